Source: an optimization exercise on an open RTL-to-GDS flow (aim: small area, a short achievable clock period and few clock cycles per item). Production flows keep margins and buffers that such runs may drop.
Where RTL was checked, it was by simulation tests only, not by an equivalence proof against the original.
The runs stand in the order in which they began. Some may have run side by side, so a run need not build on the results above it, and the first need not be the original design.
The series may have gaps, and a smaller design here may also do less where the tests do not look.
Function not checked in runs 3, 4, 7, 9 to 13 and 25: the RTL went through the layout flow alone.
Power is estimated from default activity; no workload was simulated.

<file path="flow/config.mk">
export PLATFORM = sky130hd
export DESIGN_NAME = sensor_min_max_block_average
export DESIGN_NICKNAME = sensor_min_max_block_average
export VERILOG_FILES = /design/flow/design.v
export SDC_FILE = /design/flow/constraint.sdc
export NUM_CORES = 4
export LEC_CHECK = 0
export CAP_MARGIN = 20
export CORE_MARGIN = 2
export CORE_UTILIZATION = 40
export SLEW_MARGIN = 20
</file>
<file path="flow/run.sh">
#!/bin/bash
# synth_recipe.tcl (not shown) runs the flow's synth.tcl, then flattens the netlist and writes it again
# the make line also repeats each setting of config.mk as NAME=value (left out here)
make -C /OpenROAD-flow-scripts/flow DESIGN_CONFIG=/design/flow/config.mk WORK_HOME=/design/flow/orfs CLKGATE_MAP_FILE= SYNTH_SCRIPT=/design/flow/synth_recipe.tcl finish
</file>
<file path="flow/design.v">
package smmba_pkg;
   localparam int GAS_W       = 16;
   localparam int TEMP_W      = 12;
   localparam int HUMIN_W     = 10;
   localparam int HUMID_W     = 7;
   localparam int SLOT_W      = 5;
   localparam int BYTE_W      = 8;
   localparam int POS_W       = 9;
   localparam int ACC_W       = 13;
   localparam int RECENT_DEPTH = 32;
   localparam logic [GAS_W-1:0]         GAS_MIN_RESET   = 16'd5000;
   localparam logic signed [TEMP_W-1:0] TEMP_MIN_RESET  = 12'sd1000;
   localparam logic [HUMID_W-1:0]       HUMID_MIN_RESET = 7'd100;
   localparam logic [7:0] HUMID_RECIP = 8'd205;
   localparam int         HUMID_SHIFT = 11;
   localparam int         HUMID_PROD_W = HUMIN_W + 8;
   localparam logic [SLOT_W-1:0] SLOT_LAST = SLOT_W'(RECENT_DEPTH - 1);
   typedef enum logic [1:0] {
      ST_IDLE,
      ST_LOAD,
      ST_SUM,
      ST_EMIT
   } smmba_state_type;
   typedef struct packed {
      logic load_in;
      logic update;
      logic sum_step;
      logic emit;
   } smmba_cmd_type;
   typedef struct packed {
      logic slot_zero;
      logic sum_last;
      logic out_free;
   } smmba_stat_type;
endpackage
module smmba_ctrl (
   input  logic                     clock,
   input  logic                     reset,
   input  logic                     req_valid,
   output logic                     req_ready,
   input  smmba_pkg::smmba_stat_type stat,
   output smmba_pkg::smmba_cmd_type  cmd
);
   smmba_pkg::smmba_state_type state_ff;
   smmba_pkg::smmba_state_type state_in;
   always_ff @(posedge clock) begin
      if (reset) begin
         state_ff <= smmba_pkg::ST_IDLE;
      end else begin
         state_ff <= state_in;
      end
   end
   always_comb begin
      state_in  = state_ff;
      cmd       = '0;
      req_ready = 1'b0;
      unique case (state_ff)
         smmba_pkg::ST_IDLE: begin
            req_ready = !reset;
            if (req_valid && !reset) begin
               cmd.load_in = 1'b1;
               state_in    = smmba_pkg::ST_LOAD;
            end
         end
         smmba_pkg::ST_LOAD: begin
            cmd.update = 1'b1;
            state_in   = stat.slot_zero ? smmba_pkg::ST_SUM : smmba_pkg::ST_EMIT;
         end
         smmba_pkg::ST_SUM: begin
            cmd.sum_step = 1'b1;
            if (stat.sum_last) begin
               state_in = smmba_pkg::ST_EMIT;
            end
         end
         smmba_pkg::ST_EMIT: begin
            if (stat.out_free) begin
               cmd.emit = 1'b1;
               state_in = smmba_pkg::ST_IDLE;
            end
         end
         default: state_in = smmba_pkg::ST_IDLE;
      endcase
   end
endmodule
module smmba_dp #(
   parameter int HISTORY_DEPTH = 512
) (
   input  logic                                 clock,
   input  logic                                 reset,
   input  smmba_pkg::smmba_cmd_type             cmd,
   output smmba_pkg::smmba_stat_type            stat,
   input  logic [smmba_pkg::SLOT_W-1:0]         in_slot,
   input  logic [smmba_pkg::GAS_W-1:0]          in_gas,
   input  logic signed [smmba_pkg::TEMP_W-1:0]  in_temp,
   input  logic [smmba_pkg::HUMIN_W-1:0]        in_humid,
   input  logic                                 rsp_ready,
   output logic                                 rsp_valid,
   output logic [smmba_pkg::GAS_W-1:0]          rsp_gas_max,
   output logic [smmba_pkg::GAS_W-1:0]          rsp_gas_min,
   output logic signed [smmba_pkg::TEMP_W-1:0]  rsp_temp_max,
   output logic signed [smmba_pkg::TEMP_W-1:0]  rsp_temp_min,
   output logic [smmba_pkg::HUMID_W-1:0]        rsp_humid_max,
   output logic [smmba_pkg::HUMID_W-1:0]        rsp_humid_min,
   output logic                                 rsp_avg_valid,
   output logic [smmba_pkg::BYTE_W-1:0]         rsp_avg_value,
   output logic [smmba_pkg::POS_W-1:0]          rsp_position
);
   localparam int HEAD_W = (HISTORY_DEPTH > 1) ? $clog2(HISTORY_DEPTH) : 1;
   localparam logic [HEAD_W-1:0] HEAD_LAST = HEAD_W'(HISTORY_DEPTH - 1);
   logic [smmba_pkg::SLOT_W-1:0]         slot_ff;
   logic [smmba_pkg::GAS_W-1:0]          gas_ff;
   logic signed [smmba_pkg::TEMP_W-1:0]  temp_ff;
   logic [smmba_pkg::HUMIN_W-1:0]        humid_ff;
   logic [smmba_pkg::GAS_W-1:0]          max_gas_ff, min_gas_ff;
   logic signed [smmba_pkg::TEMP_W-1:0]  max_temp_ff, min_temp_ff;
   logic [smmba_pkg::HUMID_W-1:0]        max_humid_ff, min_humid_ff;
   logic [smmba_pkg::BYTE_W-1:0]         recent_ff [smmba_pkg::RECENT_DEPTH];
   logic [smmba_pkg::SLOT_W-1:0]         sum_cnt_ff;
   logic [smmba_pkg::ACC_W-1:0]          acc_ff;
   logic [HEAD_W-1:0]         head_ff;
   logic [smmba_pkg::HUMID_PROD_W-1:0]   humid_prod;
   logic [smmba_pkg::HUMID_W-1:0]        humid_pct;
   logic [smmba_pkg::BYTE_W-1:0]         avg_byte;
   logic [HEAD_W+smmba_pkg::POS_W-1:0]   head_wide;
   logic                      out_valid_ff;
   assign humid_prod = smmba_pkg::HUMID_PROD_W'(humid_ff) * smmba_pkg::HUMID_PROD_W'(smmba_pkg::HUMID_RECIP);
   assign humid_pct  = humid_prod[smmba_pkg::HUMID_PROD_W-1:smmba_pkg::HUMID_SHIFT];
   assign avg_byte   = acc_ff[smmba_pkg::ACC_W-1:smmba_pkg::SLOT_W];
   assign head_wide  = (HEAD_W+smmba_pkg::POS_W)'(head_ff);
   assign stat.slot_zero = (slot_ff == '0);
   assign stat.sum_last  = (sum_cnt_ff == smmba_pkg::SLOT_LAST);
   assign stat.out_free  = !out_valid_ff || rsp_ready;
   always_ff @(posedge clock) begin
      if (cmd.load_in) begin
         slot_ff  <= in_slot;
         gas_ff   <= in_gas;
         temp_ff  <= in_temp;
         humid_ff <= in_humid;
      end
   end
   always_ff @(posedge clock) begin
      if (reset) begin
         max_gas_ff   <= '0;
         min_gas_ff   <= smmba_pkg::GAS_MIN_RESET;
         max_temp_ff  <= '0;
         min_temp_ff  <= smmba_pkg::TEMP_MIN_RESET;
         max_humid_ff <= '0;
         min_humid_ff <= smmba_pkg::HUMID_MIN_RESET;
         for (int i = 0; i < smmba_pkg::RECENT_DEPTH; i++) begin
            recent_ff[i] <= '0;
         end
      end else if (cmd.update) begin
         if (gas_ff > max_gas_ff)      max_gas_ff   <= gas_ff;
         if (gas_ff < min_gas_ff)      min_gas_ff   <= gas_ff;
         if (temp_ff > max_temp_ff)    max_temp_ff  <= temp_ff;
         if (temp_ff < min_temp_ff)    min_temp_ff  <= temp_ff;
         if (humid_pct > max_humid_ff) max_humid_ff <= humid_pct;
         if (humid_pct < min_humid_ff) min_humid_ff <= humid_pct;
         recent_ff[slot_ff] <= gas_ff[smmba_pkg::BYTE_W+smmba_pkg::SLOT_W-1:smmba_pkg::SLOT_W];
      end
   end
   always_ff @(posedge clock) begin
      if (cmd.update) begin
         sum_cnt_ff <= '0;
         acc_ff     <= '0;
      end else if (cmd.sum_step) begin
         sum_cnt_ff <= sum_cnt_ff + 1'b1;
         acc_ff     <= acc_ff + smmba_pkg::ACC_W'(recent_ff[sum_cnt_ff]);
      end
   end
   always_ff @(posedge clock) begin
      if (reset) begin
         head_ff <= '0;
      end else if (cmd.emit && stat.slot_zero) begin
         head_ff <= (head_ff == HEAD_LAST) ? '0 : head_ff + 1'b1;
      end
   end
   always_ff @(posedge clock) begin
      if (reset) begin
         out_valid_ff <= 1'b0;
      end else if (cmd.emit) begin
         out_valid_ff <= 1'b1;
      end else if (rsp_ready) begin
         out_valid_ff <= 1'b0;
      end
   end
   always_ff @(posedge clock) begin
      if (cmd.emit) begin
         rsp_gas_max   <= max_gas_ff;
         rsp_gas_min   <= min_gas_ff;
         rsp_temp_max  <= max_temp_ff;
         rsp_temp_min  <= min_temp_ff;
         rsp_humid_max <= max_humid_ff;
         rsp_humid_min <= min_humid_ff;
         rsp_avg_valid <= stat.slot_zero;
         rsp_avg_value <= stat.slot_zero ? avg_byte : '0;
         rsp_position  <= stat.slot_zero ? head_wide[smmba_pkg::POS_W-1:0] : '0;
      end
   end
   assign rsp_valid = out_valid_ff;
endmodule
module sensor_min_max_block_average #(
   parameter int HISTORY_DEPTH = 512
) (
   input  logic                                clock,
   input  logic                                reset,
   input  logic                                req_valid,
   output logic                                req_ready,
   input  logic [smmba_pkg::SLOT_W-1:0]        req_sample_slot,
   input  logic [smmba_pkg::GAS_W-1:0]         req_gas_ppm,
   input  logic signed [smmba_pkg::TEMP_W-1:0] req_temperature,
   input  logic [smmba_pkg::HUMIN_W-1:0]       req_humidity,
   output logic                                rsp_valid,
   input  logic                                rsp_ready,
   output logic [smmba_pkg::GAS_W-1:0]         rsp_gas_max,
   output logic [smmba_pkg::GAS_W-1:0]         rsp_gas_min,
   output logic signed [smmba_pkg::TEMP_W-1:0] rsp_temp_max,
   output logic signed [smmba_pkg::TEMP_W-1:0] rsp_temp_min,
   output logic [smmba_pkg::HUMID_W-1:0]       rsp_humid_max,
   output logic [smmba_pkg::HUMID_W-1:0]       rsp_humid_min,
   output logic                                rsp_average_valid,
   output logic [smmba_pkg::BYTE_W-1:0]        rsp_average_value,
   output logic [smmba_pkg::POS_W-1:0]         rsp_history_position
);
   smmba_pkg::smmba_cmd_type  cmd;
   smmba_pkg::smmba_stat_type stat;
   smmba_ctrl u_ctrl (
      .clock     (clock),
      .reset     (reset),
      .req_valid (req_valid),
      .req_ready (req_ready),
      .stat      (stat),
      .cmd       (cmd)
   );
   smmba_dp #(
      .HISTORY_DEPTH (HISTORY_DEPTH)
   ) u_dp (
      .clock         (clock),
      .reset         (reset),
      .cmd           (cmd),
      .stat          (stat),
      .in_slot       (req_sample_slot),
      .in_gas        (req_gas_ppm),
      .in_temp       (req_temperature),
      .in_humid      (req_humidity),
      .rsp_ready     (rsp_ready),
      .rsp_valid     (rsp_valid),
      .rsp_gas_max   (rsp_gas_max),
      .rsp_gas_min   (rsp_gas_min),
      .rsp_temp_max  (rsp_temp_max),
      .rsp_temp_min  (rsp_temp_min),
      .rsp_humid_max (rsp_humid_max),
      .rsp_humid_min (rsp_humid_min),
      .rsp_avg_valid (rsp_average_valid),
      .rsp_avg_value (rsp_average_value),
      .rsp_position  (rsp_history_position)
   );
endmodule
</file>
<file path="flow/constraint.sdc">
create_clock -name core_clock -period 7.0 [get_ports {clock}]
set_input_delay 1.4000 -clock core_clock [delete_from_list [all_inputs] [get_ports {clock}]]
set_output_delay 1.4000 -clock core_clock [all_outputs]
set_load 0.01 [all_outputs]
</file>
==> run notes, run 1 <==
outcome no timing/DRC/antenna violations; final HPWL from detailed placement 36.5 mm; most common cell type on the critical path sky130_fd_sc_hd__inv_1; number of global-route vias before repair 14400; max-slew violation count 0; RR Startpoint u_dp.humid_ff[2]; post-synth cell types 66; worst-case clock skew 29.3 ps; Met3 Routed Length 2.53 mm; global route total overflow 0; total CTS buffers 51; count of buffer and inverter cells on the critical path 5; cell depth of the worst flop-to-flop path 22; Std-Cell Rows 88; share of the synthesized area in compound gates (AO/OA/AOI/OAI) 4.32%; post-CTS setup-driven buffer insertion count 0; clock insertion delay at the later pin of the skew report 600 ps; CTS HTree Levels 2; simple logic cell fraction of the synthesized area 12.8%; highest attainable clock frequency 163 MHz; setup repair after global routing missed its margin false; share of synthesized cell area in full adder, half adder and majority cells 8.65%; Max Cap Viol 0; count of inserted antenna diode cells 0; iteration-0 DRC count of the detailed router 867; routability congestion estimate from global placement 0.825; net count of the mapped netlist 1927; # setup viols final 0; cell count along the critical path 22; top sig layer met5; final core occ 47.2%; routed length on met1 23.9 mm; fraction of layout cells with a size suffix above 1 11.2%; async set-or-reset flop fraction in the synthesized netlist 0%; met2 WL post-DR 25.2 mm; total negative setup slack 0 ps; placeable core area 57700 um^2; share of synthesized area spent on multiplexers 11.2%; largest net degree at the start of global routing 76; pwr/cell area 333 nW/um^2; shortest period the worst path allows 6130 ps; number of instances in the synthesized netlist 1729; Pre-antenna DRT Iters 6; DR vias/cell 5.11; capture endpoint of the worst hold path u_dp.rsp_temp_min[2]; instance count along the most critical hold path 0; area share of the leading cell type in the synthesized netlist 49.8%; Die H 245 um; required time at the endpoint of the critical path 7460 ps; Die Span X 245 um; Syn Std Cell Area 23300 um^2; reported leakage power 10.2 nW; leading post-synthesis cells by cell area sky130_fd_sc_hd__edfxtp_1, sky130_fd_sc_hd__dfxtp_1, sky130_fd_sc_hd__mux4_2; kind of cell with the highest combined delay on the critical path adder cells; boundary pin count 137; flip-flop and latch count after synthesis 492; endpoint arrival time on the critical path 6590 ps; number of synthesized flops with an enable pin 387; FF-to-FF setup slack 870 ps; critical-path maximum fanout 8; via count 13700; wire length per cell after detailed routing 19.8 um; initial standard-cell utilization of the core 40.4%; Die Area 60200 um^2; peak supply drop 0.257 mV; post-synthesis average cell area 13.5 um^2; Seq/Total Area, Yosys 58.9%; number of antenna violations at the first check in global routing 3; Final period util 87.6%; worst max-slew margin expressed relative to the limit 27.3%; area share of xor/xnor cells in the synthesized design 0.714%; final net count 2073; Worst R2R End u_dp.min_humid_ff[1]; CTS root buf sky130_fd_sc_hd__clkbuf_16; Fill cells 5127; critical-path cell with the highest stage delay sky130_fd_sc_hd__fa_1; sort of element at the start of the critical path register; Synthesis Warnings 2; path type of the worst setup path reg2reg; clock tree from TritonCTS done; Resize count post-CTS 0; hold_buf cts 0; slew at the pin closest to its max-slew limit 1080 ps; DRC violations left 0; Post-Route WL 53.1 mm; cell type with the highest aggregate area in the netlist sky130_fd_sc_hd__edfxtp_1; number of clock sinks 492; origin of the worst min-delay path u_dp.min_temp_ff[2]; number of routed nets with antenna violations 0; Final Hold Vio Count 0; buffers from clock root to sink, at most 3; GR Util All Layers 17.9%; wire length of the first global-routing pass 83.1 mm; critical path capture point type register; Most used DFF post-synth sky130_fd_sc_hd__edfxtp_1; Layout area overhead 16.7%; clock input transition at the sequential cells of the worst setup and hold paths 60 ps; type of the worst min-delay path reg2reg; PortBufs 136; max incr delay on CP 530 ps; largest family of logic cells by synthesized area simple AND/OR/NAND/NOR gates; cell-by-cell listing of the critical path ha_1, inv_1, fa_1, inv_1, fa_1, inv_1, fa_1, inv_1, ha_1, o21ai_0, o21bai_1, a2111o_1, and3_1, o31ai_1, inv_1, ha_1, a21o_1, a211oi_1, o21ai_0, nor2_2, mux2i_1, nor2_1
layout make-up:
cell class | instances | area [um^2] | share of cell area (%)
Clock inverter | 22 | 183 | 0.671
Sequential cell | 492 | 13700 | 50.5
Multi-Input combinational cell | 1037 | 8820 | 32.4
Timing Repair Buffer | 170 | 1620 | 5.97
Clock buffer | 70 | 1440 | 5.29
Inverter | 123 | 462 | 1.70
Tap cell | 765 | 957 | 3.52
where the power goes:
group	internal, mW	switching [mW]	leakage, nW
Combinational	1.23	1.52	4.71
Clock	1.51	1.14	0.804
Sequential	3.43	0.219	4.71
metrics by stage:
step / total power, mW / cells / setup slack (ps) / hold slack, ps / instance area [um^2]
3_3_place_gp: 6.38 / 2587 / 1090 / 439 / 25600
6_report: 9.05 / 2679 / 870 / 459 / 27200
5_1_grt: 9.59 / 2679 / 363 / 477 / 27200
2_1_floorplan: 5.65 / 1729 / 371 / 408 / 23300
3_5_place_dp: 6.46 / 2587 / 921 / 441 / 25600
4_1_cts: 9.14 / 2679 / 890 / 459 / 27200
worst max path at each step:
stage                           from                   end  slack (ps)
floorplan                  rsp_ready       u_dp.head_ff[5]         370
global placement    u_dp.humid_ff[6]  u_dp.max_humid_ff[4]        1090
detailed placement  u_dp.humid_ff[6]  u_dp.min_humid_ff[4]         920
CTS                 u_dp.humid_ff[2]  u_dp.min_humid_ff[1]         890
global route        u_dp.humid_ff[7]  u_dp.min_humid_ff[1]         360
finish              u_dp.humid_ff[2]  u_dp.min_humid_ff[1]         870
registers in the layout, indices dropped and copies added, names as in the netlist, 10 cells and up, named ones only:
signal and cells:
u_dp.acc_ff 13, u_dp.gas_ff 16, u_dp.humid_ff 10, u_dp.max_gas_ff 16, u_dp.max_temp_ff 12, u_dp.min_gas_ff 16, u_dp.min_temp_ff 12, u_dp.recent_ff 256
u_dp.rsp_gas_max 16, u_dp.rsp_gas_min 16, u_dp.rsp_temp_max 12, u_dp.rsp_temp_min 12, u_dp.temp_ff 12
synth_stat cells (all sizes together) (3+ instances only):
cell type	n
or2	3
o21ai	58
nand2b	4
mux2i	74
edfxtp	387
o31ai	4
and3	9
nor2	134
mux2	7
a21oi	28
buf	18
or3	8
nand3	13
clkbuf	59
or4	3
o21bai	3
xor2	8
inv	123
nand3b	5
dfxtp	105
a2111o	3
a31oi	4
fa	17
nand4	13
ha	134
o211ai	3
mux4	80
a211oi	9
a21o	17
xnor2	11
nand2	56
nor3	8
o21a	9
and2	275
nor2b	10
cell families after synthesis:
logic type / after synthesis
simple gates: 550
flops: 492
buf+inv: 200
mux: 161
compound gates: 156
fa+ha+maj: 151
xor+xnor: 19
cells in the final DEF, fill, tap and decap left out, drive strengths merged, types with 4 or more instances in the layout:
cell type	synthesis	final
nor2	134	134
a31oi	4	4
nand3	13	13
nor3	8	8
mux4	80	80
edfxtp	387	387
clkdlybuf4s50	0	135
nor2b	10	10
dfxtp	105	105
xnor2	11	11
and2	275	275
clkbuf	59	70
inv	123	126
ha	134	134
a21o	17	17
mux2i	74	74
a21oi	28	28
o21ai	58	58
nand2b	4	4
and3	9	9
clkinv	0	17
o31ai	4	4
nand2	56	56
nand3b	5	5
a211oi	9	9
or3	8	8
mux2	7	7
fa	17	17
xor2	8	8
o21a	9	9
nand4	13	13
buf	18	35
metal layers:
| layer | up-vias | global-route usage, % |
|---|---|---|
| met4 | 6 | 5.51 |
| met1 | 6790 | 24.1 |
| li1 | 6510 | - |
| met5 | - | 0 |
| met3 | 93 | 3.47 |
| met2 | 282 | 29.4 |
Testbench counts, summed over its fixed seeds: cycles 75,496, items 16,384.
==> inputs of run 2 (changes only) <==
==> flow/design.v (replaced) <==
package smmba_pkg;
   localparam int GAS_W        = 16;
   localparam int TEMP_W       = 12;
   localparam int HUMIN_W      = 10;
   localparam int HUMID_W      = 7;
   localparam int SLOT_W       = 5;
   localparam int BYTE_W       = 8;
   localparam int POS_W        = 9;
   localparam int ACC_W        = 13;
   localparam int RECENT_DEPTH = 32;
   localparam logic [GAS_W-1:0]         GAS_MIN_RESET   = 16'd5000;
   localparam logic signed [TEMP_W-1:0] TEMP_MIN_RESET  = 12'sd1000;
   localparam logic [HUMID_W-1:0]       HUMID_MIN_RESET = 7'd100;
   localparam logic [7:0] HUMID_RECIP  = 8'd205;
   localparam int         HUMID_SHIFT  = 11;
   localparam int         HUMID_PROD_W = HUMIN_W + 8;
endpackage
module sensor_min_max_block_average (
   input  logic                                clock,
   input  logic                                reset,
   input  logic                                req_valid,
   output logic                                req_ready,
   input  logic [smmba_pkg::SLOT_W-1:0]        req_sample_slot,
   input  logic [smmba_pkg::GAS_W-1:0]         req_gas_ppm,
   input  logic signed [smmba_pkg::TEMP_W-1:0] req_temperature,
   input  logic [smmba_pkg::HUMIN_W-1:0]       req_humidity,
   output logic                                rsp_valid,
   input  logic                                rsp_ready,
   output logic [smmba_pkg::GAS_W-1:0]         rsp_gas_max,
   output logic [smmba_pkg::GAS_W-1:0]         rsp_gas_min,
   output logic signed [smmba_pkg::TEMP_W-1:0] rsp_temp_max,
   output logic signed [smmba_pkg::TEMP_W-1:0] rsp_temp_min,
   output logic [smmba_pkg::HUMID_W-1:0]       rsp_humid_max,
   output logic [smmba_pkg::HUMID_W-1:0]       rsp_humid_min,
   output logic                                rsp_average_valid,
   output logic [smmba_pkg::BYTE_W-1:0]        rsp_average_value,
   output logic [smmba_pkg::POS_W-1:0]         rsp_history_position
);
   localparam int SLOT_W = smmba_pkg::SLOT_W;
   localparam int BYTE_W = smmba_pkg::BYTE_W;
   localparam int ACC_W  = smmba_pkg::ACC_W;
   logic                                 s0_valid;
   logic [SLOT_W-1:0]                    s0_slot;
   logic [smmba_pkg::GAS_W-1:0]          s0_gas;
   logic signed [smmba_pkg::TEMP_W-1:0]  s0_temp;
   logic [smmba_pkg::HUMIN_W-1:0]        s0_humid;
   logic                                 out_valid;
   logic [smmba_pkg::GAS_W-1:0]          max_gas, min_gas;
   logic signed [smmba_pkg::TEMP_W-1:0]  max_temp, min_temp;
   logic [smmba_pkg::HUMID_W-1:0]        max_humid, min_humid;
   logic [BYTE_W-1:0]                    recent [smmba_pkg::RECENT_DEPTH];
   logic [ACC_W-1:0]                     sum;
   logic                                 avg_valid;
   logic [smmba_pkg::POS_W-1:0]          position;
   logic                                 s1_go;
   logic                                 s1_take;
   logic [smmba_pkg::HUMID_PROD_W-1:0]   humid_prod;
   logic [smmba_pkg::HUMID_W-1:0]        humid_pct;
   logic [BYTE_W-1:0]                    new_byte;
   logic [BYTE_W-1:0]                    old_byte;
   assign s1_go     = !out_valid || rsp_ready;
   assign s1_take   = s0_valid && s1_go;
   assign req_ready = !s0_valid || s1_go;
   always_ff @(posedge clock) begin
      if (reset) begin
         s0_valid <= 1'b0;
      end else if (req_ready) begin
         s0_valid <= req_valid;
      end
   end
   always_ff @(posedge clock) begin
      if (req_ready) begin
         s0_slot  <= req_sample_slot;
         s0_gas   <= req_gas_ppm;
         s0_temp  <= req_temperature;
         s0_humid <= req_humidity;
      end
   end
   assign humid_prod = smmba_pkg::HUMID_PROD_W'(s0_humid) * smmba_pkg::HUMID_PROD_W'(smmba_pkg::HUMID_RECIP);
   assign humid_pct  = humid_prod[smmba_pkg::HUMID_PROD_W-1:smmba_pkg::HUMID_SHIFT];
   assign new_byte   = s0_gas[BYTE_W+SLOT_W-1:SLOT_W];
   assign old_byte   = recent[s0_slot];
   always_ff @(posedge clock) begin
      if (reset) begin
         out_valid <= 1'b0;
      end else if (s1_go) begin
         out_valid <= s0_valid;
      end
   end
   always_ff @(posedge clock) begin
      if (reset) begin
         max_gas   <= '0;
         min_gas   <= smmba_pkg::GAS_MIN_RESET;
         max_temp  <= '0;
         min_temp  <= smmba_pkg::TEMP_MIN_RESET;
         max_humid <= '0;
         min_humid <= smmba_pkg::HUMID_MIN_RESET;
         sum       <= '0;
         avg_valid <= 1'b0;
         position  <= '1;
      end else if (s1_take) begin
         if (s0_gas > max_gas)        max_gas   <= s0_gas;
         if (s0_gas < min_gas)        min_gas   <= s0_gas;
         if (s0_temp > max_temp)      max_temp  <= s0_temp;
         if (s0_temp < min_temp)      min_temp  <= s0_temp;
         if (humid_pct > max_humid)   max_humid <= humid_pct;
         if (humid_pct < min_humid)   min_humid <= humid_pct;
         sum       <= sum + ACC_W'(new_byte) - ACC_W'(old_byte);
         avg_valid <= (s0_slot == '0);
         if (s0_slot == '0) position <= position + 1'b1;
      end
   end
   always_ff @(posedge clock) begin
      for (int i = 0; i < smmba_pkg::RECENT_DEPTH; i++) begin
         if (reset) begin
            recent[i] <= '0;
         end else if (s1_take && s0_slot == SLOT_W'(i)) begin
            recent[i] <= new_byte;
         end
      end
   end
   assign rsp_valid            = out_valid;
   assign rsp_gas_max          = max_gas;
   assign rsp_gas_min          = min_gas;
   assign rsp_temp_max         = max_temp;
   assign rsp_temp_min         = min_temp;
   assign rsp_humid_max        = max_humid;
   assign rsp_humid_min        = min_humid;
   assign rsp_average_valid    = avg_valid;
   assign rsp_average_value    = avg_valid ? sum[ACC_W-1:SLOT_W] : '0;
   assign rsp_history_position = avg_valid ? position : '0;
endmodule
==> run 2 against run 1 <==
  * Still clean on timing, DRC and antenna
  * Sequential share of layout area down 14 points
  * Die area down 16%
  * Critical path depth down 1
  * Register-to-register slack about the same
  * Setup slack better by 5.3 ps
  * Non-clock buffer count up 6
  * Global-route usage up 7.1 points
  * Sequential power down 33%
  * Hold slack worse by 6.2 ps
  * First-iteration DRC count up 130%
  * Count of clock-buffer cells in the layout down 11
  * Fmax about the same
  * Critical path type unchanged
==> run notes, run 2 <==
outcome no timing/DRC/antenna violations (unchanged); clock insertion delay at the later pin of the skew report 590 ps (was 600 ps); Synthesis Warnings 2 (unchanged); shortest period the worst path allows 6120 ps (was 6130 ps); fraction of power consumed by sequential logic 40.5% (was 40.3%); cell depth of the worst flop-to-flop path 21 (was 22); Syn Std Cell Area 19400 um^2 (was 23300 um^2); startpoint of the most critical setup path s0_humid[7] (was u_dp.humid_ff[2]); max incr delay on CP 640 ps (was 530 ps); number of instances in the synthesized netlist 2375 (was 1729); pwr/cell area 262 nW/um^2 (was 333 nW/um^2); final HPWL from detailed placement 43.5 mm (was 36.5 mm); Most used DFF post-synth sky130_fd_sc_hd__dfxtp_1 (was sky130_fd_sc_hd__edfxtp_1); most used cells in the layout excluding fill and tap cells sky130_fd_sc_hd__nand2_1, sky130_fd_sc_hd__dfxtp_1, sky130_fd_sc_hd__a21oi_1, sky130_fd_sc_hd__inv_1, sky130_fd_sc_hd__clkdlybuf4s50_1 (was sky130_fd_sc_hd__edfxtp_1, sky130_fd_sc_hd__and2_1, sky130_fd_sc_hd__clkdlybuf4s50_1, sky130_fd_sc_hd__ha_1, sky130_fd_sc_hd__nor2_1); Final Hold Vio Count 0 (unchanged); Post-synth top cells sky130_fd_sc_hd__nand2_1, sky130_fd_sc_hd__dfxtp_1, sky130_fd_sc_hd__a21oi_1 (was sky130_fd_sc_hd__edfxtp_1, sky130_fd_sc_hd__and2_1, sky130_fd_sc_hd__ha_1); total CTS buffers 44 (was 51); instance count along the most critical hold path 2 (was 0); worst-case clock skew 19.8 ps (was 29.3 ps); net count of the mapped netlist 2576 (was 1927); CTS root buf sky130_fd_sc_hd__clkbuf_16 (unchanged); critical-path cell with the highest stage delay sky130_fd_sc_hd__a211oi_2 (was sky130_fd_sc_hd__fa_1); setup repair after global routing missed its margin false (unchanged); Final period util 87.5% (was 87.6%); cell type with the highest aggregate area in the netlist sky130_fd_sc_hd__dfxtp_1 (was sky130_fd_sc_hd__edfxtp_1); clock tree from TritonCTS done (unchanged); most frequent standard cell in the layout excluding fill and tap cells sky130_fd_sc_hd__nand2_1 (was sky130_fd_sc_hd__edfxtp_1); type of the worst min-delay path reg2reg (unchanged); share of synthesized area spent on multiplexers 2.02% (was 11.2%); wire length of the first global-routing pass 97.9 mm (was 83.1 mm); critical-path maximum fanout 8 (unchanged); endpoint arrival time on the critical path 6550 ps (was 6590 ps); share of the synthesized area in compound gates (AO/OA/AOI/OAI) 18.0% (was 4.32%); post-synth cell types 66 (unchanged); global-route met3 utilization 5.76% (was 3.47%); routability congestion estimate from global placement 0.993 (was 0.825); wire length per cell after detailed routing 20.6 um (was 19.8 um); Layout area overhead 18.1% (was 16.7%); count of buffer and inverter cells on the critical path 4 (was 5); PortBufs 136 (unchanged); sort of element at the start of the critical path register (unchanged); number of global-route vias before repair 16800 (was 14400); Seq/Total Area, Yosys 42.8% (was 58.9%); top register by number of flip-flops recent (was u_dp.recent_ff); power share of the combinational group 19.9% (was 30.4%); number of clock sinks 394 (was 492); reported leakage power 8.48 nW (was 10.2 nW); placeable core area 47800 um^2 (was 57700 um^2); net switching power 1.75 mW (was 2.88 mW); Die H 225 um (was 245 um); total negative setup slack 0 ps (unchanged); Worst Setup Slack post-DPL 879 ps (was 921 ps); # setup viols final 0 (unchanged); initial standard-cell utilization of the core 40.7% (was 40.4%); number of synthesized flops with an enable pin 43 (was 387); clock input transition at the sequential cells of the worst setup and hold paths 60 ps (about the same); leading post-synthesis cells by cell area sky130_fd_sc_hd__dfxtp_1, sky130_fd_sc_hd__nand2_1, sky130_fd_sc_hd__ha_1 (was sky130_fd_sc_hd__edfxtp_1, sky130_fd_sc_hd__dfxtp_1, sky130_fd_sc_hd__mux4_2); largest net degree at the start of global routing 152 (was 76); post-CTS setup-driven buffer insertion count 0 (unchanged); critical path capture point type register (unchanged); CTS HTree Levels 2 (unchanged); buffers from clock root to sink, at most 3 (unchanged); most common cell type on the critical path sky130_fd_sc_hd__inv_1 (unchanged); Resize count post-CTS 0 (unchanged); area share of the leading cell type in the synthesized netlist 36.1% (was 49.8%); Die Area 50400 um^2 (was 60200 um^2); number of routed nets with antenna violations 0 (unchanged); Die Span X 225 um (was 245 um); RR Startpoint s0_humid[7] (was u_dp.humid_ff[2]); highest attainable clock frequency 163 MHz (about the same); boundary pin count 137 (unchanged); max-slew violation count 0 (unchanged); global route total overflow 0 (unchanged); peak supply drop 0.195 mV (was 0.257 mV); routing usage on met2 39.5% (was 29.4%); via count 17800 (was 13700); cell-by-cell listing of the critical path ha_1, inv_1, fa_1, inv_1, fa_1, inv_1, fa_1, inv_1, ha_1, a2111o_1, or2_2, o221ai_1, a21oi_1, o21a_1, or2_2, ha_1, nand3_1, o21bai_1, a211oi_2, mux2i_1, nor2_1 (was ha_1, inv_1, fa_1, inv_1, fa_1, inv_1, fa_1, inv_1, ha_1, o21ai_0, o21bai_1, a2111o_1, and3_1, o31ai_1, inv_1, ha_1, a21o_1, a211oi_1, o21ai_0, nor2_2, mux2i_1, nor2_1); path type of the worst setup path reg2reg (unchanged); fraction of layout cells with a size suffix above 1 5.84% (was 11.2%); slew at the pin closest to its max-slew limit 1220 ps (was 1080 ps); Worst R2R End max_humid[3] (was u_dp.min_humid_ff[1]); Max Cap Viol 0 (unchanged); Post-Route WL 64.2 mm (was 53.1 mm); area share of xor/xnor cells in the synthesized design 0.720% (was 0.714%); hold_buf cts 0 (unchanged); Pre-antenna DRT Iters 5 (was 6); most common cell in the netlist sky130_fd_sc_hd__nand2_1 (was sky130_fd_sc_hd__edfxtp_1); Std-Cell Rows 80 (was 88); DR vias/cell 5.70 (was 5.11); required time at the endpoint of the critical path 7420 ps (was 7460 ps); worst path setup slack after routing 875 ps (was 870 ps); GR Util All Layers 25.1% (was 17.9%); final net count 2669 (was 2073); GRT busiest layer met2 (unchanged); crit path to max_humid[3] (was u_dp.min_humid_ff[1]); part of the power in the clock network 39.7% (was 29.4%); share of synthesized cell area in full adder, half adder and majority cells 10.9% (was 8.65%); cell count along the critical path 21 (was 22); simple logic cell fraction of the synthesized area 20.4% (was 12.8%); internal portion of total power 4.28 mW (was 6.17 mW); worst max-slew margin expressed relative to the limit 18.2% (was 27.3%); met1 demand-to-capacity share in global routing 33.1% (was 24.1%); iteration-0 DRC count of the detailed router 1968 (was 867); async set-or-reset flop fraction in the synthesized netlist 0% (unchanged); largest family of logic cells by synthesized area simple AND/OR/NAND/NOR gates (unchanged); sw frac 29.0% (was 31.8%); post-synthesis average cell area 8.19 um^2 (was 13.5 um^2); number of flip-flops in the largest register 256 (unchanged); flip-flop and latch count after synthesis 394 (was 492); DRC violations left 0 (unchanged); FF-to-FF setup slack 880 ps (was 870 ps); number of antenna violations at the first check in global routing 3 (unchanged); kind of cell with the highest combined delay on the critical path adder cells (unchanged)
==> run 2: cell count changes after synthesis, sizes merged, moves of 105 or more <==
cell | before | now
dfxtp | 105 | 351
nand2 | 56 | 615
and2 | 275 | 20
edfxtp | 387 | 43
a22oi | 0 | 105
a21oi | 28 | 309
==> run 2: layout make-up <==
type | count | area, um^2
sequential | 394 | 8320
tap | 615 | 769
fill | 4604 | 24900
multi-input combinational | 1712 | 10200
timing repair buffer | 176 | 1660
clock inverter | 19 | 200
clock buffer | 59 | 1290
inverter | 140 | 526
antenna | 2 | 5.00
==> run 2: layer usage <==
layer	vias to the layer above	wire, um
met5	-	16
met4	2	2560
met3	137	5400
met2	709	29100
met1	8514	27100
li1	8402	-
==> run 2: how the worst min path moves through the flow <==
stage | from | endpoint | slack (ps)
6_report | recent[0][5] | recent[0][5] | 450
5_1_grt | recent[10][3] | recent[10][3] | 460
4_1_cts | recent[0][5] | recent[0][5] | 450
3_5_place_dp | recent[0][5] | recent[0][5] | 440
3_3_place_gp | recent[0][5] | recent[0][5] | 440
2_1_floorplan | recent[6][0] | recent[6][0] | 430
==> run 2: power by group through the flow <==
stage / clock network [mW] / registers [mW] / logic [mW]
6_report: 2.39 / 2.44 / 1.20
3_3_place_gp: 0 / 2.48 / 1.17
4_1_cts: 2.43 / 2.43 / 1.20
5_1_grt: 2.52 / 2.45 / 1.35
3_5_place_dp: 0 / 2.48 / 1.18
2_1_floorplan: 0 / 2.47 / 0.830
==> run 2: worst reg2reg max path: stages, from the launching register on <==
cell and delay, ps:
sky130_fd_sc_hd__edfxtp_1 440, sky130_fd_sc_hd__ha_1 330, sky130_fd_sc_hd__inv_1 60, sky130_fd_sc_hd__fa_1 520, sky130_fd_sc_hd__inv_1 50, sky130_fd_sc_hd__fa_1 520, sky130_fd_sc_hd__inv_1 50, sky130_fd_sc_hd__fa_1 520
sky130_fd_sc_hd__inv_1 40, sky130_fd_sc_hd__ha_1 330, sky130_fd_sc_hd__a2111o_1 390, sky130_fd_sc_hd__or2_2 290, sky130_fd_sc_hd__o221ai_1 230, sky130_fd_sc_hd__a21oi_1 150, sky130_fd_sc_hd__o21a_1 210, sky130_fd_sc_hd__or2_2 300
sky130_fd_sc_hd__ha_1 300, sky130_fd_sc_hd__nand3_1 100, sky130_fd_sc_hd__o21bai_1 170, sky130_fd_sc_hd__a211oi_2 640, sky130_fd_sc_hd__mux2i_1 280, sky130_fd_sc_hd__nor2_1 50
==> run 2: metrics by stage <==
step                utilization, %  hold slack [ps]  cells  instance area (um^2)  power (mW)
floorplan                        -              432   2375                 19400        3.30
global placement              44.7              440   3036                 21400        3.65
detailed placement            44.8              444   3036                 21400        3.67
CTS                           47.9              452   3114                 22900        6.06
global route                  48.0              464   3117                 23000        6.32
finish                        48.0              452   3117                 23000        6.02
==> run 2: logic make-up after synthesis <==
family	after synthesis
simple gates	926
mux	39
compound gates	577
xor+xnor	16
fa+ha+maj	154
flops	394
buf+inv	269
Testbench counts for the RTL of run 2, summed over its fixed seeds: cycles 16,400, items 16,384.
==> inputs of run 3 (changes only) <==
--- a/flow/design.v
+++ b/flow/design.v
@@ -41,7 +41,128 @@
    localparam int ACC_W  = smmba_pkg::ACC_W;
-   logic                                 s0_valid;
-   logic [SLOT_W-1:0]                    s0_slot;
-   logic [smmba_pkg::GAS_W-1:0]          s0_gas;
-   logic signed [smmba_pkg::TEMP_W-1:0]  s0_temp;
-   logic [smmba_pkg::HUMIN_W-1:0]        s0_humid;
+   function automatic logic [5:0] div5_hi(input logic [4:0] g);
+      begin
+         case (g)
+         5'd0: div5_hi = 6'd0;
+         5'd1: div5_hi = 6'd1;
+         5'd2: div5_hi = 6'd2;
+         5'd3: div5_hi = 6'd3;
+         5'd4: div5_hi = 6'd4;
+         5'd5: div5_hi = 6'd8;
+         5'd6: div5_hi = 6'd9;
+         5'd7: div5_hi = 6'd10;
+         5'd8: div5_hi = 6'd11;
+         5'd9: div5_hi = 6'd12;
+         5'd10: div5_hi = 6'd16;
+         5'd11: div5_hi = 6'd17;
+         5'd12: div5_hi = 6'd18;
+         5'd13: div5_hi = 6'd19;
+         5'd14: div5_hi = 6'd20;
+         5'd15: div5_hi = 6'd24;
+         5'd16: div5_hi = 6'd25;
+         5'd17: div5_hi = 6'd26;
+         5'd18: div5_hi = 6'd27;
+         5'd19: div5_hi = 6'd28;
+         5'd20: div5_hi = 6'd32;
+         5'd21: div5_hi = 6'd33;
+         5'd22: div5_hi = 6'd34;
+         5'd23: div5_hi = 6'd35;
+         5'd24: div5_hi = 6'd36;
+         5'd25: div5_hi = 6'd40;
+         5'd26: div5_hi = 6'd41;
+         5'd27: div5_hi = 6'd42;
+         5'd28: div5_hi = 6'd43;
+         5'd29: div5_hi = 6'd44;
+         5'd30: div5_hi = 6'd48;
+         5'd31: div5_hi = 6'd49;
+         default: div5_hi = 6'bxxxxxx;
+         endcase
+      end
+   endfunction
+   function automatic logic [3:0] div5_lo(input logic [2:0] r, input logic [3:0] g);
+      begin
+         case ({r, g})
+         7'd0: div5_lo = 4'd0;
+         7'd1: div5_lo = 4'd0;
+         7'd2: div5_lo = 4'd0;
+         7'd3: div5_lo = 4'd0;
+         7'd4: div5_lo = 4'd0;
+         7'd5: div5_lo = 4'd1;
+         7'd6: div5_lo = 4'd1;
+         7'd7: div5_lo = 4'd1;
+         7'd8: div5_lo = 4'd1;
+         7'd9: div5_lo = 4'd1;
+         7'd10: div5_lo = 4'd2;
+         7'd11: div5_lo = 4'd2;
+         7'd12: div5_lo = 4'd2;
+         7'd13: div5_lo = 4'd2;
+         7'd14: div5_lo = 4'd2;
+         7'd15: div5_lo = 4'd3;
+         7'd16: div5_lo = 4'd3;
+         7'd17: div5_lo = 4'd3;
+         7'd18: div5_lo = 4'd3;
+         7'd19: div5_lo = 4'd3;
+         7'd20: div5_lo = 4'd4;
+         7'd21: div5_lo = 4'd4;
+         7'd22: div5_lo = 4'd4;
+         7'd23: div5_lo = 4'd4;
+         7'd24: div5_lo = 4'd4;
+         7'd25: div5_lo = 4'd5;
+         7'd26: div5_lo = 4'd5;
+         7'd27: div5_lo = 4'd5;
+         7'd28: div5_lo = 4'd5;
+         7'd29: div5_lo = 4'd5;
+         7'd30: div5_lo = 4'd6;
+         7'd31: div5_lo = 4'd6;
+         7'd32: div5_lo = 4'd6;
+         7'd33: div5_lo = 4'd6;
+         7'd34: div5_lo = 4'd6;
+         7'd35: div5_lo = 4'd7;
+         7'd36: div5_lo = 4'd7;
+         7'd37: div5_lo = 4'd7;
+         7'd38: div5_lo = 4'd7;
+         7'd39: div5_lo = 4'd7;
+         7'd40: div5_lo = 4'd8;
+         7'd41: div5_lo = 4'd8;
+         7'd42: div5_lo = 4'd8;
+         7'd43: div5_lo = 4'd8;
+         7'd44: div5_lo = 4'd8;
+         7'd45: div5_lo = 4'd9;
+         7'd46: div5_lo = 4'd9;
+         7'd47: div5_lo = 4'd9;
+         7'd48: div5_lo = 4'd9;
+         7'd49: div5_lo = 4'd9;
+         7'd50: div5_lo = 4'd10;
+         7'd51: div5_lo = 4'd10;
+         7'd52: div5_lo = 4'd10;
+         7'd53: div5_lo = 4'd10;
+         7'd54: div5_lo = 4'd10;
+         7'd55: div5_lo = 4'd11;
+         7'd56: div5_lo = 4'd11;
+         7'd57: div5_lo = 4'd11;
+         7'd58: div5_lo = 4'd11;
+         7'd59: div5_lo = 4'd11;
+         7'd60: div5_lo = 4'd12;
+         7'd61: div5_lo = 4'd12;
+         7'd62: div5_lo = 4'd12;
+         7'd63: div5_lo = 4'd12;
+         7'd64: div5_lo = 4'd12;
+         7'd65: div5_lo = 4'd13;
+         7'd66: div5_lo = 4'd13;
+         7'd67: div5_lo = 4'd13;
+         7'd68: div5_lo = 4'd13;
+         7'd69: div5_lo = 4'd13;
+         7'd70: div5_lo = 4'd14;
+         7'd71: div5_lo = 4'd14;
+         7'd72: div5_lo = 4'd14;
+         7'd73: div5_lo = 4'd14;
+         7'd74: div5_lo = 4'd14;
+         7'd75: div5_lo = 4'd15;
+         7'd76: div5_lo = 4'd15;
+         7'd77: div5_lo = 4'd15;
+         7'd78: div5_lo = 4'd15;
+         7'd79: div5_lo = 4'd15;
+         default: div5_lo = 4'bxxxx;
+         endcase
+      end
+   endfunction
    logic                                 out_valid;
@@ -51,8 +172,12 @@
    logic [BYTE_W-1:0]                    recent [smmba_pkg::RECENT_DEPTH];
-   logic [ACC_W-1:0]                     sum;
+   logic [ACC_W-1:0]                     rest_sum;
+   logic [BYTE_W-1:0]                    pend_new, pend_old;
+   logic                                 pend_valid;
+   logic [BYTE_W-1:0]                    avg_value;
    logic                                 avg_valid;
    logic [smmba_pkg::POS_W-1:0]          position;
-   logic                                 s1_go;
-   logic                                 s1_take;
-   logic [smmba_pkg::HUMID_PROD_W-1:0]   humid_prod;
+   logic                                 take;
+   logic                                 slot_zero;
+   logic [5:0]                           pct_hi;
+   logic [3:0]                           pct_lo;
    logic [smmba_pkg::HUMID_W-1:0]        humid_pct;
@@ -60,24 +185,18 @@
    logic [BYTE_W-1:0]                    old_byte;
-   assign s1_go     = !out_valid || rsp_ready;
-   assign s1_take   = s0_valid && s1_go;
-   assign req_ready = !s0_valid || s1_go;
-   always_ff @(posedge clock) begin
-      if (reset) begin
-         s0_valid <= 1'b0;
-      end else if (req_ready) begin
-         s0_valid <= req_valid;
-      end
-   end
-   always_ff @(posedge clock) begin
-      if (req_ready) begin
-         s0_slot  <= req_sample_slot;
-         s0_gas   <= req_gas_ppm;
-         s0_temp  <= req_temperature;
-         s0_humid <= req_humidity;
-      end
-   end
-   assign humid_prod = smmba_pkg::HUMID_PROD_W'(s0_humid) * smmba_pkg::HUMID_PROD_W'(smmba_pkg::HUMID_RECIP);
-   assign humid_pct  = humid_prod[smmba_pkg::HUMID_PROD_W-1:smmba_pkg::HUMID_SHIFT];
-   assign new_byte   = s0_gas[BYTE_W+SLOT_W-1:SLOT_W];
-   assign old_byte   = recent[s0_slot];
+   logic [ACC_W-1:0]                     rest_sum_in;
+   logic [ACC_W-1:0]                     block_sum;
+   logic [smmba_pkg::HUMIN_W:0]          humid_above;
+   logic [smmba_pkg::HUMIN_W:0]          humid_below;
+   assign req_ready = !out_valid || rsp_ready;
+   assign take      = req_valid && req_ready;
+   assign pct_hi    = div5_hi(req_humidity[9:5]);
+   assign pct_lo    = div5_lo(pct_hi[2:0], req_humidity[4:1]);
+   assign humid_pct = {pct_hi[5:3], pct_lo};
+   assign slot_zero = (req_sample_slot == '0);
+   assign new_byte  = req_gas_ppm[BYTE_W+SLOT_W-1:SLOT_W];
+   assign old_byte  = recent[req_sample_slot];
+   assign humid_above = {max_humid, 3'b000} + {2'b00, max_humid, 1'b0} + 11'd10;
+   assign humid_below = {min_humid, 3'b000} + {2'b00, min_humid, 1'b0};
+   assign rest_sum_in = pend_valid ? rest_sum + ACC_W'(pend_new) - ACC_W'(pend_old) : rest_sum;
+   assign block_sum   = rest_sum_in + ACC_W'(new_byte);
    always_ff @(posedge clock) begin
@@ -85,4 +204,6 @@
          out_valid <= 1'b0;
-      end else if (s1_go) begin
-         out_valid <= s0_valid;
+      end else if (take) begin
+         out_valid <= 1'b1;
+      end else if (rsp_ready) begin
+         out_valid <= 1'b0;
       end
@@ -97,16 +218,29 @@
          min_humid <= smmba_pkg::HUMID_MIN_RESET;
-         sum       <= '0;
          avg_valid <= 1'b0;
+         avg_value <= '0;
          position  <= '1;
-      end else if (s1_take) begin
-         if (s0_gas > max_gas)        max_gas   <= s0_gas;
-         if (s0_gas < min_gas)        min_gas   <= s0_gas;
-         if (s0_temp > max_temp)      max_temp  <= s0_temp;
-         if (s0_temp < min_temp)      min_temp  <= s0_temp;
-         if (humid_pct > max_humid)   max_humid <= humid_pct;
-         if (humid_pct < min_humid)   min_humid <= humid_pct;
-         sum       <= sum + ACC_W'(new_byte) - ACC_W'(old_byte);
-         avg_valid <= (s0_slot == '0);
-         if (s0_slot == '0) position <= position + 1'b1;
-      end
+      end else if (take) begin
+         if (req_gas_ppm > max_gas)       max_gas   <= req_gas_ppm;
+         if (req_gas_ppm < min_gas)       min_gas   <= req_gas_ppm;
+         if (req_temperature > max_temp)  max_temp  <= req_temperature;
+         if (req_temperature < min_temp)  min_temp  <= req_temperature;
+         if (11'(req_humidity) >= humid_above) max_humid <= humid_pct;
+         if (11'(req_humidity) < humid_below)  min_humid <= humid_pct;
+         avg_valid <= slot_zero;
+         avg_value <= slot_zero ? block_sum[ACC_W-1:SLOT_W] : '0;
+         if (slot_zero) position <= position + 1'b1;
+      end
+   end
+   always_ff @(posedge clock) begin
+      if (reset) begin
+         rest_sum   <= '0;
+         pend_valid <= 1'b0;
+      end else begin
+         rest_sum   <= rest_sum_in;
+         pend_valid <= take && !slot_zero;
+      end
+   end
+   always_ff @(posedge clock) begin
+      pend_new <= new_byte;
+      pend_old <= old_byte;
    end
@@ -116,3 +250,3 @@
             recent[i] <= '0;
-         end else if (s1_take && s0_slot == SLOT_W'(i)) begin
+         end else if (take && req_sample_slot == SLOT_W'(i)) begin
             recent[i] <= new_byte;
@@ -129,3 +263,3 @@
    assign rsp_average_valid    = avg_valid;
-   assign rsp_average_value    = avg_valid ? sum[ACC_W-1:SLOT_W] : '0;
+   assign rsp_average_value    = avg_value;
    assign rsp_history_position = avg_valid ? position : '0;
==> run 3 against run 2 <==
  * Critical endpoint is now avg_value[5]
  * Cell count shrank 0.90%
  * Count of clock-buffer cells in the layout grew 1
  * Utilization shrank 0.83 points
==> run notes, run 3 <==
slew at the pin closest to its max-slew limit 1170 ps (was 1220 ps); CTS root buf sky130_fd_sc_hd__clkbuf_16 (unchanged); worst max-slew margin expressed relative to the limit 21.5% (was 18.2%); Std-Cell Rows 79 (was 80); required time at the endpoint of the critical path 7450 ps (was 7420 ps); Synthesis Warnings 2 (unchanged); number of instances in the synthesized netlist 2363 (was 2375); Resize count post-CTS 0 (unchanged); number of antenna violations at the first check in global routing 2 (was 3); Post-DP Area 20400 um^2 (was 21400 um^2); most frequent standard cell in the layout excluding fill and tap cells sky130_fd_sc_hd__nand2_1 (unchanged); endpoint arrival time on the critical path 4640 ps (was 6550 ps); sequential cell area 7510 um^2 (was 8320 um^2); DRC violations left 0 (unchanged); most common cell in the netlist sky130_fd_sc_hd__nand2_1 (unchanged); final HPWL from detailed placement 43.1 mm (was 43.5 mm); initial standard-cell utilization of the core 40.3% (was 40.7%); cell type with the highest aggregate area in the netlist sky130_fd_sc_hd__dfxtp_1 (unchanged); setup repair after global routing missed its margin false (unchanged); Pre-antenna DRT Iters 6 (was 5); boundary pin count 137 (unchanged); placeable core area 46300 um^2 (was 47800 um^2); wire length per cell after detailed routing 20.4 um (was 20.6 um); PortBufs 135 (was 136); peak supply drop 0.184 mV (was 0.195 mV); DR vias/cell 5.71 (was 5.70); post-CTS setup-driven buffer insertion count 0 (unchanged); count of buffer and inverter cells on the critical path 2 (was 4); worst-case clock skew 27.4 ps (was 19.8 ps); Most used DFF post-synth sky130_fd_sc_hd__dfxtp_1 (unchanged); CTS HTree Levels 2 (unchanged); count of inserted antenna diode cells 0 (was 2); Syn Std Cell Area 18600 um^2 (was 19400 um^2); post-synthesis average cell area 7.88 um^2 (was 8.19 um^2); total negative setup slack 0 ps (unchanged); total CTS buffers 42 (was 44); number of flip-flops in the largest register 256 (unchanged); global route total overflow 0 (unchanged); Final Hold Vio Count 0 (unchanged); number of routed nets with antenna violations 0 (unchanged); wire length of the first global-routing pass 95.8 mm (was 97.9 mm); hold_buf cts 0 (unchanged); combined area of the multi-input logic cells 10200 um^2 (about the same); type of the worst min-delay path reg2reg (unchanged); sort of element at the start of the critical path register (unchanged); final standard cell area without fillers 21800 um^2 (was 23000 um^2); top register by number of flip-flops recent (unchanged); area share of the leading cell type in the synthesized netlist 40.3% (was 36.1%); Max Cap Viol 0 (unchanged); Seq/Total Area, Yosys 40.3% (was 42.8%); flip-flop and latch count after synthesis 375 (was 394); async set-or-reset flop fraction in the synthesized netlist 0% (unchanged); Fill cells 4476 (was 4604); most used cells in the layout excluding fill and tap cells sky130_fd_sc_hd__nand2_1, sky130_fd_sc_hd__dfxtp_1, sky130_fd_sc_hd__a21oi_1, sky130_fd_sc_hd__clkdlybuf4s50_1, sky130_fd_sc_hd__inv_1 (was sky130_fd_sc_hd__nand2_1, sky130_fd_sc_hd__dfxtp_1, sky130_fd_sc_hd__a21oi_1, sky130_fd_sc_hd__inv_1, sky130_fd_sc_hd__clkdlybuf4s50_1); critical-path cell with the highest stage delay sky130_fd_sc_hd__fa_1 (was sky130_fd_sc_hd__a211oi_2); post-layout instance count excluding filler cells 3089 (was 3117); number of placed instances, taps included 3009 (was 3036); shortest period the worst path allows 4200 ps (was 6120 ps); clock input transition at the sequential cells of the worst setup and hold paths 60 ps (about the same); routability congestion estimate from global placement 0.915 (was 0.993); FF-to-FF setup slack 2800 ps (was 880 ps); net count of the mapped netlist 2533 (was 2576); fraction of layout cells with a size suffix above 1 5.72% (was 5.84%); kind of cell with the highest combined delay on the critical path compound AO/OA/AOI/OAI gates (was adder cells); final core occ 47.2% (was 48.0%); worst-case hold slack 449 ps (was 452 ps); clock tree from TritonCTS done (unchanged); Die H 220 um (was 225 um); iteration-0 DRC count of the detailed router 1850 (was 1968); GR Util All Layers 25.7% (was 25.1%); via count 17600 (was 17800); clock insertion delay at the later pin of the skew report 580 ps (was 590 ps); outcome no timing/DRC/antenna violations (unchanged); cell-by-cell listing of the critical path inv_1, fa_1, inv_1, ha_1, a211o_1, a211oi_2, nor2_1, a21oi_1, nand2_1, o21ai_0, ha_1, and3_1, a211oi_1, o21ai_0, nand2b_1, nor2_1, xnor2_1, a32o_1 (was ha_1, inv_1, fa_1, inv_1, fa_1, inv_1, fa_1, inv_1, ha_1, a2111o_1, or2_2, o221ai_1, a21oi_1, o21a_1, or2_2, ha_1, nand3_1, o21bai_1, a211oi_2, mux2i_1, nor2_1); post-synth cell types 76 (was 66); # setup viols final 0 (unchanged); Die Span X 220 um (was 225 um); Post-synth top cells sky130_fd_sc_hd__nand2_1, sky130_fd_sc_hd__dfxtp_1, sky130_fd_sc_hd__a21oi_1 (unchanged); Post-Route WL 63.1 mm (was 64.2 mm); path type of the worst setup path reg2reg (unchanged); highest attainable clock frequency 238 MHz (was 163 MHz); max incr delay on CP 550 ps (was 640 ps); Final period util 59.9% (was 87.5%); max-slew violation count 0 (unchanged); pwr/cell area 258 nW/um^2 (was 262 nW/um^2); leading post-synthesis cells by cell area sky130_fd_sc_hd__dfxtp_1, sky130_fd_sc_hd__nand2_1, sky130_fd_sc_hd__a21oi_1 (was sky130_fd_sc_hd__dfxtp_1, sky130_fd_sc_hd__nand2_1, sky130_fd_sc_hd__ha_1); largest net degree at the start of global routing 179 (was 152); buffers from clock root to sink, at most 3 (unchanged); Layout area overhead 17.2% (was 18.1%); final net count 2618 (was 2669); Die Area 48300 um^2 (was 50400 um^2); number of global-route vias before repair 16200 (was 16800); critical path capture point type register (unchanged); number of synthesized flops with an enable pin 0 (was 43); critical-path maximum fanout 4 (was 8); biggest regs recent x256, max_gas x16, min_gas x16; number of clock sinks 375 (was 394); reported leakage power 7.96 nW (was 8.48 nW)
## run 3: logic make-up (layout without fill, tap and decap cells)
group	after synthesis	count (layout)	synth area share, %
AND/OR/NAND/NOR	933	933	21.3
AO/OA/AOI/OAI	624	624	20.9
flip-flops	375	375	40.3
buffers and inverters	236	355	5.01
adder cells (fa/ha/maj)	124	124	8.68
multiplexers	42	42	2.42
XOR/XNOR	29	29	1.36
## run 3: cell type report
class / instances / area share, %
Sequential cell: 375 / 34.4
Timing Repair Buffer: 157 / 6.83
Clock buffer: 60 / 5.64
Clock inverter: 18 / 0.745
Inverter: 120 / 2.07
Multi-Input combinational cell: 1752 / 46.8
Tap cell: 607 / 3.48
## run 3: stage by stage
| step | total power, mW | setup WS [ps] |
|---|---|---|
| 2_1_floorplan | 3.07 | 3340 |
| 3_3_place_gp | 3.39 | 2510 |
| 3_5_place_dp | 3.42 | 2460 |
| 4_1_cts | 5.66 | 2780 |
| 5_1_grt | 5.89 | 2460 |
| 6_report | 5.64 | 2800 |
## run 3: final timing paths
| path | from | to | depth (start not counted) |
|---|---|---|---|
| min reg2reg | avg_value[0] | avg_value[0] | 2 |
| min | avg_value[0] | avg_value[0] | 2 |
| max reg2reg | rest_sum[1] | avg_value[5] | 18 |
| max | rest_sum[1] | avg_value[5] | 18 |
## run 3: power breakdown
group          internal [mW]  switching (mW)
sequential              2.20          0.0670
clock                   1.30           0.947
combinational          0.460           0.653
total                   3.97            1.67
## run 3: metal layers
layer  GRT usage (%)  routed length [um]
met4            8.37                1990
met2            40.1               27500
met5               0                  11
met3            4.76                5430
met1            35.7               28200
## run 3: tightest hold or removal path, stage by stage (launching register included)
cell and delay, ps:
sky130_fd_sc_hd__dfxtp_1 310, sky130_fd_sc_hd__nand2_1 50, sky130_fd_sc_hd__a21oi_1 50
==> inputs of run 4 (changes only) <==
--- a/flow/config.mk
+++ b/flow/config.mk
@@ -10,2 +10,3 @@
 export CORE_UTILIZATION = 40
+export SETUP_SLACK_MARGIN = 3.7
 export SLEW_MARGIN = 20
==> run 4 against run 3 <==
  * Clock power barely moved
  * Critical path type unchanged
  * Setup slack improved by 540 ps
  * Clock skew up 6.5 ps
  * Total power increased by 2.8%
  * Highest routed layer unchanged
  * Largest power group unchanged
  * Largest cell class unchanged
==> run notes, run 4 <==
outcome no timing/DRC/antenna violations (unchanged); boundary pin count 137 (unchanged); worst path setup slack after routing 3340 ps (was 2800 ps); clock insertion delay at the later pin of the skew report 580 ps (about the same); CTS HTree Levels 2 (unchanged); number of synthesized flops with an enable pin 0 (unchanged); Worst R2R End avg_value[5] (unchanged); Die Area 48300 um^2 (unchanged); most frequent standard cell in the layout excluding fill and tap cells sky130_fd_sc_hd__nand2_1 (unchanged); buffers from clock root to sink, at most 3 (unchanged); # setup viols final 0 (unchanged); cell type with the highest aggregate area in the netlist sky130_fd_sc_hd__dfxtp_1 (unchanged); GR Util All Layers 26.2% (was 25.7%); Post-DP Area 20400 um^2 (about the same); final standard cell area without fillers 22900 um^2 (was 21800 um^2); net count of the mapped netlist 2533 (unchanged); total CTS buffers 44 (was 42); clock tree from TritonCTS done (unchanged); Most used DFF post-synth sky130_fd_sc_hd__dfxtp_1 (unchanged); endpoint arrival time on the critical path 4100 ps (was 4640 ps); FF-to-FF setup slack 3340 ps (was 2800 ps); slew at the pin closest to its max-slew limit 1220 ps (was 1170 ps); Synthesis Warnings 2 (unchanged); post-synth cell types 76 (unchanged); PortBufs 135 (unchanged); global route total overflow 0 (unchanged); RR Startpoint rest_sum[1] (unchanged); Final period util 52.2% (was 59.9%); iteration-0 DRC count of the detailed router 1965 (was 1850); Max Cap Viol 0 (unchanged); sequential cell area 7530 um^2 (was 7510 um^2); fraction of power consumed by sequential logic 39.3% (was 40.3%); Layout area overhead 23.0% (was 17.2%); Fill cells 4390 (was 4476); Std-Cell Rows 79 (unchanged); instance count along the most critical hold path 2 (unchanged); largest net degree at the start of global routing 205 (was 179); peak supply drop 0.161 mV (was 0.184 mV); Die Span X 220 um (unchanged); met2 WL post-DR 28.9 mm (was 27.5 mm); number of global-route vias before repair 16500 (was 16200); capture endpoint of the worst hold path recent[21][5] (was avg_value[0]); Met3 Routed Length 5.45 mm (was 5.43 mm); placeable core area 46300 um^2 (unchanged); sort of element at the start of the critical path register (unchanged); sw frac 29.6% (about the same); Syn Std Cell Area 18600 um^2 (unchanged); Post-Route WL 64.9 mm (was 63.1 mm); total negative setup slack 0 ps (unchanged); initial standard-cell utilization of the core 40.3% (unchanged); count of inserted antenna diode cells 0 (unchanged); worst max-slew margin expressed relative to the limit 17.9% (was 21.5%); top register by number of flip-flops recent (unchanged); power share of the combinational group 21.6% (was 19.7%); shortest period the worst path allows 3660 ps (was 4200 ps); reported leakage power 8.35 nW (was 7.96 nW); origin of the worst min-delay path recent[21][5] (was avg_value[0]); number of flip-flops in the largest register 256 (unchanged); highest attainable clock frequency 273 MHz (was 238 MHz); pwr/cell area 253 nW/um^2 (was 258 nW/um^2); Seq/Total Area, Yosys 40.3% (unchanged); post-synthesis average cell area 7.88 um^2 (unchanged); DRC violations left 0 (unchanged); worst-case clock skew 33.9 ps (was 27.4 ps); number of clock sinks 375 (unchanged); biggest regs recent x256, max_gas x16, min_gas x16 (unchanged); leading post-synthesis cells by cell area sky130_fd_sc_hd__dfxtp_1, sky130_fd_sc_hd__nand2_1, sky130_fd_sc_hd__a21oi_1 (unchanged); critical path capture point type register (unchanged); type of the worst min-delay path reg2reg (unchanged); DR vias/cell 5.74 (was 5.71); cell depth of the worst flop-to-flop path 19 (was 18); internal portion of total power 4.08 mW (was 3.97 mW); via count 18000 (was 17600); path type of the worst setup path reg2reg (unchanged); part of the power in the clock network 39.1% (was 40.0%); critical-path maximum fanout 3 (was 4); area share of the leading cell type in the synthesized netlist 40.3% (unchanged); number of instances in the synthesized netlist 2363 (unchanged); CTS root buf sky130_fd_sc_hd__clkbuf_16 (unchanged); required time at the endpoint of the critical path 7440 ps (was 7450 ps); routed length on met1 28.2 mm (about the same); number of routed nets with antenna violations 0 (unchanged); final net count 2667 (was 2618); combined area of the multi-input logic cells 10900 um^2 (was 10200 um^2); post-layout instance count excluding filler cells 3135 (was 3089); number of antenna violations at the first check in global routing 0 (was 2); routability congestion estimate from global placement 0.930 (was 0.915); most common cell in the netlist sky130_fd_sc_hd__nand2_1 (unchanged); clock input transition at the sequential cells of the worst setup and hold paths 60 ps (about the same); top sig layer met5 (unchanged); wire length per cell after detailed routing 20.7 um (was 20.4 um); Final Hold Vio Count 0 (unchanged); flip-flop and latch count after synthesis 375 (unchanged); fraction of layout cells with a size suffix above 1 11.7% (was 5.72%); Worst Setup Slack post-DPL 2450 ps (was 2460 ps); Pre-antenna DRT Iters 5 (was 6); Post-synth top cells sky130_fd_sc_hd__nand2_1, sky130_fd_sc_hd__dfxtp_1, sky130_fd_sc_hd__a21oi_1 (unchanged); net switching power 1.71 mW (was 1.67 mW); async set-or-reset flop fraction in the synthesized netlist 0% (unchanged); final HPWL from detailed placement 43.1 mm (about the same); Die H 220 um (unchanged); most used cells in the layout excluding fill and tap cells sky130_fd_sc_hd__nand2_1, sky130_fd_sc_hd__dfxtp_1, sky130_fd_sc_hd__a21oi_1, sky130_fd_sc_hd__inv_1, sky130_fd_sc_hd__clkdlybuf4s50_1 (was sky130_fd_sc_hd__nand2_1, sky130_fd_sc_hd__dfxtp_1, sky130_fd_sc_hd__a21oi_1, sky130_fd_sc_hd__clkdlybuf4s50_1, sky130_fd_sc_hd__inv_1); max-slew violation count 0 (unchanged); number of placed instances, taps included 3006 (was 3009); setup repair after global routing missed its margin true (was false); hold_buf cts 0 (unchanged); wire length of the first global-routing pass 97.4 mm (was 95.8 mm)
## run 4: critical path: stages (launching register included)
cell and delay, ps:
sky130_fd_sc_hd__dfxtp_2 320, sky130_fd_sc_hd__inv_2 40, sky130_fd_sc_hd__fa_1 510, sky130_fd_sc_hd__inv_2 60, sky130_fd_sc_hd__ha_4 210, sky130_fd_sc_hd__a211o_1 320
sky130_fd_sc_hd__a211oi_2 270, sky130_fd_sc_hd__nor2_1 90, sky130_fd_sc_hd__o21ai_1 120, sky130_fd_sc_hd__nand2b_1 80, sky130_fd_sc_hd__xnor2_1 150, sky130_fd_sc_hd__mux2i_1 110
sky130_fd_sc_hd__ha_1 360, sky130_fd_sc_hd__buf_6 140, sky130_fd_sc_hd__a21oi_4 120, sky130_fd_sc_hd__o21ai_2 90, sky130_fd_sc_hd__nand2b_1 130, sky130_fd_sc_hd__nor2_2 60
sky130_fd_sc_hd__xnor2_1 140, sky130_fd_sc_hd__a32o_2 230
## run 4: power by group through the flow
| stage | sequential (mW) | combinational, mW | clock (mW) |
|---|---|---|---|
| after floorplan | 2.32 | 0.762 | 0 |
| after global placement | 2.32 | 1.08 | 0 |
| after detailed placement | 2.32 | 1.11 | 0 |
| after CTS | 2.28 | 1.20 | 2.29 |
| after global routing | 2.28 | 1.38 | 2.39 |
| final | 2.28 | 1.25 | 2.27 |
## run 4: worst max path at each step
| stage | start | end | slack (ps) |
|---|---|---|---|
| final | rest_sum[1] | avg_value[5] | 3340 |
| after CTS | pend_new[1] | avg_value[7] | 3330 |
| after floorplan | pend_old[1] | avg_value[5] | 3590 |
| after global placement | req_sample_slot[1] | pend_old[2] | 2470 |
| after global routing | rest_sum[1] | avg_value[5] | 3160 |
| after detailed placement | req_sample_slot[1] | pend_old[2] | 2450 |
## run 4: cell type report
class	count	share of cell area, %
Multi-Input combinational cell	1754	47.4
Sequential cell	375	32.9
Tap cell	607	3.32
Timing Repair Buffer	202	8.33
Clock inverter	12	0.683
Clock buffer	65	5.41
Inverter	120	1.99
## run 4: layer usage
metal | vias up | global-route usage, %
met2 | 770 | 40.7
met4 | 2 | 9.98
li1 | 8477 | -
met1 | 8591 | 36.1
met3 | 148 | 4.55
met5 | - | 0
## run 4: timing repair
item,CTS,global route
cloned,2,0
resized for setup,118,69
endpoints found under the hold margin,0,0
setup buffers,37,12
pin swaps,34,40
endpoints found under the setup margin,280,159
## run 4: cells by family (layout without fill, tap and decap cells)
kind of cell	Yosys count	after routing	synth area share, %
compound gates	624	625	20.9
xor+xnor	29	29	1.36
fa+ha+maj	124	124	8.68
buf+inv	236	399	5.01
flops	375	375	40.3
mux	42	42	2.42
simple gates	933	934	21.3
## run 4: metrics by stage
| step | hold slack (ps) | util (%) | total power [mW] |
|---|---|---|---|
| floorplan | 436 | - | 3.08 |
| global placement | 441 | 44.1 | 3.40 |
| detailed placement | 446 | 44.2 | 3.43 |
| CTS | 454 | 48.8 | 5.76 |
| global route | 468 | 49.5 | 6.05 |
| finish | 453 | 49.5 | 5.79 |
==> inputs of run 5 (changes only) <==
--- a/flow/design.v
+++ b/flow/design.v
@@ -167,2 +167,36 @@
    endfunction
+   function automatic logic [2*smmba_pkg::ACC_W-1:0] csa(input logic [smmba_pkg::ACC_W-1:0] a,
+                                                          input logic [smmba_pkg::ACC_W-1:0] b,
+                                                          input logic [smmba_pkg::ACC_W-1:0] c,
+                                                          input logic                       cin);
+      logic [smmba_pkg::ACC_W-1:0] sm;
+      logic [smmba_pkg::ACC_W-1:0] cy;
+      begin
+         sm  = a ^ b ^ c;
+         cy  = (a & b) | (a & c) | (b & c);
+         csa = {sm, cy[smmba_pkg::ACC_W-2:0], cin};
+      end
+   endfunction
+   function automatic logic [smmba_pkg::ACC_W-1:0] ks_add(input logic [smmba_pkg::ACC_W-1:0] a,
+                                                          input logic [smmba_pkg::ACC_W-1:0] b);
+      logic [smmba_pkg::ACC_W-1:0] g;
+      logic [smmba_pkg::ACC_W-1:0] p;
+      logic [smmba_pkg::ACC_W-1:0] gn;
+      logic [smmba_pkg::ACC_W-1:0] pn;
+      begin
+         g = a & b;
+         p = a ^ b;
+         for (int d = 1; d < smmba_pkg::ACC_W; d = d * 2) begin
+            gn = g;
+            pn = p;
+            for (int i = d; i < smmba_pkg::ACC_W; i++) begin
+               gn[i] = g[i] | (p[i] & g[i-d]);
+               pn[i] = p[i] & p[i-d];
+            end
+            g = gn;
+            p = pn;
+         end
+         ks_add = (a ^ b) ^ {g[smmba_pkg::ACC_W-2:0], 1'b0};
+      end
+   endfunction
    logic                                 out_valid;
@@ -187,2 +221,6 @@
    logic [ACC_W-1:0]                     block_sum;
+   logic [ACC_W-1:0]                     pend_add;
+   logic [ACC_W-1:0]                     pend_sub;
+   logic [2*ACC_W-1:0]                   rest_cs;
+   logic [2*ACC_W-1:0]                   block_cs;
    logic [smmba_pkg::HUMIN_W:0]          humid_above;
@@ -199,4 +237,8 @@
    assign humid_below = {min_humid, 3'b000} + {2'b00, min_humid, 1'b0};
-   assign rest_sum_in = pend_valid ? rest_sum + ACC_W'(pend_new) - ACC_W'(pend_old) : rest_sum;
-   assign block_sum   = rest_sum_in + ACC_W'(new_byte);
+   assign pend_add    = ACC_W'(pend_new & {BYTE_W{pend_valid}});
+   assign pend_sub    = ~(ACC_W'(pend_old & {BYTE_W{pend_valid}}));
+   assign rest_cs     = csa(rest_sum, pend_add, pend_sub, 1'b1);
+   assign block_cs    = csa(rest_cs[2*ACC_W-1:ACC_W], rest_cs[ACC_W-1:0], ACC_W'(new_byte), 1'b0);
+   assign rest_sum_in = ks_add(rest_cs[2*ACC_W-1:ACC_W], rest_cs[ACC_W-1:0]);
+   assign block_sum   = ks_add(block_cs[2*ACC_W-1:ACC_W], block_cs[ACC_W-1:0]);
    always_ff @(posedge clock) begin
==> run 5 against run 4 <==
  * Area after synthesis rose by 3.6%
  * Combinational power rose by 51%
  * Total power rose by 12%
  * Clock skew fell by 11 ps
  * Global-route usage fell by 0.72 points
  * Count of clock-buffer cells in the layout fell by 1
  * Clock power barely moved
  * Largest power group unchanged
==> run notes, run 5 <==
Most used DFF post-synth sky130_fd_sc_hd__dfxtp_1 (unchanged); sort of element at the start of the critical path input port (was register); critical-path cell with the highest stage delay sky130_fd_sc_hd__dlygate4sd2_1 (was sky130_fd_sc_hd__fa_1); leading post-synthesis cells by cell area sky130_fd_sc_hd__dfxtp_1, sky130_fd_sc_hd__nand2_1, sky130_fd_sc_hd__a21oi_1 (unchanged); most frequent standard cell in the layout excluding fill and tap cells sky130_fd_sc_hd__nand2_1 (unchanged); clock insertion delay at the later pin of the skew report 580 ps (about the same); share of synthesized area spent on multiplexers 3.43% (was 2.42%); flip-flop and latch count after synthesis 375 (unchanged); final core occ 48.7% (was 49.5%); slew at the pin closest to its max-slew limit 1020 ps (was 1220 ps); Die Span X 224 um (was 220 um); number of clock sinks 375 (unchanged); global route total overflow 0 (unchanged); # setup viols final 0 (unchanged); Pre-antenna DRT Iters 7 (was 5); endpoint arrival time on the critical path 1880 ps (was 4100 ps); post-synth cell types 72 (was 76); PortBufs 135 (unchanged); Worst Setup Slack post-DPL 2030 ps (was 2450 ps); Syn Std Cell Area 19300 um^2 (was 18600 um^2); most common cell in the netlist sky130_fd_sc_hd__nand2_1 (unchanged); Max Cap Viol 0 (unchanged); number of antenna violations at the first check in global routing 2 (was 0); routability congestion estimate from global placement 0.914 (was 0.930); max incr delay on CP 230 ps (was 510 ps); worst-case clock skew 22.6 ps (was 33.9 ps); Layout area overhead 20.3% (was 23.0%); kind of cell with the highest combined delay on the critical path buffers and inverters (was compound AO/OA/AOI/OAI gates); post-synthesis average cell area 8.03 um^2 (was 7.88 um^2); clock tree from TritonCTS done (unchanged); hold_buf cts 0 (unchanged); number of global-route vias before repair 17200 (was 16500); fraction of layout cells with a size suffix above 1 9.89% (was 11.7%); area share of xor/xnor cells in the synthesized design 1.50% (was 1.36%); number of instances in the synthesized netlist 2403 (was 2363); count of inserted antenna diode cells 0 (unchanged); initial standard-cell utilization of the core 40.5% (was 40.3%); critical-path maximum fanout 2 (was 3); Seq/Total Area, Yosys 38.9% (was 40.3%); wire length of the first global-routing pass 99.3 mm (was 97.4 mm); iteration-0 DRC count of the detailed router 1990 (was 1965); Final period util 46.9% (was 52.2%); Post-synth top cells sky130_fd_sc_hd__nand2_1, sky130_fd_sc_hd__dfxtp_1, sky130_fd_sc_hd__a21oi_1 (unchanged); net count of the mapped netlist 2584 (was 2533); async set-or-reset flop fraction in the synthesized netlist 0% (unchanged); cell type with the highest aggregate area in the netlist sky130_fd_sc_hd__dfxtp_1 (unchanged); type of the worst min-delay path reg2reg (unchanged); Final Hold Vio Count 0 (unchanged); share of the synthesized area in compound gates (AO/OA/AOI/OAI) 19.0% (was 20.9%); Synthesis Warnings 2 (unchanged); number of routed nets with antenna violations 0 (unchanged); buffers from clock root to sink, at most 3 (unchanged); Std-Cell Rows 80 (was 79); largest family of logic cells by synthesized area simple AND/OR/NAND/NOR gates (unchanged); highest attainable clock frequency 305 MHz (was 273 MHz); share of synthesized cell area in full adder, half adder and majority cells 9.58% (was 8.68%); number of synthesized flops with an enable pin 0 (unchanged); required time at the endpoint of the critical path 5600 ps (was 7440 ps); Die Area 50000 um^2 (was 48300 um^2); Die H 224 um (was 220 um); number of flip-flops in the largest register 256 (unchanged); worst max-slew margin expressed relative to the limit 32.2% (was 17.9%); DR vias/cell 5.82 (was 5.74); routed length on met1 27.3 mm (was 28.2 mm); cell-by-cell listing of the critical path dlygate4sd2_1, nand2b_4, buf_6 (was inv_2, fa_1, inv_2, ha_4, a211o_1, a211oi_2, nor2_1, o21ai_1, nand2b_1, xnor2_1, mux2i_1, ha_1, buf_6, a21oi_4, o21ai_2, nand2b_1, nor2_2, xnor2_1, a32o_2); count of buffer and inverter cells on the critical path 2 (was 3); critical path capture point type output port (was register); final net count 2679 (was 2667); final HPWL from detailed placement 42.1 mm (was 43.1 mm); worst path setup slack after routing 3720 ps (was 3340 ps); DRC violations left 0 (unchanged); top sig layer met5 (unchanged); Met3 Routed Length 5.55 mm (was 5.45 mm); wire length per cell after detailed routing 20.8 um (was 20.7 um); max-slew violation count 0 (unchanged); most used cells in the layout excluding fill and tap cells sky130_fd_sc_hd__nand2_1, sky130_fd_sc_hd__dfxtp_1, sky130_fd_sc_hd__a21oi_1, sky130_fd_sc_hd__nand3_1, sky130_fd_sc_hd__inv_1 (was sky130_fd_sc_hd__nand2_1, sky130_fd_sc_hd__dfxtp_1, sky130_fd_sc_hd__a21oi_1, sky130_fd_sc_hd__inv_1, sky130_fd_sc_hd__clkdlybuf4s50_1); CTS root buf sky130_fd_sc_hd__clkbuf_16 (unchanged); reported leakage power 8.64 nW (was 8.35 nW); via count 18300 (was 18000); Post-Route WL 65.4 mm (was 64.9 mm); met2 WL post-DR 30.5 mm (was 28.9 mm); total negative setup slack 0 ps (unchanged); biggest regs recent x256, max_gas x16, min_gas x16 (unchanged); top register by number of flip-flops recent (unchanged); pwr/cell area 280 nW/um^2 (was 253 nW/um^2); simple logic cell fraction of the synthesized area 21.7% (was 21.3%); outcome no timing/DRC/antenna violations (unchanged); setup repair after global routing missed its margin true (unchanged); CTS HTree Levels 2 (unchanged); area share of the leading cell type in the synthesized netlist 38.9% (was 40.3%); boundary pin count 137 (unchanged); path type of the worst setup path in2out (was reg2reg); total CTS buffers 44 (unchanged); GR Util All Layers 25.5% (was 26.2%); peak supply drop 0.181 mV (was 0.161 mV); placeable core area 47600 um^2 (was 46300 um^2); clock input transition at the sequential cells of the worst setup and hold paths 60 ps (about the same); largest net degree at the start of global routing 213 (was 205); shortest period the worst path allows 3280 ps (was 3660 ps)
run 5: changes by cell type after synthesis, sizes merged, moves of 15 or more:
cell,delta
o21ai,-29
a21oi,-27
mux2i,+20
nor2,+17
a22oi,-15
nand2,-216
clkbuf,+38
nor3,-28
nand3,+215
run 5: worst register-to-register path, stage by stage, from the launching register on:
cell and delay, ps:
sky130_fd_sc_hd__dfxtp_4 370, sky130_fd_sc_hd__ha_4 250, sky130_fd_sc_hd__ha_4 250, sky130_fd_sc_hd__and3b_1 180, sky130_fd_sc_hd__o21a_1 210, sky130_fd_sc_hd__or2_2 330
sky130_fd_sc_hd__ha_4 280, sky130_fd_sc_hd__o211ai_1 80, sky130_fd_sc_hd__a21oi_1 150, sky130_fd_sc_hd__a211oi_1 90, sky130_fd_sc_hd__o21ai_2 250, sky130_fd_sc_hd__o2111ai_4 250
sky130_fd_sc_hd__buf_4 230, sky130_fd_sc_hd__nand3_1 80, sky130_fd_sc_hd__o31ai_2 80
run 5: per-layer routing:
metal	vias up	global-route usage (%)
met2	768	41.9
li1	8648	-
met5	-	0
met3	128	5.85
met1	8735	32.9
met4	2	8.54
run 5: layout make-up:
type	instances	area [um^2]
tap	615	769
sequential	375	7520
inverter	121	457
multi-input combinational	1745	11000
clock buffer	64	1280
fill	4541	24400
clock inverter	11	148
timing repair buffer	211	1990
run 5: cell families (layout without fill, tap and decap cells):
logic type,after synthesis,count (layout)
compound gates,577,578
xor+xnor,33,33
fa+ha+maj,136,136
buf+inv,286,407
flops,375,375
mux,63,63
simple gates,933,935
run 5: worst paths after layout:
kind,depth (start not counted),from,to,slack (ps)
max reg2reg,14,max_humid[1],max_humid[0],3820
max,3,rsp_ready,req_ready,3720
min,2,recent[8][3],recent[8][3],450
min reg2reg,2,recent[8][3],recent[8][3],450
run 5: where the power goes:
part           switching (mW)  internal [mW]
registers              0.0725           2.23
clock network           0.932           1.37
logic                    1.05          0.842
run 5: repair_timing:
| item | CTS | global route |
|---|---|---|
| pin swaps | 11 | 18 |
| setup buffers | 13 | 14 |
| endpoints found under the setup margin | 336 | 78 |
| resized for setup | 99 | 67 |
| cloned | 4 | 0 |
run 5: through the flow:
stage                     instances  hold WS (ps)  cell area [um^2]  total power, mW
after floorplan                2403           432             19400             3.65
after global placement         3036           441             21100             4.05
after detailed placement       3036           446             21100             4.11
after CTS                      3128           454             22900             6.46
after global routing           3142           464             23200             6.84
final                          3142           454             23200             6.50
Testbench counts for the RTL of run 5, summed over its fixed seeds: cycles 16,392, items 16,384.
==> inputs of run 6 (changes only) <==
--- a/flow/config.mk
+++ b/flow/config.mk
@@ -10,3 +10,3 @@
 export CORE_UTILIZATION = 40
-export SETUP_SLACK_MARGIN = 3.7
+export SETUP_SLACK_MARGIN = 4.0
 export SLEW_MARGIN = 20
==> run 6 against run 5 <==
  * Hold slack worse by 14 ps
  * Die area did not move
  * Critical path type unchanged
  * Global-route usage increased by 0.70 points
  * Critical path depth stayed put
  * Via count grew 2.4%
  * Cell count up 1.3%
  * Wire length grew 4.1%
==> run notes, run 6 <==
boundary pin count 137 (unchanged); Final period util 44.8% (was 46.9%); initial standard-cell utilization of the core 40.5% (unchanged); final HPWL from detailed placement 43.1 mm (was 42.1 mm); Post-synth top cells sky130_fd_sc_hd__nand2_1, sky130_fd_sc_hd__dfxtp_1, sky130_fd_sc_hd__a21oi_1 (unchanged); cell type with the highest aggregate area in the netlist sky130_fd_sc_hd__dfxtp_1 (unchanged); buffers from clock root to sink, at most 3 (unchanged); outcome no timing/DRC/antenna violations (unchanged); final net count 2714 (was 2679); post-synthesis average cell area 8.03 um^2 (unchanged); Layout area overhead 26.1% (was 20.3%); number of flip-flops in the largest register 256 (unchanged); total CTS buffers 44 (unchanged); critical-path maximum fanout 2 (unchanged); max-slew violation count 0 (unchanged); biggest regs recent x256, max_gas x16, min_gas x16 (unchanged); GR Util All Layers 26.2% (was 25.5%); Seq/Total Area, Yosys 38.9% (unchanged); final core occ 51.1% (was 48.7%); count of buffer and inverter cells on the critical path 2 (unchanged); wire length of the first global-routing pass 102 mm (was 99.3 mm); DRC violations left 0 (unchanged); worst-case clock skew 22.2 ps (was 22.6 ps); Final Hold Vio Count 0 (unchanged); Met3 Routed Length 5.65 mm (was 5.55 mm); Most used DFF post-synth sky130_fd_sc_hd__dfxtp_1 (unchanged); wire length per cell after detailed routing 21.4 um (was 20.8 um); flip-flop and latch count after synthesis 375 (unchanged); total negative setup slack 0 ps (unchanged); cell-by-cell listing of the critical path buf_6, nand2b_4, buf_6 (was dlygate4sd2_1, nand2b_4, buf_6); area share of the leading cell type in the synthesized netlist 38.9% (unchanged); most common cell in the netlist sky130_fd_sc_hd__nand2_1 (unchanged); reported leakage power 9.22 nW (was 8.64 nW); fraction of power consumed by sequential logic 32.2% (was 35.4%); clock insertion delay at the later pin of the skew report 590 ps (was 580 ps); number of instances in the synthesized netlist 2403 (unchanged); routed length on met1 29.4 mm (was 27.3 mm); final standard cell area without fillers 24300 um^2 (was 23200 um^2); slew at the pin closest to its max-slew limit 936 ps (was 1020 ps); critical path capture point type output port (unchanged); met2 WL post-DR 30.7 mm (was 30.5 mm); routability congestion estimate from global placement 0.893 (was 0.914); pwr/cell area 294 nW/um^2 (was 280 nW/um^2); net switching power 2.31 mW (was 2.06 mW); Post-Route WL 68.1 mm (was 65.4 mm); internal portion of total power 4.84 mW (was 4.44 mW); most frequent standard cell in the layout excluding fill and tap cells sky130_fd_sc_hd__nand2_1 (unchanged); sw frac 32.3% (was 31.7%); number of clock sinks 375 (unchanged); clock tree from TritonCTS done (unchanged); cell depth of the worst flop-to-flop path 17 (was 14); CTS root buf sky130_fd_sc_hd__clkbuf_16 (unchanged); top sig layer met5 (unchanged); max incr delay on CP 130 ps (was 230 ps); Die Span X 224 um (unchanged); number of routed nets with antenna violations 0 (unchanged); number of synthesized flops with an enable pin 0 (unchanged); Std-Cell Rows 80 (unchanged); PortBufs 135 (unchanged); number of global-route vias before repair 17500 (was 17200); power share of the combinational group 32.9% (was 29.2%); required time at the endpoint of the critical path 5600 ps (about the same); type of the worst min-delay path reg2reg (unchanged); RR Startpoint max_humid[2] (was max_humid[1]); hold_buf cts 0 (unchanged); Pre-antenna DRT Iters 6 (was 7); net count of the mapped netlist 2584 (unchanged); Post-DP Area 21200 um^2 (was 21100 um^2); # setup viols final 0 (unchanged); sort of element at the start of the critical path input port (unchanged); largest net degree at the start of global routing 103 (was 213); CTS HTree Levels 2 (unchanged); part of the power in the clock network 34.9% (was 35.5%); Die H 224 um (unchanged); worst max-slew margin expressed relative to the limit 37.1% (was 32.2%); leading post-synthesis cells by cell area sky130_fd_sc_hd__dfxtp_1, sky130_fd_sc_hd__nand2_1, sky130_fd_sc_hd__a21oi_1 (unchanged); most used cells in the layout excluding fill and tap cells sky130_fd_sc_hd__nand2_1, sky130_fd_sc_hd__dfxtp_1, sky130_fd_sc_hd__a21oi_1, sky130_fd_sc_hd__nand3_1, sky130_fd_sc_hd__inv_1 (unchanged); instance count along the most critical hold path 2 (unchanged); critical-path cell with the highest stage delay sky130_fd_sc_hd__nand2b_4 (was sky130_fd_sc_hd__dlygate4sd2_1); via count 18700 (was 18300); fraction of layout cells with a size suffix above 1 15.0% (was 9.89%); Synthesis Warnings 2 (unchanged); kind of cell with the highest combined delay on the critical path buffers and inverters (unchanged); top register by number of flip-flops recent (unchanged); iteration-0 DRC count of the detailed router 1916 (was 1990); post-synth cell types 72 (unchanged); global route total overflow 0 (unchanged); path type of the worst setup path in2out (unchanged); async set-or-reset flop fraction in the synthesized netlist 0% (unchanged); peak supply drop 0.186 mV (was 0.181 mV); setup repair after global routing missed its margin true (unchanged); endpoint arrival time on the critical path 1740 ps (was 1880 ps); shortest period the worst path allows 3140 ps (was 3280 ps); most common cell type on the critical path sky130_fd_sc_hd__buf_6; clock input transition at the sequential cells of the worst setup and hold paths 60 ps (about the same); capture endpoint of the worst hold path avg_value[6] (was recent[8][3]); DR vias/cell 5.88 (was 5.82); highest attainable clock frequency 319 MHz (was 305 MHz); Max Cap Viol 0 (unchanged); Syn Std Cell Area 19300 um^2 (unchanged); FF-to-FF setup slack 3940 ps (was 3820 ps); origin of the worst min-delay path avg_value[6] (was recent[8][3]); number of antenna violations at the first check in global routing 2 (unchanged); placeable core area 47600 um^2 (unchanged); Die Area 50000 um^2 (unchanged); Worst R2R End max_humid[2] (was max_humid[0])
==> run 6: cell counts after synthesis <==
Identical to the previous run, type by type.
==> run 6: power groups by stage <==
| stage | Combinational [mW] | Sequential (mW) | Clock, mW |
|---|---|---|---|
| after CTS | 2.07 | 2.30 | 2.52 |
| final | 2.35 | 2.30 | 2.50 |
| after floorplan | 1.36 | 2.34 | 0 |
| after global placement | 1.75 | 2.34 | 0 |
| after global routing | 2.58 | 2.31 | 2.61 |
| after detailed placement | 1.80 | 2.34 | 0 |
==> run 6: metrics by stage <==
step,power [mW],hold slack (ps),cells,setup slack [ps]
global placement,4.09,436,3032,2250
floorplan,3.70,432,2403,3600
global route,7.50,467,3183,3780
CTS,6.89,454,3158,3860
detailed placement,4.15,442,3032,2150
finish,7.15,440,3183,3860
==> run 6: what timing repair did <==
item	4_1_cts	5_1_grt
setup buffers	39	23
resized for setup	225	106
endpoints found under the setup margin	376	180
gates cloned	7	1
hold endpoints to repair	0	0
pin swaps	45	59
==> run 6: cell type report <==
cell class | instances | area [um^2]
Antenna cell | 1 | 2.50
Tap cell | 615 | 769
Fill cell | 4460 | 23300
Multi-Input combinational cell | 1748 | 11600
Sequential cell | 375 | 7550
Inverter | 121 | 477
Timing Repair Buffer | 243 | 2370
Clock inverter | 20 | 312
Clock buffer | 60 | 1250
==> run 6: logic make-up (layout without fill, tap and decap cells) <==
group | Yosys count | after routing | synth area share, %
buffers and inverters | 286 | 444 | 5.91
XOR/XNOR | 33 | 33 | 1.50
AO/OA/AOI/OAI | 577 | 580 | 19.0
AND/OR/NAND/NOR | 933 | 936 | 21.7
flip-flops | 375 | 375 | 38.9
other | 0 | 1 | 0
adder cells (fa/ha/maj) | 136 | 136 | 9.58
multiplexers | 63 | 63 | 3.43
==> run 6: worst max path at each step <==
stage                                  start           end  depth (start not counted)
after floorplan               req_gas_ppm[8]  avg_value[2]                         13
after global placement    req_sample_slot[1]   pend_old[3]                          8
after detailed placement  req_sample_slot[1]   pend_old[3]                          8
after CTS                          rsp_ready     req_ready                          3
after global routing            max_humid[2]  max_humid[3]                         16
final                              rsp_ready     req_ready                          3
==> run 6: tightest hold or removal path, stage by stage (launching register included) <==
cell	delay [ps]
sky130_fd_sc_hd__dfxtp_1	300
sky130_fd_sc_hd__nand2_1	50
sky130_fd_sc_hd__o21ai_1	50
==> run 6: layer usage <==
metal	vias up	global-route usage, %
met5	-	0
met4	2	9.48
met3	128	4.66
met2	757	41.6
met1	9095	35.6
li1	8746	-
==> inputs of run 7 (changes only) <==
==> flow/design.v (replaced) <==
package smmba_pkg;
   localparam int GAS_W        = 16;
   localparam int TEMP_W       = 12;
   localparam int HUMIN_W      = 10;
   localparam int HUMID_W      = 7;
   localparam int SLOT_W       = 5;
   localparam int BYTE_W       = 8;
   localparam int POS_W        = 9;
   localparam int ACC_W        = 13;
   localparam int RECENT_DEPTH = 32;
   localparam logic [GAS_W-1:0]         GAS_MIN_RESET   = 16'd5000;
   localparam logic signed [TEMP_W-1:0] TEMP_MIN_RESET  = 12'sd1000;
   localparam logic [HUMID_W-1:0]       HUMID_MIN_RESET = 7'd100;
   localparam logic [7:0] HUMID_RECIP  = 8'd205;
   localparam int         HUMID_SHIFT  = 11;
   localparam int         HUMID_PROD_W = HUMIN_W + 8;
endpackage
module sensor_min_max_block_average (
   input  logic                                clock,
   input  logic                                reset,
   input  logic                                req_valid,
   output logic                                req_ready,
   input  logic [smmba_pkg::SLOT_W-1:0]        req_sample_slot,
   input  logic [smmba_pkg::GAS_W-1:0]         req_gas_ppm,
   input  logic signed [smmba_pkg::TEMP_W-1:0] req_temperature,
   input  logic [smmba_pkg::HUMIN_W-1:0]       req_humidity,
   output logic                                rsp_valid,
   input  logic                                rsp_ready,
   output logic [smmba_pkg::GAS_W-1:0]         rsp_gas_max,
   output logic [smmba_pkg::GAS_W-1:0]         rsp_gas_min,
   output logic signed [smmba_pkg::TEMP_W-1:0] rsp_temp_max,
   output logic signed [smmba_pkg::TEMP_W-1:0] rsp_temp_min,
   output logic [smmba_pkg::HUMID_W-1:0]       rsp_humid_max,
   output logic [smmba_pkg::HUMID_W-1:0]       rsp_humid_min,
   output logic                                rsp_average_valid,
   output logic [smmba_pkg::BYTE_W-1:0]        rsp_average_value,
   output logic [smmba_pkg::POS_W-1:0]         rsp_history_position
);
   localparam int SLOT_W  = smmba_pkg::SLOT_W;
   localparam int BYTE_W  = smmba_pkg::BYTE_W;
   localparam int ACC_W   = smmba_pkg::ACC_W;
   localparam int GAS_W   = smmba_pkg::GAS_W;
   localparam int TEMP_W  = smmba_pkg::TEMP_W;
   localparam int HUMIN_W = smmba_pkg::HUMIN_W;
   localparam int HUMID_W = smmba_pkg::HUMID_W;
   localparam int POS_W   = smmba_pkg::POS_W;
   localparam int KEY_W   = 10;
   localparam int WORD_W  = SLOT_W + GAS_W + TEMP_W + KEY_W;
   localparam logic [KEY_W-1:0] KEY_MIN_RESET = {3'd6, 3'd1, 4'd8};
   function automatic logic [5:0] div5_hi(input logic [4:0] g);
      logic [4:0] a;
      logic [44:0] t;
      logic [5:0] y;
      begin
         a = g;
         t[0] = a[2] & a[1];
         t[1] = ~(a[3] & t[0]);
         t[2] = a[3] | a[2];
         y[5] = a[4] & t[2];
         t[3] = ~(t[1] & y[5]);
         t[4] = a[2] | a[1];
         t[5] = a[3] & t[4];
         t[6] = a[4] | t[5];
         y[4] = t[3] & t[6];
         t[7] = a[1] | ~(a[3]);
         t[8] = a[2] & t[7];
         t[9] = a[3] | ~(a[1]);
         t[10] = a[0] | ~(t[9]);
         t[11] = ~(t[8] & t[10]);
         t[12] = a[2] | t[7];
         t[13] = ~(t[11] & t[12]);
         t[14] = a[4] | t[13];
         t[15] = a[0] | t[4];
         t[16] = a[3] & t[15];
         t[17] = t[16] & ~(t[0]);
         t[18] = t[17] | ~(y[5]);
         y[3] = t[14] & t[18];
         t[19] = t[8] & ~(a[0]);
         t[20] = t[8] & ~(t[10]);
         t[21] = a[2] | ~(a[0]);
         t[22] = t[7] | t[21];
         t[23] = t[20] | ~(t[22]);
         t[24] = t[21] | ~(t[9]);
         t[25] = a[0] | ~(a[2]);
         t[26] = ~(t[7] & t[21]);
         t[27] = ~(t[25] & t[26]);
         t[28] = ~(a[4] & t[27]);
         t[29] = t[24] & ~(t[27]);
         y[2] = a[4] ? t[29] : t[23];
         t[30] = t[9] | ~(t[21]);
         t[31] = t[7] ? t[21] : t[25];
         t[32] = t[9] | ~(t[25]);
         t[33] = t[31] | ~(t[9]);
         t[34] = a[4] & t[30];
         t[35] = ~(t[33] & t[34]);
         t[36] = t[7] | ~(t[21]);
         t[37] = ~(t[32] & t[36]);
         t[38] = a[4] | t[37];
         y[1] = t[35] & t[38];
         t[39] = t[19] | t[28];
         t[40] = ~(t[22] & t[25]);
         t[41] = ~(t[9] & t[40]);
         t[42] = t[25] & ~(t[26]);
         t[43] = ~(a[4] | t[42]);
         t[44] = ~(t[41] & t[43]);
         y[0] = ~(t[39] & t[44]);
         div5_hi = y;
      end
   endfunction
   function automatic logic [3:0] div5_lo(input logic [2:0] r, input logic [3:0] g);
      logic [6:0] a;
      logic [47:0] t;
      logic [3:0] y;
      begin
         a = {r, g};
         t[0] = ~(a[3] | a[4]);
         t[1] = a[5] & ~(t[0]);
         t[2] = a[3] & a[2];
         t[3] = ~(a[4] & t[2]);
         t[4] = ~(t[1] & t[3]);
         t[5] = a[3] | a[2];
         t[6] = a[4] & t[5];
         t[7] = a[5] | t[6];
         t[8] = t[4] & t[7];
         y[2] = a[6] | t[8];
         t[9] = a[2] & a[1];
         t[10] = ~(a[3] & t[9]);
         t[11] = ~(t[6] & t[10]);
         t[12] = a[2] | a[1];
         t[13] = a[3] & t[12];
         t[14] = a[4] | t[13];
         t[15] = t[11] & t[14];
         t[16] = a[5] | t[15];
         t[17] = a[4] & ~(t[2]);
         t[18] = a[3] | t[12];
         t[19] = ~(t[17] & t[18]);
         t[20] = ~(t[1] & t[19]);
         t[21] = t[16] & t[20];
         t[22] = a[3] | t[9];
         y[3] = a[6] | t[1];
         t[23] = a[3] | ~(t[12]);
         y[1] = a[6] ? t[22] : t[21];
         t[24] = a[1] | a[0];
         t[25] = a[2] | a[0];
         t[26] = a[0] | t[12];
         t[27] = t[22] | ~(t[26]);
         t[28] = t[12] & t[25];
         t[29] = ~(a[3] & t[28]);
         t[30] = ~(t[27] & t[29]);
         t[31] = a[3] & ~(t[9]);
         t[32] = ~(t[26] & t[31]);
         t[33] = ~(t[6] & t[32]);
         t[34] = ~(a[2] & t[24]);
         t[35] = ~(t[0] & t[34]);
         t[36] = ~(a[0] & t[9]);
         t[37] = ~(t[13] & t[36]);
         t[38] = a[4] | t[37];
         t[39] = t[33] & t[38];
         t[40] = t[35] & t[39];
         t[41] = t[23] | ~(t[36]);
         t[42] = ~(t[17] & t[41]);
         t[43] = a[4] | t[34];
         t[44] = ~(t[0] & t[28]);
         t[45] = t[43] & t[44];
         t[46] = ~(t[42] & t[45]);
         t[47] = a[5] ? t[46] : t[40];
         y[0] = a[6] ? t[30] : t[47];
         div5_lo = y;
      end
   endfunction
   function automatic logic [2*smmba_pkg::ACC_W-1:0] csa(input logic [smmba_pkg::ACC_W-1:0] a,
                                                          input logic [smmba_pkg::ACC_W-1:0] b,
                                                          input logic [smmba_pkg::ACC_W-1:0] c,
                                                          input logic                       cin);
      logic [smmba_pkg::ACC_W-1:0] sm;
      logic [smmba_pkg::ACC_W-1:0] cy;
      begin
         sm  = a ^ b ^ c;
         cy  = (a & b) | (a & c) | (b & c);
         csa = {sm, cy[smmba_pkg::ACC_W-2:0], cin};
      end
   endfunction
   function automatic logic [smmba_pkg::ACC_W-1:0] ks_add(input logic [smmba_pkg::ACC_W-1:0] a,
                                                          input logic [smmba_pkg::ACC_W-1:0] b);
      logic [smmba_pkg::ACC_W-1:0] g;
      logic [smmba_pkg::ACC_W-1:0] p;
      logic [smmba_pkg::ACC_W-1:0] gn;
      logic [smmba_pkg::ACC_W-1:0] pn;
      begin
         g = a & b;
         p = a ^ b;
         for (int d = 1; d < smmba_pkg::ACC_W; d = d * 2) begin
            gn = g;
            pn = p;
            for (int i = d; i < smmba_pkg::ACC_W; i++) begin
               gn[i] = g[i] | (p[i] & g[i-d]);
               pn[i] = p[i] & p[i-d];
            end
            g = gn;
            p = pn;
         end
         ks_add = (a ^ b) ^ {g[smmba_pkg::ACC_W-2:0], 1'b0};
      end
   endfunction
   logic                       word_valid;
   logic [WORD_W-1:0]          word;
   logic                       skid_valid;
   logic [WORD_W-1:0]          skid;
   logic [WORD_W-1:0]          in_word;
   logic                       word_free;
   logic                       out_valid;
   logic [GAS_W-1:0]           max_gas, min_gas;
   logic signed [TEMP_W-1:0]   max_temp, min_temp;
   logic [HUMID_W-1:0]         max_humid, min_humid;
   logic [KEY_W-1:0]           max_key, min_key;
   logic [BYTE_W-1:0]          recent [smmba_pkg::RECENT_DEPTH];
   logic [ACC_W-1:0]           rest_add;
   logic [BYTE_W-1:0]          rest_sub;
   logic                       avg_valid;
   logic [BYTE_W-1:0]          avg_value;
   logic [POS_W-1:0]           history;
   logic [POS_W-1:0]           position;
   logic                       take;
   logic [SLOT_W-1:0]          w_slot;
   logic [GAS_W-1:0]           w_gas;
   logic signed [TEMP_W-1:0]   w_temp;
   logic [KEY_W-1:0]           w_key;
   logic [5:0]                 in_key_hi;
   logic                       slot_zero;
   logic [HUMID_W-1:0]         humid_pct;
   logic [BYTE_W-1:0]          new_byte;
   logic [BYTE_W-1:0]          old_byte;
   logic [2*ACC_W-1:0]         block_cs;
   logic [ACC_W-1:0]           block_sum;
   assign in_key_hi = div5_hi(req_humidity[9:5]);
   assign in_word   = {req_sample_slot, req_gas_ppm, req_temperature, in_key_hi, req_humidity[4:1]};
   assign req_ready = !skid_valid;
   assign take      = word_valid && (!out_valid || rsp_ready);
   assign word_free = take || !word_valid;
   always_ff @(posedge clock) begin
      if (reset) begin
         word_valid <= 1'b0;
         skid_valid <= 1'b0;
      end else if (word_free) begin
         word_valid <= skid_valid || req_valid;
         skid_valid <= 1'b0;
      end else if (req_valid) begin
         skid_valid <= 1'b1;
      end
   end
   always_ff @(posedge clock) begin
      if (word_free) begin
         word <= skid_valid ? skid : in_word;
      end
   end
   always_ff @(posedge clock) begin
      if (!skid_valid) begin
         skid <= in_word;
      end
   end
   assign {w_slot, w_gas, w_temp, w_key} = word;
   assign humid_pct = {w_key[9:7], div5_lo(w_key[6:4], w_key[3:0])};
   assign slot_zero = (w_slot == '0);
   assign new_byte  = w_gas[BYTE_W+SLOT_W-1:SLOT_W];
   assign old_byte  = recent[w_slot];
   assign block_cs  = csa(rest_add, ~(ACC_W'(rest_sub)), ACC_W'(new_byte), 1'b1);
   assign block_sum = ks_add(block_cs[2*ACC_W-1:ACC_W], block_cs[ACC_W-1:0]);
   always_ff @(posedge clock) begin
      if (reset) begin
         out_valid <= 1'b0;
      end else if (take) begin
         out_valid <= 1'b1;
      end else if (rsp_ready) begin
         out_valid <= 1'b0;
      end
   end
   always_ff @(posedge clock) begin
      if (reset) begin
         max_gas   <= '0;
         min_gas   <= smmba_pkg::GAS_MIN_RESET;
         max_temp  <= '0;
         min_temp  <= smmba_pkg::TEMP_MIN_RESET;
         max_humid <= '0;
         min_humid <= smmba_pkg::HUMID_MIN_RESET;
         max_key   <= '0;
         min_key   <= KEY_MIN_RESET;
         avg_valid <= 1'b0;
         avg_value <= '0;
         position  <= '0;
         history   <= '0;
      end else if (take) begin
         if (w_gas > max_gas)                  max_gas   <= w_gas;
         if (w_gas < min_gas)                  min_gas   <= w_gas;
         if (w_temp > max_temp)                max_temp  <= w_temp;
         if (w_temp < min_temp)                min_temp  <= w_temp;
         if (w_key > max_key) begin
            max_key   <= w_key;
            max_humid <= humid_pct;
         end
         if (w_key < min_key) begin
            min_key   <= w_key;
            min_humid <= humid_pct;
         end
         avg_valid <= slot_zero;
         avg_value <= slot_zero ? block_sum[ACC_W-1:SLOT_W] : '0;
         position  <= slot_zero ? history : '0;
         if (slot_zero) history <= history + 1'b1;
      end
   end
   always_ff @(posedge clock) begin
      if (reset) begin
         rest_add <= '0;
         rest_sub <= '0;
      end else if (take && !slot_zero) begin
         rest_add <= block_sum;
         rest_sub <= old_byte;
      end
   end
   always_ff @(posedge clock) begin
      for (int i = 0; i < smmba_pkg::RECENT_DEPTH; i++) begin
         if (reset) begin
            recent[i] <= '0;
         end else if (take && w_slot == SLOT_W'(i)) begin
            recent[i] <= new_byte;
         end
      end
   end
   assign rsp_valid            = out_valid;
   assign rsp_gas_max          = max_gas;
   assign rsp_gas_min          = min_gas;
   assign rsp_temp_max         = max_temp;
   assign rsp_temp_min         = min_temp;
   assign rsp_humid_max        = max_humid;
   assign rsp_humid_min        = min_humid;
   assign rsp_average_valid    = avg_valid;
   assign rsp_average_value    = avg_value;
   assign rsp_history_position = position;
endmodule
--- a/flow/config.mk
+++ b/flow/config.mk
@@ -10,3 +10,3 @@
 export CORE_UTILIZATION = 40
-export SETUP_SLACK_MARGIN = 4.0
+export SETUP_SLACK_MARGIN = 4.4
 export SLEW_MARGIN = 20
==> run 7 against run 6 <==
  * Still clean on timing, DRC and antenna
  * Clock skew is 10 ps higher
  * Register-to-register slack better by 130 ps
  * Sequential share of layout area is 5.0 points higher
  * Synthesized cell count is 8.8% higher
  * Sequential power is 25% higher
  * Via count is 9.8% higher
  * Flip-flop and latch count is 94 higher
  * Global-route usage hardly changed
  * Utilization is 1.1 points lower
  * Setup slack better by 210 ps
  * Wire length is 15% higher
  * Largest cell class unchanged
==> run notes, run 7 <==
Max Cap Viol 0 (unchanged); instance count along the most critical hold path 2 (unchanged); peak supply drop 0.204 mV (was 0.186 mV); wire length of the first global-routing pass 115 mm (was 102 mm); Final Hold Vio Count 0 (unchanged); Std-Cell Rows 86 (was 80); max-slew violation count 0 (unchanged); Final period util 41.8% (was 44.8%); post-layout instance count excluding filler cells 3534 (was 3183); clock insertion delay at the later pin of the skew report 620 ps (was 590 ps); initial standard-cell utilization of the core 40.3% (was 40.5%); RR Startpoint word[27] (was max_humid[2]); worst-case clock skew 32.2 ps (was 22.2 ps); CTS HTree Levels 2 (unchanged); hold_buf cts 0 (unchanged); DRC violations left 0 (unchanged); worst path setup slack after routing 4070 ps (was 3860 ps); slew at the pin closest to its max-slew limit 773 ps (was 936 ps); Die H 239 um (was 224 um); biggest regs recent x248, skid x43, word x43 (was recent x256, max_gas x16, min_gas x16); placeable core area 55000 um^2 (was 47600 um^2); FF-to-FF setup slack 4070 ps (was 3940 ps); cell type with the highest aggregate area in the netlist sky130_fd_sc_hd__dfxtp_1 (unchanged); CTS root buf sky130_fd_sc_hd__clkbuf_16 (unchanged); pwr/cell area 249 nW/um^2 (was 294 nW/um^2); boundary pin count 137 (unchanged); highest attainable clock frequency 342 MHz (was 319 MHz); GR Util All Layers 26.1% (was 26.2%); most used cells in the layout excluding fill and tap cells sky130_fd_sc_hd__nand2_1, sky130_fd_sc_hd__dfxtp_1, sky130_fd_sc_hd__a21oi_1, sky130_fd_sc_hd__nand3_1, sky130_fd_sc_hd__nor2_1 (was sky130_fd_sc_hd__nand2_1, sky130_fd_sc_hd__dfxtp_1, sky130_fd_sc_hd__a21oi_1, sky130_fd_sc_hd__nand3_1, sky130_fd_sc_hd__inv_1); via count 20600 (was 18700); final HPWL from detailed placement 46.4 mm (was 43.1 mm); number of synthesized flops with an enable pin 43 (was 0); Die Span X 239 um (was 224 um); DR vias/cell 5.82 (was 5.88); net count of the mapped netlist 2755 (was 2584); endpoint arrival time on the critical path 3430 ps (was 1740 ps); worst-case hold slack 449 ps (was 440 ps); number of flip-flops in the largest register 248 (was 256); Worst Setup Slack post-DPL 3010 ps (was 2150 ps); routability congestion estimate from global placement 0.922 (was 0.893); number of global-route vias before repair 19400 (was 17500); global route total overflow 0 (unchanged); clock input transition at the sequential cells of the worst setup and hold paths 60 ps (about the same); Worst R2R End rest_add[12] (was max_humid[2]); PortBufs 135 (unchanged); combined area of the multi-input logic cells 11700 um^2 (was 11600 um^2); shortest period the worst path allows 2930 ps (was 3140 ps); capture endpoint of the worst hold path rest_add[4] (was avg_value[6]); setup repair after global routing missed its margin true (unchanged); number of clock sinks 469 (was 375); number of placed instances, taps included 3335 (was 3032); iteration-0 DRC count of the detailed router 2379 (was 1916); largest net degree at the start of global routing 262 (was 103); reported leakage power 10.3 nW (was 9.22 nW); worst max-slew margin expressed relative to the limit 48.0% (was 37.1%); Most used DFF post-synth sky130_fd_sc_hd__dfxtp_1 (unchanged); post-synth cell types 85 (was 72); Pre-antenna DRT Iters 6 (unchanged); type of the worst min-delay path reg2reg (unchanged); Synthesis Warnings 2 (unchanged); async set-or-reset flop fraction in the synthesized netlist 0% (unchanged); wire length per cell after detailed routing 22.2 um (was 21.4 um); fraction of layout cells with a size suffix above 1 19.6% (was 15.0%); critical-path maximum fanout 3 (was 2); cell-by-cell listing of the critical path inv_2, fa_1, inv_1, fa_2, a211oi_4, o211ai_1, buf_4, a41o_1, a211oi_2, a21oi_1, a31o_2 (was buf_6, nand2b_4, buf_6); outcome no timing/DRC/antenna violations (unchanged); Die Area 57300 um^2 (was 50000 um^2); cell depth of the worst flop-to-flop path 11 (was 17); Post-synth top cells sky130_fd_sc_hd__dfxtp_1, sky130_fd_sc_hd__nand2_1, sky130_fd_sc_hd__a21oi_1 (was sky130_fd_sc_hd__nand2_1, sky130_fd_sc_hd__dfxtp_1, sky130_fd_sc_hd__a21oi_1); total CTS buffers 52 (was 44); critical-path cell with the highest stage delay sky130_fd_sc_hd__fa_1 (was sky130_fd_sc_hd__nand2b_4); number of instances in the synthesized netlist 2614 (was 2403); flip-flop and latch count after synthesis 469 (was 375); Overall Power 6.84 mW (was 7.15 mW); leading post-synthesis cells by cell area sky130_fd_sc_hd__dfxtp_1, sky130_fd_sc_hd__a21oi_1, sky130_fd_sc_hd__nand2_1 (was sky130_fd_sc_hd__dfxtp_1, sky130_fd_sc_hd__nand2_1, sky130_fd_sc_hd__a21oi_1); post-synthesis average cell area 8.48 um^2 (was 8.03 um^2); sort of element at the start of the critical path register (was input port); top register by number of flip-flops recent (unchanged); number of antenna violations at the first check in global routing 1 (was 2); # setup viols final 0 (unchanged); required time at the endpoint of the critical path 7500 ps (was 5600 ps); final net count 2886 (was 2714); most frequent standard cell in the layout excluding fill and tap cells sky130_fd_sc_hd__nand2_1 (unchanged); critical path capture point type register (was output port); number of routed nets with antenna violations 0 (unchanged); most common cell in the netlist sky130_fd_sc_hd__dfxtp_1 (was sky130_fd_sc_hd__nand2_1); clock tree from TritonCTS done (unchanged); area share of the leading cell type in the synthesized netlist 38.5% (was 38.9%); max incr delay on CP 500 ps (was 130 ps); sequential cell area 9880 um^2 (was 7550 um^2); total negative setup slack 0 ps (unchanged); Syn Std Cell Area 22200 um^2 (was 19300 um^2); buffers from clock root to sink, at most 3 (unchanged); Fill cells 5120 (was 4460); origin of the worst min-delay path rest_add[4] (was avg_value[6]); Post-Route WL 78.4 mm (was 68.1 mm); Seq/Total Area, Yosys 44.3% (was 38.9%); Layout area overhead 23.9% (was 26.1%); path type of the worst setup path reg2reg (was in2out)
-- run 7: cell types whose count changed in the layout (fill, tap and decap cells not counted), moves of 25 or more --
cell,previous run,this run
sky130_fd_sc_hd__a221oi_1,27,2
sky130_fd_sc_hd__a22oi_1,28,54
sky130_fd_sc_hd__clkdlybuf4s50_1,83,38
sky130_fd_sc_hd__mux2i_1,59,101
sky130_fd_sc_hd__nor2_1,101,134
sky130_fd_sc_hd__o21ai_0,16,47
sky130_fd_sc_hd__edfxtp_1,0,43
sky130_fd_sc_hd__mux2_2,2,43
sky130_fd_sc_hd__dfxtp_2,11,50
sky130_fd_sc_hd__buf_2,8,61
-- run 7: worst max-delay path by stage --
stage	startpoint	to	cells past startpoint
6_report	word[27]	rest_add[12]	11
5_1_grt	word[28]	rest_add[12]	12
4_1_cts	word[29]	avg_value[6]	13
3_5_place_dp	rsp_ready	recent[7][5]	8
3_3_place_gp	rsp_ready	recent[7][4]	8
2_1_floorplan	word[27]	rest_add[12]	12
-- run 7: cell type report --
cell class / count / share of cell area, %
clock buffer: 83 / 5.75
clock inverter: 10 / 0.501
tap: 748 / 3.41
multi-input combinational: 1813 / 42.7
inverter: 123 / 1.74
antenna: 2 / 0.0182
sequential: 469 / 36.0
timing repair buffer: 286 / 9.92
-- run 7: repair_timing --
| item | CTS | global route |
|---|---|---|
| pin swaps | 18 | 15 |
| gates cloned | 10 | 6 |
| gates resized for setup | 481 | 103 |
| setup buffers | 54 | 33 |
| endpoints found under the setup margin | 451 | 307 |
| endpoints found under the hold margin | 0 | 0 |
-- run 7: power by group --
part / leakage, nW / switching, mW / internal, mW / total, mW
registers: 3.93 / 0.0704 / 2.80 / 2.87
logic: 5.57 / 0.696 / 0.507 / 1.20
clock network: 0.832 / 1.15 / 1.62 / 2.77
total: 10.3 / 1.92 / 4.92 / 6.84
-- run 7: kinds of logic (layout without fill, tap and decap cells) --
family                     count (synthesis)  after routing  synth area share [%]
xor gates and xnor gates                  13             13                 0.514
buffers and inverters                    336            502                  6.14
adders and majority gates                 95             95                  5.66
and+or+nand+nor                          954            956                  19.7
muxes                                    144            145                  6.76
DFF                                      469            469                  44.3
other                                      0              2                     0
AOI/OAI and AO/OA                        603            604                  16.9
-- run 7: critical path, delay by kind of cell (launching register included) --
family                     cells  cell delay, ps
buffers and inverters          3             310
AOI/OAI and AO/OA              6            1130
adders and majority gates      2             890
DFF                            1             490
-- run 7: per-layer routing --
metal | GRT usage [%] | routed length (um) | part of all wire, % | vias to the layer above
met2 | 41.3 | 35200 | 45 | 931
met1 | 34.7 | 32600 | 42 | 9903
li1 | - | - | - | 9495
met5 | 0 | 0 | 0 | -
met4 | 11.5 | 3760 | 4.8 | 0
met3 | 5.07 | 6900 | 8.8 | 234
-- run 7: metrics by stage --
step	utilization (%)	area (um^2)
final	50.0	27500
after global routing	49.9	27500
after global placement	43.8	24100
after CTS	48.8	26800
after floorplan	-	22300
after detailed placement	43.8	24100
==> inputs of run 8 (changes only) <==
==> flow/design.v: back to that of run 5 <==
--- a/flow/config.mk
+++ b/flow/config.mk
@@ -10,3 +10,4 @@
 export CORE_UTILIZATION = 40
-export SETUP_SLACK_MARGIN = 4.4
+export SETUP_SLACK_MARGIN = 4.0
 export SLEW_MARGIN = 20
+export TNS_END_PERCENT = 0
==> run 8 against run 7 <==
  * Utilization decreased by 0.99 points
  * Via count down 11%
  * Combinational power is 59% higher
  * Non-clock buffer count decreased by 72
  * Fmax decreased by 12%
  * Critical endpoint is now pend_old[6]
  * Area after synthesis down 13%
  * Clock power is about 20% lower
  * Flip-flop and latch count is 94 lower
  * Die area down 13%
  * Count of clock-buffer cells in the layout shrank 25
  * Sequential share of layout area down 3.7 points
  * Cell count fell by 11%
==> run notes, run 8 <==
most used cells in the layout excluding fill and tap cells sky130_fd_sc_hd__nand2_1, sky130_fd_sc_hd__dfxtp_1, sky130_fd_sc_hd__a21oi_1, sky130_fd_sc_hd__nand3_1, sky130_fd_sc_hd__inv_1 (was sky130_fd_sc_hd__nand2_1, sky130_fd_sc_hd__dfxtp_1, sky130_fd_sc_hd__a21oi_1, sky130_fd_sc_hd__nand3_1, sky130_fd_sc_hd__nor2_1); Post-Route WL 65.6 mm (was 78.4 mm); required time at the endpoint of the critical path 7450 ps (was 7500 ps); GR Util All Layers 25.5% (was 26.1%); number of clock sinks 375 (was 469); PortBufs 135 (unchanged); Layout area overhead 20.9% (was 23.9%); Die Area 50000 um^2 (was 57300 um^2); # setup viols final 0 (unchanged); shortest period the worst path allows 3330 ps (was 2930 ps); Worst Setup Slack post-DPL 2270 ps (was 3010 ps); worst max-slew margin expressed relative to the limit 32.1% (was 48.0%); pwr/cell area 276 nW/um^2 (was 249 nW/um^2); Post-synth top cells sky130_fd_sc_hd__nand2_1, sky130_fd_sc_hd__dfxtp_1, sky130_fd_sc_hd__a21oi_1 (was sky130_fd_sc_hd__dfxtp_1, sky130_fd_sc_hd__nand2_1, sky130_fd_sc_hd__a21oi_1); number of flip-flops in the largest register 256 (was 248); Final Hold Vio Count 0 (unchanged); top register by number of flip-flops recent (unchanged); final net count 2681 (was 2886); critical-path maximum fanout 10 (was 3); largest net degree at the start of global routing 200 (was 262); buffers from clock root to sink, at most 3 (unchanged); final HPWL from detailed placement 42.3 mm (was 46.4 mm); DRC violations left 0 (unchanged); worst-case clock skew 16.6 ps (was 32.2 ps); Final period util 47.5% (was 41.8%); startpoint of the most critical setup path req_sample_slot[4] (was word[27]); iteration-0 DRC count of the detailed router 1798 (was 2379); DR vias/cell 5.83 (was 5.82); Pre-antenna DRT Iters 6 (unchanged); peak supply drop 0.149 mV (was 0.204 mV); initial standard-cell utilization of the core 40.5% (was 40.3%); critical path capture point type register (unchanged); cell depth of the worst flop-to-flop path 15 (was 11); CTS root buf sky130_fd_sc_hd__clkbuf_16 (unchanged); path type of the worst setup path in2reg (was reg2reg); flip-flop and latch count after synthesis 375 (was 469); Die H 224 um (was 239 um); total CTS buffers 43 (was 52); via count 18300 (was 20600); clock input transition at the sequential cells of the worst setup and hold paths 60 ps (about the same); max-slew violation count 0 (unchanged); number of global-route vias before repair 17200 (was 19400); highest attainable clock frequency 301 MHz (was 342 MHz); async set-or-reset flop fraction in the synthesized netlist 0% (unchanged); most frequent standard cell in the layout excluding fill and tap cells sky130_fd_sc_hd__nand2_1 (unchanged); clock tree from TritonCTS done (unchanged); RR Startpoint max_humid[1] (was word[27]); Synthesis Warnings 2 (unchanged); final standard cell area without fillers 23300 um^2 (was 27500 um^2); type of the worst min-delay path reg2reg (unchanged); FF-to-FF setup slack 3800 ps (was 4070 ps); crit path to pend_old[6] (was rest_add[12]); leading post-synthesis cells by cell area sky130_fd_sc_hd__dfxtp_1, sky130_fd_sc_hd__nand2_1, sky130_fd_sc_hd__a21oi_1 (was sky130_fd_sc_hd__dfxtp_1, sky130_fd_sc_hd__a21oi_1, sky130_fd_sc_hd__nand2_1); placeable core area 47600 um^2 (was 55000 um^2); reported leakage power 8.71 nW (was 10.3 nW); Post-DP Area 21100 um^2 (was 24100 um^2); routability congestion estimate from global placement 0.885 (was 0.922); Worst R2R End max_humid[4] (was rest_add[12]); CTS HTree Levels 2 (unchanged); clock insertion delay at the later pin of the skew report 570 ps (was 620 ps); Std-Cell Rows 80 (was 86); slew at the pin closest to its max-slew limit 1020 ps (was 773 ps); number of antenna violations at the first check in global routing 1 (unchanged); Most used DFF post-synth sky130_fd_sc_hd__dfxtp_1 (unchanged); total negative setup slack 0 ps (unchanged); area share of the leading cell type in the synthesized netlist 38.9% (was 38.5%); number of synthesized flops with an enable pin 0 (was 43); boundary pin count 137 (unchanged); Seq/Total Area, Yosys 38.9% (was 44.3%); most common cell in the netlist sky130_fd_sc_hd__nand2_1 (was sky130_fd_sc_hd__dfxtp_1); count of inserted antenna diode cells 0 (was 2); post-synth cell types 72 (was 85); post-synthesis average cell area 8.03 um^2 (was 8.48 um^2); number of instances in the synthesized netlist 2403 (was 2614); cell type with the highest aggregate area in the netlist sky130_fd_sc_hd__dfxtp_1 (unchanged); wire length per cell after detailed routing 20.9 um (was 22.2 um); Max Cap Viol 0 (unchanged); global route total overflow 0 (unchanged); net count of the mapped netlist 2584 (was 2755); outcome no timing/DRC/antenna violations (unchanged); sort of element at the start of the critical path input port (was register); wire length of the first global-routing pass 99.9 mm (was 115 mm); endpoint arrival time on the critical path 3780 ps (was 3430 ps); number of routed nets with antenna violations 0 (unchanged); fraction of layout cells with a size suffix above 1 10.2% (was 19.6%); setup repair after global routing missed its margin true (unchanged); Syn Std Cell Area 19300 um^2 (was 22200 um^2); biggest regs recent x256, max_gas x16, min_gas x16 (was recent x248, skid x43, word x43); Die Span X 224 um (was 239 um); worst path setup slack after routing 3670 ps (was 4070 ps)
run 8: stage by stage:
stage,std cells,power [mW],hold WS (ps),util (%)
2_1_floorplan,2403,3.65,432,-
3_3_place_gp,3039,4.04,440,44.3
3_5_place_dp,3039,4.10,444,44.3
4_1_cts,3133,6.39,454,48.5
5_1_grt,3144,6.80,471,49.0
6_report,3144,6.44,452,49.0
run 8: worst min path at each step:
| stage | start | endpoint | slack, ps | cells after the start |
|---|---|---|---|---|
| floorplan | recent[5][5] | recent[5][5] | 430 | 2 |
| global placement | recent[22][2] | recent[22][2] | 440 | 2 |
| detailed placement | recent[29][4] | recent[29][4] | 440 | 2 |
| CTS | recent[23][2] | recent[23][2] | 450 | 2 |
| global route | recent[16][4] | recent[16][4] | 470 | 2 |
| finish | recent[4][4] | recent[4][4] | 450 | 2 |
run 8: per-layer routing:
metal | vias up | routed length, um | track usage [%]
li1 | 8652 | - | -
met1 | 8809 | 27600 | 33.8
met2 | 731 | 30000 | 40.5
met3 | 147 | 5370 | 4.68
met4 | 2 | 2650 | 11.5
met5 | - | 9 | 0
run 8: repair_timing:
action                     in CTS  in global routing
setup buffers                  15                  9
cloned                          5                  2
hold buffers                    0                  0
resized for setup             132                 42
setup endpoints to repair     375                347
pin swaps                      10                 13
run 8: final cells by class:
type | instances | area [um^2]
fillers | 4529 | 24300
well taps | 615 | 769
clock inverters | 16 | 161
inverters | 121 | 460
clock buffers | 58 | 1190
repair buffers | 214 | 2170
flip-flops and latches | 375 | 7530
multi-input cells | 1745 | 11000
run 8: where the power goes:
| part | internal, mW | total, mW | leakage, nW | switching [mW] |
|---|---|---|---|---|
| logic | 0.859 | 1.91 | 4.99 | 1.06 |
| clock network | 1.30 | 2.22 | 0.674 | 0.921 |
| registers | 2.23 | 2.30 | 3.04 | 0.0724 |
| total | 4.39 | 6.44 | 8.71 | 2.05 |
run 8: worst max-delay path: stages:
cell and delay [ps]:
sky130_fd_sc_hd__dlygate4sd2_1 320, sky130_fd_sc_hd__buf_12 190, sky130_fd_sc_hd__clkinvlp_4 130, sky130_fd_sc_hd__nand2_4 150, sky130_fd_sc_hd__buf_4 170, sky130_fd_sc_hd__nor2_1 60
sky130_fd_sc_hd__buf_4 180, sky130_fd_sc_hd__a22o_1 190, sky130_fd_sc_hd__a221oi_1 360, sky130_fd_sc_hd__nand4_1 340, sky130_fd_sc_hd__o22a_1 290
run 8: logic make-up (layout without fill, tap and decap cells):
| logic type | count (synthesis) | in the layout | synth area share [%] |
|---|---|---|---|
| AND/OR/NAND/NOR | 933 | 935 | 21.7 |
| buffers and inverters | 286 | 409 | 5.91 |
| AO/OA/AOI/OAI | 577 | 578 | 19.0 |
| adder cells (fa/ha/maj) | 136 | 136 | 9.58 |
| flip-flops | 375 | 375 | 38.9 |
| XOR/XNOR | 33 | 33 | 1.50 |
| multiplexers | 63 | 63 | 3.43 |
Testbench counts for the RTL of run 8, summed over its fixed seeds: cycles 16,392, items 16,384.
==> inputs of run 9 (changes only) <==
==> flow/design.v: back to that of run 7 <==
--- a/flow/config.mk
+++ b/flow/config.mk
@@ -10,3 +10,3 @@
 export CORE_UTILIZATION = 40
-export SETUP_SLACK_MARGIN = 4.0
+export SETUP_SLACK_MARGIN = 4.4
 export SLEW_MARGIN = 20
==> run 9 against run 8 <==
  * Area after synthesis increased by 15%
  * Critical endpoint is now rest_add[12]
  * Clock power up 23%
  * Wire length increased by 13%
  * Register-to-register slack improved by 140 ps
  * Die area is 15% higher
  * Combinational power down 48%
  * Global-route usage increased by 0.088 points
  * Sequential share of layout area grew 4.9 points
==> run notes, run 9 <==
outcome no timing/DRC/antenna violations (unchanged); slew at the pin closest to its max-slew limit 1070 ps (was 1020 ps); most used cells in the layout excluding fill and tap cells sky130_fd_sc_hd__dfxtp_1, sky130_fd_sc_hd__nand2_1, sky130_fd_sc_hd__a21oi_1, sky130_fd_sc_hd__nand3_1, sky130_fd_sc_hd__nor2_1 (was sky130_fd_sc_hd__nand2_1, sky130_fd_sc_hd__dfxtp_1, sky130_fd_sc_hd__a21oi_1, sky130_fd_sc_hd__nand3_1, sky130_fd_sc_hd__inv_1); number of routed nets with antenna violations 0 (unchanged); Pre-antenna DRT Iters 6 (unchanged); number of flip-flops in the largest register 248 (was 256); total CTS buffers 51 (was 43); PortBufs 135 (unchanged); net count of the mapped netlist 2755 (was 2584); final HPWL from detailed placement 46.0 mm (was 42.3 mm); routed length on met1 31.0 mm (was 27.6 mm); instance count along the most critical hold path 2 (unchanged); path type of the worst setup path reg2reg (was in2reg); async set-or-reset flop fraction in the synthesized netlist 0% (unchanged); total negative setup slack 0 ps (unchanged); number of instances in the synthesized netlist 2614 (was 2403); RR Startpoint word[27] (was max_humid[1]); number of antenna violations at the first check in global routing 5 (was 1); origin of the worst min-delay path recent[9][2] (was recent[4][4]); critical-path maximum fanout 4 (was 10); startpoint of the most critical setup path word[27] (was req_sample_slot[4]); wire length per cell after detailed routing 21.5 um (was 20.9 um); Syn Std Cell Area 22200 um^2 (was 19300 um^2); sort of element at the start of the critical path register (was input port); Std-Cell Rows 86 (was 80); clock input transition at the sequential cells of the worst setup and hold paths 60 ps (about the same); leading post-synthesis cells by cell area sky130_fd_sc_hd__dfxtp_1, sky130_fd_sc_hd__a21oi_1, sky130_fd_sc_hd__nand2_1 (was sky130_fd_sc_hd__dfxtp_1, sky130_fd_sc_hd__nand2_1, sky130_fd_sc_hd__a21oi_1); top sig layer met5 (unchanged); most frequent standard cell in the layout excluding fill and tap cells sky130_fd_sc_hd__dfxtp_1 (was sky130_fd_sc_hd__nand2_1); number of synthesized flops with an enable pin 43 (was 0); most common cell type on the critical path sky130_fd_sc_hd__inv_1 (was sky130_fd_sc_hd__buf_4); biggest regs recent x248, skid x43, word x43 (was recent x256, max_gas x16, min_gas x16); CTS HTree Levels 2 (unchanged); number of clock sinks 469 (was 375); pwr/cell area 249 nW/um^2 (was 276 nW/um^2); most common cell in the netlist sky130_fd_sc_hd__dfxtp_1 (was sky130_fd_sc_hd__nand2_1); iteration-0 DRC count of the detailed router 2034 (was 1798); highest attainable clock frequency 327 MHz (was 301 MHz); Post-synth top cells sky130_fd_sc_hd__dfxtp_1, sky130_fd_sc_hd__nand2_1, sky130_fd_sc_hd__a21oi_1 (was sky130_fd_sc_hd__nand2_1, sky130_fd_sc_hd__dfxtp_1, sky130_fd_sc_hd__a21oi_1); required time at the endpoint of the critical path 7490 ps (was 7450 ps); number of global-route vias before repair 19100 (was 17200); Most used DFF post-synth sky130_fd_sc_hd__dfxtp_1 (unchanged); critical-path cell with the highest stage delay sky130_fd_sc_hd__fa_1 (was sky130_fd_sc_hd__a221oi_1); FF-to-FF setup slack 3940 ps (was 3800 ps); met2 WL post-DR 33.2 mm (was 30.0 mm); placeable core area 55000 um^2 (was 47600 um^2); flip-flop and latch count after synthesis 469 (was 375); cell-by-cell listing of the critical path inv_1, fa_1, inv_1, fa_2, a211oi_2, o211ai_1, buf_4, a41o_1, a211oi_4, a21oi_1, a31o_2 (was dlygate4sd2_1, buf_12, clkinvlp_4, nand2_4, buf_4, nor2_1, buf_4, a22o_1, a221oi_1, nand4_1, o22a_1); GR Util All Layers 25.6% (was 25.5%); cell type with the highest aggregate area in the netlist sky130_fd_sc_hd__dfxtp_1 (unchanged); post-layout instance count excluding filler cells 3461 (was 3144); largest net degree at the start of global routing 147 (was 200); Die Span X 239 um (was 224 um); Met3 Routed Length 7.11 mm (was 5.37 mm); type of the worst min-delay path reg2reg (unchanged); Max Cap Viol 0 (unchanged); buffers from clock root to sink, at most 3 (unchanged); Layout area overhead 19.2% (was 20.9%); reported leakage power 9.66 nW (was 8.71 nW); capture endpoint of the worst hold path recent[9][2] (was recent[4][4]); post-synthesis average cell area 8.48 um^2 (was 8.03 um^2); number of placed instances, taps included 3325 (was 3039); clock tree from TritonCTS done (unchanged); endpoint arrival time on the critical path 3550 ps (was 3780 ps); critical path capture point type register (unchanged); Die Area 57300 um^2 (was 50000 um^2); setup repair after global routing missed its margin true (unchanged); via count 20200 (was 18300); routability congestion estimate from global placement 0.916 (was 0.885); initial standard-cell utilization of the core 40.3% (was 40.5%); max incr delay on CP 530 ps (was 360 ps); wire length of the first global-routing pass 113 mm (was 99.9 mm); boundary pin count 137 (unchanged); Final period util 43.7% (was 47.5%); clock insertion delay at the later pin of the skew report 610 ps (was 570 ps); Die H 239 um (was 224 um); Seq/Total Area, Yosys 44.3% (was 38.9%); max-slew violation count 0 (unchanged); DR vias/cell 5.83 (about the same); final net count 2813 (was 2681); CTS root buf sky130_fd_sc_hd__clkbuf_16 (unchanged); peak supply drop 0.204 mV (was 0.149 mV); cell depth of the worst flop-to-flop path 11 (was 15); DRC violations left 0 (unchanged); post-synth cell types 85 (was 72); area share of the leading cell type in the synthesized netlist 38.5% (was 38.9%); shortest period the worst path allows 3060 ps (was 3330 ps); hold_buf cts 0 (unchanged); fraction of layout cells with a size suffix above 1 9.89% (was 10.2%); worst-case clock skew 25.1 ps (was 16.6 ps); worst max-slew margin expressed relative to the limit 28.7% (was 32.1%); global route total overflow 0 (unchanged); Worst R2R End rest_add[12] (was max_humid[4]); top register by number of flip-flops recent (unchanged); Post-Route WL 74.3 mm (was 65.6 mm); # setup viols final 0 (unchanged); Synthesis Warnings 2 (unchanged); Final Hold Vio Count 0 (unchanged)
[run 9: changes by cell type after synthesis, sizes merged, moves of 30 or more]
cell / change
mux2i: +42
mux2: +41
nor2: +33
a22oi: +30
dfxtp: +51
a221oi: -36
buf: +32
edfxtp: +43
[run 9: worst max-delay path, delay by kind of cell (launching register included)]
kind                     cells  cell delay (ps)
flip-flops                   1              470
buffers and inverters        3              350
AO/OA/AOI/OAI                6             1200
adder cells (fa/ha/maj)      2              900
[run 9: repair_timing]
item,4_1_cts,5_1_grt
pin swaps,4,2
gates cloned,8,0
endpoints found under the setup margin,471,464
setup buffers,23,11
gates resized for setup,62,13
[run 9: per-layer routing]
metal | vias up | global-route usage (%)
met4 | 2 | 11.5
met5 | - | 0
li1 | 9346 | -
met1 | 9704 | 33.6
met3 | 200 | 5.99
met2 | 926 | 39.9
[run 9: cells by family after synthesis]
logic type / after synthesis / synth area share, %
xor gates and xnor gates: 13 / 0.514
DFF: 469 / 44.3
and+or+nand+nor: 954 / 19.7
AOI/OAI and AO/OA: 603 / 16.9
adders and majority gates: 95 / 5.66
buffers and inverters: 336 / 6.14
muxes: 144 / 6.76
[run 9: through the flow]
stage	hold WS (ps)	area (um^2)	util (%)	total power, mW	setup WS [ps]
CTS	455	26300	47.8	6.58	3990
global route	469	26400	48.1	6.83	3880
floorplan	423	22200	-	3.52	4110
finish	453	26400	48.1	6.58	3940
detailed placement	442	23900	43.5	3.80	2720
global placement	437	23900	43.5	3.78	2780
[run 9: how the worst max path moves through the flow]
stage	cells after the start	end	slack, ps
final	11	rest_add[12]	3940
after global routing	11	rest_add[12]	3880
after CTS	11	rest_add[12]	3990
after detailed placement	7	min_gas[11]	2720
after global placement	8	min_key[8]	2780
after floorplan	12	rest_add[9]	4110
[run 9: final cells by class]
| cell class | count | area (um^2) |
|---|---|---|
| flip-flops and latches | 469 | 9820 |
| clock buffers | 67 | 1430 |
| clock inverters | 24 | 238 |
| fillers | 5232 | 28600 |
| inverters | 123 | 465 |
| repair buffers | 217 | 2330 |
| multi-input cells | 1810 | 11200 |
| diodes | 3 | 7.51 |
| well taps | 748 | 936 |
[run 9: report_power, final]
part           internal (mW)  switching, mW  leakage, nW
clock                   1.58           1.15        0.824
combinational          0.388          0.600         4.92
sequential              2.79         0.0698         3.92
==> inputs of run 10 (changes only) <==
==> flow/design.v (replaced) <==
package smmba_pkg;
   localparam int GAS_W        = 16;
   localparam int TEMP_W       = 12;
   localparam int HUMIN_W      = 10;
   localparam int HUMID_W      = 7;
   localparam int SLOT_W       = 5;
   localparam int BYTE_W       = 8;
   localparam int POS_W        = 9;
   localparam int ACC_W        = 13;
   localparam int RECENT_DEPTH = 32;
   localparam logic [GAS_W-1:0]         GAS_MIN_RESET   = 16'd5000;
   localparam logic signed [TEMP_W-1:0] TEMP_MIN_RESET  = 12'sd1000;
   localparam logic [HUMID_W-1:0]       HUMID_MIN_RESET = 7'd100;
   localparam logic [7:0] HUMID_RECIP  = 8'd205;
   localparam int         HUMID_SHIFT  = 11;
   localparam int         HUMID_PROD_W = HUMIN_W + 8;
endpackage
module sensor_min_max_block_average (
   input  logic                                clock,
   input  logic                                reset,
   input  logic                                req_valid,
   output logic                                req_ready,
   input  logic [smmba_pkg::SLOT_W-1:0]        req_sample_slot,
   input  logic [smmba_pkg::GAS_W-1:0]         req_gas_ppm,
   input  logic signed [smmba_pkg::TEMP_W-1:0] req_temperature,
   input  logic [smmba_pkg::HUMIN_W-1:0]       req_humidity,
   output logic                                rsp_valid,
   input  logic                                rsp_ready,
   output logic [smmba_pkg::GAS_W-1:0]         rsp_gas_max,
   output logic [smmba_pkg::GAS_W-1:0]         rsp_gas_min,
   output logic signed [smmba_pkg::TEMP_W-1:0] rsp_temp_max,
   output logic signed [smmba_pkg::TEMP_W-1:0] rsp_temp_min,
   output logic [smmba_pkg::HUMID_W-1:0]       rsp_humid_max,
   output logic [smmba_pkg::HUMID_W-1:0]       rsp_humid_min,
   output logic                                rsp_average_valid,
   output logic [smmba_pkg::BYTE_W-1:0]        rsp_average_value,
   output logic [smmba_pkg::POS_W-1:0]         rsp_history_position
);
   localparam int SLOT_W = smmba_pkg::SLOT_W;
   localparam int BYTE_W = smmba_pkg::BYTE_W;
   localparam int ACC_W  = smmba_pkg::ACC_W;
   function automatic logic [5:0] div5_hi(input logic [4:0] g);
      begin
         case (g)
         5'd0: div5_hi = 6'd0;
         5'd1: div5_hi = 6'd1;
         5'd2: div5_hi = 6'd2;
         5'd3: div5_hi = 6'd3;
         5'd4: div5_hi = 6'd4;
         5'd5: div5_hi = 6'd8;
         5'd6: div5_hi = 6'd9;
         5'd7: div5_hi = 6'd10;
         5'd8: div5_hi = 6'd11;
         5'd9: div5_hi = 6'd12;
         5'd10: div5_hi = 6'd16;
         5'd11: div5_hi = 6'd17;
         5'd12: div5_hi = 6'd18;
         5'd13: div5_hi = 6'd19;
         5'd14: div5_hi = 6'd20;
         5'd15: div5_hi = 6'd24;
         5'd16: div5_hi = 6'd25;
         5'd17: div5_hi = 6'd26;
         5'd18: div5_hi = 6'd27;
         5'd19: div5_hi = 6'd28;
         5'd20: div5_hi = 6'd32;
         5'd21: div5_hi = 6'd33;
         5'd22: div5_hi = 6'd34;
         5'd23: div5_hi = 6'd35;
         5'd24: div5_hi = 6'd36;
         5'd25: div5_hi = 6'd40;
         5'd26: div5_hi = 6'd41;
         5'd27: div5_hi = 6'd42;
         5'd28: div5_hi = 6'd43;
         5'd29: div5_hi = 6'd44;
         5'd30: div5_hi = 6'd48;
         5'd31: div5_hi = 6'd49;
         default: div5_hi = 6'bxxxxxx;
         endcase
      end
   endfunction
   function automatic logic [3:0] div5_lo(input logic [2:0] r, input logic [3:0] g);
      begin
         case ({r, g})
         7'd0: div5_lo = 4'd0;
         7'd1: div5_lo = 4'd0;
         7'd2: div5_lo = 4'd0;
         7'd3: div5_lo = 4'd0;
         7'd4: div5_lo = 4'd0;
         7'd5: div5_lo = 4'd1;
         7'd6: div5_lo = 4'd1;
         7'd7: div5_lo = 4'd1;
         7'd8: div5_lo = 4'd1;
         7'd9: div5_lo = 4'd1;
         7'd10: div5_lo = 4'd2;
         7'd11: div5_lo = 4'd2;
         7'd12: div5_lo = 4'd2;
         7'd13: div5_lo = 4'd2;
         7'd14: div5_lo = 4'd2;
         7'd15: div5_lo = 4'd3;
         7'd16: div5_lo = 4'd3;
         7'd17: div5_lo = 4'd3;
         7'd18: div5_lo = 4'd3;
         7'd19: div5_lo = 4'd3;
         7'd20: div5_lo = 4'd4;
         7'd21: div5_lo = 4'd4;
         7'd22: div5_lo = 4'd4;
         7'd23: div5_lo = 4'd4;
         7'd24: div5_lo = 4'd4;
         7'd25: div5_lo = 4'd5;
         7'd26: div5_lo = 4'd5;
         7'd27: div5_lo = 4'd5;
         7'd28: div5_lo = 4'd5;
         7'd29: div5_lo = 4'd5;
         7'd30: div5_lo = 4'd6;
         7'd31: div5_lo = 4'd6;
         7'd32: div5_lo = 4'd6;
         7'd33: div5_lo = 4'd6;
         7'd34: div5_lo = 4'd6;
         7'd35: div5_lo = 4'd7;
         7'd36: div5_lo = 4'd7;
         7'd37: div5_lo = 4'd7;
         7'd38: div5_lo = 4'd7;
         7'd39: div5_lo = 4'd7;
         7'd40: div5_lo = 4'd8;
         7'd41: div5_lo = 4'd8;
         7'd42: div5_lo = 4'd8;
         7'd43: div5_lo = 4'd8;
         7'd44: div5_lo = 4'd8;
         7'd45: div5_lo = 4'd9;
         7'd46: div5_lo = 4'd9;
         7'd47: div5_lo = 4'd9;
         7'd48: div5_lo = 4'd9;
         7'd49: div5_lo = 4'd9;
         7'd50: div5_lo = 4'd10;
         7'd51: div5_lo = 4'd10;
         7'd52: div5_lo = 4'd10;
         7'd53: div5_lo = 4'd10;
         7'd54: div5_lo = 4'd10;
         7'd55: div5_lo = 4'd11;
         7'd56: div5_lo = 4'd11;
         7'd57: div5_lo = 4'd11;
         7'd58: div5_lo = 4'd11;
         7'd59: div5_lo = 4'd11;
         7'd60: div5_lo = 4'd12;
         7'd61: div5_lo = 4'd12;
         7'd62: div5_lo = 4'd12;
         7'd63: div5_lo = 4'd12;
         7'd64: div5_lo = 4'd12;
         7'd65: div5_lo = 4'd13;
         7'd66: div5_lo = 4'd13;
         7'd67: div5_lo = 4'd13;
         7'd68: div5_lo = 4'd13;
         7'd69: div5_lo = 4'd13;
         7'd70: div5_lo = 4'd14;
         7'd71: div5_lo = 4'd14;
         7'd72: div5_lo = 4'd14;
         7'd73: div5_lo = 4'd14;
         7'd74: div5_lo = 4'd14;
         7'd75: div5_lo = 4'd15;
         7'd76: div5_lo = 4'd15;
         7'd77: div5_lo = 4'd15;
         7'd78: div5_lo = 4'd15;
         7'd79: div5_lo = 4'd15;
         default: div5_lo = 4'bxxxx;
         endcase
      end
   endfunction
   function automatic logic [2*smmba_pkg::ACC_W-1:0] csa(input logic [smmba_pkg::ACC_W-1:0] a,
                                                          input logic [smmba_pkg::ACC_W-1:0] b,
                                                          input logic [smmba_pkg::ACC_W-1:0] c,
                                                          input logic                       cin);
      logic [smmba_pkg::ACC_W-1:0] sm;
      logic [smmba_pkg::ACC_W-1:0] cy;
      begin
         sm  = a ^ b ^ c;
         cy  = (a & b) | (a & c) | (b & c);
         csa = {sm, cy[smmba_pkg::ACC_W-2:0], cin};
      end
   endfunction
   function automatic logic [smmba_pkg::ACC_W-1:0] ks_add(input logic [smmba_pkg::ACC_W-1:0] a,
                                                          input logic [smmba_pkg::ACC_W-1:0] b);
      logic [smmba_pkg::ACC_W-1:0] g;
      logic [smmba_pkg::ACC_W-1:0] p;
      logic [smmba_pkg::ACC_W-1:0] gn;
      logic [smmba_pkg::ACC_W-1:0] pn;
      begin
         g = a & b;
         p = a ^ b;
         for (int d = 1; d < smmba_pkg::ACC_W; d = d * 2) begin
            gn = g;
            pn = p;
            for (int i = d; i < smmba_pkg::ACC_W; i++) begin
               gn[i] = g[i] | (p[i] & g[i-d]);
               pn[i] = p[i] & p[i-d];
            end
            g = gn;
            p = pn;
         end
         ks_add = (a ^ b) ^ {g[smmba_pkg::ACC_W-2:0], 1'b0};
      end
   endfunction
   logic                                 out_valid;
   logic [smmba_pkg::GAS_W-1:0]          max_gas, min_gas;
   logic signed [smmba_pkg::TEMP_W-1:0]  max_temp, min_temp;
   logic [smmba_pkg::HUMID_W-1:0]        max_humid, min_humid;
   logic [BYTE_W-1:0]                    recent [smmba_pkg::RECENT_DEPTH];
   logic [ACC_W-1:0]                     rest_add;
   logic [BYTE_W-1:0]                    rest_sub;
   logic [BYTE_W-1:0]                    avg_value;
   logic                                 avg_valid;
   logic [smmba_pkg::POS_W-1:0]          position;
   logic                                 take;
   logic                                 slot_zero;
   logic [5:0]                           pct_hi;
   logic [3:0]                           pct_lo;
   logic [smmba_pkg::HUMID_W-1:0]        humid_pct;
   logic [BYTE_W-1:0]                    new_byte;
   logic [BYTE_W-1:0]                    old_byte;
   logic [ACC_W-1:0]                     block_sum;
   logic [2*ACC_W-1:0]                   block_cs;
   logic [smmba_pkg::HUMIN_W:0]          humid_above;
   logic [smmba_pkg::HUMIN_W:0]          humid_below;
   assign req_ready = !out_valid || rsp_ready;
   assign take      = req_valid && req_ready;
   assign pct_hi    = div5_hi(req_humidity[9:5]);
   assign pct_lo    = div5_lo(pct_hi[2:0], req_humidity[4:1]);
   assign humid_pct = {pct_hi[5:3], pct_lo};
   assign slot_zero = (req_sample_slot == '0);
   assign new_byte  = req_gas_ppm[BYTE_W+SLOT_W-1:SLOT_W];
   assign old_byte  = recent[req_sample_slot];
   assign humid_above = {max_humid, 3'b000} + {2'b00, max_humid, 1'b0} + 11'd10;
   assign humid_below = {min_humid, 3'b000} + {2'b00, min_humid, 1'b0};
   assign block_cs  = csa(rest_add, ~(ACC_W'(rest_sub)), ACC_W'(new_byte), 1'b1);
   assign block_sum = ks_add(block_cs[2*ACC_W-1:ACC_W], block_cs[ACC_W-1:0]);
   always_ff @(posedge clock) begin
      if (reset) begin
         out_valid <= 1'b0;
      end else if (take) begin
         out_valid <= 1'b1;
      end else if (rsp_ready) begin
         out_valid <= 1'b0;
      end
   end
   always_ff @(posedge clock) begin
      if (reset) begin
         max_gas   <= '0;
         min_gas   <= smmba_pkg::GAS_MIN_RESET;
         max_temp  <= '0;
         min_temp  <= smmba_pkg::TEMP_MIN_RESET;
         max_humid <= '0;
         min_humid <= smmba_pkg::HUMID_MIN_RESET;
         avg_valid <= 1'b0;
         avg_value <= '0;
         position  <= '1;
      end else if (take) begin
         if (req_gas_ppm > max_gas)       max_gas   <= req_gas_ppm;
         if (req_gas_ppm < min_gas)       min_gas   <= req_gas_ppm;
         if (req_temperature > max_temp)  max_temp  <= req_temperature;
         if (req_temperature < min_temp)  min_temp  <= req_temperature;
         if (11'(req_humidity) >= humid_above) max_humid <= humid_pct;
         if (11'(req_humidity) < humid_below)  min_humid <= humid_pct;
         avg_valid <= slot_zero;
         avg_value <= slot_zero ? block_sum[ACC_W-1:SLOT_W] : '0;
         if (slot_zero) position <= position + 1'b1;
      end
   end
   always_ff @(posedge clock) begin
      if (reset) begin
         rest_add <= '0;
         rest_sub <= '0;
      end else if (take && !slot_zero) begin
         rest_add <= block_sum;
         rest_sub <= old_byte;
      end
   end
   always_ff @(posedge clock) begin
      for (int i = 0; i < smmba_pkg::RECENT_DEPTH; i++) begin
         if (reset) begin
            recent[i] <= '0;
         end else if (take && req_sample_slot == SLOT_W'(i)) begin
            recent[i] <= new_byte;
         end
      end
   end
   assign rsp_valid            = out_valid;
   assign rsp_gas_max          = max_gas;
   assign rsp_gas_min          = min_gas;
   assign rsp_temp_max         = max_temp;
   assign rsp_temp_min         = min_temp;
   assign rsp_humid_max        = max_humid;
   assign rsp_humid_min        = min_humid;
   assign rsp_average_valid    = avg_valid;
   assign rsp_average_value    = avg_value;
   assign rsp_history_position = avg_valid ? position : '0;
endmodule
--- a/flow/config.mk
+++ b/flow/config.mk
@@ -10,4 +10,3 @@
 export CORE_UTILIZATION = 40
-export SETUP_SLACK_MARGIN = 4.4
+export SETUP_SLACK_MARGIN = 4.0
 export SLEW_MARGIN = 20
-export TNS_END_PERCENT = 0
==> run 10 against run 9 <==
  * Clock power fell by 21%
  * Largest cell class unchanged
  * Wire length fell by 6.5%
  * Critical endpoint unchanged
  * Largest power group unchanged
  * Via count shrank 7.2%
  * Flip-flop and latch count fell by 111
==> run notes, run 10 <==
post-synthesis average cell area 7.89 um^2 (was 8.48 um^2); Std-Cell Rows 78 (was 86); top register by number of flip-flops recent (unchanged); number of antenna violations at the first check in global routing 0 (was 5); global route total overflow 0 (unchanged); number of instances in the synthesized netlist 2356 (was 2614); max incr delay on CP 590 ps (was 530 ps); number of clock sinks 358 (was 469); largest family of logic cells by synthesized area simple AND/OR/NAND/NOR gates (unchanged); via count 18700 (was 20200); clock input transition at the sequential cells of the worst setup and hold paths 60 ps (about the same); Max Cap Viol 0 (unchanged); async set-or-reset flop fraction in the synthesized netlist 0% (unchanged); buffers from clock root to sink, at most 3 (unchanged); share of synthesized cell area in full adder, half adder and majority cells 8.19% (was 5.66%); final net count 2691 (was 2813); wire length of the first global-routing pass 104 mm (was 113 mm); routability congestion estimate from global placement 0.959 (was 0.916); highest attainable clock frequency 289 MHz (was 327 MHz); outcome no timing/DRC/antenna violations (unchanged); max-slew violation count 0 (unchanged); Syn Std Cell Area 18600 um^2 (was 22200 um^2); Worst Setup Slack post-DPL 2020 ps (was 2720 ps); Die Span X 220 um (was 239 um); wire length per cell after detailed routing 22.0 um (was 21.5 um); worst path setup slack after routing 3540 ps (was 3940 ps); iteration-0 DRC count of the detailed router 1773 (was 2034); most used cells in the layout excluding fill and tap cells sky130_fd_sc_hd__dfxtp_1, sky130_fd_sc_hd__nand2_1, sky130_fd_sc_hd__a21oi_1, sky130_fd_sc_hd__nand3_1, sky130_fd_sc_hd__nor2_1 (unchanged); # setup viols final 0 (unchanged); critical-path cell with the highest stage delay sky130_fd_sc_hd__fa_1 (unchanged); CTS HTree Levels 2 (unchanged); required time at the endpoint of the critical path 7470 ps (was 7490 ps); Post-synth top cells sky130_fd_sc_hd__dfxtp_1, sky130_fd_sc_hd__nand2_1, sky130_fd_sc_hd__a21oi_1 (unchanged); Layout area overhead 30.7% (was 19.2%); Final Hold Vio Count 0 (unchanged); Fill cells 4173 (was 5232); clock insertion delay at the later pin of the skew report 560 ps (was 610 ps); largest net degree at the start of global routing 141 (was 147); CTS root buf sky130_fd_sc_hd__clkbuf_16 (unchanged); total CTS buffers 40 (was 51); placeable core area 45600 um^2 (was 55000 um^2); type of the worst min-delay path reg2reg (unchanged); share of the synthesized area in compound gates (AO/OA/AOI/OAI) 21.2% (was 16.9%); number of synthesized flops with an enable pin 0 (was 43); cell type with the highest aggregate area in the netlist sky130_fd_sc_hd__dfxtp_1 (unchanged); peak supply drop 0.246 mV (was 0.204 mV); Final period util 49.4% (was 43.7%); flip-flop and latch count after synthesis 358 (was 469); slew at the pin closest to its max-slew limit 1080 ps (was 1070 ps); share of synthesized area spent on multiplexers 3.31% (was 6.76%); DRC violations left 0 (unchanged); simple logic cell fraction of the synthesized area 21.5% (was 19.7%); DR vias/cell 5.93 (was 5.83); reported leakage power 9.06 nW (was 9.66 nW); Most used DFF post-synth sky130_fd_sc_hd__dfxtp_1 (unchanged); most frequent standard cell in the layout excluding fill and tap cells sky130_fd_sc_hd__dfxtp_1 (unchanged); Post-Route WL 69.5 mm (was 74.3 mm); worst max-slew margin expressed relative to the limit 27.7% (was 28.7%); critical path capture point type register (unchanged); sort of element at the start of the critical path input port (was register); final core occ 53.3% (was 48.1%); total negative setup slack 0 ps (unchanged); final HPWL from detailed placement 43.3 mm (was 46.0 mm); most common cell in the netlist sky130_fd_sc_hd__dfxtp_1 (unchanged); most common cell type on the critical path sky130_fd_sc_hd__buf_12 (was sky130_fd_sc_hd__inv_1); cell-by-cell listing of the critical path buf_12, buf_12, clkinv_8, fa_1, inv_2, fa_2, a211oi_2, o21ai_2, nand3_1, a31oi_2, xnor2_2, or3_1, a21oi_1 (was inv_1, fa_1, inv_1, fa_2, a211oi_2, o211ai_1, buf_4, a41o_1, a211oi_4, a21oi_1, a31o_2); path type of the worst setup path in2reg (was reg2reg); boundary pin count 137 (unchanged); Die Area 48200 um^2 (was 57300 um^2); GR Util All Layers 28.0% (was 25.6%); Die H 220 um (was 239 um); biggest regs recent x248, max_gas x16, min_gas x16 (was recent x248, skid x43, word x43); Overall Power 6.22 mW (was 6.58 mW); number of routed nets with antenna violations 0 (unchanged); Seq/Total Area, Yosys 38.6% (was 44.3%); fraction of layout cells with a size suffix above 1 18.7% (was 9.89%); post-synth cell types 80 (was 85); critical-path maximum fanout 3 (was 4); shortest period the worst path allows 3460 ps (was 3060 ps); Synthesis Warnings 2 (unchanged); leading post-synthesis cells by cell area sky130_fd_sc_hd__dfxtp_1, sky130_fd_sc_hd__a21oi_1, sky130_fd_sc_hd__ha_1 (was sky130_fd_sc_hd__dfxtp_1, sky130_fd_sc_hd__a21oi_1, sky130_fd_sc_hd__nand2_1); Pre-antenna DRT Iters 5 (was 6); number of global-route vias before repair 17600 (was 19100); number of flip-flops in the largest register 248 (unchanged); count of inserted antenna diode cells 0 (was 3); endpoint arrival time on the critical path 3930 ps (was 3550 ps); initial standard-cell utilization of the core 40.8% (was 40.3%); clock tree from TritonCTS done (unchanged); worst-case clock skew 31.4 ps (was 25.1 ps); PortBufs 135 (unchanged); pwr/cell area 256 nW/um^2 (was 249 nW/um^2); hold_buf cts 0 (unchanged); area share of xor/xnor cells in the synthesized design 1.08% (was 0.514%); area share of the leading cell type in the synthesized netlist 38.6% (was 38.5%); setup repair after global routing missed its margin true (unchanged); net count of the mapped netlist 2517 (was 2755)
run 10: through the flow:
| stage | std cells | hold WS, ps | instance area (um^2) |
|---|---|---|---|
| 6_report | 3157 | 455 | 24300 |
| 5_1_grt | 3157 | 466 | 24300 |
| 4_1_cts | 3126 | 454 | 23600 |
| 3_5_place_dp | 2972 | 446 | 20700 |
| 3_3_place_gp | 2971 | 440 | 20600 |
| 2_1_floorplan | 2356 | 431 | 18900 |
run 10: layout make-up:
type                    instances  area, um^2  area share, %
flip-flops and latches        358        7200           29.7
clock inverters                10         120          0.495
well taps                     600         751           3.09
multi-input cells            1712       11400           47.1
repair buffers                295        3000           12.4
clock buffers                  59        1210           5.00
inverters                     123         564           2.32
run 10: logic make-up (layout without fill, tap and decap cells):
logic type      after synthesis  after routing
buf+inv                     290            487
fa+ha+maj                   116            116
mux                          57             57
simple gates                883            883
flops                       358            358
xor+xnor                     23             23
compound gates              629            633
run 10: timing repair:
| action | CTS | global route |
|---|---|---|
| setup endpoints to repair | 368 | 179 |
| setup buffers | 74 | 30 |
| resized for setup | 313 | 114 |
| pin swaps | 66 | 50 |
| cloned | 11 | 1 |
run 10: metal layers:
layer	wire length (um)	share of wire [%]	track usage, %	up-vias
li1	-	-	-	8659
met1	28400	41	36.9	8991
met2	31600	45	44.7	878
met3	6140	8.8	5.00	200
met4	3350	4.8	12.5	0
met5	0	0	0	-
run 10: report_power, final:
part	switching [mW]	leakage (nW)	internal (mW)
registers	0.0697	2.90	2.13
logic	0.987	5.50	0.886
clock network	0.876	0.659	1.28
total	1.93	9.06	4.29
run 10: path summary, 6_finish.rpt:
path / end / startpoint / cells past startpoint / slack [ps]
worst max-delay path: rest_add[12] / req_gas_ppm[5] / 13 / 3540
worst min-delay path: recent[1][7] / recent[1][7] / 2 / 450
worst max register to register: max_humid[5] / max_humid[3] / 16 / 3860
worst min register to register: recent[1][7] / recent[1][7] / 2 / 450
run 10: worst max-delay path, delay by kind of cell:
kind	cells	cell delay (ps)
AOI/OAI and AO/OA	4	640
xor gates and xnor gates	1	190
adders and majority gates	2	940
buffers and inverters	4	290
and+or+nand+nor	2	460
==> inputs of run 11 (changes only) <==
--- a/flow/design.v
+++ b/flow/design.v
@@ -206,4 +206,5 @@
    logic [BYTE_W-1:0]                    recent [smmba_pkg::RECENT_DEPTH];
-   logic [ACC_W-1:0]                     rest_add;
-   logic [BYTE_W-1:0]                    rest_sub;
+   logic [ACC_W-1:0]                     rest_sum;
+   logic [BYTE_W-1:0]                    pend_new, pend_old;
+   logic                                 pend_valid;
    logic [BYTE_W-1:0]                    avg_value;
@@ -218,3 +219,8 @@
    logic [BYTE_W-1:0]                    old_byte;
+   logic [BYTE_W-1:0]                    wr_byte;
+   logic [ACC_W-1:0]                     rest_sum_in;
    logic [ACC_W-1:0]                     block_sum;
+   logic [ACC_W-1:0]                     pend_add;
+   logic [ACC_W-1:0]                     pend_sub;
+   logic [2*ACC_W-1:0]                   rest_cs;
    logic [2*ACC_W-1:0]                   block_cs;
@@ -232,4 +238,8 @@
    assign humid_below = {min_humid, 3'b000} + {2'b00, min_humid, 1'b0};
-   assign block_cs  = csa(rest_add, ~(ACC_W'(rest_sub)), ACC_W'(new_byte), 1'b1);
-   assign block_sum = ks_add(block_cs[2*ACC_W-1:ACC_W], block_cs[ACC_W-1:0]);
+   assign pend_add    = ACC_W'(pend_new & {BYTE_W{pend_valid}});
+   assign pend_sub    = ~(ACC_W'(pend_old & {BYTE_W{pend_valid}}));
+   assign rest_cs     = csa(rest_sum, pend_add, pend_sub, 1'b1);
+   assign block_cs    = csa(rest_cs[2*ACC_W-1:ACC_W], rest_cs[ACC_W-1:0], ACC_W'(new_byte), 1'b0);
+   assign rest_sum_in = ks_add(rest_cs[2*ACC_W-1:ACC_W], rest_cs[ACC_W-1:0]);
+   assign block_sum   = ks_add(block_cs[2*ACC_W-1:ACC_W], block_cs[ACC_W-1:0]);
    always_ff @(posedge clock) begin
@@ -268,7 +278,7 @@
       if (reset) begin
-         rest_add <= '0;
-         rest_sub <= '0;
-      end else if (take && !slot_zero) begin
-         rest_add <= block_sum;
-         rest_sub <= old_byte;
+         rest_sum   <= '0;
+         pend_valid <= 1'b0;
+      end else begin
+         rest_sum   <= rest_sum_in;
+         pend_valid <= take && !slot_zero;
       end
@@ -276,7 +286,10 @@
    always_ff @(posedge clock) begin
+      pend_new <= new_byte;
+      pend_old <= old_byte;
+   end
+   assign wr_byte = new_byte & {BYTE_W{!reset}};
+   always_ff @(posedge clock) begin
       for (int i = 0; i < smmba_pkg::RECENT_DEPTH; i++) begin
-         if (reset) begin
-            recent[i] <= '0;
-         end else if (take && req_sample_slot == SLOT_W'(i)) begin
-            recent[i] <= new_byte;
+         if (reset || (take && req_sample_slot == SLOT_W'(i))) begin
+            recent[i] <= wr_byte;
          end
==> run 11 against run 10 <==
  * Still clean
  * Flip-flop and latch count rose by 17
  * Via count down 25%
  * Clock skew down 20 ps
  * Combinational power increased by 35%
  * Sequential power up 24%
  * Clock power barely moved
  * Setup slack gained 250 ps
  * Area after synthesis down 1.4%
  * Critical path type unchanged
  * Critical endpoint is now avg_value[7]
  * Largest power group unchanged
  * Highest routed layer unchanged
==> run notes, run 11 <==
FF-to-FF setup slack 3820 ps (was 3860 ps); boundary pin count 137 (unchanged); async set-or-reset flop fraction in the synthesized netlist 0% (unchanged); final HPWL from detailed placement 36.2 mm (was 43.3 mm); worst max-slew margin expressed relative to the limit 48.0% (was 27.7%); Die H 218 um (was 220 um); Final period util 45.9% (was 49.4%); biggest regs recent x256, max_gas x16, min_gas x16 (was recent x248, max_gas x16, min_gas x16); cell-by-cell listing of the critical path clkdlybuf4s15_2, fa_1, ha_4, a21o_1, a21o_1, nor3_2, a21oi_2, a221oi_2, xnor2_1, a22o_1 (was buf_12, buf_12, clkinv_8, fa_1, inv_2, fa_2, a211oi_2, o21ai_2, nand3_1, a31oi_2, xnor2_2, or3_1, a21oi_1); clock input transition at the sequential cells of the worst setup and hold paths 60 ps (about the same); post-synthesis average cell area 11.4 um^2 (was 7.89 um^2); instance count along the most critical hold path 2 (unchanged); number of synthesized flops with an enable pin 256 (was 0); sort of element at the start of the critical path input port (unchanged); DRC violations left 0 (unchanged); startpoint of the most critical setup path req_gas_ppm[11] (was req_gas_ppm[5]); Max Cap Viol 0 (unchanged); buffers from clock root to sink, at most 3 (unchanged); Post-synth top cells sky130_fd_sc_hd__edfxtp_1, sky130_fd_sc_hd__nand2_1, sky130_fd_sc_hd__inv_1 (was sky130_fd_sc_hd__dfxtp_1, sky130_fd_sc_hd__nand2_1, sky130_fd_sc_hd__a21oi_1); number of global-route vias before repair 13700 (was 17600); most used cells in the layout excluding fill and tap cells sky130_fd_sc_hd__edfxtp_1, sky130_fd_sc_hd__nand2_1, sky130_fd_sc_hd__inv_1, sky130_fd_sc_hd__dfxtp_1, sky130_fd_sc_hd__ha_1 (was sky130_fd_sc_hd__dfxtp_1, sky130_fd_sc_hd__nand2_1, sky130_fd_sc_hd__a21oi_1, sky130_fd_sc_hd__nand3_1, sky130_fd_sc_hd__nor2_1); Die Area 47500 um^2 (was 48200 um^2); outcome no timing/DRC/antenna violations (unchanged); Seq/Total Area, Yosys 55.0% (was 38.6%); DR vias/cell 5.69 (was 5.93); PortBufs 135 (unchanged); critical path capture point type register (unchanged); routability congestion estimate from global placement 0.893 (was 0.959); Worst Setup Slack post-DPL 2200 ps (was 2020 ps); top register by number of flip-flops recent (unchanged); number of clock sinks 375 (was 358); number of instances in the synthesized netlist 1605 (was 2356); max-slew violation count 0 (unchanged); Pre-antenna DRT Iters 7 (was 5); slew at the pin closest to its max-slew limit 780 ps (was 1080 ps); most frequent standard cell in the layout excluding fill and tap cells sky130_fd_sc_hd__edfxtp_1 (was sky130_fd_sc_hd__dfxtp_1); worst path setup slack after routing 3790 ps (was 3540 ps); net count of the mapped netlist 1786 (was 2517); number of routed nets with antenna violations 0 (unchanged); total CTS buffers 43 (was 40); reported leakage power 9.15 nW (was 9.06 nW); cell type with the highest aggregate area in the netlist sky130_fd_sc_hd__edfxtp_1 (was sky130_fd_sc_hd__dfxtp_1); wire length per cell after detailed routing 22.6 um (was 22.0 um); capture endpoint of the worst hold path avg_value[0] (was recent[1][7]); post-synth cell types 77 (was 80); global route total overflow 0 (unchanged); worst-case clock skew 11.6 ps (was 31.4 ps); final core occ 52.5% (was 53.3%); critical-path cell with the highest stage delay sky130_fd_sc_hd__fa_1 (unchanged); Std-Cell Rows 78 (unchanged); shortest period the worst path allows 3210 ps (was 3460 ps); worst-case hold slack 450 ps (was 455 ps); area share of the leading cell type in the synthesized netlist 42.0% (was 38.6%); Most used DFF post-synth sky130_fd_sc_hd__edfxtp_1 (was sky130_fd_sc_hd__dfxtp_1); Post-DP Area 20700 um^2 (about the same); most common cell type on the critical path sky130_fd_sc_hd__a21o_1 (was sky130_fd_sc_hd__buf_12); largest net degree at the start of global routing 64 (was 141); endpoint arrival time on the critical path 3670 ps (was 3930 ps); via count 14000 (was 18700); origin of the worst min-delay path avg_value[0] (was recent[1][7]); number of antenna violations at the first check in global routing 0 (unchanged); number of flip-flops in the largest register 256 (was 248); total negative setup slack 0 ps (unchanged); setup repair after global routing missed its margin true (unchanged); Synthesis Warnings 2 (unchanged); required time at the endpoint of the critical path 7460 ps (was 7470 ps); clock insertion delay at the later pin of the skew report 580 ps (was 560 ps); max incr delay on CP 610 ps (was 590 ps); cell depth of the worst flop-to-flop path 13 (was 16); Final Hold Vio Count 0 (unchanged); Worst R2R End avg_value[7] (was max_humid[5]); placeable core area 45300 um^2 (was 45600 um^2); type of the worst min-delay path reg2reg (unchanged); critical-path maximum fanout 5 (was 3); final net count 2004 (was 2691); flip-flop and latch count after synthesis 375 (was 358); Post-Route WL 55.5 mm (was 69.5 mm); CTS HTree Levels 2 (unchanged); Die Span X 218 um (was 220 um); GR Util All Layers 23.0% (was 28.0%); initial standard-cell utilization of the core 40.5% (was 40.8%); # setup viols final 0 (unchanged); path type of the worst setup path in2reg (unchanged); hold_buf cts 0 (unchanged); leading post-synthesis cells by cell area sky130_fd_sc_hd__edfxtp_1, sky130_fd_sc_hd__dfxtp_1, sky130_fd_sc_hd__ha_1 (was sky130_fd_sc_hd__dfxtp_1, sky130_fd_sc_hd__a21oi_1, sky130_fd_sc_hd__ha_1); final standard cell area without fillers 23800 um^2 (was 24300 um^2); fraction of layout cells with a size suffix above 1 22.8% (was 18.7%); iteration-0 DRC count of the detailed router 1391 (was 1773); wire length of the first global-routing pass 82.5 mm (was 104 mm); Fill cells 3872 (was 4173); RR Startpoint pend_valid (was max_humid[3]); pwr/cell area 311 nW/um^2 (was 256 nW/um^2); clock tree from TritonCTS done (unchanged); Layout area overhead 29.8% (was 30.7%); Syn Std Cell Area 18300 um^2 (was 18600 um^2); highest attainable clock frequency 311 MHz (was 289 MHz); peak supply drop 0.214 mV (was 0.246 mV); CTS root buf sky130_fd_sc_hd__clkbuf_16 (unchanged); count of inserted antenna diode cells 0 (unchanged); most common cell in the netlist sky130_fd_sc_hd__edfxtp_1 (was sky130_fd_sc_hd__dfxtp_1)
## run 11: changes by cell type in the layout (fill, tap and decap cells not counted), moves of 16 or more
cell and delta:
sky130_fd_sc_hd__edfxtp_1 +256, sky130_fd_sc_hd__o21ai_4 +16, sky130_fd_sc_hd__nand2_1 -192, sky130_fd_sc_hd__nor2_1 -111, sky130_fd_sc_hd__o21ai_0 +17, sky130_fd_sc_hd__dfxtp_1 -240, sky130_fd_sc_hd__ha_1 +18, sky130_fd_sc_hd__o21ai_1 -29
sky130_fd_sc_hd__a21oi_1 -245, sky130_fd_sc_hd__nand3_1 -158, sky130_fd_sc_hd__buf_4 -45
## run 11: how the worst max path moves through the flow
| stage | to | slack [ps] |
|---|---|---|
| floorplan | max_humid[0] | 3500 |
| global placement | pend_old[5] | 2130 |
| detailed placement | pend_old[5] | 2200 |
| CTS | avg_value[7] | 3780 |
| global route | max_humid[5] | 3670 |
| finish | avg_value[7] | 3790 |
## run 11: routing by layer
layer	global-route usage [%]	vias to the layer above	part of all wire, %
met2	36.9	598	47
met3	4.28	119	7.8
met5	0	-	0
li1	-	6400	-
met4	9.91	0	3.9
met1	30.3	6856	42
## run 11: per-stage QoR
step / cells / power (mW)
finish: 2454 / 7.39
global route: 2454 / 7.79
CTS: 2420 / 7.12
detailed placement: 2297 / 4.77
global placement: 2297 / 4.71
floorplan: 1605 / 4.22
## run 11: cells by family after synthesis
kind of cell    share of synthesized area [%]
fa+ha+maj                                10.0
compound gates                           14.7
flops                                    55.0
buf+inv                                  4.22
simple gates                             10.8
xor+xnor                                 1.43
mux                                      3.88
## run 11: power by group
group	leakage, nW	switching (mW)	internal [mW]
sequential	3.46	0.110	2.61
combinational	5.06	1.35	1.18
clock	0.631	0.933	1.21
## run 11: repair_timing
| item | 4_1_cts | 5_1_grt |
|---|---|---|
| pin swaps | 39 | 53 |
| gates cloned | 4 | 2 |
| setup buffers | 43 | 32 |
| endpoints found under the setup margin | 377 | 249 |
| gates resized for setup | 272 | 120 |
| hold endpoints to repair | 0 | 0 |
## run 11: area by class of cell
class | instances | area [um^2] | share of cell area [%]
Clock buffer | 51 | 1110 | 4.65
Inverter | 135 | 549 | 2.31
Clock inverter | 25 | 215 | 0.905
Tap cell | 600 | 751 | 3.16
Multi-Input combinational cell | 1033 | 8760 | 36.8
Sequential cell | 375 | 10100 | 42.5
Timing Repair Buffer | 235 | 2290 | 9.65
## run 11: critical path: cells and delay by family
| family | cells | cell delay [ps] |
|---|---|---|
| adders and majority gates | 2 | 830 |
| and+or+nand+nor | 1 | 140 |
| xor gates and xnor gates | 1 | 110 |
| AOI/OAI and AO/OA | 5 | 910 |
| buffers and inverters | 1 | 280 |
==> inputs of run 12 (changes only) <==
--- a/flow/design.v
+++ b/flow/design.v
@@ -206,5 +206,4 @@
    logic [BYTE_W-1:0]                    recent [smmba_pkg::RECENT_DEPTH];
-   logic [ACC_W-1:0]                     rest_sum;
-   logic [BYTE_W-1:0]                    pend_new, pend_old;
-   logic                                 pend_valid;
+   logic [ACC_W-1:0]                     rest_add;
+   logic [BYTE_W-1:0]                    rest_sub;
    logic [BYTE_W-1:0]                    avg_value;
@@ -220,7 +219,3 @@
    logic [BYTE_W-1:0]                    wr_byte;
-   logic [ACC_W-1:0]                     rest_sum_in;
    logic [ACC_W-1:0]                     block_sum;
-   logic [ACC_W-1:0]                     pend_add;
-   logic [ACC_W-1:0]                     pend_sub;
-   logic [2*ACC_W-1:0]                   rest_cs;
    logic [2*ACC_W-1:0]                   block_cs;
@@ -238,8 +233,4 @@
    assign humid_below = {min_humid, 3'b000} + {2'b00, min_humid, 1'b0};
-   assign pend_add    = ACC_W'(pend_new & {BYTE_W{pend_valid}});
-   assign pend_sub    = ~(ACC_W'(pend_old & {BYTE_W{pend_valid}}));
-   assign rest_cs     = csa(rest_sum, pend_add, pend_sub, 1'b1);
-   assign block_cs    = csa(rest_cs[2*ACC_W-1:ACC_W], rest_cs[ACC_W-1:0], ACC_W'(new_byte), 1'b0);
-   assign rest_sum_in = ks_add(rest_cs[2*ACC_W-1:ACC_W], rest_cs[ACC_W-1:0]);
-   assign block_sum   = ks_add(block_cs[2*ACC_W-1:ACC_W], block_cs[ACC_W-1:0]);
+   assign block_cs  = csa(rest_add, ~(ACC_W'(rest_sub)), ACC_W'(new_byte), 1'b1);
+   assign block_sum = ks_add(block_cs[2*ACC_W-1:ACC_W], block_cs[ACC_W-1:0]);
    always_ff @(posedge clock) begin
@@ -278,13 +269,9 @@
       if (reset) begin
-         rest_sum   <= '0;
-         pend_valid <= 1'b0;
-      end else begin
-         rest_sum   <= rest_sum_in;
-         pend_valid <= take && !slot_zero;
+         rest_add <= '0;
+         rest_sub <= '0;
+      end else if (take && !slot_zero) begin
+         rest_add <= block_sum;
+         rest_sub <= old_byte;
       end
    end
-   always_ff @(posedge clock) begin
-      pend_new <= new_byte;
-      pend_old <= old_byte;
-   end
    assign wr_byte = new_byte & {BYTE_W{!reset}};
==> run 12 against run 11 <==
  * Still clean
  * Cell count decreased by 2.2%
  * Cell area decreased by 4.5%
  * Die area decreased by 5.4%
  * Combinational power decreased by 29%
  * Clock power decreased by 7%
  * Critical path depth increased by 1
  * Sequential share of layout area increased by 0.12 points
  * Area after synthesis decreased by 5.5%
  * First-iteration DRC count decreased by 8.5%
  * Register-to-register slack improved by 110 ps
  * Critical path type unchanged
  * Highest routed layer unchanged
==> run notes, run 12 <==
final HPWL from detailed placement 34.0 mm (was 36.2 mm); Layout area overhead 31.2% (was 29.8%); total negative setup slack 0 ps (unchanged); area share of the leading cell type in the synthesized netlist 43.0% (was 42.0%); CTS root buf sky130_fd_sc_hd__clkbuf_16 (unchanged); Post-Route WL 53.4 mm (was 55.5 mm); pwr/cell area 281 nW/um^2 (was 311 nW/um^2); power share of the combinational group 28.0% (was 34.2%); wire length per cell after detailed routing 22.2 um (was 22.6 um); flip-flop and latch count after synthesis 358 (was 375); worst max-slew margin expressed relative to the limit 38.8% (was 48.0%); hold_buf cts 0 (unchanged); cell type with the highest aggregate area in the netlist sky130_fd_sc_hd__edfxtp_1 (unchanged); shortest period the worst path allows 3470 ps (was 3210 ps); GR Util All Layers 23.3% (was 23.0%); routability congestion estimate from global placement 0.873 (was 0.893); sort of element at the start of the critical path input port (unchanged); reported leakage power 8.63 nW (was 9.15 nW); highest attainable clock frequency 288 MHz (was 311 MHz); DR vias/cell 5.65 (was 5.69); required time at the endpoint of the critical path 7440 ps (was 7460 ps); max-slew violation count 0 (unchanged); Post-synth top cells sky130_fd_sc_hd__edfxtp_1, sky130_fd_sc_hd__nand2_1, sky130_fd_sc_hd__inv_1 (unchanged); fraction of power consumed by sequential logic 40.6% (was 36.8%); Die Area 45000 um^2 (was 47500 um^2); worst path setup slack after routing 3530 ps (was 3790 ps); number of antenna violations at the first check in global routing 0 (unchanged); DRC violations left 0 (unchanged); Syn Std Cell Area 17300 um^2 (was 18300 um^2); leading post-synthesis cells by cell area sky130_fd_sc_hd__edfxtp_1, sky130_fd_sc_hd__dfxtp_1, sky130_fd_sc_hd__ha_1 (unchanged); biggest regs recent x248, max_gas x16, min_gas x16 (was recent x256, max_gas x16, min_gas x16); combined area of the multi-input logic cells 8130 um^2 (was 8760 um^2); internal portion of total power 4.44 mW (was 5.00 mW); most used cells in the layout excluding fill and tap cells sky130_fd_sc_hd__edfxtp_1, sky130_fd_sc_hd__nand2_1, sky130_fd_sc_hd__inv_1, sky130_fd_sc_hd__dfxtp_1, sky130_fd_sc_hd__buf_4 (was sky130_fd_sc_hd__edfxtp_1, sky130_fd_sc_hd__nand2_1, sky130_fd_sc_hd__inv_1, sky130_fd_sc_hd__dfxtp_1, sky130_fd_sc_hd__ha_1); initial standard-cell utilization of the core 40.4% (was 40.5%); net count of the mapped netlist 1719 (was 1786); cell depth of the worst flop-to-flop path 16 (was 13); number of synthesized flops with an enable pin 248 (was 256); endpoint arrival time on the critical path 3910 ps (was 3670 ps); CTS HTree Levels 2 (unchanged); number of clock sinks 358 (was 375); net switching power 1.94 mW (was 2.39 mW); Synthesis Warnings 2 (unchanged); number of instances in the synthesized netlist 1558 (was 1605); # setup viols final 0 (unchanged); final net count 1948 (was 2004); most frequent standard cell in the layout excluding fill and tap cells sky130_fd_sc_hd__edfxtp_1 (unchanged); Max Cap Viol 0 (unchanged); clock input transition at the sequential cells of the worst setup and hold paths 60 ps (about the same); instance count along the most critical hold path 2 (unchanged); capture endpoint of the worst hold path rest_add[6] (was avg_value[0]); RR Startpoint max_humid[1] (was pend_valid); PortBufs 135 (unchanged); Pre-antenna DRT Iters 5 (was 7); critical path capture point type register (unchanged); boundary pin count 137 (unchanged); post-synthesis average cell area 11.1 um^2 (was 11.4 um^2); Die Span X 212 um (was 218 um); slew at the pin closest to its max-slew limit 915 ps (was 780 ps); Final Hold Vio Count 0 (unchanged); Seq/Total Area, Yosys 55.7% (was 55.0%); part of the power in the clock network 31.4% (was 29.0%); sw frac 30.4% (was 32.4%); sequential cell area 9680 um^2 (was 10100 um^2); Worst Setup Slack post-DPL 1960 ps (was 2200 ps); fraction of layout cells with a size suffix above 1 23.2% (was 22.8%); global route total overflow 0 (unchanged); total CTS buffers 40 (was 43); placeable core area 42900 um^2 (was 45300 um^2); iteration-0 DRC count of the detailed router 1273 (was 1391); path type of the worst setup path in2reg (unchanged); clock insertion delay at the later pin of the skew report 570 ps (was 580 ps); Std-Cell Rows 76 (was 78); Fill cells 3744 (was 3872); post-synth cell types 79 (was 77); buffers from clock root to sink, at most 3 (unchanged); top register by number of flip-flops recent (unchanged); origin of the worst min-delay path rest_add[6] (was avg_value[0]); number of global-route vias before repair 13000 (was 13700); count of inserted antenna diode cells 0 (unchanged); async set-or-reset flop fraction in the synthesized netlist 0% (unchanged); worst-case clock skew 28.0 ps (was 11.6 ps); peak supply drop 0.218 mV (was 0.214 mV); clock tree from TritonCTS done (unchanged); Final period util 49.5% (was 45.9%); most common cell in the netlist sky130_fd_sc_hd__edfxtp_1 (unchanged); number of flip-flops in the largest register 248 (was 256); type of the worst min-delay path reg2reg (unchanged); Die H 212 um (was 218 um); outcome no timing/DRC/antenna violations (unchanged); wire length of the first global-routing pass 78.5 mm (was 82.5 mm); via count 13600 (was 14000); Worst R2R End max_humid[3] (was avg_value[7]); number of routed nets with antenna violations 0 (unchanged); FF-to-FF setup slack 3930 ps (was 3820 ps); largest net degree at the start of global routing 67 (was 64); Most used DFF post-synth sky130_fd_sc_hd__edfxtp_1 (unchanged); setup repair after global routing missed its margin true (unchanged); critical-path maximum fanout 3 (was 5)
run 12: cell count changes in the layout (fill, tap and decap cells not counted), moves of 9 or more:
cell                       delta
sky130_fd_sc_hd__nand3_1     +13
sky130_fd_sc_hd__inv_1        -9
sky130_fd_sc_hd__a22o_1      -16
sky130_fd_sc_hd__nor3_1      +13
sky130_fd_sc_hd__and3_1       -9
sky130_fd_sc_hd__a22oi_1     +37
sky130_fd_sc_hd__o21ai_4     -16
sky130_fd_sc_hd__nand2_1     +24
sky130_fd_sc_hd__o211ai_1    -15
sky130_fd_sc_hd__a21oi_1     +18
sky130_fd_sc_hd__a31o_1      +10
sky130_fd_sc_hd__mux2i_1     -12
sky130_fd_sc_hd__ha_1        -14
run 12: cell families (layout without fill, tap and decap cells):
logic type / after synthesis / after routing / share of synthesized area [%]
DFF: 358 / 358 / 55.7
AOI/OAI and AO/OA: 363 / 364 / 14.7
muxes: 51 / 51 / 3.08
buffers and inverters: 188 / 443 / 4.16
xor gates and xnor gates: 22 / 22 / 1.11
adders and majority gates: 116 / 116 / 8.79
and+or+nand+nor: 460 / 462 / 12.4
run 12: critical path: stages:
cell and delay [ps]:
sky130_fd_sc_hd__buf_12 90, sky130_fd_sc_hd__inv_8 30, sky130_fd_sc_hd__fa_1 560, sky130_fd_sc_hd__inv_2 50
sky130_fd_sc_hd__fa_2 370, sky130_fd_sc_hd__a21oi_2 160, sky130_fd_sc_hd__o211ai_1 190, sky130_fd_sc_hd__o41ai_4 330
sky130_fd_sc_hd__mux2i_2 140, sky130_fd_sc_hd__or3_1 360, sky130_fd_sc_hd__a41o_1 220
run 12: layout make-up:
type | instances | area share [%]
inverter | 127 | 2.42
clock inverter | 21 | 0.617
clock buffer | 50 | 4.75
sequential | 358 | 42.6
tap | 585 | 3.22
timing repair inverter | 3 | 0.0992
multi-input combinational | 1015 | 35.8
timing repair buffer | 242 | 10.5
run 12: through the flow:
stage                     power [mW]  cells  cell area [um^2]  utilization, %  hold WS [ps]
after floorplan                 3.59   1558             17700               -           432
after global placement          3.99   2241             19700            46.0           440
after detailed placement        4.03   2242             19700            46.0           448
after CTS                       6.22   2367             22100            51.6           455
after global routing            6.67   2401             22700            53.0           477
final                           6.38   2401             22700            53.0           454
run 12: worst max-delay path by stage:
stage | slack (ps) | end | from | cells after the start
3_5_place_dp | 1960 | rest_sub[0] | req_sample_slot[0] | 8
4_1_cts | 3520 | avg_value[7] | req_gas_ppm[5] | 11
3_3_place_gp | 1960 | rest_sub[0] | req_sample_slot[0] | 8
6_report | 3530 | avg_value[7] | req_gas_ppm[5] | 11
5_1_grt | 3430 | avg_value[7] | req_gas_ppm[5] | 11
2_1_floorplan | 3070 | avg_value[7] | req_gas_ppm[5] | 10
run 12: repair_timing:
action                                  4_1_cts  5_1_grt
hold endpoints to repair                      0        0
gates resized for setup                     304       98
pin swaps                                    56       44
cloned                                        4        3
setup buffers                                50       31
endpoints found under the setup margin      492      226
run 12: power by group through the flow:
stage	registers (mW)	logic [mW]	clock network (mW)
floorplan	2.62	0.972	0
CTS	2.58	1.61	2.02
detailed placement	2.63	1.40	0
global placement	2.62	1.37	0
global route	2.61	1.96	2.10
finish	2.59	1.79	2.00
run 12: metal layers:
metal | wire (um) | up-vias | track usage, %
met5 | 0 | - | 0
met4 | 1880 | 0 | 7.82
met3 | 4240 | 117 | 3.94
met2 | 25600 | 586 | 39.3
met1 | 21700 | 6613 | 30.4
li1 | - | 6256 | -
==> inputs of run 13 (changes only) <==
--- a/flow/design.v
+++ b/flow/design.v
@@ -206,4 +206,5 @@
    logic [BYTE_W-1:0]                    recent [smmba_pkg::RECENT_DEPTH];
-   logic [ACC_W-1:0]                     rest_add;
-   logic [BYTE_W-1:0]                    rest_sub;
+   logic [ACC_W-1:0]                     rest_sum;
+   logic [BYTE_W-1:0]                    pend_new, pend_old;
+   logic                                 pend_valid;
    logic [BYTE_W-1:0]                    avg_value;
@@ -219,3 +220,7 @@
    logic [BYTE_W-1:0]                    wr_byte;
+   logic [ACC_W-1:0]                     rest_sum_in;
    logic [ACC_W-1:0]                     block_sum;
+   logic [ACC_W-1:0]                     pend_add;
+   logic [ACC_W-1:0]                     pend_sub;
+   logic [2*ACC_W-1:0]                   rest_cs;
    logic [2*ACC_W-1:0]                   block_cs;
@@ -233,4 +238,8 @@
    assign humid_below = {min_humid, 3'b000} + {2'b00, min_humid, 1'b0};
-   assign block_cs  = csa(rest_add, ~(ACC_W'(rest_sub)), ACC_W'(new_byte), 1'b1);
-   assign block_sum = ks_add(block_cs[2*ACC_W-1:ACC_W], block_cs[ACC_W-1:0]);
+   assign pend_add    = ACC_W'(pend_new & {BYTE_W{pend_valid}});
+   assign pend_sub    = ~(ACC_W'(pend_old & {BYTE_W{pend_valid}}));
+   assign rest_cs     = csa(rest_sum, pend_add, pend_sub, 1'b1);
+   assign block_cs    = csa(rest_cs[2*ACC_W-1:ACC_W], rest_cs[ACC_W-1:0], ACC_W'(new_byte), 1'b0);
+   assign rest_sum_in = ks_add(rest_cs[2*ACC_W-1:ACC_W], rest_cs[ACC_W-1:0]);
+   assign block_sum   = ks_add(block_cs[2*ACC_W-1:ACC_W], block_cs[ACC_W-1:0]);
    always_ff @(posedge clock) begin
@@ -269,9 +278,13 @@
       if (reset) begin
-         rest_add <= '0;
-         rest_sub <= '0;
-      end else if (take && !slot_zero) begin
-         rest_add <= block_sum;
-         rest_sub <= old_byte;
+         rest_sum   <= '0;
+         pend_valid <= 1'b0;
+      end else begin
+         rest_sum   <= rest_sum_in;
+         pend_valid <= take && !slot_zero;
       end
    end
+   always_ff @(posedge clock) begin
+      pend_new <= new_byte;
+      pend_old <= old_byte;
+   end
    assign wr_byte = new_byte & {BYTE_W{!reset}};
--- a/flow/config.mk
+++ b/flow/config.mk
@@ -10,2 +10,4 @@
 export CORE_UTILIZATION = 40
+export CTS_CLUSTER_DIAMETER = 100
+export CTS_CLUSTER_SIZE = 30
 export SETUP_SLACK_MARGIN = 4.0
==> run 13 against run 12 <==
  * Total power up 3.3%
  * Still clean on timing, DRC and antenna
  * Critical path type unchanged
  * Critical path depth down 1
  * Setup slack better by 210 ps
  * Non-clock buffer count up 21
==> run notes, run 13 <==
critical path capture point type register (unchanged); number of instances in the synthesized netlist 1605 (was 1558); worst-case hold slack 459 ps (was 454 ps); Most used DFF post-synth sky130_fd_sc_hd__edfxtp_1 (unchanged); Seq/Total Area, Yosys 55.0% (was 55.7%); clock tree from TritonCTS done (unchanged); final standard cell area without fillers 23400 um^2 (was 22700 um^2); origin of the worst min-delay path avg_value[0] (was rest_add[6]); number of routed nets with antenna violations 0 (unchanged); number of antenna violations at the first check in global routing 0 (unchanged); DR vias/cell 5.71 (was 5.65); number of flip-flops in the largest register 256 (was 248); PortBufs 135 (unchanged); Die H 218 um (was 212 um); sort of element at the start of the critical path input port (unchanged); Post-Route WL 55.1 mm (was 53.4 mm); # setup viols final 0 (unchanged); pwr/cell area 281 nW/um^2 (about the same); most frequent standard cell in the layout excluding fill and tap cells sky130_fd_sc_hd__edfxtp_1 (unchanged); final HPWL from detailed placement 36.2 mm (was 34.0 mm); boundary pin count 137 (unchanged); FF-to-FF setup slack 3780 ps (was 3930 ps); Syn Std Cell Area 18300 um^2 (was 17300 um^2); number of global-route vias before repair 13500 (was 13000); via count 13900 (was 13600); clock insertion delay at the later pin of the skew report 570 ps (about the same); largest net degree at the start of global routing 64 (was 67); Post-synth top cells sky130_fd_sc_hd__edfxtp_1, sky130_fd_sc_hd__nand2_1, sky130_fd_sc_hd__inv_1 (unchanged); flip-flop and latch count after synthesis 375 (was 358); async set-or-reset flop fraction in the synthesized netlist 0% (unchanged); Final period util 46.6% (was 49.5%); Worst R2R End avg_value[7] (was max_humid[3]); Layout area overhead 27.7% (was 31.2%); hold_buf cts 0 (unchanged); number of placed instances, taps included 2297 (was 2242); total CTS buffers 18 (was 40); buffers from clock root to sink, at most 3 (unchanged); number of synthesized flops with an enable pin 256 (was 248); final net count 2007 (was 1948); wire length per cell after detailed routing 22.6 um (was 22.2 um); cell type with the highest aggregate area in the netlist sky130_fd_sc_hd__edfxtp_1 (unchanged); required time at the endpoint of the critical path 7440 ps (about the same); total negative setup slack 0 ps (unchanged); Pre-antenna DRT Iters 9 (was 5); setup repair after global routing missed its margin true (unchanged); Die Area 47500 um^2 (was 45000 um^2); endpoint arrival time on the critical path 3700 ps (was 3910 ps); worst max-slew margin expressed relative to the limit 47.6% (was 38.8%); type of the worst min-delay path reg2reg (unchanged); max-slew violation count 0 (unchanged); Die Span X 218 um (was 212 um); startpoint of the most critical setup path req_gas_ppm[11] (was req_gas_ppm[5]); CTS HTree Levels 1 (was 2); cell depth of the worst flop-to-flop path 13 (was 16); routability congestion estimate from global placement 0.893 (was 0.873); RR Startpoint pend_valid (was max_humid[1]); net count of the mapped netlist 1786 (was 1719); global route total overflow 0 (unchanged); most used cells in the layout excluding fill and tap cells sky130_fd_sc_hd__edfxtp_1, sky130_fd_sc_hd__nand2_1, sky130_fd_sc_hd__inv_1, sky130_fd_sc_hd__buf_4, sky130_fd_sc_hd__dfxtp_1 (was sky130_fd_sc_hd__edfxtp_1, sky130_fd_sc_hd__nand2_1, sky130_fd_sc_hd__inv_1, sky130_fd_sc_hd__dfxtp_1, sky130_fd_sc_hd__buf_4); capture endpoint of the worst hold path avg_value[0] (was rest_add[6]); reported leakage power 8.97 nW (was 8.63 nW); initial standard-cell utilization of the core 40.5% (was 40.4%); instance count along the most critical hold path 2 (unchanged); DRC violations left 0 (unchanged); outcome no timing/DRC/antenna violations (unchanged); area share of the leading cell type in the synthesized netlist 42.0% (was 43.0%); post-layout instance count excluding filler cells 2438 (was 2401); clock input transition at the sequential cells of the worst setup and hold paths 110 ps (was 60 ps); peak supply drop 0.184 mV (was 0.218 mV); post-synthesis average cell area 11.4 um^2 (was 11.1 um^2); highest attainable clock frequency 307 MHz (was 288 MHz); count of inserted antenna diode cells 0 (unchanged); critical-path maximum fanout 5 (was 3); Max Cap Viol 0 (unchanged); biggest regs recent x256, max_gas x16, min_gas x16 (was recent x248, max_gas x16, min_gas x16); top register by number of flip-flops recent (unchanged); path type of the worst setup path in2reg (unchanged); GR Util All Layers 22.5% (was 23.3%); Synthesis Warnings 2 (unchanged); shortest period the worst path allows 3260 ps (was 3470 ps); Std-Cell Rows 78 (was 76); Post-DP Area 20700 um^2 (was 19700 um^2); Final Hold Vio Count 0 (unchanged); iteration-0 DRC count of the detailed router 1384 (was 1273); post-synth cell types 77 (was 79); fraction of layout cells with a size suffix above 1 23.2% (about the same); slew at the pin closest to its max-slew limit 786 ps (was 915 ps); number of clock sinks 375 (was 358); worst-case clock skew 49.7 ps (was 28.0 ps); placeable core area 45300 um^2 (was 42900 um^2); CTS root buf sky130_fd_sc_hd__clkbuf_16 (unchanged); wire length of the first global-routing pass 81.8 mm (was 78.5 mm); most common cell in the netlist sky130_fd_sc_hd__edfxtp_1 (unchanged); leading post-synthesis cells by cell area sky130_fd_sc_hd__edfxtp_1, sky130_fd_sc_hd__dfxtp_1, sky130_fd_sc_hd__ha_1 (unchanged)
## run 13: stage by stage
| stage | power (mW) | util (%) | setup slack (ps) |
|---|---|---|---|
| detailed placement | 4.77 | 45.6 | 2200 |
| finish | 6.59 | 51.7 | 3740 |
| CTS | 6.23 | 49.6 | 3780 |
| floorplan | 4.22 | - | 3500 |
| global placement | 4.71 | 45.6 | 2130 |
| global route | 6.96 | 51.7 | 3640 |
## run 13: worst max-delay path by stage
stage | end | slack [ps] | cells past startpoint
global placement | pend_old[5] | 2130 | 7
finish | avg_value[7] | 3740 | 10
floorplan | max_humid[0] | 3500 | 9
global route | avg_value[7] | 3640 | 13
detailed placement | pend_old[5] | 2200 | 7
CTS | avg_value[7] | 3780 | 12
## run 13: power by group
group	internal (mW)	total (mW)	switching, mW
sequential	2.60	2.72	0.112
clock	0.562	1.30	0.738
combinational	1.20	2.57	1.37
## run 13: timing repair
item,CTS,global route
pin swaps,38,71
resized for setup,277,132
setup buffers,49,53
endpoints found under the hold margin,0,0
endpoints found under the setup margin,374,200
gates cloned,4,3
## run 13: area by class of cell
class | instances | area (um^2)
timing repair buffer | 263 | 2550
fill | 3897 | 21900
sequential | 375 | 10100
multi-input combinational | 1033 | 8820
clock buffer | 26 | 500
inverter | 135 | 549
tap | 600 | 751
clock inverter | 6 | 104
## run 13: layer usage
metal | wire length, um | global-route usage [%] | vias up
li1 | - | - | 6386
met5 | 0 | 0 | -
met1 | 23100 | 30.4 | 6861
met3 | 4110 | 3.70 | 102
met4 | 1770 | 7.10 | 0
met2 | 26100 | 37.0 | 575
## run 13: kinds of logic (layout without fill, tap and decap cells)
group                      after synthesis  count (layout)  synth area share (%)
and+or+nand+nor                        416             417                  10.8
AOI/OAI and AO/OA                      382             384                  14.7
DFF                                    375             375                  55.0
buffers and inverters                  200             430                  4.22
adders and majority gates              135             135                  10.0
muxes                                   67              67                  3.88
xor gates and xnor gates                30              30                  1.43
## run 13: worst max-delay path, cell delays in order
cell and delay, ps:
sky130_fd_sc_hd__clkdlybuf4s15_2 280, sky130_fd_sc_hd__fa_1 610, sky130_fd_sc_hd__ha_4 220, sky130_fd_sc_hd__a21o_1 160, sky130_fd_sc_hd__a21o_1 180, sky130_fd_sc_hd__nor3_2 200, sky130_fd_sc_hd__a21oi_2 100, sky130_fd_sc_hd__a221oi_2 240
sky130_fd_sc_hd__xnor2_1 120, sky130_fd_sc_hd__a22o_1 180
==> inputs of run 14 (changes only) <==
==> flow/design.v (replaced) <==
package smmba_pkg;
   localparam int GAS_W        = 16;
   localparam int TEMP_W       = 12;
   localparam int HUMIN_W      = 10;
   localparam int HUMID_W      = 7;
   localparam int SLOT_W       = 5;
   localparam int BYTE_W       = 8;
   localparam int POS_W        = 9;
   localparam int ACC_W        = 13;
   localparam int RECENT_DEPTH = 32;
   localparam logic [GAS_W-1:0]         GAS_MIN_RESET   = 16'd5000;
   localparam logic signed [TEMP_W-1:0] TEMP_MIN_RESET  = 12'sd1000;
   localparam logic [HUMID_W-1:0]       HUMID_MIN_RESET = 7'd100;
   localparam logic [7:0] HUMID_RECIP  = 8'd205;
   localparam int         HUMID_SHIFT  = 11;
   localparam int         HUMID_PROD_W = HUMIN_W + 8;
endpackage
module sensor_min_max_block_average (
   input  logic                                clock,
   input  logic                                reset,
   input  logic                                req_valid,
   output logic                                req_ready,
   input  logic [smmba_pkg::SLOT_W-1:0]        req_sample_slot,
   input  logic [smmba_pkg::GAS_W-1:0]         req_gas_ppm,
   input  logic signed [smmba_pkg::TEMP_W-1:0] req_temperature,
   input  logic [smmba_pkg::HUMIN_W-1:0]       req_humidity,
   output logic                                rsp_valid,
   input  logic                                rsp_ready,
   output logic [smmba_pkg::GAS_W-1:0]         rsp_gas_max,
   output logic [smmba_pkg::GAS_W-1:0]         rsp_gas_min,
   output logic signed [smmba_pkg::TEMP_W-1:0] rsp_temp_max,
   output logic signed [smmba_pkg::TEMP_W-1:0] rsp_temp_min,
   output logic [smmba_pkg::HUMID_W-1:0]       rsp_humid_max,
   output logic [smmba_pkg::HUMID_W-1:0]       rsp_humid_min,
   output logic                                rsp_average_valid,
   output logic [smmba_pkg::BYTE_W-1:0]        rsp_average_value,
   output logic [smmba_pkg::POS_W-1:0]         rsp_history_position
);
   localparam int SLOT_W  = smmba_pkg::SLOT_W;
   localparam int BYTE_W  = smmba_pkg::BYTE_W;
   localparam int ACC_W   = smmba_pkg::ACC_W;
   localparam int GAS_W   = smmba_pkg::GAS_W;
   localparam int TEMP_W  = smmba_pkg::TEMP_W;
   localparam int HUMIN_W = smmba_pkg::HUMIN_W;
   localparam int HUMID_W = smmba_pkg::HUMID_W;
   localparam int POS_W   = smmba_pkg::POS_W;
   localparam int KEY_W   = 10;
   localparam int WORD_W  = SLOT_W + GAS_W + TEMP_W + KEY_W;
   localparam logic [KEY_W-1:0] KEY_MIN_RESET = {3'd6, 3'd1, 4'd8};
   function automatic logic [5:0] div5_hi(input logic [4:0] g);
      logic [4:0] a;
      logic [44:0] t;
      logic [5:0] y;
      begin
         a = g;
         t[0] = a[2] & a[1];
         t[1] = ~(a[3] & t[0]);
         t[2] = a[3] | a[2];
         y[5] = a[4] & t[2];
         t[3] = ~(t[1] & y[5]);
         t[4] = a[2] | a[1];
         t[5] = a[3] & t[4];
         t[6] = a[4] | t[5];
         y[4] = t[3] & t[6];
         t[7] = a[1] | ~(a[3]);
         t[8] = a[2] & t[7];
         t[9] = a[3] | ~(a[1]);
         t[10] = a[0] | ~(t[9]);
         t[11] = ~(t[8] & t[10]);
         t[12] = a[2] | t[7];
         t[13] = ~(t[11] & t[12]);
         t[14] = a[4] | t[13];
         t[15] = a[0] | t[4];
         t[16] = a[3] & t[15];
         t[17] = t[16] & ~(t[0]);
         t[18] = t[17] | ~(y[5]);
         y[3] = t[14] & t[18];
         t[19] = t[8] & ~(a[0]);
         t[20] = t[8] & ~(t[10]);
         t[21] = a[2] | ~(a[0]);
         t[22] = t[7] | t[21];
         t[23] = t[20] | ~(t[22]);
         t[24] = t[21] | ~(t[9]);
         t[25] = a[0] | ~(a[2]);
         t[26] = ~(t[7] & t[21]);
         t[27] = ~(t[25] & t[26]);
         t[28] = ~(a[4] & t[27]);
         t[29] = t[24] & ~(t[27]);
         y[2] = a[4] ? t[29] : t[23];
         t[30] = t[9] | ~(t[21]);
         t[31] = t[7] ? t[21] : t[25];
         t[32] = t[9] | ~(t[25]);
         t[33] = t[31] | ~(t[9]);
         t[34] = a[4] & t[30];
         t[35] = ~(t[33] & t[34]);
         t[36] = t[7] | ~(t[21]);
         t[37] = ~(t[32] & t[36]);
         t[38] = a[4] | t[37];
         y[1] = t[35] & t[38];
         t[39] = t[19] | t[28];
         t[40] = ~(t[22] & t[25]);
         t[41] = ~(t[9] & t[40]);
         t[42] = t[25] & ~(t[26]);
         t[43] = ~(a[4] | t[42]);
         t[44] = ~(t[41] & t[43]);
         y[0] = ~(t[39] & t[44]);
         div5_hi = y;
      end
   endfunction
   function automatic logic [3:0] div5_lo(input logic [2:0] r, input logic [3:0] g);
      logic [6:0] a;
      logic [47:0] t;
      logic [3:0] y;
      begin
         a = {r, g};
         t[0] = ~(a[3] | a[4]);
         t[1] = a[5] & ~(t[0]);
         t[2] = a[3] & a[2];
         t[3] = ~(a[4] & t[2]);
         t[4] = ~(t[1] & t[3]);
         t[5] = a[3] | a[2];
         t[6] = a[4] & t[5];
         t[7] = a[5] | t[6];
         t[8] = t[4] & t[7];
         y[2] = a[6] | t[8];
         t[9] = a[2] & a[1];
         t[10] = ~(a[3] & t[9]);
         t[11] = ~(t[6] & t[10]);
         t[12] = a[2] | a[1];
         t[13] = a[3] & t[12];
         t[14] = a[4] | t[13];
         t[15] = t[11] & t[14];
         t[16] = a[5] | t[15];
         t[17] = a[4] & ~(t[2]);
         t[18] = a[3] | t[12];
         t[19] = ~(t[17] & t[18]);
         t[20] = ~(t[1] & t[19]);
         t[21] = t[16] & t[20];
         t[22] = a[3] | t[9];
         y[3] = a[6] | t[1];
         t[23] = a[3] | ~(t[12]);
         y[1] = a[6] ? t[22] : t[21];
         t[24] = a[1] | a[0];
         t[25] = a[2] | a[0];
         t[26] = a[0] | t[12];
         t[27] = t[22] | ~(t[26]);
         t[28] = t[12] & t[25];
         t[29] = ~(a[3] & t[28]);
         t[30] = ~(t[27] & t[29]);
         t[31] = a[3] & ~(t[9]);
         t[32] = ~(t[26] & t[31]);
         t[33] = ~(t[6] & t[32]);
         t[34] = ~(a[2] & t[24]);
         t[35] = ~(t[0] & t[34]);
         t[36] = ~(a[0] & t[9]);
         t[37] = ~(t[13] & t[36]);
         t[38] = a[4] | t[37];
         t[39] = t[33] & t[38];
         t[40] = t[35] & t[39];
         t[41] = t[23] | ~(t[36]);
         t[42] = ~(t[17] & t[41]);
         t[43] = a[4] | t[34];
         t[44] = ~(t[0] & t[28]);
         t[45] = t[43] & t[44];
         t[46] = ~(t[42] & t[45]);
         t[47] = a[5] ? t[46] : t[40];
         y[0] = a[6] ? t[30] : t[47];
         div5_lo = y;
      end
   endfunction
   function automatic logic [2*smmba_pkg::ACC_W-1:0] csa(input logic [smmba_pkg::ACC_W-1:0] a,
                                                          input logic [smmba_pkg::ACC_W-1:0] b,
                                                          input logic [smmba_pkg::ACC_W-1:0] c,
                                                          input logic                       cin);
      logic [smmba_pkg::ACC_W-1:0] sm;
      logic [smmba_pkg::ACC_W-1:0] cy;
      begin
         sm  = a ^ b ^ c;
         cy  = (a & b) | (a & c) | (b & c);
         csa = {sm, cy[smmba_pkg::ACC_W-2:0], cin};
      end
   endfunction
   function automatic logic [smmba_pkg::ACC_W-1:0] ks_add(input logic [smmba_pkg::ACC_W-1:0] a,
                                                          input logic [smmba_pkg::ACC_W-1:0] b);
      logic [smmba_pkg::ACC_W-1:0] g;
      logic [smmba_pkg::ACC_W-1:0] p;
      logic [smmba_pkg::ACC_W-1:0] gn;
      logic [smmba_pkg::ACC_W-1:0] pn;
      begin
         g = a & b;
         p = a ^ b;
         for (int d = 1; d < smmba_pkg::ACC_W; d = d * 2) begin
            gn = g;
            pn = p;
            for (int i = d; i < smmba_pkg::ACC_W; i++) begin
               gn[i] = g[i] | (p[i] & g[i-d]);
               pn[i] = p[i] & p[i-d];
            end
            g = gn;
            p = pn;
         end
         ks_add = (a ^ b) ^ {g[smmba_pkg::ACC_W-2:0], 1'b0};
      end
   endfunction
   logic                       word_valid;
   logic [WORD_W-1:0]          word;
   logic                       skid_valid;
   logic [WORD_W-1:0]          skid;
   logic [WORD_W-1:0]          in_word;
   logic                       word_free;
   logic                       out_valid;
   logic [GAS_W-1:0]           max_gas, min_gas;
   logic signed [TEMP_W-1:0]   max_temp, min_temp;
   logic [HUMID_W-1:0]         max_humid, min_humid;
   logic [KEY_W-1:0]           max_key, min_key;
   logic [BYTE_W-1:0]          recent [smmba_pkg::RECENT_DEPTH];
   logic [ACC_W-1:0]           rest_add;
   logic [BYTE_W-1:0]          rest_sub;
   logic                       avg_valid;
   logic [BYTE_W-1:0]          avg_value;
   logic [POS_W-1:0]           history;
   logic [POS_W-1:0]           position;
   logic                       take;
   logic [SLOT_W-1:0]          w_slot;
   logic [GAS_W-1:0]           w_gas;
   logic signed [TEMP_W-1:0]   w_temp;
   logic [KEY_W-1:0]           w_key;
   logic [5:0]                 in_key_hi;
   logic                       slot_zero;
   logic [HUMID_W-1:0]         humid_pct;
   logic [BYTE_W-1:0]          new_byte;
   logic [BYTE_W-1:0]          old_byte;
   logic [BYTE_W-1:0]          wr_byte;
   logic [2*ACC_W-1:0]         block_cs;
   logic [ACC_W-1:0]           block_sum;
   assign in_key_hi = div5_hi(req_humidity[9:5]);
   assign in_word   = {req_sample_slot, req_gas_ppm, req_temperature, in_key_hi, req_humidity[4:1]};
   assign req_ready = !skid_valid;
   assign take      = word_valid && (!out_valid || rsp_ready);
   assign word_free = take || !word_valid;
   always_ff @(posedge clock) begin
      if (reset) begin
         word_valid <= 1'b0;
         skid_valid <= 1'b0;
      end else if (word_free) begin
         word_valid <= skid_valid || req_valid;
         skid_valid <= 1'b0;
      end else if (req_valid) begin
         skid_valid <= 1'b1;
      end
   end
   always_ff @(posedge clock) begin
      if (word_free) begin
         word <= skid_valid ? skid : in_word;
      end
   end
   always_ff @(posedge clock) begin
      if (!skid_valid) begin
         skid <= in_word;
      end
   end
   assign {w_slot, w_gas, w_temp, w_key} = word;
   assign humid_pct = {w_key[9:7], div5_lo(w_key[6:4], w_key[3:0])};
   assign slot_zero = (w_slot == '0);
   assign new_byte  = w_gas[BYTE_W+SLOT_W-1:SLOT_W];
   assign old_byte  = recent[w_slot];
   assign block_cs  = csa(rest_add, ~(ACC_W'(rest_sub)), ACC_W'(new_byte), 1'b1);
   assign block_sum = ks_add(block_cs[2*ACC_W-1:ACC_W], block_cs[ACC_W-1:0]);
   always_ff @(posedge clock) begin
      if (reset) begin
         out_valid <= 1'b0;
      end else if (take) begin
         out_valid <= 1'b1;
      end else if (rsp_ready) begin
         out_valid <= 1'b0;
      end
   end
   always_ff @(posedge clock) begin
      if (reset) begin
         max_gas   <= '0;
         min_gas   <= smmba_pkg::GAS_MIN_RESET;
         max_temp  <= '0;
         min_temp  <= smmba_pkg::TEMP_MIN_RESET;
         max_humid <= '0;
         min_humid <= smmba_pkg::HUMID_MIN_RESET;
         max_key   <= '0;
         min_key   <= KEY_MIN_RESET;
         avg_valid <= 1'b0;
         avg_value <= '0;
         position  <= '0;
         history   <= '0;
      end else if (take) begin
         if (w_gas > max_gas)                  max_gas   <= w_gas;
         if (w_gas < min_gas)                  min_gas   <= w_gas;
         if (w_temp > max_temp)                max_temp  <= w_temp;
         if (w_temp < min_temp)                min_temp  <= w_temp;
         if (w_key > max_key) begin
            max_key   <= w_key;
            max_humid <= humid_pct;
         end
         if (w_key < min_key) begin
            min_key   <= w_key;
            min_humid <= humid_pct;
         end
         avg_valid <= slot_zero;
         avg_value <= slot_zero ? block_sum[ACC_W-1:SLOT_W] : '0;
         position  <= slot_zero ? history : '0;
         if (slot_zero) history <= history + 1'b1;
      end
   end
   always_ff @(posedge clock) begin
      if (reset) begin
         rest_add <= '0;
         rest_sub <= '0;
      end else if (take && !slot_zero) begin
         rest_add <= block_sum;
         rest_sub <= old_byte;
      end
   end
   assign wr_byte = new_byte & {BYTE_W{!reset}};
   always_ff @(posedge clock) begin
      for (int i = 0; i < smmba_pkg::RECENT_DEPTH; i++) begin
         if (reset || (take && w_slot == SLOT_W'(i))) begin
            recent[i] <= wr_byte;
         end
      end
   end
   assign rsp_valid            = out_valid;
   assign rsp_gas_max          = max_gas;
   assign rsp_gas_min          = min_gas;
   assign rsp_temp_max         = max_temp;
   assign rsp_temp_min         = min_temp;
   assign rsp_humid_max        = max_humid;
   assign rsp_humid_min        = min_humid;
   assign rsp_average_valid    = avg_valid;
   assign rsp_average_value    = avg_value;
   assign rsp_history_position = position;
endmodule
--- a/flow/config.mk
+++ b/flow/config.mk
@@ -10,5 +10,3 @@
 export CORE_UTILIZATION = 40
-export CTS_CLUSTER_DIAMETER = 100
-export CTS_CLUSTER_SIZE = 30
-export SETUP_SLACK_MARGIN = 4.0
+export SETUP_SLACK_MARGIN = 4.5
 export SLEW_MARGIN = 20
==> run 14 against run 13 <==
  * Still clean
  * Global-route usage hardly changed
  * Area after synthesis increased by 11%
  * Wire length is 11% higher
  * Sequential share of layout area increased by 5.9 points
  * Synthesized cell count rose by 9.2%
  * Non-clock buffer count is 24 lower
  * Die area is 11% higher
  * Setup slack gained 380 ps
  * Utilization is 1.4 points lower
  * Largest power group unchanged
==> run notes, run 14 <==
GR Util All Layers 22.5% (about the same); pwr/cell area 270 nW/um^2 (was 281 nW/um^2); post-layout instance count excluding filler cells 2671 (was 2438); worst-case clock skew 40.5 ps (was 49.7 ps); routability congestion estimate from global placement 0.893 (about the same); net count of the mapped netlist 1894 (was 1786); Post-synth top cells sky130_fd_sc_hd__edfxtp_1, sky130_fd_sc_hd__dfxtp_1, sky130_fd_sc_hd__nand2_1 (was sky130_fd_sc_hd__edfxtp_1, sky130_fd_sc_hd__nand2_1, sky130_fd_sc_hd__inv_1); clock insertion delay at the later pin of the skew report 630 ps (was 570 ps); Die Span X 230 um (was 218 um); max incr delay on CP 570 ps (was 610 ps); number of synthesized flops with an enable pin 291 (was 256); DR vias/cell 5.61 (was 5.71); critical path capture point type register (unchanged); number of clock sinks 469 (was 375); biggest regs recent x248, skid x43, word x43 (was recent x256, max_gas x16, min_gas x16); path type of the worst setup path reg2reg (was in2reg); largest net degree at the start of global routing 64 (unchanged); count of inserted antenna diode cells 0 (unchanged); type of the worst min-delay path reg2reg (unchanged); CTS root buf sky130_fd_sc_hd__clkbuf_16 (unchanged); total CTS buffers 49 (was 18); slew at the pin closest to its max-slew limit 967 ps (was 786 ps); Max Cap Viol 0 (unchanged); cell depth of the worst flop-to-flop path 10 (was 13); Layout area overhead 23.8% (was 27.7%); post-synthesis average cell area 11.6 um^2 (was 11.4 um^2); post-synth cell types 75 (was 77); boundary pin count 137 (unchanged); PortBufs 135 (unchanged); fraction of layout cells with a size suffix above 1 27.0% (was 23.2%); final HPWL from detailed placement 39.1 mm (was 36.2 mm); most common cell in the netlist sky130_fd_sc_hd__edfxtp_1 (unchanged); Std-Cell Rows 82 (was 78); critical-path maximum fanout 3 (was 5); reported leakage power 9.61 nW (was 8.97 nW); clock tree from TritonCTS done (unchanged); wire length per cell after detailed routing 22.8 um (was 22.6 um); setup repair after global routing missed its margin true (unchanged); # setup viols final 0 (unchanged); final net count 2100 (was 2007); wire length of the first global-routing pass 89.9 mm (was 81.8 mm); hold_buf cts 0 (unchanged); FF-to-FF setup slack 4120 ps (was 3780 ps); worst max-slew margin expressed relative to the limit 35.5% (was 47.6%); number of placed instances, taps included 2491 (was 2297); buffers from clock root to sink, at most 3 (unchanged); flip-flop and latch count after synthesis 469 (was 375); origin of the worst min-delay path position[6] (was avg_value[0]); CTS HTree Levels 2 (was 1); global route total overflow 0 (unchanged); required time at the endpoint of the critical path 7500 ps (was 7440 ps); RR Startpoint word[27] (was pend_valid); initial standard-cell utilization of the core 40.6% (was 40.5%); Die Area 52900 um^2 (was 47500 um^2); number of flip-flops in the largest register 248 (was 256); leading post-synthesis cells by cell area sky130_fd_sc_hd__edfxtp_1, sky130_fd_sc_hd__dfxtp_1, sky130_fd_sc_hd__ha_1 (unchanged); highest attainable clock frequency 347 MHz (was 307 MHz); most frequent standard cell in the layout excluding fill and tap cells sky130_fd_sc_hd__edfxtp_1 (unchanged); most common cell type on the critical path sky130_fd_sc_hd__a211oi_2 (was sky130_fd_sc_hd__a21o_1); number of antenna violations at the first check in global routing 0 (unchanged); via count 15000 (was 13900); peak supply drop 0.198 mV (was 0.184 mV); cell type with the highest aggregate area in the netlist sky130_fd_sc_hd__edfxtp_1 (unchanged); max-slew violation count 0 (unchanged); Syn Std Cell Area 20400 um^2 (was 18300 um^2); Pre-antenna DRT Iters 6 (was 9); Most used DFF post-synth sky130_fd_sc_hd__edfxtp_1 (unchanged); number of global-route vias before repair 14400 (was 13500); Worst R2R End rest_add[12] (was avg_value[7]); shortest period the worst path allows 2880 ps (was 3260 ps); Post-Route WL 61.0 mm (was 55.1 mm); area share of the leading cell type in the synthesized netlist 42.8% (was 42.0%); Seq/Total Area, Yosys 60.3% (was 55.0%); async set-or-reset flop fraction in the synthesized netlist 0% (unchanged); critical-path cell with the highest stage delay sky130_fd_sc_hd__fa_1 (unchanged); outcome no timing/DRC/antenna violations (unchanged); instance count along the most critical hold path 2 (unchanged); DRC violations left 0 (unchanged); placeable core area 50300 um^2 (was 45300 um^2); number of instances in the synthesized netlist 1753 (was 1605); number of routed nets with antenna violations 0 (unchanged); top register by number of flip-flops recent (unchanged); Synthesis Warnings 2 (unchanged); Die H 230 um (was 218 um); total negative setup slack 0 ps (unchanged); sort of element at the start of the critical path register (was input port); clock input transition at the sequential cells of the worst setup and hold paths 60 ps (was 110 ps); endpoint arrival time on the critical path 3380 ps (was 3700 ps); cell-by-cell listing of the critical path inv_2, fa_1, inv_1, fa_2, a211oi_2, o211ai_1, a41o_1, a211oi_2, a21oi_1, a31o_2 (was clkdlybuf4s15_2, fa_1, ha_4, a21o_1, a21o_1, nor3_2, a21oi_2, a221oi_2, xnor2_1, a22o_1); Final period util 41.2% (was 46.6%); Fill cells 4449 (was 3897); capture endpoint of the worst hold path position[6] (was avg_value[0]); iteration-0 DRC count of the detailed router 1587 (was 1384); most used cells in the layout excluding fill and tap cells sky130_fd_sc_hd__edfxtp_1, sky130_fd_sc_hd__nand2_1, sky130_fd_sc_hd__inv_1, sky130_fd_sc_hd__nor2_1, sky130_fd_sc_hd__dfxtp_1 (was sky130_fd_sc_hd__edfxtp_1, sky130_fd_sc_hd__nand2_1, sky130_fd_sc_hd__inv_1, sky130_fd_sc_hd__buf_4, sky130_fd_sc_hd__dfxtp_1); Final Hold Vio Count 0 (unchanged)
run 14: cell count changes after synthesis, moves of 33 or more:
cell,before,now
sky130_fd_sc_hd__a21oi_1,63,98
sky130_fd_sc_hd__edfxtp_1,256,291
sky130_fd_sc_hd__mux2_2,12,47
sky130_fd_sc_hd__dfxtp_1,119,178
sky130_fd_sc_hd__nor2_1,99,132
sky130_fd_sc_hd__a22oi_1,42,89
run 14: worst max path at each step:
stage                               to      start  cells after the start  slack (ps)
after global placement     rest_sub[1]  rsp_ready                      7        3090
after detailed placement  max_humid[2]  rsp_ready                      6        3200
after CTS                 rest_add[12]   word[27]                     10        4170
final                     rest_add[12]   word[27]                     10        4120
after global routing      rest_add[12]   word[27]                     10        4040
after floorplan           rest_add[12]   word[27]                     10        4370
run 14: layer usage:
layer / up-vias / GRT usage [%] / part of all wire, %
met5: - / 0 / 0
met4: 0 / 7.42 / 2.9
met3: 109 / 3.56 / 7.6
met2: 646 / 36.3 / 47
met1: 7366 / 31.0 / 43
li1: 6861 / - / -
run 14: layout make-up:
cell class                      count  area (um^2)  share of cell area [%]
Clock buffer                       66         1300                    5.14
Sequential cell                   469        12400                    49.1
Inverter                          122          465                    1.84
Timing Repair Buffer              239         2010                    7.95
Multi-Input combinational cell   1078         8010                    31.7
Tap cell                          672          841                    3.33
Clock inverter                     25          226                   0.896
run 14: logic make-up after synthesis:
logic type / Yosys count / share of synthesized area, %
compound gates: 370 / 12.1
xor+xnor: 13 / 0.558
fa+ha+maj: 95 / 6.14
buf+inv: 209 / 4.23
flops: 469 / 60.3
mux: 103 / 5.42
simple gates: 494 / 11.3
run 14: what timing repair did:
action | in CTS | in global routing
setup endpoints to repair | 494 | 117
setup buffers | 65 | 21
cloned | 3 | 0
resized for setup | 538 | 79
pin swaps | 31 | 27
run 14: worst max-delay path, delay by kind of cell, from the launching register on:
kind	cells	cell delay (ps)
adder cells (fa/ha/maj)	2	940
buffers and inverters	2	140
flip-flops	1	500
AO/OA/AOI/OAI	6	1180
run 14: per-stage QoR:
step / util [%] / worst slack, ps / area (um^2) / power, mW / hold WS [ps]
2_1_floorplan: - / 4370 / 20800 / 3.85 / 423
3_3_place_gp: 45.1 / 3090 / 22600 / 4.12 / 440
6_report: 50.3 / 4120 / 25300 / 6.82 / 451
5_1_grt: 50.3 / 4040 / 25300 / 7.08 / 470
4_1_cts: 49.4 / 4170 / 24800 / 6.76 / 454
3_5_place_dp: 45.1 / 3200 / 22700 / 4.15 / 447
run 14: power breakdown:
group / total, mW / internal, mW / switching (mW)
Combinational: 1.12 / 0.472 / 0.646
Sequential: 3.21 / 3.12 / 0.0906
Clock: 2.49 / 1.36 / 1.13
Testbench counts for the RTL of run 14, summed over its fixed seeds: cycles 16,400, items 16,384.
==> inputs of run 15 (changes only) <==
==> flow/flow/run.sh (new file) <==
#!/bin/bash
# The standard layout (standard.sh, unchanged synthesis and steps), with
# the port buffers inserted as the smallest buffer cell; repair upsizes the
# ones on critical paths. Each tool's output goes to standard.log.
set -o pipefail
export BUFFER_PORTS_ARGS="-buffer_cell sky130_fd_sc_hd__buf_1"
bash standard.sh > standard.log 2>&1
==> flow/standard.sh (new file) <==
#!/bin/bash
# synth_recipe.tcl (not shown) runs the flow's synth.tcl, then flattens the netlist and writes it again
# the make line also repeats each setting of config.mk as NAME=value (left out here)
make -C /OpenROAD-flow-scripts/flow DESIGN_CONFIG=/design/flow/config.mk WORK_HOME=/design/flow/orfs CLKGATE_MAP_FILE= SYNTH_SCRIPT=/design/flow/synth_recipe.tcl "${@:-finish}"
removed: flow/run.sh
==> run 15 against run 14 <==
  * Highest routed layer unchanged
  * Cell area grew 1.7%
  * Register-to-register slack is essentially flat
  * Hold slack lost 1.7 ps
  * Non-clock buffer count grew 22
  * Utilization grew 0.87 points
  * Cell count grew 0.82%
  * Wire length grew 1.3%
==> run notes, run 15 <==
outcome no timing/DRC/antenna violations (unchanged); setup repair after global routing missed its margin true (unchanged); count of inserted antenna diode cells 0 (unchanged); largest net degree at the start of global routing 61 (was 64); async set-or-reset flop fraction in the synthesized netlist 0% (unchanged); area share of the leading cell type in the synthesized netlist 42.8% (unchanged); most frequent standard cell in the layout excluding fill and tap cells sky130_fd_sc_hd__edfxtp_1 (unchanged); placeable core area 50300 um^2 (unchanged); critical-path maximum fanout 3 (unchanged); origin of the worst min-delay path position[2] (was position[6]); cell count along the critical path 10 (unchanged); routing usage on met2 35.0% (was 36.3%); Layout area overhead 25.9% (was 23.8%); top register by number of flip-flops recent (unchanged); net count of the mapped netlist 1894 (unchanged); Die H 230 um (unchanged); post-synthesis average cell area 11.6 um^2 (unchanged); max-slew violation count 0 (unchanged); cell type with the highest aggregate area in the netlist sky130_fd_sc_hd__edfxtp_1 (unchanged); Fill cells 4374 (was 4449); global route total overflow 0 (unchanged); worst path setup slack after routing 4120 ps (about the same); number of instances in the synthesized netlist 1753 (unchanged); Final period util 41.1% (was 41.2%); Post-DP Area 21800 um^2 (was 22700 um^2); GRT busiest layer met2 (unchanged); met1 demand-to-capacity share in global routing 29.7% (was 31.0%); number of synthesized flops with an enable pin 291 (unchanged); path type of the worst setup path reg2reg (unchanged); post-synth cell types 75 (unchanged); highest attainable clock frequency 347 MHz (about the same); RR Startpoint word[28] (was word[27]); wire length per cell after detailed routing 22.9 um (was 22.8 um); shortest period the worst path allows 2880 ps (about the same); boundary pin count 137 (unchanged); FF-to-FF setup slack 4120 ps (about the same); cell depth of the worst flop-to-flop path 10 (unchanged); clock insertion delay at the later pin of the skew report 620 ps (was 630 ps); peak supply drop 0.211 mV (was 0.198 mV); kind of cell with the highest combined delay on the critical path compound AO/OA/AOI/OAI gates (unchanged); Post-Route WL 61.8 mm (was 61.0 mm); Max Cap Viol 0 (unchanged); GR Util All Layers 22.4% (was 22.5%); worst-case hold slack 450 ps (was 451 ps); number of placed instances, taps included 2488 (was 2491); startpoint of the most critical setup path word[28] (was word[27]); Synthesis Warnings 2 (unchanged); endpoint arrival time on the critical path 3350 ps (was 3380 ps); fraction of layout cells with a size suffix above 1 28.4% (was 27.0%); required time at the endpoint of the critical path 7470 ps (was 7500 ps); final HPWL from detailed placement 39.1 mm (about the same); DRC violations left 0 (unchanged); worst max-slew margin expressed relative to the limit 32.8% (was 35.5%); Seq/Total Area, Yosys 60.3% (unchanged); post-layout instance count excluding filler cells 2693 (was 2671); clock input transition at the sequential cells of the worst setup and hold paths 60 ps (about the same); type of the worst min-delay path reg2reg (unchanged); Die Area 52900 um^2 (unchanged); number of global-route vias before repair 14500 (was 14400); wire length of the first global-routing pass 89.4 mm (was 89.9 mm); final net count 2121 (was 2100); max incr delay on CP 510 ps (was 570 ps); number of flip-flops in the largest register 248 (unchanged); Most used DFF post-synth sky130_fd_sc_hd__edfxtp_1 (unchanged); clock tree from TritonCTS done (unchanged); flip-flop and latch count after synthesis 469 (unchanged); number of antenna violations at the first check in global routing 0 (unchanged); Final Hold Vio Count 0 (unchanged); # setup viols final 0 (unchanged); critical path capture point type register (unchanged); most common cell in the netlist sky130_fd_sc_hd__edfxtp_1 (unchanged); count of buffer and inverter cells on the critical path 2 (unchanged); Die Span X 230 um (unchanged); slew at the pin closest to its max-slew limit 1010 ps (was 967 ps); reported leakage power 9.77 nW (was 9.61 nW); CTS HTree Levels 2 (unchanged); number of routed nets with antenna violations 0 (unchanged); hold_buf cts 0 (unchanged); final standard cell area without fillers 25700 um^2 (was 25300 um^2); Overall Power 7.12 mW (was 6.82 mW); initial standard-cell utilization of the core 40.6% (unchanged); biggest regs recent x248, skid x43, word x43 (unchanged); via count 15200 (was 15000); pwr/cell area 277 nW/um^2 (was 270 nW/um^2); CTS root buf sky130_fd_sc_hd__clkbuf_16 (unchanged); final core occ 51.1% (was 50.3%); Worst R2R End rest_add[12] (unchanged); leading post-synthesis cells by cell area sky130_fd_sc_hd__edfxtp_1, sky130_fd_sc_hd__dfxtp_1, sky130_fd_sc_hd__ha_1 (unchanged); Post-synth top cells sky130_fd_sc_hd__edfxtp_1, sky130_fd_sc_hd__dfxtp_1, sky130_fd_sc_hd__nand2_1 (unchanged); global-route met3 utilization 5.41% (was 3.56%); total CTS buffers 49 (unchanged); DR vias/cell 5.65 (was 5.61); buffers from clock root to sink, at most 3 (unchanged); crit path to rest_add[12] (unchanged); PortBufs 135 (unchanged); Pre-antenna DRT Iters 6 (unchanged); routability congestion estimate from global placement 0.890 (was 0.893); worst-case clock skew 46.7 ps (was 40.5 ps); number of clock sinks 469 (unchanged); Std-Cell Rows 82 (unchanged); sort of element at the start of the critical path register (unchanged); Syn Std Cell Area 20400 um^2 (unchanged); most used cells in the layout excluding fill and tap cells sky130_fd_sc_hd__edfxtp_1, sky130_fd_sc_hd__nand2_1, sky130_fd_sc_hd__buf_4, sky130_fd_sc_hd__inv_1, sky130_fd_sc_hd__dfxtp_1 (was sky130_fd_sc_hd__edfxtp_1, sky130_fd_sc_hd__nand2_1, sky130_fd_sc_hd__inv_1, sky130_fd_sc_hd__nor2_1, sky130_fd_sc_hd__dfxtp_1); Worst Setup Slack post-DPL 3410 ps (was 3200 ps); total negative setup slack 0 ps (unchanged); iteration-0 DRC count of the detailed router 1331 (was 1587); critical-path cell with the highest stage delay sky130_fd_sc_hd__edfxtp_1 (was sky130_fd_sc_hd__fa_1); cell-by-cell listing of the critical path inv_2, fa_1, inv_2, fa_2, a211oi_2, o211ai_1, a41o_1, a211oi_2, a21oi_1, a31o_2 (was inv_2, fa_1, inv_1, fa_2, a211oi_2, o211ai_1, a41o_1, a211oi_2, a21oi_1, a31o_2)
[run 15: cell counts after synthesis]
No cell type changed its count.
[run 15: logic make-up after synthesis]
| family | count (synthesis) | share of synthesized area [%] |
|---|---|---|
| and+or+nand+nor | 494 | 11.3 |
| DFF | 469 | 60.3 |
| AOI/OAI and AO/OA | 370 | 12.1 |
| buffers and inverters | 209 | 4.23 |
| muxes | 103 | 5.42 |
| adders and majority gates | 95 | 6.14 |
| xor gates and xnor gates | 13 | 0.558 |
[run 15: worst min path at each step]
| stage | endpoint | slack [ps] | cells after the start |
|---|---|---|---|
| 2_1_floorplan | skid[7] | 420 | 2 |
| 3_3_place_gp | position[2] | 440 | 2 |
| 3_5_place_dp | position[3] | 440 | 2 |
| 4_1_cts | position[2] | 450 | 2 |
| 5_1_grt | position[2] | 460 | 2 |
| 6_report | position[2] | 450 | 2 |
[run 15: layout make-up]
class / count / area (um^2) / share of cell area [%]
inverter: 122 / 475 / 1.85
sequential: 469 / 12400 / 48.2
tap: 672 / 841 / 3.27
clock inverter: 27 / 353 / 1.37
clock buffer: 65 / 1390 / 5.40
multi-input combinational: 1077 / 8190 / 31.8
timing repair buffer: 261 / 2070 / 8.05
[run 15: timing repair]
item | in CTS | in global routing
setup buffers | 64 | 43
gates resized for setup | 269 | 104
pin swaps | 30 | 38
endpoints found under the setup margin | 446 | 157
cloned | 3 | 3
[run 15: tightest hold or removal path: stages (launching register included)]
cell                      delay [ps]
sky130_fd_sc_hd__dfxtp_1         310
sky130_fd_sc_hd__nand2_1          50
sky130_fd_sc_hd__a21oi_1          50
[run 15: where the power goes]
part | switching, mW | internal, mW
Clock | 1.13 | 1.63
Sequential | 0.0908 | 3.12
Combinational | 0.665 | 0.471
[run 15: per-layer routing]
metal  wire [um]  up-vias
met4        2760        0
met2       28200      652
li1            -     6894
met1       25700     7508
met5           0        -
met3        5080      157
==> inputs of run 16 (changes only) <==
--- a/flow/design.v
+++ b/flow/design.v
@@ -220,3 +220,2 @@
    logic [BYTE_W-1:0]          avg_value;
-   logic [POS_W-1:0]           history;
    logic [POS_W-1:0]           position;
@@ -289,4 +288,3 @@
          avg_value <= '0;
-         position  <= '0;
-         history   <= '0;
+         position  <= '1;
       end else if (take) begin
@@ -306,4 +304,3 @@
          avg_value <= slot_zero ? block_sum[ACC_W-1:SLOT_W] : '0;
-         position  <= slot_zero ? history : '0;
-         if (slot_zero) history <= history + 1'b1;
+         if (slot_zero) position <= position + 1'b1;
       end
@@ -336,3 +333,3 @@
    assign rsp_average_value    = avg_value;
-   assign rsp_history_position = position;
+   assign rsp_history_position = avg_valid ? position : '0;
 endmodule
--- a/flow/config.mk
+++ b/flow/config.mk
@@ -10,2 +10,3 @@
 export CORE_UTILIZATION = 40
+export CTS_BUF_LIST = sky130_fd_sc_hd__clkbuf_4 sky130_fd_sc_hd__clkbuf_8
 export SETUP_SLACK_MARGIN = 4.5
==> run 16 against run 15 <==
  * Critical endpoint unchanged
  * Fmax is 1.6% higher
  * Count of clock-buffer cells in the layout is 49 higher
  * Cell count is 2.1% higher
  * Total power is 3.7% lower
  * Cell area is 0.66% higher
  * Utilization is 0.55 points higher
==> run notes, run 16 <==
outcome no timing/DRC/antenna violations (unchanged); critical path capture point type register (unchanged); sort of element at the start of the critical path register (unchanged); worst-case clock skew 39.2 ps (was 46.7 ps); buffers from clock root to sink, at most 3 (unchanged); final net count 2152 (was 2121); Final period util 40.5% (was 41.1%); boundary pin count 137 (unchanged); GR Util All Layers 22.4% (about the same); DR vias/cell 5.59 (was 5.65); Die Area 52400 um^2 (was 52900 um^2); Final Hold Vio Count 0 (unchanged); PortBufs 135 (unchanged); number of flip-flops in the largest register 248 (unchanged); global route total overflow 0 (unchanged); shortest period the worst path allows 2830 ps (was 2880 ps); flip-flop and latch count after synthesis 460 (was 469); Post-synth top cells sky130_fd_sc_hd__edfxtp_1, sky130_fd_sc_hd__dfxtp_1, sky130_fd_sc_hd__nand2_1 (unchanged); wire length of the first global-routing pass 89.8 mm (was 89.4 mm); placeable core area 50100 um^2 (was 50300 um^2); routability congestion estimate from global placement 0.864 (was 0.890); final HPWL from detailed placement 36.6 mm (was 39.1 mm); async set-or-reset flop fraction in the synthesized netlist 0% (unchanged); endpoint arrival time on the critical path 3380 ps (was 3350 ps); post-synth cell types 74 (was 75); Std-Cell Rows 82 (unchanged); number of antenna violations at the first check in global routing 1 (was 0); top register by number of flip-flops recent (unchanged); biggest regs recent x248, skid x43, word x43 (unchanged); Pre-antenna DRT Iters 5 (was 6); Seq/Total Area, Yosys 59.9% (was 60.3%); hold_buf cts 0 (unchanged); clock tree from TritonCTS done (unchanged); largest net degree at the start of global routing 67 (was 61); net count of the mapped netlist 1877 (was 1894); most common cell in the netlist sky130_fd_sc_hd__edfxtp_1 (unchanged); fraction of layout cells with a size suffix above 1 33.2% (was 28.4%); most used cells in the layout excluding fill and tap cells sky130_fd_sc_hd__edfxtp_1, sky130_fd_sc_hd__nand2_1, sky130_fd_sc_hd__buf_4, sky130_fd_sc_hd__inv_1, sky130_fd_sc_hd__buf_6 (was sky130_fd_sc_hd__edfxtp_1, sky130_fd_sc_hd__nand2_1, sky130_fd_sc_hd__buf_4, sky130_fd_sc_hd__inv_1, sky130_fd_sc_hd__dfxtp_1); highest attainable clock frequency 353 MHz (was 347 MHz); count of buffer and inverter cells on the critical path 2 (unchanged); number of clock sinks 460 (was 469); Overall Power 6.85 mW (was 7.12 mW); number of global-route vias before repair 15000 (was 14500); iteration-0 DRC count of the detailed router 1405 (was 1331); cell-by-cell listing of the critical path inv_2, fa_1, inv_2, fa_2, a211oi_2, o211ai_1, a41o_1, a211oi_4, a21oi_1, a31o_2 (was inv_2, fa_1, inv_2, fa_2, a211oi_2, o211ai_1, a41o_1, a211oi_2, a21oi_1, a31o_2); Die Span X 229 um (was 230 um); type of the worst min-delay path reg2reg (unchanged); path type of the worst setup path reg2reg (unchanged); worst max-slew margin expressed relative to the limit 30.9% (was 32.8%); Most used DFF post-synth sky130_fd_sc_hd__edfxtp_1 (unchanged); peak supply drop 0.170 mV (was 0.211 mV); Max Cap Viol 0 (unchanged); Post-Route WL 60.9 mm (was 61.8 mm); initial standard-cell utilization of the core 40.4% (was 40.6%); CTS root buf sky130_fd_sc_hd__clkbuf_8 (was sky130_fd_sc_hd__clkbuf_16); number of routed nets with antenna violations 0 (unchanged); Die H 229 um (was 230 um); most common cell type on the critical path sky130_fd_sc_hd__inv_2; total CTS buffers 79 (was 49); clock input transition at the sequential cells of the worst setup and hold paths 60 ps (about the same); clock insertion delay at the later pin of the skew report 690 ps (was 620 ps); DRC violations left 0 (unchanged); Layout area overhead 27.8% (was 25.9%); via count 15400 (was 15200); pwr/cell area 265 nW/um^2 (was 277 nW/um^2); critical-path cell with the highest stage delay sky130_fd_sc_hd__fa_1 (was sky130_fd_sc_hd__edfxtp_1); total negative setup slack 0 ps (unchanged); Synthesis Warnings 2 (unchanged); post-synthesis average cell area 11.7 um^2 (was 11.6 um^2); leading post-synthesis cells by cell area sky130_fd_sc_hd__edfxtp_1, sky130_fd_sc_hd__dfxtp_1, sky130_fd_sc_hd__ha_1 (unchanged); cell type with the highest aggregate area in the netlist sky130_fd_sc_hd__edfxtp_1 (unchanged); number of synthesized flops with an enable pin 291 (unchanged); max incr delay on CP 580 ps (was 510 ps); Syn Std Cell Area 20200 um^2 (was 20400 um^2); required time at the endpoint of the critical path 7550 ps (was 7470 ps); kind of cell with the highest combined delay on the critical path compound AO/OA/AOI/OAI gates (unchanged); CTS HTree Levels 3 (was 2); critical-path maximum fanout 3 (unchanged); reported leakage power 9.97 nW (was 9.77 nW); setup repair after global routing missed its margin true (unchanged); max-slew violation count 0 (unchanged); number of instances in the synthesized netlist 1736 (was 1753); # setup viols final 0 (unchanged); slew at the pin closest to its max-slew limit 1030 ps (was 1010 ps); area share of the leading cell type in the synthesized netlist 43.2% (was 42.8%); wire length per cell after detailed routing 22.2 um (was 22.9 um); most frequent standard cell in the layout excluding fill and tap cells sky130_fd_sc_hd__edfxtp_1 (unchanged)
## run 16: cell types whose count changed in the layout (fill, tap and decap cells not counted), sizes merged, moves of 8 or more
cell    change
nand2      -15
buf        +20
dfxtp       -9
and2       +10
clkinv      +8
nor2       -19
clkbuf     +43
nand3       -8
a22oi      -22
## run 16: power by group
group	internal [mW]	switching [mW]	total (mW)
Sequential	3.07	0.0916	3.17
Combinational	0.499	0.681	1.18
Clock	1.37	1.13	2.51
## run 16: per-layer routing
| layer | part of all wire, % | vias up | wire, um | GRT usage, % |
|---|---|---|---|---|
| li1 | - | 6984 | - | - |
| met1 | 41 | 7588 | 25000 | 29.3 |
| met2 | 47 | 665 | 28800 | 36.2 |
| met3 | 8.4 | 141 | 5110 | 5.66 |
| met4 | 3.2 | 0 | 1960 | 8.08 |
| met5 | 0 | - | 0 | 0 |
## run 16: what timing repair did
action / CTS / global route
cloned: 4 / 7
pin swaps: 27 / 46
resized for setup: 349 / 124
endpoints found under the setup margin: 432 / 256
setup buffers: 80 / 42
## run 16: cell families after synthesis
| logic type | Yosys count | synth area share, % |
|---|---|---|
| and+or+nand+nor | 471 | 11.1 |
| DFF | 460 | 59.9 |
| AOI/OAI and AO/OA | 378 | 12.5 |
| buffers and inverters | 213 | 4.23 |
| muxes | 108 | 5.70 |
| adders and majority gates | 95 | 6.19 |
| xor gates and xnor gates | 11 | 0.476 |
## run 16: final cells by class
| type | count | area [um^2] |
|---|---|---|
| Antenna cell | 1 | 2.50 |
| Inverter | 124 | 484 |
| Timing Repair Buffer | 273 | 2290 |
| Clock inverter | 33 | 225 |
| Tap cell | 672 | 841 |
| Multi-Input combinational cell | 1072 | 8380 |
| Sequential cell | 460 | 12200 |
| Clock buffer | 114 | 1400 |
| Timing Repair inverter | 1 | 8.76 |
| Fill cell | 4347 | 24200 |
## run 16: path summary, 6_finish.rpt
| path | from | to | slack, ps | cells after the start |
|---|---|---|---|---|
| setup / recovery | word[27] | rest_add[12] | 4170 | 10 |
| hold / removal | rest_add[5] | rest_add[5] | 460 | 2 |
| setup reg to reg | word[27] | rest_add[12] | 4170 | 10 |
| hold reg to reg | rest_add[5] | rest_add[5] | 460 | 2 |
## run 16: per-stage QoR
stage	setup WS [ps]	std cells	instance area [um^2]	hold WS (ps)	utilization, %
2_1_floorplan	4360	1736	20700	423	-
3_3_place_gp	3210	2469	21700	442	43.3
3_5_place_dp	3170	2469	21700	448	43.3
4_1_cts	4200	2700	24900	457	49.8
5_1_grt	4070	2749	25900	481	51.7
6_report	4170	2750	25900	456	51.7
## run 16: worst reg2reg max path, stage by stage, from the launching register on
cell	delay, ps
sky130_fd_sc_hd__edfxtp_1	440
sky130_fd_sc_hd__inv_2	80
sky130_fd_sc_hd__fa_1	580
sky130_fd_sc_hd__inv_2	50
sky130_fd_sc_hd__fa_2	380
sky130_fd_sc_hd__a211oi_2	240
sky130_fd_sc_hd__o211ai_1	190
sky130_fd_sc_hd__a41o_1	270
sky130_fd_sc_hd__a211oi_4	190
sky130_fd_sc_hd__a21oi_1	90
sky130_fd_sc_hd__a31o_2	210
Testbench counts for the RTL of run 16, summed over its fixed seeds: cycles 16,400, items 16,384.
==> inputs of run 17 (changes only) <==
==> flow/run.sh (new file) <==
#!/bin/bash
# synth_recipe.tcl (not shown) runs the flow's synth.tcl, then flattens the netlist and writes it again
# the make line also repeats each setting of config.mk as NAME=value (left out here)
make -C /OpenROAD-flow-scripts/flow DESIGN_CONFIG=/design/flow/config.mk WORK_HOME=/design/flow/orfs CLKGATE_MAP_FILE= SYNTH_SCRIPT=/design/flow/synth_recipe.tcl finish
--- a/flow/config.mk
+++ b/flow/config.mk
@@ -10,3 +10,2 @@
 export CORE_UTILIZATION = 40
-export CTS_BUF_LIST = sky130_fd_sc_hd__clkbuf_4 sky130_fd_sc_hd__clkbuf_8
 export SETUP_SLACK_MARGIN = 4.5
removed: flow/flow/run.sh
removed: flow/standard.sh
==> run 17 against run 16 <==
  * Count of clock-buffer cells in the layout shrank 53
  * Flip-flop and latch count is the same
  * Via count shrank 1.4%
  * Critical path depth is the same
  * Sequential share of layout area shrank 0.49 points
  * Hold slack is essentially flat
  * Die area is the same
  * First-iteration DRC count grew 5.8%
  * Global-route usage shrank 0.086 points
  * Clock power grew about 10%
  * Combinational power is essentially flat
  * Sequential power is essentially flat
==> run notes, run 17 <==
type of the worst min-delay path reg2reg (unchanged); Layout area overhead 29.1% (was 27.8%); final HPWL from detailed placement 37.0 mm (was 36.6 mm); Overall Power 7.13 mW (was 6.85 mW); Max Cap Viol 0 (unchanged); hold_buf cts 0 (unchanged); number of synthesized flops with an enable pin 291 (unchanged); most used cells in the layout excluding fill and tap cells sky130_fd_sc_hd__edfxtp_1, sky130_fd_sc_hd__nand2_1, sky130_fd_sc_hd__buf_4, sky130_fd_sc_hd__inv_1 (was sky130_fd_sc_hd__edfxtp_1, sky130_fd_sc_hd__nand2_1, sky130_fd_sc_hd__buf_4, sky130_fd_sc_hd__inv_1, sky130_fd_sc_hd__buf_6); # setup viols final 0 (unchanged); Syn Std Cell Area 20200 um^2 (unchanged); async set-or-reset flop fraction in the synthesized netlist 0% (unchanged); peak supply drop 0.228 mV (was 0.170 mV); worst max-slew margin expressed relative to the limit 36.1% (was 30.9%); routability congestion estimate from global placement 0.887 (was 0.864); wire length per cell after detailed routing 22.4 um (was 22.2 um); clock insertion delay at the later pin of the skew report 620 ps (was 690 ps); Die H 229 um (unchanged); endpoint arrival time on the critical path 3260 ps (was 3380 ps); leading post-synthesis cells by cell area sky130_fd_sc_hd__edfxtp_1, sky130_fd_sc_hd__dfxtp_1, sky130_fd_sc_hd__ha_1 (unchanged); clock input transition at the sequential cells of the worst setup and hold paths 60 ps (about the same); post-layout instance count excluding filler cells 2695 (was 2750); cell type with the highest aggregate area in the netlist sky130_fd_sc_hd__edfxtp_1 (unchanged); DRC violations left 0 (unchanged); top register by number of flip-flops recent (unchanged); area share of the leading cell type in the synthesized netlist 43.2% (unchanged); most frequent standard cell in the layout excluding fill and tap cells sky130_fd_sc_hd__edfxtp_1 (unchanged); placeable core area 50100 um^2 (unchanged); Worst Setup Slack post-DPL 2840 ps (was 3170 ps); required time at the endpoint of the critical path 7480 ps (was 7550 ps); critical-path maximum fanout 3 (unchanged); Most used DFF post-synth sky130_fd_sc_hd__edfxtp_1 (unchanged); Post-synth top cells sky130_fd_sc_hd__edfxtp_1, sky130_fd_sc_hd__dfxtp_1, sky130_fd_sc_hd__nand2_1 (unchanged); clock tree from TritonCTS done (unchanged); outcome no timing/DRC/antenna violations (unchanged); boundary pin count 137 (unchanged); number of flip-flops in the largest register 248 (unchanged); Die Area 52400 um^2 (unchanged); Post-Route WL 60.5 mm (was 60.9 mm); total CTS buffers 49 (was 79); critical path capture point type register (unchanged); GR Util All Layers 22.4% (about the same); DR vias/cell 5.63 (was 5.59); CTS HTree Levels 2 (was 3); via count 15200 (was 15400); number of routed nets with antenna violations 0 (unchanged); number of global-route vias before repair 14600 (was 15000); flip-flop and latch count after synthesis 460 (unchanged); CTS root buf sky130_fd_sc_hd__clkbuf_16 (was sky130_fd_sc_hd__clkbuf_8); worst-case clock skew 49.8 ps (was 39.2 ps); pwr/cell area 273 nW/um^2 (was 265 nW/um^2); final net count 2122 (was 2152); PortBufs 135 (unchanged); Seq/Total Area, Yosys 59.9% (unchanged); Pre-antenna DRT Iters 6 (was 5); post-synthesis average cell area 11.7 um^2 (unchanged); reported leakage power 10.0 nW (was 9.97 nW); most common cell in the netlist sky130_fd_sc_hd__edfxtp_1 (unchanged); number of antenna violations at the first check in global routing 2 (was 1); Std-Cell Rows 82 (unchanged); global route total overflow 0 (unchanged); highest attainable clock frequency 359 MHz (was 353 MHz); fraction of layout cells with a size suffix above 1 31.0% (was 33.2%); number of placed instances, taps included 2470 (was 2469); buffers from clock root to sink, at most 3 (unchanged); Synthesis Warnings 2 (unchanged); shortest period the worst path allows 2780 ps (was 2830 ps); initial standard-cell utilization of the core 40.4% (unchanged); Die Span X 229 um (unchanged); largest net degree at the start of global routing 71 (was 67); biggest regs recent x248, skid x43, word x43 (unchanged); Final period util 39.8% (was 40.5%); total negative setup slack 0 ps (unchanged); slew at the pin closest to its max-slew limit 954 ps (was 1030 ps); final core occ 52.2% (was 51.7%); Final Hold Vio Count 0 (unchanged); net count of the mapped netlist 1877 (unchanged); wire length of the first global-routing pass 89.6 mm (was 89.8 mm); worst path setup slack after routing 4220 ps (was 4170 ps); post-synth cell types 74 (unchanged); iteration-0 DRC count of the detailed router 1486 (was 1405); path type of the worst setup path reg2reg (unchanged); sort of element at the start of the critical path register (unchanged); setup repair after global routing missed its margin true (unchanged); max-slew violation count 0 (unchanged); number of instances in the synthesized netlist 1736 (unchanged); number of clock sinks 460 (unchanged)
[run 17: cell counts after synthesis]
Identical to the previous run, type by type.
[run 17: final timing paths]
kind                    start  cells after the start  slack (ps)      endpoint
setup / recovery     word[27]                     10        4220  rest_add[12]
hold / removal    rest_add[0]                      2         460   rest_add[0]
setup reg to reg     word[27]                     10        4220  rest_add[12]
hold reg to reg   rest_add[0]                      2         460   rest_add[0]
[run 17: area by class of cell]
type	count	area, um^2
Fill cell	4348	23900
Sequential cell	460	12200
Multi-Input combinational cell	1070	8400
Timing Repair Buffer	276	2460
Clock buffer	61	1300
Tap cell	672	841
Inverter	124	478
Clock inverter	31	419
Antenna cell	1	2.50
[run 17: worst max-delay path, stage by stage (launching register included)]
cell	delay [ps]
sky130_fd_sc_hd__edfxtp_1	420
sky130_fd_sc_hd__inv_2	70
sky130_fd_sc_hd__fa_1	520
sky130_fd_sc_hd__inv_2	50
sky130_fd_sc_hd__fa_2	390
sky130_fd_sc_hd__a211oi_2	260
sky130_fd_sc_hd__o211ai_1	180
sky130_fd_sc_hd__a41o_1	250
sky130_fd_sc_hd__a211oi_4	200
sky130_fd_sc_hd__a21oi_1	100
sky130_fd_sc_hd__a31o_2	220
[run 17: per-stage QoR]
step,hold slack (ps),area [um^2]
3_3_place_gp,442,22500
2_1_floorplan,423,20700
5_1_grt,483,26100
4_1_cts,457,25200
3_5_place_dp,449,22500
6_report,456,26100
[run 17: where the power goes]
group	switching (mW)	total, mW	leakage, nW	internal [mW]
sequential	0.0902	3.16	4.40	3.07
clock	1.15	2.76	0.829	1.60
combinational	0.681	1.21	4.80	0.532
total	1.92	7.13	10.0	5.21
[run 17: layer usage]
metal / track usage (%) / share of wire, % / vias up
li1: - / - / 6921
met1: 29.5 / 41 / 7486
met2: 36.6 / 47 / 627
met3: 3.95 / 7.9 / 133
met4: 8.75 / 4.0 / 2
met5: 0 / 0.022 / -
[run 17: timing repair]
item                       4_1_cts  5_1_grt
gates resized for setup        568      152
setup buffers                   84       40
pin swaps                       30       33
setup endpoints to repair      487      172
cloned                           4        4
[run 17: logic make-up after synthesis]
kind of cell / share of synthesized area (%)
and+or+nand+nor: 11.1
AOI/OAI and AO/OA: 12.5
buffers and inverters: 4.23
adders and majority gates: 6.19
DFF: 59.9
xor gates and xnor gates: 0.476
muxes: 5.70
==> inputs of run 18 (changes only) <==
==> flow/flow/run.sh (new file) <==
#!/bin/bash
# The standard layout (standard.sh, unchanged synthesis and steps), with
# the port buffers inserted as the smallest buffer cell; repair upsizes the
# ones on critical paths. Each tool's output goes to standard.log.
set -o pipefail
export BUFFER_PORTS_ARGS="-buffer_cell sky130_fd_sc_hd__buf_1"
bash standard.sh > standard.log 2>&1
==> flow/standard.sh (new file) <==
#!/bin/bash
# synth_recipe.tcl (not shown) runs the flow's synth.tcl, then flattens the netlist and writes it again
# the make line also repeats each setting of config.mk as NAME=value (left out here)
make -C /OpenROAD-flow-scripts/flow DESIGN_CONFIG=/design/flow/config.mk WORK_HOME=/design/flow/orfs CLKGATE_MAP_FILE= SYNTH_SCRIPT=/design/flow/synth_recipe.tcl "${@:-finish}"
--- a/flow/config.mk
+++ b/flow/config.mk
@@ -10,3 +10,3 @@
 export CORE_UTILIZATION = 40
-export SETUP_SLACK_MARGIN = 4.5
+export SETUP_SLACK_MARGIN = 5.0
 export SLEW_MARGIN = 20
removed: flow/run.sh
==> run 18 against run 17 <==
  * Still clean
  * Synthesized cell count unchanged
  * Via count increased by 10%
  * Register-to-register slack got worse by 80 ps
  * Highest routed layer is now met4
==> run notes, run 18 <==
DR vias/cell 5.82 (was 5.63); type of the worst min-delay path reg2reg (unchanged); Post-synth top cells sky130_fd_sc_hd__edfxtp_1, sky130_fd_sc_hd__dfxtp_1, sky130_fd_sc_hd__nand2_1 (unchanged); Die Span X 229 um (unchanged); part of the power in the clock network 36.3% (was 38.6%); fraction of power consumed by sequential logic 43.0% (was 44.3%); peak supply drop 0.225 mV (was 0.228 mV); final standard cell area without fillers 29700 um^2 (was 26100 um^2); clock insertion delay at the later pin of the skew report 620 ps (about the same); PortBufs 135 (unchanged); number of synthesized flops with an enable pin 291 (unchanged); net count of the mapped netlist 1877 (unchanged); shortest period the worst path allows 2870 ps (was 2780 ps); critical-path cell with the highest stage delay sky130_fd_sc_hd__or4_1 (was sky130_fd_sc_hd__fa_1); number of antenna violations at the first check in global routing 0 (was 2); wire length per cell after detailed routing 24.6 um (was 22.4 um); slew at the pin closest to its max-slew limit 998 ps (was 954 ps); clock input transition at the sequential cells of the worst setup and hold paths 60 ps (about the same); Worst R2R End avg_value[6] (was rest_add[12]); iteration-0 DRC count of the detailed router 1614 (was 1486); clock tree from TritonCTS done (unchanged); pwr/cell area 248 nW/um^2 (was 273 nW/um^2); number of clock sinks 460 (unchanged); Final period util 41.0% (was 39.8%); GR Util All Layers 25.0% (was 22.4%); total CTS buffers 50 (was 49); largest net degree at the start of global routing 88 (was 71); hold_buf cts 0 (unchanged); area share of the leading cell type in the synthesized netlist 43.2% (unchanged); highest attainable clock frequency 349 MHz (was 359 MHz); Post-Route WL 71.0 mm (was 60.5 mm); Std-Cell Rows 82 (unchanged); worst-case clock skew 14.5 ps (was 49.8 ps); internal portion of total power 5.25 mW (was 5.21 mW); sw frac 28.7% (was 27.0%); crit path to avg_value[6] (was rest_add[12]); count of inserted antenna diode cells 0 (was 1); leading post-synthesis cells by cell area sky130_fd_sc_hd__edfxtp_1, sky130_fd_sc_hd__dfxtp_1, sky130_fd_sc_hd__ha_1 (unchanged); flip-flop and latch count after synthesis 460 (unchanged); worst max-slew margin expressed relative to the limit 33.4% (was 36.1%); CTS root buf sky130_fd_sc_hd__clkbuf_16 (unchanged); number of routed nets with antenna violations 0 (unchanged); Syn Std Cell Area 20200 um^2 (unchanged); initial standard-cell utilization of the core 40.4% (unchanged); fraction of layout cells with a size suffix above 1 44.4% (was 31.0%); most common cell type on the critical path sky130_fd_sc_hd__inv_2 (unchanged); required time at the endpoint of the critical path 7550 ps (was 7480 ps); final net count 2308 (was 2122); top register by number of flip-flops recent (unchanged); critical path capture point type register (unchanged); routability congestion estimate from global placement 0.881 (was 0.887); cell-by-cell listing of the critical path inv_2, fa_1, inv_2, ha_4, nor2b_4, o31ai_4, a211oi_2, a21oi_2, buf_4, or4_1, nand3_1 (was inv_2, fa_1, inv_2, fa_2, a211oi_2, o211ai_1, a41o_1, a211oi_4, a21oi_1, a31o_2); boundary pin count 137 (unchanged); FF-to-FF setup slack 4130 ps (was 4220 ps); cell depth of the worst flop-to-flop path 11 (was 10); most common cell in the netlist sky130_fd_sc_hd__edfxtp_1 (unchanged); net switching power 2.11 mW (was 1.92 mW); total negative setup slack 0 ps (unchanged); Seq/Total Area, Yosys 59.9% (unchanged); endpoint arrival time on the critical path 3420 ps (was 3260 ps); Post-DP Area 21800 um^2 (was 22500 um^2); global route total overflow 0 (unchanged); Pre-antenna DRT Iters 5 (was 6); # setup viols final 0 (unchanged); CTS HTree Levels 2 (unchanged); power share of the combinational group 20.6% (was 17.0%); path type of the worst setup path reg2reg (unchanged); max-slew violation count 0 (unchanged); wire length of the first global-routing pass 99.6 mm (was 89.6 mm); outcome no timing/DRC/antenna violations (unchanged); via count 16800 (was 15200); Fill cells 3792 (was 4348); Max Cap Viol 0 (unchanged); post-synth cell types 74 (unchanged); critical-path maximum fanout 3 (unchanged); async set-or-reset flop fraction in the synthesized netlist 0% (unchanged); setup repair after global routing missed its margin true (unchanged); RR Startpoint word[28] (was word[27]); sort of element at the start of the critical path register (unchanged); post-synthesis average cell area 11.7 um^2 (unchanged); most frequent standard cell in the layout excluding fill and tap cells sky130_fd_sc_hd__edfxtp_1 (unchanged); most used cells in the layout excluding fill and tap cells sky130_fd_sc_hd__edfxtp_1, sky130_fd_sc_hd__buf_4, sky130_fd_sc_hd__buf_6, sky130_fd_sc_hd__inv_1, sky130_fd_sc_hd__nand2_1 (was sky130_fd_sc_hd__edfxtp_1, sky130_fd_sc_hd__nand2_1, sky130_fd_sc_hd__buf_4, sky130_fd_sc_hd__inv_1); number of flip-flops in the largest register 248 (unchanged); Die H 229 um (unchanged); cell type with the highest aggregate area in the netlist sky130_fd_sc_hd__edfxtp_1 (unchanged); Most used DFF post-synth sky130_fd_sc_hd__edfxtp_1 (unchanged); startpoint of the most critical setup path word[28] (was word[27]); final HPWL from detailed placement 37.1 mm (was 37.0 mm); Layout area overhead 46.7% (was 29.1%); number of instances in the synthesized netlist 1736 (unchanged); DRC violations left 0 (unchanged); reported leakage power 11.4 nW (was 10.0 nW); max incr delay on CP 510 ps (was 520 ps); biggest regs recent x248, skid x43, word x43 (unchanged); buffers from clock root to sink, at most 3 (unchanged); Final Hold Vio Count 0 (unchanged); Die Area 52400 um^2 (unchanged); number of global-route vias before repair 16200 (was 14600); Synthesis Warnings 2 (unchanged); placeable core area 50100 um^2 (unchanged)
run 18: cell count changes in the layout (fill, tap and decap cells not counted), moves of 28 or more:
cell                              delta
sky130_fd_sc_hd__buf_2              -29
sky130_fd_sc_hd__nand2_1            -29
sky130_fd_sc_hd__o21ai_0            -32
sky130_fd_sc_hd__buf_1              +38
sky130_fd_sc_hd__o21ai_2            +29
sky130_fd_sc_hd__clkdlybuf4s50_1    -38
sky130_fd_sc_hd__a21oi_1            -28
sky130_fd_sc_hd__buf_6              +93
sky130_fd_sc_hd__buf_4              +82
sky130_fd_sc_hd__nand2_8            +45
run 18: how the worst min path moves through the flow:
stage                startpoint     endpoint  slack (ps)  depth (start not counted)
floorplan               skid[7]      skid[7]         420                          2
global placement    rest_add[4]  rest_add[4]         440                          2
detailed placement      skid[4]      skid[4]         450                          2
CTS                     skid[4]      skid[4]         460                          2
global route         max_key[5]   max_key[5]         490                          2
finish                  skid[7]      skid[7]         470                          2
run 18: layer usage:
metal,up-vias,GRT usage (%),wire [um]
met5,-,0,0
met2,904,41.7,33700
met4,0,10.6,3720
li1,7338,-,-
met3,229,5.40,6900
met1,8286,31.6,26700
run 18: critical path: cells and delay by family (launching register included):
kind / cells / cell delay, ps
buffers and inverters: 3 / 290
adders and majority gates: 2 / 750
and+or+nand+nor: 3 / 790
DFF: 1 / 470
AOI/OAI and AO/OA: 3 / 510
run 18: area by class of cell:
cell class              instances  area, um^2  share of cell area, %
flip-flops and latches        460       12200                   41.2
multi-input cells            1082       10000                   33.7
repair buffers                448        4410                   14.8
clock buffers                  64        1390                   4.66
well taps                     672         841                   2.83
inverters                     124         510                   1.72
clock inverters                30         277                  0.931
repair inverters                1        11.3                 0.0379
run 18: cell families (layout without fill, tap and decap cells):
logic type	Yosys count	count (layout)	share of synthesized area, %
muxes	108	109	5.70
AOI/OAI and AO/OA	378	384	12.5
xor gates and xnor gates	11	11	0.476
adders and majority gates	95	95	6.19
DFF	460	460	59.9
and+or+nand+nor	471	483	11.1
buffers and inverters	213	667	4.23
run 18: power by group through the flow:
stage / sequential (mW) / combinational [mW] / clock, mW
final: 3.16 / 1.52 / 2.67
after global routing: 3.18 / 1.60 / 2.79
after CTS: 3.16 / 1.27 / 2.68
after detailed placement: 3.22 / 0.863 / 0
after global placement: 3.21 / 0.840 / 0
after floorplan: 3.19 / 0.646 / 0
run 18: repair_timing:
item                                    in CTS  in global routing
resized for setup                          645                232
gates cloned                                24                  6
pin swaps                                  101                110
setup buffers                              192                 92
endpoints found under the setup margin     739                540
run 18: stage by stage:
step / setup WS, ps / instances / hold slack, ps / util, % / total power [mW]
2_1_floorplan: 4370 / 1736 / 423 / - / 3.84
3_3_place_gp: 3400 / 2473 / 444 / 43.6 / 4.05
3_5_place_dp: 3370 / 2473 / 446 / 43.6 / 4.08
4_1_cts: 4210 / 2783 / 456 / 55.4 / 7.11
5_1_grt: 4080 / 2881 / 487 / 59.3 / 7.57
6_report: 4130 / 2881 / 470 / 59.3 / 7.35
==> inputs of run 19 (changes only) <==
--- a/flow/config.mk
+++ b/flow/config.mk
@@ -10,3 +10,3 @@
 export CORE_UTILIZATION = 40
-export SETUP_SLACK_MARGIN = 5.0
+export SETUP_SLACK_MARGIN = 4.5
 export SLEW_MARGIN = 20
==> run 19 against run 18 <==
  * Non-clock buffer count fell by 220
  * Global-route usage fell by 3.1 points
  * Sequential share of layout area rose by 7.6 points
  * Still clean on timing, DRC and antenna
  * Setup slack improved by 67 ps
  * Utilization fell by 9.3 points
  * Count of clock-buffer cells in the layout fell by 1
  * Fmax rose by 2.4%
  * Die area did not move
  * First-iteration DRC count fell by 11%
  * Critical path depth fell by 1
  * Total power fell by 7.2%
==> run notes, run 19 <==
outcome no timing/DRC/antenna violations (unchanged); clock input transition at the sequential cells of the worst setup and hold paths 60 ps (about the same); total CTS buffers 48 (was 50); DR vias/cell 5.62 (was 5.82); CTS root buf sky130_fd_sc_hd__clkbuf_16 (unchanged); peak supply drop 0.235 mV (was 0.225 mV); reported leakage power 9.56 nW (was 11.4 nW); flip-flop and latch count after synthesis 460 (unchanged); post-layout instance count excluding filler cells 2648 (was 2881); global route total overflow 0 (unchanged); type of the worst min-delay path reg2reg (unchanged); Pre-antenna DRT Iters 5 (unchanged); post-synthesis average cell area 11.7 um^2 (unchanged); startpoint of the most critical setup path word[34] (was word[28]); endpoint arrival time on the critical path 3290 ps (was 3420 ps); clock insertion delay at the later pin of the skew report 630 ps (was 620 ps); # setup viols final 0 (unchanged); Die H 229 um (unchanged); number of synthesized flops with an enable pin 291 (unchanged); final HPWL from detailed placement 36.6 mm (was 37.1 mm); CTS HTree Levels 2 (unchanged); most used cells in the layout excluding fill and tap cells sky130_fd_sc_hd__edfxtp_1, sky130_fd_sc_hd__nand2_1, sky130_fd_sc_hd__inv_1, sky130_fd_sc_hd__dfxtp_1, sky130_fd_sc_hd__buf_4 (was sky130_fd_sc_hd__edfxtp_1, sky130_fd_sc_hd__buf_4, sky130_fd_sc_hd__buf_6, sky130_fd_sc_hd__inv_1, sky130_fd_sc_hd__nand2_1); number of clock sinks 460 (unchanged); worst-case clock skew 49.8 ps (was 14.5 ps); async set-or-reset flop fraction in the synthesized netlist 0% (unchanged); post-synth cell types 74 (unchanged); pwr/cell area 272 nW/um^2 (was 248 nW/um^2); combined area of the multi-input logic cells 8280 um^2 (was 10000 um^2); Layout area overhead 23.7% (was 46.7%); cell depth of the worst flop-to-flop path 10 (was 11); Final period util 40.0% (was 41.0%); clock tree from TritonCTS done (unchanged); wire length per cell after detailed routing 22.3 um (was 24.6 um); shortest period the worst path allows 2800 ps (was 2870 ps); Synthesis Warnings 2 (unchanged); Syn Std Cell Area 20200 um^2 (unchanged); Fill cells 4439 (was 3792); instance count along the most critical hold path 2 (unchanged); count of inserted antenna diode cells 0 (unchanged); critical-path maximum fanout 7 (was 3); area share of the leading cell type in the synthesized netlist 43.2% (unchanged); buffers from clock root to sink, at most 3 (unchanged); cell type with the highest aggregate area in the netlist sky130_fd_sc_hd__edfxtp_1 (unchanged); setup repair after global routing missed its margin true (unchanged); final core occ 50.0% (was 59.3%); biggest regs recent x248, skid x43, word x43 (unchanged); path type of the worst setup path reg2reg (unchanged); Post-Route WL 59.0 mm (was 71.0 mm); most frequent standard cell in the layout excluding fill and tap cells sky130_fd_sc_hd__edfxtp_1 (unchanged); hold_buf cts 0 (unchanged); placeable core area 50100 um^2 (unchanged); worst-case hold slack 457 ps (was 470 ps); slew at the pin closest to its max-slew limit 1010 ps (was 998 ps); number of placed instances, taps included 2469 (was 2473); via count 14900 (was 16800); iteration-0 DRC count of the detailed router 1433 (was 1614); number of antenna violations at the first check in global routing 1 (was 0); routability congestion estimate from global placement 0.864 (was 0.881); Most used DFF post-synth sky130_fd_sc_hd__edfxtp_1 (unchanged); number of routed nets with antenna violations 0 (unchanged); Std-Cell Rows 82 (unchanged); Seq/Total Area, Yosys 59.9% (unchanged); FF-to-FF setup slack 4200 ps (was 4130 ps); sequential cell area 12200 um^2 (about the same); most common cell in the netlist sky130_fd_sc_hd__edfxtp_1 (unchanged); wire length of the first global-routing pass 87.9 mm (was 99.6 mm); Die Area 52400 um^2 (unchanged); final net count 2077 (was 2308); Worst R2R End avg_value[7] (was avg_value[6]); crit path to avg_value[7] (was avg_value[6]); GR Util All Layers 21.9% (was 25.0%); sort of element at the start of the critical path register (unchanged); RR Startpoint word[34] (was word[28]); worst max-slew margin expressed relative to the limit 32.5% (was 33.4%); Post-synth top cells sky130_fd_sc_hd__edfxtp_1, sky130_fd_sc_hd__dfxtp_1, sky130_fd_sc_hd__nand2_1 (unchanged); Die Span X 229 um (unchanged); fraction of layout cells with a size suffix above 1 28.3% (was 44.4%); Overall Power 6.83 mW (was 7.35 mW); initial standard-cell utilization of the core 40.4% (unchanged); highest attainable clock frequency 357 MHz (was 349 MHz); max-slew violation count 0 (unchanged); PortBufs 135 (unchanged); Max Cap Viol 0 (unchanged); boundary pin count 137 (unchanged); required time at the endpoint of the critical path 7490 ps (was 7550 ps); top register by number of flip-flops recent (unchanged); critical path capture point type register (unchanged); Final Hold Vio Count 0 (unchanged); net count of the mapped netlist 1877 (unchanged); leading post-synthesis cells by cell area sky130_fd_sc_hd__edfxtp_1, sky130_fd_sc_hd__dfxtp_1, sky130_fd_sc_hd__ha_1 (unchanged); DRC violations left 0 (unchanged); total negative setup slack 0 ps (unchanged); number of flip-flops in the largest register 248 (unchanged); largest net degree at the start of global routing 67 (was 88); number of global-route vias before repair 14400 (was 16200); number of instances in the synthesized netlist 1736 (unchanged)
## run 19: worst min-delay path by stage
| stage | end | slack [ps] | from |
|---|---|---|---|
| after global routing | rest_add[1] | 480 | rest_add[1] |
| after detailed placement | rest_add[1] | 450 | rest_add[1] |
| after global placement | rest_add[0] | 440 | rest_add[0] |
| after floorplan | skid[7] | 420 | skid[7] |
| final | rest_add[1] | 460 | rest_add[1] |
| after CTS | rest_add[1] | 460 | rest_add[1] |
## run 19: cell families after synthesis
logic type | after synthesis | synth area share, %
AOI/OAI and AO/OA | 378 | 12.5
and+or+nand+nor | 471 | 11.1
xor gates and xnor gates | 11 | 0.476
adders and majority gates | 95 | 6.19
DFF | 460 | 59.9
buffers and inverters | 213 | 4.23
muxes | 108 | 5.70
## run 19: critical path: stages, from the launching register on
cell                       delay (ps)
sky130_fd_sc_hd__edfxtp_1         430
sky130_fd_sc_hd__inv_2            110
sky130_fd_sc_hd__fa_1             490
sky130_fd_sc_hd__inv_1             40
sky130_fd_sc_hd__ha_1             430
sky130_fd_sc_hd__nand2_1          160
sky130_fd_sc_hd__o21ai_2          340
sky130_fd_sc_hd__a41o_1           280
sky130_fd_sc_hd__a211oi_4          50
sky130_fd_sc_hd__buf_4            160
sky130_fd_sc_hd__o311ai_2         200
## run 19: per-stage QoR
| step | cell area [um^2] | setup slack (ps) |
|---|---|---|
| floorplan | 20700 | 4360 |
| global placement | 21700 | 3210 |
| detailed placement | 21700 | 3170 |
| CTS | 24200 | 4230 |
| global route | 25100 | 4100 |
| finish | 25100 | 4200 |
## run 19: repair_timing
action	in CTS	in global routing
gates cloned	4	7
pin swaps	33	23
setup buffers	44	34
gates resized for setup	266	125
endpoints found under the setup margin	443	271
## run 19: routing by layer
layer	share of wire, %	track usage [%]	routed length (um)
met1	42	29.3	24700
met2	47	35.2	27800
met3	7.7	4.89	4540
met4	3.3	7.83	1970
met5	0.022	0	13
## run 19: where the power goes
part	internal (mW)	total, mW	switching [mW]	leakage, nW
clock network	1.43	2.54	1.11	0.765
logic	0.457	1.12	0.662	4.41
registers	3.07	3.16	0.0907	4.39
total	4.96	6.83	1.87	9.56
## run 19: final cells by class
| class | count | area share [%] |
|---|---|---|
| Sequential cell | 460 | 48.8 |
| Clock inverter | 27 | 1.04 |
| Timing Repair inverter | 1 | 0.0350 |
| Tap cell | 672 | 3.36 |
| Multi-Input combinational cell | 1073 | 33.0 |
| Inverter | 124 | 1.93 |
| Timing Repair Buffer | 228 | 6.62 |
| Clock buffer | 63 | 5.18 |
==> inputs of run 20 (changes only) <==
--- a/flow/config.mk
+++ b/flow/config.mk
@@ -10,2 +10,4 @@
 export CORE_UTILIZATION = 40
+export CTS_CLUSTER_DIAMETER = 80
+export CTS_CLUSTER_SIZE = 24
 export SETUP_SLACK_MARGIN = 4.5
==> run 20 against run 19 <==
  * Still clean on timing, DRC and antenna
  * First-iteration DRC count down 1.5%
  * Fmax fell by 2.6%
  * Sequential share of layout area increased by 0.50 points
  * Hold slack improved by 4.7 ps
  * Synthesized cell count did not move
  * Flip-flop and latch count stayed put
  * Critical path depth unchanged
  * Critical endpoint is now rest_add[12]
  * Area after synthesis unchanged
  * Via count is 0.34% lower
  * Cell count is 0.76% lower
==> run notes, run 20 <==
clock tree from TritonCTS done (unchanged); Pre-antenna DRT Iters 5 (unchanged); worst-case clock skew 29.3 ps (was 49.8 ps); leading post-synthesis cells by cell area sky130_fd_sc_hd__edfxtp_1, sky130_fd_sc_hd__dfxtp_1, sky130_fd_sc_hd__ha_1 (unchanged); PortBufs 135 (unchanged); most used cells in the layout excluding fill and tap cells sky130_fd_sc_hd__edfxtp_1, sky130_fd_sc_hd__nand2_1, sky130_fd_sc_hd__inv_1, sky130_fd_sc_hd__buf_4, sky130_fd_sc_hd__dfxtp_1 (was sky130_fd_sc_hd__edfxtp_1, sky130_fd_sc_hd__nand2_1, sky130_fd_sc_hd__inv_1, sky130_fd_sc_hd__dfxtp_1, sky130_fd_sc_hd__buf_4); worst-case hold slack 461 ps (was 457 ps); critical path capture point type register (unchanged); initial standard-cell utilization of the core 40.4% (unchanged); final net count 2076 (was 2077); Seq/Total Area, Yosys 59.9% (unchanged); reported leakage power 9.41 nW (was 9.56 nW); DR vias/cell 5.64 (was 5.62); flip-flop and latch count after synthesis 460 (unchanged); number of instances in the synthesized netlist 1736 (unchanged); pwr/cell area 247 nW/um^2 (was 272 nW/um^2); Final period util 41.1% (was 40.0%); biggest regs recent x248, skid x43, word x43 (unchanged); Syn Std Cell Area 20200 um^2 (unchanged); Overall Power 6.12 mW (was 6.83 mW); max-slew violation count 0 (unchanged); Max Cap Viol 0 (unchanged); worst max-slew margin expressed relative to the limit 33.1% (was 32.5%); number of flip-flops in the largest register 248 (unchanged); endpoint arrival time on the critical path 3350 ps (was 3290 ps); post-synthesis average cell area 11.7 um^2 (unchanged); sort of element at the start of the critical path register (unchanged); Die H 229 um (unchanged); required time at the endpoint of the critical path 7480 ps (was 7490 ps); buffers from clock root to sink, at most 3 (unchanged); CTS HTree Levels 1 (was 2); number of clock sinks 460 (unchanged); critical-path cell with the highest stage delay sky130_fd_sc_hd__fa_1 (unchanged); wire length per cell after detailed routing 22.4 um (was 22.3 um); via count 14800 (was 14900); max incr delay on CP 580 ps (was 490 ps); Die Span X 229 um (unchanged); placeable core area 50100 um^2 (unchanged); Post-Route WL 58.8 mm (was 59.0 mm); top register by number of flip-flops recent (unchanged); Layout area overhead 22.5% (was 23.7%); number of routed nets with antenna violations 0 (unchanged); clock insertion delay at the later pin of the skew report 600 ps (was 630 ps); highest attainable clock frequency 348 MHz (was 357 MHz); Post-synth top cells sky130_fd_sc_hd__edfxtp_1, sky130_fd_sc_hd__dfxtp_1, sky130_fd_sc_hd__nand2_1 (unchanged); number of antenna violations at the first check in global routing 2 (was 1); hold_buf cts 0 (unchanged); largest net degree at the start of global routing 67 (unchanged); outcome no timing/DRC/antenna violations (unchanged); net count of the mapped netlist 1877 (unchanged); most common cell in the netlist sky130_fd_sc_hd__edfxtp_1 (unchanged); CTS root buf sky130_fd_sc_hd__clkbuf_16 (unchanged); GR Util All Layers 21.5% (was 21.9%); cell type with the highest aggregate area in the netlist sky130_fd_sc_hd__edfxtp_1 (unchanged); cell-by-cell listing of the critical path inv_2, fa_1, inv_2, fa_2, a211oi_2, o211ai_1, a41o_1, a211oi_4, a21oi_1, a31o_2 (was inv_2, fa_1, inv_1, ha_1, nand2_1, o21ai_2, a41o_1, a211oi_4, buf_4, o311ai_2); peak supply drop 0.276 mV (was 0.235 mV); slew at the pin closest to its max-slew limit 1000 ps (was 1010 ps); async set-or-reset flop fraction in the synthesized netlist 0% (unchanged); # setup viols final 0 (unchanged); number of global-route vias before repair 14200 (was 14400); Synthesis Warnings 2 (unchanged); most common cell type on the critical path sky130_fd_sc_hd__inv_2; area share of the leading cell type in the synthesized netlist 43.2% (unchanged); path type of the worst setup path reg2reg (unchanged); DRC violations left 0 (unchanged); type of the worst min-delay path reg2reg (unchanged); number of synthesized flops with an enable pin 291 (unchanged); routability congestion estimate from global placement 0.864 (unchanged); global route total overflow 0 (unchanged); total negative setup slack 0 ps (unchanged); final HPWL from detailed placement 36.6 mm (unchanged); post-synth cell types 74 (unchanged); iteration-0 DRC count of the detailed router 1411 (was 1433); total CTS buffers 27 (was 48); Final Hold Vio Count 0 (unchanged); count of inserted antenna diode cells 0 (unchanged); boundary pin count 137 (unchanged); Most used DFF post-synth sky130_fd_sc_hd__edfxtp_1 (unchanged); most frequent standard cell in the layout excluding fill and tap cells sky130_fd_sc_hd__edfxtp_1 (unchanged); shortest period the worst path allows 2880 ps (was 2800 ps); wire length of the first global-routing pass 86.7 mm (was 87.9 mm); setup repair after global routing missed its margin true (unchanged); Die Area 52400 um^2 (unchanged); clock input transition at the sequential cells of the worst setup and hold paths 80 ps (was 60 ps); critical-path maximum fanout 3 (was 7); final core occ 49.5% (was 50.0%); fraction of layout cells with a size suffix above 1 29.3% (was 28.3%); Std-Cell Rows 82 (unchanged)
[run 20: stage by stage]
| stage | worst slack, ps | instance area [um^2] | cells |
|---|---|---|---|
| 6_report | 4120 | 24800 | 2628 |
| 5_1_grt | 4050 | 24800 | 2628 |
| 4_1_cts | 4210 | 23600 | 2572 |
| 3_5_place_dp | 3170 | 21700 | 2469 |
| 3_3_place_gp | 3210 | 21700 | 2469 |
| 2_1_floorplan | 4360 | 20700 | 1736 |
[run 20: cell type report]
class / instances / area (um^2)
fill: 4447 / 25300
sequential: 460 / 12200
multi-input combinational: 1070 / 8470
timing repair buffer: 251 / 1890
tap: 672 / 841
clock buffer: 36 / 711
inverter: 124 / 484
clock inverter: 14 / 173
timing repair inverter: 1 / 8.76
[run 20: what timing repair did]
item / CTS / global route
cloned: 4 / 5
gates resized for setup: 252 / 188
pin swaps: 36 / 48
setup buffers: 49 / 51
endpoints found under the setup margin: 446 / 286
[run 20: final timing paths]
check	startpoint	endpoint	slack [ps]	cells past startpoint
worst max-delay path	word[27]	rest_add[12]	4120	10
worst min-delay path	rest_add[5]	rest_add[5]	460	2
worst max register to register	word[27]	rest_add[12]	4120	10
worst min register to register	rest_add[5]	rest_add[5]	460	2
[run 20: report_power, final]
group,switching (mW),internal [mW]
Clock,0.976,0.778
Combinational,0.693,0.517
Sequential,0.0893,3.07
Total,1.76,4.36
[run 20: metal layers]
| metal | part of all wire (%) | track usage [%] | vias up | wire length (um) |
|---|---|---|---|---|
| met5 | 0.022 | 0 | - | 13 |
| met4 | 2.9 | 6.17 | 2 | 1720 |
| met3 | 7.4 | 4.37 | 96 | 4320 |
| met2 | 48 | 35.0 | 543 | 27900 |
| met1 | 42 | 29.1 | 7396 | 24800 |
| li1 | - | - | 6797 | - |
[run 20: worst max-delay path, delay by kind of cell (launching register included)]
kind            cells  cell delay (ps)
fa+ha+maj           2              960
flops               1              440
buf+inv             2              130
compound gates      6             1230
[run 20: cell families (layout without fill, tap and decap cells)]
kind of cell	count (synthesis)	after routing	share of synthesized area, %
compound gates	378	382	12.5
fa+ha+maj	95	95	6.19
xor+xnor	11	11	0.476
simple gates	471	473	11.1
flops	460	460	59.9
mux	108	109	5.70
buf+inv	213	426	4.23
==> inputs of run 21 (changes only) <==
--- a/flow/config.mk
+++ b/flow/config.mk
@@ -7,8 +7,6 @@
 export LEC_CHECK = 0
-export CAP_MARGIN = 20
+export CAP_MARGIN = 5
 export CORE_MARGIN = 2
 export CORE_UTILIZATION = 40
-export CTS_CLUSTER_DIAMETER = 80
-export CTS_CLUSTER_SIZE = 24
 export SETUP_SLACK_MARGIN = 4.5
-export SLEW_MARGIN = 20
+export SLEW_MARGIN = 5
==> run 21 against run 20 <==
  * Sequential share of layout area decreased by 0.50 points
  * Global-route usage increased by 0.45 points
  * Fmax increased by 2.7%
  * Sequential power about the same
  * Hold slack got worse by 4.7 ps
  * Register-to-register slack improved by 70 ps
  * Area after synthesis unchanged
  * First-iteration DRC count increased by 1.6%
  * Non-clock buffer count decreased by 23
  * Synthesized cell count unchanged
  * Critical path type unchanged
  * Largest power group unchanged
  * Highest routed layer unchanged
==> run notes, run 21 <==
outcome no timing/DRC/antenna violations (unchanged); Std-Cell Rows 82 (unchanged); Post-DP Area 21700 um^2 (unchanged); Synthesis Warnings 2 (unchanged); clock tree from TritonCTS done (unchanged); boundary pin count 137 (unchanged); Post-synth top cells sky130_fd_sc_hd__edfxtp_1, sky130_fd_sc_hd__dfxtp_1, sky130_fd_sc_hd__nand2_1 (unchanged); total negative setup slack 0 ps (unchanged); Syn Std Cell Area 20200 um^2 (unchanged); post-synthesis average cell area 11.7 um^2 (unchanged); clock insertion delay at the later pin of the skew report 630 ps (was 600 ps); Overall Power 6.83 mW (was 6.12 mW); biggest regs recent x248, skid x43, word x43 (unchanged); shortest period the worst path allows 2800 ps (was 2880 ps); slew at the pin closest to its max-slew limit 1010 ps (was 1000 ps); Die Area 52400 um^2 (unchanged); CTS HTree Levels 2 (was 1); initial standard-cell utilization of the core 40.4% (unchanged); routability congestion estimate from global placement 0.864 (unchanged); wire length of the first global-routing pass 87.9 mm (was 86.7 mm); # setup viols final 0 (unchanged); Pre-antenna DRT Iters 5 (unchanged); Die H 229 um (unchanged); number of antenna violations at the first check in global routing 1 (was 2); Worst R2R End avg_value[7] (was rest_add[12]); Max Cap Viol 0 (unchanged); final HPWL from detailed placement 36.6 mm (unchanged); number of global-route vias before repair 14400 (was 14200); count of inserted antenna diode cells 0 (unchanged); setup repair after global routing missed its margin true (unchanged); via count 14900 (was 14800); crit path to avg_value[7] (was rest_add[12]); required time at the endpoint of the critical path 7490 ps (was 7480 ps); reported leakage power 9.56 nW (was 9.41 nW); sort of element at the start of the critical path register (unchanged); wire length per cell after detailed routing 22.3 um (was 22.4 um); endpoint arrival time on the critical path 3290 ps (was 3350 ps); placeable core area 50100 um^2 (unchanged); GR Util All Layers 21.9% (was 21.5%); highest attainable clock frequency 357 MHz (was 348 MHz); leading post-synthesis cells by cell area sky130_fd_sc_hd__edfxtp_1, sky130_fd_sc_hd__dfxtp_1, sky130_fd_sc_hd__ha_1 (unchanged); post-synth cell types 74 (unchanged); RR Startpoint word[34] (was word[27]); DRC violations left 0 (unchanged); fraction of layout cells with a size suffix above 1 28.3% (was 29.3%); total CTS buffers 48 (was 27); CTS root buf sky130_fd_sc_hd__clkbuf_16 (unchanged); Die Span X 229 um (unchanged); Post-Route WL 59.0 mm (was 58.8 mm); buffers from clock root to sink, at most 3 (unchanged); Seq/Total Area, Yosys 59.9% (unchanged); number of instances in the synthesized netlist 1736 (unchanged); final net count 2077 (was 2076); iteration-0 DRC count of the detailed router 1433 (was 1411); fraction of power consumed by sequential logic 46.3% (was 51.6%); most common cell in the netlist sky130_fd_sc_hd__edfxtp_1 (unchanged); Final period util 40.0% (was 41.1%); area share of the leading cell type in the synthesized netlist 43.2% (unchanged); cell depth of the worst flop-to-flop path 10 (unchanged); number of flip-flops in the largest register 248 (unchanged); Layout area overhead 23.7% (was 22.5%); internal portion of total power 4.96 mW (was 4.36 mW); PortBufs 135 (unchanged); final standard cell area without fillers 25100 um^2 (was 24800 um^2); Most used DFF post-synth sky130_fd_sc_hd__edfxtp_1 (unchanged); cell type with the highest aggregate area in the netlist sky130_fd_sc_hd__edfxtp_1 (unchanged); most frequent standard cell in the layout excluding fill and tap cells sky130_fd_sc_hd__edfxtp_1 (unchanged); FF-to-FF setup slack 4200 ps (was 4120 ps); worst max-slew margin expressed relative to the limit 32.5% (was 33.1%); number of clock sinks 460 (unchanged); async set-or-reset flop fraction in the synthesized netlist 0% (unchanged); net count of the mapped netlist 1877 (unchanged); pwr/cell area 272 nW/um^2 (was 247 nW/um^2); peak supply drop 0.235 mV (was 0.276 mV); global route total overflow 0 (unchanged); number of synthesized flops with an enable pin 291 (unchanged); net switching power 1.87 mW (was 1.76 mW); top register by number of flip-flops recent (unchanged); most used cells in the layout excluding fill and tap cells sky130_fd_sc_hd__edfxtp_1, sky130_fd_sc_hd__nand2_1, sky130_fd_sc_hd__inv_1, sky130_fd_sc_hd__dfxtp_1, sky130_fd_sc_hd__buf_4 (was sky130_fd_sc_hd__edfxtp_1, sky130_fd_sc_hd__nand2_1, sky130_fd_sc_hd__inv_1, sky130_fd_sc_hd__buf_4, sky130_fd_sc_hd__dfxtp_1); largest net degree at the start of global routing 67 (unchanged); critical-path maximum fanout 7 (was 3); path type of the worst setup path reg2reg (unchanged); clock input transition at the sequential cells of the worst setup and hold paths 60 ps (was 80 ps); critical path capture point type register (unchanged); DR vias/cell 5.62 (was 5.64); number of routed nets with antenna violations 0 (unchanged); sw frac 27.3% (was 28.7%); max-slew violation count 0 (unchanged); power share of the combinational group 16.4% (was 19.8%); flip-flop and latch count after synthesis 460 (unchanged); worst-case clock skew 49.8 ps (was 29.3 ps); startpoint of the most critical setup path word[34] (was word[27]); type of the worst min-delay path reg2reg (unchanged); final core occ 50.0% (was 49.5%); part of the power in the clock network 37.3% (was 28.6%); Final Hold Vio Count 0 (unchanged)
==> run 21: changes by cell type in the layout (fill, tap and decap cells not counted), moves of 5 or more <==
cell	before	now
sky130_fd_sc_hd__buf_4	103	89
sky130_fd_sc_hd__buf_6	47	42
sky130_fd_sc_hd__clkbuf_16	28	48
sky130_fd_sc_hd__clkbuf_2	9	4
sky130_fd_sc_hd__clkinv_1	0	7
sky130_fd_sc_hd__clkinv_2	1	12
sky130_fd_sc_hd__ha_1	76	81
sky130_fd_sc_hd__nand3_1	43	48
sky130_fd_sc_hd__o21ai_0	48	56
sky130_fd_sc_hd__o21ai_2	11	3
==> run 21: per-stage QoR <==
stage | hold WS [ps] | setup slack [ps] | instances
finish | 457 | 4200 | 2648
detailed placement | 448 | 3170 | 2469
global placement | 442 | 3210 | 2469
CTS | 457 | 4230 | 2607
floorplan | 423 | 4360 | 1736
global route | 483 | 4100 | 2648
==> run 21: final cells by class <==
type,count,area (um^2)
clock inverter,27,262
sequential,460,12200
inverter,124,484
timing repair inverter,1,8.76
tap,672,841
clock buffer,63,1300
fill,4439,25000
timing repair buffer,228,1660
multi-input combinational,1073,8280
==> run 21: logic make-up after synthesis <==
| family | count (synthesis) | synth area share (%) |
|---|---|---|
| AND/OR/NAND/NOR | 471 | 11.1 |
| flip-flops | 460 | 59.9 |
| multiplexers | 108 | 5.70 |
| buffers and inverters | 213 | 4.23 |
| XOR/XNOR | 11 | 0.476 |
| adder cells (fa/ha/maj) | 95 | 6.19 |
| AO/OA/AOI/OAI | 378 | 12.5 |
==> run 21: worst min path at each step <==
stage | cells past startpoint | start | to | slack, ps
final | 2 | rest_add[1] | rest_add[1] | 460
after global routing | 2 | rest_add[1] | rest_add[1] | 480
after CTS | 2 | rest_add[1] | rest_add[1] | 460
after detailed placement | 2 | rest_add[1] | rest_add[1] | 450
after global placement | 2 | rest_add[0] | rest_add[0] | 440
after floorplan | 2 | skid[7] | skid[7] | 420
==> run 21: worst max-delay path, cell delays in order (launching register included) <==
cell                       delay [ps]
sky130_fd_sc_hd__edfxtp_1         430
sky130_fd_sc_hd__inv_2            110
sky130_fd_sc_hd__fa_1             490
sky130_fd_sc_hd__inv_1             40
sky130_fd_sc_hd__ha_1             430
sky130_fd_sc_hd__nand2_1          160
sky130_fd_sc_hd__o21ai_2          340
sky130_fd_sc_hd__a41o_1           280
sky130_fd_sc_hd__a211oi_4          50
sky130_fd_sc_hd__buf_4            160
sky130_fd_sc_hd__o311ai_2         200
==> run 21: layer usage <==
metal  vias to the layer above  part of all wire, %  global-route usage [%]
li1                       6832                    -                       -
met1                      7369                   42                    29.3
met2                       565                   47                    35.2
met3                       116                  7.7                    4.89
met4                         2                  3.3                    7.83
met5                         -                0.022                       0
==> run 21: power by group through the flow <==
stage / clock network (mW) / logic [mW] / registers [mW]
finish: 2.54 / 1.12 / 3.16
global route: 2.69 / 1.22 / 3.18
CTS: 2.58 / 1.01 / 3.16
detailed placement: 0 / 0.840 / 3.22
global placement: 0 / 0.818 / 3.21
floorplan: 0 / 0.618 / 3.19
==> run 21: timing repair <==
action                     in CTS  in global routing
gates cloned                    4                  7
setup buffers                  44                 34
pin swaps                      33                 23
hold buffers                    0                  0
gates resized for setup       266                125
setup endpoints to repair     443                271
==> inputs of run 22 (changes only) <==
--- a/flow/config.mk
+++ b/flow/config.mk
@@ -7,6 +7,7 @@
 export LEC_CHECK = 0
-export CAP_MARGIN = 5
+export CAP_MARGIN = 20
 export CORE_MARGIN = 2
 export CORE_UTILIZATION = 40
-export SETUP_SLACK_MARGIN = 4.5
-export SLEW_MARGIN = 5
+export SETUP_SLACK_MARGIN = 4.6
+export SLEW_MARGIN = 20
+export TNS_END_PERCENT = 50
==> run 22 against run 21 <==
  * Register-to-register slack gained 30 ps
  * Via count grew 1.3%
  * Sequential share of layout area fell by 1.1 points
  * Critical path depth up 1
  * Count of clock-buffer cells in the layout up 2
  * Critical endpoint is now rest_add[11]
  * Still clean
  * Cell area rose by 1.9%
  * Utilization up 0.95 points
  * Non-clock buffer count up 32
  * Highest routed layer is now met4
  * Global-route usage shrank 0.70 points
  * Synthesized cell count stayed put
  * Flip-flop and latch count unchanged
==> run notes, run 22 <==
outcome no timing/DRC/antenna violations (unchanged); Max Cap Viol 0 (unchanged); total CTS buffers 50 (was 48); pwr/cell area 271 nW/um^2 (was 272 nW/um^2); peak supply drop 0.198 mV (was 0.235 mV); RR Startpoint word[28] (was word[34]); clock insertion delay at the later pin of the skew report 600 ps (was 630 ps); via count 15100 (was 14900); Post-Route WL 59.0 mm (about the same); number of synthesized flops with an enable pin 291 (unchanged); area share of the leading cell type in the synthesized netlist 43.2% (unchanged); final HPWL from detailed placement 36.5 mm (was 36.6 mm); Most used DFF post-synth sky130_fd_sc_hd__edfxtp_1 (unchanged); buffers from clock root to sink, at most 3 (unchanged); GR Util All Layers 21.2% (was 21.9%); cell depth of the worst flop-to-flop path 11 (was 10); number of routed nets with antenna violations 0 (unchanged); Die H 229 um (unchanged); biggest regs recent x248, skid x43, word x43 (unchanged); async set-or-reset flop fraction in the synthesized netlist 0% (unchanged); largest net degree at the start of global routing 81 (was 67); # setup viols final 0 (unchanged); Layout area overhead 26.1% (was 23.7%); part of the power in the clock network 37.4% (was 37.3%); number of antenna violations at the first check in global routing 0 (was 1); final net count 2107 (was 2077); worst-case hold slack 455 ps (was 457 ps); PortBufs 135 (unchanged); CTS root buf sky130_fd_sc_hd__clkbuf_16 (unchanged); most frequent standard cell in the layout excluding fill and tap cells sky130_fd_sc_hd__edfxtp_1 (unchanged); origin of the worst min-delay path skid[4] (was rest_add[1]); global route total overflow 0 (unchanged); most common cell in the netlist sky130_fd_sc_hd__edfxtp_1 (unchanged); internal portion of total power 5.06 mW (was 4.96 mW); capture endpoint of the worst hold path skid[4] (was rest_add[1]); power share of the combinational group 16.8% (was 16.4%); FF-to-FF setup slack 4230 ps (was 4200 ps); type of the worst min-delay path reg2reg (unchanged); leading post-synthesis cells by cell area sky130_fd_sc_hd__edfxtp_1, sky130_fd_sc_hd__dfxtp_1, sky130_fd_sc_hd__ha_1 (unchanged); Pre-antenna DRT Iters 5 (unchanged); Std-Cell Rows 82 (unchanged); top register by number of flip-flops recent (unchanged); Seq/Total Area, Yosys 59.9% (unchanged); worst path setup slack after routing 4230 ps (was 4200 ps); number of instances in the synthesized netlist 1736 (unchanged); Worst Setup Slack post-DPL 3310 ps (was 3170 ps); DR vias/cell 5.63 (was 5.62); instance count along the most critical hold path 2 (unchanged); max-slew violation count 0 (unchanged); highest attainable clock frequency 361 MHz (was 357 MHz); fraction of layout cells with a size suffix above 1 25.7% (was 28.3%); Worst R2R End rest_add[11] (was avg_value[7]); shortest period the worst path allows 2770 ps (was 2800 ps); clock input transition at the sequential cells of the worst setup and hold paths 60 ps (about the same); flip-flop and latch count after synthesis 460 (unchanged); path type of the worst setup path reg2reg (unchanged); net count of the mapped netlist 1877 (unchanged); cell type with the highest aggregate area in the netlist sky130_fd_sc_hd__edfxtp_1 (unchanged); required time at the endpoint of the critical path 7490 ps (about the same); initial standard-cell utilization of the core 40.4% (unchanged); post-synthesis average cell area 11.7 um^2 (unchanged); slew at the pin closest to its max-slew limit 1070 ps (was 1010 ps); critical path capture point type register (unchanged); most used cells in the layout excluding fill and tap cells sky130_fd_sc_hd__edfxtp_1, sky130_fd_sc_hd__nand2_1, sky130_fd_sc_hd__dfxtp_1, sky130_fd_sc_hd__inv_1, sky130_fd_sc_hd__buf_4 (was sky130_fd_sc_hd__edfxtp_1, sky130_fd_sc_hd__nand2_1, sky130_fd_sc_hd__inv_1, sky130_fd_sc_hd__dfxtp_1, sky130_fd_sc_hd__buf_4); CTS HTree Levels 2 (unchanged); wire length of the first global-routing pass 85.9 mm (was 87.9 mm); post-synth cell types 74 (unchanged); Die Area 52400 um^2 (unchanged); iteration-0 DRC count of the detailed router 1451 (was 1433); total negative setup slack 0 ps (unchanged); routability congestion estimate from global placement 0.885 (was 0.864); DRC violations left 0 (unchanged); hold_buf cts 0 (unchanged); reported leakage power 9.66 nW (was 9.56 nW); wire length per cell after detailed routing 22.0 um (was 22.3 um); Post-synth top cells sky130_fd_sc_hd__edfxtp_1, sky130_fd_sc_hd__dfxtp_1, sky130_fd_sc_hd__nand2_1 (unchanged); fraction of power consumed by sequential logic 45.8% (was 46.3%); placeable core area 50100 um^2 (unchanged); count of inserted antenna diode cells 0 (unchanged); number of clock sinks 460 (unchanged); clock tree from TritonCTS done (unchanged); Die Span X 229 um (unchanged); Final period util 39.5% (was 40.0%); number of global-route vias before repair 14300 (was 14400); sw frac 26.8% (was 27.3%); Synthesis Warnings 2 (unchanged); number of flip-flops in the largest register 248 (unchanged); net switching power 1.85 mW (was 1.87 mW); Overall Power 6.91 mW (was 6.83 mW); worst-case clock skew 36.4 ps (was 49.8 ps); sort of element at the start of the critical path register (unchanged); Syn Std Cell Area 20200 um^2 (unchanged); boundary pin count 137 (unchanged); endpoint arrival time on the critical path 3260 ps (was 3290 ps); Final Hold Vio Count 0 (unchanged); setup repair after global routing missed its margin true (unchanged); worst max-slew margin expressed relative to the limit 28.6% (was 32.5%); critical-path maximum fanout 2 (was 7)
==> run 22: changes by cell type in the layout (fill, tap and decap cells not counted), sizes merged <==
cell,delta
a211o,+1
o21a,-2
buf,+34
a21o,-1
o21ai,+1
a21oi,-1
nand2b,-1
clkinvlp,-2
clkinv,+3
==> run 22: worst max path at each step <==
stage | startpoint | endpoint | slack [ps] | cells after the start
floorplan | word[27] | rest_add[12] | 4360 | 10
global placement | reset | recent[20][0] | 3340 | 4
detailed placement | reset | recent[20][0] | 3310 | 4
CTS | avg_valid | rsp_history_position[1] | 4240 | 2
global route | word[28] | rest_add[12] | 4160 | 10
finish | word[28] | rest_add[11] | 4230 | 11
==> run 22: area by class of cell <==
| cell class | instances | area [um^2] |
|---|---|---|
| fill | 4330 | 24500 |
| sequential | 460 | 12200 |
| multi-input combinational | 1070 | 8400 |
| timing repair buffer | 260 | 2020 |
| clock buffer | 65 | 1370 |
| tap | 672 | 841 |
| inverter | 124 | 473 |
| clock inverter | 29 | 238 |
==> run 22: metal layers <==
metal	track usage [%]	vias up	wire, um
met4	8.56	0	2060
met2	34.2	680	27700
met3	3.66	127	4530
met5	0	-	0
li1	-	6904	-
met1	28.5	7372	24700
==> run 22: cell families after synthesis <==
kind of cell	after synthesis	synth area share, %
simple gates	471	11.1
flops	460	59.9
buf+inv	213	4.23
mux	108	5.70
fa+ha+maj	95	6.19
xor+xnor	11	0.476
compound gates	378	12.5
==> run 22: per-stage QoR <==
step                      cells  util [%]  instance area [um^2]
after floorplan            1736         -                 20500
after global placement     2470      43.0                 21500
after detailed placement   2470      43.0                 21500
after CTS                  2618      48.1                 24100
after global routing       2680      51.0                 25500
final                      2680      51.0                 25500
==> run 22: repair_timing <==
item / CTS / global route
setup buffers: 53 / 53
endpoints found under the setup margin: 460 / 356
pin swaps: 33 / 34
resized for setup: 140 / 282
gates cloned: 1 / 8
hold endpoints to repair: 0 / 0
==> run 22: power by group through the flow <==
stage                     logic, mW  clock network, mW  registers [mW]
after floorplan               0.606                  0            3.19
after global placement        0.807                  0            3.22
after detailed placement      0.825                  0            3.22
after CTS                     0.994               2.63            3.16
after global routing           1.26               2.74            3.18
final                          1.16               2.59            3.16
==> run 22: critical path, cell delays in order (launching register included) <==
cell                       delay, ps
sky130_fd_sc_hd__edfxtp_1        430
sky130_fd_sc_hd__inv_2            70
sky130_fd_sc_hd__fa_1            490
sky130_fd_sc_hd__inv_2            50
sky130_fd_sc_hd__buf_4           140
sky130_fd_sc_hd__ha_4            250
sky130_fd_sc_hd__nor2b_4         180
sky130_fd_sc_hd__o31ai_4         100
sky130_fd_sc_hd__a211oi_2        290
sky130_fd_sc_hd__a21oi_2         100
sky130_fd_sc_hd__or4_1           490
sky130_fd_sc_hd__o311ai_1        110
==> inputs of run 23 (changes only) <==
--- a/flow/config.mk
+++ b/flow/config.mk
@@ -10,4 +10,3 @@
 export CORE_UTILIZATION = 40
-export SETUP_SLACK_MARGIN = 4.6
+export SETUP_SLACK_MARGIN = 4.0
 export SLEW_MARGIN = 20
-export TNS_END_PERCENT = 50
==> run 23 against run 22 <==
  * Still clean on timing, DRC and antenna
  * Global-route usage decreased by 0.22 points
  * Non-clock buffer count decreased by 93
  * First-iteration DRC count decreased by 9.3%
  * Utilization decreased by 4.6 points
  * Largest power group unchanged
  * Highest routed layer unchanged
==> run notes, run 23 <==
Synthesis Warnings 2 (unchanged); most common cell in the netlist sky130_fd_sc_hd__edfxtp_1 (unchanged); count of buffer and inverter cells on the critical path 0 (was 3); iteration-0 DRC count of the detailed router 1316 (was 1451); clock insertion delay at the later pin of the skew report 620 ps (was 600 ps); number of placed instances, taps included 2478 (was 2470); Final Hold Vio Count 0 (unchanged); initial standard-cell utilization of the core 40.4% (unchanged); CTS root buf sky130_fd_sc_hd__clkbuf_16 (unchanged); endpoint arrival time on the critical path 3510 ps (was 3260 ps); CTS HTree Levels 2 (unchanged); PortBufs 135 (unchanged); post-layout instance count excluding filler cells 2579 (was 2680); Post-Route WL 55.7 mm (was 59.0 mm); # setup viols final 0 (unchanged); Post-DP Area 21400 um^2 (was 21500 um^2); biggest regs recent x248, skid x43, word x43 (unchanged); DR vias/cell 5.63 (about the same); required time at the endpoint of the critical path 7460 ps (was 7490 ps); fraction of layout cells with a size suffix above 1 11.1% (was 25.7%); post-synth cell types 74 (unchanged); most frequent standard cell in the layout excluding fill and tap cells sky130_fd_sc_hd__edfxtp_1 (unchanged); critical-path maximum fanout 11 (was 2); global route total overflow 0 (unchanged); sequential cell area 12100 um^2 (was 12200 um^2); worst-case hold slack 453 ps (was 455 ps); Die Area 52400 um^2 (unchanged); via count 14500 (was 15100); Most used DFF post-synth sky130_fd_sc_hd__edfxtp_1 (unchanged); number of routed nets with antenna violations 0 (unchanged); count of inserted antenna diode cells 0 (unchanged); flip-flop and latch count after synthesis 460 (unchanged); sort of element at the start of the critical path register (unchanged); worst path setup slack after routing 3950 ps (was 4230 ps); cell depth of the worst flop-to-flop path 6 (was 11); Pre-antenna DRT Iters 5 (unchanged); async set-or-reset flop fraction in the synthesized netlist 0% (unchanged); peak supply drop 0.189 mV (was 0.198 mV); Max Cap Viol 0 (unchanged); Layout area overhead 14.7% (was 26.1%); Final period util 43.5% (was 39.5%); total CTS buffers 50 (unchanged); hold_buf cts 0 (unchanged); Overall Power 6.62 mW (was 6.91 mW); Die Span X 229 um (unchanged); number of synthesized flops with an enable pin 291 (unchanged); worst-case clock skew 36.3 ps (was 36.4 ps); total negative setup slack 0 ps (unchanged); leading post-synthesis cells by cell area sky130_fd_sc_hd__edfxtp_1, sky130_fd_sc_hd__dfxtp_1, sky130_fd_sc_hd__ha_1 (unchanged); Fill cells 4586 (was 4330); wire length per cell after detailed routing 21.6 um (was 22.0 um); outcome no timing/DRC/antenna violations (unchanged); Post-synth top cells sky130_fd_sc_hd__edfxtp_1, sky130_fd_sc_hd__dfxtp_1, sky130_fd_sc_hd__nand2_1 (unchanged); GR Util All Layers 21.0% (was 21.2%); boundary pin count 137 (unchanged); Die H 229 um (unchanged); final standard cell area without fillers 23200 um^2 (was 25500 um^2); reported leakage power 8.65 nW (was 9.66 nW); final HPWL from detailed placement 36.7 mm (was 36.5 mm); cell type with the highest aggregate area in the netlist sky130_fd_sc_hd__edfxtp_1 (unchanged); clock tree from TritonCTS done (unchanged); number of flip-flops in the largest register 248 (unchanged); Syn Std Cell Area 20200 um^2 (unchanged); cell-by-cell listing of the critical path nand2b_1, nor2_1, a22oi_1, nand4_1, nor4_1, a211oi_1 (was inv_2, fa_1, inv_2, buf_4, ha_4, nor2b_4, o31ai_4, a211oi_2, a21oi_2, or4_1, o311ai_1); wire length of the first global-routing pass 85.0 mm (was 85.9 mm); max-slew violation count 0 (unchanged); DRC violations left 0 (unchanged); number of antenna violations at the first check in global routing 0 (unchanged); most used cells in the layout excluding fill and tap cells sky130_fd_sc_hd__edfxtp_1, sky130_fd_sc_hd__dfxtp_1, sky130_fd_sc_hd__nand2_1, sky130_fd_sc_hd__buf_1, sky130_fd_sc_hd__inv_1 (was sky130_fd_sc_hd__edfxtp_1, sky130_fd_sc_hd__nand2_1, sky130_fd_sc_hd__dfxtp_1, sky130_fd_sc_hd__inv_1, sky130_fd_sc_hd__buf_4); pwr/cell area 285 nW/um^2 (was 271 nW/um^2); clock input transition at the sequential cells of the worst setup and hold paths 60 ps (about the same); type of the worst min-delay path reg2reg (unchanged); area share of the leading cell type in the synthesized netlist 43.2% (unchanged); critical-path cell with the highest stage delay sky130_fd_sc_hd__edfxtp_1 (was sky130_fd_sc_hd__fa_1); number of global-route vias before repair 14200 (was 14300); highest attainable clock frequency 328 MHz (was 361 MHz); shortest period the worst path allows 3050 ps (was 2770 ps); critical path capture point type register (unchanged); largest net degree at the start of global routing 74 (was 81); Std-Cell Rows 82 (unchanged); kind of cell with the highest combined delay on the critical path simple AND/OR/NAND/NOR gates (was adder cells); cell count along the critical path 6 (was 11); buffers from clock root to sink, at most 3 (unchanged); number of clock sinks 460 (unchanged); max incr delay on CP 680 ps (was 490 ps); net count of the mapped netlist 1877 (unchanged); placeable core area 50100 um^2 (unchanged); worst max-slew margin expressed relative to the limit 33.7% (was 28.6%); setup repair after global routing missed its margin true (unchanged); top register by number of flip-flops recent (unchanged); Seq/Total Area, Yosys 59.9% (unchanged); combined area of the multi-input logic cells 7420 um^2 (was 8400 um^2); path type of the worst setup path reg2reg (unchanged); routability congestion estimate from global placement 0.864 (was 0.885); slew at the pin closest to its max-slew limit 989 ps (was 1070 ps); Worst Setup Slack post-DPL 2790 ps (was 3310 ps); instance count along the most critical hold path 2 (unchanged); final net count 2007 (was 2107); final core occ 46.4% (was 51.0%); post-synthesis average cell area 11.7 um^2 (unchanged); number of instances in the synthesized netlist 1736 (unchanged)
[run 23: where the power goes]
part           switching [mW]  internal [mW]  total, mW
sequential             0.0925           3.07       3.16
clock                    1.12           1.48       2.59
combinational           0.548          0.319      0.867
[run 23: cell type report]
cell class | count | share of cell area (%)
clock inverter | 26 | 1.17
clock buffer | 67 | 5.79
tap | 672 | 3.62
inverter | 124 | 2.04
sequential | 460 | 52.2
multi-input combinational | 1063 | 31.9
timing repair buffer | 167 | 3.28
[run 23: logic make-up after synthesis]
kind of cell               Yosys count  synth area share [%]
and+or+nand+nor                    471                  11.1
DFF                                460                  59.9
AOI/OAI and AO/OA                  378                  12.5
buffers and inverters              213                  4.23
muxes                              108                  5.70
adders and majority gates           95                  6.19
xor gates and xnor gates            11                 0.476
[run 23: path summary, 6_finish.rpt]
check	endpoint	from	slack (ps)
max	rest_sub[2]	word[42]	3950
min	rest_add[4]	rest_add[4]	450
max reg2reg	rest_sub[2]	word[42]	3950
min reg2reg	rest_add[4]	rest_add[4]	450
[run 23: repair_timing]
item,4_1_cts,5_1_grt
pin swaps,1,5
endpoints found under the setup margin,236,107
setup buffers,5,1
gates resized for setup,16,16
[run 23: routing by layer]
layer / GRT usage [%] / vias to the layer above / wire length, um
li1: - / 6665 / -
met1: 28.3 / 7103 / 23600
met2: 34.2 / 631 / 26000
met3: 3.16 / 111 / 4070
met4: 8.30 / 0 / 2030
met5: 0 / - / 0
[run 23: worst min-delay path, stage by stage (launching register included)]
cell and delay (ps):
sky130_fd_sc_hd__dfxtp_1 310, sky130_fd_sc_hd__nand2_1 50, sky130_fd_sc_hd__a21oi_1 50
==> inputs of run 24 (changes only) <==
--- a/flow/config.mk
+++ b/flow/config.mk
@@ -10,3 +10,3 @@
 export CORE_UTILIZATION = 40
-export SETUP_SLACK_MARGIN = 4.0
+export SETUP_SLACK_MARGIN = 4.2
 export SLEW_MARGIN = 20
==> run 24 against run 23 <==
  * Via count down 0.35%
  * Clock power about the same
  * Cell count up 0.19%
  * Clock skew down 11 ps
  * Cell area up 1.4%
  * Sequential share of layout area down 0.72 points
  * Global-route usage up 0.15 points
  * Fmax up 8.2%
  * Setup slack better by 230 ps
  * Die area unchanged
  * Largest cell class unchanged
  * Largest power group unchanged
==> run notes, run 24 <==
outcome no timing/DRC/antenna violations (unchanged); Post-DP Area 21500 um^2 (was 21400 um^2); buffers from clock root to sink, at most 3 (unchanged); DR vias/cell 5.60 (was 5.63); worst max-slew margin expressed relative to the limit 37.5% (was 33.7%); type of the worst min-delay path reg2reg (unchanged); cell depth of the worst flop-to-flop path 10 (was 6); CTS HTree Levels 2 (unchanged); path type of the worst setup path reg2reg (unchanged); clock insertion delay at the later pin of the skew report 600 ps (was 620 ps); number of instances in the synthesized netlist 1736 (unchanged); most common cell in the netlist sky130_fd_sc_hd__edfxtp_1 (unchanged); largest net degree at the start of global routing 71 (was 74); via count 14500 (about the same); number of global-route vias before repair 13800 (was 14200); post-layout instance count excluding filler cells 2584 (was 2579); placeable core area 50100 um^2 (unchanged); worst-case clock skew 25.0 ps (was 36.3 ps); count of inserted antenna diode cells 0 (unchanged); final core occ 47.1% (was 46.4%); number of synthesized flops with an enable pin 291 (unchanged); leading post-synthesis cells by cell area sky130_fd_sc_hd__edfxtp_1, sky130_fd_sc_hd__dfxtp_1, sky130_fd_sc_hd__ha_1 (unchanged); initial standard-cell utilization of the core 40.4% (unchanged); global route total overflow 0 (unchanged); number of flip-flops in the largest register 248 (unchanged); async set-or-reset flop fraction in the synthesized netlist 0% (unchanged); Syn Std Cell Area 20200 um^2 (unchanged); Post-Route WL 56.4 mm (was 55.7 mm); area share of the leading cell type in the synthesized netlist 43.2% (unchanged); sw frac 25.7% (was 26.5%); part of the power in the clock network 38.7% (was 39.2%); Synthesis Warnings 2 (unchanged); boundary pin count 137 (unchanged); top register by number of flip-flops recent (unchanged); power share of the combinational group 14.0% (was 13.1%); Die Span X 229 um (unchanged); Die Area 52400 um^2 (unchanged); post-synthesis average cell area 11.7 um^2 (unchanged); number of antenna violations at the first check in global routing 0 (unchanged); number of clock sinks 460 (unchanged); fraction of power consumed by sequential logic 47.3% (was 47.8%); shortest period the worst path allows 2820 ps (was 3050 ps); cell-by-cell listing of the critical path inv_2, fa_1, inv_1, fa_2, a211oi_2, o211ai_1, a41o_1, a211oi_4, a21oi_1, a31o_2 (was nand2b_1, nor2_1, a22oi_1, nand4_1, nor4_1, a211oi_1); iteration-0 DRC count of the detailed router 1512 (was 1316); final net count 2018 (was 2007); routability congestion estimate from global placement 0.896 (was 0.864); setup repair after global routing missed its margin true (unchanged); total negative setup slack 0 ps (unchanged); Final Hold Vio Count 0 (unchanged); wire length per cell after detailed routing 21.8 um (was 21.6 um); most frequent standard cell in the layout excluding fill and tap cells sky130_fd_sc_hd__edfxtp_1 (unchanged); Max Cap Viol 0 (unchanged); net switching power 1.72 mW (was 1.76 mW); required time at the endpoint of the critical path 7470 ps (was 7460 ps); Worst Setup Slack post-DPL 3250 ps (was 2790 ps); peak supply drop 0.186 mV (was 0.189 mV); Final period util 40.2% (was 43.5%); net count of the mapped netlist 1877 (unchanged); highest attainable clock frequency 355 MHz (was 328 MHz); final HPWL from detailed placement 36.7 mm (about the same); pwr/cell area 284 nW/um^2 (was 285 nW/um^2); number of placed instances, taps included 2483 (was 2478); flip-flop and latch count after synthesis 460 (unchanged); number of routed nets with antenna violations 0 (unchanged); critical path capture point type register (unchanged); post-synth cell types 74 (unchanged); wire length of the first global-routing pass 85.3 mm (was 85.0 mm); max-slew violation count 0 (unchanged); CTS root buf sky130_fd_sc_hd__clkbuf_16 (unchanged); clock tree from TritonCTS done (unchanged); endpoint arrival time on the critical path 3290 ps (was 3510 ps); sort of element at the start of the critical path register (unchanged); PortBufs 135 (unchanged); critical-path maximum fanout 3 (was 11); Pre-antenna DRT Iters 5 (unchanged); cell type with the highest aggregate area in the netlist sky130_fd_sc_hd__edfxtp_1 (unchanged); clock input transition at the sequential cells of the worst setup and hold paths 60 ps (about the same); Most used DFF post-synth sky130_fd_sc_hd__edfxtp_1 (unchanged); reported leakage power 8.73 nW (was 8.65 nW); total CTS buffers 47 (was 50); Seq/Total Area, Yosys 59.9% (unchanged); fraction of layout cells with a size suffix above 1 13.3% (was 11.1%); biggest regs recent x248, skid x43, word x43 (unchanged); DRC violations left 0 (unchanged); Fill cells 4613 (was 4586); Std-Cell Rows 82 (unchanged); most used cells in the layout excluding fill and tap cells sky130_fd_sc_hd__edfxtp_1, sky130_fd_sc_hd__dfxtp_1, sky130_fd_sc_hd__nand2_1, sky130_fd_sc_hd__buf_1, sky130_fd_sc_hd__inv_1 (unchanged); Die H 229 um (unchanged); # setup viols final 0 (unchanged); slew at the pin closest to its max-slew limit 936 ps (was 989 ps); max incr delay on CP 570 ps (was 680 ps); GR Util All Layers 21.2% (was 21.0%); hold_buf cts 0 (unchanged); Post-synth top cells sky130_fd_sc_hd__edfxtp_1, sky130_fd_sc_hd__dfxtp_1, sky130_fd_sc_hd__nand2_1 (unchanged); Layout area overhead 16.4% (was 14.7%); internal portion of total power 4.96 mW (was 4.87 mW); critical-path cell with the highest stage delay sky130_fd_sc_hd__fa_1 (was sky130_fd_sc_hd__edfxtp_1); final standard cell area without fillers 23600 um^2 (was 23200 um^2); worst path setup slack after routing 4180 ps (was 3950 ps); instance count along the most critical hold path 2 (unchanged)
-- run 24: area by class of cell --
| type | count | area (um^2) | share of cell area [%] |
|---|---|---|---|
| multi-input cells | 1063 | 7590 | 32.2 |
| clock inverters | 22 | 279 | 1.18 |
| repair buffers | 181 | 953 | 4.05 |
| well taps | 672 | 841 | 3.57 |
| inverters | 124 | 470 | 2.00 |
| clock buffers | 62 | 1310 | 5.54 |
| flip-flops and latches | 460 | 12100 | 51.5 |
-- run 24: layer usage --
layer | track usage [%] | share of wire, %
met2 | 33.9 | 46
met3 | 3.57 | 7.4
met5 | 0 | 0
met4 | 6.82 | 2.7
met1 | 29.3 | 43
-- run 24: timing repair --
item                       4_1_cts  5_1_grt
cloned                           2        0
gates resized for setup         33       43
pin swaps                        6       11
setup buffers                    8        6
setup endpoints to repair      251      181
-- run 24: worst paths after layout --
| path | to | slack [ps] | startpoint |
|---|---|---|---|
| setup / recovery | rest_add[12] | 4180 | word[27] |
| hold / removal | skid[4] | 450 | skid[4] |
| setup reg to reg | rest_add[12] | 4180 | word[27] |
| hold reg to reg | skid[4] | 450 | skid[4] |
-- run 24: cells by family after synthesis --
group | after synthesis | synth area share, %
XOR/XNOR | 11 | 0.476
AND/OR/NAND/NOR | 471 | 11.1
flip-flops | 460 | 59.9
buffers and inverters | 213 | 4.23
multiplexers | 108 | 5.70
adder cells (fa/ha/maj) | 95 | 6.19
AO/OA/AOI/OAI | 378 | 12.5
-- run 24: stage by stage --
step                hold slack, ps  power, mW
CTS                            455       6.66
finish                         453       6.68
global placement               440       4.02
global route                   478       6.95
detailed placement             442       4.04
floorplan                      423       3.78
-- run 24: worst max-delay path, delay by kind of cell, from the launching register on --
kind	cells	cell delay, ps
buffers and inverters	2	150
flip-flops	1	410
adder cells (fa/ha/maj)	2	940
AO/OA/AOI/OAI	6	1230
-- run 24: power by group through the flow --
| stage | Combinational [mW] | Clock [mW] | Sequential, mW |
|---|---|---|---|
| after floorplan | 0.592 | 0 | 3.19 |
| after global placement | 0.806 | 0 | 3.21 |
| after detailed placement | 0.826 | 0 | 3.22 |
| after CTS | 0.871 | 2.63 | 3.16 |
| after global routing | 1.03 | 2.74 | 3.18 |
| final | 0.936 | 2.59 | 3.16 |
==> inputs of run 25 (changes only) <==
--- a/flow/design.v
+++ b/flow/design.v
@@ -287,3 +287,2 @@
          avg_valid <= 1'b0;
-         avg_value <= '0;
          position  <= '1;
@@ -303,3 +302,3 @@
          avg_valid <= slot_zero;
-         avg_value <= slot_zero ? block_sum[ACC_W-1:SLOT_W] : '0;
+         avg_value <= block_sum[ACC_W-1:SLOT_W];
          if (slot_zero) position <= position + 1'b1;
@@ -332,3 +331,3 @@
    assign rsp_average_valid    = avg_valid;
-   assign rsp_average_value    = avg_value;
+   assign rsp_average_value    = avg_valid ? avg_value : '0;
    assign rsp_history_position = avg_valid ? position : '0;
--- a/flow/config.mk
+++ b/flow/config.mk
@@ -9,3 +9,3 @@
 export CORE_MARGIN = 2
-export CORE_UTILIZATION = 40
+export CORE_UTILIZATION = 50
 export SETUP_SLACK_MARGIN = 4.2
==> run 25 against run 24 <==
  * Still clean on timing, DRC and antenna
  * First-iteration DRC count is 0.33% lower
  * Non-clock buffer count is 7 higher
  * Total power is 1.4% higher
  * Combinational power is 2% higher
  * Via count is 0.30% higher
  * Critical path depth stayed put
  * Register-to-register slack worse by 120 ps
  * Critical endpoint unchanged
  * Largest cell class unchanged
  * Largest power group unchanged
==> run notes, run 25 <==
startpoint of the most critical setup path word[27] (unchanged); DR vias/cell 5.91 (was 5.60); Syn Std Cell Area 20500 um^2 (was 20200 um^2); clock insertion delay at the later pin of the skew report 620 ps (was 600 ps); buffers from clock root to sink, at most 3 (unchanged); final HPWL from detailed placement 37.4 mm (was 36.7 mm); Layout area overhead 15.7% (was 16.4%); via count 14500 (about the same); leading post-synthesis cells by cell area sky130_fd_sc_hd__edfxtp_1, sky130_fd_sc_hd__dfxtp_1, sky130_fd_sc_hd__ha_1 (unchanged); clock tree from TritonCTS done (unchanged); critical path capture point type register (unchanged); number of flip-flops in the largest register 248 (unchanged); Synthesis Warnings 2 (unchanged); origin of the worst min-delay path min_humid[0] (was skid[4]); initial standard-cell utilization of the core 50.5% (was 40.4%); Max Cap Viol 0 (unchanged); post-synthesis average cell area 11.8 um^2 (was 11.7 um^2); sequential cell area 12200 um^2 (was 12100 um^2); wire length per cell after detailed routing 23.3 um (was 21.8 um); wire length of the first global-routing pass 83.7 mm (was 85.3 mm); net count of the mapped netlist 1879 (was 1877); Seq/Total Area, Yosys 59.4% (was 59.9%); Post-synth top cells sky130_fd_sc_hd__edfxtp_1, sky130_fd_sc_hd__nand2_1, sky130_fd_sc_hd__dfxtp_1 (was sky130_fd_sc_hd__edfxtp_1, sky130_fd_sc_hd__dfxtp_1, sky130_fd_sc_hd__nand2_1); Most used DFF post-synth sky130_fd_sc_hd__edfxtp_1 (unchanged); flip-flop and latch count after synthesis 460 (unchanged); post-synth cell types 83 (was 74); Final Hold Vio Count 0 (unchanged); most frequent standard cell in the layout excluding fill and tap cells sky130_fd_sc_hd__edfxtp_1 (unchanged); total CTS buffers 48 (was 47); PortBufs 135 (unchanged); biggest regs recent x248, skid x43, word x43 (unchanged); clock input transition at the sequential cells of the worst setup and hold paths 60 ps (about the same); DRC violations left 0 (unchanged); type of the worst min-delay path reg2reg (unchanged); number of synthesized flops with an enable pin 299 (was 291); count of inserted antenna diode cells 0 (unchanged); final standard cell area without fillers 23800 um^2 (was 23600 um^2); setup repair after global routing missed its margin true (unchanged); number of antenna violations at the first check in global routing 0 (unchanged); highest attainable clock frequency 341 MHz (was 355 MHz); peak supply drop 0.169 mV (was 0.186 mV); pwr/cell area 285 nW/um^2 (was 284 nW/um^2); number of instances in the synthesized netlist 1738 (was 1736); critical-path maximum fanout 4 (was 3); CTS HTree Levels 2 (unchanged); total negative setup slack 0 ps (unchanged); largest net degree at the start of global routing 56 (was 71); slew at the pin closest to its max-slew limit 1000 ps (was 936 ps); GR Util All Layers 26.5% (was 21.2%); hold_buf cts 0 (unchanged); CTS root buf sky130_fd_sc_hd__clkbuf_16 (unchanged); path type of the worst setup path reg2reg (unchanged); sort of element at the start of the critical path register (unchanged); routability congestion estimate from global placement 0.915 (was 0.896); boundary pin count 137 (unchanged); number of clock sinks 460 (unchanged); shortest period the worst path allows 2940 ps (was 2820 ps); outcome no timing/DRC/antenna violations (unchanged); worst-case clock skew 30.4 ps (was 25.0 ps); most used cells in the layout excluding fill and tap cells sky130_fd_sc_hd__edfxtp_1, sky130_fd_sc_hd__nand2_1, sky130_fd_sc_hd__dfxtp_1, sky130_fd_sc_hd__buf_1, sky130_fd_sc_hd__inv_1 (was sky130_fd_sc_hd__edfxtp_1, sky130_fd_sc_hd__dfxtp_1, sky130_fd_sc_hd__nand2_1, sky130_fd_sc_hd__buf_1, sky130_fd_sc_hd__inv_1); most common cell in the netlist sky130_fd_sc_hd__edfxtp_1 (unchanged); Pre-antenna DRT Iters 6 (was 5); async set-or-reset flop fraction in the synthesized netlist 0% (unchanged); Die Span X 207 um (was 229 um); max-slew violation count 0 (unchanged); Fill cells 3385 (was 4613); global route total overflow 0 (unchanged); top register by number of flip-flops recent (unchanged); Post-Route WL 57.3 mm (was 56.4 mm); required time at the endpoint of the critical path 7480 ps (was 7470 ps); Die H 207 um (was 229 um); area share of the leading cell type in the synthesized netlist 43.7% (was 43.2%); # setup viols final 0 (unchanged); number of global-route vias before repair 13600 (was 13800); reported leakage power 8.84 nW (was 8.73 nW); combined area of the multi-input logic cells 7770 um^2 (was 7590 um^2); fraction of layout cells with a size suffix above 1 14.2% (was 13.3%); Final period util 42.0% (was 40.2%); cell type with the highest aggregate area in the netlist sky130_fd_sc_hd__edfxtp_1 (unchanged); RR Startpoint word[27] (unchanged); Post-DP Area 21500 um^2 (about the same); Die Area 42700 um^2 (was 52400 um^2); number of routed nets with antenna violations 0 (unchanged); iteration-0 DRC count of the detailed router 1507 (was 1512); placeable core area 40600 um^2 (was 50100 um^2); final net count 2025 (was 2018); endpoint arrival time on the critical path 3410 ps (was 3290 ps); Std-Cell Rows 74 (was 82); worst max-slew margin expressed relative to the limit 33.1% (was 37.5%)
run 25: power by group:
group | leakage [nW] | switching, mW | internal (mW) | total, mW
registers | 4.39 | 0.0973 | 3.10 | 3.19
clock network | 0.775 | 1.11 | 1.51 | 2.63
logic | 3.68 | 0.579 | 0.373 | 0.953
total | 8.84 | 1.79 | 4.98 | 6.78
run 25: what timing repair did:
item / 4_1_cts / 5_1_grt
pin swaps: 13 / 5
cloned: 1 / 1
gates resized for setup: 46 / 36
setup buffers: 17 / 13
setup endpoints to repair: 318 / 123
run 25: final timing paths:
path,endpoint,slack [ps],cells past startpoint
max,rest_add[12],4060,10
min,min_humid[0],450,2
max reg2reg,rest_add[12],4060,10
min reg2reg,min_humid[0],450,2
run 25: layout make-up:
class,instances,share of cell area [%]
clock buffer,55,5.26
tap,532,2.80
timing repair buffer,188,4.23
multi-input combinational,1061,32.7
sequential,460,51.4
clock inverter,35,1.55
inverter,125,2.04
run 25: cell families after synthesis:
kind of cell / after synthesis / share of synthesized area (%)
buffers and inverters: 217 / 4.47
adder cells (fa/ha/maj): 95 / 6.11
flip-flops: 460 / 59.4
AND/OR/NAND/NOR: 479 / 11.0
AO/OA/AOI/OAI: 347 / 11.8
XOR/XNOR: 17 / 0.792
multiplexers: 123 / 6.33
run 25: layer usage:
layer | vias to the layer above | wire length (um) | track usage (%)
met1 | 7075 | 24600 | 37.1
met5 | - | 0 | 0
met3 | 122 | 4660 | 4.36
met4 | 0 | 1980 | 10.5
met2 | 641 | 26100 | 41.5
li1 | 6665 | - | -
run 25: metrics by stage:
step	setup slack, ps	utilization (%)	power (mW)	instances	hold WS (ps)
after floorplan	4070	-	3.81	1738	423
after global placement	2630	53.0	4.06	2334	443
after detailed placement	2640	53.0	4.08	2334	445
after CTS	4000	57.8	6.75	2442	460
after global routing	3940	58.4	7.00	2456	476
final	4060	58.4	6.78	2456	454
run 25: critical path, cell delays in order, from the launching register on:
cell and delay (ps):
sky130_fd_sc_hd__edfxtp_1 460, sky130_fd_sc_hd__inv_2 80, sky130_fd_sc_hd__fa_1 520, sky130_fd_sc_hd__inv_1 60
sky130_fd_sc_hd__fa_2 390, sky130_fd_sc_hd__a211oi_4 280, sky130_fd_sc_hd__o211ai_1 220, sky130_fd_sc_hd__nand2_2 150
sky130_fd_sc_hd__o41ai_1 100, sky130_fd_sc_hd__nor3_2 200, sky130_fd_sc_hd__mux2_2 350
==> inputs of run 26 (changes only) <==
--- a/flow/design.v
+++ b/flow/design.v
@@ -287,2 +287,3 @@
          avg_valid <= 1'b0;
+         avg_value <= '0;
          position  <= '1;
@@ -302,3 +303,3 @@
          avg_valid <= slot_zero;
-         avg_value <= block_sum[ACC_W-1:SLOT_W];
+         avg_value <= slot_zero ? block_sum[ACC_W-1:SLOT_W] : '0;
          if (slot_zero) position <= position + 1'b1;
@@ -331,3 +332,3 @@
    assign rsp_average_valid    = avg_valid;
-   assign rsp_average_value    = avg_valid ? avg_value : '0;
+   assign rsp_average_value    = avg_value;
    assign rsp_history_position = avg_valid ? position : '0;
--- a/flow/config.mk
+++ b/flow/config.mk
@@ -10,3 +10,3 @@
 export CORE_UTILIZATION = 50
-export SETUP_SLACK_MARGIN = 4.2
+export SETUP_SLACK_MARGIN = 4.35
 export SLEW_MARGIN = 20
==> run 26 against run 25 <==
  * Cell count barely moved
  * Hold slack better by 1.3 ps
  * Total power decreased by 3.6%
  * Flip-flop and latch count unchanged
  * Via count is 0.33% lower
  * Highest routed layer unchanged
==> run notes, run 26 <==
outcome no timing/DRC/antenna violations (unchanged); critical-path maximum fanout 4 (unchanged); iteration-0 DRC count of the detailed router 1387 (was 1507); PortBufs 135 (unchanged); reported leakage power 8.85 nW (was 8.84 nW); largest net degree at the start of global routing 58 (was 56); Final Hold Vio Count 0 (unchanged); slew at the pin closest to its max-slew limit 958 ps (was 1000 ps); flip-flop and latch count after synthesis 460 (unchanged); top register by number of flip-flops recent (unchanged); number of global-route vias before repair 13800 (was 13600); required time at the endpoint of the critical path 7480 ps (about the same); Pre-antenna DRT Iters 7 (was 6); via count 14500 (about the same); worst-case clock skew 15.6 ps (was 30.4 ps); Syn Std Cell Area 20200 um^2 (was 20500 um^2); Std-Cell Rows 73 (was 74); Final period util 40.5% (was 42.0%); type of the worst min-delay path reg2reg (unchanged); number of flip-flops in the largest register 248 (unchanged); worst max-slew margin expressed relative to the limit 36.0% (was 33.1%); leading post-synthesis cells by cell area sky130_fd_sc_hd__edfxtp_1, sky130_fd_sc_hd__dfxtp_1, sky130_fd_sc_hd__ha_1 (unchanged); number of instances in the synthesized netlist 1736 (was 1738); area share of the leading cell type in the synthesized netlist 43.2% (was 43.7%); buffers from clock root to sink, at most 3 (unchanged); Seq/Total Area, Yosys 59.9% (was 59.4%); post-synthesis average cell area 11.7 um^2 (was 11.8 um^2); wire length per cell after detailed routing 22.8 um (was 23.3 um); number of routed nets with antenna violations 0 (unchanged); path type of the worst setup path reg2reg (unchanged); clock insertion delay at the later pin of the skew report 600 ps (was 620 ps); net count of the mapped netlist 1877 (was 1879); initial standard-cell utilization of the core 50.8% (was 50.5%); max-slew violation count 0 (unchanged); final core occ 59.2% (was 58.4%); highest attainable clock frequency 353 MHz (was 341 MHz); cell-by-cell listing of the critical path inv_2, fa_1, inv_2, fa_2, a211oi_2, o211ai_1, a41o_1, a211oi_4, a21oi_2, a31o_2 (was inv_2, fa_1, inv_1, fa_2, a211oi_4, o211ai_1, nand2_2, o41ai_1, nor3_2, mux2_2); clock tree from TritonCTS done (unchanged); global route total overflow 0 (unchanged); DR vias/cell 5.89 (was 5.91); sort of element at the start of the critical path register (unchanged); pwr/cell area 277 nW/um^2 (was 285 nW/um^2); Die Area 42100 um^2 (was 42700 um^2); fraction of layout cells with a size suffix above 1 15.1% (was 14.2%); number of antenna violations at the first check in global routing 0 (unchanged); Die Span X 205 um (was 207 um); CTS root buf sky130_fd_sc_hd__clkbuf_16 (unchanged); count of inserted antenna diode cells 0 (unchanged); Max Cap Viol 0 (unchanged); final net count 2031 (was 2025); async set-or-reset flop fraction in the synthesized netlist 0% (unchanged); setup repair after global routing missed its margin true (unchanged); Post-synth top cells sky130_fd_sc_hd__edfxtp_1, sky130_fd_sc_hd__dfxtp_1, sky130_fd_sc_hd__nand2_1 (was sky130_fd_sc_hd__edfxtp_1, sky130_fd_sc_hd__nand2_1, sky130_fd_sc_hd__dfxtp_1); total CTS buffers 48 (unchanged); Die H 205 um (was 207 um); final HPWL from detailed placement 35.8 mm (was 37.4 mm); most used cells in the layout excluding fill and tap cells sky130_fd_sc_hd__edfxtp_1, sky130_fd_sc_hd__dfxtp_1, sky130_fd_sc_hd__nand2_1, sky130_fd_sc_hd__buf_1, sky130_fd_sc_hd__inv_1 (was sky130_fd_sc_hd__edfxtp_1, sky130_fd_sc_hd__nand2_1, sky130_fd_sc_hd__dfxtp_1, sky130_fd_sc_hd__buf_1, sky130_fd_sc_hd__inv_1); clock input transition at the sequential cells of the worst setup and hold paths 60 ps (about the same); CTS HTree Levels 2 (unchanged); number of clock sinks 460 (unchanged); critical path capture point type register (unchanged); wire length of the first global-routing pass 83.1 mm (was 83.7 mm); number of synthesized flops with an enable pin 291 (was 299); Post-Route WL 56.1 mm (was 57.3 mm); DRC violations left 0 (unchanged); cell type with the highest aggregate area in the netlist sky130_fd_sc_hd__edfxtp_1 (unchanged); count of buffer and inverter cells on the critical path 2 (unchanged); biggest regs recent x248, skid x43, word x43 (unchanged); Most used DFF post-synth sky130_fd_sc_hd__edfxtp_1 (unchanged); shortest period the worst path allows 2830 ps (was 2940 ps); kind of cell with the highest combined delay on the critical path compound AO/OA/AOI/OAI gates (was adder cells); critical-path cell with the highest stage delay sky130_fd_sc_hd__fa_1 (unchanged); # setup viols final 0 (unchanged); max incr delay on CP 500 ps (was 520 ps); Synthesis Warnings 2 (unchanged); most common cell in the netlist sky130_fd_sc_hd__edfxtp_1 (unchanged); boundary pin count 137 (unchanged); total negative setup slack 0 ps (unchanged); routability congestion estimate from global placement 0.868 (was 0.915); most common cell type on the critical path sky130_fd_sc_hd__inv_2; placeable core area 39800 um^2 (was 40600 um^2); peak supply drop 0.212 mV (was 0.169 mV); post-synth cell types 74 (was 83); Layout area overhead 16.4% (was 15.7%); hold_buf cts 0 (unchanged); endpoint arrival time on the critical path 3320 ps (was 3410 ps); GR Util All Layers 26.4% (was 26.5%); most frequent standard cell in the layout excluding fill and tap cells sky130_fd_sc_hd__edfxtp_1 (unchanged)
## run 26: worst reg2reg max path: stages (launching register included)
cell	delay [ps]
sky130_fd_sc_hd__edfxtp_1	420
sky130_fd_sc_hd__inv_2	80
sky130_fd_sc_hd__fa_1	500
sky130_fd_sc_hd__inv_2	50
sky130_fd_sc_hd__fa_2	380
sky130_fd_sc_hd__a211oi_2	280
sky130_fd_sc_hd__o211ai_1	170
sky130_fd_sc_hd__a41o_1	280
sky130_fd_sc_hd__a211oi_4	300
sky130_fd_sc_hd__a21oi_2	80
sky130_fd_sc_hd__a31o_2	210
## run 26: path summary, 6_finish.rpt
kind               start            to  slack (ps)  depth (start not counted)
max reg2reg     word[28]  rest_add[12]        4170                         10
max             word[28]  rest_add[12]        4170                         10
min reg2reg  rest_add[0]   rest_add[0]         460                          2
min          rest_add[0]   rest_add[0]         460                          2
## run 26: repair_timing
item | 4_1_cts | 5_1_grt
endpoints found under the setup margin | 581 | 241
pin swaps | 13 | 11
setup buffers | 20 | 12
gates cloned | 3 | 1
resized for setup | 69 | 49
## run 26: cell families (layout without fill, tap and decap cells)
kind of cell / count (synthesis) / count (layout) / share of synthesized area [%]
XOR/XNOR: 11 / 11 / 0.476
AND/OR/NAND/NOR: 471 / 473 / 11.1
adder cells (fa/ha/maj): 95 / 95 / 6.19
multiplexers: 108 / 108 / 5.70
buffers and inverters: 213 / 405 / 4.23
flip-flops: 460 / 460 / 59.9
AO/OA/AOI/OAI: 378 / 378 / 12.5
## run 26: through the flow
step / std cells / total power [mW] / setup slack [ps] / hold WS [ps] / area (um^2)
6_report: 2455 / 6.53 / 4170 / 455 / 23600
3_3_place_gp: 2329 / 4.02 / 3120 / 439 / 21300
4_1_cts: 2442 / 6.50 / 4160 / 458 / 23300
2_1_floorplan: 1736 / 3.79 / 4310 / 423 / 20400
3_5_place_dp: 2329 / 4.05 / 3090 / 451 / 21300
5_1_grt: 2455 / 6.79 / 4020 / 485 / 23600
## run 26: metal layers
metal	routed length, um	part of all wire [%]	track usage (%)
met4	1370	2.4	7.91
met2	25300	45	40.3
met3	4430	7.9	5.34
met1	24900	44	38.2
met5	0	0	0
## run 26: final cells by class
cell class	instances	area, um^2
inverter	124	470
fill	3316	16300
multi-input combinational	1065	7690
clock inverter	16	106
clock buffer	74	1380
tap	525	657
sequential	460	12100
timing repair buffer	191	1110
## run 26: report_power, final
group	total, mW	internal, mW	switching [mW]	leakage [nW]
logic	0.956	0.366	0.590	3.74
clock network	2.42	1.36	1.05	0.733
registers	3.16	3.07	0.0894	4.37
total	6.53	4.80	1.73	8.85
Testbench counts for the RTL of run 26, summed over its fixed seeds: cycles 16,400, items 16,384.
==> inputs of run 27 (changes only) <==
--- a/flow/config.mk
+++ b/flow/config.mk
@@ -10,3 +10,3 @@
 export CORE_UTILIZATION = 50
-export SETUP_SLACK_MARGIN = 4.35
+export SETUP_SLACK_MARGIN = 4.1
 export SLEW_MARGIN = 20
==> run 27 against run 26 <==
  * Count of clock-buffer cells in the layout is 4 lower
  * Sequential share of layout area is 0.59 points higher
  * Fmax down 5.3%
  * Global-route usage rose by 0.13 points
  * Cell area decreased by 1.3%
  * Critical path type unchanged
==> run notes, run 27 <==
outcome no timing/DRC/antenna violations (unchanged); iteration-0 DRC count of the detailed router 1437 (was 1387); final HPWL from detailed placement 36.0 mm (was 35.8 mm); endpoint arrival time on the critical path 3460 ps (was 3320 ps); Die H 205 um (unchanged); Syn Std Cell Area 20200 um^2 (unchanged); DRC violations left 0 (unchanged); Synthesis Warnings 2 (unchanged); CTS HTree Levels 2 (unchanged); cell type with the highest aggregate area in the netlist sky130_fd_sc_hd__edfxtp_1 (unchanged); Post-synth top cells sky130_fd_sc_hd__edfxtp_1, sky130_fd_sc_hd__dfxtp_1, sky130_fd_sc_hd__nand2_1 (unchanged); number of synthesized flops with an enable pin 291 (unchanged); pwr/cell area 290 nW/um^2 (was 277 nW/um^2); number of flip-flops in the largest register 248 (unchanged); type of the worst min-delay path reg2reg (unchanged); number of global-route vias before repair 13800 (about the same); path type of the worst setup path reg2reg (unchanged); initial standard-cell utilization of the core 50.8% (unchanged); Std-Cell Rows 73 (unchanged); area share of the leading cell type in the synthesized netlist 43.2% (unchanged); most common cell type on the critical path sky130_fd_sc_hd__inv_2 (unchanged); critical-path maximum fanout 4 (unchanged); via count 14400 (was 14500); final net count 2008 (was 2031); highest attainable clock frequency 335 MHz (was 353 MHz); max incr delay on CP 600 ps (was 500 ps); post-synthesis average cell area 11.7 um^2 (unchanged); flip-flop and latch count after synthesis 460 (unchanged); part of the power in the clock network 39.8% (was 37.0%); peak supply drop 0.179 mV (was 0.212 mV); count of inserted antenna diode cells 0 (unchanged); buffers from clock root to sink, at most 3 (unchanged); Final period util 42.7% (was 40.5%); net switching power 1.73 mW (about the same); wire length of the first global-routing pass 83.5 mm (was 83.1 mm); Max Cap Viol 0 (unchanged); required time at the endpoint of the critical path 7470 ps (was 7480 ps); CTS root buf sky130_fd_sc_hd__clkbuf_16 (unchanged); placeable core area 39800 um^2 (unchanged); most used cells in the layout excluding fill and tap cells sky130_fd_sc_hd__edfxtp_1, sky130_fd_sc_hd__dfxtp_1, sky130_fd_sc_hd__nand2_1, sky130_fd_sc_hd__buf_1, sky130_fd_sc_hd__inv_1 (unchanged); Post-Route WL 55.1 mm (was 56.1 mm); setup repair after global routing missed its margin true (unchanged); # setup viols final 0 (unchanged); worst-case clock skew 19.1 ps (was 15.6 ps); routability congestion estimate from global placement 0.861 (was 0.868); Layout area overhead 14.9% (was 16.4%); Final Hold Vio Count 0 (unchanged); Pre-antenna DRT Iters 7 (unchanged); number of routed nets with antenna violations 0 (unchanged); number of instances in the synthesized netlist 1736 (unchanged); biggest regs recent x248, skid x43, word x43 (unchanged); max-slew violation count 0 (unchanged); sw frac 25.6% (was 26.5%); reported leakage power 8.71 nW (was 8.85 nW); fraction of layout cells with a size suffix above 1 11.9% (was 15.1%); total negative setup slack 0 ps (unchanged); clock input transition at the sequential cells of the worst setup and hold paths 60 ps (about the same); most frequent standard cell in the layout excluding fill and tap cells sky130_fd_sc_hd__edfxtp_1 (unchanged); wire length per cell after detailed routing 22.7 um (was 22.8 um); net count of the mapped netlist 1877 (unchanged); clock insertion delay at the later pin of the skew report 590 ps (was 600 ps); Most used DFF post-synth sky130_fd_sc_hd__edfxtp_1 (unchanged); most common cell in the netlist sky130_fd_sc_hd__edfxtp_1 (unchanged); sort of element at the start of the critical path register (unchanged); async set-or-reset flop fraction in the synthesized netlist 0% (unchanged); number of clock sinks 460 (unchanged); GR Util All Layers 26.5% (was 26.4%); critical path capture point type register (unchanged); slew at the pin closest to its max-slew limit 990 ps (was 958 ps); internal portion of total power 5.03 mW (was 4.80 mW); Die Area 42100 um^2 (unchanged); power share of the combinational group 13.4% (was 14.6%); critical-path cell with the highest stage delay sky130_fd_sc_hd__fa_1 (unchanged); PortBufs 135 (unchanged); Die Span X 205 um (unchanged); boundary pin count 137 (unchanged); worst max-slew margin expressed relative to the limit 33.8% (was 36.0%); Overall Power 6.76 mW (was 6.53 mW); cell-by-cell listing of the critical path inv_2, fa_1, inv_2, fa_2, a211oi_2, o211ai_1, a41o_1, a211oi_4, a21oi_2, a31o_2 (unchanged); post-synth cell types 74 (unchanged); Seq/Total Area, Yosys 59.9% (unchanged); number of antenna violations at the first check in global routing 0 (unchanged); shortest period the worst path allows 2990 ps (was 2830 ps); DR vias/cell 5.94 (was 5.89); clock tree from TritonCTS done (unchanged); fraction of power consumed by sequential logic 46.8% (was 48.4%); total CTS buffers 49 (was 48); top register by number of flip-flops recent (unchanged); global route total overflow 0 (unchanged); leading post-synthesis cells by cell area sky130_fd_sc_hd__edfxtp_1, sky130_fd_sc_hd__dfxtp_1, sky130_fd_sc_hd__ha_1 (unchanged); largest net degree at the start of global routing 60 (was 58)
-- run 27: cell counts after synthesis --
Identical to the previous run, type by type.
-- run 27: worst paths after layout --
check / start / end / slack [ps] / cells past startpoint
setup / recovery: word[27] / rest_add[12] / 4010 / 10
hold / removal: rest_add[0] / rest_add[0] / 450 / 2
setup reg to reg: word[27] / rest_add[12] / 4010 / 10
hold reg to reg: rest_add[0] / rest_add[0] / 450 / 2
-- run 27: per-layer routing --
layer	part of all wire (%)	GRT usage, %	up-vias
met5	0	0	-
met4	3.1	8.89	0
met3	8.9	5.94	110
met2	44	40.0	573
met1	44	38.1	7094
li1	-	-	6666
-- run 27: power by group through the flow --
stage / combinational, mW / clock (mW) / sequential (mW)
CTS: 0.855 / 2.72 / 3.16
floorplan: 0.586 / 0 / 3.19
detailed placement: 0.828 / 0 / 3.22
global route: 1.00 / 2.83 / 3.18
global placement: 0.809 / 0 / 3.21
finish: 0.904 / 2.69 / 3.16
-- run 27: worst max-delay path: cells and delay by family (launching register included) --
family | cells | cell delay (ps)
compound gates | 6 | 1330
flops | 1 | 450
fa+ha+maj | 2 | 960
buf+inv | 2 | 140
-- run 27: area by class of cell --
| class | instances | area [um^2] |
|---|---|---|
| fill | 3329 | 16600 |
| timing repair buffer | 169 | 782 |
| clock inverter | 22 | 246 |
| inverter | 124 | 468 |
| clock buffer | 70 | 1450 |
| sequential | 460 | 12100 |
| multi-input combinational | 1063 | 7540 |
| tap | 525 | 657 |
-- run 27: repair_timing --
item | CTS | global route
gates resized for setup | 15 | 38
endpoints found under the setup margin | 71 | 88
setup buffers | 2 | 6
hold buffers | 0 | 0
pin swaps | 1 | 11
-- run 27: through the flow --
step                util, %  cells  area (um^2)  setup slack, ps  hold slack, ps
global placement       53.5   2331        21300             3060             439
global route           58.4   2433        23300             3930             478
floorplan                 -   1736        20300             3930             423
detailed placement     53.5   2331        21300             3090             450
CTS                    57.9   2425        23100             4070             454
finish                 58.4   2433        23300             4010             455
-- run 27: cells by family after synthesis --
family                   synth area share, %
AND/OR/NAND/NOR                         11.1
flip-flops                              59.9
AO/OA/AOI/OAI                           12.5
buffers and inverters                   4.23
multiplexers                            5.70
adder cells (fa/ha/maj)                 6.19
XOR/XNOR                               0.476
==> inputs of run 28 (changes only) <==
--- a/flow/config.mk
+++ b/flow/config.mk
@@ -10,3 +10,3 @@
 export CORE_UTILIZATION = 50
-export SETUP_SLACK_MARGIN = 4.1
+export SETUP_SLACK_MARGIN = 4.2
 export SLEW_MARGIN = 20
==> run 28 against run 27 <==
  * Still clean on timing, DRC and antenna
  * Area after synthesis unchanged
  * First-iteration DRC count increased by 4.9%
  * Cell area increased by 0.89%
  * Combinational power increased by 8.8%
  * Via count increased by 0.88%
  * Register-to-register slack improved by 270 ps
  * Flip-flop and latch count unchanged
==> run notes, run 28 <==
origin of the worst min-delay path rest_add[4] (was rest_add[0]); RR Startpoint word[28] (was word[27]); final net count 2025 (was 2008); worst max-slew margin expressed relative to the limit 33.8% (about the same); PortBufs 135 (unchanged); DRC violations left 0 (unchanged); highest attainable clock frequency 361 MHz (was 335 MHz); wire length of the first global-routing pass 83.3 mm (was 83.5 mm); async set-or-reset flop fraction in the synthesized netlist 0% (unchanged); clock insertion delay at the later pin of the skew report 600 ps (was 590 ps); Pre-antenna DRT Iters 6 (was 7); Die H 205 um (unchanged); number of flip-flops in the largest register 248 (unchanged); number of routed nets with antenna violations 0 (unchanged); Post-synth top cells sky130_fd_sc_hd__edfxtp_1, sky130_fd_sc_hd__dfxtp_1, sky130_fd_sc_hd__nand2_1 (unchanged); Post-DP Area 21300 um^2 (about the same); required time at the endpoint of the critical path 7440 ps (was 7470 ps); via count 14600 (was 14400); most common cell in the netlist sky130_fd_sc_hd__edfxtp_1 (unchanged); critical path capture point type register (unchanged); Layout area overhead 15.9% (was 14.9%); setup repair after global routing missed its margin true (unchanged); cell depth of the worst flop-to-flop path 11 (was 10); routability congestion estimate from global placement 0.845 (was 0.861); number of instances in the synthesized netlist 1736 (unchanged); pwr/cell area 283 nW/um^2 (was 290 nW/um^2); buffers from clock root to sink, at most 3 (unchanged); sort of element at the start of the critical path input port (was register); Die Area 42100 um^2 (unchanged); net count of the mapped netlist 1877 (unchanged); number of clock sinks 460 (unchanged); global route total overflow 0 (unchanged); Overall Power 6.64 mW (was 6.76 mW); initial standard-cell utilization of the core 50.8% (unchanged); reported leakage power 8.77 nW (was 8.71 nW); Syn Std Cell Area 20200 um^2 (unchanged); Most used DFF post-synth sky130_fd_sc_hd__edfxtp_1 (unchanged); most used cells in the layout excluding fill and tap cells sky130_fd_sc_hd__edfxtp_1, sky130_fd_sc_hd__dfxtp_1, sky130_fd_sc_hd__nand2_1, sky130_fd_sc_hd__buf_1, sky130_fd_sc_hd__inv_1 (unchanged); final HPWL from detailed placement 35.9 mm (was 36.0 mm); CTS HTree Levels 2 (unchanged); total CTS buffers 48 (was 49); number of antenna violations at the first check in global routing 0 (unchanged); iteration-0 DRC count of the detailed router 1507 (was 1437); placeable core area 39800 um^2 (unchanged); most frequent standard cell in the layout excluding fill and tap cells sky130_fd_sc_hd__edfxtp_1 (unchanged); critical-path maximum fanout 21 (was 4); biggest regs recent x248, skid x43, word x43 (unchanged); boundary pin count 137 (unchanged); max-slew violation count 0 (unchanged); Synthesis Warnings 2 (unchanged); GR Util All Layers 26.3% (was 26.5%); peak supply drop 0.239 mV (was 0.179 mV); endpoint arrival time on the critical path 3210 ps (was 3460 ps); Post-Route WL 55.8 mm (was 55.1 mm); worst-case clock skew 33.8 ps (was 19.1 ps); Std-Cell Rows 73 (unchanged); slew at the pin closest to its max-slew limit 991 ps (was 990 ps); capture endpoint of the worst hold path rest_add[4] (was rest_add[0]); number of synthesized flops with an enable pin 291 (unchanged); Final period util 39.6% (was 42.7%); final standard cell area without fillers 23500 um^2 (was 23300 um^2); FF-to-FF setup slack 4280 ps (was 4010 ps); Worst R2R End avg_value[7] (was rest_add[12]); # setup viols final 0 (unchanged); number of global-route vias before repair 13800 (about the same); CTS root buf sky130_fd_sc_hd__clkbuf_16 (unchanged); post-layout instance count excluding filler cells 2450 (was 2433); Die Span X 205 um (unchanged); area share of the leading cell type in the synthesized netlist 43.2% (unchanged); wire length per cell after detailed routing 22.8 um (was 22.7 um); clock tree from TritonCTS done (unchanged); Seq/Total Area, Yosys 59.9% (unchanged); outcome no timing/DRC/antenna violations (unchanged); top register by number of flip-flops recent (unchanged); clock input transition at the sequential cells of the worst setup and hold paths 60 ps (about the same); DR vias/cell 5.95 (was 5.94); Max Cap Viol 0 (unchanged); instance count along the most critical hold path 2 (unchanged); flip-flop and latch count after synthesis 460 (unchanged); path type of the worst setup path in2reg (was reg2reg); Final Hold Vio Count 0 (unchanged); fraction of layout cells with a size suffix above 1 14.4% (was 11.9%); shortest period the worst path allows 2770 ps (was 2990 ps); number of placed instances, taps included 2331 (unchanged); leading post-synthesis cells by cell area sky130_fd_sc_hd__edfxtp_1, sky130_fd_sc_hd__dfxtp_1, sky130_fd_sc_hd__ha_1 (unchanged); post-synth cell types 74 (unchanged); total negative setup slack 0 ps (unchanged); type of the worst min-delay path reg2reg (unchanged); post-synthesis average cell area 11.7 um^2 (unchanged); cell type with the highest aggregate area in the netlist sky130_fd_sc_hd__edfxtp_1 (unchanged); largest net degree at the start of global routing 79 (was 60)
run 28: cell counts after synthesis:
No cell type changed its count.
run 28: cell families after synthesis:
group / synth area share (%)
AOI/OAI and AO/OA: 12.5
xor gates and xnor gates: 0.476
adders and majority gates: 6.19
buffers and inverters: 4.23
DFF: 59.9
muxes: 5.70
and+or+nand+nor: 11.1
run 28: critical path, cell delays in order:
cell                       delay [ps]
sky130_fd_sc_hd__buf_1            120
sky130_fd_sc_hd__nor2b_2          100
sky130_fd_sc_hd__a211o_2          510
sky130_fd_sc_hd__a21oi_1          190
sky130_fd_sc_hd__nand4_1          250
sky130_fd_sc_hd__nor4_4           480
sky130_fd_sc_hd__a211oi_1         130
run 28: per-stage QoR:
stage | hold WS [ps] | setup slack (ps) | utilization [%]
final | 454 | 4230 | 58.9
after global routing | 467 | 4130 | 58.9
after CTS | 454 | 4170 | 58.0
after detailed placement | 445 | 3000 | 53.5
after global placement | 439 | 3040 | 53.5
after floorplan | 423 | 3980 | -
run 28: where the power goes:
part,leakage (nW),switching [mW],total (mW),internal (mW)
clock network,0.747,1.07,2.50,1.43
registers,4.38,0.0905,3.16,3.07
logic,3.64,0.596,0.984,0.387
total,8.77,1.76,6.64,4.89
run 28: timing repair:
item | in CTS | in global routing
endpoints found under the hold margin | 0 | 0
gates cloned | 1 | 1
hold buffers | 0 | 0
endpoints found under the setup margin | 316 | 139
gates resized for setup | 43 | 56
setup buffers | 10 | 15
pin swaps | 8 | 16
run 28: worst max-delay path by stage:
stage / slack (ps) / from / end
floorplan: 3980 / rsp_ready / recent[16][0]
global placement: 3040 / reset / recent[18][7]
detailed placement: 3000 / reset / recent[20][3]
CTS: 4170 / word[27] / rest_add[12]
global route: 4130 / word[31] / rest_add[12]
finish: 4230 / rsp_ready / rest_sub[2]
run 28: area by class of cell:
| cell class | count | area (um^2) |
|---|---|---|
| clock buffer | 67 | 1360 |
| clock inverter | 23 | 183 |
| inverter | 124 | 478 |
| timing repair buffer | 187 | 1000 |
| antenna | 1 | 2.50 |
| multi-input combinational | 1063 | 7670 |
| tap | 525 | 657 |
| fill | 3371 | 16400 |
| sequential | 460 | 12100 |
run 28: metal layers:
layer  GRT usage [%]  up-vias  part of all wire, %
met3            3.82       93                  7.7
met2            40.7      606                   45
li1                -     6712                    -
met1            38.5     7159                   45
met4            8.02        0                  2.4
met5               0        -                    0
==> inputs of run 29 (changes only) <==
--- a/flow/config.mk
+++ b/flow/config.mk
@@ -10,2 +10,3 @@
 export CORE_UTILIZATION = 50
+export PLACE_DENSITY = 0.7
 export SETUP_SLACK_MARGIN = 4.2
==> run 29 against run 28 <==
  * Still clean
  * Count of clock-buffer cells in the layout down 8
  * Clock power about the same
  * Sequential power barely moved
  * Fmax decreased by 2.4%
  * Area after synthesis is the same
  * Largest cell class unchanged
  * Highest routed layer unchanged
==> run notes, run 29 <==
Die Area 42100 um^2 (unchanged); cell-by-cell listing of the critical path inv_2, fa_1, inv_1, ha_1, o21ai_0, o211ai_1, buf_4, nand2_1, a211oi_2, a21oi_1, a31o_2 (was buf_1, nor2b_2, a211o_2, a21oi_1, nand4_1, nor4_4, a211oi_1); leading post-synthesis cells by cell area sky130_fd_sc_hd__edfxtp_1, sky130_fd_sc_hd__dfxtp_1, sky130_fd_sc_hd__ha_1 (unchanged); worst-case hold slack 452 ps (was 454 ps); total CTS buffers 48 (unchanged); clock tree from TritonCTS done (unchanged); net switching power 1.77 mW (was 1.76 mW); Max Cap Viol 0 (unchanged); critical path capture point type register (unchanged); Most used DFF post-synth sky130_fd_sc_hd__edfxtp_1 (unchanged); Die Span X 205 um (unchanged); final HPWL from detailed placement 35.4 mm (was 35.9 mm); post-synth cell types 74 (unchanged); total negative setup slack 0 ps (unchanged); Layout area overhead 15.8% (was 15.9%); flip-flop and latch count after synthesis 460 (unchanged); outcome no timing/DRC/antenna violations (unchanged); number of flip-flops in the largest register 248 (unchanged); clock input transition at the sequential cells of the worst setup and hold paths 60 ps (about the same); critical-path maximum fanout 4 (was 21); count of buffer and inverter cells on the critical path 3 (was 1); Fill cells 3255 (was 3371); sw frac 26.8% (was 26.4%); buffers from clock root to sink, at most 3 (unchanged); highest attainable clock frequency 352 MHz (was 361 MHz); Worst Setup Slack post-DPL 3290 ps (was 3000 ps); CTS HTree Levels 2 (unchanged); number of clock sinks 460 (unchanged); required time at the endpoint of the critical path 7470 ps (was 7440 ps); biggest regs recent x248, skid x43, word x43 (unchanged); internal portion of total power 4.84 mW (was 4.89 mW); sequential cell area 12100 um^2 (about the same); type of the worst min-delay path reg2reg (unchanged); via count 14800 (was 14600); number of global-route vias before repair 14000 (was 13800); DR vias/cell 6.01 (was 5.95); post-synthesis average cell area 11.7 um^2 (unchanged); number of synthesized flops with an enable pin 291 (unchanged); clock insertion delay at the later pin of the skew report 620 ps (was 600 ps); wire length of the first global-routing pass 82.1 mm (was 83.3 mm); Die H 205 um (unchanged); max incr delay on CP 490 ps (was 510 ps); most used cells in the layout excluding fill and tap cells sky130_fd_sc_hd__edfxtp_1, sky130_fd_sc_hd__dfxtp_1, sky130_fd_sc_hd__nand2_1, sky130_fd_sc_hd__buf_1, sky130_fd_sc_hd__inv_1 (unchanged); Std-Cell Rows 73 (unchanged); worst path setup slack after routing 4160 ps (was 4230 ps); GR Util All Layers 25.9% (was 26.3%); boundary pin count 137 (unchanged); area share of the leading cell type in the synthesized netlist 43.2% (unchanged); sort of element at the start of the critical path register (was input port); path type of the worst setup path reg2reg (was in2reg); hold_buf cts 0 (unchanged); # setup viols final 0 (unchanged); reported leakage power 8.82 nW (was 8.77 nW); Seq/Total Area, Yosys 59.9% (unchanged); placeable core area 39800 um^2 (unchanged); power share of the combinational group 14.8% (about the same); fraction of power consumed by sequential logic 47.8% (was 47.6%); peak supply drop 0.253 mV (was 0.239 mV); global route total overflow 0 (unchanged); Syn Std Cell Area 20200 um^2 (unchanged); combined area of the multi-input logic cells 7580 um^2 (was 7670 um^2); Pre-antenna DRT Iters 5 (was 6); PortBufs 135 (unchanged); number of antenna violations at the first check in global routing 0 (unchanged); iteration-0 DRC count of the detailed router 1388 (was 1507); cell type with the highest aggregate area in the netlist sky130_fd_sc_hd__edfxtp_1 (unchanged); count of inserted antenna diode cells 0 (was 1); worst-case clock skew 47.6 ps (was 33.8 ps); slew at the pin closest to its max-slew limit 1000 ps (was 991 ps); most frequent standard cell in the layout excluding fill and tap cells sky130_fd_sc_hd__edfxtp_1 (unchanged); number of instances in the synthesized netlist 1736 (unchanged); fraction of layout cells with a size suffix above 1 13.5% (was 14.4%); CTS root buf sky130_fd_sc_hd__clkbuf_16 (unchanged); Final period util 40.6% (was 39.6%); max-slew violation count 0 (unchanged); final net count 2036 (was 2025); net count of the mapped netlist 1877 (unchanged); async set-or-reset flop fraction in the synthesized netlist 0% (unchanged); Post-synth top cells sky130_fd_sc_hd__edfxtp_1, sky130_fd_sc_hd__dfxtp_1, sky130_fd_sc_hd__nand2_1 (unchanged); pwr/cell area 282 nW/um^2 (was 283 nW/um^2); critical-path cell with the highest stage delay sky130_fd_sc_hd__fa_1 (was sky130_fd_sc_hd__a211o_2); Final Hold Vio Count 0 (unchanged); Synthesis Warnings 2 (unchanged); most common cell in the netlist sky130_fd_sc_hd__edfxtp_1 (unchanged); number of routed nets with antenna violations 0 (unchanged); worst max-slew margin expressed relative to the limit 33.1% (was 33.8%); initial standard-cell utilization of the core 50.8% (unchanged); largest net degree at the start of global routing 77 (was 79); wire length per cell after detailed routing 22.4 um (was 22.8 um); endpoint arrival time on the critical path 3310 ps (was 3210 ps); part of the power in the clock network 37.4% (was 37.6%); Post-Route WL 55.1 mm (was 55.8 mm); DRC violations left 0 (unchanged); setup repair after global routing missed its margin true (unchanged); shortest period the worst path allows 2840 ps (was 2770 ps); routability congestion estimate from global placement 0.926 (was 0.845); top register by number of flip-flops recent (unchanged); kind of cell with the highest combined delay on the critical path compound AO/OA/AOI/OAI gates (was simple AND/OR/NAND/NOR gates)
[run 29: cell count changes in the layout (fill, tap and decap cells not counted), sizes merged]
cell	change
buf	+11
diode	-1
bufinv	+1
inv	+3
clkinv	+3
clkinvlp	-2
clkbuf	-8
[run 29: power by group through the flow]
stage | combinational (mW) | sequential, mW | clock, mW
global placement | 0.800 | 3.21 | 0
finish | 0.981 | 3.16 | 2.47
global route | 1.07 | 3.18 | 2.61
CTS | 0.909 | 3.16 | 2.50
detailed placement | 0.827 | 3.22 | 0
floorplan | 0.592 | 3.19 | 0
[run 29: area by class of cell]
cell class                 count  share of cell area (%)
clock buffer                  59                    5.30
clock inverter                28                    1.14
inverter                     124                    2.01
multi-input combinational   1063                    32.3
sequential                   460                    51.7
tap                          525                    2.80
timing repair buffer         198                    4.71
[run 29: worst register-to-register path, stage by stage, from the launching register on]
cell                       delay, ps
sky130_fd_sc_hd__edfxtp_1        430
sky130_fd_sc_hd__inv_2           120
sky130_fd_sc_hd__fa_1            490
sky130_fd_sc_hd__inv_1            40
sky130_fd_sc_hd__ha_1            330
sky130_fd_sc_hd__o21ai_0         150
sky130_fd_sc_hd__o211ai_1        300
sky130_fd_sc_hd__buf_4           180
sky130_fd_sc_hd__nand2_1          80
sky130_fd_sc_hd__a211oi_2        260
sky130_fd_sc_hd__a21oi_1         100
sky130_fd_sc_hd__a31o_2          210
[run 29: logic make-up after synthesis]
kind of cell             synth area share (%)
adder cells (fa/ha/maj)                  6.19
flip-flops                               59.9
buffers and inverters                    4.23
AO/OA/AOI/OAI                            12.5
AND/OR/NAND/NOR                          11.1
multiplexers                             5.70
XOR/XNOR                                0.476
[run 29: worst paths after layout]
kind                                     end  cells after the start  slack, ps  startpoint
worst min-delay path                 skid[4]                      2        450     skid[4]
worst max register to register  rest_add[12]                     11       4160    word[31]
worst max-delay path            rest_add[12]                     11       4160    word[31]
worst min register to register       skid[4]                      2        450     skid[4]
[run 29: routing by layer]
layer  share of wire (%)  up-vias  GRT usage, %
met5                   0        -             0
met4                 3.8        0          9.89
met3                 9.7      143          5.27
met2                  46      723          40.7
met1                  41     7172          35.5
li1                    -     6728             -
[run 29: repair_timing]
item | 4_1_cts | 5_1_grt
resized for setup | 34 | 42
cloned | 1 | 1
endpoints found under the hold margin | 0 | 0
pin swaps | 10 | 20
setup buffers | 17 | 13
setup endpoints to repair | 256 | 160
[run 29: stage by stage]
stage                     total power [mW]  cells  util (%)  cell area, um^2
after floorplan                       3.78   1736         -            20300
after global placement                4.01   2336      53.6            21300
after detailed placement              4.05   2337      53.6            21300
after CTS                             6.57   2442      58.2            23200
after global routing                  6.85   2457      58.9            23500
final                                 6.61   2457      58.9            23500

==> static timing again, ports no longer ideal <==
No port has a modelled driver above. Below, the same layouts with a new extraction and two added sets of constraints. Step 1 assumes that a clkbuf_16 drives the clock port and a buf_2 every other input. Step 2 times the ports against the registers' clock, not the clock port: input delays grow and output delays shrink by t, the midpoint of the rising clock arrivals with the driver on. Three values: ideal ports, drivers, drivers and shift; two values: the first two.
run	shift t [ns]	setup slack, ns	slew at the worst register clock pin (ns)	worst data-port slew with drivers (ns)	cell pins on the clock port's net
run 1	0.645	0.870 / 0.870 / 0.870	0.07 / 0.07	0.09	1
run 2	0.631	0.875 / 0.875 / 0.875	0.07 / 0.07	0.08	1
run 3	0.628	2.804 / 2.804 / 2.293	0.07 / 0.07	0.08	1
run 4	0.627	3.343 / 3.343 / 3.179	0.06 / 0.06	0.10	1
run 5	0.627	3.719 / 3.695 / 3.131	0.06 / 0.06	0.06	1
run 6	0.637	3.862 / 3.831 / 3.301	0.06 / 0.06	0.09	1
run 7	0.668	4.072 / 4.072 / 3.556	0.06 / 0.06	0.07	1
run 8	0.613	3.672 / 3.707 / 3.094	0.06 / 0.06	0.06	1
run 9	0.659	3.938 / 3.938 / 3.346	0.07 / 0.07	0.07	1
run 10	0.600	3.540 / 3.514 / 2.914	0.07 / 0.07	0.08	1
run 11	0.631	3.790 / 3.788 / 3.156	0.06 / 0.06	0.08	1
run 12	0.605	3.533 / 3.512 / 2.906	0.06 / 0.06	0.11	1
run 13	0.596	3.741 / 3.740 / 3.144	0.12 / 0.12	0.07	1
run 14	0.663	4.117 / 4.117 / 3.884	0.07 / 0.07	0.08	1
run 15	0.651	4.122 / 4.122 / 3.804	0.07 / 0.07	0.07	1
run 16	0.719	4.167 / 4.167 / 3.760	0.07 / 0.07	0.09	1
run 17	0.655	4.216 / 4.207 / 3.895	0.07 / 0.07	0.09	1
run 18	0.670	4.131 / 4.131 / 3.897	0.07 / 0.07	0.11	1
run 19	0.658	4.198 / 4.198 / 3.944	0.07 / 0.07	0.09	1
run 20	0.641	4.123 / 4.123 / 3.761	0.10 / 0.10	0.09	1
run 21	0.658	4.198 / 4.198 / 3.944	0.07 / 0.07	0.09	1
run 22	0.637	4.232 / 4.204 / 3.796	0.06 / 0.06	0.11	1
run 23	0.658	3.952 / 3.952 / 3.373	0.06 / 0.06	0.09	1
run 24	0.640	4.183 / 4.183 / 3.642	0.07 / 0.07	0.06	1
run 25	0.657	4.063 / 4.063 / 3.604	0.07 / 0.07	0.05	1
run 26	0.646	4.168 / 4.168 / 3.685	0.07 / 0.07	0.06	1
run 27	0.634	4.011 / 4.011 / 3.600	0.06 / 0.06	0.06	1
run 28	0.641	4.228 / 4.221 / 3.618	0.06 / 0.06	0.07	1
run 29	0.641	4.159 / 4.159 / 3.626	0.06 / 0.06	0.06	1
After both steps setup and hold are still met in every run listed. For run 11, which loses most, drivers alone change the setup slack by -0.002 ns; drivers and shift together by -0.634 ns.
